From an optimization exercise on the open Yosys and OpenROAD flow, aimed at small area, a short achievable clock period and few clock cycles per item; shortcuts taken in it are not production practice. RTL that was checked went through simulation tests only; none was proved equivalent to the original. Runs are listed by start time; runs that overlapped did not see each other's results, and the first one shown may already differ from the original design. Not every run is shown, and edits may drop behaviour that the tests do not exercise. Only the layout flow was run in runs 2 to 4, 36 and 40; the RTL was not checked for function there. Power and IR drop assume default switching activity.

==> flow/design.v <==
package sigmoidPkg;
    localparam int DATA_W = 16;
    localparam int FRAC_W = 8;
    localparam int SEG_W = 8;
    localparam int SEG_MIN = -60;
    localparam int SEG_MAX = 60;
    localparam int SEG_COUNT = SEG_MAX - SEG_MIN + 1;
    typedef logic signed [DATA_W-1:0] preAct_t;
    typedef logic [DATA_W-1:0] act_t;
    typedef logic signed [SEG_W-1:0] segIdx_t;
    typedef enum logic [1:0] {
        SEG_LOW,
        SEG_MID,
        SEG_HIGH
    } segKind_e;
    typedef struct packed {
        segKind_e kind;
        segIdx_t  idx;
    } lookup_s;
    typedef enum logic [1:0] {
        BUF_EMPTY,
        BUF_ONE,
        BUF_TWO
    } bufState_e;
    function automatic act_t sigmoidTable(input logic [6:0] addr);
        case (addr)
            7'd0: sigmoidTable = 16'd0;   
            7'd1: sigmoidTable = 16'd1;
            7'd2: sigmoidTable = 16'd1;
            7'd3: sigmoidTable = 16'd1;
            7'd4: sigmoidTable = 16'd1;
            7'd5: sigmoidTable = 16'd1;
            7'd6: sigmoidTable = 16'd1;
            7'd7: sigmoidTable = 16'd1;
            7'd8: sigmoidTable = 16'd1;
            7'd9: sigmoidTable = 16'd2;
            7'd10: sigmoidTable = 16'd2;   
            7'd11: sigmoidTable = 16'd2;
            7'd12: sigmoidTable = 16'd2;
            7'd13: sigmoidTable = 16'd2;
            7'd14: sigmoidTable = 16'd3;
            7'd15: sigmoidTable = 16'd3;
            7'd16: sigmoidTable = 16'd3;
            7'd17: sigmoidTable = 16'd3;
            7'd18: sigmoidTable = 16'd4;
            7'd19: sigmoidTable = 16'd4;
            7'd20: sigmoidTable = 16'd5;   
            7'd21: sigmoidTable = 16'd5;
            7'd22: sigmoidTable = 16'd6;
            7'd23: sigmoidTable = 16'd6;
            7'd24: sigmoidTable = 16'd7;
            7'd25: sigmoidTable = 16'd8;
            7'd26: sigmoidTable = 16'd8;
            7'd27: sigmoidTable = 16'd9;
            7'd28: sigmoidTable = 16'd10;
            7'd29: sigmoidTable = 16'd11;
            7'd30: sigmoidTable = 16'd12;   
            7'd31: sigmoidTable = 16'd13;
            7'd32: sigmoidTable = 16'd15;
            7'd33: sigmoidTable = 16'd16;
            7'd34: sigmoidTable = 16'd18;
            7'd35: sigmoidTable = 16'd19;
            7'd36: sigmoidTable = 16'd21;
            7'd37: sigmoidTable = 16'd23;
            7'd38: sigmoidTable = 16'd26;
            7'd39: sigmoidTable = 16'd28;
            7'd40: sigmoidTable = 16'd31;   
            7'd41: sigmoidTable = 16'd33;
            7'd42: sigmoidTable = 16'd36;
            7'd43: sigmoidTable = 16'd40;
            7'd44: sigmoidTable = 16'd43;
            7'd45: sigmoidTable = 16'd47;
            7'd46: sigmoidTable = 16'd51;
            7'd47: sigmoidTable = 16'd55;
            7'd48: sigmoidTable = 16'd59;
            7'd49: sigmoidTable = 16'd64;
            7'd50: sigmoidTable = 16'd69;   
            7'd51: sigmoidTable = 16'd74;
            7'd52: sigmoidTable = 16'd79;
            7'd53: sigmoidTable = 16'd85;
            7'd54: sigmoidTable = 16'd91;
            7'd55: sigmoidTable = 16'd97;
            7'd56: sigmoidTable = 16'd103;
            7'd57: sigmoidTable = 16'd109;
            7'd58: sigmoidTable = 16'd115;
            7'd59: sigmoidTable = 16'd122;
            7'd60: sigmoidTable = 16'd128;   
            7'd61: sigmoidTable = 16'd134;
            7'd62: sigmoidTable = 16'd141;
            7'd63: sigmoidTable = 16'd147;
            7'd64: sigmoidTable = 16'd153;
            7'd65: sigmoidTable = 16'd159;
            7'd66: sigmoidTable = 16'd165;
            7'd67: sigmoidTable = 16'd171;
            7'd68: sigmoidTable = 16'd177;
            7'd69: sigmoidTable = 16'd182;
            7'd70: sigmoidTable = 16'd187;   
            7'd71: sigmoidTable = 16'd192;
            7'd72: sigmoidTable = 16'd197;
            7'd73: sigmoidTable = 16'd201;
            7'd74: sigmoidTable = 16'd205;
            7'd75: sigmoidTable = 16'd209;
            7'd76: sigmoidTable = 16'd213;
            7'd77: sigmoidTable = 16'd216;
            7'd78: sigmoidTable = 16'd220;
            7'd79: sigmoidTable = 16'd223;
            7'd80: sigmoidTable = 16'd225;   
            7'd81: sigmoidTable = 16'd228;
            7'd82: sigmoidTable = 16'd230;
            7'd83: sigmoidTable = 16'd233;
            7'd84: sigmoidTable = 16'd235;
            7'd85: sigmoidTable = 16'd237;
            7'd86: sigmoidTable = 16'd238;
            7'd87: sigmoidTable = 16'd240;
            7'd88: sigmoidTable = 16'd241;
            7'd89: sigmoidTable = 16'd243;
            7'd90: sigmoidTable = 16'd244;   
            7'd91: sigmoidTable = 16'd245;
            7'd92: sigmoidTable = 16'd246;
            7'd93: sigmoidTable = 16'd247;
            7'd94: sigmoidTable = 16'd248;
            7'd95: sigmoidTable = 16'd248;
            7'd96: sigmoidTable = 16'd249;
            7'd97: sigmoidTable = 16'd250;
            7'd98: sigmoidTable = 16'd250;
            7'd99: sigmoidTable = 16'd251;
            7'd100: sigmoidTable = 16'd251;   
            7'd101: sigmoidTable = 16'd252;
            7'd102: sigmoidTable = 16'd252;
            7'd103: sigmoidTable = 16'd253;
            7'd104: sigmoidTable = 16'd253;
            7'd105: sigmoidTable = 16'd253;
            7'd106: sigmoidTable = 16'd253;
            7'd107: sigmoidTable = 16'd254;
            7'd108: sigmoidTable = 16'd254;
            7'd109: sigmoidTable = 16'd254;
            7'd110: sigmoidTable = 16'd254;   
            7'd111: sigmoidTable = 16'd254;
            7'd112: sigmoidTable = 16'd255;
            7'd113: sigmoidTable = 16'd255;
            7'd114: sigmoidTable = 16'd255;
            7'd115: sigmoidTable = 16'd255;
            7'd116: sigmoidTable = 16'd255;
            7'd117: sigmoidTable = 16'd255;
            7'd118: sigmoidTable = 16'd255;
            7'd119: sigmoidTable = 16'd255;
            7'd120: sigmoidTable = 16'd256;   
            default: sigmoidTable = 16'd0;
        endcase
    endfunction
endpackage
`timescale 1ns/1ps
module neuronDispatch #(
    parameter int NUM_LANES = 10
) (
    input  logic                                 clk,
    input  logic                                 rst,
    input  logic                                 inValid,
    output logic                                 inReady,
    input  sigmoidPkg::preAct_t [NUM_LANES-1:0] inData,
    input  logic                                 collectReady,
    output sigmoidPkg::preAct_t [NUM_LANES-1:0] laneIn,
    output logic                                 advance,
    output logic                                 resValid
);
    logic holdValid;
    logic stage1Valid;
    logic stage2Valid;
    logic running;
    logic accept;
    assign advance = !(stage2Valid && !collectReady);
    assign inReady = running && (advance || !holdValid);
    assign accept = inValid && inReady;
    assign resValid = stage2Valid;
    always_ff @(posedge clk) begin
        if (rst) begin
            running <= 1'b0;
            holdValid <= 1'b0;
            stage1Valid <= 1'b0;
            stage2Valid <= 1'b0;
        end else begin
            running <= 1'b1;
            holdValid <= accept || (holdValid && !advance);
            if (advance) begin
                stage1Valid <= holdValid;
                stage2Valid <= stage1Valid;
            end
        end
    end
    always_ff @(posedge clk) begin
        if (accept) begin
            laneIn <= inData;
        end
    end
endmodule
`timescale 1ns/1ps
module sigmoidLane (
    input  logic                clk,
    input  logic                rst,
    input  logic                advance,
    input  sigmoidPkg::preAct_t laneIn,
    output sigmoidPkg::act_t    result
);
    localparam int PROD_W = sigmoidPkg::DATA_W + 4;
    localparam int HALF = 1 << (sigmoidPkg::FRAC_W - 1);
    localparam int ADDR_W = $clog2(sigmoidPkg::SEG_COUNT);
    logic signed [PROD_W-1:0] scaled;
    logic signed [PROD_W-1:0] rawIdx;
    sigmoidPkg::lookup_s segNext;
    sigmoidPkg::lookup_s seg;
    logic [ADDR_W-1:0] tableAddr;
    assign scaled = PROD_W'(laneIn) * PROD_W'(10) + PROD_W'(HALF);
    assign rawIdx = scaled >>> sigmoidPkg::FRAC_W;
    always_comb begin
        if (rawIdx <= sigmoidPkg::SEG_MIN) begin
            segNext.kind = sigmoidPkg::SEG_LOW;
            segNext.idx = sigmoidPkg::segIdx_t'(sigmoidPkg::SEG_MIN);
        end else if (rawIdx >= sigmoidPkg::SEG_MAX) begin
            segNext.kind = sigmoidPkg::SEG_HIGH;
            segNext.idx = sigmoidPkg::segIdx_t'(sigmoidPkg::SEG_MAX);
        end else begin
            segNext.kind = sigmoidPkg::SEG_MID;
            segNext.idx = sigmoidPkg::segIdx_t'(rawIdx);
        end
    end
    always_ff @(posedge clk) begin
        if (advance) begin
            seg <= segNext;
        end
    end
    assign tableAddr = ADDR_W'(seg.idx - sigmoidPkg::SEG_MIN);
    always_ff @(posedge clk) begin
        if (advance) begin
            case (seg.kind)
                sigmoidPkg::SEG_LOW:  result <= '0;
                sigmoidPkg::SEG_HIGH: result <= sigmoidPkg::act_t'(1 << sigmoidPkg::FRAC_W);
                default:              result <= sigmoidPkg::sigmoidTable(tableAddr);
            endcase
        end
    end
endmodule
`timescale 1ns/1ps
module activationCollect #(
    parameter int NUM_LANES = 10
) (
    input  logic                              clk,
    input  logic                              rst,
    input  logic                              resValid,
    input  logic                              advance,
    input  sigmoidPkg::act_t [NUM_LANES-1:0] laneRes,
    output logic                              collectReady,
    output logic                              outValid,
    input  logic                              outReady,
    output sigmoidPkg::act_t [NUM_LANES-1:0] outData
);
    sigmoidPkg::bufState_e state;
    sigmoidPkg::act_t [NUM_LANES-1:0] spare;
    logic push;
    logic pop;
    assign push = resValid && advance;
    assign pop = outValid && outReady;
    assign outValid = (state != sigmoidPkg::BUF_EMPTY);
    assign collectReady = (state != sigmoidPkg::BUF_TWO);
    always_ff @(posedge clk) begin
        if (rst) begin
            state <= sigmoidPkg::BUF_EMPTY;
        end else begin
            case (state)
                sigmoidPkg::BUF_EMPTY: begin
                    if (push) begin
                        state <= sigmoidPkg::BUF_ONE;
                    end
                end
                sigmoidPkg::BUF_ONE: begin
                    if (push && !pop) begin
                        state <= sigmoidPkg::BUF_TWO;
                    end else if (pop && !push) begin
                        state <= sigmoidPkg::BUF_EMPTY;
                    end
                end
                sigmoidPkg::BUF_TWO: begin
                    if (pop && !push) begin
                        state <= sigmoidPkg::BUF_ONE;
                    end
                end
                default: state <= sigmoidPkg::BUF_EMPTY;
            endcase
        end
    end
    always_ff @(posedge clk) begin
        case (state)
            sigmoidPkg::BUF_EMPTY: begin
                if (push) begin
                    outData <= laneRes;
                end
            end
            sigmoidPkg::BUF_ONE: begin
                if (push && pop) begin
                    outData <= laneRes;
                end else if (push) begin
                    spare <= laneRes;
                end
            end
            sigmoidPkg::BUF_TWO: begin
                if (pop) begin
                    outData <= spare;
                    if (push) begin
                        spare <= laneRes;
                    end
                end
            end
            default: begin
            end
        endcase
    end
endmodule
`timescale 1ns/1ps
module sigmoidLayer #(
    parameter int NUM_LANES = 10
) (
    input  logic                                 clk,
    input  logic                                 rst,
    input  logic                                 inValid,
    output logic                                 inReady,
    input  sigmoidPkg::preAct_t [NUM_LANES-1:0] inData,
    output logic                                 outValid,
    input  logic                                 outReady,
    output sigmoidPkg::act_t [NUM_LANES-1:0]    outData
);
    sigmoidPkg::preAct_t [NUM_LANES-1:0] laneIn;
    sigmoidPkg::act_t [NUM_LANES-1:0] laneRes;
    logic advance;
    logic resValid;
    logic collectReady;
    neuronDispatch #(
        .NUM_LANES(NUM_LANES)
    ) dispatch0 (
        .clk(clk),
        .rst(rst),
        .inValid(inValid),
        .inReady(inReady),
        .inData(inData),
        .collectReady(collectReady),
        .laneIn(laneIn),
        .advance(advance),
        .resValid(resValid)
    );
    for (genvar i = 0; i < NUM_LANES; i++) begin : genLane
        sigmoidLane lane (
            .clk(clk),
            .rst(rst),
            .advance(advance),
            .laneIn(laneIn[i]),
            .result(laneRes[i])
        );
    end
    activationCollect #(
        .NUM_LANES(NUM_LANES)
    ) collect0 (
        .clk(clk),
        .rst(rst),
        .resValid(resValid),
        .advance(advance),
        .laneRes(laneRes),
        .collectReady(collectReady),
        .outValid(outValid),
        .outReady(outReady),
        .outData(outData)
    );
endmodule
==> flow/run.sh <==
#!/bin/bash
# synth_recipe.tcl (not shown) runs the flow's synth.tcl, then flattens the netlist and writes it again
# the make line also repeats each setting of config.mk as NAME=value (left out here)
make -C /OpenROAD-flow-scripts/flow DESIGN_CONFIG=/design/flow/config.mk WORK_HOME=/design/flow/orfs CLKGATE_MAP_FILE= SYNTH_SCRIPT=/design/flow/synth_recipe.tcl finish
==> flow/config.mk <==
export PLATFORM = sky130hd
export DESIGN_NAME = sigmoidLayer
export DESIGN_NICKNAME = sigmoidLayer
export VERILOG_FILES = /design/flow/design.v
export SDC_FILE = /design/flow/constraint.sdc
export NUM_CORES = 4
export LEC_CHECK = 0
export CAP_MARGIN = 20
export CORE_MARGIN = 2
export CORE_UTILIZATION = 40
export PLACE_DENSITY = 0.6
export SLEW_MARGIN = 20
==> flow/constraint.sdc <==
create_clock -name core_clock -period 4.5 [get_ports {clk}]
set_input_delay 0.9000 -clock core_clock [delete_from_list [all_inputs] [get_ports {clk}]]
set_output_delay 0.9000 -clock core_clock [all_outputs]
set_load 0.01 [all_outputs]
==> reports/qor.csv, run 1 <==
metric,value,unit
slowest_delay,500,ps
period_minus_slack,4335,ps
synth.ff_latch_count,526,
status,"complete, no violations",
portBuffers,255,
start_util,40.44,%
antenna_found_initial,11,
clkSlewWorstSetupHoldPaths,60,ps
grt_pass1_vias,33240,
final_max_slew_viol_count,0,
hold_depth,0,
grt-ovfl-total,0,
avgSynthCellArea,9.472,µm²
critical_path.top_delay_family,compound AO/OA/AOI/OAI gates,
hold_viol_final,0,
areaGrowthSynthToFinish,15.36,%
hp-class,reg2reg,
worstPathMaxFanout,8,
nets,5373,
die_y,333.5,µm
netlist_area,0.04342,mm²
vias_per_cell,5.720,
syn_inst,4584,
crit_slowest_cell,or4b_4,
setup_viol,0,
path_depth,12,
grt.met2_usage,29.24,%
final_cell_area,0.05009,mm²
relSlewSlack,25.90,%
cts_buffers,66,
fp.coreArea,0.1074,mm²
drc,0,
yosys.area.top_type,edfxtp_1,
async_flop_share,0,%
yosys-top-cells-count,"edfxtp_1, ha_1, nor2_1",
crit_arrival,4720,ps
wl_per_cell,16.62,µm
cts_buffer_depth,3,
dpl.hpwl,72770,µm
root_buffer,clkbuf_16,
drt_wl_total,103600,µm
skew,21.99,ps
required,4880,ps
clock_latency,630,ps
grtUsageMet1,24.19,%
num_rows,120,
worst_pin_slew,1112,ps
cap_violations,0,
synth_top_area_share,35.96,%
placed_cell_area,0.04750,mm²
synthFlopType,edfxtp_1,
io_pins,326,
yosys_warnings,3,
grt_max_degree,107,
htreeDepth,3,
cts.sinks,526,
layout-drive-gt1-share,9.598,%
grt_pass1_wl,169000,µm
antenna_left,0,
start_kind,flop,
power_density,383.0,mW/mm²
synth.area.top_cells,"edfxtp_1, ha_1, a21oi_1",
post-route-util,46.66,%
vdd_drop_max,0.2813,mV
synth_cell_type_count,109,
fin_crit_sh,96.33,%
drtIter0Drc,2547,
grt.total_usage,17.96,%
crit_buf_inv,0,
whs,439.0,ps
globalplace.congestion,0.8585,
synth.most_common_cell,edfxtp_1,
ys_seq_area_share,36.24,%
firstDrtPassIters,6,
critical_path.endpoint_type,flop,
reg2reg_depth,12,
synth_edf_count,520,
cts_tree,built,
top_usage_layer,met2,
die_x,333.5,µm
die_area,0.1112,mm²
via_count,35629,
timing.fmax,0.2307,GHz
crit_chain,ha_1 -> ha_1 -> and4_1 -> o311ai_4 -> a2111oi_2 -> o31a_1 -> or2_2 -> a2111oi_1 -> a211o_1 -> a311o_1 -> or4b_4 -> a22o_1,
gr-usage-met3,3.430,%
path_class,reg2reg,
path_common_cell,ha_1,
p_leak,19.48,nW
cells by family after synthesis:
kind of cell | after synthesis | share of synthesized area, %
xor+xnor | 215 | 4.372
simple gates | 1371 | 15.74
other cells | 1 | 0.008637
buf+inv | 483 | 4.830
mux | 160 | 4.498
compound gates | 1391 | 21.73
fa+ha+maj | 437 | 12.58
flops | 526 | 36.24
worst reg2reg max path: stages, from the launching register on:
cell	delay, ps
edfxtp_1	420
ha_1	320
ha_1	310
and4_1	260
o311ai_4	440
a2111oi_2	150
o31a_1	400
or2_2	350
a2111oi_1	400
a211o_1	170
a311o_1	190
or4b_4	500
a22o_1	190
through the flow:
step | total power, mW | setup TNS [ps] | instances | setup slack [ps]
2_1_floorplan | 11.28 | 0 | 4653 | 81.99
3_3_place_gp | 13.63 | 0 | 6099 | 100.4
3_5_place_dp | 13.67 | 0 | 6099 | 11.56
4_1_cts | 19.36 | 0 | 6217 | 10.20
5_1_grt | 20.39 | -10.37 | 6229 | -7.827
6_report | 19.18 | 0 | 6229 | 165.2
final cells by class:
cell class	count	area (µm²)
diodes	2	5.005
clock buffers	78	1823
clock inverters	40	434.2
fillers	10149	57270
inverters	150	566.8
multi-input cells	3644	26140
flip-flops and latches	526	15740
well taps	1403	1755
repair buffers	386	3623
registers in the layout (all words and copies together) (netlist names), 2 cells and up:
| name | cells |
|---|---|
| collect0.outData | 90 |
| collect0.spare | 90 |
| collect0.state | 2 |
| dispatch0.laneIn | 160 |
| genLane.lane.result | 90 |
| genLane.lane.seg | 90 |
layout by cell type (no fill, tap or decap), types with 27 or more instances in the layout:
cell type and n:
a211oi_1 117, a21boi_0 27, a21o_1 43, a21oi_1 302, a22oi_1 30, a31oi_1 54
and2_1 38, and3_1 51, buf_4 124, clkbuf_16 71, clkdlybuf4s50_1 255, conb_1 70
edfxtp_1 520, ha_1 429, inv_1 139, mux2_2 101, mux2i_1 39, nand2_1 316
nand2b_1 58, nand3_1 109, nand4_1 44, nor2_1 353, nor2b_1 45, nor3_1 138
nor4_1 33, o2111ai_1 27, o211ai_1 93, o21a_1 51, o21ai_0 291, o22ai_1 32
or3_1 38, xnor2_1 119, xor2_1 93
power by group:
| part | switching, mW | internal [mW] | total (mW) |
|---|---|---|---|
| sequential | 0.416 | 6.25 | 6.67 |
| combinational | 3.93 | 3.06 | 6.99 |
| clock | 2.16 | 3.36 | 5.52 |
final timing paths:
check                             from                endpoint  slack, ps
max              dispatch0.laneIn[130]  genLane[8].lane.seg[2]        170
min          genLane[7].lane.result[8]     collect0.spare[120]        440
max reg2reg      dispatch0.laneIn[130]  genLane[8].lane.seg[2]        170
min reg2reg  genLane[7].lane.result[8]     collect0.spare[120]        440
per-layer routing:
metal,vias to the layer above,wire [µm]
li1,17815,-
met1,16833,47910
met2,790,47680
met3,175,5221
met4,16,2657
met5,-,92
what timing repair did:
| action | in CTS | in global routing |
|---|---|---|
| setup buffers | 0 | 9 |
| resized for setup | 0 | 53 |
| hold buffers | 0 | 0 |
| setup endpoints to repair | 0 | 46 |
Testbench counts, summed over its fixed seeds: cycles 16,040, beats 16,000.
==> inputs of run 2 (changes only) <==
==> flow/design.v (replaced) <==
package sigmoidPkg;
    localparam int DATA_W = 16;
    localparam int FRAC_W = 8;
    localparam int SEG_W = 8;
    localparam int SEG_MIN = -60;
    localparam int SEG_MAX = 60;
    localparam int SEG_COUNT = SEG_MAX - SEG_MIN + 1;
    typedef logic signed [DATA_W-1:0] preAct_t;
    typedef logic [DATA_W-1:0] act_t;
    typedef logic signed [SEG_W-1:0] segIdx_t;
    typedef enum logic [1:0] {
        SEG_LOW,
        SEG_MID,
        SEG_HIGH
    } segKind_e;
    typedef struct packed {
        segKind_e kind;
        segIdx_t  idx;
    } lookup_s;
    typedef enum logic [1:0] {
        BUF_EMPTY,
        BUF_ONE,
        BUF_TWO
    } bufState_e;
    function automatic act_t sigmoidTable(input logic [6:0] addr);
        case (addr)
            7'd0: sigmoidTable = 16'd0;   
            7'd1: sigmoidTable = 16'd1;
            7'd2: sigmoidTable = 16'd1;
            7'd3: sigmoidTable = 16'd1;
            7'd4: sigmoidTable = 16'd1;
            7'd5: sigmoidTable = 16'd1;
            7'd6: sigmoidTable = 16'd1;
            7'd7: sigmoidTable = 16'd1;
            7'd8: sigmoidTable = 16'd1;
            7'd9: sigmoidTable = 16'd2;
            7'd10: sigmoidTable = 16'd2;   
            7'd11: sigmoidTable = 16'd2;
            7'd12: sigmoidTable = 16'd2;
            7'd13: sigmoidTable = 16'd2;
            7'd14: sigmoidTable = 16'd3;
            7'd15: sigmoidTable = 16'd3;
            7'd16: sigmoidTable = 16'd3;
            7'd17: sigmoidTable = 16'd3;
            7'd18: sigmoidTable = 16'd4;
            7'd19: sigmoidTable = 16'd4;
            7'd20: sigmoidTable = 16'd5;   
            7'd21: sigmoidTable = 16'd5;
            7'd22: sigmoidTable = 16'd6;
            7'd23: sigmoidTable = 16'd6;
            7'd24: sigmoidTable = 16'd7;
            7'd25: sigmoidTable = 16'd8;
            7'd26: sigmoidTable = 16'd8;
            7'd27: sigmoidTable = 16'd9;
            7'd28: sigmoidTable = 16'd10;
            7'd29: sigmoidTable = 16'd11;
            7'd30: sigmoidTable = 16'd12;   
            7'd31: sigmoidTable = 16'd13;
            7'd32: sigmoidTable = 16'd15;
            7'd33: sigmoidTable = 16'd16;
            7'd34: sigmoidTable = 16'd18;
            7'd35: sigmoidTable = 16'd19;
            7'd36: sigmoidTable = 16'd21;
            7'd37: sigmoidTable = 16'd23;
            7'd38: sigmoidTable = 16'd26;
            7'd39: sigmoidTable = 16'd28;
            7'd40: sigmoidTable = 16'd31;   
            7'd41: sigmoidTable = 16'd33;
            7'd42: sigmoidTable = 16'd36;
            7'd43: sigmoidTable = 16'd40;
            7'd44: sigmoidTable = 16'd43;
            7'd45: sigmoidTable = 16'd47;
            7'd46: sigmoidTable = 16'd51;
            7'd47: sigmoidTable = 16'd55;
            7'd48: sigmoidTable = 16'd59;
            7'd49: sigmoidTable = 16'd64;
            7'd50: sigmoidTable = 16'd69;   
            7'd51: sigmoidTable = 16'd74;
            7'd52: sigmoidTable = 16'd79;
            7'd53: sigmoidTable = 16'd85;
            7'd54: sigmoidTable = 16'd91;
            7'd55: sigmoidTable = 16'd97;
            7'd56: sigmoidTable = 16'd103;
            7'd57: sigmoidTable = 16'd109;
            7'd58: sigmoidTable = 16'd115;
            7'd59: sigmoidTable = 16'd122;
            7'd60: sigmoidTable = 16'd128;   
            7'd61: sigmoidTable = 16'd134;
            7'd62: sigmoidTable = 16'd141;
            7'd63: sigmoidTable = 16'd147;
            7'd64: sigmoidTable = 16'd153;
            7'd65: sigmoidTable = 16'd159;
            7'd66: sigmoidTable = 16'd165;
            7'd67: sigmoidTable = 16'd171;
            7'd68: sigmoidTable = 16'd177;
            7'd69: sigmoidTable = 16'd182;
            7'd70: sigmoidTable = 16'd187;   
            7'd71: sigmoidTable = 16'd192;
            7'd72: sigmoidTable = 16'd197;
            7'd73: sigmoidTable = 16'd201;
            7'd74: sigmoidTable = 16'd205;
            7'd75: sigmoidTable = 16'd209;
            7'd76: sigmoidTable = 16'd213;
            7'd77: sigmoidTable = 16'd216;
            7'd78: sigmoidTable = 16'd220;
            7'd79: sigmoidTable = 16'd223;
            7'd80: sigmoidTable = 16'd225;   
            7'd81: sigmoidTable = 16'd228;
            7'd82: sigmoidTable = 16'd230;
            7'd83: sigmoidTable = 16'd233;
            7'd84: sigmoidTable = 16'd235;
            7'd85: sigmoidTable = 16'd237;
            7'd86: sigmoidTable = 16'd238;
            7'd87: sigmoidTable = 16'd240;
            7'd88: sigmoidTable = 16'd241;
            7'd89: sigmoidTable = 16'd243;
            7'd90: sigmoidTable = 16'd244;   
            7'd91: sigmoidTable = 16'd245;
            7'd92: sigmoidTable = 16'd246;
            7'd93: sigmoidTable = 16'd247;
            7'd94: sigmoidTable = 16'd248;
            7'd95: sigmoidTable = 16'd248;
            7'd96: sigmoidTable = 16'd249;
            7'd97: sigmoidTable = 16'd250;
            7'd98: sigmoidTable = 16'd250;
            7'd99: sigmoidTable = 16'd251;
            7'd100: sigmoidTable = 16'd251;   
            7'd101: sigmoidTable = 16'd252;
            7'd102: sigmoidTable = 16'd252;
            7'd103: sigmoidTable = 16'd253;
            7'd104: sigmoidTable = 16'd253;
            7'd105: sigmoidTable = 16'd253;
            7'd106: sigmoidTable = 16'd253;
            7'd107: sigmoidTable = 16'd254;
            7'd108: sigmoidTable = 16'd254;
            7'd109: sigmoidTable = 16'd254;
            7'd110: sigmoidTable = 16'd254;   
            7'd111: sigmoidTable = 16'd254;
            7'd112: sigmoidTable = 16'd255;
            7'd113: sigmoidTable = 16'd255;
            7'd114: sigmoidTable = 16'd255;
            7'd115: sigmoidTable = 16'd255;
            7'd116: sigmoidTable = 16'd255;
            7'd117: sigmoidTable = 16'd255;
            7'd118: sigmoidTable = 16'd255;
            7'd119: sigmoidTable = 16'd255;
            7'd120: sigmoidTable = 16'd256;   
            default: sigmoidTable = 16'd0;
        endcase
    endfunction
endpackage
`timescale 1ns/1ps
module sigmoidLaneIdx (
    input  sigmoidPkg::preAct_t x,
    output logic signed [6:0]   k
);
    logic signed [13:0] scaled;
    logic satHi;
    logic satLo;
    assign scaled = {x[11:0], 2'b00} + {{2{x[11]}}, x[11:0]} + 14'sd64;
    assign satHi = x >= 16'sd1524;
    assign satLo = x <= -16'sd1524;
    always_comb begin
        if (satHi) k = 7'sd60;
        else if (satLo) k = -7'sd60;
        else k = scaled[13:7];
    end
endmodule
module sigmoidLane (
    input  logic signed [6:0] k,
    output sigmoidPkg::act_t  result
);
    assign result = sigmoidPkg::sigmoidTable(7'(k + 7'sd60));
endmodule
`timescale 1ns/1ps
module sigmoidLayer #(
    parameter int NUM_LANES = 10
) (
    input  logic                                 clk,
    input  logic                                 rst,
    input  logic                                 inValid,
    output logic                                 inReady,
    input  sigmoidPkg::preAct_t [NUM_LANES-1:0] inData,
    output logic                                 outValid,
    input  logic                                 outReady,
    output sigmoidPkg::act_t [NUM_LANES-1:0]    outData
);
    logic signed [6:0] kNext [NUM_LANES];
    logic signed [6:0] kReg [NUM_LANES];
    logic accept;
    assign inReady = !outValid || outReady;
    assign accept = inValid && inReady;
    always_ff @(posedge clk) begin
        if (rst) begin
            outValid <= 1'b0;
        end else if (inReady) begin
            outValid <= inValid;
        end
    end
    for (genvar i = 0; i < NUM_LANES; i++) begin : genLane
        sigmoidLaneIdx idx (
            .x(inData[i]),
            .k(kNext[i])
        );
        always_ff @(posedge clk) begin
            if (accept) begin
                kReg[i] <= kNext[i];
            end
        end
        sigmoidLane lane (
            .k(kReg[i]),
            .result(outData[i])
        );
    end
endmodule
==> reports/qor.csv, run 2 <==
metric,value,unit,change
status,"complete, no violations",,
yosys_warnings,6,,+3
worst_pin_slew,1030,ps,-81.09 ps
timing.rr.start,outValid,,
path_depth,9,,-3
antenna_found_initial,1,,-10
critical_path.endpoint_type,output pin,,
crit_slowest_cell,clkdlybuf4s50_1,,
startpoint,kReg[8][0],,
synth.area.top_cells,"ha_1, edfxtp_1, a21oi_1",,
globalplace.congestion,0.8957,,+4.3%
multi_input_area,0.01633,mm²,-38%
drtIter0Drc,1303,,-49%
grt_pass1_vias,18914,,-43%
final_max_slew_viol_count,0,,unchanged
reg_top3,"kReg x70, outValid x1",,
reg2reg_depth,2,,-10
worstPathMaxFanout,12,,+4
min_to,outValid,,
syn_inst,2694,,-41%
wl_per_cell,15.62,µm,-6.0%
period_minus_slack,4290,ps,-44.80 ps
layout-drive-gt1-share,7.115,%,-2.5 points
fp.coreArea,0.04997,mm²,-53%
setup_viol,0,,unchanged
critical_path.top_delay_family,buffers and inverters,,
top_register,kReg,,
cts.sinks,71,,-87%
dpl.hpwl,42060,µm,-42%
timing.fmax,0.2331,GHz,+1.0%
seqCellArea,0.002122,mm²,-87%
synth_cell_type_count,86,,-21%
die_y,228.4,µm,-32%
start_kind,flop,,
grt_pass1_wl,91670,µm,-46%
grt-ovfl-total,0,,unchanged
root_buffer,clkbuf_16,,
required,3600,ps,-1280 ps
cap_violations,0,,unchanged
drt_wl_total,55090,µm,-47%
p_leak,9.757,nW,-50%
antenna_left,0,,unchanged
pre_cts_slack,533.5,ps,+522.0 ps
crit_arrival,3390,ps,-1330 ps
yosys-top-cells-count,"ha_1, a21oi_1, nand2_1, nor2_1, o21ai_0",,
cts_buffers,9,,-86%
path_class,reg2out,,
ys_seq_area_share,10.54,%,-26 points
hold_viol_final,0,,unchanged
yosys.area.top_type,ha_1,,
async_flop_share,0,%,unchanged
power_density,245.4,mW/mm²,-36%
num_rows,82,,-32%
cts_tree,built,,
r2r_end,kReg[2][1],,
drc,0,,unchanged
skew,11.47,ps,-10.52 ps
die_x,228.4,µm,-32%
start_util,40.30,%,-0.15 points
fillers,4962,,-51%
synth.most_common_cell,ha_1,,
r2r_setup_slack,2820,ps,+2650 ps
final_cell_mix,"ha_1, clkdlybuf4s50_1, a21oi_1, nor2_1, nand2_1",,
avgSynthCellArea,7.474,µm²,-21%
netlist_area,0.02013,mm²,-54%
hold_depth,2,,+2
areaGrowthSynthToFinish,16.09,%,
cts_buffer_depth,2,,-1
setup_ws,210.0,ps,+44.80 ps
crit_buf_inv,2,,+2
slowest_delay,630,ps,+130 ps
fin_crit_sh,95.33,%,-1.0 points
final_common_cell,ha_1,,
htreeDepth,3,,unchanged
portBuffers,255,,unchanged
nets,3352,,-38%
die_area,0.05215,mm²,-53%
rsz0062_at_grt,no,,
grt.total_usage,20.34,%,+2.4 points
via_count,20215,,-43%
crit_chain,inv_1 -> ha_2 -> nor2_1 -> a21oi_1 -> mux4_2 -> nor2_1 -> nor3_1 -> a21oi_1 -> clkdlybuf4s50_1,,
relSlewSlack,31.30,%,+5.4 points
worstHoldStart,outValid,,
grt_max_degree,71,,-34%
synthFlopType,edfxtp_1,,
tns,0,ps,unchanged
synth_top_area_share,21.13,%,-15 points
hp-class,reg2reg,,
fin_cells,3526,,-43%
numPlacedInstances,3509,,-42%
synth_edf_count,70,,-87%
clock_latency,370,ps,-260 ps
vias_per_cell,5.733,,+0.23%
cts_setup_buffers,0,,unchanged
clkSlewWorstSetupHoldPaths,70,ps,about the same
synth.ff_latch_count,71,,-87%
vdd_drop_max,0.1265,mV,-55%
largest_reg_flops,70,,-56%
io_pins,326,,unchanged
firstDrtPassIters,5,,-1
-- run 2: cell count changes in the layout (fill, tap and decap cells not counted), moves of 49 or more --
cell       delta
xnor2_1      -59
nand2_1     -104
clkbuf_16    -62
nor2_1      -141
mux2_2       -93
a211oi_1     -49
a21oi_1      -79
o21ai_0      -96
nor3_1       -92
ha_1         -92
edfxtp_1    -450
xor2_1       -59
nand3_1      -53
-- run 2: area by class of cell --
cell class,instances,area share [%]
clock buffers,9,0.9635
flip-flops and latches,71,9.078
clock inverters,7,0.2730
inverters,160,2.569
diodes,1,0.01071
repair buffers,335,13.65
multi-input cells,2271,69.86
well taps,672,3.597
-- run 2: cells by family after synthesis --
logic type,synth area share [%]
buffers and inverters,9.731
adder cells (fa/ha/maj),21.13
AND/OR/NAND/NOR,18.59
AO/OA/AOI/OAI,28.96
other,0.01862
flip-flops,10.54
XOR/XNOR,4.617
multiplexers,6.413
-- run 2: how the worst max path moves through the flow --
stage | to | slack (ps)
2_1_floorplan | outData[1] | 850
3_3_place_gp | outData[81] | 570
3_5_place_dp | outData[81] | 530
4_1_cts | outData[81] | 120
5_1_grt | outData[129] | 10
6_report | outData[129] | 210
-- run 2: report_power, final --
part,internal (mW),leakage [nW],switching [mW],total (mW)
sequential,0.813,0.676,0.0467,0.859
combinational,1.86,8.94,2.27,4.13
clock,0.424,0.139,0.324,0.749
total,3.09,9.76,2.64,5.74
-- run 2: per-stage QoR --
step	power (mW)	util, %	hold slack [ps]	instance area, µm²
CTS	5.751	46.76	536.2	23360
finish	5.737	46.78	527.6	23370
floorplan	3.709	-	593.0	20390
global placement	4.918	46.17	516.2	23070
global route	6.233	46.78	600.5	23370
detailed placement	4.967	46.18	524.5	23080
-- run 2: tightest hold or removal path: stages, from the launching register on --
cell and delay [ps]:
dfxtp_1 310, nand2b_1 100, a21oi_1 70
-- run 2: repair_timing --
| action | CTS | global route |
|---|---|---|
| hold buffers | 0 | 0 |
| setup endpoints to repair | 0 | 3 |
| gates resized for setup | 0 | 3 |
-- run 2: routing by layer --
metal	routed length, µm	vias up	share of wire, %	track usage, %
li1	-	10179	-	-
met1	25570	9466	46	27.25
met2	26180	513	48	34.30
met3	2421	57	4.4	2.445
met4	912	0	1.7	5.882
met5	0	-	0	0
==> inputs of run 3 (changes only) <==
--- a/flow/config.mk
+++ b/flow/config.mk
@@ -10,3 +10,4 @@
 export CORE_UTILIZATION = 40
 export PLACE_DENSITY = 0.6
+export SETUP_SLACK_MARGIN = 1.0
 export SLEW_MARGIN = 20
==> reports/qor.csv, run 3 <==
metric,value,unit,change
status,"complete, no violations",,
reg_top3,"kReg x70, outValid x1",,
seqPwrFrac,13.3,%,-1.7 points
drt_wl_total,63000,µm,+14%
synth_top_area_share,21.13,%,unchanged
swShare,44.96,%,-1.1 points
die_y,228.4,µm,unchanged
grt.total_usage,21.83,%,+1.5 points
final_cell_mix,"ha_1, a21oi_1, nand2_1, buf_4, nor2_1",,
r2r_setup_slack,2760,ps,-60 ps
fin_cells,3725,,+5.6%
p_int,3.646,mW,+18%
layout-drive-gt1-share,19.59,%,+12 points
synth_cell_type_count,86,,unchanged
worst_pin_slew,1059,ps,+28.35 ps
clock_latency,370,ps,about the same
vias_per_cell,5.917,,+3.2%
start_util,40.30,%,unchanged
cts_hold_buf,0,,unchanged
areaGrowthSynthToFinish,32.92,%,
root_buffer,clkbuf_16,,
yosys-top-cells-count,"ha_1, a21oi_1, nand2_1, nor2_1, o21ai_0",,
crit_arrival,2690,ps,-700 ps
hold_viol_final,0,,unchanged
setup_viol,0,,unchanged
firstDrtPassIters,6,,+1
worstPathMaxFanout,16,,+4
required,3600,ps,about the same
whs,556.5,ps,+28.90 ps
htreeDepth,3,,unchanged
start_kind,flop,,
final_max_slew_viol_count,0,,unchanged
cts_tree,built,,
top_register,kReg,,
die_area,0.05215,mm²,unchanged
fillers,4576,,-7.8%
tns,0,ps,unchanged
largest_reg_flops,70,,unchanged
dpl.hpwl,42050,µm,about the same
relSlewSlack,29.41,%,-1.9 points
globalplace.congestion,0.9059,,+1.1%
multi_input_area,0.01748,mm²,+7.0%
synth.most_common_cell,ha_1,,
synth.area.top_cells,"ha_1, edfxtp_1, a21oi_1",,
numPlacedInstances,3503,,-0.17%
diodes,0,,-1
yosys.area.top_type,ha_1,,
comb_power_share,74.6,%,+2.6 points
drc,0,,unchanged
power_density,247.5,mW/mm²,+0.86%
cts.sinks,71,,unchanged
fp.coreArea,0.04997,mm²,unchanged
portBuffers,255,,unchanged
io_pins,326,,unchanged
wl_per_cell,16.91,µm,+8.3%
die_x,228.4,µm,unchanged
async_flop_share,0,%,unchanged
vdd_drop_max,0.1510,mV,+19%
ys_seq_area_share,10.54,%,unchanged
p_leak,11.45,nW,+17%
antenna_left,0,,unchanged
grt_pass1_wl,97680,µm,+6.6%
nets,3552,,+6.0%
seqCellArea,0.002122,mm²,unchanged
final_common_cell,ha_1,,
critical_path.endpoint_type,output pin,,
post-route-util,53.56,%,+6.8 points
netlist_area,0.02013,mm²,unchanged
skew,12.10,ps,+0.6348 ps
synth.ff_latch_count,71,,unchanged
period_minus_slack,3588,ps,-701.6 ps
clkSlewWorstSetupHoldPaths,70,ps,about the same
p_sw,2.978,mW,+13%
drtIter0Drc,1849,,+42%
via_count,22041,,+9.0%
cts_buffer_depth,2,,unchanged
path_class,reg2out,,
fin_crit_sh,79.74,%,-16 points
synth_edf_count,70,,unchanged
cap_violations,0,,unchanged
synthFlopType,edfxtp_1,,
num_rows,82,,unchanged
avgSynthCellArea,7.474,µm²,unchanged
clkPwrFrac,12.1,%,-0.9 points
timing.fmax,0.2787,GHz,+20%
grt_pass1_vias,19852,,+5.0%
antenna_found_initial,0,,-1
yosys_warnings,6,,unchanged
grt-ovfl-total,0,,unchanged
cts_buffers,9,,unchanged
hp-class,reg2reg,,
syn_inst,2694,,unchanged
grt_max_degree,71,,unchanged
rsz0062_at_grt,yes,,
## run 3: power by group through the flow
stage / clock network (mW) / logic, mW / registers, mW
floorplan: 0 / 2.82 / 0.894
global placement: 0 / 4.02 / 0.878
detailed placement: 0 / 4.07 / 0.880
CTS: 0.831 / 4.45 / 0.878
global route: 0.851 / 5.36 / 0.888
finish: 0.802 / 4.94 / 0.879
## run 3: worst max-delay path, stage by stage, from the launching register on
cell and delay (ps):
edfxtp_1 430, inv_2 110, ha_4 150, ha_4 220, buf_12 150, mux2i_1 110
mux4_2 460, mux4_2 520, buf_2 170
## run 3: final timing paths
check                  to  depth (start not counted)        from
max          outData[113]                          8  kReg[7][2]
min              outValid                          2    outValid
max reg2reg    kReg[0][6]                          2    outValid
min reg2reg      outValid                          2    outValid
## run 3: repair_timing
action                     CTS  global route
gates resized for setup    361           230
pin swaps                   25            54
setup buffers               98            86
setup endpoints to repair   90            72
cloned                      10            12
## run 3: area by class of cell
cell class | count | share of cell area [%]
clock buffers | 9 | 0.8416
clock inverters | 7 | 0.3600
inverters | 160 | 2.478
multi-input cells | 2273 | 65.30
flip-flops and latches | 71 | 7.929
well taps | 672 | 3.142
repair buffers | 533 | 19.95
## run 3: per-layer routing
metal  vias to the layer above  wire length (µm)  GRT usage (%)
met2                       976             30980          37.79
met3                        95              4112          2.695
met5                         -                 0              0
li1                      10595                 -              -
met4                         0               960          5.127
met1                     10375             26950          28.87
## run 3: stage by stage
step	power, mW	cell area, µm²	worst slack [ps]
global route	7.102	26760	791.5
CTS	6.156	25290	732.7
global placement	4.902	22990	645.6
floorplan	3.710	20400	1021
finish	6.625	26760	911.7
detailed placement	4.946	23000	609.0
## run 3: kinds of logic (layout without fill, tap and decap cells)
group / count (synthesis) / in the layout / share of synthesized area, %
compound gates: 908 / 908 / 28.96
xor+xnor: 101 / 103 / 4.617
fa+ha+maj: 340 / 340 / 21.13
buf+inv: 421 / 709 / 9.731
flops: 71 / 71 / 10.54
mux: 88 / 88 / 6.413
other cells: 1 / 70 / 0.01862
simple gates: 764 / 764 / 18.59
==> inputs of run 4 (changes only) <==
--- a/flow/config.mk
+++ b/flow/config.mk
@@ -10,4 +10,4 @@
 export CORE_UTILIZATION = 40
 export PLACE_DENSITY = 0.6
-export SETUP_SLACK_MARGIN = 1.0
+export SETUP_SLACK_MARGIN = 2.0
 export SLEW_MARGIN = 20
==> reports/qor.csv, run 4 <==
metric,value,unit,change
status,"complete, no violations",,
required,3600,ps,about the same
final_common_cell,buf_4,,
cts_buffer_depth,2,,unchanged
yosys_warnings,6,,unchanged
cts.sinks,71,,unchanged
crit_chain,inv_8 -> ha_4 -> ha_4 -> or2_1 -> nand2_1 -> mux4_2 -> mux4_2 -> buf_6,,
grt_pass1_vias,22789,,+15%
synthFlopType,edfxtp_1,,
root_buffer,clkbuf_16,,
period_minus_slack,3583,ps,-4.906 ps
grt_max_degree,71,,unchanged
areaGrowthSynthToFinish,62.25,%,
tns,0,ps,unchanged
p_leak,13.38,nW,+17%
relSlewSlack,32.14,%,+2.7 points
hold_viol_final,0,,unchanged
worstPathMaxFanout,8,,-8
drt_wl_total,75000,µm,+19%
grt.total_usage,26.19,%,+4.4 points
synth_cell_type_count,86,,unchanged
critical_path.endpoint_type,output pin,,
ys_seq_area_share,10.54,%,unchanged
worst_pin_slew,1018,ps,-40.86 ps
fp.coreArea,0.04997,mm²,unchanged
die_area,0.05215,mm²,unchanged
wl_per_cell,18.82,µm,+11%
firstDrtPassIters,7,,+1
dpl.hpwl,42910,µm,+2.1%
seqCellArea,0.002122,mm²,unchanged
drtIter0Drc,2350,,+27%
timing.rr.start,outValid,,
vdd_drop_max,0.1682,mV,+11%
path_class,reg2out,,
multi_input_area,0.02080,mm²,+19%
reg_top3,"kReg x70, outValid x1",,
crit_slowest_cell,edfxtp_1,,
antenna_left,0,,unchanged
power_density,242.9,mW/mm²,-1.9%
timing.fmax,0.2791,GHz,+0.14%
avgSynthCellArea,7.474,µm²,unchanged
start_kind,flop,,
synth.ff_latch_count,71,,unchanged
synth_top_area_share,21.13,%,unchanged
via_count,23784,,+7.9%
synth_edf_count,70,,unchanged
die_x,228.4,µm,unchanged
yosys-top-cells-count,"ha_1, a21oi_1, nand2_1, nor2_1, o21ai_0",,
fin_crit_sh,79.63,%,-0.11 points
io_pins,326,,unchanged
synth.most_common_cell,ha_1,,
drc,0,,unchanged
cts_buffers,9,,unchanged
cap_violations,0,,unchanged
antenna_found_initial,5,,+5
fillers,3898,,-15%
top_register,kReg,,
worstHoldStart,outValid,,
portBuffers,255,,unchanged
final_cell_mix,"buf_4, buf_6, nand2_1, ha_1, nor2_1",,
nets,3809,,+7.2%
skew,12.39,ps,+0.2896 ps
hp-class,reg2reg,,
syn_inst,2694,,unchanged
rsz0062_at_grt,yes,,
vias_per_cell,5.968,,+0.87%
grt_pass1_wl,116000,µm,+19%
crit_arrival,2680,ps,about the same
num_rows,82,,unchanged
setup_viol,0,,unchanged
clkSlewWorstSetupHoldPaths,70,ps,about the same
p_total,7.934,mW,+20%
die_y,228.4,µm,unchanged
synth.area.top_cells,"ha_1, edfxtp_1, a21oi_1",,
clock_latency,370,ps,about the same
globalplace.congestion,0.8746,,-3.5%
htreeDepth,3,,unchanged
netlist_area,0.02013,mm²,unchanged
cts_tree,built,,
final_max_slew_viol_count,0,,unchanged
start_util,40.30,%,unchanged
slowest_delay,510,ps,about the same
yosys.area.top_type,ha_1,,
largest_reg_flops,70,,unchanged
startpoint,kReg[9][2],,
layout-drive-gt1-share,42.57,%,+23 points
grt-ovfl-total,0,,unchanged
async_flop_share,0,%,unchanged
==> run 4: cell counts after synthesis <==
Identical to the previous run, type by type.
==> run 4: critical path, delay by kind of cell (launching register included) <==
family / cells / cell delay [ps]
buf+inv: 2 / 190
fa+ha+maj: 2 / 490
mux: 2 / 940
simple gates: 2 / 180
flops: 1 / 510
==> run 4: report_power, final <==
part	switching, mW	internal [mW]	total [mW]
clock network	0.344	0.433	0.777
logic	3.18	3.09	6.26
registers	0.0783	0.813	0.892
==> run 4: per-layer routing <==
layer  GRT usage, %  vias to the layer above  share of wire [%]
li1               -                    11113                  -
met1          33.45                    11211                 41
met2          44.94                     1238                 49
met4          8.497                        4                3.1
met3          4.242                      218                7.6
met5              0                        -              0.027
==> run 4: path summary, 6_finish.rpt <==
path             endpoint  slack [ps]  cells after the start
min reg2reg      outValid         510                      2
max reg2reg    kReg[3][2]        2850                      2
max          outData[145]         920                      8
min              outValid         510                      2
==> run 4: cells by family (layout without fill, tap and decap cells) <==
| kind of cell | after synthesis | in the layout | synth area share (%) |
|---|---|---|---|
| fa+ha+maj | 340 | 340 | 21.13 |
| compound gates | 908 | 908 | 28.96 |
| mux | 88 | 88 | 6.413 |
| simple gates | 764 | 764 | 18.59 |
| buf+inv | 421 | 966 | 9.731 |
| other cells | 1 | 73 | 0.01862 |
| xor+xnor | 101 | 103 | 4.617 |
| flops | 71 | 71 | 10.54 |
==> run 4: layout make-up <==
cell class	count	share of cell area (%)
Inverter	160	2.363
Clock inverter	6	0.2145
Timing Repair Buffer	790	23.96
Clock buffer	10	0.7009
Tap cell	672	2.574
Sequential cell	71	6.496
Multi-Input combinational cell	2273	63.67
Antenna cell	3	0.02298
==> run 4: stage by stage <==
step	utilization [%]	hold slack (ps)	instance area [µm²]	std cells	setup WS [ps]
2_1_floorplan	-	592.9	23430	2763	1242
3_3_place_gp	49.78	518.0	24870	3461	671.8
3_5_place_dp	49.78	523.3	24870	3461	638.6
4_1_cts	61.00	513.0	30480	3871	877.8
5_1_grt	65.38	529.0	32670	3985	839.8
6_report	65.38	510.8	32670	3985	916.6
==> run 4: repair_timing <==
item                       4_1_cts  5_1_grt
pin swaps                      192      204
setup buffers                  376      109
cloned                          18        2
hold buffers                     0        0
setup endpoints to repair      161      137
gates resized for setup       1156      389
==> inputs of run 5 (changes only) <==
==> flow/design.v (replaced) <==
package sigmoidPkg;
    localparam int DATA_W = 16;
    localparam int FRAC_W = 8;
    typedef logic signed [DATA_W-1:0] preAct_t;
    typedef logic [DATA_W-1:0] act_t;
    function automatic logic [8:0] sigmoidQT(input logic [4:0] q, input logic [2:0] t);
        case ({q, t})
            8'd0: sigmoidQT = 9'd128;   
            8'd1: sigmoidQT = 9'd134;   
            8'd2: sigmoidQT = 9'd141;   
            8'd3: sigmoidQT = 9'd147;   
            8'd4: sigmoidQT = 9'd153;   
            8'd5: sigmoidQT = 9'd159;   
            8'd8: sigmoidQT = 9'd159;   
            8'd9: sigmoidQT = 9'd165;   
            8'd10: sigmoidQT = 9'd171;   
            8'd11: sigmoidQT = 9'd177;   
            8'd12: sigmoidQT = 9'd182;   
            8'd13: sigmoidQT = 9'd187;   
            8'd16: sigmoidQT = 9'd187;   
            8'd17: sigmoidQT = 9'd192;   
            8'd18: sigmoidQT = 9'd197;   
            8'd19: sigmoidQT = 9'd201;   
            8'd20: sigmoidQT = 9'd205;   
            8'd21: sigmoidQT = 9'd209;   
            8'd24: sigmoidQT = 9'd209;   
            8'd25: sigmoidQT = 9'd213;   
            8'd26: sigmoidQT = 9'd216;   
            8'd27: sigmoidQT = 9'd220;   
            8'd28: sigmoidQT = 9'd223;   
            8'd29: sigmoidQT = 9'd225;   
            8'd32: sigmoidQT = 9'd225;   
            8'd33: sigmoidQT = 9'd228;   
            8'd34: sigmoidQT = 9'd230;   
            8'd35: sigmoidQT = 9'd233;   
            8'd36: sigmoidQT = 9'd235;   
            8'd37: sigmoidQT = 9'd237;   
            8'd40: sigmoidQT = 9'd237;   
            8'd41: sigmoidQT = 9'd238;   
            8'd42: sigmoidQT = 9'd240;   
            8'd43: sigmoidQT = 9'd241;   
            8'd44: sigmoidQT = 9'd243;   
            8'd45: sigmoidQT = 9'd244;   
            8'd48: sigmoidQT = 9'd244;   
            8'd49: sigmoidQT = 9'd245;   
            8'd50: sigmoidQT = 9'd246;   
            8'd51: sigmoidQT = 9'd247;   
            8'd52: sigmoidQT = 9'd248;   
            8'd53: sigmoidQT = 9'd248;   
            8'd56: sigmoidQT = 9'd248;   
            8'd57: sigmoidQT = 9'd249;   
            8'd58: sigmoidQT = 9'd250;   
            8'd59: sigmoidQT = 9'd250;   
            8'd60: sigmoidQT = 9'd251;   
            8'd61: sigmoidQT = 9'd251;   
            8'd64: sigmoidQT = 9'd251;   
            8'd65: sigmoidQT = 9'd252;   
            8'd66: sigmoidQT = 9'd252;   
            8'd67: sigmoidQT = 9'd253;   
            8'd68: sigmoidQT = 9'd253;   
            8'd69: sigmoidQT = 9'd253;   
            8'd72: sigmoidQT = 9'd253;   
            8'd73: sigmoidQT = 9'd253;   
            8'd74: sigmoidQT = 9'd254;   
            8'd75: sigmoidQT = 9'd254;   
            8'd76: sigmoidQT = 9'd254;   
            8'd77: sigmoidQT = 9'd254;   
            8'd80: sigmoidQT = 9'd254;   
            8'd81: sigmoidQT = 9'd254;   
            8'd82: sigmoidQT = 9'd255;   
            8'd83: sigmoidQT = 9'd255;   
            8'd84: sigmoidQT = 9'd255;   
            8'd85: sigmoidQT = 9'd255;   
            8'd88: sigmoidQT = 9'd255;   
            8'd89: sigmoidQT = 9'd255;   
            8'd90: sigmoidQT = 9'd255;   
            8'd91: sigmoidQT = 9'd255;   
            8'd92: sigmoidQT = 9'd255;   
            8'd93: sigmoidQT = 9'd256;   
            8'd161: sigmoidQT = 9'd1;   
            8'd162: sigmoidQT = 9'd1;   
            8'd163: sigmoidQT = 9'd1;   
            8'd164: sigmoidQT = 9'd1;   
            8'd165: sigmoidQT = 9'd1;   
            8'd168: sigmoidQT = 9'd1;   
            8'd169: sigmoidQT = 9'd1;   
            8'd170: sigmoidQT = 9'd1;   
            8'd171: sigmoidQT = 9'd1;   
            8'd172: sigmoidQT = 9'd2;   
            8'd173: sigmoidQT = 9'd2;   
            8'd176: sigmoidQT = 9'd2;   
            8'd177: sigmoidQT = 9'd2;   
            8'd178: sigmoidQT = 9'd2;   
            8'd179: sigmoidQT = 9'd2;   
            8'd180: sigmoidQT = 9'd3;   
            8'd181: sigmoidQT = 9'd3;   
            8'd184: sigmoidQT = 9'd3;   
            8'd185: sigmoidQT = 9'd3;   
            8'd186: sigmoidQT = 9'd3;   
            8'd187: sigmoidQT = 9'd4;   
            8'd188: sigmoidQT = 9'd4;   
            8'd189: sigmoidQT = 9'd5;   
            8'd192: sigmoidQT = 9'd5;   
            8'd193: sigmoidQT = 9'd5;   
            8'd194: sigmoidQT = 9'd6;   
            8'd195: sigmoidQT = 9'd6;   
            8'd196: sigmoidQT = 9'd7;   
            8'd197: sigmoidQT = 9'd8;   
            8'd200: sigmoidQT = 9'd8;   
            8'd201: sigmoidQT = 9'd8;   
            8'd202: sigmoidQT = 9'd9;   
            8'd203: sigmoidQT = 9'd10;   
            8'd204: sigmoidQT = 9'd11;   
            8'd205: sigmoidQT = 9'd12;   
            8'd208: sigmoidQT = 9'd12;   
            8'd209: sigmoidQT = 9'd13;   
            8'd210: sigmoidQT = 9'd15;   
            8'd211: sigmoidQT = 9'd16;   
            8'd212: sigmoidQT = 9'd18;   
            8'd213: sigmoidQT = 9'd19;   
            8'd216: sigmoidQT = 9'd19;   
            8'd217: sigmoidQT = 9'd21;   
            8'd218: sigmoidQT = 9'd23;   
            8'd219: sigmoidQT = 9'd26;   
            8'd220: sigmoidQT = 9'd28;   
            8'd221: sigmoidQT = 9'd31;   
            8'd224: sigmoidQT = 9'd31;   
            8'd225: sigmoidQT = 9'd33;   
            8'd226: sigmoidQT = 9'd36;   
            8'd227: sigmoidQT = 9'd40;   
            8'd228: sigmoidQT = 9'd43;   
            8'd229: sigmoidQT = 9'd47;   
            8'd232: sigmoidQT = 9'd47;   
            8'd233: sigmoidQT = 9'd51;   
            8'd234: sigmoidQT = 9'd55;   
            8'd235: sigmoidQT = 9'd59;   
            8'd236: sigmoidQT = 9'd64;   
            8'd237: sigmoidQT = 9'd69;   
            8'd240: sigmoidQT = 9'd69;   
            8'd241: sigmoidQT = 9'd74;   
            8'd242: sigmoidQT = 9'd79;   
            8'd243: sigmoidQT = 9'd85;   
            8'd244: sigmoidQT = 9'd91;   
            8'd245: sigmoidQT = 9'd97;   
            8'd248: sigmoidQT = 9'd97;   
            8'd249: sigmoidQT = 9'd103;   
            8'd250: sigmoidQT = 9'd109;   
            8'd251: sigmoidQT = 9'd115;   
            8'd252: sigmoidQT = 9'd122;   
            8'd253: sigmoidQT = 9'd128;   
            default: sigmoidQT = 9'd0;
        endcase
    endfunction
endpackage
`timescale 1ns/1ps
module sigmoidLane (
    input  sigmoidPkg::preAct_t x,
    output logic [8:0]          result
);
    logic [4:0] q;
    logic [6:0] r;
    logic [2:0] t;
    logic satHi;
    logic satLo;
    logic [8:0] entry;
    assign q = x[11:7];
    assign r = x[6:0];
    always_comb begin
        if (r >= 7'd116) t = 3'd5;
        else if (r >= 7'd90) t = 3'd4;
        else if (r >= 7'd64) t = 3'd3;
        else if (r >= 7'd39) t = 3'd2;
        else if (r >= 7'd13) t = 3'd1;
        else t = 3'd0;
    end
    assign satHi = (x >= 16'sd1536);
    assign satLo = (x < -16'sd1536);
    assign entry = sigmoidPkg::sigmoidQT(q, t);
    always_comb begin
        if (satHi) result = 9'd256;
        else if (satLo) result = 9'd0;
        else result = entry;
    end
endmodule
`timescale 1ns/1ps
module sigmoidLayer #(
    parameter int NUM_LANES = 10
) (
    input  logic                                 clk,
    input  logic                                 rst,
    input  logic                                 inValid,
    output logic                                 inReady,
    input  sigmoidPkg::preAct_t [NUM_LANES-1:0] inData,
    output logic                                 outValid,
    input  logic                                 outReady,
    output sigmoidPkg::act_t [NUM_LANES-1:0]    outData
);
    logic [8:0] resNext [NUM_LANES];
    logic [8:0] resReg [NUM_LANES];
    logic accept;
    assign inReady = !outValid || outReady;
    assign accept = inValid && inReady;
    always_ff @(posedge clk) begin
        if (rst) begin
            outValid <= 1'b0;
        end else if (inReady) begin
            outValid <= inValid;
        end
    end
    for (genvar i = 0; i < NUM_LANES; i++) begin : genLane
        sigmoidLane lane (
            .x(inData[i]),
            .result(resNext[i])
        );
        always_ff @(posedge clk) begin
            if (accept) begin
                resReg[i] <= resNext[i];
            end
        end
        assign outData[i] = {7'd0, resReg[i]};
    end
endmodule
--- a/flow/config.mk
+++ b/flow/config.mk
@@ -10,4 +10,3 @@
 export CORE_UTILIZATION = 40
 export PLACE_DENSITY = 0.6
-export SETUP_SLACK_MARGIN = 2.0
 export SLEW_MARGIN = 20
==> reports/qor.csv, run 5 <==
metric,value,unit,change
hp-class,reg2reg,,
grt.total_usage,28.15,%,+2.0 points
final_max_slew_viol_count,0,,unchanged
largest_reg_flops,90,,+29%
synthSimpleGateAreaFrac,21.18,%,+2.6 points
synth_top_area_share,15.45,%,-5.7 points
die_x,213.2,µm,-6.7%
firstDrtPassIters,6,,-1
start_kind,input pin,,
grt-ovfl-total,0,,unchanged
vias_per_cell,6.489,,+8.7%
path_depth,12,,+4
antenna_left,0,,unchanged
timing.rr.start,outValid,,
r2r_end,resReg[6][0],,
reg2reg_depth,3,,+1
crit_slowest_cell,clkdlybuf4s50_1,,
status,"complete, no violations",,
portBuffers,255,,unchanged
avgSynthCellArea,6.969,µm²,-6.8%
grt_pass1_vias,19067,,-16%
cts_setup_buffers,0,,-100%
yosys.area.top_type,edfxtp_1,,
drtIter0Drc,2883,,+23%
min_to,outValid,,
p_leak,7.870,nW,-41%
synth.area.top_cells,"edfxtp_1, ha_1, a21oi_1",,
layout-drive-gt1-share,7.747,%,-35 points
rsz0062_at_grt,no,,
r2r_setup_slack,2870,ps,+20 ps
num_rows,76,,-7.3%
worstHoldStart,outValid,,
synth_fa_ha_area_share,8.581,%,-13 points
clkSlewWorstSetupHoldPaths,80,ps,about the same
hold_depth,2,,unchanged
yosys-top-cells-count,"nand2_1, a21oi_1, nor2_1",,
root_buffer,clkbuf_16,,
reg_top3,"resReg x90, outValid x1",,
htreeDepth,3,,unchanged
slowest_delay,460,ps,-50 ps
tns,0,ps,unchanged
worstPathMaxFanout,8,,unchanged
netlist_area,0.01750,mm²,-13%
diodes,0,,-3
drt_wl_total,66940,µm,-11%
critical_path.endpoint_type,flop,,
globalplace.congestion,0.9891,,+13%
timing.fmax,0.2516,GHz,-9.8%
die_area,0.04544,mm²,-13%
worst_pin_slew,923.1,ps,-94.80 ps
clock_latency,390,ps,+20 ps
ctsResizeCount,0,,-100%
whs,532.5,ps,+21.75 ps
async_flop_share,0,%,unchanged
post-route-util,48.21,%,-17 points
setup_viol,0,,unchanged
top_register,resReg,,
relSlewSlack,38.46,%,+6.3 points
final_cell_mix,"nand2_1, clkdlybuf4s50_1, a21oi_1, nor2_1, o21ai_0",,
crit_chain,clkdlybuf4s50_1 -> nor3_1 -> a21boi_0 -> or2_2 -> o21ai_0 -> inv_1 -> ha_1 -> mux2i_1 -> a2bb2oi_1 -> nor2_1 -> o31ai_1 -> nand4_1,,
synth.most_common_cell,nand2_1,,
via_count,21220,,-11%
synth_edf_count,90,,+29%
syn_inst,2511,,-6.8%
synthFlopType,edfxtp_1,,
cts_tree,built,,
ys_seq_area_share,15.56,%,+5.0 points
cts_hold_buf,0,,unchanged
critical_path.top_delay_family,compound AO/OA/AOI/OAI gates,,
drc,0,,unchanged
fin_crit_sh,88.32,%,+8.7 points
path_class,in2reg,,
period_minus_slack,3975,ps,+391.1 ps
die_y,213.2,µm,-6.7%
synthXorXnorAreaFrac,0.2503,%,-4.4 points
areaGrowthSynthToFinish,18.94,%,
skew,13.08,ps,+0.6815 ps
fp.coreArea,0.04317,mm²,-14%
crit_buf_inv,2,,unchanged
required,4630,ps,+1030 ps
start_util,40.53,%,+0.24 points
synth_cell_type_count,105,,+22%
io_pins,326,,unchanged
crit_arrival,4110,ps,+1430 ps
synth.ff_latch_count,91,,+28%
wl_per_cell,20.47,µm,+8.8%
synth_comb_area_leader,compound AO/OA/AOI/OAI gates,,
cap_violations,0,,unchanged
power_density,191.2,mW/mm²,-21%
antenna_found_initial,1,,-4
dpl.hpwl,49130,µm,+14%
grt_pass1_wl,104300,µm,-10%
synth-compound-area-share,41.89,%,+13 points
muxShareOfSynthArea,2.088,%,-4.3 points
yosys_warnings,5,,-1
cts_buffer_depth,2,,unchanged
hold_viol_final,0,,unchanged
vdd_drop_max,0.1873,mV,+11%
nets,2964,,-22%
cts.sinks,91,,+28%
grt_max_degree,47,,-34%
cts_buffers,9,,unchanged
run 5: cell types whose count changed in the layout (fill, tap and decap cells not counted), moves of 81 or more:
cell	change
buf_2	-81
buf_4	-196
buf_6	-203
o21ai_0	+98
clkdlybuf4s50_1	+203
ha_4	-147
a21oi_1	+83
run 5: cells by family (layout without fill, tap and decap cells):
kind of cell               after synthesis  count (layout)
xor gates and xnor gates                 5               5
buffers and inverters                  392             497
muxes                                   32              32
and+or+nand+nor                        805             805
DFF                                     91              91
adders and majority gates              120             120
other                                    1              70
AOI/OAI and AO/OA                     1065            1065
run 5: how the worst max path moves through the flow:
stage	start	endpoint
final	inData[51]	resReg[3][0]
after global routing	inData[19]	resReg[1][3]
after CTS	inData[51]	resReg[3][4]
after detailed placement	inData[51]	resReg[3][0]
after global placement	inData[51]	resReg[3][0]
after floorplan	inData[18]	resReg[1][1]
run 5: stage by stage:
| step | instance area (µm²) | power, mW | cells | setup slack, ps |
|---|---|---|---|---|
| 6_report | 20810 | 3.979 | 3270 | 525.4 |
| 4_1_cts | 20810 | 3.951 | 3270 | 633.7 |
| 5_1_grt | 20810 | 4.211 | 3270 | 199.1 |
| 3_3_place_gp | 20530 | 3.121 | 3254 | 289.1 |
| 3_5_place_dp | 20530 | 3.108 | 3254 | 203.7 |
| 2_1_floorplan | 17760 | 2.391 | 2580 | 555.3 |
run 5: power breakdown:
group          internal [mW]  switching, mW
Combinational          0.821           1.32
Clock                  0.427          0.395
Sequential             0.992         0.0195
run 5: layout make-up:
class / instances / area [µm²]
clock buffers: 12 / 236.5
multi-input cells: 2097 / 13210
well taps: 585 / 732.0
clock inverters: 4 / 41.29
repair buffers: 376 / 3473
flip-flops and latches: 91 / 2723
fillers: 4346 / 22360
inverters: 105 / 394.1
run 5: per-layer routing:
layer | global-route usage, % | share of wire, %
met1 | 40.25 | 44
met2 | 42.70 | 43
met3 | 4.442 | 11
met4 | 9.818 | 2.4
met5 | 0 | 0.016
run 5: worst min-delay path, delay by kind of cell (launching register included):
kind	cells	cell delay (ps)
AND/OR/NAND/NOR	1	100
flip-flops	1	310
AO/OA/AOI/OAI	1	70
Testbench counts for the RTL of run 5, summed over its fixed seeds: cycles 16,008, beats 16,000.
==> inputs of run 6 (changes only) <==
==> flow/flow/run.sh (new file) <==
#!/bin/bash
# Standard synthesis, then the combinational logic re-mapped by ABC for area (registers kept
# as the standard synthesis made them), then the standard layout from floorplan to finish.
set -euo pipefail
W=$(pwd)
R=$W/orfs/results/${FLOW_PLATFORM}/sigmoidLayer/base
L=$W/orfs/logs/${FLOW_PLATFORM}/sigmoidLayer/base
LIB=$FLOW_HOME/platforms/${FLOW_PLATFORM}/lib/sky130_fd_sc_hd__tt_025C_1v80.lib

# 1. The standard synthesis
bash standard.sh $R/1_2_yosys.v > $W/log_1_synth.txt 2>&1
cp $R/1_2_yosys.v $W/std_1_2_yosys.v

# 2. Re-map the combinational cells for area
python3 $W/flow/mkmap.py $LIB $W/comb_cells.v > $W/log_2_mkmap.txt 2>&1
DONTUSE=$(grep -o -- "-dont_use [A-Za-z0-9_]*" $L/1_2_yosys.log | sort -u | tr '\n' ' ')
cat > $W/remap.abc <<'EOS'
strash
dch -f
map -a
topo
stime -p
EOS
cat > $W/remap.ys <<EOS
read_liberty -lib $LIB
read_verilog $W/std_1_2_yosys.v
hierarchy -top $FLOW_TOP
techmap -map $W/comb_cells.v
techmap
opt -purge
abc -liberty $LIB $DONTUSE -script $W/remap.abc
opt_clean -purge
hilomap -singleton -hicell sky130_fd_sc_hd__conb_1 HI -locell sky130_fd_sc_hd__conb_1 LO
insbuf -buf sky130_fd_sc_hd__buf_4 A X
splitnets
opt_clean -purge
stat -liberty $LIB
write_verilog -noattr -noexpr -nohex -nodec $W/remap_1_2_yosys.v
EOS
yosys -s $W/remap.ys > $W/log_2_remap.txt 2>&1
cp $W/remap_1_2_yosys.v $R/1_2_yosys.v
touch $R/1_2_yosys.v

# 3. The standard layout, with the smallest buffer on the ports
export BUFFER_PORTS_ARGS="-buffer_cell ${PORT_BUFFER:-sky130_fd_sc_hd__buf_1}"
bash standard.sh > $W/log_3_layout.txt 2>&1
==> flow/flow/mkmap.py (new file) <==
#!/usr/bin/env python3
# Writes a Yosys techmap file turning each combinational liberty cell into its logic function.
import re, sys
lib = open(sys.argv[1]).read()
out = open(sys.argv[2], 'w')
pos = 0
cells = []
for m in re.finditer(r'\n\s*cell\s*\(\s*"?(\w+)"?\s*\)\s*\{', lib):
    cells.append((m.group(1), m.start()))
cells.append((None, len(lib)))
n = 0
for (name, s), (_, e) in zip(cells, cells[1:]):
    body = lib[s:e]
    if re.search(r'\n\s*(ff|latch|statetable)\s*\(', body):
        continue
    pins = []
    for pm in re.finditer(r'\n\s*pin\s*\(\s*"?(\w+)"?\s*\)\s*\{', body):
        pb = body[pm.end():pm.end() + 4000]
        # cut at next pin
        nxt = re.search(r'\n\s*pin\s*\(', pb)
        if nxt: pb = pb[:nxt.start()]
        d = re.search(r'direction\s*:\s*"?(\w+)"?', pb)
        f = re.search(r'\bfunction\s*:\s*"([^"]*)"', pb)
        pins.append((pm.group(1), d.group(1) if d else None, f.group(1) if f else None))
    outs = [p for p in pins if p[1] == 'output']
    ins = [p for p in pins if p[1] == 'input']
    if not outs or any(o[2] is None for o in outs):
        continue
    ports = [p[0] for p in ins] + [o[0] for o in outs]
    out.write(f"module {name} ({', '.join(ports)});\n")
    for p in ins: out.write(f"  input {p[0]};\n")
    for o in outs:
        fn = o[2].replace('!', '~')
        fn = re.sub(r'\b1\b', "1'b1", fn); fn = re.sub(r'\b0\b', "1'b0", fn)
        out.write(f"  output {o[0]};\n  assign {o[0]} = {fn};\n")
    out.write("endmodule\n\n")
    n += 1
print(n, "cells")
==> flow/standard.sh (new file) <==
#!/bin/bash
# synth_recipe.tcl (not shown) runs the flow's synth.tcl, then flattens the netlist and writes it again
# the make line also repeats each setting of config.mk as NAME=value (left out here)
make -C /OpenROAD-flow-scripts/flow DESIGN_CONFIG=/design/flow/config.mk WORK_HOME=/design/flow/orfs CLKGATE_MAP_FILE= SYNTH_SCRIPT=/design/flow/synth_recipe.tcl "${@:-finish}"
removed: flow/run.sh
==> reports/qor.csv, run 6 <==
metric,value,unit,change
fin_crit_sh,83.31,%,-5.0 points
status,"complete, no violations",,
start_kind,input pin,,
die_y,187.8,µm,-12%
wl_per_cell,18.24,µm,-11%
relSlewSlack,28.27,%,-10 points
top_register,resReg,,
period_minus_slack,3749,ps,-225.5 ps
final_cell_mix,"nor2_1, clkinv_1, nand2_1, buf_1, o21ai_0",,
post-route-util,46.97,%,-1.2 points
worst_pin_slew,1049,ps,+125.6 ps
fp.coreArea,0.03336,mm²,-23%
grt_pass1_vias,17132,,-10%
cts_setup_buffers,0,,unchanged
vias_per_cell,6.255,,-3.6%
grt-ovfl-total,0,,unchanged
antenna_left,0,,unchanged
portBuffers,255,,unchanged
hold_depth,2,,unchanged
cp-endpoint,resReg[3][1],,
syn_inst,2280,,-9.2%
p_leak,5.277,nW,-33%
drc,0,,unchanged
io_pins,326,,unchanged
nets,2788,,-5.9%
hold_viol_final,0,,unchanged
yosys_warnings,5,,unchanged
rsz0062_at_grt,no,,
critical_path.top_delay_family,simple AND/OR/NAND/NOR gates,,
grt_pass1_wl,89310,µm,-14%
p_sw,1.458,mW,-16%
root_buffer,clkbuf_16,,
pre_cts_slack,492.8,ps,+289.2 ps
seqPwrFrac,31.1,%,+5.7 points
slowest_delay,390,ps,-70 ps
setup_ws,751.0,ps,+225.5 ps
path_class,in2reg,,
clock_latency,370,ps,-20 ps
num_rows,67,,-12%
layout-drive-gt1-share,4.184,%,-3.6 points
drtIter0Drc,3354,,+16%
cts_hold_buf,0,,unchanged
dpl.hpwl,43220,µm,-12%
tns,0,ps,unchanged
reg_top3,"resReg x90, outValid x1",,
largest_reg_flops,90,,unchanged
reg2reg_depth,2,,-1
start_util,40.50,%,about the same
timing.rr.start,outValid,,
via_count,19260,,-9.2%
ctsResizeCount,0,,unchanged
areaGrowthSynthToFinish,15.96,%,
cts.sinks,91,,unchanged
p_int,1.801,mW,-20%
worstPathMaxFanout,8,,unchanged
final_max_slew_viol_count,0,,unchanged
cts_buffer_depth,2,,unchanged
crit_slowest_cell,nor3_1,,
swShare,44.73,%,+1.0 points
p_total,3.258,mW,-18%
required,4650,ps,+20 ps
cts_tree,built,,
r2r_setup_slack,3120,ps,+250 ps
cts_buffers,9,,unchanged
vdd_drop_max,0.1810,mV,-3.3%
crit_chain,buf_1 -> nor2_1 -> clkinv_1 -> nor3_1 -> nor2_1 -> clkinv_1 -> nor2_1 -> nor2_1 -> clkinv_1 -> nor2_1 -> nand2_1 -> nor2_1 -> clkinv_1 -> a21oi_1 -> a311oi_1 -> o21a_1 -> a311oi_1,,
skew,7.129,ps,-5.946 ps
crit_arrival,3900,ps,-210 ps
crit_buf_inv,5,,+3
die_x,187.8,µm,-12%
netlist_area,0.01351,mm²,-23%
power_density,207.9,mW/mm²,+8.8%
hp-class,reg2reg,,
path_depth,17,,+5
timing.fmax,0.2667,GHz,+6.0%
clkSlewWorstSetupHoldPaths,70,ps,about the same
avgSynthCellArea,5.927,µm²,-15%
cap_violations,0,,unchanged
final_common_cell,nor2_1,,
path_common_cell,nor2_1,,
clkPwrFrac,23.8,%,+3.1 points
globalplace.congestion,1.069,,+8.0%
r2r_end,resReg[4][6],,
antenna_found_initial,2,,+1
setup_viol,0,,unchanged
comb_power_share,45.1,%,-8.8 points
grt.total_usage,30.48,%,+2.3 points
critical_path.endpoint_type,flop,,
startpoint,inData[54],,
grt_max_degree,91,,+94%
drt_wl_total,56150,µm,-16%
die_area,0.03527,mm²,-22%
firstDrtPassIters,10,,+4
htreeDepth,3,,unchanged
-- run 6: changes by cell type in the layout (fill, tap and decap cells not counted), sizes merged, moves of 74 or more --
cell,delta
nor2,+299
inv,-92
clkdlybuf4s50,-255
clkinv,+360
ha,-120
a21oi,-74
buf,+213
-- run 6: worst min-delay path: stages, from the launching register on --
cell and delay [ps]:
dfxtp_1 350, nand2_1 100, a21oi_1 70
-- run 6: worst min-delay path by stage --
stage	startpoint	endpoint	slack (ps)
2_1_floorplan	outValid	outValid	590
3_3_place_gp	outValid	outValid	520
3_5_place_dp	outValid	outValid	540
4_1_cts	outValid	outValid	550
5_1_grt	outValid	outValid	580
6_report	outValid	outValid	550
-- run 6: power groups by stage --
stage | Clock [mW] | Combinational [mW] | Sequential (mW)
floorplan | 0 | 0.887 | 1.06
global placement | 0 | 1.44 | 1.03
detailed placement | 0 | 1.40 | 1.03
CTS | 0.801 | 1.41 | 1.01
global route | 0.827 | 1.60 | 1.02
finish | 0.776 | 1.47 | 1.01
-- run 6: layout make-up --
cell class	instances	area [µm²]
diodes	2	5.005
clock buffers	9	225.2
clock inverters	7	58.81
fillers	3553	17690
inverters	371	1393
multi-input cells	1817	9143
flip-flops and latches	91	2723
well taps	448	560.5
repair buffers	334	1563
-- run 6: layer usage --
layer  part of all wire (%)  track usage [%]  routed length, µm
met1                     40            41.70              22500
met2                     44            47.98              24520
met3                     12            4.211               6640
met4                    4.4            13.11               2494
met5                      0                0                  0
-- run 6: through the flow --
step	instance area (µm²)	hold WS, ps	instances
after floorplan	13780	589.9	2349
after global placement	15380	516.8	3061
after detailed placement	15380	538.5	3061
after CTS	15670	548.5	3077
after global routing	15670	583.8	3079
final	15670	549.6	3079
==> inputs of run 7 (changes only) <==
==> flow/run.sh (new file) <==
#!/bin/bash
# synth_recipe.tcl (not shown) runs the flow's synth.tcl, then flattens the netlist and writes it again
# the make line also repeats each setting of config.mk as NAME=value (left out here)
make -C /OpenROAD-flow-scripts/flow DESIGN_CONFIG=/design/flow/config.mk WORK_HOME=/design/flow/orfs CLKGATE_MAP_FILE= SYNTH_SCRIPT=/design/flow/synth_recipe.tcl finish
--- a/flow/config.mk
+++ b/flow/config.mk
@@ -10,3 +10,4 @@
 export CORE_UTILIZATION = 40
 export PLACE_DENSITY = 0.6
+export SETUP_SLACK_MARGIN = 1.5
 export SLEW_MARGIN = 20
removed: flow/flow/run.sh
removed: flow/flow/mkmap.py
removed: flow/standard.sh
==> reports/qor.csv, run 7 <==
metric,value,unit,change
synth.most_common_cell,nand2_1,,
yosys.area.top_type,edfxtp_1,,
antenna_left,0,,unchanged
die_area,0.04544,mm²,+29%
cap_violations,0,,unchanged
setup_viol,0,,unchanged
setup_ws,1496,ps,+745.3 ps
required,4630,ps,-20 ps
fin_crit_sh,66.75,%,-17 points
globalplace.congestion,0.9780,,-8.5%
relSlewSlack,40.40,%,+12 points
antenna_found_initial,0,,-2
synth_top_area_share,15.45,%,
num_rows,76,,+13%
timing.fmax,0.3329,GHz,+25%
reg2reg_depth,3,,+1
r2r_end,resReg[6][8],,
vdd_drop_max,0.1717,mV,-5.2%
areaGrowthSynthToFinish,34.67,%,
reg_top3,"resReg x90, outValid x1",,
root_buffer,clkbuf_16,,
status,"complete, no violations",,
min_to,outValid,,
critical_path.endpoint_type,flop,,
final_common_cell,nand2_1,,
fp.coreArea,0.04317,mm²,+29%
firstDrtPassIters,6,,-4
clock_latency,400,ps,+30 ps
power_density,187.8,mW/mm²,-9.7%
avgSynthCellArea,6.969,µm²,+18%
placed_cell_area,0.02107,mm²,+37%
start_util,40.53,%,about the same
period_minus_slack,3004,ps,-745.3 ps
grt-ovfl-total,0,,unchanged
synth.area.top_cells,"edfxtp_1, ha_1, a21oi_1",,
final_cell_area,0.02357,mm²,+50%
r2r_setup_slack,2840,ps,-280 ps
io_pins,326,,unchanged
nets,3083,,+11%
largest_reg_flops,90,,unchanged
dpl.hpwl,47810,µm,+11%
numPlacedInstances,3221,,+5.2%
p_total,4.426,mW,+36%
seqCellArea,0.002723,mm²,unchanged
via_count,22037,,+14%
worstHoldStart,outValid,,
async_flop_share,0,%,
htreeDepth,3,,unchanged
hold_viol_final,0,,unchanged
cts.sinks,91,,unchanged
worstPathMaxFanout,5,,-3
cts_hold_buf,0,,unchanged
yosys_warnings,5,,unchanged
die_y,213.2,µm,+14%
drc,0,,unchanged
yosys-top-cells-count,"nand2_1, a21oi_1, nor2_1",,
fin_cells,3388,,+10%
grt_pass1_wl,107700,µm,+21%
synth_cell_type_count,105,,
pre_cts_slack,385.0,ps,-107.8 ps
die_x,213.2,µm,+14%
cts_tree,built,,
grt.total_usage,29.07,%,-1.4 points
hold_depth,2,,unchanged
grt_pass1_vias,19736,,+15%
skew,16.19,ps,+9.061 ps
worst_pin_slew,892.5,ps,-156.3 ps
vias_per_cell,6.504,,+4.0%
cts_buffers,9,,unchanged
p_leak,8.823,nW,+67%
clkSlewWorstSetupHoldPaths,70,ps,about the same
fillers,4112,,+16%
crit_arrival,3140,ps,-760 ps
tns,0,ps,unchanged
wl_per_cell,20.78,µm,+14%
top_register,resReg,,
cts_buffer_depth,2,,unchanged
final_max_slew_viol_count,0,,unchanged
drt_wl_total,70400,µm,+25%
diodes,0,,-2
synthFlopType,edfxtp_1,,
drtIter0Drc,2973,,-11%
grt_max_degree,72,,-21%
portBuffers,255,,unchanged
multi_input_area,0.01506,mm²,+65%
netlist_area,0.01750,mm²,+29%
rsz0062_at_grt,yes,,
path_class,in2reg,,
layout-drive-gt1-share,24.12,%,+20 points
syn_inst,2511,,+10%
hp-class,reg2reg,,
final_cell_mix,"nand2_1, a21oi_1, buf_4, nor2_1, o21ai_0",,
synth_edf_count,90,,
synth.ff_latch_count,91,,
start_kind,input pin,,
ys_seq_area_share,15.56,%,
timing.rr.start,outValid,,
==> run 7: kinds of logic after synthesis <==
logic type	synth area share [%]
buffers and inverters	10.43
DFF	15.56
AOI/OAI and AO/OA	41.89
and+or+nand+nor	21.18
other	0.02143
muxes	2.088
adders and majority gates	8.581
xor gates and xnor gates	0.2503
==> run 7: timing repair <==
item / 4_1_cts / 5_1_grt
pin swaps: 130 / 142
setup buffers: 101 / 51
resized for setup: 338 / 225
endpoints found under the setup margin: 73 / 60
==> run 7: area by class of cell <==
| cell class | count | share of cell area [%] |
|---|---|---|
| Multi-Input combinational cell | 2097 | 63.92 |
| Timing Repair Buffer | 495 | 18.32 |
| Sequential cell | 91 | 11.55 |
| Tap cell | 585 | 3.106 |
| Inverter | 105 | 1.991 |
| Clock buffer | 11 | 0.9876 |
| Clock inverter | 4 | 0.1221 |
==> run 7: per-stage QoR <==
step                utilization (%)  hold WS (ps)
detailed placement            48.80         527.0
CTS                           52.80         529.8
floorplan                         -         592.9
global route                  54.58         577.9
global placement              48.80         511.6
finish                        54.58         528.5
==> run 7: power breakdown <==
group	switching (mW)	internal, mW
clock network	0.422	0.374
logic	1.53	1.09
registers	0.0206	0.992
==> run 7: how the worst max path moves through the flow <==
stage	startpoint	end
CTS	inData[116]	resReg[7][0]
detailed placement	inData[115]	resReg[7][2]
global route	inData[83]	resReg[5][1]
floorplan	inData[18]	resReg[1][1]
finish	inData[37]	resReg[2][1]
global placement	inData[19]	resReg[1][1]
==> run 7: worst max-delay path: stages <==
cell      delay (ps)
buf_12           110
buf_6            110
o311ai_4         360
a21oi_4          120
o21ai_4          260
inv_4             90
ha_4             180
mux2_2           260
a21oi_2          130
o221a_2          210
a311oi_1          50
o32a_1           350
==> run 7: routing by layer <==
metal / track usage (%) / vias to the layer above / part of all wire, %
met3: 4.309 / 236 / 9.6
met4: 11.11 / 0 / 3.6
met2: 47.53 / 1445 / 47
met1: 38.61 / 10313 / 40
met5: 0 / - / 0
li1: - / 10043 / -
==> inputs of run 8 (changes only) <==
==> flow/flow/run.sh (new file) <==
#!/bin/bash
# Standard synthesis, then the combinational logic re-mapped by ABC for area (registers kept
# as the standard synthesis made them), then the standard layout from floorplan to finish.
set -euo pipefail
W=$(pwd)
R=$W/orfs/results/${FLOW_PLATFORM}/sigmoidLayer/base
L=$W/orfs/logs/${FLOW_PLATFORM}/sigmoidLayer/base
LIB=$FLOW_HOME/platforms/${FLOW_PLATFORM}/lib/sky130_fd_sc_hd__tt_025C_1v80.lib

# 1. The standard synthesis
bash standard.sh $R/1_2_yosys.v > $W/log_1_synth.txt 2>&1
cp $R/1_2_yosys.v $W/std_1_2_yosys.v

# 2. Re-map the combinational cells for area
python3 $W/flow/mkmap.py $LIB $W/comb_cells.v > $W/log_2_mkmap.txt 2>&1
DONTUSE=$(grep -o -- "-dont_use [A-Za-z0-9_]*" $L/1_2_yosys.log | sort -u | tr '\n' ' ')
cat > $W/remap.abc <<'EOS'
strash
dch -f
map -a
topo
stime -p
EOS
cat > $W/remap.ys <<EOS
read_liberty -lib $LIB
read_verilog $W/std_1_2_yosys.v
hierarchy -top $FLOW_TOP
techmap -map $W/comb_cells.v
techmap
opt -purge
abc -liberty $LIB $DONTUSE -script $W/remap.abc
opt_clean -purge
hilomap -singleton -hicell sky130_fd_sc_hd__conb_1 HI -locell sky130_fd_sc_hd__conb_1 LO
insbuf -buf sky130_fd_sc_hd__buf_4 A X
splitnets
opt_clean -purge
stat -liberty $LIB
write_verilog -noattr -noexpr -nohex -nodec $W/remap_1_2_yosys.v
EOS
yosys -s $W/remap.ys > $W/log_2_remap.txt 2>&1
cp $W/remap_1_2_yosys.v $R/1_2_yosys.v
touch $R/1_2_yosys.v

# 3. The standard layout, with the smallest buffer on the ports
export BUFFER_PORTS_ARGS="-buffer_cell ${PORT_BUFFER:-sky130_fd_sc_hd__buf_1}"
bash standard.sh > $W/log_3_layout.txt 2>&1
==> flow/flow/mkmap.py (new file) <==
#!/usr/bin/env python3
# Writes a Yosys techmap file turning each combinational liberty cell into its logic function.
import re, sys
lib = open(sys.argv[1]).read()
out = open(sys.argv[2], 'w')
pos = 0
cells = []
for m in re.finditer(r'\n\s*cell\s*\(\s*"?(\w+)"?\s*\)\s*\{', lib):
    cells.append((m.group(1), m.start()))
cells.append((None, len(lib)))
n = 0
for (name, s), (_, e) in zip(cells, cells[1:]):
    body = lib[s:e]
    if re.search(r'\n\s*(ff|latch|statetable)\s*\(', body):
        continue
    pins = []
    for pm in re.finditer(r'\n\s*pin\s*\(\s*"?(\w+)"?\s*\)\s*\{', body):
        pb = body[pm.end():pm.end() + 4000]
        # cut at next pin
        nxt = re.search(r'\n\s*pin\s*\(', pb)
        if nxt: pb = pb[:nxt.start()]
        d = re.search(r'direction\s*:\s*"?(\w+)"?', pb)
        f = re.search(r'\bfunction\s*:\s*"([^"]*)"', pb)
        pins.append((pm.group(1), d.group(1) if d else None, f.group(1) if f else None))
    outs = [p for p in pins if p[1] == 'output']
    ins = [p for p in pins if p[1] == 'input']
    if not outs or any(o[2] is None for o in outs):
        continue
    ports = [p[0] for p in ins] + [o[0] for o in outs]
    out.write(f"module {name} ({', '.join(ports)});\n")
    for p in ins: out.write(f"  input {p[0]};\n")
    for o in outs:
        fn = o[2].replace('!', '~')
        fn = re.sub(r'\b1\b', "1'b1", fn); fn = re.sub(r'\b0\b', "1'b0", fn)
        out.write(f"  output {o[0]};\n  assign {o[0]} = {fn};\n")
    out.write("endmodule\n\n")
    n += 1
print(n, "cells")
==> flow/standard.sh (new file) <==
#!/bin/bash
# synth_recipe.tcl (not shown) runs the flow's synth.tcl, then flattens the netlist and writes it again
# the make line also repeats each setting of config.mk as NAME=value (left out here)
make -C /OpenROAD-flow-scripts/flow DESIGN_CONFIG=/design/flow/config.mk WORK_HOME=/design/flow/orfs CLKGATE_MAP_FILE= SYNTH_SCRIPT=/design/flow/synth_recipe.tcl "${@:-finish}"
--- a/flow/config.mk
+++ b/flow/config.mk
@@ -10,4 +10,4 @@
 export CORE_UTILIZATION = 40
 export PLACE_DENSITY = 0.6
-export SETUP_SLACK_MARGIN = 1.5
+export SETUP_SLACK_MARGIN = 2.0
 export SLEW_MARGIN = 20
removed: flow/run.sh
==> reports/qor.csv, run 8 <==
metric,value,unit,change
avgSynthCellArea,5.927,µm²,-15%
vdd_drop_max,0.2183,mV,+27%
worst_pin_slew,681.0,ps,-211.5 ps
fillers,2821,,-31%
grt.total_usage,34.59,%,+5.5 points
final_common_cell,nor2_1,,
cts.sinks,91,,unchanged
vias_per_cell,6.376,,-2.0%
final_cell_mix,"nor2_1, buf_4, nand2_1, clkinv_1, buf_1",,
io_pins,326,,unchanged
fin_crit_sh,65.07,%,-1.7 points
cts_buffer_depth,2,,unchanged
path_class,in2reg,,
crit_arrival,3030,ps,-110 ps
globalplace.congestion,1.041,,+6.5%
nets,3031,,-1.7%
firstDrtPassIters,6,,unchanged
rsz0062_at_grt,yes,,
worstPathMaxFanout,5,,unchanged
p_leak,7.870,nW,-11%
netlist_area,0.01351,mm²,-23%
clkSlewWorstSetupHoldPaths,70,ps,about the same
clkPwrFrac,21.1,%,+3.1 points
wl_per_cell,20.31,µm,-2.3%
hp-class,reg2reg,,
antenna_left,0,,unchanged
drtIter0Drc,2797,,-5.9%
top_register,resReg,,
swShare,43.72,%,-0.89 points
die_area,0.03527,mm²,-22%
yosys_warnings,5,,unchanged
fp.coreArea,0.03336,mm²,-23%
htreeDepth,3,,unchanged
cts_buffers,9,,unchanged
p_int,2.444,mW,-0.32%
p_sw,1.899,mW,-3.8%
final_max_slew_viol_count,0,,unchanged
seqPwrFrac,23.3,%,+0.4 points
setup_ws,1572,ps,+75.71 ps
clock_latency,370,ps,-30 ps
required,4600,ps,-30 ps
grt_pass1_wl,100900,µm,-6.3%
setup_viol,0,,unchanged
grt_max_degree,91,,+26%
critical_path.endpoint_type,flop,,
hold_viol_final,0,,unchanged
timing.fmax,0.3415,GHz,+2.6%
comb_power_share,55.6,%,-3.5 points
die_y,187.8,µm,-12%
antenna_found_initial,2,,+2
drc,0,,unchanged
grt_pass1_vias,19175,,-2.8%
skew,9.628,ps,-6.562 ps
layout-drive-gt1-share,38.11,%,+14 points
start_util,40.50,%,about the same
tns,0,ps,unchanged
multi_input_area,0.01228,mm²,-18%
syn_inst,2280,,-9.2%
hold_depth,2,,unchanged
portBuffers,255,,unchanged
dpl.hpwl,44510,µm,-6.9%
cap_violations,0,,unchanged
grt-ovfl-total,0,,unchanged
power_density,196.8,mW/mm²,+4.8%
pre_cts_slack,662.9,ps,+277.9 ps
num_rows,67,,-12%
reg_top3,"resReg x90, outValid x1",,
cts_tree,built,,
status,"complete, no violations",,
areaGrowthSynthToFinish,63.32,%,
relSlewSlack,54.43,%,+14 points
die_x,187.8,µm,-12%
via_count,21175,,-3.9%
drt_wl_total,67450,µm,-4.2%
largest_reg_flops,90,,unchanged
root_buffer,clkbuf_16,,
period_minus_slack,2928,ps,-75.71 ps
seqCellArea,0.002723,mm²,unchanged
start_kind,input pin,,
reg2reg_depth,2,,-1
run 8: metrics by stage:
step	hold WS, ps	cell area (µm²)	total power [mW]	instances	util, %
after floorplan	609.3	15010	2.092	2349	-
after global placement	514.5	16380	2.610	3030	49.09
after detailed placement	526.3	16380	2.582	3030	49.09
after CTS	535.7	19910	3.921	3222	59.68
after global routing	581.5	22070	4.527	3320	66.14
final	544.9	22070	4.343	3321	66.15
run 8: area by class of cell:
cell class | instances | area share, %
multi-input cells | 1817 | 55.62
repair buffers | 577 | 19.08
flip-flops and latches | 91 | 12.34
inverters | 371 | 8.861
well taps | 448 | 2.540
clock buffers | 9 | 1.020
clock inverters | 6 | 0.5159
diodes | 2 | 0.02268
run 8: worst paths after layout:
kind          startpoint      endpoint  slack (ps)
min reg2reg     outValid      outValid         540
max          inData[115]  resReg[7][3]        1570
max reg2reg     outValid  resReg[0][7]        3140
min             outValid      outValid         540
run 8: worst max-delay path, stage by stage:
cell and delay [ps]:
buf_4 130, inv_8 50, a211oi_4 170, clkinv_2 110, o311ai_4 80, nand2_2 140
buf_6 140, nor2_4 130, clkinv_4 80, nor2_4 160, clkinv_4 100, nand2_8 100
nand2_4 60, o221ai_2 180, a31oi_2 120, o31ai_1 250, o41ai_1 110
run 8: power groups by stage:
stage                     combinational, mW  clock [mW]  sequential, mW
after floorplan                        1.04           0            1.06
after CTS                              1.97       0.938            1.01
after global routing                   2.55       0.961            1.02
final                                  2.41       0.917            1.01
after global placement                 1.58           0            1.03
after detailed placement               1.55           0            1.03
run 8: per-layer routing:
metal	GRT usage [%]	up-vias	part of all wire [%]
met5	0	-	0.019
met4	16.11	2	5.8
met3	6.158	450	11
met2	56.92	1865	46
met1	44.01	9568	36
li1	-	9290	-
run 8: what timing repair did:
action                                  4_1_cts  5_1_grt
endpoints found under the setup margin       84       78
setup buffers                               177       97
gates resized for setup                     568      407
hold buffers                                  0        0
pin swaps                                   212      233
==> inputs of run 9 (changes only) <==
--- a/flow/config.mk
+++ b/flow/config.mk
@@ -10,4 +10,4 @@
 export CORE_UTILIZATION = 40
 export PLACE_DENSITY = 0.6
-export SETUP_SLACK_MARGIN = 2.0
+export SETUP_SLACK_MARGIN = 1.0
 export SLEW_MARGIN = 20
==> reports/qor.csv, run 9 <==
metric,value,unit,change
worstPathMaxFanout,6,,+1
final_cell_area,0.01589,mm²,-28%
vdd_drop_max,0.1869,mV,-14%
start_util,40.50,%,unchanged
netlist_area,0.01351,mm²,unchanged
nets,2805,,-7.5%
required,4610,ps,about the same
timing.fmax,0.2877,GHz,-16%
htreeDepth,3,,unchanged
p_total,3.269,mW,-25%
grt-ovfl-total,0,,unchanged
firstDrtPassIters,9,,+3
r2r_setup_slack,3110,ps,-30 ps
final_cell_mix,"nor2_1, clkinv_1, nand2_1, buf_1, o21ai_0",,
cts.sinks,91,,unchanged
hold_viol_final,0,,unchanged
p_leak,5.389,nW,-32%
fp.coreArea,0.03336,mm²,unchanged
vias_per_cell,6.191,,-2.9%
die_y,187.8,µm,unchanged
via_count,19162,,-9.5%
antenna_found_initial,4,,+2
status,"complete, no violations",,
wl_per_cell,18.38,µm,-9.5%
cts_buffer_depth,2,,unchanged
power_density,205.7,mW/mm²,+4.5%
final_max_slew_viol_count,0,,unchanged
drt_wl_total,56900,µm,-16%
drtIter0Drc,3129,,+12%
reg_top3,"resReg x90, outValid x1",,
cts_buffers,9,,unchanged
fillers,3577,,+27%
pre_cts_slack,503.2,ps,-159.8 ps
worstHoldStart,outValid,,
avgSynthCellArea,5.927,µm²,unchanged
cap_violations,0,,unchanged
cts_tree,built,,
areaGrowthSynthToFinish,17.62,%,
clock_latency,360,ps,about the same
grt_pass1_wl,91090,µm,-9.7%
crit_arrival,3580,ps,+550 ps
period_minus_slack,3476,ps,+547.9 ps
setup_ws,1024,ps,-547.9 ps
largest_reg_flops,90,,unchanged
post-route-util,47.64,%,-19 points
tns,0,ps,unchanged
antenna_left,0,,unchanged
io_pins,326,,unchanged
rsz0062_at_grt,yes,,
root_buffer,clkbuf_16,,
syn_inst,2280,,unchanged
top_register,resReg,,
skew,13.09,ps,+3.459 ps
relSlewSlack,38.26,%,-16 points
clkSlewWorstSetupHoldPaths,70,ps,about the same
dpl.hpwl,43980,µm,-1.2%
num_rows,67,,unchanged
layout-drive-gt1-share,6.160,%,-32 points
globalplace.congestion,1.050,,+0.88%
timing.rr.start,outValid,,
whs,543.5,ps,-1.433 ps
die_area,0.03527,mm²,unchanged
portBuffers,255,,unchanged
r2r_end,resReg[1][1],,
numPlacedInstances,3075,,+1.5%
grt.total_usage,31.21,%,-3.4 points
critical_path.endpoint_type,flop,,
worst_pin_slew,916.4,ps,+235.4 ps
hold_depth,2,,unchanged
fin_crit_sh,77.24,%,+12 points
yosys_warnings,5,,unchanged
fin_cells,3095,,-6.8%
drc,0,,unchanged
start_kind,input pin,,
setup_viol,0,,unchanged
final_common_cell,nor2_1,,
path_class,in2reg,,
min_to,outValid,,
grt_max_degree,91,,unchanged
reg2reg_depth,2,,unchanged
hp-class,reg2reg,,
die_x,187.8,µm,unchanged
placed_cell_area,0.01549,mm²,-5.4%
grt_pass1_vias,17336,,-9.6%
-- run 9: cell types whose count changed in the layout (fill, tap and decap cells not counted), sizes merged, moves of 3 or more --
cell and delta:
buf -212, clkinv +61, inv -53, clkbuf -12, clkinvlp -5, bufinv -3
-- run 9: per-layer routing --
layer | track usage [%] | wire length (µm) | vias to the layer above
li1 | - | - | 8857
met1 | 42.01 | 22880 | 8506
met2 | 49.62 | 25110 | 1546
met3 | 5.222 | 6493 | 247
met4 | 12.72 | 2375 | 6
met5 | 0 | 41 | -
-- run 9: power breakdown --
part           switching [mW]  internal [mW]
logic                    1.06          0.443
registers              0.0209          0.993
clock network           0.372          0.381
-- run 9: worst max-delay path by stage --
| stage | slack, ps | to | depth (start not counted) | startpoint |
|---|---|---|---|---|
| after floorplan | 1030 | resReg[1][1] | 13 | inData[18] |
| after global placement | 490 | resReg[3][1] | 17 | inData[54] |
| after detailed placement | 500 | resReg[7][5] | 13 | inData[117] |
| after CTS | 1010 | resReg[7][5] | 15 | inData[115] |
| after global routing | 910 | resReg[1][1] | 17 | inData[22] |
| final | 1020 | resReg[1][1] | 17 | inData[22] |
-- run 9: area by class of cell --
class / instances / area, µm² / share of cell area (%)
inverter: 371 / 1393 / 8.762
sequential: 91 / 2723 / 17.13
clock inverter: 6 / 48.80 / 0.3070
multi-input combinational: 1817 / 9243 / 58.15
clock buffer: 10 / 229.0 / 1.441
antenna: 1 / 2.502 / 0.01574
tap: 448 / 560.5 / 3.527
timing repair buffer: 351 / 1695 / 10.67
-- run 9: worst max-delay path, cell delays in order --
cell and delay [ps]:
buf_1 260, clkinv_1 190, nand4_1 140, nand3_1 160, clkinv_1 110, nor2_1 60, clkinv_1 100, nor2_1 50
nor2_1 180, nor2_1 100, nor2_1 370, clkinv_1 210, o22ai_1 160, nand2_1 70, a311o_2 330, o211ai_1 80
a21oi_1 90
-- run 9: repair_timing --
| action | CTS | global route |
|---|---|---|
| resized for setup | 2 | 42 |
| hold endpoints to repair | 0 | 0 |
| pin swaps | 0 | 1 |
| setup buffers | 0 | 3 |
| hold buffers | 0 | 0 |
| endpoints found under the setup margin | 2 | 47 |
==> inputs of run 10 (changes only) <==
--- a/flow/design.v
+++ b/flow/design.v
@@ -154,32 +154,1356 @@
 endpackage
 `timescale 1ns/1ps
-module sigmoidLane (
-    input  sigmoidPkg::preAct_t x,
-    output logic [8:0]          result
-);
-    logic [4:0] q;
-    logic [6:0] r;
-    logic [2:0] t;
-    logic satHi;
-    logic satLo;
-    logic [8:0] entry;
-    assign q = x[11:7];
-    assign r = x[6:0];
-    always_comb begin
-        if (r >= 7'd116) t = 3'd5;
-        else if (r >= 7'd90) t = 3'd4;
-        else if (r >= 7'd64) t = 3'd3;
-        else if (r >= 7'd39) t = 3'd2;
-        else if (r >= 7'd13) t = 3'd1;
-        else t = 3'd0;
-    end
-    assign satHi = (x >= 16'sd1536);
-    assign satLo = (x < -16'sd1536);
-    assign entry = sigmoidPkg::sigmoidQT(q, t);
-    always_comb begin
-        if (satHi) result = 9'd256;
-        else if (satLo) result = 9'd0;
-        else result = entry;
-    end
+module sigmoidLane(result, x);
+  output [8:0] result;
+  wire [8:0] result;
+  input [15:0] x;
+  wire [15:0] x;
+  wire _0149_;
+  wire _0150_;
+  wire _0151_;
+  wire _0152_;
+  wire _0153_;
+  wire _0154_;
+  wire _0155_;
+  wire _0156_;
+  wire _0157_;
+  wire _0158_;
+  wire _0159_;
+  wire _0160_;
+  wire _0161_;
+  wire _0162_;
+  wire _0163_;
+  wire _0164_;
+  wire _0165_;
+  wire _0166_;
+  wire _0167_;
+  wire _0168_;
+  wire _0169_;
+  wire _0170_;
+  wire _0171_;
+  wire _0172_;
+  wire _0173_;
+  wire _0174_;
+  wire _0175_;
+  wire _0176_;
+  wire _0177_;
+  wire _0178_;
+  wire _0179_;
+  wire _0180_;
+  wire _0181_;
+  wire _0182_;
+  wire _0183_;
+  wire _0184_;
+  wire _0185_;
+  wire _0186_;
+  wire _0187_;
+  wire _0188_;
+  wire _0189_;
+  wire _0190_;
+  wire _0191_;
+  wire _0192_;
+  wire _0193_;
+  wire _0194_;
+  wire _0195_;
+  wire _0196_;
+  wire _0197_;
+  wire _0198_;
+  wire _0199_;
+  wire _0200_;
+  wire _0201_;
+  wire _0202_;
+  wire _0203_;
+  wire _0204_;
+  wire _0205_;
+  wire _0206_;
+  wire _0207_;
+  wire _0208_;
+  wire _0209_;
+  wire _0210_;
+  wire _0211_;
+  wire _0212_;
+  wire _0213_;
+  wire _0214_;
+  wire _0215_;
+  wire _0216_;
+  wire _0217_;
+  wire _0218_;
+  wire _0219_;
+  wire _0220_;
+  wire _0221_;
+  wire _0222_;
+  wire _0223_;
+  wire _0224_;
+  wire _0225_;
+  wire _0226_;
+  wire _0227_;
+  wire _0228_;
+  wire _0229_;
+  wire _0230_;
+  wire _0231_;
+  wire _0232_;
+  wire _0233_;
+  wire _0234_;
+  wire _0235_;
+  wire _0236_;
+  wire _0237_;
+  wire _0238_;
+  wire _0239_;
+  wire _0240_;
+  wire _0241_;
+  wire _0242_;
+  wire _0243_;
+  wire _0244_;
+  wire _0245_;
+  wire _0246_;
+  wire _0247_;
+  wire _0248_;
+  wire _0249_;
+  wire _0250_;
+  wire _0251_;
+  wire _0252_;
+  wire _0253_;
+  wire _0254_;
+  wire _0255_;
+  wire _0256_;
+  wire _0257_;
+  wire _0258_;
+  wire _0259_;
+  wire _0260_;
+  wire _0261_;
+  wire _0262_;
+  wire _0263_;
+  wire _0264_;
+  wire _0265_;
+  wire _0266_;
+  wire _0267_;
+  wire _0268_;
+  wire _0269_;
+  wire _0270_;
+  wire _0271_;
+  wire _0272_;
+  wire _0273_;
+  wire _0274_;
+  wire _0275_;
+  wire _0276_;
+  wire _0277_;
+  wire _0278_;
+  wire _0279_;
+  wire _0280_;
+  wire _0281_;
+  wire _0282_;
+  wire _0283_;
+  wire _0284_;
+  wire _0285_;
+  wire _0286_;
+  wire _0287_;
+  wire _0288_;
+  wire _0289_;
+  wire _0290_;
+  wire _0291_;
+  wire _0292_;
+  wire _0293_;
+  wire _0294_;
+  wire _0295_;
+  wire _0296_;
+  wire _0297_;
+  wire _0298_;
+  wire _0299_;
+  wire _0300_;
+  wire _0301_;
+  wire _0302_;
+  wire _0303_;
+  wire _0304_;
+  wire _0305_;
+  wire _0306_;
+  wire _0307_;
+  wire _0308_;
+  wire _0309_;
+  wire _0310_;
+  wire _0311_;
+  wire _0312_;
+  wire _0313_;
+  wire _0314_;
+  wire _0315_;
+  wire _0316_;
+  wire _0317_;
+  wire _0318_;
+  wire _0319_;
+  wire _0320_;
+  wire _0321_;
+  wire _0322_;
+  wire _0323_;
+  wire _0324_;
+  wire _0325_;
+  wire _0326_;
+  wire _0327_;
+  wire _0328_;
+  wire _0329_;
+  wire _0330_;
+  wire _0331_;
+  wire _0332_;
+  wire _0333_;
+  wire _0334_;
+  wire _0335_;
+  wire _0336_;
+  wire _0337_;
+  wire _0338_;
+  wire _0339_;
+  wire _0340_;
+  wire _0341_;
+  wire _0342_;
+  wire _0343_;
+  wire _0344_;
+  wire _0345_;
+  wire _0346_;
+  wire _0347_;
+  wire _0348_;
+  wire _0349_;
+  wire _0350_;
+  wire _0351_;
+  wire _0352_;
+  wire _0353_;
+  wire _0354_;
+  wire _0355_;
+  wire _0356_;
+  wire _0357_;
+  wire _0358_;
+  wire _0359_;
+  wire _0360_;
+  wire _0361_;
+  wire _0362_;
+  wire _0363_;
+  wire _0364_;
+  wire _0365_;
+  wire _0366_;
+  wire _0367_;
+  wire _0368_;
+  wire _0369_;
+  wire _0370_;
+  wire _0371_;
+  wire _0372_;
+  wire _0373_;
+  wire _0374_;
+  wire _0375_;
+  wire _0376_;
+  wire _0377_;
+  wire _0378_;
+  wire _0379_;
+  wire _0380_;
+  wire _0381_;
+  wire _0382_;
+  wire _0383_;
+  wire _0384_;
+  wire _0385_;
+  wire _0386_;
+  wire _0387_;
+  wire _0388_;
+  wire _0389_;
+  wire _0390_;
+  wire _0391_;
+  wire _0392_;
+  wire _0393_;
+  wire _0394_;
+  wire _0395_;
+  wire _0396_;
+  wire _0397_;
+  wire _0398_;
+  wire _0399_;
+  wire _0400_;
+  wire _0401_;
+  wire _0402_;
+  wire _0403_;
+  wire _0404_;
+  wire _0405_;
+  wire _0406_;
+  wire _0407_;
+  wire _0408_;
+  wire _0409_;
+  wire _0410_;
+  wire _0411_;
+  wire _0412_;
+  wire _0413_;
+  wire _0414_;
+  wire _0415_;
+  wire _0416_;
+  wire _0417_;
+  wire _0418_;
+  wire _0419_;
+  wire _0420_;
+  wire _0421_;
+  wire _0422_;
+  wire _0423_;
+  wire _0424_;
+  wire _0425_;
+  wire _0426_;
+  wire _0427_;
+  wire _0428_;
+  wire _0429_;
+  wire _0430_;
+  wire _0431_;
+  wire _0432_;
+  wire _0433_;
+  wire _0434_;
+  wire _0435_;
+  wire _0436_;
+  wire _0437_;
+  wire _0438_;
+  wire _0439_;
+  wire _0440_;
+  wire _0441_;
+  wire _0442_;
+  wire _0443_;
+  wire _0444_;
+  wire _0445_;
+  wire _0446_;
+  wire _0447_;
+  wire _0448_;
+  wire _0449_;
+  wire _0450_;
+  wire _0451_;
+  wire _0452_;
+  wire _0453_;
+  wire _0454_;
+  wire _0455_;
+  wire _0456_;
+  wire _0457_;
+  wire _0458_;
+  wire _0459_;
+  wire _0460_;
+  wire _0461_;
+  wire _0462_;
+  wire _0463_;
+  wire _0464_;
+  wire _0465_;
+  wire _0466_;
+  wire _0467_;
+  wire _0468_;
+  wire _0469_;
+  wire _0470_;
+  wire _0471_;
+  wire _0472_;
+  wire _0473_;
+  wire _0474_;
+  wire _0475_;
+  wire _0476_;
+  wire _0477_;
+  wire _0478_;
+  wire _0479_;
+  wire _0480_;
+  wire _0481_;
+  wire _0482_;
+  wire _0483_;
+  wire _0484_;
+  wire _0485_;
+  wire _0486_;
+  wire _0487_;
+  wire _0488_;
+  wire _0489_;
+  wire _0490_;
+  wire _0491_;
+  wire _0492_;
+  wire _0493_;
+  wire _0494_;
+  wire _0495_;
+  wire _0496_;
+  wire _0497_;
+  wire _0498_;
+  wire _0499_;
+  wire _0500_;
+  wire _0501_;
+  wire _0502_;
+  wire _0503_;
+  wire _0504_;
+  wire _0505_;
+  wire _0506_;
+  wire _0507_;
+  wire _0508_;
+  wire _0509_;
+  wire _0510_;
+  wire _0511_;
+  wire _0512_;
+  wire _0513_;
+  wire _0514_;
+  wire _0515_;
+  wire _0516_;
+  wire _0517_;
+  wire _0518_;
+  wire _0519_;
+  wire _0520_;
+  wire _0521_;
+  wire _0522_;
+  wire _0523_;
+  wire _0524_;
+  wire _0525_;
+  wire _0526_;
+  wire _0527_;
+  wire _0528_;
+  wire _0529_;
+  wire _0530_;
+  wire _0531_;
+  wire _0532_;
+  wire _0533_;
+  wire _0534_;
+  wire _0535_;
+  wire _0536_;
+  wire _0537_;
+  wire _0538_;
+  wire _0539_;
+  wire _0540_;
+  wire _0541_;
+  wire _0542_;
+  wire _0543_;
+  wire _0544_;
+  wire _0545_;
+  wire _0546_;
+  wire _0547_;
+  wire _0548_;
+  wire _0549_;
+  wire _0550_;
+  wire _0551_;
+  wire _0552_;
+  wire _0553_;
+  wire _0554_;
+  wire _0555_;
+  wire _0556_;
+  wire _0557_;
+  wire _0558_;
+  wire _0559_;
+  wire _0560_;
+  wire _0561_;
+  wire _0562_;
+  wire _0563_;
+  wire _0564_;
+  wire _0565_;
+  wire _0566_;
+  wire _0567_;
+  wire _0568_;
+  wire _0569_;
+  wire _0570_;
+  wire _0571_;
+  wire _0572_;
+  wire _0573_;
+  wire _0574_;
+  wire _0575_;
+  wire _0576_;
+  wire _0577_;
+  wire _0578_;
+  wire _0579_;
+  wire _0580_;
+  wire _0581_;
+  wire _0582_;
+  wire _0583_;
+  wire _0584_;
+  wire _0585_;
+  wire _0586_;
+  wire _0587_;
+  wire _0588_;
+  wire _0589_;
+  wire _0590_;
+  wire _0591_;
+  wire _0592_;
+  wire _0593_;
+  wire _0594_;
+  wire _0595_;
+  wire _0596_;
+  wire _0597_;
+  wire _0598_;
+  wire _0599_;
+  wire _0600_;
+  wire _0601_;
+  wire _0602_;
+  wire _0603_;
+  wire _0604_;
+  wire _0605_;
+  wire _0606_;
+  wire _0607_;
+  wire _0608_;
+  wire _0609_;
+  wire _0610_;
+  wire _0611_;
+  wire _0612_;
+  wire _0613_;
+  wire _0614_;
+  wire _0615_;
+  wire _0616_;
+  wire _0617_;
+  wire _0618_;
+  wire _0619_;
+  wire _0620_;
+  wire _0621_;
+  wire _0622_;
+  wire _0623_;
+  wire _0624_;
+  wire _0625_;
+  wire _0626_;
+  wire _0627_;
+  wire _0628_;
+  wire _0629_;
+  wire _0630_;
+  wire _0631_;
+  wire _0632_;
+  wire _0633_;
+  wire _0634_;
+  wire _0635_;
+  wire _0636_;
+  wire _0637_;
+  wire _0638_;
+  wire _0639_;
+  wire _0640_;
+  wire _0641_;
+  wire _0642_;
+  wire _0643_;
+  wire _0644_;
+  wire _0645_;
+  wire _0646_;
+  wire _0647_;
+  wire _0648_;
+  wire _0649_;
+  wire _0650_;
+  wire _0651_;
+  wire _0652_;
+  wire _0653_;
+  wire _0654_;
+  wire _0655_;
+  wire _0656_;
+  wire _0657_;
+  wire _0658_;
+  wire _0659_;
+  wire _0660_;
+  wire _0661_;
+  wire _0662_;
+  wire _0663_;
+  wire _0664_;
+  wire _0665_;
+  wire _0666_;
+  wire _0667_;
+  wire _0668_;
+  wire _000_;
+  wire _001_;
+  wire _002_;
+  wire _003_;
+  wire _004_;
+  wire _005_;
+  wire _006_;
+  wire _007_;
+  wire _008_;
+  wire _009_;
+  wire _010_;
+  wire _011_;
+  wire _012_;
+  wire _013_;
+  wire _014_;
+  wire _015_;
+  wire _016_;
+  wire _017_;
+  wire _018_;
+  wire _019_;
+  wire _020_;
+  wire _021_;
+  wire _022_;
+  wire _023_;
+  wire _024_;
+  wire _025_;
+  wire _026_;
+  wire _027_;
+  wire _028_;
+  wire _029_;
+  wire _030_;
+  wire _031_;
+  wire _032_;
+  wire _033_;
+  wire _034_;
+  wire _035_;
+  wire _036_;
+  wire _037_;
+  wire _038_;
+  wire _039_;
+  wire _040_;
+  wire _041_;
+  wire _042_;
+  wire _043_;
+  wire _044_;
+  wire _045_;
+  wire _046_;
+  wire _047_;
+  wire _048_;
+  wire _049_;
+  wire _050_;
+  wire _051_;
+  wire _052_;
+  wire _053_;
+  wire _054_;
+  wire _055_;
+  wire _056_;
+  wire _057_;
+  wire _058_;
+  wire _059_;
+  wire _060_;
+  wire _061_;
+  wire _062_;
+  wire _063_;
+  wire _064_;
+  wire _065_;
+  wire _066_;
+  wire _067_;
+  wire _068_;
+  wire _069_;
+  wire _070_;
+  wire _071_;
+  wire _072_;
+  wire _073_;
+  wire _074_;
+  wire _075_;
+  wire _076_;
+  wire _077_;
+  wire _078_;
+  wire _079_;
+  wire _080_;
+  wire _081_;
+  wire _082_;
+  wire _083_;
+  wire _084_;
+  wire _085_;
+  wire _086_;
+  wire _087_;
+  wire _088_;
+  wire _089_;
+  wire _090_;
+  wire _091_;
+  wire _092_;
+  wire _093_;
+  wire _094_;
+  wire _095_;
+  wire _096_;
+  wire _097_;
+  wire _098_;
+  wire _099_;
+  wire _100_;
+  wire _101_;
+  wire _102_;
+  wire _103_;
+  wire _104_;
+  wire _105_;
+  wire _106_;
+  wire _107_;
+  wire _108_;
+  wire _109_;
+  wire _110_;
+  wire _111_;
+  wire _112_;
+  wire _113_;
+  wire _114_;
+  wire _115_;
+  wire _116_;
+  wire _117_;
+  wire _118_;
+  wire _119_;
+  wire _120_;
+  wire _121_;
+  wire _122_;
+  wire _123_;
+  wire _124_;
+  wire _125_;
+  wire _126_;
+  wire _127_;
+  wire _128_;
+  wire _129_;
+  wire _130_;
+  wire _131_;
+  wire _132_;
+  wire _133_;
+  wire _134_;
+  wire _135_;
+  wire _136_;
+  wire _137_;
+  wire _138_;
+  wire _139_;
+  wire _140_;
+  wire _141_;
+  wire _142_;
+  wire _143_;
+  wire _144_;
+  wire _145_;
+  wire _146_;
+  wire _147_;
+  wire _148_;
+  assign _077_ = ~ x[5];
+  assign _078_ = ~ x[4];
+  assign _079_ = _0149_ & _0150_;
+  assign _0149_ = ~ x[3];
+  assign _0150_ = ~ x[2];
+  assign _0151_ = _0152_ & _0153_;
+  assign _080_ = _0151_ & _0154_;
+  assign _0152_ = ~ _077_;
+  assign _0153_ = ~ _078_;
+  assign _0154_ = ~ _079_;
+  assign _081_ = ~ _080_;
+  assign _082_ = ~ x[8];
+  assign _083_ = ~ x[6];
+  assign _084_ = ~ x[7];
+  assign _085_ = _0155_ & _0156_;
+  assign _0155_ = ~ _083_;
+  assign _0156_ = ~ _084_;
+  assign _086_ = ~ _085_;
+  assign _087_ = _0157_ & _0158_;
+  assign _0157_ = ~ _082_;
+  assign _0158_ = ~ _086_;
+  assign _088_ = ~ _087_;
+  assign _089_ = _0159_ & _0160_;
+  assign _0159_ = ~ _081_;
+  assign _0160_ = ~ _088_;
+  assign _090_ = ~ _089_;
+  assign _091_ = ~ x[10];
+  assign _092_ = ~ x[9];
+  assign _0161_ = ~ x[11];
+  assign _0162_ = ~ x[13];
+  assign _093_ = _0161_ | _0162_;
+  assign _0163_ = ~ x[14];
+  assign _0164_ = ~ x[12];
+  assign _0165_ = ~ x[15];
+  assign _0166_ = _0163_ | _0164_;
+  assign _094_ = _0166_ | _0165_;
+  assign _095_ = _0167_ & _0168_;
+  assign _0167_ = ~ _093_;
+  assign _0168_ = ~ _094_;
+  assign _096_ = ~ _095_;
+  assign _097_ = _0169_ & _0170_;
+  assign _0169_ = ~ _092_;
+  assign _0170_ = ~ _096_;
+  assign _098_ = ~ _097_;
+  assign _099_ = _0171_ & _0172_;
+  assign _0171_ = ~ _091_;
+  assign _0172_ = ~ _098_;
+  assign _100_ = ~ _099_;
+  assign _101_ = _0173_ & _0174_;
+  assign _0173_ = ~ _092_;
+  assign _0174_ = ~ _091_;
+  assign _0175_ = x[14] | x[12];
+  assign _102_ = _0175_ | x[15];
+  assign _0176_ = _0178_ & _0179_;
+  assign _0177_ = _0176_ & _0180_;
+  assign _103_ = _0177_ & _0181_;
+  assign _0178_ = ~ x[11];
+  assign _0179_ = ~ x[13];
+  assign _0180_ = ~ _101_;
+  assign _0181_ = ~ _102_;
+  assign _0182_ = _0183_ & _0184_;
+  assign _0183_ = ~ _091_;
+  assign _0184_ = ~ _090_;
+  assign _0185_ = ~ _103_;
+  assign _104_ = _0182_ | _0185_;
+  assign _0186_ = _0187_ & _0188_;
+  assign _0187_ = ~ _090_;
+  assign _0188_ = ~ _100_;
+  assign _0189_ = ~ _104_;
+  assign result[7] = _0186_ | _0189_;
+  assign _105_ = _0190_ & _0191_;
+  assign _0190_ = ~ _083_;
+  assign _0191_ = ~ _080_;
+  assign _0192_ = _0193_ & _0194_;
+  assign _0193_ = ~ x[0];
+  assign _0194_ = ~ x[1];
+  assign _0195_ = ~ x[3];
+  assign _0196_ = ~ x[2];
+  assign _0197_ = _0192_ | _0195_;
+  assign _106_ = _0197_ | _0196_;
+  assign _0198_ = ~ _106_;
+  assign _0199_ = ~ _077_;
+  assign _0200_ = ~ _078_;
+  assign _0201_ = _0198_ | _0199_;
+  assign _107_ = _0201_ | _0200_;
+  assign _0202_ = ~ _107_;
+  assign _0203_ = ~ _083_;
+  assign _108_ = _0202_ | _0203_;
+  assign _109_ = ~ _108_;
+  assign _110_ = _0204_ & _0205_;
+  assign _0204_ = ~ _105_;
+  assign _0205_ = ~ _109_;
+  assign _0206_ = _0207_ & _0208_;
+  assign _0207_ = ~ x[2];
+  assign _0208_ = ~ x[1];
+  assign _0209_ = ~ x[3];
+  assign _0210_ = ~ x[4];
+  assign _0211_ = _0206_ | _0209_;
+  assign _111_ = _0211_ | _0210_;
+  assign _0212_ = ~ _111_;
+  assign _0213_ = ~ _077_;
+  assign _112_ = _0212_ | _0213_;
+  assign _113_ = _0214_ & _0215_;
+  assign _0214_ = ~ x[7];
+  assign _0215_ = ~ _112_;
+  assign _0216_ = ~ _110_;
+  assign _0217_ = ~ _113_;
+  assign _114_ = _0216_ | _0217_;
+  assign _115_ = _0218_ & _0219_;
+  assign _0218_ = ~ x[9];
+  assign _0219_ = ~ x[10];
+  assign _116_ = ~ _115_;
+  assign _0220_ = _0222_ & _0223_;
+  assign _0221_ = _0224_ & _0225_;
+  assign _0222_ = ~ _114_;
+  assign _0223_ = ~ _116_;
+  assign _0224_ = ~ x[8];
+  assign _0225_ = ~ _116_;
+  assign _117_ = _0220_ | _0221_;
+  assign _118_ = _0226_ & _0227_;
+  assign _0226_ = ~ _089_;
+  assign _0227_ = ~ _100_;
+  assign _0228_ = ~ _112_;
+  assign _0229_ = ~ _085_;
+  assign _119_ = _0228_ | _0229_;
+  assign _0230_ = ~ _119_;
+  assign _0231_ = ~ _082_;
+  assign _120_ = _0230_ | _0231_;
+  assign _0232_ = ~ _118_;
+  assign _0233_ = ~ _120_;
+  assign _121_ = _0232_ | _0233_;
+  assign _0234_ = _0235_ & _0236_;
+  assign _0235_ = ~ _117_;
+  assign _0236_ = ~ _104_;
+  assign _0237_ = ~ _121_;
+  assign result[6] = _0234_ | _0237_;
+  assign _0238_ = _0239_ & _0240_;
+  assign _122_ = _0238_ & _0241_;
+  assign _0239_ = ~ _084_;
+  assign _0240_ = ~ x[8];
+  assign _0241_ = ~ _110_;
+  assign _0242_ = _0243_ & _0244_;
+  assign _123_ = _0242_ & _0245_;
+  assign _0243_ = ~ _089_;
+  assign _0244_ = ~ _116_;
+  assign _0245_ = ~ _122_;
+  assign _124_ = ~ _113_;
+  assign _125_ = _0246_ & _0247_;
+  assign _0246_ = ~ x[6];
+  assign _0247_ = ~ x[7];
+  assign _126_ = ~ _125_;
+  assign _0248_ = ~ _124_;
+  assign _0249_ = ~ _119_;
+  assign _0250_ = ~ _126_;
+  assign _0251_ = _0248_ | _0249_;
+  assign _127_ = _0251_ | _0250_;
+  assign _128_ = ~ _127_;
+  assign _129_ = _0252_ & _0253_;
+  assign _0252_ = ~ x[3];
+  assign _0253_ = ~ x[4];
+  assign _0254_ = ~ x[2];
+  assign _0255_ = ~ x[0];
+  assign _0256_ = ~ x[1];
+  assign _0257_ = _0254_ | _0255_;
+  assign _130_ = _0257_ | _0256_;
+  assign _0258_ = _0260_ & _0261_;
+  assign _0259_ = _0262_ & _0263_;
+  assign _0260_ = ~ _129_;
+  assign _0261_ = ~ _077_;
+  assign _0262_ = ~ _130_;
+  assign _0263_ = ~ _077_;
+  assign _131_ = _0258_ | _0259_;
+  assign _132_ = _0264_ & _0265_;
+  assign _0264_ = ~ _131_;
+  assign _0265_ = ~ _108_;
+  assign _0266_ = _0267_ & _0268_;
+  assign _133_ = _0266_ & _0269_;
+  assign _0267_ = ~ _084_;
+  assign _0268_ = ~ _132_;
+  assign _0269_ = ~ _110_;
+  assign _134_ = _0270_ & _0271_;
+  assign _0270_ = ~ _120_;
+  assign _0271_ = ~ _133_;
+  assign _0272_ = ~ _134_;
+  assign _0273_ = ~ _114_;
+  assign _135_ = _0272_ | _0273_;
+  assign _136_ = ~ _135_;
+  assign _0274_ = _0275_ & _0276_;
+  assign _137_ = _0274_ & _0277_;
+  assign _0275_ = ~ _087_;
+  assign _0276_ = ~ _128_;
+  assign _0277_ = ~ _136_;
+  assign _138_ = _0278_ & _0279_;
+  assign _0278_ = ~ _113_;
+  assign _0279_ = ~ _132_;
+  assign _139_ = _0280_ & _0281_;
+  assign _0280_ = ~ x[7];
+  assign _0281_ = ~ _138_;
+  assign _140_ = _0282_ & _0283_;
+  assign _0282_ = ~ x[8];
+  assign _0283_ = ~ _105_;
+  assign _0284_ = ~ _139_;
+  assign _0285_ = ~ _140_;
+  assign _141_ = _0284_ | _0285_;
+  assign _142_ = ~ _105_;
+  assign _0286_ = ~ _114_;
+  assign _0287_ = ~ x[8];
+  assign _0288_ = ~ _142_;
+  assign _0289_ = _0286_ | _0287_;
+  assign _143_ = _0289_ | _0288_;
+  assign _0290_ = ~ _131_;
+  assign _0291_ = ~ _083_;
+  assign _0292_ = ~ x[7];
+  assign _0293_ = _0290_ | _0291_;
+  assign _144_ = _0293_ | _0292_;
+  assign _0294_ = ~ _141_;
+  assign _0295_ = ~ _143_;
+  assign _0296_ = ~ _144_;
+  assign _0297_ = _0294_ | _0295_;
+  assign _145_ = _0297_ | _0296_;
+  assign _0298_ = ~ _137_;
+  assign _0299_ = ~ _145_;
+  assign _146_ = _0298_ | _0299_;
+  assign _147_ = _0300_ & _0301_;
+  assign _0300_ = ~ _082_;
+  assign _0301_ = ~ _142_;
+  assign _0302_ = ~ _147_;
+  assign _0303_ = ~ _084_;
+  assign _148_ = _0302_ | _0303_;
+  assign _0304_ = ~ _146_;
+  assign _0305_ = ~ _148_;
+  assign _000_ = _0304_ | _0305_;
+  assign _0306_ = ~ _137_;
+  assign _0307_ = ~ _104_;
+  assign _001_ = _0306_ | _0307_;
+  assign _0308_ = _0309_ & _0310_;
+  assign _0309_ = ~ _118_;
+  assign _0310_ = ~ _137_;
+  assign _0311_ = ~ _001_;
+  assign _002_ = _0308_ | _0311_;
+  assign _0312_ = _0314_ & _0315_;
+  assign _0313_ = _0316_ & _0317_;
+  assign _0314_ = ~ _000_;
+  assign _0315_ = ~ _002_;
+  assign _0316_ = ~ _104_;
+  assign _0317_ = ~ _123_;
+  assign result[5] = _0312_ | _0313_;
+  assign _003_ = _0318_ & _0319_;
+  assign _0318_ = ~ _091_;
+  assign _0319_ = ~ _096_;
+  assign _004_ = ~ _003_;
+  assign _0320_ = _0321_ & _0322_;
+  assign _0321_ = ~ _092_;
+  assign _0322_ = ~ _105_;
+  assign _0323_ = ~ x[8];
+  assign _0324_ = ~ _126_;
+  assign _0325_ = _0320_ | _0323_;
+  assign _005_ = _0325_ | _0324_;
+  assign _006_ = _0326_ & _0327_;
+  assign _0326_ = ~ _120_;
+  assign _0327_ = ~ _100_;
+  assign _0328_ = _0329_ & _0330_;
+  assign _0329_ = ~ _122_;
+  assign _0330_ = ~ _135_;
+  assign _0331_ = ~ _006_;
+  assign _007_ = _0328_ | _0331_;
+  assign _0332_ = _0336_ & _0337_;
+  assign _0333_ = _0332_ & _0338_;
+  assign _0334_ = _0339_ & _0340_;
+  assign _0335_ = _0334_ & _0341_;
+  assign _0336_ = ~ _082_;
+  assign _0337_ = ~ _089_;
+  assign _0338_ = ~ _000_;
+  assign _0339_ = ~ _109_;
+  assign _0340_ = ~ _089_;
+  assign _0341_ = ~ _000_;
+  assign _008_ = _0333_ | _0335_;
+  assign _0342_ = _0344_ & _0345_;
+  assign _0343_ = _0346_ & _0347_;
+  assign _0344_ = ~ _134_;
+  assign _0345_ = ~ _104_;
+  assign _0346_ = ~ x[9];
+  assign _0347_ = ~ _104_;
+  assign _009_ = _0342_ | _0343_;
+  assign _0348_ = _0349_ & _0350_;
+  assign _0349_ = ~ _116_;
+  assign _0350_ = ~ _008_;
+  assign _0351_ = ~ _009_;
+  assign _010_ = _0348_ | _0351_;
+  assign _0352_ = _0353_ & _0354_;
+  assign _0353_ = ~ _004_;
+  assign _0354_ = ~ _005_;
+  assign _0355_ = ~ _007_;
+  assign _0356_ = ~ _010_;
+  assign _0357_ = _0352_ | _0355_;
+  assign result[4] = _0357_ | _0356_;
+  assign _011_ = ~ _145_;
+  assign _0358_ = ~ _011_;
+  assign _0359_ = ~ _110_;
+  assign _012_ = _0358_ | _0359_;
+  assign _0360_ = ~ _012_;
+  assign _0361_ = ~ _144_;
+  assign _013_ = _0360_ | _0361_;
+  assign _0362_ = _0364_ & _0365_;
+  assign _0363_ = _0362_ & _0366_;
+  assign _014_ = _0363_ & _0367_;
+  assign _0364_ = ~ x[6];
+  assign _0365_ = ~ _084_;
+  assign _0366_ = ~ _136_;
+  assign _0367_ = ~ _013_;
+  assign _015_ = _0368_ & _0369_;
+  assign _0368_ = ~ _120_;
+  assign _0369_ = ~ _109_;
+  assign _0370_ = ~ _105_;
+  assign _0371_ = ~ _112_;
+  assign _016_ = _0370_ | _0371_;
+  assign _0372_ = _0374_ & _0375_;
+  assign _0373_ = _0376_ & _0377_;
+  assign _0374_ = ~ _016_;
+  assign _0375_ = ~ _082_;
+  assign _0376_ = ~ _108_;
+  assign _0377_ = ~ _082_;
+  assign _017_ = _0372_ | _0373_;
+  assign _0378_ = ~ _140_;
+  assign _0379_ = ~ _126_;
+  assign _018_ = _0378_ | _0379_;
+  assign _0380_ = _0381_ & _0382_;
+  assign _0381_ = ~ _082_;
+  assign _0382_ = ~ _126_;
+  assign _0383_ = ~ _092_;
+  assign _0384_ = ~ _086_;
+  assign _0385_ = ~ _018_;
+  assign _0386_ = _0380_ | _0383_;
+  assign _0387_ = _0386_ | _0384_;
+  assign _019_ = _0387_ | _0385_;
+  assign _0388_ = _0390_ & _0391_;
+  assign _0389_ = _0388_ & _0392_;
+  assign _0390_ = ~ _092_;
+  assign _0391_ = ~ _015_;
+  assign _0392_ = ~ _017_;
+  assign _0393_ = ~ _003_;
+  assign _0394_ = ~ _019_;
+  assign _0395_ = _0389_ | _0393_;
+  assign _020_ = _0395_ | _0394_;
+  assign _0396_ = _0398_ & _0399_;
+  assign _0397_ = _0400_ & _0401_;
+  assign _0398_ = ~ _135_;
+  assign _0399_ = ~ _125_;
+  assign _0400_ = ~ _082_;
+  assign _0401_ = ~ _125_;
+  assign _021_ = _0396_ | _0397_;
+  assign _022_ = ~ _021_;
+  assign _0402_ = _0403_ & _0404_;
+  assign _0403_ = ~ _022_;
+  assign _0404_ = ~ _137_;
+  assign _0405_ = ~ x[9];
+  assign _023_ = _0402_ | _0405_;
+  assign _024_ = ~ _104_;
+  assign _0406_ = ~ _023_;
+  assign _0407_ = ~ _024_;
+  assign _025_ = _0406_ | _0407_;
+  assign _0408_ = ~ _138_;
+  assign _0409_ = ~ _119_;
+  assign _026_ = _0408_ | _0409_;
+  assign _0410_ = ~ _128_;
+  assign _0411_ = ~ _108_;
+  assign _0412_ = ~ _016_;
+  assign _0413_ = _0410_ | _0411_;
+  assign _027_ = _0413_ | _0412_;
+  assign _0414_ = ~ _027_;
+  assign _0415_ = ~ _148_;
+  assign _0416_ = _122_ | _0414_;
+  assign _028_ = _0416_ | _0415_;
+  assign _0417_ = _026_ & _0419_;
+  assign _0418_ = _0420_ & _028_;
+  assign _0419_ = ~ _028_;
+  assign _0420_ = ~ _026_;
+  assign _029_ = _0417_ | _0418_;
+  assign _030_ = ~ _029_;
+  assign _031_ = _0421_ & _0422_;
+  assign _0421_ = ~ _136_;
+  assign _0422_ = ~ _013_;
+  assign _0423_ = _0425_ & _0426_;
+  assign _0424_ = _0427_ & _0428_;
+  assign _0425_ = ~ _030_;
+  assign _0426_ = ~ _031_;
+  assign _0427_ = ~ _080_;
+  assign _0428_ = ~ _119_;
+  assign _032_ = _0423_ | _0424_;
+  assign _0429_ = _0430_ & _0431_;
+  assign _033_ = _0429_ & _0432_;
+  assign _0430_ = ~ _113_;
+  assign _0431_ = ~ _132_;
+  assign _0432_ = ~ _032_;
+  assign _034_ = _0433_ & _0434_;
+  assign _0433_ = ~ _147_;
+  assign _0434_ = ~ _013_;
+  assign _035_ = ~ _034_;
+  assign _0435_ = _0439_ & _0440_;
+  assign _0436_ = _0435_ & _0441_;
+  assign _0437_ = _0442_ & _0443_;
+  assign _0438_ = _0437_ & _0444_;
+  assign _0439_ = ~ _033_;
+  assign _0440_ = ~ _116_;
+  assign _0441_ = ~ _035_;
+  assign _0442_ = ~ _136_;
+  assign _0443_ = ~ _116_;
+  assign _0444_ = ~ _035_;
+  assign _036_ = _0436_ | _0438_;
+  assign _0445_ = _0447_ & _0448_;
+  assign _0446_ = _0449_ & _0450_;
+  assign _0447_ = ~ _025_;
+  assign _0448_ = ~ _036_;
+  assign _0449_ = ~ _014_;
+  assign _0450_ = ~ _020_;
+  assign result[3] = _0445_ | _0446_;
+  assign _0451_ = ~ _088_;
+  assign _0452_ = ~ _091_;
+  assign _037_ = _0451_ | _0452_;
+  assign _038_ = _0453_ & _0454_;
+  assign _0453_ = ~ _004_;
+  assign _0454_ = ~ _028_;
+  assign _0455_ = _0457_ & _0458_;
+  assign _0456_ = _0459_ & _0460_;
+  assign _0457_ = ~ _097_;
+  assign _0458_ = ~ _038_;
+  assign _0459_ = ~ _037_;
+  assign _0460_ = ~ _038_;
+  assign _039_ = _0455_ | _0456_;
+  assign _0461_ = _0462_ & _0463_;
+  assign _040_ = _0461_ & _0464_;
+  assign _0462_ = ~ x[8];
+  assign _0463_ = ~ _105_;
+  assign _0464_ = ~ _132_;
+  assign _041_ = ~ _144_;
+  assign _0465_ = _0466_ & _0467_;
+  assign _042_ = _0465_ & _0468_;
+  assign _0466_ = ~ _110_;
+  assign _0467_ = ~ _041_;
+  assign _0468_ = ~ _139_;
+  assign _043_ = ~ _042_;
+  assign _044_ = _0469_ & _0470_;
+  assign _0469_ = ~ _082_;
+  assign _0470_ = ~ _043_;
+  assign _045_ = ~ _044_;
+  assign _0471_ = ~ _035_;
+  assign _0472_ = ~ _045_;
+  assign _046_ = _0471_ | _0472_;
+  assign _0473_ = ~ _034_;
+  assign _0474_ = ~ _044_;
+  assign _047_ = _0473_ | _0474_;
+  assign _0475_ = ~ _046_;
+  assign _0476_ = ~ _101_;
+  assign _0477_ = ~ _047_;
+  assign _0478_ = _0475_ | _0476_;
+  assign _048_ = _0478_ | _0477_;
+  assign _049_ = _0479_ & _0480_;
+  assign _0479_ = ~ _040_;
+  assign _0480_ = ~ _048_;
+  assign _0481_ = ~ _146_;
+  assign _0482_ = ~ x[10];
+  assign _0483_ = ~ _148_;
+  assign _0484_ = _0481_ | _0482_;
+  assign _050_ = _0484_ | _0483_;
+  assign _0485_ = ~ _050_;
+  assign _0486_ = ~ _012_;
+  assign _0487_ = ~ _015_;
+  assign _0488_ = _0485_ | _0486_;
+  assign _051_ = _0488_ | _0487_;
+  assign _0489_ = _0491_ & _0492_;
+  assign _0490_ = _0493_ & _0494_;
+  assign _0491_ = ~ _127_;
+  assign _0492_ = ~ _092_;
+  assign _0493_ = ~ _016_;
+  assign _0494_ = ~ _092_;
+  assign _052_ = _0489_ | _0490_;
+  assign _0495_ = _0497_ & _0498_;
+  assign _0496_ = _0499_ & _0500_;
+  assign _0497_ = ~ _090_;
+  assign _0498_ = ~ _042_;
+  assign _0499_ = ~ _116_;
+  assign _0500_ = ~ _042_;
+  assign _053_ = _0495_ | _0496_;
+  assign _0501_ = _0503_ & _0504_;
+  assign _0502_ = _0505_ & _0506_;
+  assign _0503_ = ~ _052_;
+  assign _0504_ = ~ _053_;
+  assign _0505_ = ~ _120_;
+  assign _0506_ = ~ _133_;
+  assign _054_ = _0501_ | _0502_;
+  assign _0507_ = ~ _051_;
+  assign _0508_ = ~ _103_;
+  assign _0509_ = ~ _054_;
+  assign _0510_ = _0507_ | _0508_;
+  assign _055_ = _0510_ | _0509_;
+  assign _0511_ = _0512_ & _0513_;
+  assign _0512_ = ~ _039_;
+  assign _0513_ = ~ _049_;
+  assign _0514_ = ~ _055_;
+  assign result[2] = _0511_ | _0514_;
+  assign _0515_ = _0518_ & _0519_;
+  assign _0516_ = _0520_ & _0521_;
+  assign _0517_ = _0522_ & _0523_;
+  assign _0518_ = ~ _029_;
+  assign _0519_ = ~ x[11];
+  assign _0520_ = ~ x[9];
+  assign _0521_ = ~ x[11];
+  assign _0522_ = ~ _088_;
+  assign _0523_ = ~ x[11];
+  assign _0524_ = _0515_ | _0516_;
+  assign _056_ = _0524_ | _0517_;
+  assign _0525_ = _0526_ & _0527_;
+  assign _0526_ = ~ x[9];
+  assign _0527_ = ~ _032_;
+  assign _0528_ = ~ _056_;
+  assign _057_ = _0525_ | _0528_;
+  assign _0529_ = ~ _088_;
+  assign _0530_ = ~ x[9];
+  assign _0531_ = ~ x[11];
+  assign _0532_ = ~ _120_;
+  assign _0533_ = _0529_ | _0530_;
+  assign _0534_ = _0533_ | _0531_;
+  assign _058_ = _0534_ | _0532_;
+  assign _0535_ = _0536_ & _0537_;
+  assign _0536_ = ~ x[8];
+  assign _0537_ = ~ _142_;
+  assign _0538_ = ~ _092_;
+  assign _059_ = _0535_ | _0538_;
+  assign _0539_ = ~ _128_;
+  assign _0540_ = ~ _082_;
+  assign _060_ = _0539_ | _0540_;
+  assign _0541_ = _0545_ & _0546_;
+  assign _0542_ = _0547_ & _0548_;
+  assign _0543_ = _0549_ & _0550_;
+  assign _0544_ = _0551_ & _0552_;
+  assign _0545_ = ~ _146_;
+  assign _0546_ = ~ _096_;
+  assign _0547_ = ~ _101_;
+  assign _0548_ = ~ _096_;
+  assign _0549_ = ~ _045_;
+  assign _0550_ = ~ _096_;
+  assign _0551_ = ~ _060_;
+  assign _0552_ = ~ _096_;
+  assign _0553_ = _0541_ | _0542_;
+  assign _0554_ = _0553_ | _0543_;
+  assign _061_ = _0554_ | _0544_;
+  assign _0555_ = _0556_ & _0557_;
+  assign _0556_ = ~ _059_;
+  assign _0557_ = ~ _033_;
+  assign _0558_ = ~ _061_;
+  assign _062_ = _0555_ | _0558_;
+  assign _0559_ = _0560_ & _0561_;
+  assign _0560_ = ~ _091_;
+  assign _0561_ = ~ _135_;
+  assign _0562_ = ~ _024_;
+  assign _063_ = _0559_ | _0562_;
+  assign _0563_ = _0569_ & _0570_;
+  assign _0564_ = _0571_ & _0572_;
+  assign _0565_ = _0573_ & _0574_;
+  assign _0566_ = _0575_ & _0576_;
+  assign _0567_ = _0577_ & _0578_;
+  assign _0568_ = _0579_ & _0580_;
+  assign _0569_ = ~ _091_;
+  assign _0570_ = ~ _062_;
+  assign _0571_ = ~ _091_;
+  assign _0572_ = ~ _063_;
+  assign _0573_ = ~ _057_;
+  assign _0574_ = ~ _062_;
+  assign _0575_ = ~ _058_;
+  assign _0576_ = ~ _062_;
+  assign _0577_ = ~ _057_;
+  assign _0578_ = ~ _063_;
+  assign _0579_ = ~ _058_;
+  assign _0580_ = ~ _063_;
+  assign _0581_ = _0563_ | _0564_;
+  assign _0582_ = _0581_ | _0565_;
+  assign _0583_ = _0582_ | _0566_;
+  assign _0584_ = _0583_ | _0567_;
+  assign result[1] = _0584_ | _0568_;
+  assign _0585_ = _0589_ & _0590_;
+  assign _0586_ = _0585_ & _0591_;
+  assign _0587_ = _0592_ & _0593_;
+  assign _0588_ = _0587_ & _0594_;
+  assign _0589_ = ~ x[7];
+  assign _0590_ = ~ _098_;
+  assign _0591_ = ~ _137_;
+  assign _0592_ = ~ _147_;
+  assign _0593_ = ~ _098_;
+  assign _0594_ = ~ _137_;
+  assign _064_ = _0586_ | _0588_;
+  assign _0595_ = ~ _030_;
+  assign _0596_ = ~ _082_;
+  assign _0597_ = ~ _105_;
+  assign _0598_ = _0595_ | _0596_;
+  assign _065_ = _0598_ | _0597_;
+  assign _0599_ = _0601_ & _0602_;
+  assign _0600_ = _0603_ & _0604_;
+  assign _0601_ = ~ _065_;
+  assign _0602_ = ~ _004_;
+  assign _0603_ = ~ _011_;
+  assign _0604_ = ~ _004_;
+  assign _066_ = _0599_ | _0600_;
+  assign _0605_ = _0606_ & _0607_;
+  assign _067_ = _0605_ & _0608_;
+  assign _0606_ = ~ _099_;
+  assign _0607_ = ~ _064_;
+  assign _0608_ = ~ _066_;
+  assign _0609_ = ~ _141_;
+  assign _0610_ = ~ _127_;
+  assign _068_ = _0609_ | _0610_;
+  assign _069_ = _0611_ & _0612_;
+  assign _0611_ = ~ _068_;
+  assign _0612_ = ~ _048_;
+  assign _0613_ = _0615_ & _0616_;
+  assign _0614_ = _0617_ & _0618_;
+  assign _0615_ = ~ _031_;
+  assign _0616_ = ~ _015_;
+  assign _0617_ = ~ _026_;
+  assign _0618_ = ~ _015_;
+  assign _070_ = _0613_ | _0614_;
+  assign _0619_ = ~ _133_;
+  assign _0620_ = ~ x[8];
+  assign _0621_ = ~ _016_;
+  assign _0622_ = _0619_ | _0620_;
+  assign _071_ = _0622_ | _0621_;
+  assign _0623_ = _0629_ & _0630_;
+  assign _0624_ = _0631_ & _0632_;
+  assign _0625_ = _0633_ & _0634_;
+  assign _0626_ = _0635_ & _0636_;
+  assign _0627_ = _0637_ & _0638_;
+  assign _0628_ = _0639_ & _0640_;
+  assign _0629_ = ~ _071_;
+  assign _0630_ = ~ x[10];
+  assign _0631_ = ~ _071_;
+  assign _0632_ = ~ _090_;
+  assign _0633_ = ~ _115_;
+  assign _0634_ = ~ x[10];
+  assign _0635_ = ~ _141_;
+  assign _0636_ = ~ x[10];
+  assign _0637_ = ~ _115_;
+  assign _0638_ = ~ _090_;
+  assign _0639_ = ~ _141_;
+  assign _0640_ = ~ _090_;
+  assign _0641_ = _0623_ | _0624_;
+  assign _0642_ = _0641_ | _0625_;
+  assign _0643_ = _0642_ | _0626_;
+  assign _0644_ = _0643_ | _0627_;
+  assign _072_ = _0644_ | _0628_;
+  assign _0645_ = _0646_ & _0647_;
+  assign _0646_ = ~ _105_;
+  assign _0647_ = ~ _109_;
+  assign _0648_ = ~ _026_;
+  assign _073_ = _0645_ | _0648_;
+  assign _0649_ = _0651_ & _0652_;
+  assign _0650_ = _0653_ & _0654_;
+  assign _0651_ = ~ _050_;
+  assign _0652_ = ~ _021_;
+  assign _0653_ = ~ _073_;
+  assign _0654_ = ~ _021_;
+  assign _074_ = _0649_ | _0650_;
+  assign _0655_ = _0657_ & _0658_;
+  assign _0656_ = _0659_ & _0660_;
+  assign _0657_ = ~ _072_;
+  assign _0658_ = ~ _074_;
+  assign _0659_ = ~ _092_;
+  assign _0660_ = ~ _070_;
+  assign _075_ = _0655_ | _0656_;
+  assign _0661_ = ~ _075_;
+  assign _0662_ = ~ _103_;
+  assign _076_ = _0661_ | _0662_;
+  assign _0663_ = _0664_ & _0665_;
+  assign _0664_ = ~ _067_;
+  assign _0665_ = ~ _069_;
+  assign _0666_ = ~ _076_;
+  assign result[0] = _0663_ | _0666_;
+  assign result[8] = _0667_ & _0668_;
+  assign _0667_ = ~ x[15];
+  assign _0668_ = ~ result[7];
 endmodule
 `timescale 1ns/1ps
--- a/flow/flow/run.sh
+++ b/flow/flow/run.sh
@@ -15,11 +15,9 @@
 python3 $W/flow/mkmap.py $LIB $W/comb_cells.v > $W/log_2_mkmap.txt 2>&1
 DONTUSE=$(grep -o -- "-dont_use [A-Za-z0-9_]*" $L/1_2_yosys.log | sort -u | tr '\n' ' ')
-cat > $W/remap.abc <<'EOS'
-strash
-dch -f
-map -a
-topo
-stime -p
-EOS
+if [[ -f $W/flow/remap.abc ]]; then
+  cp $W/flow/remap.abc $W/remap.abc
+else
+  printf 'strash\ndch -f\nmap -a\ntopo\nstime -p\n' > $W/remap.abc
+fi
 cat > $W/remap.ys <<EOS
 read_liberty -lib $LIB
==> flow/flow/remap.abc (new file) <==
strash
dch -f
map -D 1200
topo
stime -p
==> reports/qor.csv, run 10 <==
metric,value,unit,change
cts_setup_buffers,0,,unchanged
path_common_cell,a21oi_1,,
clkSlewWorstSetupHoldPaths,70,ps,about the same
start_kind,input pin,,
crit_slowest_cell,nor3_1,,
cap_violations,0,,unchanged
antenna_found_initial,3,,-1
syn_inst,2012,,-12%
crit_chain,buf_1 -> clkinv_1 -> nor3_1 -> clkinv_1 -> nand2_1 -> nand2_1 -> a21oi_1 -> nor2_1 -> a21oi_1 -> nand4_1 -> a21oi_1 -> o211ai_1,,
layout-drive-gt1-share,2.684,%,-3.5 points
yosys_warnings,4,,-1
startpoint,inData[69],,
period_minus_slack,3323,ps,-153.0 ps
p_leak,4.932,nW,-8.5%
critical_path.top_delay_family,simple AND/OR/NAND/NOR gates,,
p_int,1.755,mW,-3.4%
vdd_drop_max,0.1600,mV,-14%
root_buffer,clkbuf_16,,
crit_buf_inv,3,,-2
drc,0,,unchanged
antenna_left,0,,unchanged
dpl.hpwl,36240,µm,-18%
status,"complete, no violations",,
io_pins,326,,unchanged
clock_latency,360,ps,about the same
cts_tree,built,,
vias_per_cell,6.050,,-2.3%
rsz0062_at_grt,no,,
fp.coreArea,0.02980,mm²,-11%
critical_path.endpoint_type,flop,,
worst_pin_slew,792.7,ps,-123.7 ps
numPlacedInstances,2684,,-13%
fin_cells,2702,,-13%
hp-class,reg2reg,,
fin_crit_sh,73.84,%,-3.4 points
cts_buffers,9,,unchanged
fillers,3155,,-12%
clkPwrFrac,27.5,%,+4.5 points
swShare,41.36,%,-3.1 points
grt.total_usage,27.79,%,-3.4 points
tns,0,ps,unchanged
power_density,215.4,mW/mm²,+4.7%
relSlewSlack,45.79,%,+7.5 points
firstDrtPassIters,7,,-2
setup_ws,1177,ps,+153.0 ps
required,4590,ps,-20 ps
cts_buffer_depth,2,,unchanged
start_util,40.82,%,+0.32 points
avgSynthCellArea,6.045,µm²,+2.0%
seqCellArea,0.002723,mm²,unchanged
path_class,in2reg,,
reg_top3,"resReg x90, outValid x1",,
netlist_area,0.01216,mm²,-10%
die_y,178.4,µm,-5.0%
cts_hold_buf,0,,unchanged
top_register,resReg,,
seqPwrFrac,33.4,%,+2.4 points
grt_pass1_vias,14633,,-16%
die_area,0.03181,mm²,-9.8%
cts.sinks,91,,unchanged
worstHoldStart,outValid,,
timing.fmax,0.3009,GHz,+4.6%
globalplace.congestion,1.010,,-3.9%
largest_reg_flops,90,,unchanged
grt_pass1_wl,72300,µm,-21%
drt_wl_total,45960,µm,-19%
setup_viol,0,,unchanged
nets,2469,,-12%
htreeDepth,3,,unchanged
wl_per_cell,17.01,µm,-7.5%
crit_arrival,3410,ps,-170 ps
slowest_delay,470,ps,+100 ps
grt-ovfl-total,0,,unchanged
drtIter0Drc,2674,,-15%
timing.rr.start,outValid,,
num_rows,63,,-6.0%
via_count,16346,,-15%
comb_power_share,39.1,%,-6.9 points
pre_cts_slack,564.0,ps,+60.81 ps
skew,4.743,ps,-8.344 ps
final_max_slew_viol_count,0,,unchanged
grt_max_degree,47,,-48%
portBuffers,255,,unchanged
hold_viol_final,0,,unchanged
p_total,2.993,mW,-8.5%
p_sw,1.238,mW,-15%
die_x,178.4,µm,-5.0%
final_common_cell,nand2_1,,
areaGrowthSynthToFinish,14.25,%,
multi_input_area,0.008112,mm²,-12%
worstPathMaxFanout,10,,+4
final_cell_mix,"nand2_1, nor2_1, clkinv_1, buf_1, o21ai_0",,
run 10: changes by cell type in the layout (fill, tap and decap cells not counted), sizes merged, moves of 29 or more:
cell | before | now
nor2 | 524 | 334
nand2 | 257 | 359
buf | 347 | 281
a21oi | 172 | 140
nor4 | 32 | 3
clkinv | 364 | 286
nand3 | 101 | 143
run 10: area by class of cell:
cell class	count	area share (%)
Tap cell	390	3.512
Antenna cell	2	0.03602
Timing Repair Buffer	283	8.456
Multi-Input combinational cell	1633	58.38
Clock buffer	9	1.621
Clock inverter	7	0.5943
Sequential cell	91	19.59
Inverter	287	7.807
run 10: power by group through the flow:
stage | logic, mW | clock network, mW | registers [mW]
2_1_floorplan | 0.743 | 0 | 1.04
3_3_place_gp | 1.15 | 0 | 1.02
3_5_place_dp | 1.12 | 0 | 1.02
4_1_cts | 1.13 | 0.851 | 0.999
5_1_grt | 1.29 | 0.884 | 1.00
6_report | 1.17 | 0.823 | 0.999
run 10: per-layer routing:
| metal | vias to the layer above | global-route usage (%) | wire length, µm |
|---|---|---|---|
| li1 | 7679 | - | - |
| met1 | 7289 | 35.58 | 18520 |
| met2 | 1157 | 45.05 | 20410 |
| met3 | 219 | 5.200 | 4930 |
| met4 | 2 | 13.21 | 2084 |
| met5 | - | 0 | 11 |
run 10: worst paths after layout:
check             slack, ps  cells after the start           end
setup / recovery       1180                     12  resReg[4][0]
hold / removal          550                      2      outValid
setup reg to reg       3050                      2  resReg[7][8]
hold reg to reg         550                      2      outValid
run 10: metrics by stage:
step           utilization, %  area, µm²  hold WS, ps
2_1_floorplan               -      12430        612.4
3_3_place_gp            45.52      13560        519.2
3_5_place_dp            45.52      13560        543.7
4_1_cts                 46.57      13870        552.8
5_1_grt                 46.63      13890        597.7
6_report                46.63      13890        550.6
run 10: worst min-delay path: stages (launching register included):
cell     delay [ps]
dfxtp_1         350
nand2_1         100
a21oi_1          60
run 10: timing repair:
action                                  in CTS  in global routing
endpoints found under the setup margin       1                 11
endpoints found under the hold margin        0                  0
gates resized for setup                      1                  6
Testbench counts for the RTL of run 10, summed over its fixed seeds: cycles 16,008, beats 16,000.
==> inputs of run 11 (changes only) <==
--- a/flow/flow/run.sh
+++ b/flow/flow/run.sh
@@ -15,9 +15,11 @@
 python3 $W/flow/mkmap.py $LIB $W/comb_cells.v > $W/log_2_mkmap.txt 2>&1
 DONTUSE=$(grep -o -- "-dont_use [A-Za-z0-9_]*" $L/1_2_yosys.log | sort -u | tr '\n' ' ')
-if [[ -f $W/flow/remap.abc ]]; then
-  cp $W/flow/remap.abc $W/remap.abc
-else
-  printf 'strash\ndch -f\nmap -a\ntopo\nstime -p\n' > $W/remap.abc
-fi
+cat > $W/remap.abc <<'EOS'
+strash
+dch -f
+map -a
+topo
+stime -p
+EOS
 cat > $W/remap.ys <<EOS
 read_liberty -lib $LIB
removed: flow/flow/remap.abc
==> reports/qor.csv, run 11 <==
metric,value,unit,change
netlist_area,0.01204,mm²,-1.0%
grt.total_usage,28.06,%,+0.26 points
via_count,16038,,-1.9%
fillers,3150,,-0.16%
io_pins,326,,unchanged
post-route-util,46.61,%,about the same
power_density,217.5,mW/mm²,+1.0%
vias_per_cell,5.953,,-1.6%
cap_violations,0,,unchanged
die_y,177.5,µm,-0.49%
rsz0062_at_grt,yes,,
period_minus_slack,3261,ps,-62.27 ps
portBuffers,255,,unchanged
setup_viol,0,,unchanged
antenna_left,0,,unchanged
p_leak,4.695,nW,-4.8%
routed.top_layer,met5,,
cts_buffer_depth,2,,unchanged
largest_reg_flops,90,,unchanged
wl_per_cell,17.04,µm,+0.19%
htreeDepth,3,,unchanged
clock_latency,380,ps,+20 ps
worstPathMaxFanout,9,,-1
grt_max_degree,35,,-26%
root_buffer,clkbuf_16,,
crit_arrival,3360,ps,-50 ps
final_common_cell,nor2_1,,
die_area,0.03150,mm²,-0.98%
drtIter0Drc,2187,,-18%
dpl.hpwl,36440,µm,+0.56%
hp-class,reg2reg,,
num_rows,63,,unchanged
clkSlewWorstSetupHoldPaths,80,ps,about the same
seqCellArea,0.002723,mm²,unchanged
wl_met1,19050,µm,+2.9%
required,4600,ps,about the same
yosys_warnings,4,,unchanged
grt_pass1_wl,72010,µm,-0.40%
layout-drive-gt1-share,2.911,%,+0.23 points
drc,0,,unchanged
hold_viol_final,0,,unchanged
grt-ovfl-total,0,,unchanged
final_max_slew_viol_count,0,,unchanged
firstDrtPassIters,8,,+1
syn_inst,2002,,-0.50%
cts_hold_buf,0,,unchanged
globalplace.congestion,1.055,,+4.5%
timing.fmax,0.3067,GHz,+1.9%
vdd_drop_max,0.1856,mV,+16%
tns,0,ps,unchanged
antenna_found_initial,2,,-1
grt_pass1_vias,14212,,-2.9%
top_register,resReg,,
multi_input_area,0.007662,mm²,-5.5%
fp.coreArea,0.02964,mm²,-0.53%
start_kind,input pin,,
nets,2461,,-0.32%
fin_crit_sh,72.46,%,-1.4 points
cts_buffers,9,,unchanged
status,"complete, no violations",,
worst_pin_slew,944.1,ps,+151.4 ps
path_class,in2reg,,
areaGrowthSynthToFinish,14.75,%,
met2WireLength,19730,µm,-3.3%
final_cell_mix,"nor2_1, clkinv_1, buf_1, nand2_1, o21ai_0",,
cts.sinks,91,,unchanged
cts_tree,built,,
start_util,40.62,%,-0.20 points
die_x,177.5,µm,-0.49%
met3_length,5189,µm,+5.3%
skew,9.261,ps,+4.518 ps
avgSynthCellArea,6.014,µm²,-0.51%
drt_wl_total,45900,µm,-0.11%
reg_top3,"resReg x90, outValid x1",,
relSlewSlack,36.92,%,-8.9 points
critical_path.endpoint_type,flop,,
[run 11: final timing paths]
path | start | endpoint | slack, ps | cells past startpoint
setup reg to reg | outValid | resReg[4][1] | 2660 | 2
hold reg to reg | outValid | outValid | 550 | 2
setup / recovery | inData[98] | resReg[6][2] | 1240 | 12
hold / removal | outValid | outValid | 550 | 2
[run 11: critical path, stage by stage]
cell      delay [ps]
buf_1            110
o211ai_1         430
clkinv_1         130
buf_4            190
nor2_1           250
clkinv_1         140
a211oi_1         400
o21ai_0          210
xor2_1           210
o311ai_0         180
nand3_1          100
o21ai_0          130
[run 11: what timing repair did]
action                     4_1_cts  5_1_grt
setup buffers                    0        0
resized for setup                1       14
gates cloned                     0        0
setup endpoints to repair        3       14
[run 11: cell type report]
type | count | area share [%]
Antenna cell | 2 | 0.03623
Clock buffer | 9 | 1.630
Clock inverter | 7 | 0.5887
Inverter | 382 | 10.39
Multi-Input combinational cell | 1528 | 55.47
Sequential cell | 91 | 19.71
Tap cell | 390 | 3.532
Timing Repair Buffer | 285 | 8.650
[run 11: power by group]
part           internal [mW]  switching, mW  leakage, nW
combinational          0.334          0.848         3.65
clock                  0.399          0.427        0.150
sequential             0.983         0.0153        0.899
[run 11: stage by stage]
stage / area, µm² / worst slack, ps / power [mW] / hold WS [ps] / instances
2_1_floorplan: 12310 / 1322 / 1.787 / 612.4 / 2071
3_3_place_gp: 13470 / 613.3 / 2.173 / 522.3 / 2676
3_5_place_dp: 13470 / 567.5 / 2.147 / 540.4 / 2676
4_1_cts: 13770 / 1097 / 2.990 / 551.5 / 2692
5_1_grt: 13810 / 974.7 / 3.190 / 595.6 / 2693
6_report: 13810 / 1239 / 3.005 / 545.3 / 2694
[run 11: per-layer routing]
layer  track usage, %  up-vias
met1            38.20     7075
met4            11.92        2
met5                0        -
li1                 -     7532
met2            43.64     1236
met3            4.799      193
==> inputs of run 12 (changes only) <==
==> flow/design.v (replaced) <==
package sigmoidPkg;
    localparam int DATA_W = 16;
    localparam int FRAC_W = 8;
    typedef logic signed [DATA_W-1:0] preAct_t;
    typedef logic [DATA_W-1:0] act_t;
    function automatic logic [7:0] sigmoidHalf(input logic [3:0] q, input logic [2:0] t);
        case ({q, t})
            7'd1: sigmoidHalf = 8'd6;   
            7'd2: sigmoidHalf = 8'd13;   
            7'd3: sigmoidHalf = 8'd19;   
            7'd4: sigmoidHalf = 8'd25;   
            7'd5: sigmoidHalf = 8'd31;   
            7'd8: sigmoidHalf = 8'd31;   
            7'd9: sigmoidHalf = 8'd37;   
            7'd10: sigmoidHalf = 8'd43;   
            7'd11: sigmoidHalf = 8'd49;   
            7'd12: sigmoidHalf = 8'd54;   
            7'd13: sigmoidHalf = 8'd59;   
            7'd16: sigmoidHalf = 8'd59;   
            7'd17: sigmoidHalf = 8'd64;   
            7'd18: sigmoidHalf = 8'd69;   
            7'd19: sigmoidHalf = 8'd73;   
            7'd20: sigmoidHalf = 8'd77;   
            7'd21: sigmoidHalf = 8'd81;   
            7'd24: sigmoidHalf = 8'd81;   
            7'd25: sigmoidHalf = 8'd85;   
            7'd26: sigmoidHalf = 8'd88;   
            7'd27: sigmoidHalf = 8'd92;   
            7'd28: sigmoidHalf = 8'd95;   
            7'd29: sigmoidHalf = 8'd97;   
            7'd32: sigmoidHalf = 8'd97;   
            7'd33: sigmoidHalf = 8'd100;   
            7'd34: sigmoidHalf = 8'd102;   
            7'd35: sigmoidHalf = 8'd105;   
            7'd36: sigmoidHalf = 8'd107;   
            7'd37: sigmoidHalf = 8'd109;   
            7'd40: sigmoidHalf = 8'd109;   
            7'd41: sigmoidHalf = 8'd110;   
            7'd42: sigmoidHalf = 8'd112;   
            7'd43: sigmoidHalf = 8'd113;   
            7'd44: sigmoidHalf = 8'd115;   
            7'd45: sigmoidHalf = 8'd116;   
            7'd48: sigmoidHalf = 8'd116;   
            7'd49: sigmoidHalf = 8'd117;   
            7'd50: sigmoidHalf = 8'd118;   
            7'd51: sigmoidHalf = 8'd119;   
            7'd52: sigmoidHalf = 8'd120;   
            7'd53: sigmoidHalf = 8'd120;   
            7'd56: sigmoidHalf = 8'd120;   
            7'd57: sigmoidHalf = 8'd121;   
            7'd58: sigmoidHalf = 8'd122;   
            7'd59: sigmoidHalf = 8'd122;   
            7'd60: sigmoidHalf = 8'd123;   
            7'd61: sigmoidHalf = 8'd123;   
            7'd64: sigmoidHalf = 8'd123;   
            7'd65: sigmoidHalf = 8'd124;   
            7'd66: sigmoidHalf = 8'd124;   
            7'd67: sigmoidHalf = 8'd125;   
            7'd68: sigmoidHalf = 8'd125;   
            7'd69: sigmoidHalf = 8'd125;   
            7'd72: sigmoidHalf = 8'd125;   
            7'd73: sigmoidHalf = 8'd125;   
            7'd74: sigmoidHalf = 8'd126;   
            7'd75: sigmoidHalf = 8'd126;   
            7'd76: sigmoidHalf = 8'd126;   
            7'd77: sigmoidHalf = 8'd126;   
            7'd80: sigmoidHalf = 8'd126;   
            7'd81: sigmoidHalf = 8'd126;   
            7'd82: sigmoidHalf = 8'd127;   
            7'd83: sigmoidHalf = 8'd127;   
            7'd84: sigmoidHalf = 8'd127;   
            7'd85: sigmoidHalf = 8'd127;   
            7'd88: sigmoidHalf = 8'd127;   
            7'd89: sigmoidHalf = 8'd127;   
            7'd90: sigmoidHalf = 8'd127;   
            7'd91: sigmoidHalf = 8'd127;   
            7'd92: sigmoidHalf = 8'd127;   
            7'd93: sigmoidHalf = 8'd128;   
            default: sigmoidHalf = 8'd0;
        endcase
    endfunction
endpackage
`timescale 1ns/1ps
module sigmoidLaneIn(x, s, d);
  input [15:0] x;
  wire [15:0] x;
  output s;
  wire s;
  output [7:0] d;
  wire [7:0] d;
  wire _108_;
  wire _109_;
  wire _110_;
  wire _111_;
  wire _112_;
  wire _113_;
  wire _114_;
  wire _115_;
  wire _116_;
  wire _117_;
  wire _118_;
  wire _119_;
  wire _120_;
  wire _121_;
  wire _122_;
  wire _123_;
  wire _124_;
  wire _125_;
  wire _126_;
  wire _127_;
  wire _128_;
  wire _129_;
  wire _130_;
  wire _131_;
  wire _132_;
  wire _133_;
  wire _134_;
  wire _135_;
  wire _136_;
  wire _137_;
  wire _138_;
  wire _139_;
  wire _140_;
  wire _141_;
  wire _142_;
  wire _143_;
  wire _144_;
  wire _145_;
  wire _146_;
  wire _147_;
  wire _148_;
  wire _149_;
  wire _150_;
  wire _151_;
  wire _152_;
  wire _153_;
  wire _154_;
  wire _155_;
  wire _156_;
  wire _157_;
  wire _158_;
  wire _159_;
  wire _160_;
  wire _161_;
  wire _162_;
  wire _163_;
  wire _164_;
  wire _165_;
  wire _166_;
  wire _167_;
  wire _168_;
  wire _169_;
  wire _170_;
  wire _171_;
  wire _172_;
  wire _173_;
  wire _174_;
  wire _175_;
  wire _176_;
  wire _177_;
  wire _178_;
  wire _179_;
  wire _180_;
  wire _181_;
  wire _182_;
  wire _183_;
  wire _184_;
  wire _185_;
  wire _186_;
  wire _187_;
  wire _188_;
  wire _189_;
  wire _190_;
  wire _191_;
  wire _192_;
  wire _193_;
  wire _194_;
  wire _195_;
  wire _196_;
  wire _197_;
  wire _198_;
  wire _199_;
  wire _200_;
  wire _201_;
  wire _202_;
  wire _203_;
  wire _204_;
  wire _205_;
  wire _206_;
  wire _207_;
  wire _208_;
  wire _209_;
  wire _210_;
  wire _211_;
  wire _212_;
  wire _213_;
  wire _214_;
  wire _215_;
  wire _216_;
  wire _217_;
  wire _218_;
  wire _219_;
  wire _220_;
  wire _221_;
  wire _222_;
  wire _223_;
  wire _224_;
  wire _225_;
  wire _226_;
  wire _227_;
  wire _228_;
  wire _229_;
  wire _230_;
  wire _231_;
  wire _232_;
  wire _233_;
  wire _234_;
  wire _235_;
  wire _236_;
  wire _237_;
  wire _238_;
  wire _239_;
  wire _240_;
  wire _241_;
  wire _242_;
  wire _243_;
  wire _244_;
  wire _245_;
  wire _246_;
  wire _247_;
  wire _248_;
  wire _249_;
  wire _250_;
  wire _251_;
  wire _252_;
  wire _253_;
  wire _254_;
  wire _255_;
  wire _256_;
  wire _257_;
  wire _258_;
  wire _259_;
  wire _260_;
  wire _261_;
  wire _262_;
  wire _263_;
  wire _264_;
  wire _265_;
  wire _266_;
  wire _267_;
  wire _268_;
  wire _269_;
  wire _270_;
  wire _271_;
  wire _272_;
  wire _273_;
  wire _274_;
  wire _275_;
  wire _276_;
  wire _277_;
  wire _278_;
  wire _279_;
  wire _280_;
  wire _281_;
  wire _282_;
  wire _283_;
  wire _284_;
  wire _285_;
  wire _286_;
  wire _287_;
  wire _288_;
  wire _289_;
  wire _290_;
  wire _291_;
  wire _292_;
  wire _293_;
  wire _294_;
  wire _295_;
  wire _296_;
  wire _297_;
  wire _298_;
  wire _299_;
  wire _300_;
  wire _301_;
  wire _302_;
  wire _303_;
  wire _304_;
  wire _305_;
  wire _306_;
  wire _307_;
  wire _308_;
  wire _309_;
  wire _310_;
  wire _311_;
  wire _312_;
  wire _313_;
  wire _314_;
  wire _315_;
  wire _316_;
  wire _317_;
  wire _318_;
  wire _319_;
  wire _320_;
  wire _321_;
  wire _322_;
  wire _323_;
  wire _324_;
  wire _325_;
  wire _326_;
  wire _327_;
  wire _328_;
  wire _329_;
  wire _330_;
  wire _331_;
  wire _332_;
  wire _333_;
  wire _334_;
  wire _335_;
  wire _336_;
  wire _337_;
  wire _338_;
  wire _339_;
  wire _340_;
  wire _341_;
  wire _342_;
  wire _343_;
  wire _344_;
  wire _345_;
  wire _346_;
  wire _347_;
  wire _348_;
  wire _349_;
  wire _350_;
  wire _351_;
  wire _352_;
  wire _353_;
  wire _354_;
  wire _355_;
  wire _356_;
  wire _357_;
  wire _358_;
  wire _359_;
  wire _360_;
  wire _361_;
  wire _362_;
  wire _363_;
  wire _364_;
  wire _365_;
  wire _366_;
  wire _367_;
  wire _368_;
  wire _369_;
  wire _370_;
  wire _371_;
  wire _372_;
  wire _373_;
  wire _374_;
  wire _375_;
  wire _376_;
  wire _377_;
  wire _378_;
  wire _379_;
  wire _380_;
  wire _381_;
  wire _382_;
  wire _383_;
  wire _384_;
  wire _385_;
  wire _386_;
  wire _387_;
  wire _388_;
  wire _389_;
  wire _390_;
  wire _391_;
  wire _392_;
  wire _393_;
  wire _394_;
  wire _395_;
  wire _396_;
  wire _397_;
  wire _398_;
  wire _399_;
  wire _400_;
  wire _401_;
  wire _402_;
  wire _403_;
  wire _404_;
  wire _405_;
  wire _406_;
  wire _407_;
  wire _408_;
  wire _409_;
  wire _410_;
  wire _411_;
  wire _412_;
  wire _413_;
  wire _414_;
  wire _415_;
  wire _416_;
  wire _417_;
  wire _418_;
  wire _419_;
  wire _420_;
  wire _421_;
  wire _422_;
  wire _423_;
  wire _424_;
  wire _425_;
  wire _426_;
  wire _427_;
  wire _428_;
  wire _429_;
  wire _430_;
  wire _431_;
  wire _432_;
  wire _433_;
  wire _434_;
  wire _435_;
  wire _436_;
  wire _437_;
  wire _438_;
  wire _439_;
  wire _440_;
  wire _441_;
  wire _442_;
  wire _443_;
  wire _444_;
  wire _445_;
  wire _446_;
  wire _447_;
  wire _448_;
  wire _449_;
  wire _450_;
  wire _451_;
  wire _452_;
  wire _453_;
  wire _454_;
  wire _455_;
  wire _456_;
  wire _457_;
  wire _458_;
  wire _459_;
  wire _460_;
  wire _461_;
  wire _462_;
  wire _463_;
  wire _464_;
  wire _465_;
  wire _466_;
  wire _467_;
  wire _468_;
  wire _469_;
  wire _470_;
  wire _471_;
  wire _472_;
  wire _473_;
  wire _474_;
  wire _475_;
  wire _476_;
  wire _477_;
  wire _478_;
  wire _479_;
  wire _480_;
  wire _000_;
  wire _001_;
  wire _002_;
  wire _003_;
  wire _004_;
  wire _005_;
  wire _006_;
  wire _007_;
  wire _008_;
  wire _009_;
  wire _010_;
  wire _011_;
  wire _012_;
  wire _013_;
  wire _014_;
  wire _015_;
  wire _016_;
  wire _017_;
  wire _018_;
  wire _019_;
  wire _020_;
  wire _021_;
  wire _022_;
  wire _023_;
  wire _024_;
  wire _025_;
  wire _026_;
  wire _027_;
  wire _028_;
  wire _029_;
  wire _030_;
  wire _031_;
  wire _032_;
  wire _033_;
  wire _034_;
  wire _035_;
  wire _036_;
  wire _037_;
  wire _038_;
  wire _039_;
  wire _040_;
  wire _041_;
  wire _042_;
  wire _043_;
  wire _044_;
  wire _045_;
  wire _046_;
  wire _047_;
  wire _048_;
  wire _049_;
  wire _050_;
  wire _051_;
  wire _052_;
  wire _053_;
  wire _054_;
  wire _055_;
  wire _056_;
  wire _057_;
  wire _058_;
  wire _059_;
  wire _060_;
  wire _061_;
  wire _062_;
  wire _063_;
  wire _064_;
  wire _065_;
  wire _066_;
  wire _067_;
  wire _068_;
  wire _069_;
  wire _070_;
  wire _071_;
  wire _072_;
  wire _073_;
  wire _074_;
  wire _075_;
  wire _076_;
  wire _077_;
  wire _078_;
  wire _079_;
  wire _080_;
  wire _081_;
  wire _082_;
  wire _083_;
  wire _084_;
  wire _085_;
  wire _086_;
  wire _087_;
  wire _088_;
  wire _089_;
  wire _090_;
  wire _091_;
  wire _092_;
  wire _093_;
  wire _094_;
  wire _095_;
  wire _096_;
  wire _097_;
  wire _098_;
  wire _099_;
  wire _100_;
  wire _101_;
  wire _102_;
  wire _103_;
  wire _104_;
  wire _105_;
  wire _106_;
  wire _107_;
  assign _108_ = x[0] & x[1];
  assign _109_ = _108_ & x[2];
  assign _110_ = _109_ | x[4];
  assign _033_ = _110_ | x[3];
  assign _034_ = ~ x[6];
  assign _111_ = ~ _033_;
  assign _112_ = ~ _034_;
  assign _113_ = ~ x[5];
  assign _114_ = _111_ | _112_;
  assign _035_ = _114_ | _113_;
  assign _115_ = _116_ & _117_;
  assign _116_ = ~ x[1];
  assign _117_ = ~ x[2];
  assign _118_ = ~ x[4];
  assign _119_ = ~ x[3];
  assign _120_ = _115_ | _118_;
  assign _036_ = _120_ | _119_;
  assign _037_ = ~ x[5];
  assign _121_ = ~ _036_;
  assign _122_ = ~ x[6];
  assign _123_ = ~ _037_;
  assign _124_ = _121_ | _122_;
  assign _038_ = _124_ | _123_;
  assign _125_ = ~ _035_;
  assign _126_ = ~ _038_;
  assign _039_ = _125_ | _126_;
  assign _040_ = ~ _039_;
  assign _127_ = _128_ & _129_;
  assign _128_ = ~ x[3];
  assign _129_ = ~ x[2];
  assign _130_ = ~ x[5];
  assign _041_ = _127_ | _130_;
  assign _131_ = _132_ & _133_;
  assign _132_ = ~ x[0];
  assign _133_ = ~ x[1];
  assign _134_ = ~ x[3];
  assign _135_ = ~ x[2];
  assign _136_ = _131_ | _134_;
  assign _042_ = _136_ | _135_;
  assign _137_ = _139_ & _140_;
  assign _138_ = _141_ & _142_;
  assign _139_ = ~ _042_;
  assign _140_ = ~ x[4];
  assign _141_ = ~ _037_;
  assign _142_ = ~ x[4];
  assign _043_ = _137_ | _138_;
  assign _143_ = _145_ & _146_;
  assign _144_ = _147_ & _148_;
  assign _145_ = ~ x[4];
  assign _146_ = ~ _043_;
  assign _147_ = ~ _041_;
  assign _148_ = ~ _043_;
  assign _044_ = _143_ | _144_;
  assign _149_ = ~ _040_;
  assign _150_ = ~ _044_;
  assign _045_ = _149_ | _150_;
  assign _046_ = ~ _045_;
  assign _047_ = ~ x[7];
  assign _048_ = ~ x[8];
  assign _151_ = ~ _047_;
  assign _152_ = ~ _048_;
  assign _049_ = _151_ | _152_;
  assign _153_ = ~ x[7];
  assign _154_ = ~ x[8];
  assign _050_ = _153_ | _154_;
  assign _155_ = ~ _049_;
  assign _156_ = ~ _050_;
  assign _051_ = _155_ | _156_;
  assign _157_ = ~ _034_;
  assign _158_ = ~ _047_;
  assign _052_ = _157_ | _158_;
  assign _159_ = ~ x[6];
  assign _160_ = ~ x[7];
  assign _053_ = _159_ | _160_;
  assign _161_ = ~ _052_;
  assign _162_ = ~ _053_;
  assign _054_ = _161_ | _162_;
  assign _055_ = ~ _054_;
  assign _056_ = _163_ & _164_;
  assign _163_ = ~ _051_;
  assign _164_ = ~ _055_;
  assign _165_ = ~ _046_;
  assign _166_ = ~ _056_;
  assign _057_ = _165_ | _166_;
  assign _167_ = x[8] & _169_;
  assign _168_ = _170_ & x[9];
  assign _169_ = ~ x[9];
  assign _170_ = ~ x[8];
  assign _058_ = _167_ | _168_;
  assign _059_ = _171_ & _172_;
  assign _171_ = ~ x[9];
  assign _172_ = ~ x[10];
  assign _060_ = ~ x[9];
  assign _061_ = ~ x[10];
  assign _062_ = _173_ & _174_;
  assign _173_ = ~ _060_;
  assign _174_ = ~ _061_;
  assign _063_ = _175_ & _176_;
  assign _175_ = ~ _059_;
  assign _176_ = ~ _062_;
  assign _177_ = _179_ & _180_;
  assign _178_ = _181_ & _182_;
  assign _179_ = ~ _057_;
  assign _180_ = ~ _063_;
  assign _181_ = ~ _058_;
  assign _182_ = ~ _063_;
  assign _064_ = _177_ | _178_;
  assign _065_ = ~ x[15];
  assign _183_ = ~ _065_;
  assign _184_ = ~ _048_;
  assign _066_ = _183_ | _184_;
  assign _185_ = ~ x[15];
  assign _186_ = ~ x[8];
  assign _067_ = _185_ | _186_;
  assign _187_ = ~ _066_;
  assign _188_ = ~ _067_;
  assign _068_ = _187_ | _188_;
  assign _069_ = ~ _068_;
  assign _189_ = _190_ & _191_;
  assign _190_ = ~ _054_;
  assign _191_ = ~ _069_;
  assign _192_ = ~ _046_;
  assign _070_ = _189_ | _192_;
  assign _071_ = _193_ & _194_;
  assign _193_ = ~ _069_;
  assign _194_ = ~ _040_;
  assign _072_ = ~ _051_;
  assign _073_ = _195_ & _196_;
  assign _195_ = ~ _054_;
  assign _196_ = ~ _072_;
  assign _197_ = _199_ & _200_;
  assign _198_ = _201_ & _202_;
  assign _199_ = ~ _071_;
  assign _200_ = ~ _056_;
  assign _201_ = ~ _073_;
  assign _202_ = ~ _056_;
  assign _074_ = _197_ | _198_;
  assign _075_ = _203_ & _204_;
  assign _203_ = ~ _044_;
  assign _204_ = ~ _039_;
  assign _205_ = _207_ & _208_;
  assign _206_ = x[15] & x[6];
  assign _207_ = ~ x[15];
  assign _208_ = ~ x[6];
  assign _076_ = _205_ | _206_;
  assign _209_ = ~ _075_;
  assign _210_ = ~ _076_;
  assign _077_ = _209_ | _210_;
  assign _211_ = ~ _070_;
  assign _212_ = ~ _074_;
  assign _213_ = ~ _077_;
  assign _214_ = _211_ | _212_;
  assign _078_ = _214_ | _213_;
  assign _079_ = _215_ & _216_;
  assign _215_ = ~ _051_;
  assign _216_ = ~ _040_;
  assign _080_ = ~ _079_;
  assign _217_ = ~ _078_;
  assign _218_ = ~ _080_;
  assign _081_ = _217_ | _218_;
  assign _219_ = x[8] & _221_;
  assign _220_ = _222_ & x[10];
  assign _221_ = ~ x[10];
  assign _222_ = ~ x[8];
  assign _082_ = _219_ | _220_;
  assign _083_ = ~ _082_;
  assign _223_ = ~ _081_;
  assign _224_ = ~ _083_;
  assign _084_ = _223_ | _224_;
  assign _225_ = _227_ & _228_;
  assign _226_ = x[15] & x[10];
  assign _227_ = ~ x[15];
  assign _228_ = ~ x[10];
  assign _085_ = _225_ | _226_;
  assign _229_ = _231_ & _232_;
  assign _230_ = _233_ & _234_;
  assign _231_ = ~ _080_;
  assign _232_ = ~ _085_;
  assign _233_ = ~ _055_;
  assign _234_ = ~ _085_;
  assign _086_ = _229_ | _230_;
  assign _087_ = ~ _056_;
  assign _088_ = ~ _058_;
  assign _235_ = ~ _088_;
  assign _236_ = ~ _055_;
  assign _089_ = _235_ | _236_;
  assign _090_ = ~ _063_;
  assign _237_ = _239_ & _240_;
  assign _238_ = _241_ & _242_;
  assign _239_ = ~ _087_;
  assign _240_ = ~ _090_;
  assign _241_ = ~ _089_;
  assign _242_ = ~ _090_;
  assign _091_ = _237_ | _238_;
  assign _092_ = ~ _091_;
  assign _093_ = ~ _076_;
  assign _094_ = _243_ & _244_;
  assign _243_ = ~ _055_;
  assign _244_ = ~ _093_;
  assign _245_ = ~ _092_;
  assign _246_ = ~ _094_;
  assign _095_ = _245_ | _246_;
  assign _247_ = _249_ & _250_;
  assign _248_ = x[15] & x[9];
  assign _249_ = ~ x[15];
  assign _250_ = ~ x[9];
  assign _096_ = _247_ | _248_;
  assign _251_ = _252_ & _253_;
  assign _252_ = ~ _069_;
  assign _253_ = ~ _093_;
  assign _254_ = ~ _089_;
  assign _097_ = _251_ | _254_;
  assign _255_ = _256_ & _257_;
  assign _256_ = ~ _051_;
  assign _257_ = ~ _068_;
  assign _258_ = ~ _088_;
  assign _098_ = _255_ | _258_;
  assign _259_ = _263_ & _264_;
  assign _260_ = _265_ & _266_;
  assign _261_ = _267_ & _268_;
  assign _262_ = _269_ & _270_;
  assign _263_ = ~ _056_;
  assign _264_ = ~ _097_;
  assign _265_ = ~ _056_;
  assign _266_ = ~ _098_;
  assign _267_ = ~ _096_;
  assign _268_ = ~ _097_;
  assign _269_ = ~ _096_;
  assign _270_ = ~ _098_;
  assign _271_ = _259_ | _260_;
  assign _272_ = _271_ | _261_;
  assign _099_ = _272_ | _262_;
  assign _273_ = _277_ & _278_;
  assign _274_ = _273_ & _279_;
  assign _275_ = _280_ & _281_;
  assign _276_ = _275_ & _282_;
  assign _277_ = ~ _099_;
  assign _278_ = ~ _045_;
  assign _279_ = ~ _091_;
  assign _280_ = ~ _094_;
  assign _281_ = ~ _045_;
  assign _282_ = ~ _091_;
  assign _100_ = _274_ | _276_;
  assign _283_ = _095_ & _075_;
  assign _284_ = _283_ & _099_;
  assign _101_ = _284_ | _100_;
  assign _285_ = _286_ & _287_;
  assign _102_ = _285_ & _288_;
  assign _286_ = ~ x[15];
  assign _287_ = ~ x[11];
  assign _288_ = ~ _062_;
  assign _289_ = _290_ & _291_;
  assign _103_ = _289_ & _292_;
  assign _290_ = ~ x[12];
  assign _291_ = ~ x[13];
  assign _292_ = ~ x[14];
  assign _293_ = ~ x[15];
  assign _294_ = ~ x[11];
  assign _104_ = _293_ | _294_;
  assign _295_ = ~ x[12];
  assign _296_ = ~ x[13];
  assign _297_ = ~ x[14];
  assign _298_ = _295_ | _296_;
  assign _105_ = _298_ | _297_;
  assign _299_ = _300_ & _301_;
  assign _106_ = _299_ & _302_;
  assign _300_ = ~ _104_;
  assign _301_ = ~ _105_;
  assign _302_ = ~ _059_;
  assign _303_ = _305_ & _306_;
  assign _304_ = _307_ & _308_;
  assign _305_ = ~ _102_;
  assign _306_ = ~ _106_;
  assign _307_ = ~ _103_;
  assign _308_ = ~ _106_;
  assign _107_ = _303_ | _304_;
  assign _309_ = _312_ & _313_;
  assign _310_ = _314_ & _315_;
  assign _311_ = _316_ & _317_;
  assign _312_ = ~ _084_;
  assign _313_ = ~ _107_;
  assign _314_ = ~ _086_;
  assign _315_ = ~ _107_;
  assign _316_ = ~ _101_;
  assign _317_ = ~ _107_;
  assign _318_ = _309_ | _310_;
  assign _000_ = _318_ | _311_;
  assign d[7] = ~ _000_;
  assign d[6] = _319_ & _320_;
  assign _319_ = ~ _064_;
  assign _320_ = ~ d[7];
  assign _321_ = ~ _045_;
  assign _322_ = ~ _072_;
  assign _323_ = ~ _083_;
  assign _324_ = _321_ | _322_;
  assign _001_ = _324_ | _323_;
  assign _002_ = _325_ & _326_;
  assign _325_ = ~ _055_;
  assign _326_ = ~ _045_;
  assign _327_ = _331_ & _332_;
  assign _328_ = _333_ & _334_;
  assign _329_ = _335_ & _336_;
  assign _330_ = _337_ & _338_;
  assign _331_ = ~ _051_;
  assign _332_ = ~ _040_;
  assign _333_ = ~ _051_;
  assign _334_ = ~ _097_;
  assign _335_ = ~ _068_;
  assign _336_ = ~ _040_;
  assign _337_ = ~ _068_;
  assign _338_ = ~ _097_;
  assign _339_ = _327_ | _328_;
  assign _340_ = _339_ | _329_;
  assign _003_ = _340_ | _330_;
  assign _341_ = _343_ & _344_;
  assign _342_ = _345_ & _346_;
  assign _343_ = ~ _002_;
  assign _344_ = ~ _063_;
  assign _345_ = ~ _003_;
  assign _346_ = ~ _063_;
  assign _004_ = _341_ | _342_;
  assign _347_ = _349_ & _350_;
  assign _348_ = _351_ & _352_;
  assign _349_ = ~ _001_;
  assign _350_ = ~ d[7];
  assign _351_ = ~ _004_;
  assign _352_ = ~ d[7];
  assign d[5] = _347_ | _348_;
  assign _005_ = ~ _002_;
  assign _006_ = _353_ & _354_;
  assign _353_ = ~ _069_;
  assign _354_ = ~ _093_;
  assign _007_ = _355_ & _356_;
  assign _355_ = ~ _051_;
  assign _356_ = ~ _068_;
  assign _357_ = _358_ & _359_;
  assign _358_ = ~ _006_;
  assign _359_ = ~ _007_;
  assign _360_ = ~ _045_;
  assign _008_ = _357_ | _360_;
  assign _361_ = ~ _005_;
  assign _362_ = ~ _008_;
  assign _009_ = _361_ | _362_;
  assign _363_ = ~ _057_;
  assign _364_ = ~ _090_;
  assign _010_ = _363_ | _364_;
  assign _011_ = ~ _010_;
  assign _012_ = _365_ & _366_;
  assign _365_ = ~ _088_;
  assign _366_ = ~ _003_;
  assign _367_ = _371_ & _372_;
  assign _368_ = _367_ & _373_;
  assign _369_ = _374_ & _375_;
  assign _370_ = _369_ & _376_;
  assign _371_ = ~ _009_;
  assign _372_ = ~ _012_;
  assign _373_ = ~ d[7];
  assign _374_ = ~ _011_;
  assign _375_ = ~ _012_;
  assign _376_ = ~ d[7];
  assign d[4] = _368_ | _370_;
  assign _377_ = _378_ & _379_;
  assign _378_ = ~ _054_;
  assign _379_ = ~ _079_;
  assign _380_ = ~ _098_;
  assign _013_ = _377_ | _380_;
  assign _014_ = _381_ & _382_;
  assign _381_ = ~ _096_;
  assign _382_ = ~ _013_;
  assign _383_ = _387_ & _388_;
  assign _384_ = _383_ & _389_;
  assign _385_ = _390_ & _391_;
  assign _386_ = _385_ & _392_;
  assign _387_ = ~ _078_;
  assign _388_ = ~ _014_;
  assign _389_ = ~ d[7];
  assign _390_ = ~ _011_;
  assign _391_ = ~ _014_;
  assign _392_ = ~ d[7];
  assign d[3] = _384_ | _386_;
  assign _015_ = ~ _094_;
  assign _393_ = ~ _075_;
  assign _394_ = ~ _015_;
  assign _016_ = _393_ | _394_;
  assign _395_ = _396_ & _397_;
  assign _396_ = ~ _040_;
  assign _397_ = ~ _055_;
  assign _398_ = ~ _082_;
  assign _399_ = ~ _016_;
  assign _400_ = _395_ | _398_;
  assign _017_ = _400_ | _399_;
  assign _401_ = _013_ & _068_;
  assign _402_ = _096_ & _017_;
  assign _018_ = _401_ | _402_;
  assign _403_ = _405_ & _406_;
  assign _404_ = _407_ & _408_;
  assign _405_ = ~ _009_;
  assign _406_ = ~ _018_;
  assign _407_ = ~ _014_;
  assign _408_ = ~ _018_;
  assign _019_ = _403_ | _404_;
  assign _409_ = _411_ & _412_;
  assign _410_ = _413_ & _414_;
  assign _411_ = ~ _045_;
  assign _412_ = ~ _079_;
  assign _413_ = ~ _073_;
  assign _414_ = ~ _079_;
  assign _020_ = _409_ | _410_;
  assign _415_ = ~ _020_;
  assign _416_ = ~ _005_;
  assign _021_ = _415_ | _416_;
  assign _417_ = ~ _021_;
  assign _418_ = ~ _068_;
  assign _419_ = ~ _092_;
  assign _420_ = _417_ | _418_;
  assign _022_ = _420_ | _419_;
  assign _023_ = ~ _022_;
  assign _421_ = _422_ & _423_;
  assign d[2] = _421_ & _424_;
  assign _422_ = ~ _019_;
  assign _423_ = ~ _023_;
  assign _424_ = ~ d[7];
  assign _425_ = _427_ & _428_;
  assign _426_ = _429_ & _430_;
  assign _427_ = ~ _015_;
  assign _428_ = ~ _096_;
  assign _429_ = ~ _088_;
  assign _430_ = ~ _096_;
  assign _024_ = _425_ | _426_;
  assign _431_ = ~ _039_;
  assign _432_ = ~ _094_;
  assign _025_ = _431_ | _432_;
  assign _433_ = ~ _024_;
  assign _434_ = ~ _016_;
  assign _435_ = ~ _025_;
  assign _436_ = _433_ | _434_;
  assign _026_ = _436_ | _435_;
  assign _437_ = _054_ & _439_;
  assign _438_ = _440_ & _075_;
  assign _439_ = ~ _075_;
  assign _440_ = ~ _054_;
  assign _027_ = _437_ | _438_;
  assign _441_ = _442_ & _443_;
  assign _442_ = ~ _027_;
  assign _443_ = ~ _019_;
  assign _444_ = ~ _011_;
  assign _028_ = _441_ | _444_;
  assign _445_ = _447_ & _448_;
  assign _446_ = _445_ & _449_;
  assign _447_ = ~ _083_;
  assign _448_ = ~ _003_;
  assign _449_ = ~ _023_;
  assign _450_ = ~ _026_;
  assign _451_ = ~ _028_;
  assign _452_ = _446_ | _450_;
  assign _029_ = _452_ | _451_;
  assign d[1] = _453_ & _454_;
  assign _453_ = ~ d[7];
  assign _454_ = ~ _029_;
  assign _455_ = ~ _080_;
  assign _456_ = ~ _085_;
  assign _030_ = _455_ | _456_;
  assign _457_ = _093_ & _071_;
  assign _458_ = _096_ & _071_;
  assign _459_ = _093_ & _030_;
  assign _460_ = _096_ & _030_;
  assign _461_ = _457_ | _458_;
  assign _462_ = _461_ | _459_;
  assign _031_ = _462_ | _460_;
  assign _032_ = _463_ & _464_;
  assign _463_ = ~ _031_;
  assign _464_ = ~ _101_;
  assign _465_ = _471_ & _472_;
  assign _466_ = _465_ & _473_;
  assign _467_ = _474_ & _475_;
  assign _468_ = _467_ & _476_;
  assign _469_ = _477_ & _478_;
  assign _470_ = _469_ & _479_;
  assign _471_ = ~ _084_;
  assign _472_ = ~ _107_;
  assign _473_ = ~ _032_;
  assign _474_ = ~ _086_;
  assign _475_ = ~ _107_;
  assign _476_ = ~ _032_;
  assign _477_ = ~ _022_;
  assign _478_ = ~ _107_;
  assign _479_ = ~ _032_;
  assign _480_ = _466_ | _468_;
  assign d[0] = _480_ | _470_;
  assign s = x[15];
endmodule
module sigmoidLaneOut (
    input  logic       s,
    input  logic [7:0] d,
    output logic [8:0] result
);
    logic [7:0] lower;
    assign lower[0] = 1'b0;
    for (genvar i = 1; i < 8; i++) begin : genLower
        assign lower[i] = lower[i-1] | d[i-1];
    end
    assign result[6:0] = d[6:0] ^ ({7{s}} & lower[6:0]);
    assign result[7] = ~(d[7] ^ (s & lower[7]));
    assign result[8] = ~s & d[7];
endmodule
`timescale 1ns/1ps
module sigmoidLayer #(
    parameter int NUM_LANES = 10
) (
    input  logic                                 clk,
    input  logic                                 rst,
    input  logic                                 inValid,
    output logic                                 inReady,
    input  sigmoidPkg::preAct_t [NUM_LANES-1:0] inData,
    output logic                                 outValid,
    input  logic                                 outReady,
    output sigmoidPkg::act_t [NUM_LANES-1:0]    outData
);
    logic sNext [NUM_LANES];
    logic [7:0] dNext [NUM_LANES];
    logic sReg [NUM_LANES];
    logic [7:0] dReg [NUM_LANES];
    logic [8:0] res [NUM_LANES];
    logic accept;
    assign inReady = !outValid || outReady;
    assign accept = inValid && inReady;
    always_ff @(posedge clk) begin
        if (rst) begin
            outValid <= 1'b0;
        end else if (inReady) begin
            outValid <= inValid;
        end
    end
    for (genvar i = 0; i < NUM_LANES; i++) begin : genLane
        sigmoidLaneIn laneIn (
            .x(inData[i]),
            .s(sNext[i]),
            .d(dNext[i])
        );
        always_ff @(posedge clk) begin
            if (accept) begin
                sReg[i] <= sNext[i];
                dReg[i] <= dNext[i];
            end
        end
        sigmoidLaneOut laneOut (
            .s(sReg[i]),
            .d(dReg[i]),
            .result(res[i])
        );
        assign outData[i] = {7'd0, res[i]};
    end
endmodule
==> reports/qor.csv, run 12 <==
metric,value,unit,change
syn_inst,2141,,+6.9%
reg_top3,"dReg x80, sReg x10, outValid x1",,
p_sw,1.393,mW,+8.0%
grt_pass1_wl,70370,µm,-2.3%
yosys_warnings,8,,+4
p_int,1.810,mW,+5.5%
pre_cts_slack,504.3,ps,-63.21 ps
final_max_slew_viol_count,0,,unchanged
clock_latency,350,ps,-30 ps
start_kind,input pin,,
crit_slowest_cell,clkinv_1,,
whs,538.3,ps,-7.007 ps
portBuffers,255,,unchanged
cts_buffers,9,,unchanged
crit_buf_inv,3,,-1
rsz0062_at_grt,yes,,
vias_per_cell,5.645,,-5.2%
cts_setup_buffers,0,,unchanged
avgSynthCellArea,6.089,µm²,+1.3%
layout-drive-gt1-share,3.202,%,+0.29 points
drtIter0Drc,1722,,-21%
slowest_delay,440,ps,about the same
skew,10.46,ps,+1.196 ps
largest_reg_flops,80,,-11%
p_leak,5.088,nW,+8.4%
die_y,184.5,µm,+4.0%
wl_per_cell,15.30,µm,-10%
crit_chain,buf_1 -> clkinv_1 -> nor2_1 -> nor2_1 -> nand2_1 -> clkinv_1 -> nor3_1 -> nand2_1 -> a31o_2 -> a221oi_1,,
critical_path.top_delay_family,simple AND/OR/NAND/NOR gates,,
io_pins,326,,unchanged
htreeDepth,3,,unchanged
die_area,0.03405,mm²,+8.1%
worst_pin_slew,815.2,ps,-128.9 ps
top_register,dReg,,
hold_viol_final,0,,unchanged
drc,0,,unchanged
path_class,in2reg,,
die_x,184.5,µm,+4.0%
netlist_area,0.01304,mm²,+8.3%
timing.fmax,0.2928,GHz,-4.5%
fillers,3438,,+9.1%
post-route-util,45.84,%,-0.77 points
fin_crit_sh,75.88,%,+3.4 points
firstDrtPassIters,7,,-1
cts_tree,built,,
cts_buffer_depth,2,,unchanged
setup_viol,0,,unchanged
grt_max_degree,24,,-31%
fp.coreArea,0.03229,mm²,+8.9%
areaGrowthSynthToFinish,13.54,%,
clkSlewWorstSetupHoldPaths,70,ps,about the same
required,4650,ps,+50 ps
drt_wl_total,44090,µm,-4.0%
tns,0,ps,unchanged
hp-class,reg2reg,,
seqPwrFrac,32.0,%,-1.2 points
num_rows,66,,+4.8%
final_common_cell,nor2_1,,
final_cell_mix,"nor2_1, clkinv_1, buf_1, nand2_1, o21ai_0",,
grt-ovfl-total,0,,unchanged
status,"complete, no violations",,
dpl.hpwl,35210,µm,-3.4%
period_minus_slack,3415,ps,+154.0 ps
nets,2596,,+5.5%
worstPathMaxFanout,11,,+2
multi_input_area,0.008712,mm²,+14%
cts.sinks,91,,unchanged
vdd_drop_max,0.2011,mV,+8.4%
relSlewSlack,45.53,%,+8.6 points
antenna_found_initial,4,,+2
crit_arrival,3560,ps,+200 ps
critical_path.endpoint_type,flop,,
swShare,43.50,%,+0.58 points
seqCellArea,0.002723,mm²,unchanged
root_buffer,clkbuf_16,,
setup_ws,1085,ps,-154.0 ps
grt_pass1_vias,14396,,+1.3%
power_density,216.4,mW/mm²,-0.52%
comb_power_share,44.9,%,+5.6 points
r2r_setup_slack,2720,ps,+60 ps
antenna_left,0,,unchanged
grt.total_usage,24.82,%,-3.2 points
cap_violations,0,,unchanged
clkPwrFrac,23.0,%,-4.5 points
via_count,16268,,+1.4%
globalplace.congestion,1.011,,-4.3%
start_util,40.37,%,-0.25 points
[run 12: cell types whose count changed in the layout (fill, tap and decap cells not counted), sizes merged, moves of 21 or more]
cell,previous run,this run
o21ai,156,185
nand3,77,53
clkinv,383,345
nor2,453,500
xor2,8,61
xnor2,2,23
[run 12: final cells by class]
type / count / area share (%)
antenna: 4 / 0.06762
clock buffer: 9 / 1.522
clock inverter: 6 / 0.3550
inverter: 344 / 8.749
multi-input combinational: 1695 / 58.86
sequential: 91 / 18.39
tap: 442 / 3.736
timing repair buffer: 291 / 8.318
[run 12: stage by stage]
stage                     instance area, µm²  total power, mW  cells
after floorplan                        13310            2.000   2210
after global placement                 14490            2.457   2863
after detailed placement               14490            2.441   2863
after CTS                              14760            3.194   2878
after global routing                   14800            3.422   2881
final                                  14800            3.203   2882
[run 12: power groups by stage]
stage	sequential, mW	clock (mW)	combinational (mW)
6_report	1.03	0.738	1.44
3_3_place_gp	1.04	0	1.41
4_1_cts	1.03	0.766	1.40
2_1_floorplan	1.04	0	0.965
5_1_grt	1.03	0.794	1.60
3_5_place_dp	1.04	0	1.40
[run 12: per-layer routing]
| layer | part of all wire, % | global-route usage, % | vias to the layer above | wire [µm] |
|---|---|---|---|---|
| li1 | - | - | 8008 | - |
| met1 | 43 | 33.25 | 7235 | 18850 |
| met3 | 9.3 | 3.991 | 103 | 4099 |
| met4 | 2.3 | 7.200 | 0 | 998 |
| met2 | 46 | 41.07 | 922 | 20140 |
| met5 | 0 | 0 | - | 0 |
[run 12: worst paths after layout]
check | from | to | depth (start not counted)
setup / recovery | inData[8] | dReg[0][4] | 10
hold / removal | outValid | outValid | 2
setup reg to reg | outValid | dReg[7][5] | 2
hold reg to reg | outValid | outValid | 2
[run 12: timing repair]
item / in CTS / in global routing
setup endpoints to repair: 5 / 34
gates resized for setup: 1 / 15
hold buffers: 0 / 0
[run 12: tightest hold or removal path: stages, from the launching register on]
cell and delay, ps:
dfxtp_1 350, nand2_1 90, a21oi_1 60
Testbench counts for the RTL of run 12, summed over its fixed seeds: cycles 16,008, beats 16,000.
==> inputs of run 13 (changes only) <==
==> flow/flow/remap.abc (new file) <==
strash
&get -n
&deepsyn -S 1 -T 120
&put
dch -f
map -a
topo
stime -p
==> reports/qor.csv, run 13 <==
metric,value,unit,change
status,"complete, no violations",,
min_to,outValid,,
final_max_slew_viol_count,0,,unchanged
firstDrtPassIters,7,,unchanged
dpl.hpwl,35210,µm,unchanged
final_cell_mix,"nor2_1, clkinv_1, buf_1, nand2_1, o21ai_0",,
io_pins,326,,unchanged
relSlewSlack,45.53,%,unchanged
cts_hold_buf,0,,unchanged
wl_per_cell,15.30,µm,unchanged
grt_max_degree,24,,unchanged
grt_pass1_wl,70370,µm,unchanged
rsz0062_at_grt,yes,,
drtIter0Drc,1722,,unchanged
antenna_found_initial,4,,unchanged
hp-class,reg2reg,,
hold_depth,2,,unchanged
critical_path.endpoint_type,flop,,
clock_latency,350,ps,about the same
die_area,0.03405,mm²,unchanged
setup_viol,0,,unchanged
r2r_end,dReg[7][5],,
reg2reg_depth,2,,unchanged
fin_cells,2882,,unchanged
post-route-util,45.84,%,unchanged
p_total,3.203,mW,unchanged
required,4650,ps,about the same
die_x,184.5,µm,unchanged
tns,0,ps,unchanged
r2r_setup_slack,2720,ps,about the same
top_register,dReg,,
grt-ovfl-total,0,,unchanged
cts_setup_buffers,0,,unchanged
cap_violations,0,,unchanged
drt_wl_total,44090,µm,unchanged
globalplace.congestion,1.011,,unchanged
layout-drive-gt1-share,3.202,%,unchanged
areaGrowthSynthToFinish,13.54,%,unchanged
nets,2596,,unchanged
skew,10.46,ps,unchanged
vias_per_cell,5.645,,unchanged
largest_reg_flops,80,,unchanged
worst_pin_slew,815.2,ps,unchanged
cts_buffers,9,,unchanged
start_kind,input pin,,
portBuffers,255,,unchanged
worstHoldStart,outValid,,
hold_viol_final,0,,unchanged
p_leak,5.088,nW,unchanged
fp.coreArea,0.03229,mm²,unchanged
worstPathMaxFanout,11,,unchanged
timing.fmax,0.2928,GHz,unchanged
start_util,40.37,%,unchanged
vdd_drop_max,0.2011,mV,unchanged
path_class,in2reg,,
whs,538.3,ps,unchanged
final_cell_area,0.01480,mm²,unchanged
yosys_warnings,8,,unchanged
timing.rr.start,outValid,,
reg_top3,"dReg x80, sReg x10, outValid x1",,
placed_cell_area,0.01449,mm²,unchanged
netlist_area,0.01304,mm²,unchanged
avgSynthCellArea,6.089,µm²,unchanged
htreeDepth,3,,unchanged
drc,0,,unchanged
crit_arrival,3560,ps,about the same
die_y,184.5,µm,unchanged
pre_cts_slack,504.3,ps,unchanged
via_count,16268,,unchanged
final_common_cell,nor2_1,,
fin_crit_sh,75.88,%,unchanged
antenna_left,0,,unchanged
period_minus_slack,3415,ps,unchanged
root_buffer,clkbuf_16,,
grt_pass1_vias,14396,,unchanged
clkSlewWorstSetupHoldPaths,70,ps,about the same
power_density,216.4,mW/mm²,unchanged
setup_ws,1085,ps,unchanged
num_rows,66,,unchanged
cts.sinks,91,,unchanged
ctsResizeCount,1,,unchanged
numPlacedInstances,2863,,unchanged
cts_buffer_depth,2,,unchanged
syn_inst,2141,,unchanged
cts_tree,built,,
grt.total_usage,24.82,%,unchanged
-- run 13: worst max path at each step --
stage / from / to / slack, ps / cells after the start
2_1_floorplan: inData[113] / dReg[7][1] / 1360 / 11
5_1_grt: inData[114] / dReg[7][1] / 840 / 12
3_5_place_dp: inData[3] / dReg[0][4] / 500 / 12
6_report: inData[8] / dReg[0][4] / 1090 / 10
4_1_cts: inData[3] / dReg[0][4] / 1050 / 12
3_3_place_gp: inData[4] / dReg[0][0] / 690 / 14
-- run 13: cell type report --
class	count	area [µm²]
Inverter	344	1295
Clock buffer	9	225.2
Clock inverter	6	52.55
Sequential cell	91	2723
Tap cell	442	553.0
Fill cell	3438	17490
Multi-Input combinational cell	1695	8712
Timing Repair Buffer	291	1231
Antenna cell	4	10.01
-- run 13: worst max-delay path: stages --
cell,delay (ps)
buf_1,420
clkinv_1,440
nor2_1,390
nor2_1,170
nand2_1,110
clkinv_1,50
nor3_1,380
nand2_1,140
a31o_2,280
a221oi_1,260
-- run 13: power breakdown --
part           switching [mW]  internal [mW]  total (mW)
logic                   0.995          0.444        1.44
registers              0.0403          0.986        1.03
clock network           0.358          0.380       0.738
total                    1.39           1.81        3.20
-- run 13: per-layer routing --
metal  vias to the layer above  GRT usage [%]  share of wire [%]
met5                         -              0                  0
met4                         0          7.200                2.3
met3                       103          3.991                9.3
met2                       922          41.07                 46
met1                      7235          33.25                 43
li1                       8008              -                  -
==> inputs of run 14 (changes only) <==
--- a/flow/config.mk
+++ b/flow/config.mk
@@ -10,4 +10,4 @@
 export CORE_UTILIZATION = 40
 export PLACE_DENSITY = 0.6
-export SETUP_SLACK_MARGIN = 1.0
+export SETUP_SLACK_MARGIN = 1.5
 export SLEW_MARGIN = 20
==> reports/qor.csv, run 14 <==
metric,value,unit,change
top_usage_layer,met2,,
syn_inst,2141,,unchanged
comb_power_share,46.4,%,+1.5 points
fin_crit_sh,66.58,%,-9.3 points
crit_chain,buf_1 -> clkinv_1 -> nand3_1 -> nand2_2 -> clkinvlp_4 -> buf_4 -> a22oi_1 -> o221ai_2 -> a2111oi_4 -> o221ai_2 -> a31o_2 -> a2111oi_4,,
grt.met2_usage,40.93,%,-0.14 points
grtUsageMet1,34.31,%,+1.1 points
top_register,dReg,,
vdd_drop_max,0.1633,mV,-19%
rsz0062_at_grt,yes,,
htreeDepth,3,,unchanged
swShare,43.11,%,-0.39 points
dpl.hpwl,35720,µm,+1.5%
timing.fmax,0.3338,GHz,+14%
p_leak,5.627,nW,+11%
cts_tree,built,,
root_buffer,clkbuf_16,,
r2r_setup_slack,2680,ps,-40 ps
grt.total_usage,25.42,%,+0.60 points
portBuffers,255,,unchanged
hold_depth,2,,unchanged
die_area,0.03405,mm²,unchanged
min_to,outValid,,
fillers,3322,,-3.4%
firstDrtPassIters,10,,+3
r2r_end,dReg[7][6],,
antenna_left,0,,unchanged
vias_per_cell,5.730,,+1.5%
path_class,in2reg,,
areaGrowthSynthToFinish,22.67,%,
antenna_found_initial,3,,-1
clock_latency,360,ps,about the same
start_kind,input pin,,
hp-class,reg2reg,,
required,4660,ps,about the same
cts.sinks,91,,unchanged
yosys_warnings,8,,unchanged
p_sw,1.488,mW,+6.8%
layout-drive-gt1-share,12.61,%,+9.4 points
die_x,184.5,µm,unchanged
grt_pass1_wl,71650,µm,+1.8%
power_density,215.8,mW/mm²,-0.29%
nets,2658,,+2.4%
worst_pin_slew,891.8,ps,+76.57 ps
final_common_cell,nor2_1,,
reg_top3,"dReg x80, sReg x10, outValid x1",,
grt_max_degree,27,,+13%
largest_reg_flops,80,,unchanged
start_util,40.37,%,unchanged
worstPathMaxFanout,5,,-6
worstHoldStart,outValid,,
clkSlewWorstSetupHoldPaths,70,ps,about the same
crit_slowest_cell,a2111oi_4,,
fp.coreArea,0.03229,mm²,unchanged
grt_pass1_vias,14686,,+2.0%
crit_arrival,3160,ps,-400 ps
clkPwrFrac,23.7,%,+0.7 points
final_max_slew_viol_count,0,,unchanged
cts_buffers,9,,unchanged
wl_per_cell,15.73,µm,+2.8%
drtIter0Drc,2093,,+22%
cap_violations,0,,unchanged
slowest_delay,370,ps,-70 ps
tns,0,ps,unchanged
reg2reg_depth,2,,unchanged
critical_path.top_delay_family,compound AO/OA/AOI/OAI gates,,
cts_buffer_depth,2,,unchanged
seqPwrFrac,29.9,%,-2.1 points
globalplace.congestion,1.032,,+2.1%
setup_viol,0,,unchanged
die_y,184.5,µm,unchanged
status,"complete, no violations",,
grt-ovfl-total,0,,unchanged
via_count,16870,,+3.7%
whs,544.5,ps,+6.209 ps
critical_path.endpoint_type,flop,,
period_minus_slack,2996,ps,-418.5 ps
timing.rr.start,outValid,,
skew,8.798,ps,-1.659 ps
num_rows,66,,unchanged
drc,0,,unchanged
p_int,1.963,mW,+8.5%
netlist_area,0.01304,mm²,unchanged
drt_wl_total,46300,µm,+5.0%
relSlewSlack,40.42,%,-5.1 points
hold_viol_final,0,,unchanged
cts_hold_buf,0,,unchanged
avgSynthCellArea,6.089,µm²,unchanged
final_cell_mix,"nor2_1, clkinv_1, buf_1, nand2_1, o21ai_0",,
gr-usage-met3,3.715,%,-0.28 points
crit_buf_inv,4,,+1
io_pins,326,,unchanged
-- run 14: worst reg2reg max path: cells and delay by family (launching register included) --
family	cells	cell delay, ps
DFF	1	350
AOI/OAI and AO/OA	1	720
buffers and inverters	1	420
-- run 14: cell type report --
class	count	area [µm²]	area share [%]
Multi-Input combinational cell	1695	9314	58.24
Sequential cell	91	2723	17.03
Timing Repair Buffer	353	1734	10.84
Inverter	344	1348	8.427
Tap cell	442	553.0	3.458
Clock buffer	9	225.2	1.408
Clock inverter	7	87.58	0.5477
Antenna cell	3	7.507	0.04694
-- run 14: power groups by stage --
stage	Sequential [mW]	Clock [mW]	Combinational [mW]
floorplan	1.04	0	0.967
global placement	1.05	0	1.42
detailed placement	1.05	0	1.40
CTS	1.03	0.844	1.44
global route	1.04	0.874	1.75
finish	1.03	0.819	1.60
-- run 14: repair_timing --
| item | 4_1_cts | 5_1_grt |
|---|---|---|
| setup buffers | 9 | 49 |
| cloned | 0 | 0 |
| endpoints found under the hold margin | 0 | 0 |
| pin swaps | 6 | 21 |
| setup endpoints to repair | 72 | 92 |
| gates resized for setup | 64 | 170 |
-- run 14: through the flow --
stage               utilization, %  instance area [µm²]  total power, mW  setup WS [ps]  instances
floorplan                        -                13320            2.002           1534       2210
global placement             45.00                14530            2.467          807.3       2867
detailed placement           45.00                14530            2.447          688.7       2867
CTS                          46.64                15060            3.309           1468       2892
global route                 49.53                15990            3.666           1399       2944
finish                       49.53                15990            3.451           1504       2944
-- run 14: worst max path at each step --
stage,cells past startpoint,start,slack [ps],end
2_1_floorplan,12,inData[33],1530,dReg[2][4]
3_3_place_gp,11,inData[38],810,dReg[2][5]
3_5_place_dp,12,inData[3],690,dReg[0][4]
4_1_cts,12,inData[4],1470,dReg[0][4]
5_1_grt,9,inData[89],1400,dReg[5][1]
6_report,12,inData[67],1500,dReg[4][1]
-- run 14: routing by layer --
layer / vias up / wire length [µm]
li1: 8107 / -
met1: 7544 / 19490
met2: 1054 / 20900
met3: 165 / 4287
met4: 0 / 1617
met5: - / 0
==> inputs of run 15 (changes only) <==
==> flow/design.v: back to that of run 10 <==
--- a/flow/flow/run.sh
+++ b/flow/flow/run.sh
@@ -15,11 +15,9 @@
 python3 $W/flow/mkmap.py $LIB $W/comb_cells.v > $W/log_2_mkmap.txt 2>&1
 DONTUSE=$(grep -o -- "-dont_use [A-Za-z0-9_]*" $L/1_2_yosys.log | sort -u | tr '\n' ' ')
-cat > $W/remap.abc <<'EOS'
-strash
-dch -f
-map -a
-topo
-stime -p
-EOS
+if [[ -f $W/flow/remap.abc ]]; then
+  cp $W/flow/remap.abc $W/remap.abc
+else
+  printf 'strash\ndch -f\nmap -a\ntopo\nstime -p\n' > $W/remap.abc
+fi
 cat > $W/remap.ys <<EOS
 read_liberty -lib $LIB
--- a/flow/config.mk
+++ b/flow/config.mk
@@ -10,4 +10,4 @@
 export CORE_UTILIZATION = 40
 export PLACE_DENSITY = 0.6
-export SETUP_SLACK_MARGIN = 1.5
+export SETUP_SLACK_MARGIN = 1.0
 export SLEW_MARGIN = 20
==> reports/qor.csv, run 15 <==
metric,value,unit,change
final_common_cell,nor2_1,,
antenna_left,0,,unchanged
skew,9.903,ps,+1.105 ps
cts.sinks,91,,unchanged
via_count,14698,,-13%
reg2reg_depth,2,,unchanged
rsz0062_at_grt,yes,,
vias_per_cell,5.863,,+2.3%
firstDrtPassIters,8,,-2
start_util,40.71,%,+0.33 points
hp-class,reg2reg,,
num_rows,60,,-9.1%
drtIter0Drc,1823,,-13%
vdd_drop_max,0.1473,mV,-9.8%
grt_pass1_wl,65450,µm,-8.6%
seqCellArea,0.002723,mm²,unchanged
hold_viol_final,0,,unchanged
critical_path.endpoint_type,flop,,
relSlewSlack,47.00,%,+6.6 points
wl_per_cell,17.12,µm,+8.9%
drc,0,,unchanged
fillers,2695,,-19%
path_common_cell,nor2_4,,
slowest_delay,280,ps,-90 ps
htreeDepth,3,,unchanged
die_area,0.02877,mm²,-16%
clock_latency,360,ps,about the same
final_max_slew_viol_count,0,,unchanged
placed_cell_area,0.01248,mm²,-14%
largest_reg_flops,90,,+13%
crit_arrival,3800,ps,+640 ps
portBuffers,255,,unchanged
reg_top3,"resReg x90, outValid x1",,
layout-drive-gt1-share,11.96,%,-0.64 points
whs,530.8,ps,-13.67 ps
root_buffer,clkbuf_16,,
routed.top_layer,met5,,
netlist_area,0.01097,mm²,-16%
worstHoldStart,outValid,,
startpoint,inData[96],,
syn_inst,1818,,-15%
setup_viol,0,,unchanged
final_cell_area,0.01363,mm²,-15%
period_minus_slack,3619,ps,+622.5 ps
met3_length,4279,µm,-0.19%
timing.fmax,0.2763,GHz,-17%
worstPathMaxFanout,3,,-2
multi_input_area,0.007268,mm²,-22%
p_leak,4.811,nW,-15%
final_cell_mix,"nor2_1, clkinv_1, buf_1, nand2_1, a21oi_1",,
hold_depth,2,,unchanged
die_x,169.6,µm,-8.1%
wl_met1,17640,µm,-9.5%
fin_crit_sh,80.42,%,+14 points
crit_slowest_cell,a211oi_4,,
met2WireLength,19070,µm,-8.8%
clkSlewWorstSetupHoldPaths,70,ps,about the same
path_class,in2reg,,
tns,0,ps,unchanged
io_pins,326,,unchanged
required,4680,ps,+20 ps
antenna_found_initial,2,,-1
timing.rr.start,outValid,,
globalplace.congestion,0.9947,,-3.6%
p_total,3.043,mW,-12%
dpl.hpwl,33270,µm,-6.9%
grt-ovfl-total,0,,unchanged
die_y,169.6,µm,-8.1%
top_register,resReg,,
nets,2324,,-13%
grt_pass1_vias,13093,,-11%
cap_violations,0,,unchanged
grt_max_degree,91,,+240%
status,"complete, no violations",,
cts_buffers,9,,unchanged
areaGrowthSynthToFinish,24.26,%,
power_density,223.2,mW/mm²,+3.4%
worst_pin_slew,787.7,ps,-104.0 ps
fp.coreArea,0.02695,mm²,-17%
drt_wl_total,42930,µm,-7.3%
avgSynthCellArea,6.034,µm²,-0.89%
cts_tree,built,,
start_kind,input pin,,
crit_chain,buf_1 -> o211ai_1 -> nand3_2 -> nand2_4 -> a21oi_4 -> nor2_4 -> clkinv_2 -> nor2_4 -> clkinv_4 -> a211oi_4 -> nor2_4 -> nor2_4 -> a21oi_2 -> o21bai_1 -> nand2_1 -> clkinv_2 -> a21oi_4 -> inv_4 -> a211oi_4 -> nor4_2 -> o21ai_1 -> a21oi_1 -> o32ai_1,,
cts_buffer_depth,2,,unchanged
grt.total_usage,27.85,%,+2.4 points
yosys_warnings,4,,-4
## run 15: cell type report
cell class / count / share of cell area, %
multi-input combinational: 1375 / 53.32
sequential: 91 / 19.97
timing repair buffer: 332 / 11.56
inverter: 351 / 9.885
tap: 341 / 3.130
clock buffer: 12 / 1.735
clock inverter: 4 / 0.3855
antenna: 1 / 0.01836
## run 15: what timing repair did
action	CTS	global route
endpoints found under the setup margin	29	39
resized for setup	52	135
hold buffers	0	0
setup buffers	17	19
pin swaps	17	33
## run 15: path summary, 6_finish.rpt
check	end	slack, ps
worst max-delay path	resReg[6][5]	880
worst min-delay path	outValid	530
worst max register to register	resReg[8][0]	3140
worst min register to register	outValid	530
## run 15: where the power goes
group	total, mW	switching, mW	internal, mW	leakage, nW
Combinational	1.25	0.861	0.393	3.77
Clock	0.789	0.356	0.434	0.141
Sequential	0.999	0.0149	0.984	0.900
## run 15: worst max-delay path, delay by kind of cell
family / cells / cell delay [ps]
buf+inv: 5 / 360
simple gates: 8 / 920
compound gates: 10 / 1610
## run 15: routing by layer
layer | GRT usage (%) | up-vias
li1 | - | 6858
met1 | 37.17 | 6551
met2 | 44.60 | 1088
met3 | 4.804 | 197
met4 | 11.52 | 4
met5 | 0 | -
## run 15: metrics by stage
step / util (%) / worst slack (ps) / instances
after floorplan: - / 725.8 / 1887
after global placement: 46.30 / 324.7 / 2454
after detailed placement: 46.30 / 218.2 / 2454
after CTS: 48.53 / 920.7 / 2487
after global routing: 50.58 / 619.7 / 2507
final: 50.58 / 881.2 / 2507
Testbench counts for the RTL of run 15, summed over its fixed seeds: cycles 16,008, beats 16,000.
==> inputs of run 16 (changes only) <==
==> flow/design.v: back to that of run 12 <==
==> reports/qor.csv, run 16 <==
metric,value,unit,change
wl_per_cell,13.18,µm,-23%
fin_crit_sh,73.21,%,-7.2 points
areaGrowthSynthToFinish,14.12,%,
drt_wl_total,28650,µm,-33%
num_rows,59,,-1.7%
setup_viol,0,,unchanged
reg_top3,"dReg x80, sReg x10, outValid x1",,
power_density,251.3,mW/mm²,+13%
seqCellArea,0.002723,mm²,unchanged
cts_setup_buffers,0,,-17
root_buffer,clkbuf_16,,
worstHoldStart,outValid,,
start_kind,flop,,
antenna_left,0,,unchanged
crit_arrival,2390,ps,-1410 ps
multi_input_area,0.006533,mm²,-10%
largest_reg_flops,80,,-11%
path_class,reg2out,,
skew,11.30,ps,+1.400 ps
htreeDepth,3,,unchanged
start_util,40.38,%,-0.32 points
fillers,2674,,-0.78%
syn_inst,1571,,-14%
pre_cts_slack,517.7,ps,+299.5 ps
top_register,dReg,,
tns,0,ps,unchanged
period_minus_slack,3294,ps,-324.4 ps
portBuffers,255,,unchanged
yosys_warnings,8,,+4
worstPathMaxFanout,7,,+4
die_area,0.02732,mm²,-5.0%
timing.fmax,0.3036,GHz,+9.8%
cap_violations,0,,unchanged
final_common_cell,nor2_1,,
required,3600,ps,-1080 ps
layout-drive-gt1-share,3.702,%,-8.3 points
reg2reg_depth,2,,unchanged
cts_buffer_depth,2,,unchanged
cts_hold_buf,0,,unchanged
hp-class,reg2reg,,
vdd_drop_max,0.1348,mV,-8.5%
die_y,165.3,µm,-2.6%
whs,537.5,ps,+6.687 ps
final_max_slew_viol_count,0,,unchanged
startpoint,sReg[6],,
rsz0062_at_grt,yes,,
avgSynthCellArea,6.622,µm²,+9.7%
drtIter0Drc,636,,-65%
clkSlewWorstSetupHoldPaths,60,ps,about the same
timing.rr.start,outValid,,
cts_buffers,9,,unchanged
final_cell_mix,"nor2_1, buf_1, clkinv_1, nand2_1, o21ai_0",,
dpl.hpwl,23580,µm,-29%
post-route-util,46.08,%,-4.5 points
hold_viol_final,0,,unchanged
setup_ws,1206,ps,+324.4 ps
cts.sinks,91,,unchanged
grt.total_usage,20.00,%,-7.8 points
clock_latency,350,ps,about the same
via_count,11303,,-23%
drc,0,,unchanged
firstDrtPassIters,5,,-3
status,"complete, no violations",,
r2r_end,sReg[3],,
vias_per_cell,5.202,,-11%
grt_pass1_vias,9954,,-24%
relSlewSlack,44.88,%,-2.1 points
io_pins,326,,unchanged
r2r_setup_slack,3170,ps,+30 ps
cp-endpoint,outData[103],,
globalplace.congestion,0.9140,,-8.1%
grt_max_degree,91,,unchanged
p_leak,4.251,nW,-12%
hold_depth,2,,unchanged
cts_tree,built,,
antenna_found_initial,1,,-1
worst_pin_slew,805.9,ps,+18.19 ps
netlist_area,0.01040,mm²,-5.2%
grt-ovfl-total,0,,unchanged
die_x,165.3,µm,-2.6%
fp.coreArea,0.02576,mm²,-4.4%
grt_pass1_wl,44990,µm,-31%
critical_path.endpoint_type,output pin,,
nets,1996,,-14%
==> run 16: cell types whose count changed in the layout (fill, tap and decap cells not counted), sizes merged, moves of 16 or more <==
cell    previous run  this run
nand3             76        51
a21oi            174       121
clkinv           329       235
o32ai             20         2
o22ai             27        11
xor2               5        88
nor2             381       286
inv               25         5
xnor2              3        38
buf              323       261
nor3              86        54
==> run 16: what timing repair did <==
item | 4_1_cts | 5_1_grt
pin swaps | 0 | 0
setup endpoints to repair | 2 | 23
gates resized for setup | 4 | 31
==> run 16: how the worst min path moves through the flow <==
stage                     endpoint  slack, ps
final                     outValid        540
after global routing      outValid        580
after CTS                 outValid        550
after detailed placement  outValid        540
after global placement    outValid        530
after floorplan           outValid        610
==> run 16: report_power, final <==
| group | total (mW) | switching, mW | internal [mW] | leakage (nW) |
|---|---|---|---|---|
| clock | 0.788 | 0.353 | 0.434 | 0.146 |
| sequential | 1.02 | 0.0348 | 0.987 | 0.879 |
| combinational | 1.17 | 0.800 | 0.375 | 3.23 |
==> run 16: critical path: stages (launching register included) <==
cell      delay [ps]
edfxtp_1         490
o21ai_1          170
o21ai_0          150
or2_2            300
o21a_1           200
nor2_1            90
nor2_1            70
o21ai_0          200
xor2_1           200
buf_1            180
==> run 16: routing by layer <==
metal	global-route usage (%)	routed length (µm)	up-vias	share of wire (%)
met4	7.075	654	2	2.3
met3	2.697	1822	50	6.4
met5	0	13	-	0.045
met1	25.51	12590	5063	44
li1	-	-	5790	-
met2	34.58	13570	398	47
==> run 16: layout make-up <==
cell class | instances | area share (%)
antenna | 1 | 0.02108
clock buffer | 9 | 1.897
clock inverter | 7 | 0.6218
inverter | 235 | 7.430
multi-input combinational | 1234 | 55.02
sequential | 91 | 22.93
tap | 335 | 3.530
timing repair buffer | 261 | 8.547
==> run 16: through the flow <==
stage | instances | total power, mW | area, µm²
3_5_place_dp | 2156 | 2.187 | 11510
2_1_floorplan | 1640 | 1.864 | 10670
6_report | 2173 | 2.984 | 11870
4_1_cts | 2172 | 2.989 | 11820
3_3_place_gp | 2156 | 2.201 | 11510
5_1_grt | 2172 | 3.190 | 11870
Testbench counts for the RTL of run 16, summed over its fixed seeds: cycles 16,008, beats 16,000.
==> inputs of run 17 (changes only) <==
==> flow/flow/remap.abc (replaced) <==
strash
&get -n
&deepsyn -S 1 -T 120
&put
dch -f
map -D 1500
topo
stime -p
--- a/flow/config.mk
+++ b/flow/config.mk
@@ -10,4 +10,4 @@
 export CORE_UTILIZATION = 40
 export PLACE_DENSITY = 0.6
-export SETUP_SLACK_MARGIN = 1.0
+export SETUP_SLACK_MARGIN = 1.5
 export SLEW_MARGIN = 20
==> reports/qor.csv, run 17 <==
metric,value,unit,change
final_max_slew_viol_count,0,,unchanged
clkPwrFrac,24.2,%,-2.2 points
start_util,40.49,%,+0.11 points
p_total,3.047,mW,+2.1%
areaGrowthSynthToFinish,20.72,%,
pre_cts_slack,864.3,ps,+346.6 ps
fp.coreArea,0.02584,mm²,+0.29%
fin_crit_sh,69.35,%,-3.9 points
grt_pass1_vias,10323,,+3.7%
period_minus_slack,3121,ps,-173.5 ps
worstPathMaxFanout,2,,-5
top_usage_layer,met2,,
power_density,241.3,mW/mm²,-4.0%
portBuffers,255,,unchanged
root_buffer,clkbuf_16,,
post-route-util,48.88,%,+2.8 points
comb_power_share,42.2,%,+2.8 points
grtUsageMet1,26.10,%,+0.59 points
hold_viol_final,0,,unchanged
start_kind,flop,,
hp-class,reg2reg,,
globalplace.congestion,0.9690,,+6.0%
setup_ws,1379,ps,+173.5 ps
vias_per_cell,5.238,,+0.70%
drt_wl_total,29450,µm,+2.8%
drc,0,,unchanged
skew,7.723,ps,-3.581 ps
clkSlewWorstSetupHoldPaths,60,ps,about the same
clock_latency,340,ps,about the same
top_register,dReg,,
syn_inst,1576,,+0.32%
netlist_area,0.01046,mm²,+0.55%
rsz0062_at_grt,yes,,
crit_arrival,2220,ps,-170 ps
p_leak,4.736,nW,+11%
antenna_found_initial,0,,-1
final_common_cell,nor2_1,,
htreeDepth,3,,unchanged
final_cell_area,0.01263,mm²,+6.4%
reg_top3,"dReg x80, sReg x10, outValid x1",,
cts_tree,built,,
diodes,0,,-1
critical_path.endpoint_type,output pin,,
layout-drive-gt1-share,11.67,%,+8.0 points
nets,2052,,+2.8%
grt-ovfl-total,0,,unchanged
grt_max_degree,43,,-53%
die_area,0.02746,mm²,+0.54%
required,3600,ps,about the same
die_y,165.7,µm,+0.27%
die_x,165.7,µm,+0.27%
swShare,39.08,%,-0.73 points
timing.fmax,0.3204,GHz,+5.6%
dpl.hpwl,23510,µm,-0.27%
cts.sinks,91,,unchanged
worst_pin_slew,700.7,ps,-105.2 ps
yosys_warnings,8,,unchanged
io_pins,326,,unchanged
grt.met2_usage,33.99,%,-0.59 points
setup_viol,0,,unchanged
antenna_left,0,,unchanged
status,"complete, no violations",,
cts_buffer_depth,2,,unchanged
relSlewSlack,52.70,%,+7.8 points
cts_buffers,9,,unchanged
num_rows,59,,unchanged
grt_pass1_wl,46940,µm,+4.3%
vdd_drop_max,0.1622,mV,+20%
p_int,1.856,mW,+3.3%
via_count,11670,,+3.2%
placed_cell_area,0.01155,mm²,+0.38%
gr-usage-met3,2.557,%,-0.14 points
firstDrtPassIters,6,,+1
p_sw,1.191,mW,+0.24%
tns,0,ps,unchanged
path_class,reg2out,,
wl_per_cell,13.22,µm,+0.27%
drtIter0Drc,742,,+17%
largest_reg_flops,80,,unchanged
grt.total_usage,19.93,%,-0.065 points
cap_violations,0,,unchanged
seqPwrFrac,33.6,%,-0.6 points
final_cell_mix,"nor2_1, nand2_1, buf_1, clkinv_1, a21oi_1",,
avgSynthCellArea,6.638,µm²,+0.23%
==> run 17: cell count changes in the layout (fill, tap and decap cells not counted), sizes merged, moves of 4 or more <==
cell	before	now
a21oi	121	111
buf	261	300
clkbuf	9	23
clkinv	235	214
inv	5	11
nand2	193	240
nand3	51	62
nor2	286	263
nor3	54	44
o21ai	146	134
or2	11	15
xor2	88	92
==> run 17: metal layers <==
| metal | routed length (µm) | up-vias |
|---|---|---|
| li1 | - | 5892 |
| met1 | 12830 | 5258 |
| met2 | 13990 | 467 |
| met3 | 1901 | 53 |
| met4 | 736 | 0 |
| met5 | 0 | - |
==> run 17: worst max-delay path, cell delays in order (launching register included) <==
cell and delay [ps]:
edfxtp_1 420, o21ai_2 250, o21ai_4 90, or2_4 230, o21a_1 190, nor2_1 110
nor2_1 80, o21ai_1 160, xor2_1 170, buf_2 180
==> run 17: power by group through the flow <==
stage | Sequential [mW] | Combinational [mW] | Clock, mW
4_1_cts | 1.02 | 1.19 | 0.765
3_3_place_gp | 1.04 | 1.16 | 0
5_1_grt | 1.03 | 1.43 | 0.797
6_report | 1.02 | 1.28 | 0.739
2_1_floorplan | 1.03 | 0.841 | 0
3_5_place_dp | 1.04 | 1.15 | 0
==> run 17: cell type report <==
class / instances / area (µm²)
clock inverters: 5 / 53.80
fillers: 2631 / 13210
clock buffers: 11 / 232.7
repair buffers: 312 / 1433
well taps: 335 / 419.2
multi-input cells: 1250 / 6917
flip-flops and latches: 91 / 2723
inverters: 224 / 850.8
==> run 17: metrics by stage <==
step | hold slack (ps) | std cells
floorplan | 612.4 | 1645
global placement | 530.8 | 2160
detailed placement | 540.6 | 2160
CTS | 547.9 | 2205
global route | 593.0 | 2228
finish | 541.8 | 2228
==> run 17: timing repair <==
item,CTS,global route
endpoints found under the setup margin,36,72
hold endpoints to repair,0,0
hold buffers,0,0
gates resized for setup,66,119
cloned,0,0
setup buffers,29,23
pin swaps,16,31
==> run 17: path summary, 6_finish.rpt <==
kind,cells past startpoint,endpoint,start,slack (ps)
max,9,outData[151],dReg[9][1],1380
min,2,outValid,outValid,540
max reg2reg,2,dReg[8][5],outValid,2750
min reg2reg,2,outValid,outValid,540
==> inputs of run 18 (changes only) <==
--- a/flow/design.v
+++ b/flow/design.v
@@ -1067,8 +1067,20 @@
 );
     logic [7:0] lower;
+    logic or01;
+    logic or23;
+    logic or45;
+    logic or03;
+    assign or01 = d[0] | d[1];
+    assign or23 = d[2] | d[3];
+    assign or45 = d[4] | d[5];
+    assign or03 = or01 | or23;
     assign lower[0] = 1'b0;
-    for (genvar i = 1; i < 8; i++) begin : genLower
-        assign lower[i] = lower[i-1] | d[i-1];
-    end
+    assign lower[1] = d[0];
+    assign lower[2] = or01;
+    assign lower[3] = or01 | d[2];
+    assign lower[4] = or03;
+    assign lower[5] = or03 | d[4];
+    assign lower[6] = or03 | or45;
+    assign lower[7] = or03 | or45 | d[6];
     assign result[6:0] = d[6:0] ^ ({7{s}} & lower[6:0]);
     assign result[7] = ~(d[7] ^ (s & lower[7]));
--- a/flow/flow/run.sh
+++ b/flow/flow/run.sh
@@ -20,4 +20,12 @@
   printf 'strash\ndch -f\nmap -a\ntopo\nstime -p\n' > $W/remap.abc
 fi
+# The logic from the registers to the outputs may get its own (faster) mapping first
+OUTPASS=""
+if [[ -f $W/flow/remap_out.abc ]]; then
+  cp $W/flow/remap_out.abc $W/remap_out.abc
+  OUTPASS="select -set oc o:outData %ci*:-sky130_fd_sc_hd__edfxtp_1
+abc -liberty $LIB $DONTUSE -script $W/remap_out.abc @oc
+select -clear"
+fi
 cat > $W/remap.ys <<EOS
 read_liberty -lib $LIB
@@ -27,4 +35,5 @@
 techmap
 opt -purge
+$OUTPASS
 abc -liberty $LIB $DONTUSE -script $W/remap.abc
 opt_clean -purge
==> flow/flow/remap_out.abc (new file) <==
strash
dch -f
map -D 500
topo
stime -p
--- a/flow/config.mk
+++ b/flow/config.mk
@@ -10,4 +10,4 @@
 export CORE_UTILIZATION = 40
 export PLACE_DENSITY = 0.6
-export SETUP_SLACK_MARGIN = 1.5
+export SETUP_SLACK_MARGIN = 1.8
 export SLEW_MARGIN = 20
==> reports/qor.csv, run 18 <==
metric,value,unit,change
p_leak,5.410,nW,+14%
die_y,169.6,µm,+2.3%
relSlewSlack,51.38,%,-1.3 points
timing.fmax,0.3649,GHz,+14%
reg_top3,"dReg x80, sReg x10, outValid x1",,
fin_crit_sh,60.90,%,-8.5 points
final_common_cell,nand2_1,,
setup_viol,0,,unchanged
tns,0,ps,unchanged
p_sw,1.343,mW,+13%
drtIter0Drc,624,,-16%
pre_cts_slack,1025,ps,+160.4 ps
grt_max_degree,72,,+67%
startpoint,inData[128],,
start_kind,input pin,,
r2r_setup_slack,2740,ps,about the same
seqPwrFrac,30.5,%,-3.1 points
yosys_warnings,8,,unchanged
status,"complete, no violations",,
cap_violations,0,,unchanged
nets,2219,,+8.1%
grt-ovfl-total,0,,unchanged
portBuffers,255,,unchanged
grt_pass1_wl,51830,µm,+10%
htreeDepth,3,,unchanged
via_count,12672,,+8.6%
p_int,2.076,mW,+12%
wl_per_cell,13.65,µm,+3.3%
netlist_area,0.01097,mm²,+4.9%
whs,548.1,ps,+6.393 ps
period_minus_slack,2740,ps,-380.3 ps
power_density,238.3,mW/mm²,-1.2%
crit_arrival,2820,ps,+600 ps
hp-class,reg2reg,,
drt_wl_total,32780,µm,+11%
cts_tree,built,,
rsz0062_at_grt,yes,,
cts_buffer_depth,2,,unchanged
critical_path.endpoint_type,flop,,
die_x,169.6,µm,+2.3%
antenna_found_initial,0,,unchanged
dpl.hpwl,25520,µm,+8.5%
worstPathMaxFanout,5,,+3
antenna_left,0,,unchanged
swShare,39.28,%,+0.20 points
firstDrtPassIters,5,,-1
final_cell_mix,"nand2_1, nor2_1, clkinv_1, buf_1, edfxtp_1",,
layout-drive-gt1-share,20.24,%,+8.6 points
timing.rr.start,outValid,,
vias_per_cell,5.278,,+0.76%
r2r_end,dReg[8][3],,
setup_ws,1760,ps,+380.3 ps
grt.total_usage,21.32,%,+1.4 points
skew,11.46,ps,+3.738 ps
cp-endpoint,dReg[8][3],,
path_class,in2reg,,
syn_inst,1721,,+9.2%
clock_latency,340,ps,about the same
cts.sinks,91,,unchanged
diodes,0,,unchanged
hold_viol_final,0,,unchanged
fp.coreArea,0.02695,mm²,+4.3%
cts_buffers,9,,unchanged
required,4580,ps,+980 ps
drc,0,,unchanged
root_buffer,clkbuf_16,,
areaGrowthSynthToFinish,30.80,%,
grt_pass1_vias,11381,,+10%
worst_pin_slew,727.7,ps,+27.08 ps
num_rows,60,,+1.7%
clkSlewWorstSetupHoldPaths,70,ps,about the same
avgSynthCellArea,6.374,µm²,-4.0%
fin_cells,2401,,+7.8%
globalplace.congestion,0.9373,,-3.3%
largest_reg_flops,80,,unchanged
io_pins,326,,unchanged
numPlacedInstances,2308,,+6.9%
comb_power_share,43.5,%,+1.3 points
die_area,0.02876,mm²,+4.7%
final_max_slew_viol_count,0,,unchanged
vdd_drop_max,0.1424,mV,-12%
top_register,dReg,,
reg2reg_depth,2,,unchanged
clkPwrFrac,25.9,%,+1.7 points
start_util,40.70,%,+0.21 points
-- run 18: cell type report --
type	count	area, µm²
clock buffers	9	225.2
well taps	341	426.7
fillers	2642	12600
flip-flops and latches	91	2723
clock inverters	7	123.9
multi-input cells	1352	8073
inverters	267	1076
repair buffers	334	1700
-- run 18: how the worst min path moves through the flow --
| stage | start | to | depth (start not counted) |
|---|---|---|---|
| floorplan | outValid | outValid | 2 |
| global placement | outValid | outValid | 2 |
| detailed placement | outValid | outValid | 2 |
| CTS | outValid | outValid | 2 |
| global route | outValid | outValid | 2 |
| finish | outValid | outValid | 2 |
-- run 18: worst max-delay path: stages --
cell      delay, ps
buf_6           100
a31oi_4         180
a21oi_2          80
or2_4           260
nand2_4         100
clkinv_4         90
nor2_4          190
nor2_4           60
o22ai_2         170
nand2_2         110
o41ai_4         340
buf_4           190
a311oi_2         40
-- run 18: power by group through the flow --
stage | clock (mW) | combinational (mW) | sequential (mW)
global route | 0.944 | 1.65 | 1.05
global placement | 0 | 1.25 | 1.06
finish | 0.887 | 1.49 | 1.04
CTS | 0.909 | 1.30 | 1.04
detailed placement | 0 | 1.23 | 1.06
floorplan | 0 | 0.925 | 1.05
-- run 18: through the flow --
step	total power, mW	util, %	area (µm²)
floorplan	1.971	-	11600
global placement	2.301	46.04	12410
detailed placement	2.292	46.04	12410
CTS	3.249	48.92	13190
global route	3.645	53.24	14350
finish	3.419	53.24	14350
-- run 18: timing repair --
| item | 4_1_cts | 5_1_grt |
|---|---|---|
| resized for setup | 81 | 228 |
| setup buffers | 24 | 53 |
| hold buffers | 0 | 0 |
| hold endpoints to repair | 0 | 0 |
| pin swaps | 19 | 63 |
| endpoints found under the setup margin | 66 | 93 |
-- run 18: layer usage --
layer	wire, µm	vias to the layer above	track usage, %
met5	0	-	0
met4	860	0	7.469
met3	1297	72	1.702
met2	16540	427	37.96
met1	14080	5734	27.09
li1	-	6439	-
Testbench counts for the RTL of run 18, summed over its fixed seeds: cycles 16,008, beats 16,000.
==> inputs of run 19 (changes only) <==
--- a/flow/config.mk
+++ b/flow/config.mk
@@ -10,4 +10,4 @@
 export CORE_UTILIZATION = 40
 export PLACE_DENSITY = 0.6
-export SETUP_SLACK_MARGIN = 1.8
+export SETUP_SLACK_MARGIN = 1.5
 export SLEW_MARGIN = 20
==> reports/qor.csv, run 19 <==
metric,value,unit,change
setup_ws,1618,ps,-141.7 ps
fillers,2801,,+6.0%
wl_per_cell,13.34,µm,-2.3%
top_usage_layer,met2,,
cts.sinks,91,,unchanged
cts_hold_buf,0,,unchanged
worstPathMaxFanout,7,,+2
start_util,40.70,%,unchanged
multi_input_area,0.007244,mm²,-10%
start_kind,input pin,,
drtIter0Drc,715,,+15%
hp-class,reg2reg,,
tns,0,ps,unchanged
htreeDepth,3,,unchanged
cts_tree,built,,
largest_reg_flops,80,,unchanged
antenna_left,0,,unchanged
final_cell_mix,"nand2_1, nor2_1, clkinv_1, buf_1, a21oi_1",,
drc,0,,unchanged
root_buffer,clkbuf_16,,
grt_pass1_wl,50470,µm,-2.6%
cap_violations,0,,unchanged
status,"complete, no violations",,
gr-usage-met3,4.058,%,+2.4 points
fp.coreArea,0.02695,mm²,unchanged
skew,5.588,ps,-5.873 ps
rsz0062_at_grt,yes,,
hold_viol_final,0,,unchanged
timing.fmax,0.3470,GHz,-4.9%
vdd_drop_max,0.1547,mV,+8.6%
seqCellArea,0.002723,mm²,unchanged
reg_top3,"dReg x80, sReg x10, outValid x1",,
crit_arrival,3020,ps,+200 ps
final_common_cell,nand2_1,,
pre_cts_slack,816.3,ps,-208.4 ps
cts_buffers,9,,unchanged
globalplace.congestion,0.9660,,+3.1%
p_leak,4.618,nW,-15%
avgSynthCellArea,6.374,µm²,unchanged
dpl.hpwl,25340,µm,-0.70%
layout-drive-gt1-share,6.985,%,-13 points
final_max_slew_viol_count,0,,unchanged
setup_viol,0,,unchanged
fin_crit_sh,64.05,%,+3.1 points
netlist_area,0.01097,mm²,unchanged
required,4640,ps,+60 ps
grtUsageMet1,27.63,%,+0.53 points
cts_buffer_depth,2,,unchanged
clkSlewWorstSetupHoldPaths,60,ps,about the same
worst_pin_slew,651.6,ps,-76.16 ps
top_register,dReg,,
power_density,236.2,mW/mm²,-0.89%
firstDrtPassIters,5,,unchanged
clock_latency,350,ps,about the same
vias_per_cell,5.301,,+0.44%
die_area,0.02876,mm²,unchanged
portBuffers,255,,unchanged
syn_inst,1721,,unchanged
grt.met2_usage,35.00,%,-3.0 points
nets,2150,,-3.1%
antenna_found_initial,3,,+3
grt_pass1_vias,10866,,-4.5%
drt_wl_total,31110,µm,-5.1%
die_y,169.6,µm,unchanged
path_class,in2reg,,
critical_path.endpoint_type,flop,,
areaGrowthSynthToFinish,15.91,%,
grt-ovfl-total,0,,unchanged
period_minus_slack,2882,ps,+141.7 ps
grt_max_degree,37,,-49%
die_x,169.6,µm,unchanged
num_rows,60,,unchanged
yosys_warnings,8,,unchanged
grt.total_usage,20.89,%,-0.43 points
io_pins,326,,unchanged
via_count,12367,,-2.4%
relSlewSlack,56.46,%,+5.1 points
## run 19: worst paths after layout
kind / depth (start not counted) / from / slack (ps) / to
min reg2reg: 2 / outValid / 550 / outValid
min: 2 / outValid / 550 / outValid
max: 13 / inData[129] / 1620 / dReg[8][3]
max reg2reg: 2 / outValid / 2700 / dReg[5][6]
## run 19: stage by stage
stage	std cells	hold slack (ps)	total power, mW	util (%)	cell area, µm²
floorplan	1790	612.4	1.925	-	11280
global placement	2309	535.5	2.256	44.85	12090
detailed placement	2309	543.6	2.242	44.85	12090
CTS	2326	551.8	2.973	46.27	12470
global route	2332	577.6	3.228	47.17	12710
finish	2333	547.1	3.003	47.18	12710
## run 19: routing by layer
layer,vias up,wire length [µm]
met5,-,12
met4,2,581
met3,51,2255
met2,500,14170
met1,5497,14100
li1,6317,-
## run 19: what timing repair did
item | 4_1_cts | 5_1_grt
setup buffers | 2 | 5
resized for setup | 25 | 71
setup endpoints to repair | 35 | 69
pin swaps | 1 | 9
## run 19: final cells by class
cell class                      instances  share of cell area (%)
Multi-Input combinational cell       1352                   56.98
Sequential cell                        91                   21.41
Timing Repair Buffer                  265                   8.227
Inverter                              267                   7.882
Tap cell                              341                   3.356
Clock buffer                            9                   1.771
Clock inverter                          6                  0.3346
Antenna cell                            2                 0.03936
## run 19: worst max-delay path, cell delays in order
cell and delay, ps:
buf_1 90, a31oi_1 180, a21oi_1 80, or2_2 300, nand2_2 130, inv_2 90, or2_2 310, nor2_1 140
o22ai_2 100, nand2_1 150, o41ai_4 90, buf_4 190, a311oi_1 260
## run 19: where the power goes
group / total [mW] / switching, mW / internal, mW / leakage, nW
registers: 1.04 / 0.0498 / 0.990 / 0.881
clock network: 0.699 / 0.327 / 0.372 / 0.128
logic: 1.26 / 0.850 / 0.414 / 3.61
==> inputs of run 20 (changes only) <==
==> flow/flow/remap.abc (replaced) <==
strash
&get -n
&deepsyn -S 1 -T 120
&put
dch -f
map -D 1200
topo
stime -p
==> reports/qor.csv, run 20 <==
metric,value,unit,change
globalplace.congestion,0.9472,,-1.9%
io_pins,326,,unchanged
critical_path.endpoint_type,flop,,
grt_max_degree,39,,+5.4%
num_rows,60,,unchanged
timing.rr.start,outValid,,
cts_setup_buffers,0,,-2
numPlacedInstances,2291,,-0.78%
required,4590,ps,-50 ps
path_class,in2reg,,
status,"complete, no violations",,
avgSynthCellArea,6.438,µm²,+1.0%
period_minus_slack,2820,ps,-62.14 ps
p_sw,1.212,mW,-1.2%
fin_cells,2306,,-1.2%
fp.coreArea,0.02695,mm²,unchanged
die_area,0.02875,mm²,about the same
via_count,12472,,+0.85%
worst_pin_slew,651.7,ps,+0.1283 ps
cts_buffers,9,,unchanged
p_leak,4.591,nW,-0.58%
hp-class,reg2reg,,
root_buffer,clkbuf_16,,
cts_hold_buf,0,,unchanged
dpl.hpwl,26620,µm,+5.0%
worstPathMaxFanout,9,,+2
vias_per_cell,5.408,,+2.0%
top_register,dReg,,
largest_reg_flops,80,,unchanged
cts_buffer_depth,2,,unchanged
fillers,2823,,+0.79%
tns,0,ps,unchanged
setup_viol,0,,unchanged
diodes,0,,-2
setup_ws,1680,ps,+62.14 ps
clkSlewWorstSetupHoldPaths,70,ps,about the same
antenna_left,0,,unchanged
hold_viol_final,0,,unchanged
clock_latency,350,ps,about the same
cap_violations,0,,unchanged
whs,544.8,ps,-2.316 ps
netlist_area,0.01096,mm²,about the same
relSlewSlack,56.35,%,-0.11 points
drt_wl_total,31820,µm,+2.3%
grt_pass1_vias,11248,,+3.5%
reg_top3,"dReg x80, sReg x10, outValid x1",,
post-route-util,46.01,%,-1.2 points
drtIter0Drc,594,,-17%
comb_power_share,40.6,%,-1.5 points
r2r_end,dReg[2][0],,
crit_arrival,2910,ps,-110 ps
syn_inst,1703,,-1.0%
final_common_cell,nand2_1,,
final_cell_mix,"nand2_1, buf_1, nor2_1, clkinv_1, nand3_1",,
rsz0062_at_grt,no,,
final_max_slew_viol_count,0,,unchanged
nets,2125,,-1.2%
start_util,40.68,%,about the same
power_density,244.3,mW/mm²,+3.4%
firstDrtPassIters,7,,+2
worstHoldStart,outValid,,
start_kind,input pin,,
swShare,40.00,%,-0.84 points
yosys_warnings,8,,unchanged
die_x,169.6,µm,about the same
skew,5.848,ps,+0.2605 ps
hold_depth,2,,unchanged
wl_per_cell,13.80,µm,+3.5%
ctsResizeCount,1,,-96%
seqPwrFrac,34.3,%,-0.3 points
placed_cell_area,0.01204,mm²,-0.39%
portBuffers,255,,unchanged
r2r_setup_slack,2730,ps,+30 ps
clkPwrFrac,25.1,%,+1.8 points
areaGrowthSynthToFinish,13.09,%,
pre_cts_slack,1091,ps,+275.1 ps
vdd_drop_max,0.1495,mV,-3.4%
antenna_found_initial,0,,-3
p_int,1.818,mW,+2.3%
grt-ovfl-total,0,,unchanged
cts.sinks,91,,unchanged
layout-drive-gt1-share,3.664,%,-3.3 points
reg2reg_depth,2,,unchanged
min_to,outValid,,
die_y,169.6,µm,about the same
fin_crit_sh,62.67,%,-1.4 points
htreeDepth,3,,unchanged
cts_tree,built,,
timing.fmax,0.3546,GHz,+2.2%
drc,0,,unchanged
p_total,3.029,mW,+0.86%
final_cell_area,0.01240,mm²,-2.5%
grt.total_usage,21.55,%,+0.66 points
grt_pass1_wl,51650,µm,+2.3%
[run 20: worst max path at each step]
stage / from / end / slack (ps) / cells past startpoint
after global routing: inData[134] / dReg[8][3] / 1510 / 11
final: inData[6] / dReg[0][6] / 1680 / 12
after CTS: inData[5] / dReg[0][1] / 1550 / 11
after global placement: inData[22] / dReg[1][1] / 1140 / 10
after detailed placement: inData[22] / dReg[1][2] / 1090 / 10
after floorplan: outReady / dReg[0][0] / 1540 / 2
[run 20: cell type report]
type | instances | area, µm² | area share (%)
flip-flops and latches | 91 | 2723 | 21.96
well taps | 341 | 426.7 | 3.441
clock inverters | 6 | 65.06 | 0.5247
inverters | 228 | 855.8 | 6.902
multi-input cells | 1373 | 7122 | 57.44
clock buffers | 9 | 225.2 | 1.816
repair buffers | 258 | 982.2 | 7.921
[run 20: layer usage]
layer  vias to the layer above  wire, µm  global-route usage [%]
met2                       506     15120                   37.34
met5                         -         0                       0
met1                      5599     14070                   27.57
li1                       6309         -                       -
met3                        58      1893                   2.775
met4                         0       728                   7.581
[run 20: critical path: stages]
cell      delay (ps)
buf_1            370
nor2_1           200
nor2_1           300
clkinv_1         250
nand2_1          110
nand2_1           70
nand3_1           80
o311ai_0         120
nand2_1          130
nand3_1           70
nand2_1          200
a21oi_1           90
[run 20: power by group through the flow]
stage | combinational, mW | sequential (mW) | clock (mW)
floorplan | 0.883 | 1.05 | 0
global route | 1.38 | 1.05 | 0.818
finish | 1.23 | 1.04 | 0.759
global placement | 1.22 | 1.06 | 0
CTS | 1.21 | 1.04 | 0.786
detailed placement | 1.20 | 1.06 | 0
==> inputs of run 21 (changes only) <==
--- a/flow/config.mk
+++ b/flow/config.mk
@@ -8,6 +8,6 @@
 export CAP_MARGIN = 20
 export CORE_MARGIN = 2
-export CORE_UTILIZATION = 40
-export PLACE_DENSITY = 0.6
+export CORE_UTILIZATION = 55
+export PLACE_DENSITY = 0.65
 export SETUP_SLACK_MARGIN = 1.5
 export SLEW_MARGIN = 20
==> reports/qor.csv, run 21 <==
metric,value,unit,change
io_pins,326,,unchanged
die_y,145.2,µm,-14%
final_cell_area,0.01231,mm²,-0.71%
critical_path.top_delay_family,compound AO/OA/AOI/OAI gates,,
top_register,dReg,,
fillers,1802,,-36%
start_kind,input pin,,
grt_pass1_vias,11445,,+1.8%
crit_arrival,2990,ps,+80 ps
path_class,in2reg,,
areaGrowthSynthToFinish,12.29,%,
routed.top_layer,met5,,
rsz0062_at_grt,no,,
tns,0,ps,unchanged
grt_max_degree,91,,+130%
cts_hold_buf,0,,unchanged
cts_buffer_depth,2,,unchanged
via_count,12585,,+0.91%
required,4670,ps,+80 ps
antenna_left,0,,unchanged
timing.fmax,0.3542,GHz,-0.12%
syn_inst,1703,,unchanged
hold_viol_final,0,,unchanged
vias_per_cell,5.643,,+4.3%
period_minus_slack,2824,ps,+3.490 ps
placed_cell_area,0.01195,mm²,-0.75%
start_util,56.15,%,+15 points
drtIter0Drc,799,,+35%
hold_depth,2,,unchanged
met2WireLength,15240,µm,+0.81%
skew,6.645,ps,+0.7967 ps
avgSynthCellArea,6.438,µm²,unchanged
netlist_area,0.01096,mm²,unchanged
ctsResizeCount,1,,unchanged
grt_pass1_wl,51280,µm,-0.72%
worstPathMaxFanout,8,,-1
firstDrtPassIters,6,,-1
p_leak,4.602,nW,+0.24%
power_density,249.2,mW/mm²,+2.0%
nets,2124,,-0.047%
die_area,0.02108,mm²,-27%
final_max_slew_viol_count,0,,unchanged
slowest_delay,340,ps,-30 ps
status,"complete, no violations",,
wl_per_cell,13.82,µm,+0.18%
largest_reg_flops,80,,unchanged
grt.total_usage,28.47,%,+6.9 points
wl_met1,12270,µm,-13%
pre_cts_slack,1117,ps,+25.08 ps
worst_pin_slew,585.5,ps,-66.20 ps
cts_tree,built,,
cts_buffers,9,,unchanged
htreeDepth,3,,unchanged
crit_chain,buf_1 -> xor2_2 -> clkinv_1 -> nand2_1 -> o211a_1 -> o221ai_1 -> a21o_2 -> a31o_2 -> a211oi_1,,
path_depth,9,,-3
cts.sinks,91,,unchanged
portBuffers,255,,unchanged
cts_setup_buffers,0,,unchanged
setup_viol,0,,unchanged
met3_length,2518,µm,+33%
critical_path.endpoint_type,flop,,
final_cell_mix,"nand2_1, buf_1, nor2_1, clkinv_1, nand3_1",,
yosys_warnings,8,,unchanged
globalplace.congestion,1.011,,+6.7%
layout-drive-gt1-share,3.360,%,-0.30 points
reg_top3,"dReg x80, sReg x10, outValid x1",,
fin_crit_sh,62.75,%,+0.078 points
fp.coreArea,0.01953,mm²,-28%
root_buffer,clkbuf_16,,
clock_latency,350,ps,about the same
relSlewSlack,60.67,%,+4.3 points
die_x,145.2,µm,-14%
setup_ws,1676,ps,-3.490 ps
vdd_drop_max,0.1876,mV,+26%
grt-ovfl-total,0,,unchanged
drc,0,,unchanged
crit_buf_inv,2,,unchanged
clkSlewWorstSetupHoldPaths,60,ps,about the same
cap_violations,0,,unchanged
hp-class,reg2reg,,
crit_slowest_cell,buf_1,,
final_common_cell,nand2_1,,
num_rows,51,,-15%
drt_wl_total,30830,µm,-3.1%
dpl.hpwl,25040,µm,-5.9%
reg2reg_depth,2,,unchanged
antenna_found_initial,3,,+3
-- run 21: cell count changes in the layout (fill, tap and decap cells not counted), sizes merged --
| cell | delta |
|---|---|
| diode | +1 |
| clkbuf | +2 |
| bufinv | +1 |
| buf | -3 |
| inv | -1 |
-- run 21: final timing paths --
check,to,startpoint,slack (ps)
worst max-delay path,dReg[7][6],inData[119],1680
worst min-delay path,outValid,outValid,560
worst max register to register,sReg[8],outValid,3160
worst min register to register,outValid,outValid,560
-- run 21: area by class of cell --
type | count | area [µm²] | area share, %
diodes | 1 | 2.502 | 0.02033
clock buffers | 9 | 225.2 | 1.829
clock inverters | 6 | 81.33 | 0.6606
inverters | 228 | 855.8 | 6.951
multi-input cells | 1373 | 7103 | 57.69
flip-flops and latches | 91 | 2723 | 22.11
well taps | 265 | 331.6 | 2.693
repair buffers | 257 | 989.7 | 8.039
-- run 21: stage by stage --
| stage | hold slack, ps | power (mW) | std cells | utilization, % |
|---|---|---|---|---|
| 2_1_floorplan | 612.4 | 1.929 | 1772 | - |
| 3_3_place_gp | 535.6 | 2.253 | 2214 | 61.20 |
| 3_5_place_dp | 545.6 | 2.251 | 2214 | 61.20 |
| 4_1_cts | 555.4 | 3.049 | 2229 | 62.77 |
| 5_1_grt | 602.7 | 3.264 | 2229 | 63.04 |
| 6_report | 558.9 | 3.068 | 2230 | 63.05 |
-- run 21: routing by layer --
layer	global-route usage (%)	up-vias
met5	0	-
met2	51.67	561
met4	8.922	4
met3	6.101	84
li1	-	6300
met1	33.53	5636
-- run 21: report_power, final --
group	switching, mW	internal, mW
combinational	0.835	0.399
sequential	0.0482	0.991
clock	0.316	0.479
total	1.20	1.87
-- run 21: worst register-to-register path: cells and delay by family, from the launching register on --
family,cells,cell delay (ps)
compound gates,1,180
buf+inv,1,380
flops,1,350
==> inputs of run 22 (changes only) <==
==> flow/flow/remap.abc (replaced) <==
strash
&get -n
&deepsyn -S 1 -T 300
&put
dch -f
map -D 1200
topo
stime -p
--- a/flow/config.mk
+++ b/flow/config.mk
@@ -8,6 +8,6 @@
 export CAP_MARGIN = 20
 export CORE_MARGIN = 2
-export CORE_UTILIZATION = 55
-export PLACE_DENSITY = 0.65
+export CORE_UTILIZATION = 40
+export PLACE_DENSITY = 0.6
 export SETUP_SLACK_MARGIN = 1.5
 export SLEW_MARGIN = 20
==> reports/qor.csv, run 22 <==
metric,value,unit,change
top_register,dReg,,
layout-drive-gt1-share,5.616,%,+2.3 points
status,"complete, no violations",,
startpoint,inData[102],,
timing.rr.start,outValid,,
comb_power_share,39.4,%,-0.8 points
dpl.hpwl,26040,µm,+4.0%
clock_latency,350,ps,about the same
cts_buffer_depth,2,,unchanged
die_area,0.02935,mm²,+39%
slowest_delay,320,ps,-20 ps
worstPathMaxFanout,5,,-3
tns,0,ps,unchanged
antenna_found_initial,1,,-2
antenna_left,0,,unchanged
wl_per_cell,13.19,µm,-4.6%
final_max_slew_viol_count,0,,unchanged
die_x,171.3,µm,+18%
p_total,3.183,mW,+3.7%
power_density,247.1,mW/mm²,-0.85%
setup_viol,0,,unchanged
clkPwrFrac,28.0,%,+2.1 points
portBuffers,255,,unchanged
largest_reg_flops,80,,unchanged
avgSynthCellArea,6.425,µm²,-0.20%
required,4600,ps,-70 ps
num_rows,61,,+20%
crit_arrival,2930,ps,-60 ps
start_util,40.42,%,-16 points
cts_hold_buf,0,,unchanged
crit_buf_inv,2,,unchanged
drt_wl_total,31540,µm,+2.3%
worstHoldStart,outValid,,
hold_viol_final,0,,unchanged
fin_cells,2391,,+7.2%
firstDrtPassIters,5,,-1
crit_slowest_cell,o22ai_1,,
syn_inst,1743,,+2.3%
relSlewSlack,36.85,%,-24 points
path_class,in2reg,,
rsz0062_at_grt,yes,,
grt-ovfl-total,0,,unchanged
swShare,38.91,%,-0.17 points
final_common_cell,nand2_1,,
die_y,171.3,µm,+18%
critical_path.top_delay_family,compound AO/OA/AOI/OAI gates,,
io_pins,326,,unchanged
yosys_warnings,8,,unchanged
cts_tree,built,,
areaGrowthSynthToFinish,15.03,%,
period_minus_slack,2830,ps,+6.220 ps
seqPwrFrac,32.6,%,-1.3 points
via_count,12723,,+1.1%
cts_buffers,9,,unchanged
netlist_area,0.01120,mm²,+2.1%
p_int,1.945,mW,+4.0%
vdd_drop_max,0.1387,mV,-26%
p_leak,4.746,nW,+3.1%
start_kind,input pin,,
cap_violations,0,,unchanged
numPlacedInstances,2369,,+7.0%
grt_pass1_vias,10944,,-4.4%
hp-class,reg2reg,,
fp.coreArea,0.02771,mm²,+42%
reg_top3,"dReg x80, sReg x10, outValid x1",,
crit_chain,buf_1 -> clkinv_1 -> nand3_1 -> nand4_1 -> nand2_1 -> a31oi_1 -> o22ai_1 -> a21oi_1 -> o21ai_0 -> nand4_1 -> o21ai_0 -> a21oi_1,,
root_buffer,clkbuf_16,,
drtIter0Drc,875,,+9.5%
p_sw,1.238,mW,+3.3%
final_cell_mix,"nand2_1, buf_1, clkinv_1, nor2_1, o21ai_0",,
drc,0,,unchanged
clkSlewWorstSetupHoldPaths,70,ps,about the same
critical_path.endpoint_type,flop,,
grt_max_degree,38,,-58%
vias_per_cell,5.321,,-5.7%
cts.sinks,91,,unchanged
htreeDepth,3,,unchanged
nets,2171,,+2.2%
fin_crit_sh,62.88,%,+0.14 points
globalplace.congestion,0.9855,,-2.5%
fillers,2964,,+64%
grt_pass1_wl,50210,µm,-2.1%
worst_pin_slew,945.1,ps,+359.6 ps
timing.fmax,0.3534,GHz,-0.22%
grt.total_usage,20.52,%,-7.9 points
skew,8.469,ps,+1.824 ps
run 22: power by group through the flow:
stage	sequential (mW)	combinational [mW]	clock, mW
3_3_place_gp	1.05	1.22	0
4_1_cts	1.04	1.22	0.917
3_5_place_dp	1.05	1.21	0
6_report	1.04	1.26	0.891
2_1_floorplan	1.04	0.887	0
5_1_grt	1.04	1.41	0.954
run 22: metrics by stage:
stage / utilization (%) / hold WS, ps / setup WS (ps) / area, µm²
after floorplan: - / 612.4 / 1525 / 11470
after global routing: 46.49 / 605.0 / 1474 / 12880
final: 46.50 / 560.0 / 1670 / 12880
after CTS: 45.98 / 568.8 / 1508 / 12740
after detailed placement: 44.55 / 559.5 / 765.1 / 12340
after global placement: 44.55 / 556.5 / 894.4 / 12340
run 22: layout make-up:
class | instances | area [µm²] | area share, %
multi-input cells | 1401 | 7383 | 57.31
flip-flops and latches | 91 | 2723 | 21.13
repair buffers | 264 | 1051 | 8.158
inverters | 240 | 900.9 | 6.993
well taps | 378 | 473.0 | 3.671
clock buffers | 9 | 225.2 | 1.748
clock inverters | 7 | 123.9 | 0.9615
diodes | 1 | 2.502 | 0.01942
run 22: worst register-to-register path, stage by stage, from the launching register on:
cell	delay (ps)
dfxtp_1	350
a21oi_4	760
buf_4	420
run 22: final timing paths:
path,to,slack (ps),cells past startpoint
max reg2reg,dReg[9][0],2640,2
min,outValid,560,2
min reg2reg,outValid,560,2
max,dReg[6][2],1670,12
run 22: timing repair:
item | CTS | global route
gates resized for setup | 11 | 40
setup buffers | 1 | 4
pin swaps | 1 | 6
endpoints found under the setup margin | 25 | 45
run 22: routing by layer:
layer	GRT usage [%]	vias to the layer above	part of all wire (%)
met5	0	-	0
met4	6.964	0	2.6
met3	3.106	62	6.6
met2	34.29	496	45
met1	27.06	5690	45
li1	-	6475	-
==> inputs of run 23 (changes only) <==
--- a/flow/flow/run.sh
+++ b/flow/flow/run.sh
@@ -28,5 +28,9 @@
 select -clear"
 fi
-cat > $W/remap.ys <<EOS
+# One remap per seed of the area script (4 at a time); keep the smallest
+SEEDS=${REMAP_SEEDS:-$(cat $W/flow/remap_seeds 2>/dev/null || echo 1)}
+for S in $SEEDS; do
+  sed "s/-S [0-9]*/-S $S/" $W/remap.abc > $W/remap_s$S.abc
+  cat > $W/remap_s$S.ys <<EOS
 read_liberty -lib $LIB
 read_verilog $W/std_1_2_yosys.v
@@ -36,5 +40,5 @@
 opt -purge
 $OUTPASS
-abc -liberty $LIB $DONTUSE -script $W/remap.abc
+abc -liberty $LIB $DONTUSE -script $W/remap_s$S.abc
 opt_clean -purge
 hilomap -singleton -hicell sky130_fd_sc_hd__conb_1 HI -locell sky130_fd_sc_hd__conb_1 LO
@@ -42,8 +46,19 @@
 splitnets
 opt_clean -purge
-stat -liberty $LIB
-write_verilog -noattr -noexpr -nohex -nodec $W/remap_1_2_yosys.v
+tee -o $W/remap_s$S.stat stat -liberty $LIB
+write_verilog -noattr -noexpr -nohex -nodec $W/remap_s$S.v
 EOS
-yosys -s $W/remap.ys > $W/log_2_remap.txt 2>&1
+  yosys -s $W/remap_s$S.ys > $W/log_2_remap_s$S.txt 2>&1 &
+  while (( $(jobs -r | wc -l) >= 4 )); do sleep 1; done
+done
+wait
+BEST=""; BESTA=""
+for S in $SEEDS; do
+  A=$(grep -o "Chip area for module .*: [0-9.]*" $W/remap_s$S.stat | awk '{print $NF}')
+  echo "seed $S area $A" >> $W/log_2_remap_pick.txt
+  if [[ -z "$BEST" ]] || python3 -c "import sys; sys.exit(0 if $A < $BESTA else 1)"; then BEST=$S; BESTA=$A; fi
+done
+echo "picked seed $BEST area $BESTA" >> $W/log_2_remap_pick.txt
+cp $W/remap_s$BEST.v $W/remap_1_2_yosys.v
 cp $W/remap_1_2_yosys.v $R/1_2_yosys.v
 touch $R/1_2_yosys.v
==> flow/flow/remap.abc (replaced) <==
strash
&get -n
&deepsyn -S 1 -T 120
&put
dch -f
map -D 1200
topo
stime -p
==> flow/flow/remap_seeds (new file) <==
1 2 3 4
--- a/flow/config.mk
+++ b/flow/config.mk
@@ -9,4 +9,5 @@
 export CORE_MARGIN = 2
 export CORE_UTILIZATION = 40
+export CTS_BUF_LIST = sky130_fd_sc_hd__clkbuf_8
 export PLACE_DENSITY = 0.6
 export SETUP_SLACK_MARGIN = 1.5
==> reports/qor.csv, run 23 <==
metric,value,unit,change
grt_pass1_wl,50130,µm,-0.17%
grtUsageMet1,25.20,%,-1.9 points
vdd_drop_max,0.1063,mV,-23%
setup_ws,1656,ps,-13.81 ps
firstDrtPassIters,5,,unchanged
hp-class,reg2reg,,
final_cell_area,0.01215,mm²,-5.7%
io_pins,326,,unchanged
start_util,40.52,%,+0.099 points
whs,548.5,ps,-11.40 ps
num_rows,60,,-1.6%
start_kind,input pin,,
netlist_area,0.01086,mm²,-3.0%
final_max_slew_viol_count,0,,unchanged
antenna_left,0,,unchanged
final_cell_mix,"nand2_1, buf_1, clkinv_1, nor2_1, a21oi_1",,
layout-drive-gt1-share,3.494,%,-2.1 points
areaGrowthSynthToFinish,11.87,%,
tns,0,ps,unchanged
antenna_found_initial,3,,+2
timing.rr.start,outValid,,
top_register,dReg,,
wl_per_cell,13.40,µm,+1.6%
r2r_end,dReg[9][6],,
power_density,225.8,mW/mm²,-8.6%
setup_viol,0,,unchanged
largest_reg_flops,80,,unchanged
vias_per_cell,5.390,,+1.3%
skew,8.909,ps,+0.4399 ps
drc,0,,unchanged
path_class,in2reg,,
die_area,0.02849,mm²,-3.0%
min_to,outValid,,
root_buffer,clkbuf_8,,
grt-ovfl-total,0,,unchanged
nets,2105,,-3.0%
clkSlewWorstSetupHoldPaths,90,ps,+20 ps
clock_latency,380,ps,+30 ps
grt_max_degree,50,,+32%
period_minus_slack,2844,ps,+13.81 ps
timing.fmax,0.3517,GHz,-0.49%
htreeDepth,3,,unchanged
cts_hold_buf,0,,unchanged
pre_cts_slack,977.7,ps,+212.6 ps
crit_arrival,2990,ps,+60 ps
grt.met2_usage,35.87,%,+1.6 points
required,4650,ps,+50 ps
fin_crit_sh,63.19,%,+0.31 points
gr-usage-met3,3.320,%,+0.21 points
worstPathMaxFanout,7,,+2
yosys_warnings,8,,unchanged
grt.total_usage,20.81,%,+0.29 points
portBuffers,255,,unchanged
startpoint,inData[40],,
worst_pin_slew,851.1,ps,-93.97 ps
worstHoldStart,outValid,,
hold_depth,2,,unchanged
cap_violations,0,,unchanged
cts_buffer_depth,2,,unchanged
drtIter0Drc,648,,-26%
hold_viol_final,0,,unchanged
numPlacedInstances,2271,,-4.1%
reg2reg_depth,2,,unchanged
relSlewSlack,42.52,%,+5.7 points
cts_buffers,9,,unchanged
r2r_setup_slack,3070,ps,+430 ps
final_common_cell,nand2_1,,
dpl.hpwl,25090,µm,-3.7%
drt_wl_total,30650,µm,-2.8%
status,"complete, no violations",,
avgSynthCellArea,6.449,µm²,+0.37%
reg_top3,"dReg x80, sReg x10, outValid x1",,
cts.sinks,91,,unchanged
die_x,168.8,µm,-1.5%
fp.coreArea,0.02680,mm²,-3.3%
top_usage_layer,met2,,
via_count,12333,,-3.1%
die_y,168.8,µm,-1.5%
rsz0062_at_grt,no,,
critical_path.endpoint_type,flop,,
cts_tree,built,,
grt_pass1_vias,11208,,+2.4%
p_leak,4.487,nW,-5.5%
syn_inst,1684,,-3.4%
fin_cells,2288,,-4.3%
globalplace.congestion,0.9595,,-2.6%
placed_cell_area,0.01193,mm²,-3.3%
[run 23: per-layer routing]
layer  up-vias  wire [µm]  part of all wire, %
met4         4       1050                  3.4
met3        80       1972                  6.4
met5         -         24                0.078
li1       6223          -                    -
met2       485      14550                   47
met1      5541      13050                   43
[run 23: stage by stage]
stage          utilization, %  total power, mW
2_1_floorplan               -            1.889
3_3_place_gp            44.51            2.219
3_5_place_dp            44.51            2.206
4_1_cts                 45.19            2.752
5_1_grt                 45.32            2.956
6_report                45.33            2.744
[run 23: worst max-delay path, cell delays in order]
cell and delay [ps]:
buf_1 230, clkinv_1 180, nand2_1 80, nand2_1 120, nand2_1 100, clkinv_1 190, a211oi_2 270, o211ai_1 130
a31oi_1 290, a21oi_1 70, a2111oi_0 410
[run 23: how the worst max path moves through the flow]
| stage | to | slack (ps) |
|---|---|---|
| finish | dReg[2][1] | 1660 |
| global route | dReg[2][1] | 1500 |
| CTS | dReg[0][4] | 1490 |
| detailed placement | dReg[1][3] | 980 |
| global placement | dReg[1][3] | 1080 |
| floorplan | dReg[0][0] | 1540 |
[run 23: power by group]
group          total [mW]  internal, mW  switching (mW)
Clock               0.532         0.205           0.327
Sequential           1.03         0.986          0.0460
Combinational        1.18         0.376           0.804
[run 23: final cells by class]
type | count | area (µm²)
Clock buffer | 9 | 123.9
Multi-Input combinational cell | 1356 | 6998
Timing Repair Buffer | 257 | 974.7
Inverter | 226 | 848.3
Clock inverter | 7 | 52.55
Antenna cell | 1 | 2.502
Sequential cell | 91 | 2723
Fill cell | 2814 | 14650
Tap cell | 341 | 426.7
[run 23: timing repair]
action | in CTS | in global routing
setup endpoints to repair | 6 | 32
resized for setup | 3 | 12
setup buffers | 0 | 0
==> inputs of run 24 (changes only) <==
--- a/flow/flow/run.sh
+++ b/flow/flow/run.sh
@@ -28,9 +28,5 @@
 select -clear"
 fi
-# One remap per seed of the area script (4 at a time); keep the smallest
-SEEDS=${REMAP_SEEDS:-$(cat $W/flow/remap_seeds 2>/dev/null || echo 1)}
-for S in $SEEDS; do
-  sed "s/-S [0-9]*/-S $S/" $W/remap.abc > $W/remap_s$S.abc
-  cat > $W/remap_s$S.ys <<EOS
+cat > $W/remap.ys <<EOS
 read_liberty -lib $LIB
 read_verilog $W/std_1_2_yosys.v
@@ -40,5 +36,5 @@
 opt -purge
 $OUTPASS
-abc -liberty $LIB $DONTUSE -script $W/remap_s$S.abc
+abc -liberty $LIB $DONTUSE -script $W/remap.abc
 opt_clean -purge
 hilomap -singleton -hicell sky130_fd_sc_hd__conb_1 HI -locell sky130_fd_sc_hd__conb_1 LO
@@ -46,19 +42,8 @@
 splitnets
 opt_clean -purge
-tee -o $W/remap_s$S.stat stat -liberty $LIB
-write_verilog -noattr -noexpr -nohex -nodec $W/remap_s$S.v
+stat -liberty $LIB
+write_verilog -noattr -noexpr -nohex -nodec $W/remap_1_2_yosys.v
 EOS
-  yosys -s $W/remap_s$S.ys > $W/log_2_remap_s$S.txt 2>&1 &
-  while (( $(jobs -r | wc -l) >= 4 )); do sleep 1; done
-done
-wait
-BEST=""; BESTA=""
-for S in $SEEDS; do
-  A=$(grep -o "Chip area for module .*: [0-9.]*" $W/remap_s$S.stat | awk '{print $NF}')
-  echo "seed $S area $A" >> $W/log_2_remap_pick.txt
-  if [[ -z "$BEST" ]] || python3 -c "import sys; sys.exit(0 if $A < $BESTA else 1)"; then BEST=$S; BESTA=$A; fi
-done
-echo "picked seed $BEST area $BESTA" >> $W/log_2_remap_pick.txt
-cp $W/remap_s$BEST.v $W/remap_1_2_yosys.v
+yosys -s $W/remap.ys > $W/log_2_remap.txt 2>&1
 cp $W/remap_1_2_yosys.v $R/1_2_yosys.v
 touch $R/1_2_yosys.v
removed: flow/flow/remap_seeds
==> reports/qor.csv, run 24 <==
metric,value,unit,change
drtIter0Drc,637,,-1.7%
clkSlewWorstSetupHoldPaths,90,ps,about the same
layout-drive-gt1-share,3.461,%,-0.034 points
crit_chain,buf_1 -> nor2_1 -> nor2_1 -> clkinv_1 -> nand2_1 -> nand2_1 -> nand3_1 -> o311ai_0 -> nand2_1 -> nand3_1 -> nand2_1 -> a21oi_1,,
status,"complete, no violations",,
netlist_area,0.01096,mm²,+0.96%
power_density,230.4,mW/mm²,+2.0%
hp-class,reg2reg,,
grt_max_degree,39,,-22%
cts_tree,built,,
fin_cells,2306,,+0.79%
worst_pin_slew,647.4,ps,-203.7 ps
slowest_delay,380,ps,-30 ps
numPlacedInstances,2291,,+0.88%
grt_pass1_wl,51600,µm,+2.9%
period_minus_slack,2797,ps,-46.85 ps
vdd_drop_max,0.1463,mV,+38%
cap_violations,0,,unchanged
tns,0,ps,unchanged
rsz0062_at_grt,no,,
via_count,12472,,+1.1%
p_leak,4.542,nW,+1.2%
r2r_end,dReg[2][0],,
top_register,dReg,,
dpl.hpwl,26620,µm,+6.1%
timing.rr.start,outValid,,
crit_slowest_cell,buf_1,,
areaGrowthSynthToFinish,12.09,%,
relSlewSlack,56.64,%,+14 points
r2r_setup_slack,2730,ps,-340 ps
root_buffer,clkbuf_8,,
reg2reg_depth,2,,unchanged
num_rows,60,,unchanged
fillers,2828,,+0.50%
start_kind,input pin,,
antenna_left,0,,unchanged
final_cell_mix,"nand2_1, buf_1, nor2_1, clkinv_1, nand3_1",,
grt_pass1_vias,11227,,+0.17%
fp.coreArea,0.02695,mm²,+0.56%
die_x,169.6,µm,+0.47%
setup_viol,0,,unchanged
avgSynthCellArea,6.438,µm²,-0.17%
final_cell_area,0.01229,mm²,+1.2%
path_class,in2reg,,
required,4610,ps,-40 ps
cts_buffers,9,,unchanged
fin_crit_sh,62.15,%,-1.0 points
diodes,0,,-1
path_common_cell,nand2_1,,
largest_reg_flops,80,,unchanged
worstPathMaxFanout,9,,+2
grt-ovfl-total,0,,unchanged
wl_per_cell,13.82,µm,+3.1%
antenna_found_initial,0,,-3
start_util,40.68,%,+0.16 points
skew,8.304,ps,-0.6045 ps
die_y,169.6,µm,+0.47%
portBuffers,255,,unchanged
final_max_slew_viol_count,0,,unchanged
htreeDepth,3,,unchanged
hold_depth,2,,unchanged
vias_per_cell,5.408,,+0.34%
syn_inst,1703,,+1.1%
placed_cell_area,0.01204,mm²,+0.93%
clock_latency,370,ps,about the same
cts_buffer_depth,2,,unchanged
min_to,outValid,,
crit_arrival,2910,ps,-80 ps
firstDrtPassIters,7,,+2
pre_cts_slack,1091,ps,+113.7 ps
whs,548.6,ps,+0.03400 ps
drc,0,,unchanged
nets,2125,,+0.95%
yosys_warnings,8,,unchanged
drt_wl_total,31860,µm,+4.0%
die_area,0.02875,mm²,+0.93%
reg_top3,"dReg x80, sReg x10, outValid x1",,
cts.sinks,91,,unchanged
final_common_cell,nand2_1,,
timing.fmax,0.3576,GHz,+1.7%
worstHoldStart,outValid,,
grt.total_usage,21.46,%,+0.65 points
setup_ws,1703,ps,+46.85 ps
hold_viol_final,0,,unchanged
io_pins,326,,unchanged
globalplace.congestion,0.9472,,-1.3%
critical_path.endpoint_type,flop,,
run 24: timing repair:
item | 4_1_cts | 5_1_grt
endpoints found under the setup margin | 0 | 42
resized for setup | 0 | 19
hold buffers | 0 | 0
setup buffers | 0 | 0
run 24: area by class of cell:
| class | count | area, µm² | area share [%] |
|---|---|---|---|
| tap | 341 | 426.7 | 3.472 |
| clock inverter | 6 | 65.06 | 0.5294 |
| multi-input combinational | 1373 | 7114 | 57.89 |
| inverter | 228 | 855.8 | 6.964 |
| timing repair buffer | 258 | 980.9 | 7.982 |
| sequential | 91 | 2723 | 22.15 |
| clock buffer | 9 | 123.9 | 1.008 |
run 24: worst max-delay path, delay by kind of cell:
| kind | cells | cell delay, ps |
|---|---|---|
| buffers and inverters | 2 | 630 |
| AOI/OAI and AO/OA | 2 | 210 |
| and+or+nand+nor | 8 | 1130 |
run 24: through the flow:
step | util, % | total power, mW
final | 45.60 | 2.832
after global routing | 45.60 | 3.044
after CTS | 45.38 | 2.833
after detailed placement | 44.68 | 2.259
after global placement | 44.68 | 2.272
after floorplan | - | 1.929
run 24: power breakdown:
part           leakage (nW)  switching [mW]  internal (mW)
clock network        0.0971           0.309          0.255
logic                  3.56           0.832          0.398
registers             0.881          0.0489          0.989
run 24: worst max-delay path by stage:
stage                     from          to  slack, ps  depth (start not counted)
finish               inData[6]  dReg[0][6]       1700                         12
global placement    inData[22]  dReg[1][1]       1140                         10
detailed placement  inData[22]  dReg[1][2]       1090                         10
CTS                 inData[22]  dReg[1][2]       1520                         10
global route        inData[81]  dReg[5][3]       1510                         11
floorplan             outReady  dReg[0][0]       1540                          2
run 24: per-layer routing:
| metal | part of all wire [%] | wire length (µm) | GRT usage, % | vias to the layer above |
|---|---|---|---|---|
| met1 | 44 | 14050 | 27.60 | 5594 |
| met5 | 0 | 0 | 0 | - |
| met4 | 2.3 | 746 | 7.098 | 0 |
| met3 | 6.1 | 1959 | 2.752 | 63 |
| li1 | - | - | - | 6299 |
| met2 | 47 | 15110 | 37.23 | 516 |
==> inputs of run 25 (changes only) <==
--- a/flow/flow/run.sh
+++ b/flow/flow/run.sh
@@ -28,5 +28,9 @@
 select -clear"
 fi
-cat > $W/remap.ys <<EOS
+# One remap per seed of the area script (4 at a time); keep the smallest
+SEEDS=${REMAP_SEEDS:-$(cat $W/flow/remap_seeds 2>/dev/null || echo 1)}
+for S in $SEEDS; do
+  sed "s/-S [0-9]*/-S $S/" $W/remap.abc > $W/remap_s$S.abc
+  cat > $W/remap_s$S.ys <<EOS
 read_liberty -lib $LIB
 read_verilog $W/std_1_2_yosys.v
@@ -36,5 +40,5 @@
 opt -purge
 $OUTPASS
-abc -liberty $LIB $DONTUSE -script $W/remap.abc
+abc -liberty $LIB $DONTUSE -script $W/remap_s$S.abc
 opt_clean -purge
 hilomap -singleton -hicell sky130_fd_sc_hd__conb_1 HI -locell sky130_fd_sc_hd__conb_1 LO
@@ -42,8 +46,19 @@
 splitnets
 opt_clean -purge
-stat -liberty $LIB
-write_verilog -noattr -noexpr -nohex -nodec $W/remap_1_2_yosys.v
+tee -o $W/remap_s$S.stat stat -liberty $LIB
+write_verilog -noattr -noexpr -nohex -nodec $W/remap_s$S.v
 EOS
-yosys -s $W/remap.ys > $W/log_2_remap.txt 2>&1
+  yosys -s $W/remap_s$S.ys > $W/log_2_remap_s$S.txt 2>&1 &
+  while (( $(jobs -r | wc -l) >= 4 )); do sleep 1; done
+done
+wait
+BEST=""; BESTA=""
+for S in $SEEDS; do
+  A=$(grep -o "Chip area for module .*: [0-9.]*" $W/remap_s$S.stat | awk '{print $NF}')
+  echo "seed $S area $A" >> $W/log_2_remap_pick.txt
+  if [[ -z "$BEST" ]] || python3 -c "import sys; sys.exit(0 if $A < $BESTA else 1)"; then BEST=$S; BESTA=$A; fi
+done
+echo "picked seed $BEST area $BESTA" >> $W/log_2_remap_pick.txt
+cp $W/remap_s$BEST.v $W/remap_1_2_yosys.v
 cp $W/remap_1_2_yosys.v $R/1_2_yosys.v
 touch $R/1_2_yosys.v
==> flow/flow/remap_seeds (new file) <==
1 2 3 4
--- a/flow/config.mk
+++ b/flow/config.mk
@@ -11,4 +11,4 @@
 export CTS_BUF_LIST = sky130_fd_sc_hd__clkbuf_8
 export PLACE_DENSITY = 0.6
-export SETUP_SLACK_MARGIN = 1.5
+export SETUP_SLACK_MARGIN = 1.3
 export SLEW_MARGIN = 20
==> reports/qor.csv, run 25 <==
metric,value,unit,change
status,"complete, no violations",,
antenna_left,0,,unchanged
globalplace.congestion,0.9595,,+1.3%
ctsResizeCount,0,,unchanged
layout-drive-gt1-share,3.032,%,-0.43 points
cts_tree,built,,
required,4610,ps,about the same
yosys_warnings,8,,unchanged
vias_per_cell,5.368,,-0.76%
post-route-util,45.20,%,-0.40 points
portBuffers,255,,unchanged
final_cell_mix,"nand2_1, buf_1, clkinv_1, nor2_1, a21oi_1",,
die_x,168.8,µm,-0.46%
skew,8.015,ps,-0.2897 ps
p_leak,4.477,nW,-1.4%
hp-class,reg2reg,,
hold_viol_final,0,,unchanged
antenna_found_initial,3,,+3
critical_path.endpoint_type,flop,,
worstPathMaxFanout,5,,-4
fin_crit_sh,66.54,%,+4.4 points
start_util,40.52,%,-0.16 points
netlist_area,0.01086,mm²,-0.95%
grt_max_degree,50,,+28%
p_total,2.738,mW,-3.3%
via_count,12281,,-1.5%
start_kind,input pin,,
num_rows,60,,unchanged
crit_buf_inv,1,,-1
final_max_slew_viol_count,0,,unchanged
clock_latency,370,ps,about the same
wl_per_cell,13.42,µm,-2.9%
grt.total_usage,20.81,%,-0.65 points
hold_depth,2,,unchanged
reg2reg_depth,2,,unchanged
die_area,0.02849,mm²,-0.92%
die_y,168.8,µm,-0.46%
crit_arrival,3110,ps,+200 ps
path_class,in2reg,,
vdd_drop_max,0.1042,mV,-29%
cts_setup_buffers,0,,unchanged
period_minus_slack,2994,ps,+197.8 ps
avgSynthCellArea,6.449,µm²,+0.17%
clkSlewWorstSetupHoldPaths,100,ps,about the same
crit_chain,buf_1 -> o211ai_1 -> nand3_1 -> a21boi_1 -> nand3_1 -> o21a_1 -> o21ai_0 -> nand4_1 -> o21ai_0 -> nor3_1,,
slowest_delay,520,ps,+140 ps
cts_buffer_depth,2,,unchanged
rsz0062_at_grt,yes,,
grt_pass1_wl,50130,µm,-2.8%
reg_top3,"dReg x80, sReg x10, outValid x1",,
setup_viol,0,,unchanged
cts_buffers,9,,unchanged
syn_inst,1684,,-1.1%
numPlacedInstances,2271,,-0.87%
grt_pass1_vias,11208,,-0.17%
drc,0,,unchanged
path_depth,10,,-2
placed_cell_area,0.01193,mm²,-0.93%
fin_cells,2288,,-0.78%
final_cell_area,0.01211,mm²,-1.4%
htreeDepth,3,,unchanged
fp.coreArea,0.02680,mm²,-0.56%
drt_wl_total,30700,µm,-3.7%
crit_slowest_cell,o21ai_0,,
cap_violations,0,,unchanged
areaGrowthSynthToFinish,11.54,%,
cts.sinks,91,,unchanged
grt-ovfl-total,0,,unchanged
io_pins,326,,unchanged
dpl.hpwl,25090,µm,-5.7%
top_register,dReg,,
largest_reg_flops,80,,unchanged
critical_path.top_delay_family,compound AO/OA/AOI/OAI gates,,
relSlewSlack,42.49,%,-14 points
cts_hold_buf,0,,unchanged
final_common_cell,nand2_1,,
tns,0,ps,unchanged
timing.fmax,0.3339,GHz,-6.6%
root_buffer,clkbuf_8,,
worst_pin_slew,851.6,ps,+204.2 ps
drtIter0Drc,703,,+10%
power_density,226.0,mW/mm²,-1.9%
firstDrtPassIters,6,,-1
nets,2105,,-0.94%
## run 25: cell count changes in the layout (fill, tap and decap cells not counted), moves of 5 or more
cell	before	now
o21ai_0	91	99
a22oi_1	5	11
o32ai_1	8	3
xor2_1	47	41
nor3_1	42	52
nor2_1	243	219
a31oi_1	30	22
a21oi_1	90	102
nand2_1	366	375
## run 25: layout make-up
cell class / instances / area [µm²]
Clock buffer: 9 / 123.9
Fill cell: 2819 / 14690
Inverter: 226 / 848.3
Multi-Input combinational cell: 1356 / 6964
Timing Repair Buffer: 257 / 973.4
Sequential cell: 91 / 2723
Clock inverter: 7 / 52.55
Antenna cell: 1 / 2.502
Tap cell: 341 / 426.7
## run 25: through the flow
step / setup slack [ps] / hold WS [ps]
after floorplan: 1537 / 612.4
after global placement: 1085 / 532.9
after detailed placement: 977.7 / 538.2
after CTS: 1389 / 552.5
after global routing: 1288 / 591.8
final: 1506 / 548.6
## run 25: layer usage
layer / vias up / global-route usage (%) / wire [µm]
li1: 6225 / - / -
met1: 5488 / 25.20 / 13060
met2: 481 / 35.87 / 14550
met3: 83 / 3.320 / 2006
met4: 4 / 10.42 / 1047
met5: - / 0 / 24
## run 25: worst paths after layout
path | start | end | slack, ps
min reg2reg | outValid | outValid | 550
max | inData[20] | dReg[1][3] | 1510
max reg2reg | outValid | dReg[9][6] | 3070
min | outValid | outValid | 550
## run 25: where the power goes
part / total, mW / internal, mW / switching [mW]
clock: 0.530 / 0.205 / 0.325
combinational: 1.18 / 0.374 / 0.802
sequential: 1.03 / 0.986 / 0.0461
total: 2.74 / 1.57 / 1.17
## run 25: tightest hold or removal path: cells and delay by family, from the launching register on
family	cells	cell delay, ps
simple gates	1	90
compound gates	1	60
flops	1	350
==> inputs of run 26 (changes only) <==
--- a/flow/flow/run.sh
+++ b/flow/flow/run.sh
@@ -64,5 +64,5 @@
 touch $R/1_2_yosys.v
 
-# 3. The standard layout, with the smallest buffer on the ports
+if [[ -f $W/flow/skip_tie_fanout ]]; then export SKIP_REPAIR_TIE_FANOUT=1; fi
 export BUFFER_PORTS_ARGS="-buffer_cell ${PORT_BUFFER:-sky130_fd_sc_hd__buf_1}"
 bash standard.sh > $W/log_3_layout.txt 2>&1
==> flow/flow/skip_tie_fanout (new file) <==
tie cells: one for all constant outputs
--- a/flow/config.mk
+++ b/flow/config.mk
@@ -11,4 +11,4 @@
 export CTS_BUF_LIST = sky130_fd_sc_hd__clkbuf_8
 export PLACE_DENSITY = 0.6
-export SETUP_SLACK_MARGIN = 1.3
+export SETUP_SLACK_MARGIN = 1.5
 export SLEW_MARGIN = 20
==> reports/qor.csv, run 26 <==
metric,value,unit,change
grt_max_degree,71,,+42%
critical_path.endpoint_type,flop,,
fin_cells,2222,,-2.9%
pre_cts_slack,1036,ps,+58.40 ps
whs,557.2,ps,+8.603 ps
hold_viol_final,0,,unchanged
setup_viol,0,,unchanged
dpl.hpwl,24970,µm,-0.48%
vdd_drop_max,0.1259,mV,+21%
via_count,12099,,-1.5%
multi_input_area,0.006739,mm²,-3.2%
critical_path.top_delay_family,compound AO/OA/AOI/OAI gates,,
worst_pin_slew,696.3,ps,-155.3 ps
power_density,234.5,mW/mm²,+3.8%
clkPwrFrac,21.0,%,+1.7 points
fp.coreArea,0.02680,mm²,unchanged
antenna_left,0,,unchanged
die_area,0.02849,mm²,unchanged
crit_slowest_cell,xor2_1,,
grt-ovfl-total,0,,unchanged
cts_buffer_depth,2,,unchanged
root_buffer,clkbuf_8,,
wl_per_cell,13.66,µm,+1.8%
grt.total_usage,20.60,%,-0.21 points
reg_top3,"dReg x80, sReg x10, outValid x1",,
final_cell_mix,"nand2_1, buf_1, clkinv_1, nor2_1, a21oi_1",,
skew,8.477,ps,+0.4627 ps
worstPathMaxFanout,8,,+3
start_util,40.52,%,unchanged
slowest_delay,430,ps,-90 ps
tns,0,ps,unchanged
p_leak,4.290,nW,-4.2%
die_x,168.8,µm,unchanged
drt_wl_total,30340,µm,-1.1%
syn_inst,1684,,unchanged
relSlewSlack,53.58,%,+11 points
clkSlewWorstSetupHoldPaths,100,ps,about the same
final_max_slew_viol_count,0,,unchanged
avgSynthCellArea,6.449,µm²,unchanged
io_pins,326,,unchanged
cts_buffers,9,,unchanged
fin_crit_sh,63.91,%,-2.6 points
cap_violations,0,,unchanged
period_minus_slack,2876,ps,-118.5 ps
firstDrtPassIters,5,,-1
crit_chain,buf_1 -> xor2_1 -> clkinv_1 -> a22oi_1 -> o211ai_1 -> a32oi_1 -> nor2_1 -> o211ai_1 -> a31oi_1,,
p_total,2.798,mW,+2.2%
num_rows,60,,unchanged
vias_per_cell,5.445,,+1.4%
largest_reg_flops,80,,unchanged
crit_arrival,3000,ps,-110 ps
top_register,dReg,,
drtIter0Drc,716,,+1.8%
drc,0,,unchanged
p_int,1.626,mW,+3.9%
areaGrowthSynthToFinish,9.850,%,
cts_tree,built,,
path_class,in2reg,,
seqPwrFrac,36.9,%,-0.8 points
portBuffers,255,,unchanged
final_common_cell,nand2_1,,
clock_latency,370,ps,about the same
hp-class,reg2reg,,
timing.fmax,0.3477,GHz,+4.1%
path_common_cell,o211ai_1,,
comb_power_share,42.1,%,-0.9 points
netlist_area,0.01086,mm²,unchanged
layout-drive-gt1-share,3.619,%,+0.59 points
grt_pass1_wl,49450,µm,-1.4%
grt_pass1_vias,10685,,-4.7%
swShare,41.87,%,-0.97 points
start_kind,input pin,,
seqCellArea,0.002723,mm²,unchanged
status,"complete, no violations",,
antenna_found_initial,4,,+1
die_y,168.8,µm,unchanged
required,4620,ps,about the same
cts.sinks,91,,unchanged
crit_buf_inv,2,,+1
setup_ws,1624,ps,+118.5 ps
numPlacedInstances,2204,,-3.0%
globalplace.congestion,0.9582,,-0.14%
fillers,2837,,+0.64%
yosys_warnings,8,,unchanged
rsz0062_at_grt,yes,,
p_sw,1.171,mW,-0.12%
htreeDepth,3,,unchanged
nets,2038,,-3.2%
## run 26: cell count changes in the layout (fill, tap and decap cells not counted), moves of 2 or more
cell / previous run / this run
a21oi_1: 102 / 100
conb_1: 70 / 1
a21oi_2: 0 / 2
buf_4: 2 / 4
## run 26: routing by layer
layer  part of all wire (%)  GRT usage, %
met1                     43         25.91
met2                     49         36.97
met3                    6.8         3.016
met4                    1.8         5.172
met5                  0.099             0
## run 26: what timing repair did
action | CTS | global route
gates cloned | 0 | 0
setup buffers | 0 | 0
endpoints found under the setup margin | 1 | 18
hold buffers | 0 | 0
pin swaps | 0 | 0
resized for setup | 2 | 10
## run 26: power groups by stage
stage          logic, mW  clock network, mW  registers, mW
5_1_grt             1.32              0.640           1.04
4_1_cts             1.16              0.615           1.03
3_5_place_dp        1.15                  0           1.05
2_1_floorplan      0.848                  0           1.04
3_3_place_gp        1.16                  0           1.05
6_report            1.18              0.587           1.03
## run 26: final timing paths
kind | startpoint | slack, ps | cells after the start | endpoint
min | outValid | 560 | 2 | outValid
max reg2reg | outValid | 3000 | 2 | dReg[6][0]
min reg2reg | outValid | 560 | 2 | outValid
max | inData[15] | 1620 | 9 | dReg[0][3]
## run 26: layout make-up
class                      instances  area share (%)
tap                              341           3.576
timing repair buffer             259           8.296
antenna                            2         0.04195
clock inverter                     7          0.6293
inverter                         226           7.111
clock buffer                       9           1.038
multi-input combinational       1287           56.49
sequential                        91           22.82
## run 26: worst reg2reg max path: stages, from the launching register on
cell	delay [ps]
dfxtp_1	360
a21oi_4	170
buf_4	570
## run 26: metrics by stage
stage               util [%]  instance area [µm²]
floorplan                  -                10870
global placement       43.60                11690
detailed placement     43.60                11690
CTS                    44.35                11890
global route           44.50                11930
finish                 44.51                11930
==> inputs of run 27 (changes only) <==
--- a/flow/flow/run.sh
+++ b/flow/flow/run.sh
@@ -64,5 +64,5 @@
 touch $R/1_2_yosys.v
 
-if [[ -f $W/flow/skip_tie_fanout ]]; then export SKIP_REPAIR_TIE_FANOUT=1; fi
+# 3. The standard layout, with the smallest buffer on the ports
 export BUFFER_PORTS_ARGS="-buffer_cell ${PORT_BUFFER:-sky130_fd_sc_hd__buf_1}"
 bash standard.sh > $W/log_3_layout.txt 2>&1
--- a/flow/config.mk
+++ b/flow/config.mk
@@ -11,4 +11,4 @@
 export CTS_BUF_LIST = sky130_fd_sc_hd__clkbuf_8
 export PLACE_DENSITY = 0.6
-export SETUP_SLACK_MARGIN = 1.5
+export SETUP_SLACK_MARGIN = 1.7
 export SLEW_MARGIN = 20
removed: flow/flow/skip_tie_fanout
==> reports/qor.csv, run 27 <==
metric,value,unit,change
die_area,0.02849,mm²,unchanged
relSlewSlack,56.24,%,+2.7 points
top_register,dReg,,
drtIter0Drc,662,,-7.5%
hp-class,reg2reg,,
tns,0,ps,unchanged
die_y,168.8,µm,unchanged
cts_buffer_depth,2,,unchanged
vdd_drop_max,0.1169,mV,-7.1%
antenna_left,0,,unchanged
final_cell_mix,"nand2_1, buf_1, clkinv_1, nor2_1, nand3_1",,
cts_tree,built,,
required,3600,ps,-1020 ps
diodes,0,,-2
p_leak,4.589,nW,+7.0%
period_minus_slack,2706,ps,-169.6 ps
root_buffer,clkbuf_8,,
drt_wl_total,30860,µm,+1.7%
cts_hold_buf,0,,unchanged
whs,538.7,ps,-18.52 ps
path_class,reg2out,,
final_common_cell,nand2_1,,
grt.total_usage,20.88,%,+0.28 points
timing.fmax,0.3695,GHz,+6.3%
netlist_area,0.01086,mm²,unchanged
rsz0062_at_grt,yes,,
wl_per_cell,13.48,µm,-1.3%
power_density,224.8,mW/mm²,-4.1%
grt_pass1_wl,50190,µm,+1.5%
yosys_warnings,8,,unchanged
antenna_found_initial,1,,-3
critical_path.endpoint_type,output pin,,
clock_latency,380,ps,about the same
largest_reg_flops,80,,unchanged
worst_pin_slew,647.9,ps,-48.36 ps
drc,0,,unchanged
setup_ws,1794,ps,+169.6 ps
grt-ovfl-total,0,,unchanged
areaGrowthSynthToFinish,13.91,%,
syn_inst,1684,,unchanged
cts_buffers,9,,unchanged
clkSlewWorstSetupHoldPaths,110,ps,about the same
globalplace.congestion,0.9621,,+0.41%
layout-drive-gt1-share,6.106,%,+2.5 points
num_rows,60,,unchanged
crit_arrival,1810,ps,-1190 ps
fillers,2835,,-0.070%
firstDrtPassIters,7,,+2
reg_top3,"dReg x80, sReg x10, outValid x1",,
grt_max_degree,62,,-13%
avgSynthCellArea,6.449,µm²,unchanged
die_x,168.8,µm,unchanged
setup_viol,0,,unchanged
htreeDepth,3,,unchanged
io_pins,326,,unchanged
nets,2108,,+3.4%
final_max_slew_viol_count,0,,unchanged
cap_violations,0,,unchanged
dpl.hpwl,25440,µm,+1.9%
portBuffers,255,,unchanged
status,"complete, no violations",,
grt_pass1_vias,10994,,+2.9%
fp.coreArea,0.02680,mm²,unchanged
fin_crit_sh,60.14,%,-3.8 points
cts.sinks,91,,unchanged
start_kind,flop,,
worstPathMaxFanout,4,,-4
skew,20.29,ps,+11.81 ps
pre_cts_slack,1165,ps,+128.6 ps
start_util,40.52,%,unchanged
via_count,12311,,+1.8%
vias_per_cell,5.376,,-1.3%
hold_viol_final,0,,unchanged
==> run 27: changes by cell type in the layout (fill, tap and decap cells not counted), sizes merged <==
cell and delta:
conb +69, clkinv -5, diode -2, buf -9, bufinv -1, clkinvlp +2, clkbuf +10, inv +4
==> run 27: final timing paths <==
path	cells past startpoint	end	slack, ps	start
worst min-delay path	2	outValid	540	outValid
worst max register to register	2	dReg[4][1]	3270	outValid
worst max-delay path	5	outData[151]	1790	dReg[9][1]
worst min register to register	2	outValid	540	outValid
==> run 27: metrics by stage <==
step,utilization (%),cell area (µm²),std cells,total power [mW]
final,46.16,12370,2290,2.781
after global routing,46.16,12370,2290,2.989
after CTS,45.34,12150,2287,2.757
after detailed placement,44.62,11960,2271,2.211
after global placement,44.62,11960,2271,2.224
after floorplan,-,11150,1753,1.890
==> run 27: layout make-up <==
type,count,area [µm²],share of cell area (%)
Sequential cell,91,2723,22.01
Clock buffer,9,123.9,1.001
Multi-Input combinational cell,1356,7147,57.77
Clock inverter,7,58.81,0.4754
Tap cell,341,426.7,3.449
Inverter,226,869.6,7.029
Timing Repair Buffer,260,1022,8.263
==> run 27: power by group <==
part	internal (mW)	leakage [nW]	switching, mW	total, mW
sequential	0.986	0.879	0.0479	1.03
clock	0.211	0.0925	0.325	0.536
combinational	0.390	3.62	0.821	1.21
==> run 27: metal layers <==
| metal | vias to the layer above | wire length [µm] | track usage (%) | part of all wire [%] |
|---|---|---|---|---|
| li1 | 6221 | - | - | - |
| met1 | 5542 | 13680 | 27.17 | 44 |
| met2 | 493 | 14470 | 35.73 | 47 |
| met3 | 53 | 2079 | 3.343 | 6.7 |
| met4 | 2 | 617 | 6.109 | 2.0 |
| met5 | - | 13 | 0 | 0.042 |
==> run 27: critical path, cell delays in order, from the launching register on <==
cell and delay [ps]:
edfxtp_1 450, nor4_1 480, nand4_1 160, nand3_1 100, nand2_1 90, clkbuf_2 150
==> run 27: what timing repair did <==
| action | 4_1_cts | 5_1_grt |
|---|---|---|
| pin swaps | 0 | 1 |
| resized for setup | 5 | 60 |
| setup endpoints to repair | 14 | 66 |
| setup buffers | 0 | 3 |
==> inputs of run 28 (changes only) <==
--- a/flow/flow/run.sh
+++ b/flow/flow/run.sh
@@ -64,5 +64,5 @@
 touch $R/1_2_yosys.v
 
-# 3. The standard layout, with the smallest buffer on the ports
+if [[ -f $W/flow/skip_tie_fanout ]]; then export SKIP_REPAIR_TIE_FANOUT=1; fi
 export BUFFER_PORTS_ARGS="-buffer_cell ${PORT_BUFFER:-sky130_fd_sc_hd__buf_1}"
 bash standard.sh > $W/log_3_layout.txt 2>&1
==> flow/flow/remap_out.abc (replaced) <==
strash
dch -f
map -D 700
topo
stime -p
==> flow/flow/skip_tie_fanout (new file) <==
tie cells: one for all constant outputs
--- a/flow/config.mk
+++ b/flow/config.mk
@@ -11,4 +11,4 @@
 export CTS_BUF_LIST = sky130_fd_sc_hd__clkbuf_8
 export PLACE_DENSITY = 0.6
-export SETUP_SLACK_MARGIN = 1.7
+export SETUP_SLACK_MARGIN = 1.5
 export SLEW_MARGIN = 20
==> reports/qor.csv, run 28 <==
metric,value,unit,change
syn_inst,1620,,-3.8%
crit_chain,o41ai_2 -> o21ai_2 -> a21oi_2 -> xnor2_1 -> buf_1,,
crit_buf_inv,1,,unchanged
vdd_drop_max,0.1079,mV,-7.7%
areaGrowthSynthToFinish,11.86,%,
via_count,11650,,-5.4%
numPlacedInstances,2134,,-6.0%
tns,0,ps,unchanged
cts_buffer_depth,2,,unchanged
reg2reg_depth,2,,unchanged
antenna_found_initial,2,,+1
netlist_area,0.01061,mm²,-2.3%
grt-ovfl-total,0,,unchanged
crit_arrival,2020,ps,+210 ps
wl_per_cell,14.08,µm,+4.5%
critical_path.top_delay_family,compound AO/OA/AOI/OAI gates,,
multi_input_area,0.006683,mm²,-6.5%
firstDrtPassIters,5,,-2
r2r_end,sReg[5],,
yosys_warnings,8,,unchanged
drt_wl_total,30410,µm,-1.5%
clock_latency,390,ps,about the same
root_buffer,clkbuf_8,,
final_max_slew_viol_count,0,,unchanged
layout-drive-gt1-share,5.595,%,-0.51 points
cts.sinks,91,,unchanged
gr-usage-met3,4.016,%,+0.67 points
vias_per_cell,5.396,,+0.37%
drtIter0Drc,738,,+11%
htreeDepth,3,,unchanged
grt_pass1_vias,10310,,-6.2%
worstHoldStart,outValid,,
top_register,dReg,,
grt.total_usage,20.76,%,-0.11 points
cts_buffers,9,,unchanged
period_minus_slack,2915,ps,+208.8 ps
fin_cells,2159,,-5.7%
cts_tree,built,,
dpl.hpwl,24740,µm,-2.7%
required,3600,ps,about the same
hold_viol_final,0,,unchanged
drc,0,,unchanged
fin_crit_sh,64.78,%,+4.6 points
grt.met2_usage,34.55,%,-1.2 points
hold_depth,2,,unchanged
crit_slowest_cell,o41ai_2,,
critical_path.endpoint_type,output pin,,
die_y,166.9,µm,-1.1%
cap_violations,0,,unchanged
die_x,166.9,µm,-1.1%
nets,1982,,-6.0%
grt_pass1_wl,49070,µm,-2.2%
cts_hold_buf,0,,unchanged
power_density,237.3,mW/mm²,+5.6%
worst_pin_slew,841.7,ps,+193.7 ps
whs,549.5,ps,+10.84 ps
fp.coreArea,0.02606,mm²,-2.8%
globalplace.congestion,0.9509,,-1.2%
skew,18.50,ps,-1.788 ps
top_usage_layer,met2,,
min_to,outValid,,
r2r_setup_slack,2730,ps,-540 ps
grtUsageMet1,27.84,%,+0.67 points
num_rows,59,,-1.7%
start_util,40.72,%,+0.20 points
rsz0062_at_grt,yes,,
largest_reg_flops,80,,unchanged
setup_viol,0,,unchanged
slowest_delay,500,ps,+20 ps
start_kind,flop,,
relSlewSlack,43.76,%,-12 points
final_common_cell,nand2_1,,
antenna_left,0,,unchanged
fillers,2706,,-4.6%
clkSlewWorstSetupHoldPaths,110,ps,about the same
seqCellArea,0.002723,mm²,unchanged
reg_top3,"dReg x80, sReg x10, outValid x1",,
p_leak,4.243,nW,-7.5%
die_area,0.02785,mm²,-2.2%
timing.rr.start,outValid,,
avgSynthCellArea,6.550,µm²,+1.6%
hp-class,reg2reg,,
worstPathMaxFanout,3,,-1
status,"complete, no violations",,
portBuffers,255,,unchanged
timing.fmax,0.3430,GHz,-7.2%
final_cell_mix,"nand2_1, buf_1, nor2_1, clkinv_1, o21ai_0",,
io_pins,326,,unchanged
path_class,reg2out,,
grt_max_degree,71,,+15%
-- run 28: report_power, final --
part           total (mW)  internal (mW)  switching, mW
Combinational        1.21          0.396          0.813
Sequential           1.03          0.986         0.0469
Clock               0.576          0.217          0.359
Total                2.82           1.60           1.22
-- run 28: per-layer routing --
layer / wire length (µm) / vias to the layer above
li1: - / 5928
met1: 13730 / 5234
met2: 14060 / 448
met3: 2160 / 38
met4: 447 / 2
met5: 11 / -
-- run 28: area by class of cell --
class / instances / area share (%)
repair buffers: 267 / 9.002
clock inverters: 7 / 0.5903
diodes: 1 / 0.02108
well taps: 335 / 3.531
multi-input cells: 1241 / 56.30
clock buffers: 9 / 1.044
flip-flops and latches: 91 / 22.94
inverters: 208 / 6.577
-- run 28: how the worst max path moves through the flow --
stage / endpoint / cells after the start / slack (ps) / start
after floorplan: dReg[0][0] / 2 / 1540 / outReady
after global placement: dReg[1][3] / 10 / 1110 / inData[18]
after detailed placement: dReg[1][3] / 10 / 1040 / inData[20]
after CTS: dReg[1][3] / 10 / 1500 / inData[18]
after global routing: outData[87] / 8 / 1470 / dReg[5][1]
final: outData[150] / 5 / 1580 / dReg[9][3]
-- run 28: metrics by stage --
step	power [mW]	utilization, %	cell area, µm²	setup WS (ps)
2_1_floorplan	1.886	-	10620	1537
3_3_place_gp	2.221	43.90	11440	1115
3_5_place_dp	2.211	43.90	11440	1044
4_1_cts	2.804	44.81	11680	1503
5_1_grt	3.024	45.54	11870	1472
6_report	2.817	45.55	11870	1585
-- run 28: repair_timing --
action | 4_1_cts | 5_1_grt
setup endpoints to repair | 12 | 55
pin swaps | 0 | 4
setup buffers | 0 | 8
resized for setup | 13 | 40
gates cloned | 0 | 0
-- run 28: worst min-delay path, delay by kind of cell, from the launching register on --
| kind | cells | cell delay [ps] |
|---|---|---|
| AO/OA/AOI/OAI | 1 | 60 |
| flip-flops | 1 | 370 |
| AND/OR/NAND/NOR | 1 | 90 |
==> inputs of run 29 (changes only) <==
==> flow/flow/remap.abc (replaced) <==
strash
&get -n
&deepsyn -S 1 -T 120
&put
dch -f
map -D 1000
topo
stime -p
==> flow/flow/remap_out.abc (replaced) <==
strash
dch -f
map -D 500
topo
stime -p
==> reports/qor.csv, run 29 <==
metric,value,unit,change
antenna_left,0,,unchanged
timing.fmax,0.3432,GHz,about the same
globalplace.congestion,0.9875,,+3.8%
die_area,0.02872,mm²,+3.1%
cts_buffers,9,,unchanged
p_leak,4.343,nW,+2.4%
worstPathMaxFanout,7,,+4
setup_ws,1586,ps,+1.410 ps
placed_cell_area,0.01178,mm²,+2.9%
start_util,40.63,%,-0.090 points
top_register,dReg,,
crit_chain,buf_1 -> o211ai_1 -> a22oi_2 -> nand4_1 -> a22oi_2 -> o21ai_0 -> nand4_1 -> nand4_1 -> a31oi_4 -> o2111ai_4 -> and3_2,,
final_cell_area,0.01222,mm²,+3.0%
fin_crit_sh,64.75,%,about the same
reg_top3,"dReg x80, sReg x10, outValid x1",,
largest_reg_flops,80,,unchanged
required,4640,ps,+1040 ps
period_minus_slack,2914,ps,-1.410 ps
nets,2068,,+4.3%
fillers,2864,,+5.8%
cts_tree,built,,
setup_viol,0,,unchanged
whs,615.2,ps,+65.74 ps
final_common_cell,nand2_1,,
areaGrowthSynthToFinish,11.62,%,
power_density,234.8,mW/mm²,-1.1%
skew,13.92,ps,-4.585 ps
syn_inst,1708,,+5.4%
worst_pin_slew,807.3,ps,-34.40 ps
htreeDepth,3,,unchanged
clock_latency,370,ps,-20 ps
grt-ovfl-total,0,,unchanged
rsz0062_at_grt,yes,,
clkSlewWorstSetupHoldPaths,100,ps,about the same
status,"complete, no violations",,
die_x,169.5,µm,+1.5%
cts_hold_buf,0,,unchanged
r2r_setup_slack,2860,ps,+130 ps
hold_viol_final,0,,unchanged
pre_cts_slack,728.4,ps,-315.8 ps
die_y,169.5,µm,+1.5%
netlist_area,0.01095,mm²,+3.2%
final_max_slew_viol_count,0,,unchanged
cap_violations,0,,unchanged
dpl.hpwl,26860,µm,+8.6%
drtIter0Drc,1053,,+43%
crit_buf_inv,1,,unchanged
fin_cells,2250,,+4.2%
diodes,0,,-1
num_rows,60,,+1.7%
critical_path.top_delay_family,compound AO/OA/AOI/OAI gates,,
vias_per_cell,5.452,,+1.0%
firstDrtPassIters,6,,+1
io_pins,326,,unchanged
grt_pass1_wl,53060,µm,+8.1%
wl_per_cell,14.56,µm,+3.4%
grt_max_degree,71,,unchanged
root_buffer,clkbuf_8,,
layout-drive-gt1-share,5.500,%,-0.095 points
via_count,12266,,+5.3%
crit_slowest_cell,a22oi_2,,
cts.sinks,91,,unchanged
start_kind,input pin,,
drc,0,,unchanged
avgSynthCellArea,6.411,µm²,-2.1%
critical_path.endpoint_type,flop,,
path_class,in2reg,,
path_common_cell,nand4_1,,
grt_pass1_vias,11196,,+8.6%
crit_arrival,3060,ps,+1040 ps
slowest_delay,300,ps,-200 ps
relSlewSlack,46.18,%,+2.4 points
drt_wl_total,32760,µm,+7.7%
portBuffers,255,,unchanged
yosys_warnings,8,,unchanged
hp-class,reg2reg,,
cts_buffer_depth,2,,unchanged
final_cell_mix,"nand2_1, nor2_1, clkinv_1, buf_1, o21ai_0",,
grt.total_usage,22.40,%,+1.6 points
tns,0,ps,unchanged
fp.coreArea,0.02695,mm²,+3.4%
numPlacedInstances,2228,,+4.4%
antenna_found_initial,0,,-2
vdd_drop_max,0.1162,mV,+7.6%
[run 29: worst register-to-register path: cells and delay by family (launching register included)]
family / cells / cell delay, ps
DFF: 1 / 390
AOI/OAI and AO/OA: 1 / 180
buffers and inverters: 1 / 650
[run 29: area by class of cell]
| class | instances | area [µm²] | area share, % |
|---|---|---|---|
| sequential | 91 | 2723 | 22.27 |
| clock buffer | 10 | 137.6 | 1.126 |
| tap | 341 | 426.7 | 3.491 |
| timing repair buffer | 265 | 1049 | 8.578 |
| inverter | 251 | 945.9 | 7.739 |
| multi-input combinational | 1286 | 6869 | 56.20 |
| clock inverter | 6 | 72.57 | 0.5937 |
[run 29: power breakdown]
group | total [mW] | switching, mW | internal (mW) | leakage (nW)
Sequential | 1.04 | 0.0482 | 0.987 | 0.879
Combinational | 1.25 | 0.848 | 0.398 | 3.36
Clock | 0.589 | 0.312 | 0.277 | 0.103
[run 29: what timing repair did]
| action | 4_1_cts | 5_1_grt |
|---|---|---|
| cloned | 0 | 0 |
| setup buffers | 0 | 6 |
| gates resized for setup | 11 | 57 |
| endpoints found under the setup margin | 16 | 41 |
| pin swaps | 0 | 5 |
[run 29: worst paths after layout]
| check | from | depth (start not counted) | endpoint |
|---|---|---|---|
| hold / removal | outValid | 2 | outValid |
| hold reg to reg | outValid | 2 | outValid |
| setup reg to reg | outValid | 2 | dReg[4][3] |
| setup / recovery | inData[148] | 11 | dReg[9][2] |
[run 29: stage by stage]
step                      utilization, %  power (mW)
after CTS                          44.62       2.848
after global placement             43.69       2.237
final                              45.35       2.870
after floorplan                        -       1.899
after detailed placement           43.69       2.237
after global routing               45.35       3.090
[run 29: per-layer routing]
metal | share of wire (%) | track usage (%) | up-vias | wire, µm
met5 | 0 | 0 | - | 0
met1 | 42 | 27.31 | 5476 | 13760
met3 | 6.9 | 3.661 | 88 | 2264
met2 | 47 | 38.72 | 466 | 15260
li1 | - | - | 6236 | -
met4 | 4.5 | 10.37 | 0 | 1479
==> inputs of run 30 (changes only) <==
==> flow/flow/remap.abc (replaced) <==
strash
&get -n
&deepsyn -S 1 -T 120
&put
dch -f
map -D 1200
topo
stime -p
--- a/flow/config.mk
+++ b/flow/config.mk
@@ -11,4 +11,4 @@
 export CTS_BUF_LIST = sky130_fd_sc_hd__clkbuf_8
 export PLACE_DENSITY = 0.6
-export SETUP_SLACK_MARGIN = 1.5
+export SETUP_SLACK_MARGIN = 1.9
 export SLEW_MARGIN = 20
==> reports/qor.csv, run 30 <==
metric,value,unit,change
status,"complete, no violations",,
vdd_drop_max,0.1471,mV,+27%
start_kind,flop,,
fp.coreArea,0.02680,mm²,-0.56%
worstPathMaxFanout,3,,-4
p_total,2.936,mW,+2.3%
critical_path.endpoint_type,output pin,,
final_cell_mix,"nand2_1, clkinv_1, buf_1, nor2_1, a21oi_1",,
grt_pass1_wl,52340,µm,-1.4%
hp-class,reg2reg,,
relSlewSlack,32.36,%,-14 points
root_buffer,clkbuf_8,,
antenna_left,0,,unchanged
final_max_slew_viol_count,0,,unchanged
gr-usage-met3,3.905,%,+0.24 points
layout-drive-gt1-share,15.26,%,+9.8 points
dpl.hpwl,26110,µm,-2.8%
skew,15.93,ps,+2.008 ps
grtUsageMet1,25.44,%,-1.9 points
setup_ws,1871,ps,+284.7 ps
fin_crit_sh,58.43,%,-6.3 points
path_class,reg2out,,
cts_tree,built,,
fin_cells,2275,,+1.1%
reg_top3,"dReg x80, sReg x10, outValid x1",,
grt_max_degree,73,,+2.8%
whs,556.8,ps,-58.45 ps
largest_reg_flops,80,,unchanged
grt-ovfl-total,0,,unchanged
grt_pass1_vias,11202,,+0.054%
hold_viol_final,0,,unchanged
io_pins,326,,unchanged
cap_violations,0,,unchanged
wl_per_cell,14.69,µm,+0.88%
p_leak,4.862,nW,+12%
tns,0,ps,unchanged
die_area,0.02849,mm²,-0.80%
top_register,dReg,,
via_count,12563,,+2.4%
num_rows,60,,unchanged
fillers,2743,,-4.2%
crit_arrival,1730,ps,-1330 ps
start_util,40.52,%,-0.11 points
worst_pin_slew,1002,ps,+194.3 ps
period_minus_slack,2629,ps,-284.7 ps
required,3600,ps,-1040 ps
yosys_warnings,8,,unchanged
netlist_area,0.01086,mm²,-0.82%
rsz0062_at_grt,yes,,
power_density,224.1,mW/mm²,-4.6%
globalplace.congestion,0.9905,,+0.30%
syn_inst,1684,,-1.4%
post-route-util,48.90,%,+3.5 points
areaGrowthSynthToFinish,20.67,%,
placed_cell_area,0.01172,mm²,-0.51%
vias_per_cell,5.522,,+1.3%
pre_cts_slack,1284,ps,+556.0 ps
drtIter0Drc,906,,-14%
die_y,168.8,µm,-0.40%
cts.sinks,91,,unchanged
nets,2093,,+1.2%
final_cell_area,0.01311,mm²,+7.2%
avgSynthCellArea,6.449,µm²,+0.59%
clkSlewWorstSetupHoldPaths,100,ps,about the same
portBuffers,255,,unchanged
grt.met2_usage,39.54,%,+0.82 points
grt.total_usage,22.09,%,-0.32 points
firstDrtPassIters,6,,unchanged
htreeDepth,3,,unchanged
final_common_cell,nand2_1,,
timing.fmax,0.3804,GHz,+11%
numPlacedInstances,2201,,-1.2%
antenna_found_initial,2,,+2
setup_viol,0,,unchanged
clock_latency,390,ps,+20 ps
cts_hold_buf,0,,unchanged
drc,0,,unchanged
top_usage_layer,met2,,
cts_buffer_depth,2,,unchanged
die_x,168.8,µm,-0.40%
cts_buffers,9,,unchanged
drt_wl_total,33420,µm,+2.0%
==> run 30: final timing paths <==
check / end / startpoint / slack (ps) / cells after the start
setup / recovery: outData[151] / dReg[9][1] / 1870 / 6
hold / removal: outValid / outValid / 560 / 2
setup reg to reg: dReg[1][4] / outValid / 2740 / 2
hold reg to reg: outValid / outValid / 560 / 2
==> run 30: power breakdown <==
| group | leakage (nW) | switching, mW | internal (mW) |
|---|---|---|---|
| logic | 3.89 | 0.881 | 0.465 |
| clock network | 0.0899 | 0.303 | 0.250 |
| registers | 0.879 | 0.0512 | 0.986 |
| total | 4.86 | 1.24 | 1.70 |
==> run 30: repair_timing <==
item                       in CTS  in global routing
setup endpoints to repair      69                112
setup buffers                  22                 36
pin swaps                       5                 33
resized for setup              58                182
==> run 30: cell type report <==
type	instances	area (µm²)	area share, %
repair buffers	314	1505	11.49
inverters	226	877.1	6.693
clock buffers	9	123.9	0.9452
flip-flops and latches	91	2723	20.78
multi-input cells	1287	7387	56.37
diodes	1	2.502	0.01909
well taps	341	426.7	3.256
clock inverters	6	60.06	0.4583
==> run 30: routing by layer <==
layer  share of wire, %  vias to the layer above  routed length [µm]
met2                 50                      535               16610
met3                7.2                       95                2404
li1                   -                     6254                   -
met4                3.8                        2                1266
met1                 39                     5677               13120
met5              0.039                        -                  13
==> run 30: critical path: stages, from the launching register on <==
cell and delay (ps):
edfxtp_1 430, buf_4 160, nor4_4 320, nand4_1 130, nand3_1 90, nand2_1 60
buf_2 160
==> inputs of run 31 (changes only) <==
--- a/flow/config.mk
+++ b/flow/config.mk
@@ -11,4 +11,4 @@
 export CTS_BUF_LIST = sky130_fd_sc_hd__clkbuf_8
 export PLACE_DENSITY = 0.6
-export SETUP_SLACK_MARGIN = 1.9
+export SETUP_SLACK_MARGIN = 1.7
 export SLEW_MARGIN = 20
==> reports/qor.csv, run 31 <==
metric,value,unit,change
hold_depth,2,,unchanged
die_area,0.02849,mm²,unchanged
drt_wl_total,31200,µm,-6.7%
root_buffer,clkbuf_8,,
p_total,2.776,mW,-5.5%
worstPathMaxFanout,7,,+4
placed_cell_area,0.01172,mm²,about the same
reg2reg_depth,2,,unchanged
timing.rr.start,outValid,,
crit_arrival,2810,ps,+1080 ps
areaGrowthSynthToFinish,12.00,%,
yosys_warnings,8,,unchanged
period_minus_slack,2691,ps,+61.41 ps
required,4620,ps,+1020 ps
cts_tree,built,,
grt_pass1_vias,10906,,-2.6%
r2r_end,dReg[6][2],,
hp-class,reg2reg,,
grt-ovfl-total,0,,unchanged
start_util,40.52,%,unchanged
worstHoldStart,outValid,,
p_sw,1.182,mW,-4.3%
cts.sinks,91,,unchanged
globalplace.congestion,0.9492,,-4.2%
final_max_slew_viol_count,0,,unchanged
wl_per_cell,13.98,µm,-4.8%
vias_per_cell,5.400,,-2.2%
largest_reg_flops,80,,unchanged
drtIter0Drc,726,,-20%
whs,547.4,ps,-9.393 ps
num_rows,60,,unchanged
relSlewSlack,54.42,%,+22 points
power_density,228.2,mW/mm²,+1.9%
numPlacedInstances,2206,,+0.23%
fin_cells,2231,,-1.9%
antenna_left,0,,unchanged
cts_buffer_depth,2,,unchanged
tns,0,ps,unchanged
pre_cts_slack,1167,ps,-117.9 ps
setup_ws,1809,ps,-61.41 ps
clkSlewWorstSetupHoldPaths,100,ps,about the same
reg_top3,"dReg x80, sReg x10, outValid x1",,
r2r_setup_slack,3060,ps,+320 ps
fp.coreArea,0.02680,mm²,unchanged
firstDrtPassIters,5,,-1
portBuffers,255,,unchanged
cts_buffers,9,,unchanged
min_to,outValid,,
nets,2048,,-2.2%
drc,0,,unchanged
die_x,168.8,µm,unchanged
post-route-util,45.39,%,-3.5 points
top_usage_layer,met2,,
grtUsageMet1,26.70,%,+1.3 points
path_class,in2reg,,
cap_violations,0,,unchanged
dpl.hpwl,25940,µm,-0.68%
grt_max_degree,71,,-2.7%
avgSynthCellArea,6.449,µm²,unchanged
grt.total_usage,21.48,%,-0.60 points
p_leak,4.389,nW,-9.7%
swShare,42.57,%,+0.50 points
fillers,2798,,+2.0%
gr-usage-met3,3.671,%,-0.23 points
skew,10.57,ps,-5.356 ps
rsz0062_at_grt,yes,,
htreeDepth,3,,unchanged
grt_pass1_wl,51030,µm,-2.5%
timing.fmax,0.3717,GHz,-2.3%
seqPwrFrac,37.3,%,+2.0 points
netlist_area,0.01086,mm²,unchanged
final_cell_mix,"nand2_1, buf_1, clkinv_1, nor2_1, a21oi_1",,
die_y,168.8,µm,unchanged
p_int,1.594,mW,-6.3%
fin_crit_sh,59.79,%,+1.4 points
worst_pin_slew,683.6,ps,-317.9 ps
status,"complete, no violations",,
hold_viol_final,0,,unchanged
setup_viol,0,,unchanged
vdd_drop_max,0.1600,mV,+8.7%
comb_power_share,44.0,%,-1.9 points
grt.met2_usage,37.35,%,-2.2 points
final_cell_area,0.01216,mm²,-7.2%
critical_path.endpoint_type,flop,,
layout-drive-gt1-share,6.300,%,-9.0 points
top_register,dReg,,
clock_latency,370,ps,-20 ps
cts_hold_buf,0,,unchanged
io_pins,326,,unchanged
final_common_cell,nand2_1,,
clkPwrFrac,18.7,%,about the same
antenna_found_initial,1,,-1
via_count,12047,,-4.1%
syn_inst,1684,,unchanged
start_kind,input pin,,
## run 31: power by group through the flow
stage,clock (mW),combinational [mW],sequential [mW]
global route,0.580,1.37,1.04
detailed placement,0,1.17,1.05
floorplan,0,0.849,1.04
global placement,0,1.18,1.05
finish,0.518,1.22,1.04
CTS,0.551,1.18,1.03
## run 31: worst max-delay path, stage by stage
cell and delay (ps):
buf_1 160, or2_2 320, nand2_1 230, nor2_2 120, a22oi_1 200, o211ai_1 160, a32oi_2 270, nor2_1 100
o211ai_1 230, a31oi_1 110
## run 31: area by class of cell
| class | instances | area (µm²) | share of cell area [%] |
|---|---|---|---|
| multi-input combinational | 1287 | 6885 | 56.60 |
| inverter | 226 | 869.6 | 7.149 |
| antenna | 1 | 2.502 | 0.02057 |
| tap | 341 | 426.7 | 3.507 |
| timing repair buffer | 269 | 1075 | 8.836 |
| sequential | 91 | 2723 | 22.38 |
| clock buffer | 9 | 123.9 | 1.018 |
| clock inverter | 7 | 58.81 | 0.4834 |
## run 31: worst max path at each step
stage	start	end	slack, ps	cells past startpoint
after floorplan	outReady	dReg[0][0]	1650	2
after global placement	inData[6]	dReg[0][4]	1210	9
after detailed placement	inData[103]	dReg[6][1]	1170	11
after CTS	dReg[7][1]	outData[117]	1700	5
after global routing	inData[103]	dReg[6][1]	1660	11
final	inData[8]	dReg[0][3]	1810	10
## run 31: per-layer routing
metal | routed length [µm] | part of all wire (%)
met4 | 828 | 2.7
met3 | 2243 | 7.2
met2 | 14900 | 48
met1 | 13220 | 42
met5 | 5 | 0.016
## run 31: timing repair
| action | CTS | global route |
|---|---|---|
| gates resized for setup | 7 | 57 |
| setup buffers | 0 | 8 |
| pin swaps | 0 | 4 |
| endpoints found under the setup margin | 18 | 75 |
==> inputs of run 32 (changes only) <==
==> flow/flow/remap_out.abc (replaced) <==
strash
dch -f
map -D 700
topo
stime -p
==> reports/qor.csv, run 32 <==
metric,value,unit,change
status,"complete, no violations",,
antenna_left,0,,unchanged
crit_slowest_cell,edfxtp_1,,
timing.fmax,0.3598,GHz,-3.2%
areaGrowthSynthToFinish,16.50,%,
required,3600,ps,-1020 ps
avgSynthCellArea,6.550,µm²,+1.6%
drtIter0Drc,770,,+6.1%
netlist_area,0.01061,mm²,-2.3%
top_register,dReg,,
cts_tree,built,,
p_leak,4.508,nW,+2.7%
layout-drive-gt1-share,10.55,%,+4.3 points
hold_depth,2,,unchanged
grt_max_degree,91,,+28%
root_buffer,clkbuf_8,,
final_max_slew_viol_count,0,,unchanged
crit_arrival,1880,ps,-930 ps
worst_pin_slew,633.5,ps,-50.11 ps
worstPathMaxFanout,3,,-4
hold_viol_final,0,,unchanged
vdd_drop_max,0.1577,mV,-1.4%
setup_ws,1720,ps,-89.12 ps
dpl.hpwl,23980,µm,-7.5%
htreeDepth,3,,unchanged
critical_path.endpoint_type,output pin,,
start_util,40.72,%,+0.20 points
timing.rr.start,outValid,,
grt-ovfl-total,0,,unchanged
fp.coreArea,0.02606,mm²,-2.8%
seqCellArea,0.002723,mm²,unchanged
final_cell_area,0.01236,mm²,+1.6%
portBuffers,255,,unchanged
cts.sinks,91,,unchanged
yosys_warnings,8,,unchanged
skew,12.96,ps,+2.390 ps
p_total,2.907,mW,+4.7%
die_y,166.9,µm,-1.1%
power_density,235.2,mW/mm²,+3.0%
grt_pass1_wl,49200,µm,-3.6%
r2r_setup_slack,3170,ps,+110 ps
reg_top3,"dReg x80, sReg x10, outValid x1",,
io_pins,326,,unchanged
relSlewSlack,57.21,%,+2.8 points
antenna_found_initial,4,,+3
worstHoldStart,outValid,,
drc,0,,unchanged
wl_per_cell,13.83,µm,-1.1%
vias_per_cell,5.408,,+0.15%
reg2reg_depth,2,,unchanged
setup_viol,0,,unchanged
placed_cell_area,0.01144,mm²,-2.3%
firstDrtPassIters,8,,+3
nets,2016,,-1.6%
crit_buf_inv,1,,unchanged
hp-class,reg2reg,,
final_common_cell,nand2_1,,
period_minus_slack,2780,ps,+89.12 ps
start_kind,flop,,
final_cell_mix,"nand2_1, buf_1, nor2_1, clkinv_1, a21oi_1",,
num_rows,59,,-1.7%
pre_cts_slack,1083,ps,-83.72 ps
cts_buffer_depth,2,,unchanged
grt.total_usage,20.77,%,-0.71 points
die_x,166.9,µm,-1.1%
cap_violations,0,,unchanged
fin_crit_sh,61.77,%,+2.0 points
tns,0,ps,unchanged
slowest_delay,430,ps,+110 ps
crit_chain,o41ai_2 -> o21ai_1 -> a21oi_2 -> o21ai_1 -> nand2_1 -> nand2_1 -> clkbuf_2,,
fillers,2691,,-3.8%
r2r_end,dReg[6][4],,
drt_wl_total,30340,µm,-2.7%
cts_buffers,9,,unchanged
largest_reg_flops,80,,unchanged
clock_latency,380,ps,about the same
grt_pass1_vias,10511,,-3.6%
via_count,11859,,-1.6%
syn_inst,1620,,-3.8%
critical_path.top_delay_family,compound AO/OA/AOI/OAI gates,,
path_class,reg2out,,
clkSlewWorstSetupHoldPaths,110,ps,about the same
multi_input_area,0.006854,mm²,-0.45%
globalplace.congestion,0.9610,,+1.2%
die_area,0.02785,mm²,-2.2%
min_to,outValid,,
rsz0062_at_grt,yes,,
## run 32: area by class of cell
type | instances | area share, %
Tap cell | 335 | 3.391
Sequential cell | 91 | 22.02
Multi-Input combinational cell | 1241 | 55.45
Clock inverter | 7 | 0.6680
Antenna cell | 1 | 0.02024
Clock buffer | 9 | 1.002
Inverter | 208 | 6.518
Timing Repair Buffer | 301 | 10.93
## run 32: worst max-delay path by stage
stage | to | startpoint | cells after the start
finish | outData[7] | dReg[0][1] | 7
global route | outData[7] | dReg[0][1] | 6
CTS | outData[151] | dReg[9][3] | 6
detailed placement | dReg[1][3] | inData[18] | 10
global placement | dReg[1][6] | inData[22] | 9
floorplan | dReg[0][0] | outReady | 2
## run 32: through the flow
stage / hold slack (ps) / util [%] / cells
after floorplan: 609.3 / - / 1620
after global placement: 519.2 / 43.91 / 2132
after detailed placement: 525.2 / 43.91 / 2132
after CTS: 542.1 / 45.81 / 2168
after global routing: 573.2 / 47.43 / 2192
final: 539.2 / 47.44 / 2193
## run 32: worst register-to-register path, delay by kind of cell, from the launching register on
kind / cells / cell delay (ps)
buffers and inverters: 1 / 410
DFF: 1 / 350
AOI/OAI and AO/OA: 1 / 150
## run 32: timing repair
| action | in CTS | in global routing |
|---|---|---|
| pin swaps | 6 | 29 |
| gates resized for setup | 42 | 88 |
| setup endpoints to repair | 38 | 93 |
| setup buffers | 20 | 24 |
| hold buffers | 0 | 0 |
## run 32: per-layer routing
| metal | vias to the layer above | routed length, µm | track usage [%] |
|---|---|---|---|
| met4 | 6 | 476 | 5.397 |
| met3 | 50 | 2138 | 3.541 |
| met5 | - | 41 | 0 |
| li1 | 6014 | - | - |
| met2 | 441 | 14170 | 34.64 |
| met1 | 5348 | 13510 | 27.87 |
## run 32: where the power goes
part | total, mW | internal, mW | switching (mW)
clock | 0.605 | 0.267 | 0.338
sequential | 1.03 | 0.986 | 0.0471
combinational | 1.27 | 0.435 | 0.834
==> inputs of run 33 (changes only) <==
--- a/flow/config.mk
+++ b/flow/config.mk
@@ -10,4 +10,5 @@
 export CORE_UTILIZATION = 40
 export CTS_BUF_LIST = sky130_fd_sc_hd__clkbuf_8
+export GPL_TIMING_DRIVEN = 1
 export PLACE_DENSITY = 0.6
 export SETUP_SLACK_MARGIN = 1.7
==> reports/qor.csv, run 33 <==
metric,value,unit,change
timing.fmax,0.3598,GHz,unchanged
reg_top3,"dReg x80, sReg x10, outValid x1",,
wl_per_cell,13.83,µm,unchanged
timing.rr.start,outValid,,
dpl.hpwl,23980,µm,unchanged
crit_chain,o41ai_2 -> o21ai_1 -> a21oi_2 -> o21ai_1 -> nand2_1 -> nand2_1 -> clkbuf_2,,
seqPwrFrac,35.5,%,about the same
die_area,0.02785,mm²,unchanged
die_y,166.9,µm,unchanged
clkSlewWorstSetupHoldPaths,110,ps,about the same
final_cell_mix,"nand2_1, buf_1, nor2_1, clkinv_1, a21oi_1",,
drtIter0Drc,770,,unchanged
min_to,outValid,,
crit_slowest_cell,edfxtp_1,,
whs,539.2,ps,unchanged
p_int,1.688,mW,unchanged
vias_per_cell,5.408,,unchanged
fin_crit_sh,61.77,%,unchanged
grt-ovfl-total,0,,unchanged
cts.sinks,91,,unchanged
fillers,2691,,unchanged
period_minus_slack,2780,ps,unchanged
tns,0,ps,unchanged
seqCellArea,0.002723,mm²,unchanged
crit_arrival,1880,ps,about the same
areaGrowthSynthToFinish,16.50,%,unchanged
largest_reg_flops,80,,unchanged
num_rows,59,,unchanged
setup_viol,0,,unchanged
cap_violations,0,,unchanged
relSlewSlack,57.21,%,unchanged
clock_latency,380,ps,about the same
worstPathMaxFanout,3,,unchanged
netlist_area,0.01061,mm²,unchanged
start_util,40.72,%,unchanged
status,"complete, no violations",,
path_class,reg2out,,
hold_viol_final,0,,unchanged
antenna_found_initial,4,,unchanged
io_pins,326,,unchanged
r2r_setup_slack,3170,ps,about the same
final_max_slew_viol_count,0,,unchanged
cts_tree,built,,
cts_hold_buf,0,,unchanged
skew,12.96,ps,unchanged
worstHoldStart,outValid,,
fp.coreArea,0.02606,mm²,unchanged
firstDrtPassIters,8,,unchanged
antenna_left,0,,unchanged
multi_input_area,0.006854,mm²,unchanged
comb_power_share,43.7,%,about the same
vdd_drop_max,0.1577,mV,unchanged
swShare,41.94,%,unchanged
p_sw,1.219,mW,unchanged
power_density,235.2,mW/mm²,unchanged
cts_buffers,9,,unchanged
hp-class,reg2reg,,
final_common_cell,nand2_1,,
portBuffers,255,,unchanged
globalplace.congestion,0.9610,,unchanged
top_register,dReg,,
rsz0062_at_grt,yes,,
grt_pass1_wl,49200,µm,unchanged
p_leak,4.508,nW,unchanged
syn_inst,1620,,unchanged
required,3600,ps,about the same
reg2reg_depth,2,,unchanged
avgSynthCellArea,6.550,µm²,unchanged
crit_buf_inv,1,,unchanged
nets,2016,,unchanged
via_count,11859,,unchanged
p_total,2.907,mW,unchanged
grt_pass1_vias,10511,,unchanged
htreeDepth,3,,unchanged
r2r_end,dReg[6][4],,
clkPwrFrac,20.8,%,about the same
grt_max_degree,91,,unchanged
hold_depth,2,,unchanged
critical_path.top_delay_family,compound AO/OA/AOI/OAI gates,,
cts_buffer_depth,2,,unchanged
setup_ws,1720,ps,unchanged
drc,0,,unchanged
pre_cts_slack,1083,ps,unchanged
root_buffer,clkbuf_8,,
die_x,166.9,µm,unchanged
grt.total_usage,20.77,%,unchanged
layout-drive-gt1-share,10.55,%,unchanged
yosys_warnings,8,,unchanged
slowest_delay,430,ps,about the same
worst_pin_slew,633.5,ps,unchanged
critical_path.endpoint_type,output pin,,
start_kind,flop,,
drt_wl_total,30340,µm,unchanged
run 33: worst max path at each step:
| stage | start | to | slack (ps) | cells after the start |
|---|---|---|---|---|
| global placement | inData[22] | dReg[1][6] | 1200 | 9 |
| detailed placement | inData[18] | dReg[1][3] | 1080 | 10 |
| finish | dReg[0][1] | outData[7] | 1720 | 7 |
| global route | dReg[0][1] | outData[7] | 1570 | 6 |
| CTS | dReg[9][3] | outData[151] | 1680 | 6 |
| floorplan | outReady | dReg[0][0] | 1650 | 2 |
run 33: tightest hold or removal path, delay by kind of cell, from the launching register on:
family           cells  cell delay, ps
AO/OA/AOI/OAI        1              60
flip-flops           1             350
AND/OR/NAND/NOR      1              90
run 33: cell type report:
type,instances,share of cell area [%]
clock inverters,7,0.6680
flip-flops and latches,91,22.02
diodes,1,0.02024
multi-input cells,1241,55.45
repair buffers,301,10.93
clock buffers,9,1.002
well taps,335,3.391
inverters,208,6.518
run 33: what timing repair did:
action                     4_1_cts  5_1_grt
setup endpoints to repair       38       93
setup buffers                   20       24
pin swaps                        6       29
resized for setup               42       88
run 33: routing by layer:
| metal | GRT usage, % | share of wire, % | wire length [µm] | vias to the layer above |
|---|---|---|---|---|
| met5 | 0 | 0.14 | 41 | - |
| met4 | 5.397 | 1.6 | 476 | 6 |
| met3 | 3.541 | 7.0 | 2138 | 50 |
| met2 | 34.64 | 47 | 14170 | 441 |
| met1 | 27.87 | 45 | 13510 | 5348 |
| li1 | - | - | - | 6014 |
run 33: stage by stage:
step	instances	utilization, %	area, µm²
floorplan	1620	-	10640
global placement	2132	43.91	11440
detailed placement	2132	43.91	11440
CTS	2168	45.81	11940
global route	2192	47.43	12360
finish	2193	47.44	12360
run 33: power by group through the flow:
stage,clock network (mW),logic (mW),registers [mW]
after floorplan,0,0.851,1.04
after global placement,0,1.17,1.05
after detailed placement,0,1.16,1.05
after CTS,0.632,1.20,1.03
after global routing,0.663,1.42,1.04
final,0.605,1.27,1.03
==> inputs of run 34 (changes only) <==
==> flow/flow/remap_out.abc (replaced) <==
strash
dch -f
map -D 500
topo
stime -p
--- a/flow/config.mk
+++ b/flow/config.mk
@@ -8,8 +8,7 @@
 export CAP_MARGIN = 20
 export CORE_MARGIN = 2
-export CORE_UTILIZATION = 40
+export CORE_UTILIZATION = 55
 export CTS_BUF_LIST = sky130_fd_sc_hd__clkbuf_8
-export GPL_TIMING_DRIVEN = 1
-export PLACE_DENSITY = 0.6
+export PLACE_DENSITY = 0.65
 export SETUP_SLACK_MARGIN = 1.7
 export SLEW_MARGIN = 20
==> reports/qor.csv, run 34 <==
metric,value,unit,change
status,"complete, no violations",,
antenna_left,0,,unchanged
clkSlewWorstSetupHoldPaths,100,ps,about the same
pre_cts_slack,950.3,ps,-132.6 ps
final_common_cell,nand2_1,,
drtIter0Drc,805,,+4.5%
tns,0,ps,unchanged
htreeDepth,3,,unchanged
grt-ovfl-total,0,,unchanged
antenna_found_initial,1,,-3
start_kind,input pin,,
required,4730,ps,+1130 ps
die_area,0.02089,mm²,-25%
path_class,in2reg,,
via_count,12255,,+3.3%
placed_cell_area,0.01158,mm²,+1.2%
grt_pass1_vias,10539,,+0.27%
wl_met1,12520,µm,-7.3%
power_density,228.3,mW/mm²,-2.9%
hold_viol_final,0,,unchanged
fillers,1902,,-29%
yosys_warnings,8,,unchanged
numPlacedInstances,2125,,-0.33%
final_cell_area,0.01198,mm²,-3.1%
vias_per_cell,5.708,,+5.6%
largest_reg_flops,80,,unchanged
drt_wl_total,30710,µm,+1.2%
rsz0062_at_grt,yes,,
cts.sinks,91,,unchanged
root_buffer,clkbuf_8,,
timing.fmax,0.3734,GHz,+3.8%
p_total,2.735,mW,-5.9%
post-route-util,61.76,%,+14 points
vdd_drop_max,0.1326,mV,-16%
worst_pin_slew,857.5,ps,+224.0 ps
p_leak,4.340,nW,-3.7%
drc,0,,unchanged
cts_tree,built,,
critical_path.top_delay_family,simple AND/OR/NAND/NOR gates,,
syn_inst,1684,,+4.0%
avgSynthCellArea,6.449,µm²,-1.5%
fp.coreArea,0.01940,mm²,-26%
areaGrowthSynthToFinish,10.31,%,
skew,14.72,ps,+1.758 ps
grt.total_usage,27.49,%,+6.7 points
crit_slowest_cell,xor2_2,,
crit_chain,clkbuf_2 -> xor2_2 -> clkinv_1 -> and2_2 -> nor2_1 -> clkinv_1 -> a31oi_1 -> o21ai_0 -> nand2_1 -> nand3_1 -> a21oi_1,,
critical_path.endpoint_type,flop,,
fin_crit_sh,59.51,%,-2.3 points
period_minus_slack,2678,ps,-101.8 ps
worstPathMaxFanout,7,,+4
grt_max_degree,91,,unchanged
cts_buffers,9,,unchanged
met3_length,2251,µm,+5.3%
nets,2040,,+1.2%
setup_ws,1822,ps,+101.8 ps
globalplace.congestion,0.9909,,+3.1%
layout-drive-gt1-share,5.635,%,-4.9 points
crit_buf_inv,3,,+2
relSlewSlack,42.83,%,-14 points
netlist_area,0.01086,mm²,+2.3%
grt_pass1_wl,47120,µm,-4.2%
die_x,144.5,µm,-13%
met2WireLength,15140,µm,+6.8%
io_pins,326,,unchanged
reg_top3,"dReg x80, sReg x10, outValid x1",,
portBuffers,255,,unchanged
cap_violations,0,,unchanged
setup_viol,0,,unchanged
firstDrtPassIters,5,,-3
slowest_delay,290,ps,-140 ps
fin_cells,2147,,-2.1%
crit_arrival,2910,ps,+1030 ps
dpl.hpwl,24300,µm,+1.3%
cts_hold_buf,0,,unchanged
top_register,dReg,,
routed.top_layer,met4,,
start_util,55.99,%,+15 points
num_rows,51,,-14%
whs,539.7,ps,+0.5060 ps
final_max_slew_viol_count,0,,unchanged
wl_per_cell,14.31,µm,+3.4%
hp-class,reg2reg,,
clock_latency,390,ps,about the same
path_common_cell,clkinv_1,,
die_y,144.5,µm,-13%
final_cell_mix,"nand2_1, buf_1, clkinv_1, nor2_1, a21oi_1",,
cts_buffer_depth,2,,unchanged
## run 34: path summary, 6_finish.rpt
check                                 start    endpoint  slack (ps)  cells past startpoint
worst min-delay path               outValid    outValid         540                      2
worst max-delay path            inData[103]  dReg[6][1]        1820                     11
worst max register to register     outValid  dReg[6][4]        2930                      2
worst min register to register     outValid    outValid         540                      2
## run 34: area by class of cell
type                       count  area, µm²  share of cell area [%]
multi-input combinational   1287       6879                   57.42
sequential                    91       2723                   22.73
timing repair buffer         261       1021                   8.522
inverter                     226      873.3                   7.290
tap                          265      331.6                   2.768
clock buffer                   9      123.9                   1.034
clock inverter                 7      26.28                  0.2193
antenna                        1      2.502                 0.02089
## run 34: timing repair
action / 4_1_cts / 5_1_grt
pin swaps: 0 / 2
setup endpoints to repair: 19 / 64
setup buffers: 0 / 5
endpoints found under the hold margin: 0 / 0
gates resized for setup: 9 / 52
## run 34: tightest hold or removal path, cell delays in order, from the launching register on
cell     delay [ps]
dfxtp_1         350
nand2_1          90
a21oi_1          60
## run 34: where the power goes
part	switching (mW)	internal [mW]
logic	0.817	0.389
registers	0.0496	0.987
clock network	0.304	0.188
total	1.17	1.56
## run 34: per-layer routing
| metal | vias up | GRT usage [%] |
|---|---|---|
| met5 | - | 0 |
| met2 | 501 | 49.26 |
| met1 | 5510 | 32.58 |
| met4 | 0 | 10.63 |
| met3 | 78 | 5.033 |
| li1 | 6166 | - |
==> inputs of run 35 (changes only) <==
--- a/flow/config.mk
+++ b/flow/config.mk
@@ -10,4 +10,5 @@
 export CORE_UTILIZATION = 55
 export CTS_BUF_LIST = sky130_fd_sc_hd__clkbuf_8
+export CTS_CLUSTER_SIZE = 30
 export PLACE_DENSITY = 0.65
 export SETUP_SLACK_MARGIN = 1.7
==> reports/qor.csv, run 35 <==
metric,value,unit,change
critical_path.top_delay_family,simple AND/OR/NAND/NOR gates,,
timing.fmax,0.3734,GHz,unchanged
hold_viol_final,0,,unchanged
io_pins,326,,unchanged
final_cell_mix,"nand2_1, buf_1, clkinv_1, nor2_1, a21oi_1",,
grt.total_usage,27.49,%,unchanged
p_leak,4.340,nW,unchanged
fin_crit_sh,59.51,%,unchanged
critical_path.endpoint_type,flop,,
setup_ws,1822,ps,unchanged
period_minus_slack,2678,ps,unchanged
final_cell_area,0.01198,mm²,unchanged
layout-drive-gt1-share,5.635,%,unchanged
globalplace.congestion,0.9909,,unchanged
fp.coreArea,0.01940,mm²,unchanged
pre_cts_slack,950.3,ps,unchanged
dpl.hpwl,24300,µm,unchanged
grt-ovfl-total,0,,unchanged
areaGrowthSynthToFinish,10.31,%,unchanged
hp-class,reg2reg,,
top_register,dReg,,
syn_inst,1684,,unchanged
final_max_slew_viol_count,0,,unchanged
setup_viol,0,,unchanged
path_class,in2reg,,
htreeDepth,3,,unchanged
clkSlewWorstSetupHoldPaths,100,ps,about the same
path_common_cell,clkinv_1,,
slowest_delay,290,ps,about the same
cts_tree,built,,
cap_violations,0,,unchanged
antenna_left,0,,unchanged
start_util,55.99,%,unchanged
avgSynthCellArea,6.449,µm²,unchanged
worst_pin_slew,857.5,ps,unchanged
via_count,12255,,unchanged
rsz0062_at_grt,yes,,
vdd_drop_max,0.1326,mV,unchanged
antenna_found_initial,1,,unchanged
crit_chain,clkbuf_2 -> xor2_2 -> clkinv_1 -> and2_2 -> nor2_1 -> clkinv_1 -> a31oi_1 -> o21ai_0 -> nand2_1 -> nand3_1 -> a21oi_1,,
cts.sinks,91,,unchanged
status,"complete, no violations",,
portBuffers,255,,unchanged
wl_per_cell,14.31,µm,unchanged
cts_buffers,9,,unchanged
clock_latency,390,ps,about the same
drc,0,,unchanged
crit_buf_inv,3,,unchanged
tns,0,ps,unchanged
netlist_area,0.01086,mm²,unchanged
relSlewSlack,42.83,%,unchanged
largest_reg_flops,80,,unchanged
drt_wl_total,30710,µm,unchanged
drtIter0Drc,805,,unchanged
num_rows,51,,unchanged
vias_per_cell,5.708,,unchanged
worstPathMaxFanout,7,,unchanged
grt_pass1_vias,10539,,unchanged
reg_top3,"dReg x80, sReg x10, outValid x1",,
die_y,144.5,µm,unchanged
die_x,144.5,µm,unchanged
crit_slowest_cell,xor2_2,,
die_area,0.02089,mm²,unchanged
placed_cell_area,0.01158,mm²,unchanged
cts_buffer_depth,2,,unchanged
nets,2040,,unchanged
firstDrtPassIters,5,,unchanged
required,4730,ps,about the same
grt_pass1_wl,47120,µm,unchanged
yosys_warnings,8,,unchanged
skew,14.72,ps,unchanged
crit_arrival,2910,ps,about the same
post-route-util,61.76,%,unchanged
final_common_cell,nand2_1,,
start_kind,input pin,,
grt_max_degree,91,,unchanged
power_density,228.3,mW/mm²,unchanged
root_buffer,clkbuf_8,,
run 35: routing by layer:
metal	routed length [µm]	share of wire, %	global-route usage (%)
met5	0	0	0
met4	804	2.6	10.63
met3	2251	7.3	5.033
met2	15140	49	49.26
met1	12520	41	32.58
run 35: worst register-to-register path, cell delays in order, from the launching register on:
cell     delay (ps)
dfxtp_1         350
a21oi_4         130
buf_6           640
run 35: path summary, 6_finish.rpt:
kind,startpoint,endpoint,slack (ps),depth (start not counted)
max reg2reg,outValid,dReg[6][4],2930,2
min,outValid,outValid,540,2
min reg2reg,outValid,outValid,540,2
max,inData[103],dReg[6][1],1820,11
run 35: repair_timing:
action	CTS	global route
endpoints found under the setup margin	19	64
resized for setup	9	52
setup buffers	0	5
pin swaps	0	2
hold buffers	0	0
run 35: through the flow:
step | hold slack (ps) | power (mW) | cells
2_1_floorplan | 609.3 | 1.890 | 1684
3_3_place_gp | 518.3 | 2.201 | 2125
3_5_place_dp | 526.9 | 2.199 | 2125
4_1_cts | 541.1 | 2.693 | 2141
5_1_grt | 573.8 | 2.918 | 2147
6_report | 539.7 | 2.735 | 2147
run 35: where the power goes:
group / leakage (nW) / switching (mW) / total [mW] / internal [mW]
Combinational: 3.38 / 0.817 / 1.21 / 0.389
Sequential: 0.879 / 0.0496 / 1.04 / 0.987
Clock: 0.0794 / 0.304 / 0.492 / 0.188
Total: 4.34 / 1.17 / 2.73 / 1.56
run 35: final cells by class:
class | count | area (µm²)
clock buffer | 9 | 123.9
inverter | 226 | 873.3
timing repair buffer | 261 | 1021
tap | 265 | 331.6
fill | 1902 | 7418
multi-input combinational | 1287 | 6879
clock inverter | 7 | 26.28
sequential | 91 | 2723
antenna | 1 | 2.502
==> inputs of run 36 (changes only) <==
==> flow/design.v (replaced) <==
package sigmoidPkg;
    localparam int DATA_W = 16;
    localparam int FRAC_W = 8;
    typedef logic signed [DATA_W-1:0] preAct_t;
    typedef logic [DATA_W-1:0] act_t;
    function automatic logic [7:0] sigmoidHalf(input logic [2:0] q, input logic [3:0] t);
        case ({q, t})
            7'd1: sigmoidHalf = 8'd6;   
            7'd2: sigmoidHalf = 8'd13;   
            7'd3: sigmoidHalf = 8'd19;   
            7'd4: sigmoidHalf = 8'd25;   
            7'd5: sigmoidHalf = 8'd31;   
            7'd6: sigmoidHalf = 8'd37;   
            7'd7: sigmoidHalf = 8'd43;   
            7'd8: sigmoidHalf = 8'd49;   
            7'd9: sigmoidHalf = 8'd54;   
            7'd10: sigmoidHalf = 8'd59;   
            7'd16: sigmoidHalf = 8'd59;   
            7'd17: sigmoidHalf = 8'd64;   
            7'd18: sigmoidHalf = 8'd69;   
            7'd19: sigmoidHalf = 8'd73;   
            7'd20: sigmoidHalf = 8'd77;   
            7'd21: sigmoidHalf = 8'd81;   
            7'd22: sigmoidHalf = 8'd85;   
            7'd23: sigmoidHalf = 8'd88;   
            7'd24: sigmoidHalf = 8'd92;   
            7'd25: sigmoidHalf = 8'd95;   
            7'd26: sigmoidHalf = 8'd97;   
            7'd32: sigmoidHalf = 8'd97;   
            7'd33: sigmoidHalf = 8'd100;   
            7'd34: sigmoidHalf = 8'd102;   
            7'd35: sigmoidHalf = 8'd105;   
            7'd36: sigmoidHalf = 8'd107;   
            7'd37: sigmoidHalf = 8'd109;   
            7'd38: sigmoidHalf = 8'd110;   
            7'd39: sigmoidHalf = 8'd112;   
            7'd40: sigmoidHalf = 8'd113;   
            7'd41: sigmoidHalf = 8'd115;   
            7'd42: sigmoidHalf = 8'd116;   
            7'd48: sigmoidHalf = 8'd116;   
            7'd49: sigmoidHalf = 8'd117;   
            7'd50: sigmoidHalf = 8'd118;   
            7'd51: sigmoidHalf = 8'd119;   
            7'd52: sigmoidHalf = 8'd120;   
            7'd53: sigmoidHalf = 8'd120;   
            7'd54: sigmoidHalf = 8'd121;   
            7'd55: sigmoidHalf = 8'd122;   
            7'd56: sigmoidHalf = 8'd122;   
            7'd57: sigmoidHalf = 8'd123;   
            7'd58: sigmoidHalf = 8'd123;   
            7'd64: sigmoidHalf = 8'd123;   
            7'd65: sigmoidHalf = 8'd124;   
            7'd66: sigmoidHalf = 8'd124;   
            7'd67: sigmoidHalf = 8'd125;   
            7'd68: sigmoidHalf = 8'd125;   
            7'd69: sigmoidHalf = 8'd125;   
            7'd70: sigmoidHalf = 8'd125;   
            7'd71: sigmoidHalf = 8'd126;   
            7'd72: sigmoidHalf = 8'd126;   
            7'd73: sigmoidHalf = 8'd126;   
            7'd74: sigmoidHalf = 8'd126;   
            7'd80: sigmoidHalf = 8'd126;   
            7'd81: sigmoidHalf = 8'd126;   
            7'd82: sigmoidHalf = 8'd127;   
            7'd83: sigmoidHalf = 8'd127;   
            7'd84: sigmoidHalf = 8'd127;   
            7'd85: sigmoidHalf = 8'd127;   
            7'd86: sigmoidHalf = 8'd127;   
            7'd87: sigmoidHalf = 8'd127;   
            7'd88: sigmoidHalf = 8'd127;   
            7'd89: sigmoidHalf = 8'd127;   
            7'd90: sigmoidHalf = 8'd128;   
            default: sigmoidHalf = 8'd0;
        endcase
    endfunction
endpackage
`timescale 1ns/1ps
module sigmoidLaneIn(x, s, d);
  input [15:0] x;
  wire [15:0] x;
  output s;
  wire s;
  output [7:0] d;
  wire [7:0] d;
  wire _096_;
  wire _097_;
  wire _098_;
  wire _099_;
  wire _100_;
  wire _101_;
  wire _102_;
  wire _103_;
  wire _104_;
  wire _105_;
  wire _106_;
  wire _107_;
  wire _108_;
  wire _109_;
  wire _110_;
  wire _111_;
  wire _112_;
  wire _113_;
  wire _114_;
  wire _115_;
  wire _116_;
  wire _117_;
  wire _118_;
  wire _119_;
  wire _120_;
  wire _121_;
  wire _122_;
  wire _123_;
  wire _124_;
  wire _125_;
  wire _126_;
  wire _127_;
  wire _128_;
  wire _129_;
  wire _130_;
  wire _131_;
  wire _132_;
  wire _133_;
  wire _134_;
  wire _135_;
  wire _136_;
  wire _137_;
  wire _138_;
  wire _139_;
  wire _140_;
  wire _141_;
  wire _142_;
  wire _143_;
  wire _144_;
  wire _145_;
  wire _146_;
  wire _147_;
  wire _148_;
  wire _149_;
  wire _150_;
  wire _151_;
  wire _152_;
  wire _153_;
  wire _154_;
  wire _155_;
  wire _156_;
  wire _157_;
  wire _158_;
  wire _159_;
  wire _160_;
  wire _161_;
  wire _162_;
  wire _163_;
  wire _164_;
  wire _165_;
  wire _166_;
  wire _167_;
  wire _168_;
  wire _169_;
  wire _170_;
  wire _171_;
  wire _172_;
  wire _173_;
  wire _174_;
  wire _175_;
  wire _176_;
  wire _177_;
  wire _178_;
  wire _179_;
  wire _180_;
  wire _181_;
  wire _182_;
  wire _183_;
  wire _184_;
  wire _185_;
  wire _186_;
  wire _187_;
  wire _188_;
  wire _189_;
  wire _190_;
  wire _191_;
  wire _192_;
  wire _193_;
  wire _194_;
  wire _195_;
  wire _196_;
  wire _197_;
  wire _198_;
  wire _199_;
  wire _200_;
  wire _201_;
  wire _202_;
  wire _203_;
  wire _204_;
  wire _205_;
  wire _206_;
  wire _207_;
  wire _208_;
  wire _209_;
  wire _210_;
  wire _211_;
  wire _212_;
  wire _213_;
  wire _214_;
  wire _215_;
  wire _216_;
  wire _217_;
  wire _218_;
  wire _219_;
  wire _220_;
  wire _221_;
  wire _222_;
  wire _223_;
  wire _224_;
  wire _225_;
  wire _226_;
  wire _227_;
  wire _228_;
  wire _229_;
  wire _230_;
  wire _231_;
  wire _232_;
  wire _233_;
  wire _234_;
  wire _235_;
  wire _236_;
  wire _237_;
  wire _238_;
  wire _239_;
  wire _240_;
  wire _241_;
  wire _242_;
  wire _243_;
  wire _244_;
  wire _245_;
  wire _246_;
  wire _247_;
  wire _248_;
  wire _249_;
  wire _250_;
  wire _251_;
  wire _252_;
  wire _253_;
  wire _254_;
  wire _255_;
  wire _256_;
  wire _257_;
  wire _258_;
  wire _259_;
  wire _260_;
  wire _261_;
  wire _262_;
  wire _263_;
  wire _264_;
  wire _265_;
  wire _266_;
  wire _267_;
  wire _268_;
  wire _269_;
  wire _270_;
  wire _271_;
  wire _272_;
  wire _273_;
  wire _274_;
  wire _275_;
  wire _276_;
  wire _277_;
  wire _278_;
  wire _279_;
  wire _280_;
  wire _281_;
  wire _282_;
  wire _283_;
  wire _284_;
  wire _285_;
  wire _286_;
  wire _287_;
  wire _288_;
  wire _289_;
  wire _290_;
  wire _291_;
  wire _292_;
  wire _293_;
  wire _294_;
  wire _295_;
  wire _296_;
  wire _297_;
  wire _298_;
  wire _299_;
  wire _300_;
  wire _301_;
  wire _302_;
  wire _303_;
  wire _304_;
  wire _305_;
  wire _306_;
  wire _307_;
  wire _308_;
  wire _309_;
  wire _310_;
  wire _311_;
  wire _312_;
  wire _313_;
  wire _314_;
  wire _315_;
  wire _316_;
  wire _317_;
  wire _318_;
  wire _319_;
  wire _320_;
  wire _321_;
  wire _322_;
  wire _323_;
  wire _324_;
  wire _325_;
  wire _326_;
  wire _327_;
  wire _328_;
  wire _329_;
  wire _330_;
  wire _331_;
  wire _332_;
  wire _333_;
  wire _334_;
  wire _335_;
  wire _336_;
  wire _337_;
  wire _338_;
  wire _339_;
  wire _340_;
  wire _341_;
  wire _342_;
  wire _343_;
  wire _344_;
  wire _345_;
  wire _346_;
  wire _347_;
  wire _348_;
  wire _349_;
  wire _350_;
  wire _351_;
  wire _352_;
  wire _353_;
  wire _354_;
  wire _355_;
  wire _356_;
  wire _357_;
  wire _358_;
  wire _359_;
  wire _360_;
  wire _361_;
  wire _362_;
  wire _363_;
  wire _364_;
  wire _365_;
  wire _366_;
  wire _367_;
  wire _368_;
  wire _369_;
  wire _370_;
  wire _371_;
  wire _372_;
  wire _373_;
  wire _374_;
  wire _375_;
  wire _376_;
  wire _377_;
  wire _378_;
  wire _379_;
  wire _380_;
  wire _381_;
  wire _382_;
  wire _383_;
  wire _384_;
  wire _385_;
  wire _386_;
  wire _387_;
  wire _388_;
  wire _389_;
  wire _390_;
  wire _391_;
  wire _392_;
  wire _393_;
  wire _394_;
  wire _395_;
  wire _396_;
  wire _397_;
  wire _398_;
  wire _399_;
  wire _400_;
  wire _401_;
  wire _402_;
  wire _403_;
  wire _404_;
  wire _405_;
  wire _406_;
  wire _407_;
  wire _408_;
  wire _409_;
  wire _410_;
  wire _411_;
  wire _412_;
  wire _413_;
  wire _414_;
  wire _415_;
  wire _416_;
  wire _417_;
  wire _418_;
  wire _419_;
  wire _420_;
  wire _421_;
  wire _422_;
  wire _423_;
  wire _424_;
  wire _425_;
  wire _426_;
  wire _427_;
  wire _428_;
  wire _429_;
  wire _430_;
  wire _431_;
  wire _432_;
  wire _433_;
  wire _434_;
  wire _435_;
  wire _436_;
  wire _437_;
  wire _438_;
  wire _439_;
  wire _440_;
  wire _441_;
  wire _442_;
  wire _443_;
  wire _444_;
  wire _445_;
  wire _446_;
  wire _447_;
  wire _448_;
  wire _449_;
  wire _450_;
  wire _451_;
  wire _452_;
  wire _000_;
  wire _001_;
  wire _002_;
  wire _003_;
  wire _004_;
  wire _005_;
  wire _006_;
  wire _007_;
  wire _008_;
  wire _009_;
  wire _010_;
  wire _011_;
  wire _012_;
  wire _013_;
  wire _014_;
  wire _015_;
  wire _016_;
  wire _017_;
  wire _018_;
  wire _019_;
  wire _020_;
  wire _021_;
  wire _022_;
  wire _023_;
  wire _024_;
  wire _025_;
  wire _026_;
  wire _027_;
  wire _028_;
  wire _029_;
  wire _030_;
  wire _031_;
  wire _032_;
  wire _033_;
  wire _034_;
  wire _035_;
  wire _036_;
  wire _037_;
  wire _038_;
  wire _039_;
  wire _040_;
  wire _041_;
  wire _042_;
  wire _043_;
  wire _044_;
  wire _045_;
  wire _046_;
  wire _047_;
  wire _048_;
  wire _049_;
  wire _050_;
  wire _051_;
  wire _052_;
  wire _053_;
  wire _054_;
  wire _055_;
  wire _056_;
  wire _057_;
  wire _058_;
  wire _059_;
  wire _060_;
  wire _061_;
  wire _062_;
  wire _063_;
  wire _064_;
  wire _065_;
  wire _066_;
  wire _067_;
  wire _068_;
  wire _069_;
  wire _070_;
  wire _071_;
  wire _072_;
  wire _073_;
  wire _074_;
  wire _075_;
  wire _076_;
  wire _077_;
  wire _078_;
  wire _079_;
  wire _080_;
  wire _081_;
  wire _082_;
  wire _083_;
  wire _084_;
  wire _085_;
  wire _086_;
  wire _087_;
  wire _088_;
  wire _089_;
  wire _090_;
  wire _091_;
  wire _092_;
  wire _093_;
  wire _094_;
  wire _095_;
  assign _025_ = ~ x[7];
  assign _026_ = _096_ & _097_;
  assign _096_ = ~ x[8];
  assign _097_ = ~ _025_;
  assign _098_ = _099_ & _100_;
  assign _099_ = ~ x[3];
  assign _100_ = ~ x[2];
  assign _101_ = ~ x[6];
  assign _102_ = ~ x[5];
  assign _103_ = ~ x[4];
  assign _104_ = _098_ | _101_;
  assign _105_ = _104_ | _102_;
  assign _027_ = _105_ | _103_;
  assign _106_ = ~ _027_;
  assign _107_ = ~ x[10];
  assign _028_ = _106_ | _107_;
  assign _108_ = _109_ & _110_;
  assign _109_ = ~ x[1];
  assign _110_ = ~ x[0];
  assign _111_ = ~ x[3];
  assign _112_ = ~ x[2];
  assign _113_ = _108_ | _111_;
  assign _029_ = _113_ | _112_;
  assign _114_ = _115_ & _116_;
  assign _030_ = _114_ & _117_;
  assign _115_ = ~ x[6];
  assign _116_ = ~ x[5];
  assign _117_ = ~ x[4];
  assign _118_ = ~ _029_;
  assign _119_ = ~ _030_;
  assign _031_ = _118_ | _119_;
  assign _120_ = ~ _028_;
  assign _121_ = ~ _031_;
  assign _032_ = _120_ | _121_;
  assign _033_ = ~ x[8];
  assign _122_ = _123_ & _124_;
  assign _123_ = ~ x[7];
  assign _124_ = ~ _033_;
  assign _125_ = ~ _032_;
  assign _034_ = _122_ | _125_;
  assign _126_ = _127_ & _128_;
  assign _127_ = ~ _026_;
  assign _128_ = ~ _032_;
  assign _129_ = ~ _034_;
  assign _035_ = _126_ | _129_;
  assign _130_ = x[8] & _132_;
  assign _131_ = _133_ & x[10];
  assign _132_ = ~ x[10];
  assign _133_ = ~ x[8];
  assign _036_ = _130_ | _131_;
  assign _037_ = _134_ & _135_;
  assign _134_ = ~ x[9];
  assign _135_ = ~ x[10];
  assign _136_ = ~ x[9];
  assign _137_ = ~ x[10];
  assign _038_ = _136_ | _137_;
  assign _039_ = ~ _038_;
  assign _040_ = _138_ & _139_;
  assign _138_ = ~ _037_;
  assign _139_ = ~ _039_;
  assign _140_ = _142_ & _143_;
  assign _141_ = _144_ & _145_;
  assign _142_ = ~ _035_;
  assign _143_ = ~ _040_;
  assign _144_ = ~ _036_;
  assign _145_ = ~ _040_;
  assign _041_ = _140_ | _141_;
  assign _146_ = _148_ & _149_;
  assign _147_ = x[15] & x[10];
  assign _148_ = ~ x[15];
  assign _149_ = ~ x[10];
  assign _042_ = _146_ | _147_;
  assign _043_ = _150_ & _151_;
  assign _150_ = ~ x[7];
  assign _151_ = ~ _033_;
  assign _044_ = _152_ & _153_;
  assign _152_ = ~ _043_;
  assign _153_ = ~ _026_;
  assign _154_ = _156_ & _157_;
  assign _155_ = x[6] & x[8];
  assign _156_ = ~ x[6];
  assign _157_ = ~ x[8];
  assign _045_ = _154_ | _155_;
  assign _158_ = ~ _044_;
  assign _159_ = ~ _045_;
  assign _046_ = _158_ | _159_;
  assign _160_ = ~ _031_;
  assign _161_ = ~ _027_;
  assign _047_ = _160_ | _161_;
  assign _048_ = ~ _047_;
  assign _049_ = _162_ & _163_;
  assign _162_ = ~ _046_;
  assign _163_ = ~ _048_;
  assign _164_ = _166_ & _167_;
  assign _165_ = x[15] & x[9];
  assign _166_ = ~ x[15];
  assign _167_ = ~ x[9];
  assign _050_ = _164_ | _165_;
  assign _168_ = x[1] & x[3];
  assign _169_ = _168_ & x[4];
  assign _170_ = x[2] & x[3];
  assign _171_ = _170_ & x[4];
  assign _051_ = _169_ | _171_;
  assign _172_ = _178_ & _179_;
  assign _173_ = _172_ & _180_;
  assign _174_ = _181_ & _182_;
  assign _175_ = _174_ & _183_;
  assign _176_ = _184_ & _185_;
  assign _177_ = _176_ & _186_;
  assign _178_ = ~ x[1];
  assign _179_ = ~ x[3];
  assign _180_ = ~ x[4];
  assign _181_ = ~ x[0];
  assign _182_ = ~ x[3];
  assign _183_ = ~ x[4];
  assign _184_ = ~ x[2];
  assign _185_ = ~ x[3];
  assign _186_ = ~ x[4];
  assign _187_ = _173_ | _175_;
  assign _052_ = _187_ | _177_;
  assign _188_ = _190_ & _191_;
  assign _189_ = _192_ & _193_;
  assign _190_ = ~ x[6];
  assign _191_ = ~ _052_;
  assign _192_ = ~ x[5];
  assign _193_ = ~ _051_;
  assign _053_ = _188_ | _189_;
  assign _194_ = _195_ & _196_;
  assign _195_ = ~ x[6];
  assign _196_ = ~ x[5];
  assign _197_ = ~ _053_;
  assign _054_ = _194_ | _197_;
  assign _055_ = _198_ & _199_;
  assign _198_ = ~ _050_;
  assign _199_ = ~ _044_;
  assign _200_ = _202_ & _055_;
  assign _201_ = _203_ & _055_;
  assign _202_ = ~ _054_;
  assign _203_ = ~ _045_;
  assign _056_ = _200_ | _201_;
  assign _057_ = _204_ & _205_;
  assign _204_ = ~ _050_;
  assign _205_ = ~ _056_;
  assign _206_ = x[8] & _208_;
  assign _207_ = _209_ & x[9];
  assign _208_ = ~ x[9];
  assign _209_ = ~ x[8];
  assign _058_ = _206_ | _207_;
  assign _210_ = _211_ & _212_;
  assign _211_ = ~ _049_;
  assign _212_ = ~ _057_;
  assign _213_ = ~ _058_;
  assign _059_ = _210_ | _213_;
  assign _214_ = ~ x[12];
  assign _215_ = ~ x[13];
  assign _216_ = ~ x[14];
  assign _217_ = _214_ | _215_;
  assign _060_ = _217_ | _216_;
  assign _218_ = ~ x[15];
  assign _219_ = ~ x[11];
  assign _061_ = _218_ | _219_;
  assign _220_ = _221_ & _222_;
  assign _062_ = _220_ & _223_;
  assign _221_ = ~ x[12];
  assign _222_ = ~ x[13];
  assign _223_ = ~ x[14];
  assign _063_ = _224_ & _225_;
  assign _224_ = ~ x[15];
  assign _225_ = ~ x[11];
  assign _226_ = ~ _062_;
  assign _227_ = ~ _063_;
  assign _064_ = _226_ | _227_;
  assign _228_ = _231_ & _232_;
  assign _229_ = _228_ & _233_;
  assign _230_ = _234_ & _235_;
  assign _231_ = ~ _060_;
  assign _232_ = ~ _037_;
  assign _233_ = ~ _061_;
  assign _234_ = ~ _039_;
  assign _235_ = ~ _064_;
  assign _065_ = _229_ | _230_;
  assign _236_ = _237_ & _238_;
  assign _237_ = ~ _042_;
  assign _238_ = ~ _059_;
  assign _239_ = ~ _065_;
  assign d[7] = _236_ | _239_;
  assign d[6] = _240_ & _241_;
  assign _240_ = ~ _041_;
  assign _241_ = ~ d[7];
  assign _066_ = ~ _035_;
  assign _067_ = _242_ & _243_;
  assign _242_ = ~ _040_;
  assign _243_ = ~ _066_;
  assign _244_ = _246_ & _247_;
  assign _245_ = _248_ & _249_;
  assign _246_ = ~ _059_;
  assign _247_ = ~ d[7];
  assign _248_ = ~ _067_;
  assign _249_ = ~ d[7];
  assign d[5] = _244_ | _245_;
  assign _250_ = _252_ & _253_;
  assign _251_ = x[7] & x[6];
  assign _252_ = ~ x[7];
  assign _253_ = ~ x[6];
  assign _068_ = _250_ | _251_;
  assign _069_ = _254_ & _255_;
  assign _254_ = ~ _068_;
  assign _255_ = ~ _040_;
  assign _256_ = _258_ & _259_;
  assign _257_ = x[6] & x[10];
  assign _258_ = ~ x[6];
  assign _259_ = ~ x[10];
  assign _070_ = _256_ | _257_;
  assign _071_ = ~ _070_;
  assign _072_ = _260_ & _261_;
  assign _260_ = ~ _040_;
  assign _261_ = ~ _071_;
  assign _262_ = _263_ & _264_;
  assign _263_ = ~ _043_;
  assign _264_ = ~ _026_;
  assign _265_ = ~ _048_;
  assign _073_ = _262_ | _265_;
  assign _266_ = ~ _073_;
  assign _267_ = ~ _046_;
  assign _074_ = _266_ | _267_;
  assign _268_ = _269_ & _270_;
  assign _269_ = ~ _069_;
  assign _270_ = ~ _072_;
  assign _271_ = ~ _074_;
  assign _075_ = _268_ | _271_;
  assign _272_ = _059_ & _065_;
  assign d[4] = _272_ & _075_;
  assign _076_ = _273_ & _274_;
  assign _273_ = ~ x[6];
  assign _274_ = ~ x[9];
  assign _077_ = ~ _054_;
  assign _078_ = _275_ & _276_;
  assign _275_ = ~ _047_;
  assign _276_ = ~ _077_;
  assign _079_ = ~ _078_;
  assign _277_ = ~ x[6];
  assign _278_ = ~ x[9];
  assign _080_ = _277_ | _278_;
  assign _279_ = _280_ & _281_;
  assign _081_ = _279_ & _080_;
  assign _280_ = ~ _076_;
  assign _281_ = ~ _079_;
  assign _282_ = _284_ & _285_;
  assign _283_ = x[15] & x[8];
  assign _284_ = ~ x[15];
  assign _285_ = ~ x[8];
  assign _082_ = _282_ | _283_;
  assign _083_ = ~ _082_;
  assign _084_ = _286_ & _287_;
  assign _286_ = ~ _071_;
  assign _287_ = ~ _069_;
  assign _288_ = _289_ & _290_;
  assign _085_ = _288_ & _291_;
  assign _289_ = ~ _055_;
  assign _290_ = ~ _084_;
  assign _291_ = ~ _081_;
  assign _292_ = _294_ & _295_;
  assign _293_ = _296_ & _297_;
  assign _294_ = ~ _081_;
  assign _295_ = ~ _085_;
  assign _296_ = ~ _083_;
  assign _297_ = ~ _085_;
  assign _086_ = _292_ | _293_;
  assign _298_ = _299_ & _300_;
  assign _087_ = _298_ & _301_;
  assign _299_ = ~ _047_;
  assign _300_ = ~ _070_;
  assign _301_ = ~ _074_;
  assign _302_ = _306_ & _307_;
  assign _303_ = _302_ & _308_;
  assign _304_ = _309_ & _310_;
  assign _305_ = _304_ & _311_;
  assign _306_ = ~ _066_;
  assign _307_ = ~ _049_;
  assign _308_ = ~ _087_;
  assign _309_ = ~ _077_;
  assign _310_ = ~ _049_;
  assign _311_ = ~ _087_;
  assign _088_ = _303_ | _305_;
  assign _312_ = x[15] & _314_;
  assign _313_ = _315_ & x[7];
  assign _314_ = ~ x[7];
  assign _315_ = ~ x[15];
  assign _089_ = _312_ | _313_;
  assign _316_ = _317_ & _318_;
  assign _317_ = ~ _042_;
  assign _318_ = ~ _071_;
  assign _319_ = ~ _077_;
  assign _090_ = _316_ | _319_;
  assign _320_ = _321_ & _322_;
  assign _321_ = ~ _042_;
  assign _322_ = ~ _089_;
  assign _323_ = ~ _090_;
  assign _091_ = _320_ | _323_;
  assign _324_ = ~ _088_;
  assign _325_ = ~ _091_;
  assign _092_ = _324_ | _325_;
  assign _093_ = ~ _050_;
  assign _326_ = ~ _089_;
  assign _327_ = ~ _068_;
  assign _094_ = _326_ | _327_;
  assign _328_ = _329_ & _330_;
  assign _329_ = ~ _036_;
  assign _330_ = ~ _093_;
  assign _331_ = ~ _094_;
  assign _095_ = _328_ | _331_;
  assign _332_ = ~ _095_;
  assign _333_ = ~ _048_;
  assign _000_ = _332_ | _333_;
  assign _001_ = _334_ & _335_;
  assign _334_ = ~ _072_;
  assign _335_ = ~ _000_;
  assign _002_ = _336_ & _337_;
  assign _336_ = ~ _048_;
  assign _337_ = ~ _095_;
  assign _338_ = _340_ & _341_;
  assign _339_ = _342_ & _343_;
  assign _340_ = ~ _058_;
  assign _341_ = ~ _067_;
  assign _342_ = ~ _001_;
  assign _343_ = ~ _002_;
  assign _003_ = _338_ | _339_;
  assign _004_ = ~ _068_;
  assign _005_ = _344_ & _345_;
  assign _344_ = ~ _004_;
  assign _345_ = ~ _072_;
  assign _006_ = _346_ & _347_;
  assign _346_ = ~ _089_;
  assign _347_ = ~ _005_;
  assign _348_ = _349_ & _350_;
  assign _349_ = ~ _006_;
  assign _350_ = ~ _092_;
  assign _351_ = ~ _065_;
  assign _007_ = _348_ | _351_;
  assign _352_ = _355_ & _356_;
  assign _353_ = _357_ & _358_;
  assign _354_ = _359_ & _360_;
  assign _355_ = ~ _086_;
  assign _356_ = ~ _007_;
  assign _357_ = ~ _092_;
  assign _358_ = ~ _007_;
  assign _359_ = ~ _003_;
  assign _360_ = ~ _007_;
  assign _361_ = _352_ | _353_;
  assign d[0] = _361_ | _354_;
  assign _362_ = _083_ & _073_;
  assign _363_ = _054_ & _073_;
  assign _008_ = _362_ | _363_;
  assign _364_ = _367_ & _368_;
  assign _365_ = _369_ & _370_;
  assign _366_ = _371_ & _372_;
  assign _367_ = ~ _047_;
  assign _368_ = ~ _049_;
  assign _369_ = ~ _004_;
  assign _370_ = ~ _049_;
  assign _371_ = ~ _083_;
  assign _372_ = ~ _049_;
  assign _373_ = _364_ | _365_;
  assign _009_ = _373_ | _366_;
  assign _374_ = _375_ & _376_;
  assign _375_ = ~ _045_;
  assign _376_ = ~ _008_;
  assign _377_ = ~ _009_;
  assign _010_ = _374_ | _377_;
  assign _011_ = ~ _040_;
  assign _378_ = ~ _010_;
  assign _379_ = ~ _011_;
  assign _012_ = _378_ | _379_;
  assign _380_ = _382_ & _383_;
  assign _381_ = _384_ & _385_;
  assign _382_ = ~ _078_;
  assign _383_ = ~ _056_;
  assign _384_ = ~ _072_;
  assign _385_ = ~ _056_;
  assign _013_ = _380_ | _381_;
  assign _386_ = _387_ & _388_;
  assign _387_ = ~ _004_;
  assign _388_ = ~ _059_;
  assign _389_ = ~ _012_;
  assign _390_ = ~ _013_;
  assign _391_ = _386_ | _389_;
  assign _014_ = _391_ | _390_;
  assign d[3] = _392_ & _393_;
  assign _392_ = ~ d[7];
  assign _393_ = ~ _014_;
  assign _394_ = _004_ & _396_;
  assign _395_ = _397_ & _078_;
  assign _396_ = ~ _078_;
  assign _397_ = ~ _004_;
  assign _015_ = _394_ | _395_;
  assign _398_ = _400_ & _401_;
  assign _399_ = _402_ & _403_;
  assign _400_ = ~ _014_;
  assign _401_ = ~ _067_;
  assign _402_ = ~ _092_;
  assign _403_ = ~ _067_;
  assign _016_ = _398_ | _399_;
  assign _017_ = _015_ | _016_;
  assign _404_ = _406_ & _017_;
  assign _405_ = _407_ & _017_;
  assign _406_ = ~ _094_;
  assign _407_ = ~ _082_;
  assign _018_ = _404_ | _405_;
  assign _408_ = _410_ & _411_;
  assign _409_ = _412_ & _413_;
  assign _410_ = ~ _078_;
  assign _411_ = ~ _011_;
  assign _412_ = ~ _042_;
  assign _413_ = ~ _011_;
  assign _019_ = _408_ | _409_;
  assign _414_ = _416_ & _417_;
  assign _415_ = _418_ & _419_;
  assign _416_ = ~ _019_;
  assign _417_ = ~ _081_;
  assign _418_ = ~ _050_;
  assign _419_ = ~ _056_;
  assign _020_ = _414_ | _415_;
  assign _420_ = _421_ & _422_;
  assign _421_ = ~ _088_;
  assign _422_ = ~ _018_;
  assign _423_ = ~ _065_;
  assign _021_ = _420_ | _423_;
  assign _424_ = _426_ & _427_;
  assign _425_ = _428_ & _429_;
  assign _426_ = ~ _018_;
  assign _427_ = ~ _021_;
  assign _428_ = ~ _020_;
  assign _429_ = ~ _021_;
  assign d[2] = _424_ | _425_;
  assign _022_ = _430_ & _431_;
  assign _430_ = ~ _058_;
  assign _431_ = ~ _010_;
  assign _023_ = _432_ & _433_;
  assign _432_ = ~ _022_;
  assign _433_ = ~ _015_;
  assign _434_ = _440_ & _441_;
  assign _435_ = _434_ & _442_;
  assign _436_ = _443_ & _444_;
  assign _437_ = _436_ & _445_;
  assign _438_ = _446_ & _447_;
  assign _439_ = _438_ & _448_;
  assign _440_ = ~ _077_;
  assign _441_ = ~ _095_;
  assign _442_ = ~ _023_;
  assign _443_ = ~ _004_;
  assign _444_ = ~ _095_;
  assign _445_ = ~ _023_;
  assign _446_ = ~ _022_;
  assign _447_ = ~ _095_;
  assign _448_ = ~ _023_;
  assign _449_ = _435_ | _437_;
  assign _024_ = _449_ | _439_;
  assign _450_ = _451_ & _452_;
  assign d[1] = _450_ & _017_;
  assign _451_ = ~ d[7];
  assign _452_ = ~ _024_;
  assign s = x[15];
endmodule
module sigmoidLaneOut (
    input  logic       s,
    input  logic [7:0] d,
    output logic [8:0] result
);
    logic [7:0] lower;
    logic or01;
    logic or23;
    logic or45;
    logic or03;
    assign or01 = d[0] | d[1];
    assign or23 = d[2] | d[3];
    assign or45 = d[4] | d[5];
    assign or03 = or01 | or23;
    assign lower[0] = 1'b0;
    assign lower[1] = d[0];
    assign lower[2] = or01;
    assign lower[3] = or01 | d[2];
    assign lower[4] = or03;
    assign lower[5] = or03 | d[4];
    assign lower[6] = or03 | or45;
    assign lower[7] = or03 | or45 | d[6];
    assign result[6:0] = d[6:0] ^ ({7{s}} & lower[6:0]);
    assign result[7] = ~(d[7] ^ (s & lower[7]));
    assign result[8] = ~s & d[7];
endmodule
`timescale 1ns/1ps
module sigmoidLayer #(
    parameter int NUM_LANES = 10
) (
    input  logic                                 clk,
    input  logic                                 rst,
    input  logic                                 inValid,
    output logic                                 inReady,
    input  sigmoidPkg::preAct_t [NUM_LANES-1:0] inData,
    output logic                                 outValid,
    input  logic                                 outReady,
    output sigmoidPkg::act_t [NUM_LANES-1:0]    outData
);
    logic sNext [NUM_LANES];
    logic [7:0] dNext [NUM_LANES];
    logic sReg [NUM_LANES];
    logic [7:0] dReg [NUM_LANES];
    logic [8:0] res [NUM_LANES];
    logic accept;
    assign inReady = !outValid || outReady;
    assign accept = inValid && inReady;
    always_ff @(posedge clk) begin
        if (rst) begin
            outValid <= 1'b0;
        end else if (inReady) begin
            outValid <= inValid;
        end
    end
    for (genvar i = 0; i < NUM_LANES; i++) begin : genLane
        sigmoidLaneIn laneIn (
            .x(inData[i]),
            .s(sNext[i]),
            .d(dNext[i])
        );
        always_ff @(posedge clk) begin
            if (accept) begin
                sReg[i] <= sNext[i];
                dReg[i] <= dNext[i];
            end
        end
        sigmoidLaneOut laneOut (
            .s(sReg[i]),
            .d(dReg[i]),
            .result(res[i])
        );
        assign outData[i] = {7'd0, res[i]};
    end
endmodule
--- a/flow/config.mk
+++ b/flow/config.mk
@@ -10,5 +10,4 @@
 export CORE_UTILIZATION = 55
 export CTS_BUF_LIST = sky130_fd_sc_hd__clkbuf_8
-export CTS_CLUSTER_SIZE = 30
 export PLACE_DENSITY = 0.65
 export SETUP_SLACK_MARGIN = 1.7
==> reports/qor.csv, run 36 <==
metric,value,unit,change
hp-class,reg2reg,,
top_usage_layer,met2,,
timing.rr.start,outValid,,
skew,10.88,ps,-3.841 ps
syn_inst,1713,,+1.7%
wl_per_cell,14.13,µm,-1.2%
tns,0,ps,unchanged
globalplace.congestion,0.9880,,-0.29%
cts_tree,built,,
p_total,2.913,mW,+6.5%
start_kind,flop,,
fp.coreArea,0.02004,mm²,+3.3%
p_leak,4.498,nW,+3.6%
dpl.hpwl,25400,µm,+4.5%
crit_arrival,1740,ps,-1170 ps
grt_pass1_vias,11163,,+5.9%
hold_viol_final,0,,unchanged
rsz0062_at_grt,yes,,
relSlewSlack,54.53,%,+12 points
setup_viol,0,,unchanged
critical_path.endpoint_type,output pin,,
cts_buffers,9,,unchanged
cts.sinks,91,,unchanged
grt.total_usage,28.22,%,+0.73 points
start_util,55.64,%,-0.34 points
drt_wl_total,30770,µm,+0.18%
drtIter0Drc,754,,-6.3%
crit_chain,nor3_1 -> nand2_1 -> nand2_1 -> o2111ai_1 -> nand2_1 -> buf_1,,
vias_per_cell,5.674,,-0.59%
top_register,dReg,,
worst_pin_slew,680.6,ps,-176.9 ps
die_area,0.02143,mm²,+2.6%
period_minus_slack,2639,ps,-39.17 ps
cap_violations,0,,unchanged
cts_buffer_depth,2,,unchanged
nets,2065,,+1.2%
avgSynthCellArea,6.509,µm²,+0.93%
worstPathMaxFanout,4,,-3
gr-usage-met3,3.875,%,-1.2 points
clock_latency,370,ps,-20 ps
status,"complete, no violations",,
die_y,146.4,µm,+1.3%
num_rows,52,,+2.0%
final_cell_mix,"nand2_1, buf_1, clkinv_1, nor2_1, nand3_1",,
power_density,237.6,mW/mm²,+4.1%
grt_pass1_wl,51180,µm,+8.6%
fin_crit_sh,58.64,%,-0.87 points
largest_reg_flops,80,,unchanged
grt_max_degree,72,,-21%
required,3600,ps,-1130 ps
layout-drive-gt1-share,4.040,%,-1.6 points
slowest_delay,450,ps,+160 ps
portBuffers,255,,unchanged
startpoint,dReg[8][1],,
io_pins,326,,unchanged
worstHoldStart,outValid,,
crit_slowest_cell,edfxtp_1,,
grt.met2_usage,47.71,%,-1.6 points
via_count,12353,,+0.80%
netlist_area,0.01115,mm²,+2.7%
drc,0,,unchanged
root_buffer,clkbuf_8,,
die_x,146.4,µm,+1.3%
timing.fmax,0.3790,GHz,+1.5%
firstDrtPassIters,6,,+1
antenna_found_initial,2,,+1
vdd_drop_max,0.1248,mV,-5.9%
crit_buf_inv,1,,-2
yosys_warnings,8,,unchanged
grtUsageMet1,37.33,%,+4.8 points
grt-ovfl-total,0,,unchanged
htreeDepth,3,,unchanged
clkSlewWorstSetupHoldPaths,90,ps,about the same
final_max_slew_viol_count,0,,unchanged
path_common_cell,nand2_1,,
critical_path.top_delay_family,simple AND/OR/NAND/NOR gates,,
path_class,reg2out,,
final_common_cell,nand2_1,,
reg_top3,"dReg x80, sReg x10, outValid x1",,
antenna_left,0,,unchanged
areaGrowthSynthToFinish,9.930,%,
cts_hold_buf,0,,unchanged
[run 36: worst min-delay path, delay by kind of cell (launching register included)]
| family | cells | cell delay (ps) |
|---|---|---|
| DFF | 1 | 360 |
| and+or+nand+nor | 1 | 90 |
| AOI/OAI and AO/OA | 1 | 60 |
[run 36: final timing paths]
path	end	slack, ps	cells after the start
max reg2reg	dReg[7][6]	2770	2
max	outData[135]	1860	6
min reg2reg	outValid	540	2
min	outValid	540	2
[run 36: report_power, final]
part	internal, mW	leakage (nW)	switching, mW
registers	0.986	0.879	0.0452
logic	0.422	3.51	0.849
clock network	0.312	0.107	0.299
[run 36: layout make-up]
cell class                 count  area [µm²]
antenna                        1       2.502
clock buffer                   9       123.9
clock inverter                 7       92.59
fill                        2010        7781
inverter                     233       892.1
multi-input combinational   1309        7086
sequential                    91        2723
tap                          270       337.8
timing repair buffer         257        1001
[run 36: through the flow]
step                      std cells  setup slack (ps)  hold slack (ps)  instance area [µm²]  utilization (%)
after global placement         2159              1205            522.7                11890            59.35
after floorplan                1713              1645            609.3                11180                -
after detailed placement       2159              1204            533.9                11890            59.35
after CTS                      2175              1710            545.3                12110            60.44
after global routing           2176              1624            578.2                12260            61.16
final                          2177              1861            541.2                12260            61.17
[run 36: timing repair]
| action | CTS | global route |
|---|---|---|
| setup buffers | 0 | 1 |
| pin swaps | 0 | 0 |
| resized for setup | 3 | 49 |
| setup endpoints to repair | 4 | 58 |
[run 36: routing by layer]
| layer | share of wire, % | vias to the layer above | wire [µm] |
|---|---|---|---|
| met2 | 47 | 476 | 14550 |
| met5 | 0.042 | - | 13 |
| met4 | 2.5 | 2 | 760 |
| met1 | 43 | 5547 | 13160 |
| li1 | - | 6264 | - |
| met3 | 7.4 | 64 | 2277 |
==> inputs of run 37 (changes only) <==
==> flow/design.v: back to that of run 18 <==
--- a/flow/flow/run.sh
+++ b/flow/flow/run.sh
@@ -11,4 +11,29 @@
 bash standard.sh $R/1_2_yosys.v > $W/log_1_synth.txt 2>&1
 cp $R/1_2_yosys.v $W/std_1_2_yosys.v
+
+# 1b. The same synthesis with a lighter ABC script, which keeps the structure of the
+# (already optimised) RTL; used only if it gives exactly the standard synthesis's registers
+SRC=$W/std_1_2_yosys.v
+if [[ -f $W/flow/synth.abc ]]; then
+  rm -rf $W/myscripts $W/orfs_light
+  cp -r $FLOW_HOME/scripts $W/myscripts
+  cp $W/flow/synth.abc $W/myscripts/abc_speed.script
+  cp $W/flow/synth.abc $W/myscripts/abc_area.script
+  LR=$W/orfs_light/results/${FLOW_PLATFORM}/sigmoidLayer/base
+  if make -C $FLOW_HOME DESIGN_CONFIG=$FLOW_CONFIG WORK_HOME=$W/orfs_light CLKGATE_MAP_FILE= \
+       SCRIPTS_DIR=$W/myscripts SYNTH_SCRIPT=$W/synth_recipe.tcl $LR/1_2_yosys.v > $W/log_1b_light_synth.txt 2>&1; then
+    regs() { grep -oE "sky130_fd_sc_hd__(edfxtp|dfxtp|dfrtp|dfstp|dfbbp|dfrbp|sdf|dlx)[a-z0-9_]* +[^ ]+" $1 | sed 's/_[0-9]* / /' | sort; }
+    regs $W/std_1_2_yosys.v > $W/regs_std.txt
+    regs $LR/1_2_yosys.v > $W/regs_light.txt
+    if cmp -s $W/regs_std.txt $W/regs_light.txt && [[ -s $W/regs_std.txt ]]; then
+      SRC=$LR/1_2_yosys.v
+      echo "using the light synthesis" > $W/log_1b_choice.txt
+    else
+      echo "registers differ: using the standard synthesis" > $W/log_1b_choice.txt
+    fi
+  else
+    echo "light synthesis failed: using the standard synthesis" > $W/log_1b_choice.txt
+  fi
+fi
 
 # 2. Re-map the combinational cells for area
@@ -34,5 +59,5 @@
   cat > $W/remap_s$S.ys <<EOS
 read_liberty -lib $LIB
-read_verilog $W/std_1_2_yosys.v
+read_verilog $SRC
 hierarchy -top $FLOW_TOP
 techmap -map $W/comb_cells.v
==> flow/flow/remap.abc (replaced) <==
strash
dch -f
map -D 1200
topo
stime -p
==> flow/flow/remap_out.abc (replaced) <==
strash
dch -f
map -D 300
topo
stime -p
==> flow/flow/remap_seeds (replaced) <==
1
==> flow/flow/synth.abc (new file) <==
strash
dch -f
map -a
topo
stime -p
==> reports/qor.csv, run 37 <==
metric,value,unit,change
status,"complete, no violations",,
grt_pass1_wl,47040,µm,-8.1%
io_pins,326,,unchanged
antenna_found_initial,3,,+1
reg_top3,"dReg x80, sReg x10, outValid x1",,
gr-usage-met3,4.427,%,+0.55 points
die_y,142.9,µm,-2.4%
skew,15.63,ps,+4.750 ps
hp-class,reg2reg,,
fp.coreArea,0.01883,mm²,-6.0%
portBuffers,255,,unchanged
final_cell_mix,"nand2_1, buf_1, clkinv_1, nor2_1, nand3_1",,
p_leak,4.462,nW,-0.81%
top_usage_layer,met2,,
timing.fmax,0.3658,GHz,-3.5%
layout-drive-gt1-share,6.768,%,+2.7 points
p_sw,1.269,mW,+6.4%
dpl.hpwl,23820,µm,-6.2%
drt_wl_total,29410,µm,-4.4%
syn_inst,1564,,-8.7%
cts_buffers,9,,unchanged
firstDrtPassIters,5,,-1
start_util,56.38,%,+0.73 points
largest_reg_flops,80,,unchanged
start_kind,flop,,
slowest_delay,440,ps,about the same
drc,0,,unchanged
fillers,1712,,-15%
hold_viol_final,0,,unchanged
swShare,42.46,%,+1.5 points
placed_cell_area,0.01135,mm²,-4.5%
fin_cells,2036,,-6.5%
cts_buffer_depth,2,,unchanged
worst_pin_slew,852.9,ps,+172.4 ps
comb_power_share,44.8,%,+1.2 points
multi_input_area,0.006880,mm²,-2.9%
drtIter0Drc,593,,-21%
grt.met2_usage,48.33,%,+0.61 points
htreeDepth,3,,unchanged
numPlacedInstances,2001,,-7.3%
num_rows,50,,-3.8%
die_area,0.02043,mm²,-4.7%
vdd_drop_max,0.1281,mV,+2.6%
path_class,reg2out,,
grt_pass1_vias,10222,,-8.4%
critical_path.endpoint_type,output pin,,
cts_tree,built,,
vias_per_cell,5.640,,-0.60%
whs,561.4,ps,+20.11 ps
period_minus_slack,2734,ps,+94.82 ps
areaGrowthSynthToFinish,12.61,%,
crit_chain,o21ai_2 -> nand4_1 -> o21ai_1 -> nand3_1 -> nand2_2 -> buf_6,,
netlist_area,0.01062,mm²,-4.8%
root_buffer,clkbuf_8,,
nets,1932,,-6.4%
cap_violations,0,,unchanged
final_common_cell,nand2_1,,
cts_hold_buf,0,,unchanged
globalplace.congestion,1.035,,+4.7%
clkSlewWorstSetupHoldPaths,110,ps,+20 ps
grt.total_usage,27.89,%,-0.33 points
final_cell_area,0.01196,mm²,-2.5%
avgSynthCellArea,6.788,µm²,+4.3%
final_max_slew_viol_count,0,,unchanged
grtUsageMet1,33.87,%,-3.5 points
grt-ovfl-total,0,,unchanged
yosys_warnings,8,,unchanged
rsz0062_at_grt,yes,,
top_register,dReg,,
setup_viol,0,,unchanged
cts.sinks,91,,unchanged
crit_arrival,1830,ps,+90 ps
power_density,250.0,mW/mm²,+5.2%
clock_latency,380,ps,about the same
relSlewSlack,43.01,%,-12 points
via_count,11484,,-7.0%
grt_max_degree,71,,-1.4%
seqPwrFrac,35.1,%,-0.3 points
seqCellArea,0.002723,mm²,unchanged
antenna_left,0,,unchanged
tns,0,ps,unchanged
crit_slowest_cell,edfxtp_1,,
die_x,142.9,µm,-2.4%
p_int,1.720,mW,about the same
fin_crit_sh,60.75,%,+2.1 points
wl_per_cell,14.45,µm,+2.2%
clkPwrFrac,20.1,%,-0.9 points
worstPathMaxFanout,4,,unchanged
required,3600,ps,about the same
==> run 37: cell type report <==
cell class	instances	share of cell area, %
multi-input cells	1219	57.55
flip-flops and latches	91	22.77
repair buffers	273	9.461
inverters	174	5.610
well taps	260	2.721
clock buffers	9	1.036
clock inverters	7	0.7849
diodes	3	0.06279
==> run 37: worst paths after layout <==
path	start	endpoint	slack [ps]	cells past startpoint
min	outValid	outValid	560	2
min reg2reg	outValid	outValid	560	2
max reg2reg	outValid	dReg[7][5]	2700	2
max	dReg[5][0]	outData[87]	1770	6
==> run 37: metrics by stage <==
stage	setup WS [ps]	utilization, %	total power, mW
2_1_floorplan	1645	-	1.986
3_3_place_gp	1293	60.30	2.339
3_5_place_dp	1300	60.30	2.333
4_1_cts	1705	61.69	2.940
5_1_grt	1637	63.45	3.196
6_report	1766	63.49	2.989
==> run 37: repair_timing <==
item / CTS / global route
endpoints found under the hold margin: 0 / 0
pin swaps: 0 / 9
setup buffers: 5 / 11
setup endpoints to repair: 13 / 81
gates resized for setup: 9 / 70
==> run 37: power groups by stage <==
stage | registers [mW] | logic [mW] | clock network, mW
after floorplan | 1.06 | 0.928 | 0
after global placement | 1.07 | 1.27 | 0
after detailed placement | 1.07 | 1.26 | 0
after CTS | 1.05 | 1.28 | 0.615
after global routing | 1.06 | 1.49 | 0.649
final | 1.05 | 1.34 | 0.601
==> run 37: critical path, delay by kind of cell (launching register included) <==
kind                   cells  cell delay (ps)
buffers and inverters      1              110
AO/OA/AOI/OAI              2              440
AND/OR/NAND/NOR            3              460
flip-flops                 1              440
==> run 37: layer usage <==
layer | vias to the layer above | part of all wire, %
li1 | 5778 | -
met1 | 5121 | 41
met2 | 486 | 49
met3 | 97 | 6.4
met4 | 2 | 4.1
met5 | - | 0.044
Testbench counts for the RTL of run 37, summed over its fixed seeds: cycles 16,008, beats 16,000.
==> inputs of run 38 (changes only) <==
--- a/flow/config.mk
+++ b/flow/config.mk
@@ -11,4 +11,4 @@
 export CTS_BUF_LIST = sky130_fd_sc_hd__clkbuf_8
 export PLACE_DENSITY = 0.65
-export SETUP_SLACK_MARGIN = 1.7
+export SETUP_SLACK_MARGIN = 1.9
 export SLEW_MARGIN = 20
==> reports/qor.csv, run 38 <==
metric,value,unit,change
status,"complete, no violations",,
multi_input_area,0.007590,mm²,+10%
grt.total_usage,28.11,%,+0.21 points
setup_ws,1791,ps,+24.71 ps
portBuffers,255,,unchanged
num_rows,50,,unchanged
grt_pass1_vias,10288,,+0.65%
clkSlewWorstSetupHoldPaths,100,ps,about the same
timing.fmax,0.3692,GHz,+0.91%
gr-usage-met3,4.091,%,-0.34 points
period_minus_slack,2709,ps,-24.71 ps
relSlewSlack,59.52,%,+17 points
grtUsageMet1,34.60,%,+0.72 points
root_buffer,clkbuf_8,,
vdd_drop_max,0.1270,mV,-0.85%
grt_pass1_wl,47520,µm,+1.0%
final_max_slew_viol_count,0,,unchanged
cts_tree,built,,
skew,10.12,ps,-5.509 ps
firstDrtPassIters,8,,+3
die_area,0.02043,mm²,unchanged
cts.sinks,91,,unchanged
numPlacedInstances,2000,,-0.050%
drc,0,,unchanged
start_util,56.38,%,unchanged
power_density,242.0,mW/mm²,-3.2%
drtIter0Drc,699,,+18%
crit_slowest_cell,edfxtp_1,,
slowest_delay,440,ps,about the same
crit_arrival,1810,ps,-20 ps
hold_viol_final,0,,unchanged
grt-ovfl-total,0,,unchanged
areaGrowthSynthToFinish,23.94,%,
dpl.hpwl,23370,µm,-1.9%
crit_chain,buf_6 -> nand2_2 -> nand4_1 -> o311ai_2 -> nand2_1 -> clkbuf_2,,
cap_violations,0,,unchanged
hold_depth,2,,unchanged
setup_viol,0,,unchanged
nets,1982,,+2.6%
seqCellArea,0.002723,mm²,unchanged
drt_wl_total,31490,µm,+7.1%
reg2reg_depth,2,,unchanged
avgSynthCellArea,6.788,µm²,unchanged
grt.met2_usage,49.03,%,+0.71 points
yosys_warnings,8,,unchanged
final_cell_mix,"nand2_1, buf_1, clkinv_1, nor2_1, nand3_1",,
path_class,reg2out,,
fp.coreArea,0.01883,mm²,unchanged
vias_per_cell,5.652,,+0.21%
antenna_found_initial,6,,+3
fillers,1593,,-7.0%
globalplace.congestion,1.006,,-2.8%
layout-drive-gt1-share,17.94,%,+11 points
clock_latency,380,ps,about the same
critical_path.endpoint_type,output pin,,
tns,0,ps,unchanged
p_leak,5.114,nW,+15%
fin_cells,2088,,+2.6%
required,3600,ps,about the same
die_y,142.9,µm,unchanged
worst_pin_slew,599.3,ps,-253.6 ps
rsz0062_at_grt,yes,,
reg_top3,"dReg x80, sReg x10, outValid x1",,
start_kind,flop,,
wl_per_cell,15.08,µm,+4.4%
cts_buffers,9,,unchanged
top_usage_layer,met2,,
htreeDepth,3,,unchanged
via_count,11802,,+2.8%
worstPathMaxFanout,4,,unchanged
pre_cts_slack,1290,ps,-9.920 ps
final_common_cell,nand2_1,,
io_pins,326,,unchanged
syn_inst,1564,,unchanged
antenna_left,0,,unchanged
largest_reg_flops,80,,unchanged
die_x,142.9,µm,unchanged
cts_buffer_depth,2,,unchanged
grt_max_degree,91,,+28%
netlist_area,0.01062,mm²,unchanged
top_register,dReg,,
fin_crit_sh,60.20,%,-0.55 points
hp-class,reg2reg,,
## run 38: changes by cell type in the layout (fill, tap and decap cells not counted), sizes merged
cell | before | now
clkinv | 175 | 167
inv | 4 | 12
diode | 3 | 5
clkbuf | 25 | 47
buf | 257 | 285
## run 38: critical path, delay by kind of cell, from the launching register on
kind	cells	cell delay, ps
buffers and inverters	2	290
DFF	1	440
AOI/OAI and AO/OA	1	290
and+or+nand+nor	3	410
## run 38: layout make-up
cell class	instances	share of cell area (%)
inverters	174	5.126
flip-flops and latches	91	20.69
multi-input cells	1219	57.68
repair buffers	323	12.32
well taps	260	2.472
clock buffers	9	0.9414
clock inverters	7	0.6657
diodes	5	0.09509
## run 38: path summary, 6_finish.rpt
| check | endpoint | startpoint | slack, ps |
|---|---|---|---|
| min | outValid | outValid | 600 |
| min reg2reg | outValid | outValid | 600 |
| max reg2reg | dReg[3][6] | outValid | 3160 |
| max | outData[71] | sReg[4] | 1790 |
## run 38: power by group
part / switching, mW / total (mW) / leakage, nW / internal [mW]
sequential: 0.0510 / 1.05 / 0.882 / 1.00
combinational: 0.964 / 1.51 / 4.12 / 0.551
clock: 0.345 / 0.617 / 0.109 / 0.272
## run 38: repair_timing
action                                  4_1_cts  5_1_grt
setup buffers                                30       37
resized for setup                            85      212
hold buffers                                  0        0
cloned                                        0        0
pin swaps                                    15       53
endpoints found under the setup margin       84      113
## run 38: per-stage QoR
| stage | total power [mW] | utilization (%) | area (µm²) | hold WS, ps |
|---|---|---|---|---|
| final | 3.184 | 69.87 | 13160 | 595.5 |
| after global routing | 3.380 | 69.85 | 13150 | 623.2 |
| after detailed placement | 2.328 | 60.30 | 11350 | 585.1 |
| after global placement | 2.336 | 60.30 | 11350 | 576.5 |
| after floorplan | 1.986 | - | 10650 | 609.3 |
| after CTS | 2.992 | 63.82 | 12020 | 599.8 |
## run 38: routing by layer
metal  routed length, µm  up-vias
li1                    -     5889
met1               12590     5326
met2               15780      492
met3                1974       93
met4                1124        2
met5                  12        -
==> inputs of run 39 (changes only) <==
==> flow/flow/remap.abc (replaced) <==
strash
&get -n
&deepsyn -S 1 -T 120
&put
dch -f
map -D 1200
topo
stime -p
==> flow/flow/remap_seeds (replaced) <==
1 2 3 4
--- a/flow/config.mk
+++ b/flow/config.mk
@@ -11,4 +11,4 @@
 export CTS_BUF_LIST = sky130_fd_sc_hd__clkbuf_8
 export PLACE_DENSITY = 0.65
-export SETUP_SLACK_MARGIN = 1.9
+export SETUP_SLACK_MARGIN = 1.7
 export SLEW_MARGIN = 20
==> reports/qor.csv, run 39 <==
metric,value,unit,change
status,"complete, no violations",,
setup_viol,0,,unchanged
p_total,2.820,mW,-11%
clock_latency,370,ps,about the same
globalplace.congestion,1.011,,+0.48%
drtIter0Drc,723,,+3.4%
netlist_area,0.01044,mm²,-1.7%
crit_slowest_cell,edfxtp_1,,
io_pins,326,,unchanged
r2r_setup_slack,2740,ps,-420 ps
startpoint,sReg[5],,
path_class,reg2out,,
fp.coreArea,0.01864,mm²,-1.0%
final_common_cell,nand2_1,,
hold_viol_final,0,,unchanged
htreeDepth,3,,unchanged
final_cell_mix,"nand2_1, buf_1, clkinv_1, nor2_1, edfxtp_1",,
slowest_delay,530,ps,+90 ps
whs,571.7,ps,-23.87 ps
hp-class,reg2reg,,
fin_cells,1996,,-4.4%
die_x,141.8,µm,-0.82%
cp-endpoint,outData[85],,
reg_top3,"dReg x80, sReg x10, outValid x1",,
die_area,0.02010,mm²,-1.6%
critical_path.top_delay_family,buffers and inverters,,
relSlewSlack,42.39,%,-17 points
skew,15.14,ps,+5.026 ps
cts.sinks,91,,unchanged
start_util,55.99,%,-0.39 points
cts_buffers,9,,unchanged
period_minus_slack,2773,ps,+63.86 ps
worst_pin_slew,853.0,ps,+253.6 ps
drc,0,,unchanged
r2r_end,dReg[2][1],,
worstHoldStart,outValid,,
critical_path.endpoint_type,output pin,,
tns,0,ps,unchanged
vdd_drop_max,0.1072,mV,-16%
avgSynthCellArea,6.730,µm²,-0.86%
cts_buffer_depth,2,,unchanged
crit_buf_inv,3,,+1
fin_crit_sh,61.62,%,+1.4 points
grt_max_degree,72,,-21%
antenna_left,0,,unchanged
wl_per_cell,14.10,µm,-6.5%
p_leak,4.373,nW,-14%
worstPathMaxFanout,6,,+2
nets,1920,,-3.1%
vias_per_cell,5.799,,+2.6%
largest_reg_flops,80,,unchanged
timing.fmax,0.3607,GHz,-2.3%
crit_arrival,1870,ps,+60 ps
dpl.hpwl,22450,µm,-3.9%
die_y,141.8,µm,-0.82%
clkSlewWorstSetupHoldPaths,100,ps,about the same
grt_pass1_wl,45400,µm,-4.5%
required,3600,ps,about the same
yosys_warnings,8,,unchanged
top_register,dReg,,
grt-ovfl-total,0,,unchanged
via_count,11575,,-1.9%
start_kind,flop,,
cts_tree,built,,
timing.rr.start,outValid,,
numPlacedInstances,1961,,-2.0%
layout-drive-gt1-share,7.382,%,-11 points
rsz0062_at_grt,yes,,
crit_chain,buf_6 -> nand2_2 -> nand4_1 -> buf_4 -> nand2_1 -> xnor2_1 -> buf_1,,
syn_inst,1551,,-0.83%
antenna_found_initial,4,,-2
portBuffers,255,,unchanged
firstDrtPassIters,9,,+1
drt_wl_total,28150,µm,-11%
grt_pass1_vias,10118,,-1.7%
root_buffer,clkbuf_8,,
cap_violations,0,,unchanged
power_density,242.7,mW/mm²,+0.31%
grt.total_usage,26.95,%,-1.2 points
reg2reg_depth,2,,unchanged
final_max_slew_viol_count,0,,unchanged
areaGrowthSynthToFinish,11.32,%,
num_rows,50,,unchanged
path_depth,7,,+1
post-route-util,62.32,%,-7.6 points
run 39: repair_timing:
action | 4_1_cts | 5_1_grt
setup endpoints to repair | 11 | 53
pin swaps | 0 | 11
resized for setup | 6 | 58
setup buffers | 3 | 15
hold buffers | 0 | 0
run 39: worst min-delay path, cell delays in order, from the launching register on:
cell and delay (ps):
dfxtp_1 360, nand2_1 120, a21oi_1 70
run 39: metrics by stage:
| step | cell area (µm²) | worst slack, ps |
|---|---|---|
| final | 11620 | 1727 |
| after global routing | 11620 | 1577 |
| after CTS | 11360 | 1673 |
| after detailed placement | 11140 | 1357 |
| after global placement | 11140 | 1288 |
| after floorplan | 10470 | 1645 |
run 39: how the worst min path moves through the flow:
stage | end | slack [ps] | cells past startpoint
finish | outValid | 570 | 2
global route | outValid | 590 | 2
CTS | outValid | 550 | 2
detailed placement | outValid | 540 | 2
global placement | outValid | 520 | 2
floorplan | outValid | 610 | 2
run 39: layout make-up:
cell class	count	area [µm²]
sequential	91	2723
antenna	1	2.502
clock inverter	7	75.07
multi-input combinational	1179	6497
fill	1737	7024
clock buffer	9	123.9
timing repair buffer	274	1132
tap	234	292.8
inverter	201	772.0
run 39: per-layer routing:
| layer | GRT usage (%) | up-vias | wire [µm] |
|---|---|---|---|
| li1 | - | 5762 | - |
| met1 | 34.75 | 5163 | 11950 |
| met2 | 46.12 | 565 | 12980 |
| met3 | 4.320 | 79 | 2406 |
| met4 | 9.158 | 6 | 771 |
| met5 | 0 | - | 40 |
run 39: power by group:
part	switching, mW	internal (mW)
sequential	0.0436	0.986
combinational	0.812	0.419
clock	0.301	0.259
==> inputs of run 40 (changes only) <==
==> flow/design.v: back to that of run 36 <==
==> reports/qor.csv, run 40 <==
metric,value,unit,change
grt.total_usage,26.71,%,-0.25 points
required,4640,ps,+1040 ps
crit_arrival,2850,ps,+980 ps
yosys_warnings,8,,unchanged
root_buffer,clkbuf_8,,
cts_buffers,9,,unchanged
crit_buf_inv,1,,-2
avgSynthCellArea,6.591,µm²,-2.1%
hold_depth,2,,unchanged
pre_cts_slack,1295,ps,-61.86 ps
relSlewSlack,59.08,%,+17 points
crit_chain,buf_1 -> a21oi_1 -> o22ai_1 -> a21oi_1 -> o21ai_0 -> nand3_1 -> a31oi_1 -> o22ai_1 -> a32oi_1 -> nor2_1,,
path_class,in2reg,,
fin_crit_sh,60.29,%,-1.3 points
globalplace.congestion,0.9873,,-2.3%
cts.sinks,91,,unchanged
period_minus_slack,2713,ps,-59.53 ps
netlist_area,0.01102,mm²,+5.6%
grt_max_degree,73,,+1.4%
tns,0,ps,unchanged
largest_reg_flops,80,,unchanged
timing.fmax,0.3686,GHz,+2.2%
start_kind,input pin,,
rsz0062_at_grt,no,,
path_depth,10,,+3
via_count,12023,,+3.9%
io_pins,326,,unchanged
reg_top3,"dReg x80, sReg x10, outValid x1",,
multi_input_area,0.006953,mm²,+7.0%
hold_viol_final,0,,unchanged
worstPathMaxFanout,9,,+3
clkSlewWorstSetupHoldPaths,100,ps,about the same
cts_hold_buf,0,,unchanged
grt-ovfl-total,0,,unchanged
drt_wl_total,29300,µm,+4.1%
cts_buffer_depth,2,,unchanged
grt_pass1_wl,48070,µm,+5.9%
drtIter0Drc,616,,-15%
cap_violations,0,,unchanged
reg2reg_depth,2,,unchanged
fillers,1871,,+7.7%
worst_pin_slew,612.4,ps,-240.6 ps
cts_tree,built,,
status,"complete, no violations",,
drc,0,,unchanged
placed_cell_area,0.01176,mm²,+5.6%
vias_per_cell,5.610,,-3.3%
final_cell_area,0.01211,mm²,+4.3%
setup_ws,1787,ps,+59.53 ps
clock_latency,360,ps,about the same
firstDrtPassIters,5,,-4
crit_slowest_cell,o22ai_1,,
layout-drive-gt1-share,4.422,%,-3.0 points
grt_pass1_vias,10709,,+5.8%
syn_inst,1672,,+7.8%
areaGrowthSynthToFinish,9.935,%,
antenna_left,0,,unchanged
power_density,230.9,mW/mm²,-4.9%
final_max_slew_viol_count,0,,unchanged
fp.coreArea,0.01959,mm²,+5.1%
htreeDepth,3,,unchanged
die_x,145.5,µm,+2.7%
dpl.hpwl,24270,µm,+8.1%
p_total,2.797,mW,-0.81%
seqCellArea,0.002723,mm²,unchanged
critical_path.endpoint_type,flop,,
p_leak,4.567,nW,+4.4%
antenna_found_initial,3,,-1
start_util,56.25,%,+0.26 points
skew,9.369,ps,-5.775 ps
hp-class,reg2reg,,
final_cell_mix,"nand2_1, buf_1, clkinv_1, nor2_1, a21oi_1",,
top_register,dReg,,
final_common_cell,nand2_1,,
portBuffers,255,,unchanged
wl_per_cell,13.67,µm,-3.0%
setup_viol,0,,unchanged
vdd_drop_max,0.1555,mV,+45%
die_y,145.5,µm,+2.7%
critical_path.top_delay_family,compound AO/OA/AOI/OAI gates,,
die_area,0.02118,mm²,+5.4%
slowest_delay,340,ps,-190 ps
num_rows,51,,+2.0%
nets,2036,,+6.0%
run 40: path summary, 6_finish.rpt:
check,endpoint,slack (ps),start
worst max-delay path,dReg[8][2],1790,inData[134]
worst min-delay path,outValid,610,outValid
worst max register to register,dReg[9][3],2820,outValid
worst min register to register,outValid,610,outValid
run 40: through the flow:
stage	util, %	std cells	hold slack (ps)
after detailed placement	60.01	2113	609.5
after global placement	60.01	2113	598.1
final	61.84	2143	613.5
after CTS	61.07	2132	627.7
after global routing	61.83	2142	648.3
after floorplan	-	1672	609.3
run 40: routing by layer:
metal | track usage (%) | routed length, µm
met1 | 33.66 | 12330
met2 | 45.31 | 13380
met3 | 5.172 | 2518
met4 | 10.39 | 1048
met5 | 0 | 26
run 40: what timing repair did:
action / CTS / global route
setup buffers: 3 / 10
setup endpoints to repair: 20 / 69
gates resized for setup: 12 / 49
run 40: layout make-up:
type | count | area share, %
Antenna cell | 1 | 0.02066
Clock buffer | 9 | 1.023
Clock inverter | 7 | 0.4338
Inverter | 219 | 6.930
Multi-Input combinational cell | 1282 | 57.40
Sequential cell | 91 | 22.47
Tap cell | 265 | 2.737
Timing Repair Buffer | 269 | 8.986
run 40: worst reg2reg max path, stage by stage (launching register included):
cell and delay [ps]:
dfxtp_1 370, a21oi_4 530, buf_12 400
run 40: power breakdown:
| group | total [mW] | internal [mW] | switching (mW) |
|---|---|---|---|
| Clock | 0.498 | 0.203 | 0.295 |
| Combinational | 1.27 | 0.433 | 0.837 |
| Sequential | 1.03 | 0.986 | 0.0431 |

static timing again, ports no longer ideal:
The results above use ideal ports. As a check the final layouts listed here were re-extracted and re-timed, cells and wires unchanged.
Step 1, drivers: a clkbuf_16 drives clk and a buf_2 each remaining input, both assumed.
Step 2 moves the port delays by t, midway between the first and last clock arrival at a register: inputs arrive t later, outputs are due t later. That takes back most of the time a late clock gives input paths.
Three values: no drivers, after step 1, after step 2; two values: the first two.
| run | t (ns) | slack for setup (ns) | latest minus earliest clock arrival (ns) |
|---|---|---|---|
| run 1 | 0.688 | 0.165 / 0.165 / 0.165 | 0.024 / 0.024 |
| run 2 | 0.418 | 0.210 / 0.157 / 0.575 | 0.018 / 0.018 |
| run 3 | 0.416 | 0.912 / 0.859 / 0.753 | 0.012 / 0.012 |
| run 4 | 0.418 | 0.917 / 0.859 / 1.277 | 0.014 / 0.014 |
| run 5 | 0.431 | 0.525 / 0.548 / 0.117 | 0.014 / 0.014 |
| run 6 | 0.409 | 0.751 / 0.714 / 0.305 | 0.012 / 0.012 |
| run 7 | 0.443 | 1.496 / 1.503 / 1.061 | 0.021 / 0.021 |
| run 8 | 0.414 | 1.572 / 1.568 / 1.153 | 0.011 / 0.011 |
| run 9 | 0.401 | 1.024 / 1.041 / 0.639 | 0.015 / 0.015 |
| run 10 | 0.403 | 1.177 / 1.205 / 0.802 | 0.009 / 0.008 |
| run 11 | 0.419 | 1.239 / 1.244 / 0.824 | 0.014 / 0.013 |
| run 12 | 0.387 | 1.085 / 1.062 / 0.675 | 0.013 / 0.013 |
| run 13 | 0.387 | 1.085 / 1.062 / 0.675 | 0.013 / 0.013 |
| run 14 | 0.398 | 1.504 / 1.504 / 1.134 | 0.017 / 0.017 |
| run 15 | 0.401 | 0.881 / 0.904 / 0.503 | 0.011 / 0.011 |
| run 16 | 0.391 | 1.206 / 1.160 / 0.841 | 0.014 / 0.013 |
| run 17 | 0.378 | 1.379 / 1.335 / 1.263 | 0.009 / 0.009 |
| run 18 | 0.382 | 1.760 / 1.773 / 1.391 | 0.012 / 0.013 |
| run 19 | 0.389 | 1.618 / 1.641 / 1.253 | 0.008 / 0.009 |
| run 20 | 0.395 | 1.680 / 1.704 / 1.309 | 0.008 / 0.008 |
| run 21 | 0.395 | 1.676 / 1.698 / 1.303 | 0.009 / 0.009 |
| run 22 | 0.397 | 1.670 / 1.697 / 1.301 | 0.012 / 0.011 |
| run 23 | 0.410 | 1.656 / 1.673 / 1.262 | 0.015 / 0.015 |
| run 24 | 0.412 | 1.703 / 1.695 / 1.311 | 0.014 / 0.014 |
| run 25 | 0.407 | 1.506 / 1.523 / 1.115 | 0.014 / 0.015 |
| run 26 | 0.408 | 1.624 / 1.615 / 1.206 | 0.015 / 0.015 |
| run 27 | 0.408 | 1.794 / 1.755 / 1.410 | 0.020 / 0.021 |
| run 28 | 0.419 | 1.585 / 1.544 / 1.263 | 0.019 / 0.019 |
| run 29 | 0.413 | 1.586 / 1.607 / 1.194 | 0.016 / 0.016 |
| run 30 | 0.421 | 1.871 / 1.828 / 1.563 | 0.016 / 0.016 |
| run 31 | 0.414 | 1.809 / 1.771 / 1.415 | 0.017 / 0.017 |
| run 32 | 0.416 | 1.720 / 1.677 / 1.418 | 0.014 / 0.014 |
| run 33 | 0.416 | 1.720 / 1.677 / 1.418 | 0.014 / 0.014 |
| run 34 | 0.416 | 1.822 / 1.786 / 1.408 | 0.017 / 0.017 |
| run 35 | 0.416 | 1.822 / 1.786 / 1.408 | 0.017 / 0.017 |
| run 36 | 0.403 | 1.861 / 1.827 / 1.443 | 0.012 / 0.012 |
| run 37 | 0.415 | 1.766 / 1.727 / 1.374 | 0.019 / 0.019 |
| run 38 | 0.418 | 1.791 / 1.753 / 1.596 | 0.017 / 0.017 |
| run 39 | 0.401 | 1.727 / 1.689 / 1.450 | 0.018 / 0.018 |
| run 40 | 0.402 | 1.787 / 1.799 / 1.400 | 0.016 / 0.017 |
After both steps setup and hold are still met in every run listed. The setup slack of run 6, which loses most, moves by -0.037 ns with the drivers and by -0.446 ns with both steps.
